From an optimization exercise on the open Yosys and OpenROAD flow, aimed at small area; shortcuts taken in it are not production practice.
Only simulation tests tie the RTL to the original design; equivalence was not proved.
Order is by start time. A run may have started before the one above it ended, and the first run may already hold edits.
The series may have gaps, and a smaller design here may also do less where the tests do not look.
No activity file was given, so power comes from the tool's default toggle rates.

$ cat design.v
`timescale 1ns/1ps
package synthPkg;
	localparam int NumVoices = 4;
	localparam int VoiceIdxW = 2;
	localparam int PhaseW = 32;
	localparam int SampleW = 16;
	localparam int AmpW = 16;
	typedef enum logic [1:0] {
		WaveSaw,
		WaveSquare,
		WaveTriangle,
		WaveOff
	} waveSelT;
	typedef enum logic {
		CfgPhase,
		CfgVoice
	} cfgKindT;
	typedef struct packed {
		logic [13:0]     unused;
		waveSelT         waveSel;
		logic [AmpW-1:0] amplitude;
	} voiceCtlT;
	typedef union packed {
		logic [PhaseW-1:0] phaseIncr;
		voiceCtlT          voiceCtl;
	} cfgWordT;
endpackage
`timescale 1ns/1ps
module voiceRegs (
	input  logic                           MAX10_CLK2_50,
	input  logic                           arstN,
	input  logic                           cfgWe,
	input  synthPkg::cfgKindT              cfgKind,
	input  logic [synthPkg::VoiceIdxW-1:0] cfgVoice,
	input  synthPkg::cfgWordT              cfgData,
	input  logic [synthPkg::VoiceIdxW-1:0] cfgVoiceIdx,
	output logic [synthPkg::PhaseW-1:0]    cfgPhaseIncr,
	output synthPkg::waveSelT              cfgWaveSel,
	output logic [synthPkg::AmpW-1:0]      cfgAmplitude
);
	logic [synthPkg::PhaseW-1:0] incrReg [synthPkg::NumVoices];
	synthPkg::waveSelT           waveReg [synthPkg::NumVoices];
	logic [synthPkg::AmpW-1:0]   ampReg  [synthPkg::NumVoices];
	always_ff @(posedge MAX10_CLK2_50 or negedge arstN) begin
		if (!arstN) begin
			for (int v = 0; v < synthPkg::NumVoices; v++) begin
				incrReg[v] <= '0;
				waveReg[v] <= synthPkg::WaveOff;
				ampReg[v]  <= '0;
			end
		end else if (cfgWe) begin
			if (cfgKind == synthPkg::CfgPhase) begin
				incrReg[cfgVoice] <= cfgData.phaseIncr;
			end else begin
				waveReg[cfgVoice] <= cfgData.voiceCtl.waveSel;
				ampReg[cfgVoice]  <= cfgData.voiceCtl.amplitude;
			end
		end
	end
	assign cfgPhaseIncr = incrReg[cfgVoiceIdx];
	assign cfgWaveSel   = waveReg[cfgVoiceIdx];
	assign cfgAmplitude = ampReg[cfgVoiceIdx];
endmodule
`timescale 1ns/1ps
module voiceEngine #(
	parameter int FifoDepth = 8
) (
	input  logic                                MAX10_CLK2_50,
	input  logic                                arstN,
	output logic [synthPkg::VoiceIdxW-1:0]      cfgVoiceIdx,
	input  logic [synthPkg::PhaseW-1:0]         cfgPhaseIncr,
	input  synthPkg::waveSelT                   cfgWaveSel,
	input  logic [synthPkg::AmpW-1:0]           cfgAmplitude,
	output logic                                sampleValid,
	output logic signed [synthPkg::SampleW-1:0] sampleData,
	input  logic                                creditReturn
);
	localparam int CreditW = $clog2(FifoDepth + 1);
	localparam int AccW = synthPkg::SampleW + synthPkg::VoiceIdxW;
	localparam logic signed [synthPkg::SampleW-1:0] WaveMax = synthPkg::SampleW'(2 ** (synthPkg::SampleW - 1) - 1);
	localparam logic signed [synthPkg::SampleW-1:0] WaveMin = synthPkg::SampleW'(-(2 ** (synthPkg::SampleW - 1)));
	localparam logic signed [AccW-1:0] SatMax = AccW'(2 ** (synthPkg::SampleW - 1) - 1);
	localparam logic signed [AccW-1:0] SatMin = AccW'(-(2 ** (synthPkg::SampleW - 1)));
	logic                         running;
	logic [synthPkg::VoiceIdxW-1:0]         voiceIdx;
	logic                         lastVoice;
	logic [synthPkg::PhaseW-1:0]            phase [synthPkg::NumVoices];
	logic [synthPkg::PhaseW-1:0]            curPhase;
	logic [synthPkg::SampleW-2:0]           fold;
	logic signed [synthPkg::SampleW-1:0]    waveVal;
	logic signed [synthPkg::SampleW+synthPkg::AmpW:0] product;
	logic signed [synthPkg::SampleW-1:0]    scaled;
	logic signed [AccW-1:0]       acc;
	logic signed [AccW-1:0]       accNext;
	logic signed [synthPkg::SampleW-1:0]    mixed;
	logic [CreditW-1:0]           creditCnt;
	logic [CreditW-1:0]           creditNext;
	assign cfgVoiceIdx = voiceIdx;
	assign lastVoice = voiceIdx == synthPkg::VoiceIdxW'(synthPkg::NumVoices - 1);
	assign curPhase = phase[voiceIdx];
	assign fold = curPhase[synthPkg::PhaseW-1] ? ~curPhase[synthPkg::PhaseW-2 -: synthPkg::SampleW-1]
		: curPhase[synthPkg::PhaseW-2 -: synthPkg::SampleW-1];
	always_comb begin
		case (cfgWaveSel)
			synthPkg::WaveSaw:      waveVal = curPhase[synthPkg::PhaseW-1 -: synthPkg::SampleW];
			synthPkg::WaveSquare:   waveVal = curPhase[synthPkg::PhaseW-1] ? WaveMin : WaveMax;
			synthPkg::WaveTriangle: waveVal = {~fold[synthPkg::SampleW-2], fold[synthPkg::SampleW-3:0], 1'b0};
			default:      waveVal = '0;
		endcase
	end
	assign product = waveVal * $signed({1'b0, cfgAmplitude});
	assign scaled = synthPkg::SampleW'(product >>> synthPkg::AmpW);
	assign accNext = acc + AccW'(scaled);
	always_comb begin
		if (accNext > SatMax) begin
			mixed = WaveMax;
		end else if (accNext < SatMin) begin
			mixed = WaveMin;
		end else begin
			mixed = accNext[synthPkg::SampleW-1:0];
		end
	end
	always_comb begin
		creditNext = creditCnt;
		if (sampleValid && !creditReturn) begin
			creditNext = creditCnt - 1'b1;
		end else if (creditReturn && !sampleValid) begin
			creditNext = creditCnt + 1'b1;
		end
	end
	always_ff @(posedge MAX10_CLK2_50 or negedge arstN) begin
		if (!arstN) begin
			running     <= 1'b0;
			voiceIdx    <= '0;
			acc         <= '0;
			sampleValid <= 1'b0;
			creditCnt   <= CreditW'(FifoDepth);
			for (int v = 0; v < synthPkg::NumVoices; v++) begin
				phase[v] <= '0;
			end
		end else begin
			creditCnt   <= creditNext;
			sampleValid <= 1'b0;
			if (running) begin
				phase[voiceIdx] <= curPhase + cfgPhaseIncr;
				acc <= accNext;
				if (lastVoice) begin
					running     <= 1'b0;
					voiceIdx    <= '0;
					sampleValid <= 1'b1;
				end else begin
					voiceIdx <= voiceIdx + 1'b1;
				end
			end else if (creditNext != '0) begin
				running <= 1'b1;
				acc     <= '0;
			end
		end
	end
	always_ff @(posedge MAX10_CLK2_50) begin
		if (running && lastVoice) begin
			sampleData <= mixed;
		end
	end
endmodule
`timescale 1ns/1ps
module sampleFifo #(
	parameter int FifoDepth = 8
) (
	input  logic                         MAX10_CLK2_50,
	input  logic                         arstN,
	input  logic                         sampleValid,
	input  logic [synthPkg::SampleW-1:0] sampleData,
	output logic                         creditReturn,
	input  logic                         popReq,
	output logic [synthPkg::SampleW-1:0] popData,
	output logic                         fifoEmpty
);
	localparam int PtrW = FifoDepth > 1 ? $clog2(FifoDepth) : 1;
	localparam int CntW = $clog2(FifoDepth + 1);
	logic [synthPkg::SampleW-1:0] mem [FifoDepth];
	logic [PtrW-1:0]    wrPtr;
	logic [PtrW-1:0]    rdPtr;
	logic [CntW-1:0]    count;
	logic               pop;
	assign fifoEmpty = count == '0;
	assign pop = popReq && !fifoEmpty;
	assign popData = mem[rdPtr];
	always_ff @(posedge MAX10_CLK2_50) begin
		if (sampleValid) begin
			mem[wrPtr] <= sampleData;
		end
	end
	always_ff @(posedge MAX10_CLK2_50 or negedge arstN) begin
		if (!arstN) begin
			wrPtr        <= '0;
			rdPtr        <= '0;
			count        <= '0;
			creditReturn <= 1'b0;
		end else begin
			if (sampleValid) begin
				wrPtr <= (wrPtr == PtrW'(FifoDepth - 1)) ? '0 : wrPtr + 1'b1;
			end
			if (pop) begin
				rdPtr <= (rdPtr == PtrW'(FifoDepth - 1)) ? '0 : rdPtr + 1'b1;
			end
			case ({sampleValid, pop})
				2'b10:   count <= count + 1'b1;
				2'b01:   count <= count - 1'b1;
				default: count <= count;
			endcase
			creditReturn <= pop;
		end
	end
endmodule
`timescale 1ns/1ps
module i2sTransmitter #(
	parameter int SclkDiv = 4
) (
	input  logic                         MAX10_CLK2_50,
	input  logic                         arstN,
	output logic                         popReq,
	input  logic [synthPkg::SampleW-1:0] popData,
	input  logic                         fifoEmpty,
	output logic                         i2sSclk,
	output logic                         i2sLrclk,
	output logic                         i2sData
);
	localparam int DivW = SclkDiv > 1 ? $clog2(SclkDiv) : 1;
	localparam int WordBits = 2 * synthPkg::SampleW;
	localparam int BitW = $clog2(WordBits);
	logic [DivW-1:0]     divCnt;
	logic                divTick;
	logic                fallTick;
	logic                loadTick;
	logic [BitW-1:0]     bitCnt;
	logic [BitW-1:0]     bitNext;
	logic [synthPkg::SampleW-1:0]  loadSample;
	logic [WordBits-1:0] shiftReg;
	assign divTick = divCnt == DivW'(SclkDiv - 1);
	assign fallTick = divTick && i2sSclk;
	assign bitNext = bitCnt + 1'b1;
	assign loadTick = fallTick && (bitNext == '0);
	assign popReq = loadTick && !fifoEmpty;
	assign loadSample = fifoEmpty ? '0 : popData;
	always_ff @(posedge MAX10_CLK2_50 or negedge arstN) begin
		if (!arstN) begin
			divCnt   <= '0;
			i2sSclk  <= 1'b0;
			i2sLrclk <= 1'b0;
			i2sData  <= 1'b0;
			bitCnt   <= BitW'(WordBits - 1);
		end else begin
			divCnt <= divTick ? '0 : divCnt + 1'b1;
			if (divTick) begin
				i2sSclk <= ~i2sSclk;
			end
			if (fallTick) begin
				bitCnt   <= bitNext;
				i2sLrclk <= bitNext[BitW-1];
				i2sData  <= loadTick ? loadSample[synthPkg::SampleW-1] : shiftReg[WordBits-1];
			end
		end
	end
	always_ff @(posedge MAX10_CLK2_50) begin
		if (loadTick) begin
			shiftReg <= {loadSample[synthPkg::SampleW-2:0], loadSample, 1'b0};
		end else if (fallTick) begin
			shiftReg <= shiftReg << 1;
		end
	end
endmodule
`timescale 1ns/1ps
module fpgaSynth #(
	parameter int FifoDepth = 8,
	parameter int SclkDiv   = 4
) (
	input  logic                           MAX10_CLK2_50,
	input  logic                           arstN,
	input  logic                           cfgWe,
	input  logic                           cfgKind,
	input  logic [1:0]                     cfgVoice,
	input  logic [31:0]                    cfgData,
	output logic                           i2sSclk,
	output logic                           i2sLrclk,
	output logic                           i2sData
);
	logic [synthPkg::VoiceIdxW-1:0] cfgVoiceIdx;
	logic [synthPkg::PhaseW-1:0]    cfgPhaseIncr;
	synthPkg::waveSelT              cfgWaveSel;
	logic [synthPkg::AmpW-1:0]      cfgAmplitude;
	logic                      sampleValid;
	logic signed [synthPkg::SampleW-1:0] sampleData;
	logic                      creditReturn;
	logic                      popReq;
	logic [synthPkg::SampleW-1:0]        popData;
	logic                      fifoEmpty;
	voiceRegs regs0 (
		.MAX10_CLK2_50 (MAX10_CLK2_50),
		.arstN         (arstN),
		.cfgWe         (cfgWe),
		.cfgKind       (synthPkg::cfgKindT'(cfgKind)),
		.cfgVoice      (cfgVoice),
		.cfgData       (synthPkg::cfgWordT'(cfgData)),
		.cfgVoiceIdx   (cfgVoiceIdx),
		.cfgPhaseIncr  (cfgPhaseIncr),
		.cfgWaveSel    (cfgWaveSel),
		.cfgAmplitude  (cfgAmplitude)
	);
	voiceEngine #(.FifoDepth(FifoDepth)) engine0 (
		.MAX10_CLK2_50 (MAX10_CLK2_50),
		.arstN         (arstN),
		.cfgVoiceIdx   (cfgVoiceIdx),
		.cfgPhaseIncr  (cfgPhaseIncr),
		.cfgWaveSel    (cfgWaveSel),
		.cfgAmplitude  (cfgAmplitude),
		.sampleValid   (sampleValid),
		.sampleData    (sampleData),
		.creditReturn  (creditReturn)
	);
	sampleFifo #(.FifoDepth(FifoDepth)) fifo0 (
		.MAX10_CLK2_50 (MAX10_CLK2_50),
		.arstN         (arstN),
		.sampleValid   (sampleValid),
		.sampleData    (sampleData),
		.creditReturn  (creditReturn),
		.popReq        (popReq),
		.popData       (popData),
		.fifoEmpty     (fifoEmpty)
	);
	i2sTransmitter #(.SclkDiv(SclkDiv)) i2sTx0 (
		.MAX10_CLK2_50 (MAX10_CLK2_50),
		.arstN         (arstN),
		.popReq        (popReq),
		.popData       (popData),
		.fifoEmpty     (fifoEmpty),
		.i2sSclk       (i2sSclk),
		.i2sLrclk      (i2sLrclk),
		.i2sData       (i2sData)
	);
endmodule
$ cat run.sh
#!/bin/bash
# synth_recipe.tcl (not shown) runs the flow's synth.tcl, then flattens the netlist and writes it again
# the make line also repeats each setting of config.mk as NAME=value (left out here)
make -C /OpenROAD-flow-scripts/flow DESIGN_CONFIG=/design/flow/config.mk WORK_HOME=/design/flow/orfs CLKGATE_MAP_FILE= SYNTH_SCRIPT=/design/flow/synth_recipe.tcl finish
$ cat config.mk
export PLATFORM = sky130hd
export DESIGN_NAME = fpgaSynth
export DESIGN_NICKNAME = fpgaSynth
export VERILOG_FILES = /design/flow/design.v
export SDC_FILE = /design/flow/constraint.sdc
export NUM_CORES = 4
export LEC_CHECK = 0
export CAP_MARGIN = 20
export CORE_MARGIN = 2
export CORE_UTILIZATION = 40
export SLEW_MARGIN = 20
$ cat constraint.sdc
create_clock -name core_clock -period 12.0 [get_ports {MAX10_CLK2_50}]
set_input_delay 2.4000 -clock core_clock [delete_from_list [all_inputs] [get_ports {MAX10_CLK2_50}]]
set_output_delay 2.4000 -clock core_clock [all_outputs]
set_load 0.01 [all_outputs]
==> summary.md, run 1 <==
| Metric | Value |
|---|---|
| Global-route wire length before repair | about 130 mm |
| WS Path Type | reg2reg |
| Net Count, Synth | roughly 3,500 |
| Clock Tree Root | clkbuf_16 |
| Place WS | 0.5628 ns |
| Routed WL | roughly 82 mm |
| Final setup viols | 0 |
| Ant diodes | 0 |
| DRC viols | 0 |
| Core ar. | 0.08382 mm² |
| Post-layout instance area | about 0.038 mm² |
| Slew Viols, Final | 0 |
| Detailed Place HPWL | between 50 and 60 mm |
| Max incr delay on CP | 0.56 ns |
| #FFs+latches synth | 550 |
| Seq/Total Area, Yosys | 0.4317 |
| Share of layout cells above drive strength 1 | 0.1522 |
| H-tree depth | 2 |
| Worst slew pin tran | 1.026 ns |
| Worst slew margin | 0.3146 |
| Synthesized area per cell | 11.01 µm² |
| HP Class | reg2reg |
| CTS Hold Bufs | 0 |
| Detailed Route Iter0 Violations | 1,657 |
| Post-route setup slack | around 0.70 ns |
| Largest net degree at the start of global routing | roughly 120 |
| Vias per inst | ~5.3 |
| Post-Syn Instances | ~3,100 |
| IO Port Bufs | 40 |
| Slowest-stage cell, CP | a222oi_1 |
| Yosys warning count | 8 |
| Netlist cell types | 75 |
| Die area | 0.08723 mm² |
| Max-cap violations | 0 |
| Final Hold Viols | 0 |
| EDFF count, synth | 175 |
| Placed Instances | 4,194 |
| Nets | between 3,000 and 4,000 |
| CTS Sinks | 550 |
| Post-Route Skew | approximately 0.060 ns |
| GRT Resource Usage Total | 0.1948 |
| Die Y | a little under 300 µm |
| Peak Freq | just under 0.09 GHz |
| Post-CTS Resized | 0 |
| WP data arrival | around 12 ns |
| DR WL/cell | between 15 and 20 µm |
| Vias in the first global route | between 20,000 and 25,000 |
| IO Pins | 41 |
| Asr flop ratio synth | 0.6818 |
| CTS Buf Count | 59 |
| Row cnt | roughly 110 |
| Top FF cell, synth | dfrtp_1 |
| Final RePlAce weighted congestion | 0.9077 |
| Post-CTS Setup Repair Bufs | 0 |
| Critical-path maximum fanout | 33 |
| Global route overflow | 0 |
| Crit end category | register |
| Instance area after placement | 0.03585 mm² |
| Period utilisation layout | 0.9417 |
| Vias | around 23,000 |
| Status | timing/DRC/antenna clean |
| Skew-Pair Late Insertion Delay | approximately 0.64 ns |
| Mapped Area | ~0.034 mm² |
| Startpoint types | register |
| Initial antenna violation count | 2 |
| Layout Cells excl Fill | between 4,000 and 5,000 |
| Die width | roughly 300 µm |
| Synth-to-Final Area Change | 11.42% |
| Maximum clock path buffer count | 3 |
| Initial core utilization | 0.4050 |
| Worst-path clk slew | ~0.060 ns |
| Final Critical Period | around 11 ns |
| CTS tree | done |
| Worst Path Required | 12.30 ns |
| DRT antenna net count | 0 |
| Drt first pass iters | 9 |
[final timing paths]
kind / from / end / slack (ns) / cells after the start
max in group asynchronous: arstN / regs0.ampReg[3][10]$_DFFE_PN0P_ / 7.96 / 3
worst max-delay path: engine0.voiceIdx[0]$_DFFE_PN0P_ / engine0.sampleData[7]$_SDFFCE_PN1P_ / 0.70 / 43
worst max register to register: engine0.voiceIdx[0]$_DFFE_PN0P_ / engine0.sampleData[7]$_SDFFCE_PN1P_ / 0.70 / 43
worst min register to register: i2sTx0.divCnt[0]$_DFF_PN0_ / i2sTx0.divCnt[0]$_DFF_PN0_ / 0.44 / 1
min in group asynchronous: arstN / regs0.incrReg[2][18]$_DFFE_PN0P_ / 1.82 / 1
worst min-delay path: i2sTx0.divCnt[0]$_DFF_PN0_ / i2sTx0.divCnt[0]$_DFF_PN0_ / 0.44 / 1
[metrics by stage]
step                  util  hold slack (ns)   TNS (ns)
floorplan                -           0.4099          0
global placement    0.4277           0.4245          0
detailed placement  0.4277           0.4286          0
CTS                 0.4507           0.4403          0
global route        0.4513           0.4608  -0.003906
finish              0.4513           0.4360          0
[registers in the layout (all words and copies together), names as in the netlist, 4 cells and up]
name and flops:
regs0.ampReg 64, regs0.waveReg 8, engine0.creditCnt 4, i2sTx0.shiftReg 31, engine0.phase 128, regs0.incrReg 128
engine0.sampleData 16, fifo0.mem 128, i2sTx0.bitCnt 5, engine0.acc 18, fifo0.count 4
[metal layers]
metal  global-route usage  vias up  share of wire
met5                    0        -        0.00013
met4              0.05968        2          0.028
met3              0.03082      120          0.052
met2               0.3086      519           0.45
met1               0.2751    11450           0.47
li1                     -    10660              -
[Yosys cell counts, types with 19 or more instances]
library cell | count | share of area
nand2_1 | 466 | 0.052
dfrtp_1 | 361 | 0.27
inv_1 | 285 | 0.032
nor2_1 | 242 | 0.027
mux2_2 | 239 | 0.079
fa_1 | 196 | 0.12
ha_1 | 182 | 0.067
edfxtp_1 | 175 | 0.15
a21oi_1 | 129 | 0.019
clkbuf_1 | 103 | 0.011
o21ai_0 | 93 | 0.014
a222oi_1 | 66 | 0.019
a21o_1 | 65 | 0.014
xnor2_1 | 62 | 0.016
mux2i_1 | 43 | 0.013
mux4_2 | 32 | 0.021
xor2_1 | 28 | 0.0072
buf_1 | 20 | 0.0022
nand2b_1 | 19 | 0.0035
o21a_1 | 19 | 0.0042
[cells in the final DEF, fill, tap and decap left out, types with 18 or more instances in the layout]
cell             instances
a21o_1                  65
a21oi_1                128
a222oi_1                66
buf_4                   68
clkbuf_16               59
clkdlybuf4s50_1         39
dfrtp_1                359
edfxtp_1               175
fa_1                   196
ha_1                   179
inv_1                  284
mux2_2                 238
mux2i_1                 41
mux4_2                  32
nand2_1                465
nand2b_1                19
nand3_1                 18
nor2_1                 242
o21a_1                  19
o21ai_0                 92
xnor2_1                 62
xor2_1                  28
[cells by family after synthesis]
kind of cell,after synthesis,share of synthesized area
DFF,550,0.4317
adders and majority gates,378,0.1826
AOI/OAI and AO/OA,479,0.09585
and+or+nand+nor,848,0.1033
xor gates and xnor gates,93,0.02465
muxes,316,0.1139
buffers and inverters,420,0.04791
[worst max-delay path, delay by kind of cell (launching register included)]
kind / cells / cell delay, ns
buf+inv: 8 / 0.88
compound gates: 14 / 3.14
mux: 1 / 0.23
fa+ha+maj: 9 / 3.94
flops: 1 / 0.47
xor+xnor: 3 / 0.51
simple gates: 8 / 1.79
[area by class of cell]
class	instances	area, µm²
sequential	550	14660
clock buffer	84	1660
timing repair buffer	109	927.1
inverter	287	1104
clock inverter	23	267.8
multi-input combinational	2114	17790
fill	7855	45990
tap	1134	1419
Power of run 1 is not shown: the default activity estimate is doubtful for this run.
==> inputs of run 2 (changes only) <==
==> design.v (replaced) <==
`timescale 1ns/1ps
package synthPkg;
	localparam int NumVoices = 4;
	localparam int VoiceIdxW = 2;
	localparam int PhaseW = 32;
	localparam int SampleW = 16;
	localparam int AmpW = 16;
	typedef enum logic [1:0] {
		WaveSaw,
		WaveSquare,
		WaveTriangle,
		WaveOff
	} waveSelT;
	typedef enum logic {
		CfgPhase,
		CfgVoice
	} cfgKindT;
	typedef struct packed {
		logic [13:0]     unused;
		waveSelT         waveSel;
		logic [AmpW-1:0] amplitude;
	} voiceCtlT;
	typedef union packed {
		logic [PhaseW-1:0] phaseIncr;
		voiceCtlT          voiceCtl;
	} cfgWordT;
endpackage
`timescale 1ns/1ps
`timescale 1ns/1ps
`timescale 1ns/1ps
`timescale 1ns/1ps
`timescale 1ns/1ps
module fpgaSynth (
	input  logic        MAX10_CLK2_50,
	input  logic        arstN,
	input  logic        cfgWe,
	input  logic        cfgKind,
	input  logic [1:0]  cfgVoice,
	input  logic [31:0] cfgData,
	output logic        i2sSclk,
	output logic        i2sLrclk,
	output logic        i2sData
);
	logic [7:0]  c;
	logic        fill;
	logic        running;
	logic [1:0]  vIdx;
	logic [2:0]  wrPtr;
	logic [2:0]  rdPtr;
	logic        fallTick;
	logic        loadTick;
	logic        lastVoice;
	logic        firstFrame;
	assign fallTick   = c[2:0] == 3'd7;
	assign loadTick   = c == 8'd255;
	assign lastVoice  = running && vIdx == 2'd3;
	assign firstFrame = fill && c >= 8'd249 && c <= 8'd252;
	logic [31:0] incrReg [4];
	logic [15:0] ampReg  [4];
	logic [1:0]  waveReg [4];
	logic [3:0]  incrSet;
	always_ff @(posedge MAX10_CLK2_50) begin
		if (cfgWe) begin
			if (!cfgKind) incrReg[cfgVoice] <= cfgData;
			else          ampReg[cfgVoice]  <= cfgData[15:0];
		end
	end
	always_ff @(posedge MAX10_CLK2_50 or negedge arstN) begin
		if (!arstN) begin
			for (int v = 0; v < 4; v++) waveReg[v] <= 2'd3;
			incrSet <= '0;
		end else if (cfgWe) begin
			if (!cfgKind) incrSet[cfgVoice] <= 1'b1;
			else          waveReg[cfgVoice] <= cfgData[17:16];
		end
	end
	logic [31:0] ph [4];
	logic [31:0] curPhase;
	logic [31:0] curIncr;
	logic [1:0]  curWave;
	logic [15:0] curAmp;
	logic [14:0] fold;
	logic signed [15:0] waveVal;
	logic signed [17:0] acc;
	logic signed [17:0] accIn;
	logic signed [34:0] macc;
	logic signed [17:0] accNext;
	logic [15:0] mixed;
	assign curPhase = firstFrame ? 32'd0 : ph[0];
	assign curIncr  = incrSet[vIdx] ? incrReg[vIdx] : 32'd0;
	assign curWave  = waveReg[vIdx];
	assign curAmp   = ampReg[vIdx];
	assign fold = curPhase[31] ? ~curPhase[30:16] : curPhase[30:16];
	always_comb begin
		case (curWave)
			2'd0:    waveVal = curPhase[31:16];
			2'd1:    waveVal = curPhase[31] ? 16'sh8000 : 16'sh7fff;
			2'd2:    waveVal = {~fold[14], fold[13:0], 1'b0};
			default: waveVal = '0;
		endcase
	end
	assign accIn   = (vIdx == 2'd0) ? 18'sd0 : acc;
	assign macc    = $signed({accIn, 16'd0}) + waveVal * $signed({1'b0, curAmp});
	assign accNext = macc[33:16];
	always_comb begin
		if (accNext > 18'sd32767)       mixed = 16'h7fff;
		else if (accNext < -18'sd32768) mixed = 16'h8000;
		else                            mixed = accNext[15:0];
	end
	always_ff @(posedge MAX10_CLK2_50) begin
		acc <= accNext;
		if (running) begin
			ph[0] <= ph[1];
			ph[1] <= ph[2];
			ph[2] <= ph[3];
			ph[3] <= curPhase + curIncr;
		end
	end
	logic [15:0] mem [8];
	logic [15:0] head;
	logic [15:0] tx;
	assign head = mem[rdPtr];
	always_ff @(posedge MAX10_CLK2_50) begin
		if (lastVoice) mem[wrPtr] <= mixed;
		if (fallTick) begin
			tx <= loadTick ? {head[14:0], head[15]} : {tx[14:0], tx[15]};
		end
	end
	always_ff @(posedge MAX10_CLK2_50 or negedge arstN) begin
		if (!arstN) begin
			c       <= 8'd248;
			fill    <= 1'b1;
			running <= 1'b0;
			vIdx    <= '0;
			wrPtr   <= '0;
			rdPtr   <= '0;
			i2sData <= 1'b0;
		end else begin
			c <= c + 1'b1;
			if (c == 8'd32) fill <= 1'b0;
			if (running) begin
				vIdx <= vIdx + 1'b1;
				if (vIdx == 2'd3) running <= 1'b0;
			end else if (fill || c == 8'd0) begin
				running <= 1'b1;
			end
			if (lastVoice) wrPtr <= wrPtr + 1'b1;
			if (loadTick) rdPtr <= rdPtr + 1'b1;
			if (fallTick) i2sData <= loadTick ? head[15] : tx[15];
		end
	end
	assign i2sSclk  = c[2];
	assign i2sLrclk = c[7] & ~fill;
endmodule
==> run 2 against run 1 <==
  * Still clean
  * Utilization down 0.36 points
  * Area after synthesis fell by 11%
  * Critical endpoint is now mem[4][3]$_DFFE_PP_
  * Clock-buffer cell count shrank 17
==> summary.md, run 2 <==
| Metric | Value |
|---|---|
| Largest family of logic cells by synthesized area | adder cells |
| Slowest-stage cell, CP | nand3_1 |
| IO Pins | 41 (unchanged) |
| Largest net degree at the start of global routing | 90 (-22%) |
| Synth-to-Final Area Change | 10.84% |
| IO Port Bufs | 40 (unchanged) |
| Post-layout instance area | 0.03333 mm² (-12%) |
| Commonest non-fill, non-tap cell in the layout | edfxtp_1 |
| Final setup TNS | 0 ns (unchanged) |
| Critical-path maximum fanout | 22 (-33%) |
| DR WL/cell | 19.85 µm (+3.8%) |
| Share of layout cells above drive strength 1 | 0.1142 (-0.03801) |
| Mapped Area | 0.03007 mm² (-11%) |
| Net Count, Synth | 2,733 (-22%) |
| Seq/Total Area, Yosys | 0.5018 (+0.07008) |
| Asr flop ratio synth | 0.06043 (-0.6214) |
| Top FF cell, synth | edfxtp_1 |
| Worst slew pin tran | 1.095 ns (+0.06978 ns) |
| Vias in the first global route | 18,610 (-20%) |
| Top-area cell type share of the netlist area | 0.4634 (+0.1973) |
| Xor and xnor area share after synthesis | 0.01802 (-0.006636) |
| Die area | 0.07738 mm² (-11%) |
| WP data arrival | 11.12 ns (-0.49 ns) |
| Peak Freq | 0.09229 GHz (+4.3%) |
| Most common library cells after synthesis | edfxtp_1 (464), inv_1 (335), fa_1 (211) |
| HP Class | reg2reg |
| CTS tree | done |
| Hold Path Cell Cnt | 0 (-1) |
| Core ar. | 0.07445 mm² (-11%) |
| Die Y | 278.2 µm (-5.8%) |
| Compound-cell area share of the yosys netlist | 0.06758 (-0.02827) |
| GRT Resource Usage Total | 0.1781 (-0.01671) |
| Vias | 17,740 (-22%) |
| Final Critical Period | 10.84 ns (-0.4658 ns) |
| Worst Path Required | 12.29 ns (about the same) |
| Detailed Route Iter0 Violations | 1,313 (-21%) |
| Status | timing/DRC/antenna clean |
| Drt first pass iters | 5 (-4) |
| Post-Route Skew | 0.01424 ns (-0.04570 ns) |
| Die width | 278.2 µm (-5.8%) |
| Final core area utilization | 0.4477 (-0.003612) |
| Startpoint types | register |
| Initial antenna violation count | 0 (-2) |
| Routed WL | 67.43 mm (-18%) |
| Slew Viols, Final | 0 (unchanged) |
| CTS Sinks | 513 (-6.7%) |
| Detailed Place HPWL | 49.24 mm (-14%) |
| Skew-Pair Late Insertion Delay | 0.60 ns (-0.04 ns) |
| #FFs+latches synth | 513 (-6.7%) |
| Max incr delay on CP | 0.80 ns (+0.24 ns) |
| Layout Cells excl Fill | 3,396 (-21%) |
| H-tree depth | 2 (unchanged) |
| Yosys warning count | 3 (-5) |
| Post-CTS Setup Repair Bufs | 0 (unchanged) |
| DRT antenna net count | 0 (unchanged) |
| Synth top area cells | edfxtp_1 (46%), fa_1 (14%), ha_1 (6.4%), mux4_2 (4.9%), inv_1 (4.2%) |
| # fillers | 6,666 (-15%) |
| CP top delay family | adder cells |
| Netlist cell types | 87 (+16%) |
| Clock Tree Root | clkbuf_16 |
| Crit end category | register |
| CTS Buf Count | 50 (-15%) |
| Most frequent cell after synthesis | edfxtp_1 |
| Worst slew margin | 0.2649 (-0.04970) |
| Mux cell area share after synthesis | 0.06787 (-0.04604) |
| Vias per inst | 5.225 (-1.2%) |
| Nets | 2,787 (-21%) |
| Row cnt | 100 (-5.7%) |
| Post-CTS Resized | 0 (unchanged) |
| Instance area after placement | 0.03174 mm² (-11%) |
| Maximum clock path buffer count | 3 (unchanged) |
| EDFF count, synth | 464 (+170%) |
| Post-Syn Instances | 2,330 (-24%) |
| Final Hold Viols | 0 (unchanged) |
| Most frequent cells in the layout | edfxtp_1 (464), inv_1 (335), fa_1 (211) |
| Worst-path clk slew | 0.06 ns (about the same) |
| RSZ-0062 raised after global routing | false |
| R2R cell count | 28 (-35%) |
| Most used cell along the critical path | fa_1 |
| Top flop regs | incrReg (128), mem (128), ph (128) |
| Leading area contributor after synthesis | edfxtp_1 |
| WS Path Type | reg2reg |
| Final setup viols | 0 (unchanged) |
| Global-route wire length before repair | 107.1 mm (-19%) |
| Global route overflow | 0 (unchanged) |
| DRC viols | 0 (unchanged) |
| Max-cap violations | 0 (unchanged) |
| Initial core utilization | 0.4039 (-0.001166) |
| CTS Hold Bufs | 0 (unchanged) |
| Placed Instances | 3,300 (-21%) |
| Worst Path Buf+Inv | 6 (-2) |
| Synthesized area per cell | 12.90 µm² (+17%) |
| Area share of and/or/nand/nor cells after synthesis | 0.08743 (-0.01591) |
| Period utilisation layout | 0.9029 (-0.03882) |
| Final RePlAce weighted congestion | 0.9332 (+2.8%) |
| Adder-cell share of the synthesized area | 0.2046 (+0.02193) |
| Crit path depth | 28 (-35%) |
run 2: final timing paths:
kind	start	slack (ns)	endpoint
max in group asynchronous	arstN	9.37	vIdx[0]$_DFFE_PN0P_
hold / removal	ph[1][7]$_DFFE_PP_	0.41	ph[0][7]$_DFFE_PP_
hold reg to reg	ph[1][7]$_DFFE_PP_	0.41	ph[0][7]$_DFFE_PP_
setup reg to reg	vIdx[0]$_DFFE_PN0P_	1.16	mem[4][3]$_DFFE_PP_
setup / recovery	vIdx[0]$_DFFE_PN0P_	1.16	mem[4][3]$_DFFE_PP_
min in group asynchronous	arstN	1.96	i2sData$_DFFE_PN0N_
run 2: cell families (layout without fill, tap and decap cells):
family	count (synthesis)	in the layout
adders and majority gates	365	365
other	0	1
and+or+nand+nor	566	566
xor gates and xnor gates	61	61
DFF	513	513
muxes	120	120
buffers and inverters	413	509
AOI/OAI and AO/OA	292	292
run 2: through the flow:
| step | setup slack, ns | hold slack [ns] |
|---|---|---|
| after floorplan | 2.282 | 0.4003 |
| after global placement | 1.656 | 0.4015 |
| after detailed placement | 1.298 | 0.4045 |
| after CTS | 1.229 | 0.4150 |
| after global routing | 0.4553 | 0.4229 |
| final | 1.165 | 0.4118 |
run 2: layout make-up:
type / count / area, µm² / share of cell area
clock buffer: 67 / 1356 / 0.04070
sequential: 513 / 15100 / 0.4531
timing repair buffer: 78 / 709.4 / 0.02129
antenna: 1 / 2.502 / 0.00007508
tap: 969 / 1212 / 0.03638
inverter: 337 / 1265 / 0.03795
multi-input combinational: 1404 / 13480 / 0.4044
clock inverter: 27 / 205.2 / 0.006157
run 2: layer usage:
| layer | track usage | share of wire |
|---|---|---|
| met2 | 0.2914 | 0.47 |
| met4 | 0.04990 | 0.024 |
| met5 | 0 | 0 |
| met1 | 0.2488 | 0.46 |
| met3 | 0.02485 | 0.051 |
Power of run 2 is not shown: the default activity estimate is doubtful for this run.
==> inputs of run 3 (changes only) <==
--- a/config.mk
+++ b/config.mk
@@ -7,5 +7,6 @@
 export LEC_CHECK = 0
 export CAP_MARGIN = 20
 export CORE_MARGIN = 2
-export CORE_UTILIZATION = 40
+export CORE_UTILIZATION = 60
+export CTS_BUF_LIST = sky130_fd_sc_hd__clkbuf_4
 export SLEW_MARGIN = 20
==> run 3 against run 2 <==
  * Still clean
  * Clock skew rose by 0.055 ns
  * Critical endpoint is now mem[3][1]$_DFFE_PP_
  * Non-clock buffer count up 1
  * Worst hold slack lost 0.020 ns
  * Utilization up 22 points
  * Via count is 2.9% higher
==> summary.md, run 3 <==
| Metric | Value |
|---|---|
| Status | timing/DRC/antenna clean |
| Peak Freq | 0.09501 GHz (+2.9%) |
| Crit end category | register |
| Seq/Total Area, Yosys | 0.5018 (unchanged) |
| IO Port Bufs | 40 (unchanged) |
| Initial antenna violation count | 3 (+3) |
| Period utilisation layout | 0.8771 (-0.02582) |
| Leading area contributor after synthesis | edfxtp_1 |
| Post-Syn Instances | 2,330 (unchanged) |
| Top FF cell, synth | edfxtp_1 |
| #FFs+latches synth | 513 (unchanged) |
| Detailed Place HPWL | 47.39 mm (-3.8%) |
| Netlist cell types | 87 (unchanged) |
| RSZ-0062 raised after global routing | false |
| Worst-path clk slew | 0.06 ns (about the same) |
| Max incr delay on CP | 0.71 ns (-0.09 ns) |
| Critical-path maximum fanout | 41 (+86%) |
| Final core area utilization | 0.6639 (+0.2162) |
| Worst slew margin | 0.2381 (-0.02675) |
| DRC viols | 0 (unchanged) |
| CTS Buf Count | 132 (+160%) |
| Drt first pass iters | 5 (unchanged) |
| Post-Route Skew | 0.06909 ns (+0.05485 ns) |
| Post-CTS Setup Repair Bufs | 0 (unchanged) |
| # fillers | 3,806 (-43%) |
| Initial core utilization | 0.6030 (+0.1991) |
| Most frequent cell after synthesis | edfxtp_1 |
| Synth-to-Final Area Change | 10.09% |
| Synth top area cells | edfxtp_1 (46%), fa_1 (14%), ha_1 (6.4%), mux4_2 (4.9%), inv_1 (4.2%) |
| CTS Sinks | 513 (unchanged) |
| Skew-Pair Late Insertion Delay | 0.94 ns (+0.34 ns) |
| Reg area | 0.01510 mm² (unchanged) |
| Slowest-stage cell, CP | nand3_1 |
| Share of layout cells above drive strength 1 | 0.1611 (+0.04691) |
| EDFF count, synth | 464 (unchanged) |
| Vias per inst | 5.626 (+7.7%) |
| Commonest non-fill, non-tap cell in the layout | edfxtp_1 |
| Most used cell along the critical path | fa_1 |
| Row cnt | 82 (-18%) |
| Detailed Route Iter0 Violations | 1,331 (+1.4%) |
| Slew Viols, Final | 0 (unchanged) |
| HP Class | reg2reg |
| H-tree depth | 4 (+2) |
| Die width | 227.9 µm (-18%) |
| Final setup viols | 0 (unchanged) |
| Worst Path Required | 12.62 ns (+0.33 ns) |
| Yosys warning count | 3 (unchanged) |
| CTS tree | done |
| Vias | 18,250 (+2.9%) |
| Final worst hold slack | 0.3917 ns (-0.02011 ns) |
| Top flop regs | incrReg (128), mem (128), ph (128) |
| Net Count, Synth | 2,733 (unchanged) |
| GRT Resource Usage Total | 0.2649 (+0.08683) |
| Multi-input gate area | 0.01344 mm² (-0.29%) |
| Core ar. | 0.04986 mm² (-33%) |
| Global route overflow | 0 (unchanged) |
| Top-area cell type share of the netlist area | 0.4634 (unchanged) |
| Die Y | 227.9 µm (-18%) |
| DRT antenna net count | 0 (unchanged) |
| Largest net degree at the start of global routing | 73 (-19%) |
| Asr flop ratio synth | 0.06043 (unchanged) |
| Final setup TNS | 0 ns (unchanged) |
| Most frequent cells in the layout | edfxtp_1 (464), inv_1 (335), fa_1 (211) |
| CTS Hold Bufs | 0 (unchanged) |
| Synthesized area per cell | 12.90 µm² (unchanged) |
| WP data arrival | 11.14 ns (+0.02 ns) |
| Startpoint types | register |
| Global-route wire length before repair | 104.7 mm (-2.3%) |
| Final RePlAce weighted congestion | 0.9489 (+1.7%) |
| Routed WL | 65.90 mm (-2.3%) |
| Worst slew pin tran | 1.135 ns (+0.03985 ns) |
| Most common library cells after synthesis | edfxtp_1 (464), inv_1 (335), fa_1 (211) |
| DR WL/cell | 20.31 µm (+2.3%) |
| Maximum clock path buffer count | 3 (unchanged) |
| IO Pins | 41 (unchanged) |
| Die area | 0.05192 mm² (-33%) |
| Mapped Area | 0.03007 mm² (unchanged) |
| Final Hold Viols | 0 (unchanged) |
| Final Critical Period | 10.53 ns (-0.3099 ns) |
| Max-cap violations | 0 (unchanged) |
| WS Path Type | reg2reg |
| Nets | 2,870 (+3.0%) |
| Clock Tree Root | clkbuf_4 |
| Vias in the first global route | 19,050 (+2.4%) |
| Post-CTS Resized | 0 (unchanged) |
[run 3: changes by cell type in the layout (fill, tap and decap cells not counted), moves of 3 or more]
cell,delta
o221ai_2,-3
clkbuf_4,+197
o221ai_1,+3
clkinv_4,+4
clkinv_1,+16
clkbuf_16,-51
clkinv_2,-6
clkbuf_1,-14
[run 3: area by class of cell]
cell class                      count  area share
Sequential cell                   513      0.4562
Multi-Input combinational cell   1404      0.4060
Clock buffer                      197     0.04468
Inverter                          337     0.03821
Tap cell                          672     0.02540
Timing Repair Buffer               79     0.02155
Clock inverter                     40    0.007862
Antenna cell                        2   0.0001512
[run 3: worst max-delay path, delay by kind of cell (launching register included)]
kind / cells / cell delay [ns]
flops: 1 / 0.64
compound gates: 6 / 2.22
mux: 1 / 0.17
xor+xnor: 1 / 0.20
simple gates: 7 / 2.31
fa+ha+maj: 8 / 4.07
buf+inv: 5 / 0.63
[run 3: final timing paths]
check	from	to	slack [ns]	cells past startpoint
worst max-delay path	vIdx[0]$_DFFE_PN0P_	mem[3][1]$_DFFE_PP_	1.47	28
worst min-delay path	ph[1][16]$_DFFE_PP_	ph[0][16]$_DFFE_PP_	0.39	0
worst max register to register	vIdx[0]$_DFFE_PN0P_	mem[3][1]$_DFFE_PP_	1.47	28
worst min register to register	ph[1][16]$_DFFE_PP_	ph[0][16]$_DFFE_PP_	0.39	0
max in group asynchronous	arstN	vIdx[0]$_DFFE_PN0P_	9.74	2
min in group asynchronous	arstN	rdPtr[2]$_DFFE_PN0N_	1.88	2
[run 3: logic make-up (layout without fill, tap and decap cells)]
| group | after synthesis | in the layout | share of synthesized area |
|---|---|---|---|
| multiplexers | 120 | 120 | 0.06787 |
| buffers and inverters | 413 | 653 | 0.05276 |
| AND/OR/NAND/NOR | 566 | 566 | 0.08743 |
| adder cells (fa/ha/maj) | 365 | 365 | 0.2046 |
| XOR/XNOR | 61 | 61 | 0.01802 |
| flip-flops | 513 | 513 | 0.5018 |
| other | 0 | 2 | 0 |
| AO/OA/AOI/OAI | 292 | 292 | 0.06758 |
[run 3: through the flow]
stage                     worst slack [ns]  std cells  area [µm²]
after floorplan                      2.282       2330       30070
after global placement               1.767       3003       31320
after detailed placement             1.470       3003       31320
after CTS                            1.479       3240       33060
after global routing                0.8558       3244       33100
final                                1.475       3244       33100
[run 3: routing by layer]
layer | global-route usage | wire length, µm | share of wire | vias up
met1 | 0.3652 | 28630 | 0.43 | 9174
li1 | - | - | - | 8413
met5 | 0 | 0 | 0 | -
met4 | 0.08231 | 1266 | 0.019 | 0
met3 | 0.06063 | 3963 | 0.060 | 86
met2 | 0.4244 | 32040 | 0.49 | 577
Power of run 3 is not shown: the default activity estimate is doubtful for this run.
==> inputs of run 4 (changes only) <==
--- a/config.mk
+++ b/config.mk
@@ -7,6 +7,8 @@
 export LEC_CHECK = 0
 export CAP_MARGIN = 20
 export CORE_MARGIN = 2
-export CORE_UTILIZATION = 60
-export CTS_BUF_LIST = sky130_fd_sc_hd__clkbuf_4
+export CORE_UTILIZATION = 40
+export CTS_BUF_LIST = sky130_fd_sc_hd__clkbuf_8
+export CTS_CLUSTER_SIZE = 40
+export HOLD_SLACK_MARGIN = 0
 export SLEW_MARGIN = 20
==> run 4 against run 3 <==
  * Critical path depth unchanged
  * Clock skew down 0.032 ns
  * Still clean on timing, DRC and antenna
  * Final cell count up 6.4%
  * Highest routed layer unchanged
  * Clock-buffer cell count down 108
  * Worst hold slack better by 0.013 ns
  * Global-route usage down 8.5 points
==> summary.md, run 4 <==
| Metric | Value |
|---|---|
| Status | timing/DRC/antenna clean |
| Asr flop ratio synth | 0.06043 (unchanged) |
| Post-CTS Resized | 0 (unchanged) |
| Die area | 0.07738 mm² (+49%) |
| Routed WL | 68.01 mm (+3.2%) |
| Post-Syn Instances | 2,330 (unchanged) |
| Worst slew margin | 0.2617 (+0.02354) |
| Die width | 278.2 µm (+22%) |
| Share of layout cells above drive strength 1 | 0.1254 (-0.03569) |
| Commonest non-fill, non-tap cell in the layout | edfxtp_1 |
| Final Hold Viols | 0 (unchanged) |
| H-tree depth | 3 (-1) |
| Die Y | 278.2 µm (+22%) |
| Area share of and/or/nand/nor cells after synthesis | 0.08743 (unchanged) |
| Mapped Area | 0.03007 mm² (unchanged) |
| Initial core utilization | 0.4039 (-0.1991) |
| Worst Path Required | 12.36 ns (-0.26 ns) |
| Vias in the first global route | 18,900 (-0.78%) |
| Detailed Place HPWL | 49.24 mm (+3.9%) |
| HP Class | reg2reg |
| Largest family of logic cells by synthesized area | adder cells |
| DR WL/cell | 19.71 µm (-3.0%) |
| Clock Tree Root | clkbuf_8 |
| DRT antenna net count | 0 (unchanged) |
| Period utilisation layout | 0.9059 (+0.02880) |
| Netlist cell types | 87 (unchanged) |
| Final RePlAce weighted congestion | 0.9332 (-1.7%) |
| Seq/Total Area, Yosys | 0.5018 (unchanged) |
| IO Port Bufs | 40 (unchanged) |
| Net Count, Synth | 2,733 (unchanged) |
| Critical-path maximum fanout | 22 (-46%) |
| Final setup viols | 0 (unchanged) |
| Skew-Pair Late Insertion Delay | 0.69 ns (-0.25 ns) |
| GRT Resource Usage Total | 0.1803 (-0.08460) |
| Worst-path clk slew | 0.06 ns (about the same) |
| Vias | 17,860 (-2.1%) |
| Vias per inst | 5.177 (-8.0%) |
| Top FF cell, synth | edfxtp_1 |
| Adder-cell share of the synthesized area | 0.2046 (unchanged) |
| EDFF count, synth | 464 (unchanged) |
| Compound-cell area share of the yosys netlist | 0.06758 (unchanged) |
| DRC viols | 0 (unchanged) |
| Row cnt | 100 (+22%) |
| Post-Route Skew | 0.03662 ns (-0.03248 ns) |
| Synthesized area per cell | 12.90 µm² (unchanged) |
| Largest net degree at the start of global routing | 90 (+23%) |
| CTS Buf Count | 84 (-36%) |
| Max incr delay on CP | 0.77 ns (+0.06 ns) |
| Mux cell area share after synthesis | 0.06787 (unchanged) |
| Core ar. | 0.07445 mm² (+49%) |
| Worst reg2reg setup slack | 1.13 ns (-0.35 ns) |
| Detailed Route Iter0 Violations | 1,259 (-5.4%) |
| Top-area cell type share of the netlist area | 0.4634 (unchanged) |
| Met2 usage in global routing | 0.2924 (-0.1321) |
| WS Path Type | reg2reg |
| Drt first pass iters | 7 (+2) |
| WP data arrival | 11.24 ns (+0.10 ns) |
| Top flop regs | incrReg (128), mem (128), ph (128) |
| Most frequent cell after synthesis | edfxtp_1 |
| Slowest-stage cell, CP | nand3_1 |
| Synth top area cells | edfxtp_1 (46%), fa_1 (14%), ha_1 (6.4%), mux4_2 (4.9%), inv_1 (4.2%) |
| Global-route wire length before repair | 108.1 mm (+3.3%) |
| CTS tree | done |
| Met1 Use GR | 0.2476 (-0.1176) |
| Most Crowded Layer GR | met2 |
| Most used cell along the critical path | fa_1 |
| CTS Hold Bufs | 0 (unchanged) |
| Leading area contributor after synthesis | edfxtp_1 |
| Max-cap violations | 0 (unchanged) |
| RSZ-0062 raised after global routing | false |
| Most frequent cells in the layout | edfxtp_1 (464), inv_1 (364), fa_1 (211) |
| Final Critical Period | 10.87 ns (+0.3457 ns) |
| Global route overflow | 0 (unchanged) |
| Nets | 2,821 (-1.7%) |
| Yosys warning count | 3 (unchanged) |
| Synth-to-Final Area Change | 10.68% |
| Startpoint types | register |
| Final worst hold slack | 0.4043 ns (+0.01256 ns) |
| Most common library cells after synthesis | edfxtp_1 (464), inv_1 (335), fa_1 (211) |
| M3 GR Usage | 0.03022 (-0.03040) |
| Post-CTS Setup Repair Bufs | 0 (unchanged) |
| Instance area after placement | 0.03174 mm² (+1.3%) |
| Post-layout instance area | 0.03328 mm² (+0.54%) |
| Initial antenna violation count | 1 (-2) |
| Crit end category | register |
| #FFs+latches synth | 513 (unchanged) |
| CTS Sinks | 513 (unchanged) |
| Worst slew pin tran | 1.100 ns (-0.03508 ns) |
| Final setup TNS | 0 ns (unchanged) |
| Maximum clock path buffer count | 3 (unchanged) |
| Slew Viols, Final | 0 (unchanged) |
| Peak Freq | 0.09199 GHz (-3.2%) |
| IO Pins | 41 (unchanged) |
| Xor and xnor area share after synthesis | 0.01802 (unchanged) |
[run 4: cell counts after synthesis]
Identical to the previous run, type by type.
[run 4: worst paths after layout]
path                                     start                   to  depth (start not counted)
max                        vIdx[0]$_DFFE_PN0P_  mem[4][3]$_DFFE_PP_                         28
min                         ph[3][3]$_DFFE_PP_   ph[2][3]$_DFFE_PP_                          0
max reg2reg                vIdx[0]$_DFFE_PN0P_  mem[4][3]$_DFFE_PP_                         28
min reg2reg                 ph[3][3]$_DFFE_PP_   ph[2][3]$_DFFE_PP_                          0
max in group asynchronous                arstN    running$_DFF_PN0_                          2
min in group asynchronous                arstN  i2sData$_DFFE_PN0N_                          1
[run 4: final cells by class]
cell class / instances / area [µm²]
clock buffer: 89 / 1225
clock inverter: 59 / 287.8
antenna: 1 / 2.502
multi-input combinational: 1404 / 13480
sequential: 513 / 15100
timing repair buffer: 78 / 709.4
fill: 6698 / 41170
tap: 969 / 1212
inverter: 337 / 1265
[run 4: logic make-up after synthesis]
kind of cell / count (synthesis)
compound gates: 292
buf+inv: 413
mux: 120
simple gates: 566
flops: 513
xor+xnor: 61
fa+ha+maj: 365
[run 4: metrics by stage]
| step | utilization | cells | setup WS [ns] |
|---|---|---|---|
| finish | 0.4470 | 3450 | 1.129 |
| global route | 0.4470 | 3450 | 0.4551 |
| CTS | 0.4467 | 3448 | 1.225 |
| detailed placement | 0.4264 | 3300 | 1.298 |
| global placement | 0.4258 | 3299 | 1.656 |
| floorplan | - | 2330 | 2.282 |
[run 4: worst max-delay path, delay by kind of cell, from the launching register on]
family | cells | cell delay (ns)
muxes | 1 | 0.28
adders and majority gates | 8 | 3.59
DFF | 1 | 0.61
buffers and inverters | 6 | 0.75
and+or+nand+nor | 5 | 1.70
AOI/OAI and AO/OA | 8 | 3.57
[run 4: per-layer routing]
metal | vias up | part of all wire | routed length [µm]
li1 | 8225 | - | -
met3 | 113 | 0.051 | 3469
met4 | 0 | 0.024 | 1651
met2 | 472 | 0.47 | 31860
met5 | - | 0 | 0
met1 | 9050 | 0.46 | 31030
Power of run 4 is not shown: the default activity estimate is doubtful for this run.
==> inputs of run 5 (changes only) <==
==> design.v (replaced) <==
`timescale 1ns/1ps
package synthPkg;
	localparam int NumVoices = 4;
	localparam int VoiceIdxW = 2;
	localparam int PhaseW = 32;
	localparam int SampleW = 16;
	localparam int AmpW = 16;
	typedef enum logic [1:0] {
		WaveSaw,
		WaveSquare,
		WaveTriangle,
		WaveOff
	} waveSelT;
	typedef enum logic {
		CfgPhase,
		CfgVoice
	} cfgKindT;
	typedef struct packed {
		logic [13:0]     unused;
		waveSelT         waveSel;
		logic [AmpW-1:0] amplitude;
	} voiceCtlT;
	typedef union packed {
		logic [PhaseW-1:0] phaseIncr;
		voiceCtlT          voiceCtl;
	} cfgWordT;
endpackage
`timescale 1ns/1ps
`timescale 1ns/1ps
module synthMac (
	input  logic [15:0] w,
	input  logic [15:0] a,
	input  logic [17:0] accS,
	input  logic [17:0] accC,
	input  logic        cin,
	output logic [17:0] nS,
	output logic [17:0] nC,
	output logic        c16
);
	logic [15:0] wn;
	logic [15:0] an;
	assign wn = ~w;
	assign an = ~a;
	logic pp1;
	logic pp2;
	logic pp3;
	logic pp4;
	logic pp5;
	logic pp6;
	logic pp7;
	logic pp8;
	logic pp9;
	logic pp10;
	logic pp11;
	logic pp12;
	logic pp13;
	logic pp14;
	logic pp15;
	logic pp16;
	logic pp17;
	logic pp18;
	logic pp19;
	logic pp20;
	logic pp21;
	logic pp22;
	logic pp23;
	logic pp24;
	logic pp25;
	logic pp26;
	logic pp27;
	logic pp28;
	logic pp29;
	logic pp30;
	logic pp31;
	logic pp32;
	logic pp33;
	logic pp34;
	logic pp35;
	logic pp36;
	logic pp37;
	logic pp38;
	logic pp39;
	logic pp40;
	logic pp41;
	logic pp42;
	logic pp43;
	logic pp44;
	logic pp45;
	logic pp46;
	logic pp47;
	logic pp48;
	logic pp49;
	logic pp50;
	logic pp51;
	logic pp52;
	logic pp53;
	logic pp54;
	logic pp55;
	logic pp56;
	logic pp57;
	logic pp58;
	logic pp59;
	logic pp60;
	logic pp61;
	logic pp62;
	logic pp63;
	logic pp64;
	logic pp65;
	logic pp66;
	logic pp67;
	logic pp68;
	logic pp69;
	logic pp70;
	logic pp71;
	logic pp72;
	logic pp73;
	logic pp74;
	logic pp75;
	logic pp76;
	logic pp77;
	logic pp78;
	logic pp79;
	logic pp80;
	logic pp81;
	logic pp82;
	logic pp83;
	logic pp84;
	logic pp85;
	logic pp86;
	logic pp87;
	logic pp88;
	logic pp89;
	logic pp90;
	logic pp91;
	logic pp92;
	logic pp93;
	logic pp94;
	logic pp95;
	logic pp96;
	logic pp97;
	logic pp98;
	logic pp99;
	logic pp100;
	logic pp101;
	logic pp102;
	logic pp103;
	logic pp104;
	logic pp105;
	logic pp106;
	logic pp107;
	logic pp108;
	logic pp109;
	logic pp110;
	logic pp111;
	logic pp112;
	logic pp113;
	logic pp114;
	logic pp115;
	logic pp116;
	logic pp117;
	logic pp118;
	logic pp119;
	logic pp120;
	logic pp121;
	logic pp122;
	logic pp123;
	logic pp124;
	logic pp125;
	logic pp126;
	logic pp127;
	logic pp128;
	logic pp129;
	logic pp130;
	logic pp131;
	logic pp132;
	logic pp133;
	logic pp134;
	logic pp135;
	logic pp136;
	logic pp137;
	logic pp138;
	logic pp139;
	logic pp140;
	logic pp141;
	logic pp142;
	logic pp143;
	logic pp144;
	logic pp145;
	logic pp146;
	logic pp147;
	logic pp148;
	logic pp149;
	logic pp150;
	logic pp151;
	logic pp152;
	logic pp153;
	logic pp154;
	logic pp155;
	logic pp156;
	logic pp157;
	logic pp158;
	logic pp159;
	logic pp160;
	logic pp161;
	logic pp162;
	logic pp163;
	logic pp164;
	logic pp165;
	logic pp166;
	logic pp167;
	logic pp168;
	logic pp169;
	logic pp170;
	logic pp171;
	logic pp172;
	logic pp173;
	logic pp174;
	logic pp175;
	logic pp176;
	logic pp177;
	logic pp178;
	logic pp179;
	logic pp180;
	logic pp181;
	logic pp182;
	logic pp183;
	logic pp184;
	logic pp185;
	logic pp186;
	logic pp187;
	logic pp188;
	logic pp189;
	logic pp190;
	logic pp191;
	logic pp192;
	logic pp193;
	logic pp194;
	logic pp195;
	logic pp196;
	logic pp197;
	logic pp198;
	logic pp199;
	logic pp200;
	logic pp201;
	logic pp202;
	logic pp203;
	logic pp204;
	logic pp205;
	logic pp206;
	logic pp207;
	logic pp208;
	logic pp209;
	logic pp210;
	logic pp211;
	logic pp212;
	logic pp213;
	logic pp214;
	logic pp215;
	logic pp216;
	logic pp217;
	logic pp218;
	logic pp219;
	logic pp220;
	logic pp221;
	logic pp222;
	logic pp223;
	logic pp224;
	logic pp225;
	logic pp226;
	logic pp227;
	logic pp228;
	logic pp229;
	logic pp230;
	logic pp231;
	logic pp232;
	logic pp233;
	logic pp234;
	logic pp235;
	logic pp236;
	logic pp237;
	logic pp238;
	logic pp239;
	logic pp240;
	logic pp241;
	logic pp242;
	logic pp243;
	logic pp244;
	logic pp245;
	logic pp246;
	logic pp247;
	logic pp248;
	logic pp249;
	logic pp250;
	logic pp251;
	logic pp252;
	logic pp253;
	logic pp254;
	logic pp255;
	logic pp256;
	logic s257;
	logic c258;
	logic s259;
	logic c260;
	logic s261;
	logic c262;
	logic s263;
	logic c264;
	logic s265;
	logic c266;
	logic s267;
	logic c268;
	logic s269;
	logic c270;
	logic s271;
	logic c272;
	logic s273;
	logic c274;
	logic s275;
	logic c276;
	logic s277;
	logic c278;
	logic s279;
	logic c280;
	logic s281;
	logic c282;
	logic s283;
	logic c284;
	logic s285;
	logic c286;
	logic s287;
	logic c288;
	logic s289;
	logic c290;
	logic s291;
	logic c292;
	logic s293;
	logic c294;
	logic s295;
	logic c296;
	logic s297;
	logic c298;
	logic s299;
	logic c300;
	logic s301;
	logic c302;
	logic s303;
	logic c304;
	logic s305;
	logic c306;
	logic s307;
	logic c308;
	logic s309;
	logic c310;
	logic s311;
	logic c312;
	logic s313;
	logic c314;
	logic s315;
	logic c316;
	logic s317;
	logic c318;
	logic s319;
	logic c320;
	logic s321;
	logic c322;
	logic s323;
	logic c324;
	logic s325;
	logic c326;
	logic s327;
	logic c328;
	logic s329;
	logic c330;
	logic s331;
	logic c332;
	logic s333;
	logic c334;
	logic s335;
	logic c336;
	logic s337;
	logic c338;
	logic s339;
	logic c340;
	logic s341;
	logic c342;
	logic s343;
	logic c344;
	logic s345;
	logic c346;
	logic s347;
	logic c348;
	logic s349;
	logic c350;
	logic s351;
	logic c352;
	logic s353;
	logic c354;
	logic s355;
	logic c356;
	logic s357;
	logic c358;
	logic s359;
	logic c360;
	logic s361;
	logic c362;
	logic s363;
	logic c364;
	logic s365;
	logic c366;
	logic s367;
	logic c368;
	logic s369;
	logic c370;
	logic s371;
	logic c372;
	logic s373;
	logic c374;
	logic s375;
	logic c376;
	logic s377;
	logic c378;
	logic s379;
	logic c380;
	logic s381;
	logic c382;
	logic s383;
	logic c384;
	logic s385;
	logic c386;
	logic s387;
	logic c388;
	logic s389;
	logic c390;
	logic s391;
	logic c392;
	logic s393;
	logic c394;
	logic s395;
	logic c396;
	logic s397;
	logic c398;
	logic s399;
	logic c400;
	logic s401;
	logic c402;
	logic s403;
	logic c404;
	logic s405;
	logic c406;
	logic s407;
	logic c408;
	logic s409;
	logic c410;
	logic s411;
	logic c412;
	logic s413;
	logic c414;
	logic s415;
	logic c416;
	logic s417;
	logic c418;
	logic s419;
	logic c420;
	logic s421;
	logic c422;
	logic s423;
	logic c424;
	logic s425;
	logic c426;
	logic s427;
	logic c428;
	logic s429;
	logic c430;
	logic s431;
	logic c432;
	logic s433;
	logic c434;
	logic s435;
	logic c436;
	logic s437;
	logic c438;
	logic s439;
	logic c440;
	logic s441;
	logic c442;
	logic s443;
	logic c444;
	logic s445;
	logic c446;
	logic s447;
	logic c448;
	logic s449;
	logic c450;
	logic s451;
	logic c452;
	logic s453;
	logic c454;
	logic s455;
	logic c456;
	logic s457;
	logic c458;
	logic s459;
	logic c460;
	logic s461;
	logic c462;
	logic s463;
	logic c464;
	logic s465;
	logic c466;
	logic s467;
	logic c468;
	logic s469;
	logic c470;
	logic s471;
	logic c472;
	logic s473;
	logic c474;
	logic s475;
	logic c476;
	logic s477;
	logic c478;
	logic s479;
	logic c480;
	logic s481;
	logic c482;
	logic s483;
	logic c484;
	logic s485;
	logic c486;
	logic s487;
	logic c488;
	logic s489;
	logic c490;
	logic s491;
	logic c492;
	logic s493;
	logic c494;
	logic s495;
	logic c496;
	logic s497;
	logic c498;
	logic s499;
	logic c500;
	logic s501;
	logic c502;
	logic s503;
	logic c504;
	logic s505;
	logic c506;
	logic s507;
	logic c508;
	logic s509;
	logic c510;
	logic s511;
	logic c512;
	logic s513;
	logic c514;
	logic s515;
	logic c516;
	logic s517;
	logic c518;
	logic s519;
	logic c520;
	logic s521;
	logic c522;
	logic s523;
	logic c524;
	logic s525;
	logic c526;
	logic s527;
	logic c528;
	logic s529;
	logic c530;
	logic s531;
	logic c532;
	logic s533;
	logic c534;
	logic s535;
	logic c536;
	logic s537;
	logic c538;
	logic s539;
	logic c540;
	logic s541;
	logic c542;
	logic s543;
	logic c544;
	logic s545;
	logic c546;
	logic s547;
	logic c548;
	logic s549;
	logic c550;
	logic s551;
	logic c552;
	logic s553;
	logic c554;
	logic s555;
	logic c556;
	logic s557;
	logic c558;
	logic s559;
	logic c560;
	logic s561;
	logic c562;
	logic s563;
	logic c564;
	logic s565;
	logic c566;
	logic s567;
	logic c568;
	logic s569;
	logic c570;
	logic s571;
	logic c572;
	logic s573;
	logic c574;
	logic s575;
	logic c576;
	logic s577;
	logic c578;
	logic s579;
	logic c580;
	logic s581;
	logic c582;
	logic s583;
	logic c584;
	logic s585;
	logic c586;
	logic s587;
	logic c588;
	logic s589;
	logic c590;
	logic s591;
	logic c592;
	logic s593;
	logic c594;
	logic s595;
	logic c596;
	logic s597;
	logic c598;
	logic s599;
	logic c600;
	logic s601;
	logic c602;
	logic s603;
	logic c604;
	logic s605;
	logic c606;
	logic s607;
	logic c608;
	logic s609;
	logic c610;
	logic s611;
	logic c612;
	logic s613;
	logic c614;
	logic s615;
	logic c616;
	logic s617;
	logic c618;
	logic s619;
	logic c620;
	logic s621;
	logic c622;
	logic s623;
	logic c624;
	logic s625;
	logic c626;
	logic s627;
	logic c628;
	logic s629;
	logic c630;
	logic s631;
	logic c632;
	logic s633;
	logic c634;
	logic s635;
	logic c636;
	logic s637;
	logic c638;
	logic s639;
	logic c640;
	logic s641;
	logic c642;
	logic s643;
	logic c644;
	logic s645;
	logic c646;
	logic s647;
	logic c648;
	logic s649;
	logic c650;
	logic s651;
	logic c652;
	logic s653;
	logic c654;
	logic s655;
	logic c656;
	logic s657;
	logic c658;
	logic s659;
	logic c660;
	logic s661;
	logic c662;
	logic s663;
	logic c664;
	logic s665;
	logic c666;
	logic s667;
	logic c668;
	logic s669;
	logic c670;
	logic s671;
	logic c672;
	logic s673;
	logic c674;
	logic s675;
	logic c676;
	logic s677;
	logic c678;
	logic s679;
	logic c680;
	logic s681;
	logic c682;
	logic s683;
	logic c684;
	logic s685;
	logic c686;
	logic s687;
	logic c688;
	logic s689;
	logic c690;
	logic s691;
	logic c692;
	logic s693;
	logic c694;
	logic s695;
	logic c696;
	logic s697;
	logic c698;
	logic s699;
	logic c700;
	logic s701;
	logic c702;
	logic s703;
	logic c704;
	logic s705;
	logic c706;
	logic s707;
	logic c708;
	logic s709;
	logic c710;
	logic s711;
	logic c712;
	logic s713;
	logic c714;
	logic s715;
	logic c716;
	logic s717;
	logic c718;
	logic s719;
	logic c720;
	logic s721;
	logic c722;
	logic s723;
	logic c724;
	logic s725;
	logic c726;
	logic s727;
	logic c728;
	logic s729;
	logic c730;
	logic s731;
	logic c732;
	logic s733;
	logic c734;
	logic s735;
	logic c736;
	logic s737;
	logic c738;
	logic s739;
	logic c740;
	logic s741;
	logic c742;
	logic s743;
	logic c744;
	logic s745;
	logic c746;
	assign pp1 = ~(wn[0] | an[0]);
	assign pp2 = ~(wn[1] | an[0]);
	assign pp3 = ~(wn[2] | an[0]);
	assign pp4 = ~(wn[3] | an[0]);
	assign pp5 = ~(wn[4] | an[0]);
	assign pp6 = ~(wn[5] | an[0]);
	assign pp7 = ~(wn[6] | an[0]);
	assign pp8 = ~(wn[7] | an[0]);
	assign pp9 = ~(wn[8] | an[0]);
	assign pp10 = ~(wn[9] | an[0]);
	assign pp11 = ~(wn[10] | an[0]);
	assign pp12 = ~(wn[11] | an[0]);
	assign pp13 = ~(wn[12] | an[0]);
	assign pp14 = ~(wn[13] | an[0]);
	assign pp15 = ~(wn[14] | an[0]);
	assign pp16 = wn[15] | an[0];
	assign pp17 = ~(wn[0] | an[1]);
	assign pp18 = ~(wn[1] | an[1]);
	assign pp19 = ~(wn[2] | an[1]);
	assign pp20 = ~(wn[3] | an[1]);
	assign pp21 = ~(wn[4] | an[1]);
	assign pp22 = ~(wn[5] | an[1]);
	assign pp23 = ~(wn[6] | an[1]);
	assign pp24 = ~(wn[7] | an[1]);
	assign pp25 = ~(wn[8] | an[1]);
	assign pp26 = ~(wn[9] | an[1]);
	assign pp27 = ~(wn[10] | an[1]);
	assign pp28 = ~(wn[11] | an[1]);
	assign pp29 = ~(wn[12] | an[1]);
	assign pp30 = ~(wn[13] | an[1]);
	assign pp31 = ~(wn[14] | an[1]);
	assign pp32 = wn[15] | an[1];
	assign pp33 = ~(wn[0] | an[2]);
	assign pp34 = ~(wn[1] | an[2]);
	assign pp35 = ~(wn[2] | an[2]);
	assign pp36 = ~(wn[3] | an[2]);
	assign pp37 = ~(wn[4] | an[2]);
	assign pp38 = ~(wn[5] | an[2]);
	assign pp39 = ~(wn[6] | an[2]);
	assign pp40 = ~(wn[7] | an[2]);
	assign pp41 = ~(wn[8] | an[2]);
	assign pp42 = ~(wn[9] | an[2]);
	assign pp43 = ~(wn[10] | an[2]);
	assign pp44 = ~(wn[11] | an[2]);
	assign pp45 = ~(wn[12] | an[2]);
	assign pp46 = ~(wn[13] | an[2]);
	assign pp47 = ~(wn[14] | an[2]);
	assign pp48 = wn[15] | an[2];
	assign pp49 = ~(wn[0] | an[3]);
	assign pp50 = ~(wn[1] | an[3]);
	assign pp51 = ~(wn[2] | an[3]);
	assign pp52 = ~(wn[3] | an[3]);
	assign pp53 = ~(wn[4] | an[3]);
	assign pp54 = ~(wn[5] | an[3]);
	assign pp55 = ~(wn[6] | an[3]);
	assign pp56 = ~(wn[7] | an[3]);
	assign pp57 = ~(wn[8] | an[3]);
	assign pp58 = ~(wn[9] | an[3]);
	assign pp59 = ~(wn[10] | an[3]);
	assign pp60 = ~(wn[11] | an[3]);
	assign pp61 = ~(wn[12] | an[3]);
	assign pp62 = ~(wn[13] | an[3]);
	assign pp63 = ~(wn[14] | an[3]);
	assign pp64 = wn[15] | an[3];
	assign pp65 = ~(wn[0] | an[4]);
	assign pp66 = ~(wn[1] | an[4]);
	assign pp67 = ~(wn[2] | an[4]);
	assign pp68 = ~(wn[3] | an[4]);
	assign pp69 = ~(wn[4] | an[4]);
	assign pp70 = ~(wn[5] | an[4]);
	assign pp71 = ~(wn[6] | an[4]);
	assign pp72 = ~(wn[7] | an[4]);
	assign pp73 = ~(wn[8] | an[4]);
	assign pp74 = ~(wn[9] | an[4]);
	assign pp75 = ~(wn[10] | an[4]);
	assign pp76 = ~(wn[11] | an[4]);
	assign pp77 = ~(wn[12] | an[4]);
	assign pp78 = ~(wn[13] | an[4]);
	assign pp79 = ~(wn[14] | an[4]);
	assign pp80 = wn[15] | an[4];
	assign pp81 = ~(wn[0] | an[5]);
	assign pp82 = ~(wn[1] | an[5]);
	assign pp83 = ~(wn[2] | an[5]);
	assign pp84 = ~(wn[3] | an[5]);
	assign pp85 = ~(wn[4] | an[5]);
	assign pp86 = ~(wn[5] | an[5]);
	assign pp87 = ~(wn[6] | an[5]);
	assign pp88 = ~(wn[7] | an[5]);
	assign pp89 = ~(wn[8] | an[5]);
	assign pp90 = ~(wn[9] | an[5]);
	assign pp91 = ~(wn[10] | an[5]);
	assign pp92 = ~(wn[11] | an[5]);
	assign pp93 = ~(wn[12] | an[5]);
	assign pp94 = ~(wn[13] | an[5]);
	assign pp95 = ~(wn[14] | an[5]);
	assign pp96 = wn[15] | an[5];
	assign pp97 = ~(wn[0] | an[6]);
	assign pp98 = ~(wn[1] | an[6]);
	assign pp99 = ~(wn[2] | an[6]);
	assign pp100 = ~(wn[3] | an[6]);
	assign pp101 = ~(wn[4] | an[6]);
	assign pp102 = ~(wn[5] | an[6]);
	assign pp103 = ~(wn[6] | an[6]);
	assign pp104 = ~(wn[7] | an[6]);
	assign pp105 = ~(wn[8] | an[6]);
	assign pp106 = ~(wn[9] | an[6]);
	assign pp107 = ~(wn[10] | an[6]);
	assign pp108 = ~(wn[11] | an[6]);
	assign pp109 = ~(wn[12] | an[6]);
	assign pp110 = ~(wn[13] | an[6]);
	assign pp111 = ~(wn[14] | an[6]);
	assign pp112 = wn[15] | an[6];
	assign pp113 = ~(wn[0] | an[7]);
	assign pp114 = ~(wn[1] | an[7]);
	assign pp115 = ~(wn[2] | an[7]);
	assign pp116 = ~(wn[3] | an[7]);
	assign pp117 = ~(wn[4] | an[7]);
	assign pp118 = ~(wn[5] | an[7]);
	assign pp119 = ~(wn[6] | an[7]);
	assign pp120 = ~(wn[7] | an[7]);
	assign pp121 = ~(wn[8] | an[7]);
	assign pp122 = ~(wn[9] | an[7]);
	assign pp123 = ~(wn[10] | an[7]);
	assign pp124 = ~(wn[11] | an[7]);
	assign pp125 = ~(wn[12] | an[7]);
	assign pp126 = ~(wn[13] | an[7]);
	assign pp127 = ~(wn[14] | an[7]);
	assign pp128 = wn[15] | an[7];
	assign pp129 = ~(wn[0] | an[8]);
	assign pp130 = ~(wn[1] | an[8]);
	assign pp131 = ~(wn[2] | an[8]);
	assign pp132 = ~(wn[3] | an[8]);
	assign pp133 = ~(wn[4] | an[8]);
	assign pp134 = ~(wn[5] | an[8]);
	assign pp135 = ~(wn[6] | an[8]);
	assign pp136 = ~(wn[7] | an[8]);
	assign pp137 = ~(wn[8] | an[8]);
	assign pp138 = ~(wn[9] | an[8]);
	assign pp139 = ~(wn[10] | an[8]);
	assign pp140 = ~(wn[11] | an[8]);
	assign pp141 = ~(wn[12] | an[8]);
	assign pp142 = ~(wn[13] | an[8]);
	assign pp143 = ~(wn[14] | an[8]);
	assign pp144 = wn[15] | an[8];
	assign pp145 = ~(wn[0] | an[9]);
	assign pp146 = ~(wn[1] | an[9]);
	assign pp147 = ~(wn[2] | an[9]);
	assign pp148 = ~(wn[3] | an[9]);
	assign pp149 = ~(wn[4] | an[9]);
	assign pp150 = ~(wn[5] | an[9]);
	assign pp151 = ~(wn[6] | an[9]);
	assign pp152 = ~(wn[7] | an[9]);
	assign pp153 = ~(wn[8] | an[9]);
	assign pp154 = ~(wn[9] | an[9]);
	assign pp155 = ~(wn[10] | an[9]);
	assign pp156 = ~(wn[11] | an[9]);
	assign pp157 = ~(wn[12] | an[9]);
	assign pp158 = ~(wn[13] | an[9]);
	assign pp159 = ~(wn[14] | an[9]);
	assign pp160 = wn[15] | an[9];
	assign pp161 = ~(wn[0] | an[10]);
	assign pp162 = ~(wn[1] | an[10]);
	assign pp163 = ~(wn[2] | an[10]);
	assign pp164 = ~(wn[3] | an[10]);
	assign pp165 = ~(wn[4] | an[10]);
	assign pp166 = ~(wn[5] | an[10]);
	assign pp167 = ~(wn[6] | an[10]);
	assign pp168 = ~(wn[7] | an[10]);
	assign pp169 = ~(wn[8] | an[10]);
	assign pp170 = ~(wn[9] | an[10]);
	assign pp171 = ~(wn[10] | an[10]);
	assign pp172 = ~(wn[11] | an[10]);
	assign pp173 = ~(wn[12] | an[10]);
	assign pp174 = ~(wn[13] | an[10]);
	assign pp175 = ~(wn[14] | an[10]);
	assign pp176 = wn[15] | an[10];
	assign pp177 = ~(wn[0] | an[11]);
	assign pp178 = ~(wn[1] | an[11]);
	assign pp179 = ~(wn[2] | an[11]);
	assign pp180 = ~(wn[3] | an[11]);
	assign pp181 = ~(wn[4] | an[11]);
	assign pp182 = ~(wn[5] | an[11]);
	assign pp183 = ~(wn[6] | an[11]);
	assign pp184 = ~(wn[7] | an[11]);
	assign pp185 = ~(wn[8] | an[11]);
	assign pp186 = ~(wn[9] | an[11]);
	assign pp187 = ~(wn[10] | an[11]);
	assign pp188 = ~(wn[11] | an[11]);
	assign pp189 = ~(wn[12] | an[11]);
	assign pp190 = ~(wn[13] | an[11]);
	assign pp191 = ~(wn[14] | an[11]);
	assign pp192 = wn[15] | an[11];
	assign pp193 = ~(wn[0] | an[12]);
	assign pp194 = ~(wn[1] | an[12]);
	assign pp195 = ~(wn[2] | an[12]);
	assign pp196 = ~(wn[3] | an[12]);
	assign pp197 = ~(wn[4] | an[12]);
	assign pp198 = ~(wn[5] | an[12]);
	assign pp199 = ~(wn[6] | an[12]);
	assign pp200 = ~(wn[7] | an[12]);
	assign pp201 = ~(wn[8] | an[12]);
	assign pp202 = ~(wn[9] | an[12]);
	assign pp203 = ~(wn[10] | an[12]);
	assign pp204 = ~(wn[11] | an[12]);
	assign pp205 = ~(wn[12] | an[12]);
	assign pp206 = ~(wn[13] | an[12]);
	assign pp207 = ~(wn[14] | an[12]);
	assign pp208 = wn[15] | an[12];
	assign pp209 = ~(wn[0] | an[13]);
	assign pp210 = ~(wn[1] | an[13]);
	assign pp211 = ~(wn[2] | an[13]);
	assign pp212 = ~(wn[3] | an[13]);
	assign pp213 = ~(wn[4] | an[13]);
	assign pp214 = ~(wn[5] | an[13]);
	assign pp215 = ~(wn[6] | an[13]);
	assign pp216 = ~(wn[7] | an[13]);
	assign pp217 = ~(wn[8] | an[13]);
	assign pp218 = ~(wn[9] | an[13]);
	assign pp219 = ~(wn[10] | an[13]);
	assign pp220 = ~(wn[11] | an[13]);
	assign pp221 = ~(wn[12] | an[13]);
	assign pp222 = ~(wn[13] | an[13]);
	assign pp223 = ~(wn[14] | an[13]);
	assign pp224 = wn[15] | an[13];
	assign pp225 = ~(wn[0] | an[14]);
	assign pp226 = ~(wn[1] | an[14]);
	assign pp227 = ~(wn[2] | an[14]);
	assign pp228 = ~(wn[3] | an[14]);
	assign pp229 = ~(wn[4] | an[14]);
	assign pp230 = ~(wn[5] | an[14]);
	assign pp231 = ~(wn[6] | an[14]);
	assign pp232 = ~(wn[7] | an[14]);
	assign pp233 = ~(wn[8] | an[14]);
	assign pp234 = ~(wn[9] | an[14]);
	assign pp235 = ~(wn[10] | an[14]);
	assign pp236 = ~(wn[11] | an[14]);
	assign pp237 = ~(wn[12] | an[14]);
	assign pp238 = ~(wn[13] | an[14]);
	assign pp239 = ~(wn[14] | an[14]);
	assign pp240 = wn[15] | an[14];
	assign pp241 = ~(wn[0] | an[15]);
	assign pp242 = ~(wn[1] | an[15]);
	assign pp243 = ~(wn[2] | an[15]);
	assign pp244 = ~(wn[3] | an[15]);
	assign pp245 = ~(wn[4] | an[15]);
	assign pp246 = ~(wn[5] | an[15]);
	assign pp247 = ~(wn[6] | an[15]);
	assign pp248 = ~(wn[7] | an[15]);
	assign pp249 = ~(wn[8] | an[15]);
	assign pp250 = ~(wn[9] | an[15]);
	assign pp251 = ~(wn[10] | an[15]);
	assign pp252 = ~(wn[11] | an[15]);
	assign pp253 = ~(wn[12] | an[15]);
	assign pp254 = ~(wn[13] | an[15]);
	assign pp255 = ~(wn[14] | an[15]);
	assign pp256 = wn[15] | an[15];
	assign s257 = pp14 ^ pp29;
	assign c258 = pp14 & pp29;
	assign s259 = pp15 ^ pp30 ^ pp45;
	assign c260 = (pp15 & pp30) | (pp15 & pp45) | (pp30 & pp45);
	assign s261 = pp60 ^ pp75;
	assign c262 = pp60 & pp75;
	assign s263 = pp16 ^ pp31 ^ pp46;
	assign c264 = (pp16 & pp31) | (pp16 & pp46) | (pp31 & pp46);
	assign s265 = pp61 ^ pp76 ^ pp91;
	assign c266 = (pp61 & pp76) | (pp61 & pp91) | (pp76 & pp91);
	assign s267 = pp106 ^ pp121 ^ pp136;
	assign c268 = (pp106 & pp121) | (pp106 & pp136) | (pp121 & pp136);
	assign s269 = pp32 ^ pp47 ^ pp62;
	assign c270 = (pp32 & pp47) | (pp32 & pp62) | (pp47 & pp62);
	assign s271 = pp77 ^ pp92 ^ pp107;
	assign c272 = (pp77 & pp92) | (pp77 & pp107) | (pp92 & pp107);
	assign s273 = pp122 ^ pp137 ^ pp152;
	assign c274 = (pp122 & pp137) | (pp122 & pp152) | (pp137 & pp152);
	assign s275 = pp167 ^ pp182 ^ pp197;
	assign c276 = (pp167 & pp182) | (pp167 & pp197) | (pp182 & pp197);
	assign s277 = pp48 ^ pp63 ^ pp78;
	assign c278 = (pp48 & pp63) | (pp48 & pp78) | (pp63 & pp78);
	assign s279 = pp93 ^ pp108 ^ pp123;
	assign c280 = (pp93 & pp108) | (pp93 & pp123) | (pp108 & pp123);
	assign s281 = pp138 ^ pp153 ^ pp168;
	assign c282 = (pp138 & pp153) | (pp138 & pp168) | (pp153 & pp168);
	assign s283 = pp183 ^ pp198;
	assign c284 = pp183 & pp198;
	assign s285 = pp64 ^ pp79 ^ pp94;
	assign c286 = (pp64 & pp79) | (pp64 & pp94) | (pp79 & pp94);
	assign s287 = pp109 ^ pp124 ^ pp139;
	assign c288 = (pp109 & pp124) | (pp109 & pp139) | (pp124 & pp139);
	assign s289 = pp154 ^ pp169 ^ pp184;
	assign c290 = (pp154 & pp169) | (pp154 & pp184) | (pp169 & pp184);
	assign s291 = pp80 ^ pp95 ^ pp110;
	assign c292 = (pp80 & pp95) | (pp80 & pp110) | (pp95 & pp110);
	assign s293 = pp125 ^ pp140 ^ pp155;
	assign c294 = (pp125 & pp140) | (pp125 & pp155) | (pp140 & pp155);
	assign s295 = pp96 ^ pp111 ^ pp126;
	assign c296 = (pp96 & pp111) | (pp96 & pp126) | (pp111 & pp126);
	assign s297 = pp10 ^ pp25;
	assign c298 = pp10 & pp25;
	assign s299 = pp11 ^ pp26 ^ pp41;
	assign c300 = (pp11 & pp26) | (pp11 & pp41) | (pp26 & pp41);
	assign s301 = pp56 ^ pp71;
	assign c302 = pp56 & pp71;
	assign s303 = pp12 ^ pp27 ^ pp42;
	assign c304 = (pp12 & pp27) | (pp12 & pp42) | (pp27 & pp42);
	assign s305 = pp57 ^ pp72 ^ pp87;
	assign c306 = (pp57 & pp72) | (pp57 & pp87) | (pp72 & pp87);
	assign s307 = pp102 ^ pp117;
	assign c308 = pp102 & pp117;
	assign s309 = pp13 ^ pp28 ^ pp43;
	assign c310 = (pp13 & pp28) | (pp13 & pp43) | (pp28 & pp43);
	assign s311 = pp58 ^ pp73 ^ pp88;
	assign c312 = (pp58 & pp73) | (pp58 & pp88) | (pp73 & pp88);
	assign s313 = pp103 ^ pp118 ^ pp133;
	assign c314 = (pp103 & pp118) | (pp103 & pp133) | (pp118 & pp133);
	assign s315 = pp148 ^ pp163;
	assign c316 = pp148 & pp163;
	assign s317 = s257 ^ pp44 ^ pp59;
	assign c318 = (s257 & pp44) | (s257 & pp59) | (pp44 & pp59);
	assign s319 = pp74 ^ pp89 ^ pp104;
	assign c320 = (pp74 & pp89) | (pp74 & pp104) | (pp89 & pp104);
	assign s321 = pp119 ^ pp134 ^ pp149;
	assign c322 = (pp119 & pp134) | (pp119 & pp149) | (pp134 & pp149);
	assign s323 = pp164 ^ pp179 ^ pp194;
	assign c324 = (pp164 & pp179) | (pp164 & pp194) | (pp179 & pp194);
	assign s325 = c258 ^ s259 ^ s261;
	assign c326 = (c258 & s259) | (c258 & s261) | (s259 & s261);
	assign s327 = pp90 ^ pp105 ^ pp120;
	assign c328 = (pp90 & pp105) | (pp90 & pp120) | (pp105 & pp120);
	assign s329 = pp135 ^ pp150 ^ pp165;
	assign c330 = (pp135 & pp150) | (pp135 & pp165) | (pp150 & pp165);
	assign s331 = pp180 ^ pp195 ^ pp210;
	assign c332 = (pp180 & pp195) | (pp180 & pp210) | (pp195 & pp210);
	assign s333 = c260 ^ c262 ^ s263;
	assign c334 = (c260 & c262) | (c260 & s263) | (c262 & s263);
	assign s335 = s265 ^ s267 ^ pp151;
	assign c336 = (s265 & s267) | (s265 & pp151) | (s267 & pp151);
	assign s337 = pp166 ^ pp181 ^ pp196;
	assign c338 = (pp166 & pp181) | (pp166 & pp196) | (pp181 & pp196);
	assign s339 = pp211 ^ pp226 ^ pp241;
	assign c340 = (pp211 & pp226) | (pp211 & pp241) | (pp226 & pp241);
	assign s341 = c264 ^ c266 ^ c268;
	assign c342 = (c264 & c266) | (c264 & c268) | (c266 & c268);
	assign s343 = s269 ^ s271 ^ s273;
	assign c344 = (s269 & s271) | (s269 & s273) | (s271 & s273);
	assign s345 = s275 ^ pp212 ^ pp227;
	assign c346 = (s275 & pp212) | (s275 & pp227) | (pp212 & pp227);
	assign s347 = pp242 ^ accS[0] ^ accC[0];
	assign c348 = (pp242 & accS[0]) | (pp242 & accC[0]) | (accS[0] & accC[0]);
	assign s349 = c270 ^ c272 ^ c274;
	assign c350 = (c270 & c272) | (c270 & c274) | (c272 & c274);
	assign s351 = c276 ^ s277 ^ s279;
	assign c352 = (c276 & s277) | (c276 & s279) | (s277 & s279);
	assign s353 = s281 ^ s283 ^ pp213;
	assign c354 = (s281 & s283) | (s281 & pp213) | (s283 & pp213);
	assign s355 = pp228 ^ pp243 ^ accS[1];
	assign c356 = (pp228 & pp243) | (pp228 & accS[1]) | (pp243 & accS[1]);
	assign s357 = c278 ^ c280 ^ c282;
	assign c358 = (c278 & c280) | (c278 & c282) | (c280 & c282);
	assign s359 = c284 ^ s285 ^ s287;
	assign c360 = (c284 & s285) | (c284 & s287) | (s285 & s287);
	assign s361 = s289 ^ pp199 ^ pp214;
	assign c362 = (s289 & pp199) | (s289 & pp214) | (pp199 & pp214);
	assign s363 = pp229 ^ pp244 ^ accS[2];
	assign c364 = (pp229 & pp244) | (pp229 & accS[2]) | (pp244 & accS[2]);
	assign s365 = c286 ^ c288 ^ c290;
	assign c366 = (c286 & c288) | (c286 & c290) | (c288 & c290);
	assign s367 = s291 ^ s293 ^ pp170;
	assign c368 = (s291 & s293) | (s291 & pp170) | (s293 & pp170);
	assign s369 = pp185 ^ pp200 ^ pp215;
	assign c370 = (pp185 & pp200) | (pp185 & pp215) | (pp200 & pp215);
	assign s371 = pp230 ^ pp245 ^ accS[3];
	assign c372 = (pp230 & pp245) | (pp230 & accS[3]) | (pp245 & accS[3]);
	assign s373 = c292 ^ c294 ^ s295;
	assign c374 = (c292 & c294) | (c292 & s295) | (c294 & s295);
	assign s375 = pp141 ^ pp156 ^ pp171;
	assign c376 = (pp141 & pp156) | (pp141 & pp171) | (pp156 & pp171);
	assign s377 = pp186 ^ pp201 ^ pp216;
	assign c378 = (pp186 & pp201) | (pp186 & pp216) | (pp201 & pp216);
	assign s379 = pp231 ^ pp246 ^ accS[4];
	assign c380 = (pp231 & pp246) | (pp231 & accS[4]) | (pp246 & accS[4]);
	assign s381 = c296 ^ pp112 ^ pp127;
	assign c382 = (c296 & pp112) | (c296 & pp127) | (pp112 & pp127);
	assign s383 = pp142 ^ pp157 ^ pp172;
	assign c384 = (pp142 & pp157) | (pp142 & pp172) | (pp157 & pp172);
	assign s385 = pp187 ^ pp202 ^ pp217;
	assign c386 = (pp187 & pp202) | (pp187 & pp217) | (pp202 & pp217);
	assign s387 = pp232 ^ pp247 ^ accS[5];
	assign c388 = (pp232 & pp247) | (pp232 & accS[5]) | (pp247 & accS[5]);
	assign s389 = pp128 ^ pp143 ^ pp158;
	assign c390 = (pp128 & pp143) | (pp128 & pp158) | (pp143 & pp158);
	assign s391 = pp173 ^ pp188 ^ pp203;
	assign c392 = (pp173 & pp188) | (pp173 & pp203) | (pp188 & pp203);
	assign s393 = pp218 ^ pp233 ^ pp248;
	assign c394 = (pp218 & pp233) | (pp218 & pp248) | (pp233 & pp248);
	assign s395 = pp144 ^ pp159 ^ pp174;
	assign c396 = (pp144 & pp159) | (pp144 & pp174) | (pp159 & pp174);
	assign s397 = pp189 ^ pp204 ^ pp219;
	assign c398 = (pp189 & pp204) | (pp189 & pp219) | (pp204 & pp219);
	assign s399 = pp160 ^ pp175 ^ pp190;
	assign c400 = (pp160 & pp175) | (pp160 & pp190) | (pp175 & pp190);
	assign s401 = pp7 ^ pp22;
	assign c402 = pp7 & pp22;
	assign s403 = pp8 ^ pp23 ^ pp38;
	assign c404 = (pp8 & pp23) | (pp8 & pp38) | (pp23 & pp38);
	assign s405 = pp53 ^ pp68;
	assign c406 = pp53 & pp68;
	assign s407 = pp9 ^ pp24 ^ pp39;
	assign c408 = (pp9 & pp24) | (pp9 & pp39) | (pp24 & pp39);
	assign s409 = pp54 ^ pp69 ^ pp84;
	assign c410 = (pp54 & pp69) | (pp54 & pp84) | (pp69 & pp84);
	assign s411 = pp99 ^ pp114;
	assign c412 = pp99 & pp114;
	assign s413 = s297 ^ pp40 ^ pp55;
	assign c414 = (s297 & pp40) | (s297 & pp55) | (pp40 & pp55);
	assign s415 = pp70 ^ pp85 ^ pp100;
	assign c416 = (pp70 & pp85) | (pp70 & pp100) | (pp85 & pp100);
	assign s417 = pp115 ^ pp130 ^ pp145;
	assign c418 = (pp115 & pp130) | (pp115 & pp145) | (pp130 & pp145);
	assign s419 = c298 ^ s299 ^ s301;
	assign c420 = (c298 & s299) | (c298 & s301) | (s299 & s301);
	assign s421 = pp86 ^ pp101 ^ pp116;
	assign c422 = (pp86 & pp101) | (pp86 & pp116) | (pp101 & pp116);
	assign s423 = pp131 ^ pp146 ^ pp161;
	assign c424 = (pp131 & pp146) | (pp131 & pp161) | (pp146 & pp161);
	assign s425 = c300 ^ c302 ^ s303;
	assign c426 = (c300 & c302) | (c300 & s303) | (c302 & s303);
	assign s427 = s305 ^ s307 ^ pp132;
	assign c428 = (s305 & s307) | (s305 & pp132) | (s307 & pp132);
	assign s429 = pp147 ^ pp162 ^ pp177;
	assign c430 = (pp147 & pp162) | (pp147 & pp177) | (pp162 & pp177);
	assign s431 = c304 ^ c306 ^ c308;
	assign c432 = (c304 & c306) | (c304 & c308) | (c306 & c308);
	assign s433 = s309 ^ s311 ^ s313;
	assign c434 = (s309 & s311) | (s309 & s313) | (s311 & s313);
	assign s435 = s315 ^ pp178 ^ pp193;
	assign c436 = (s315 & pp178) | (s315 & pp193) | (pp178 & pp193);
	assign s437 = c310 ^ c312 ^ c314;
	assign c438 = (c310 & c312) | (c310 & c314) | (c312 & c314);
	assign s439 = c316 ^ s317 ^ s319;
	assign c440 = (c316 & s317) | (c316 & s319) | (s317 & s319);
	assign s441 = s321 ^ s323 ^ pp209;
	assign c442 = (s321 & s323) | (s321 & pp209) | (s323 & pp209);
	assign s443 = c318 ^ c320 ^ c322;
	assign c444 = (c318 & c320) | (c318 & c322) | (c320 & c322);
	assign s445 = c324 ^ s325 ^ s327;
	assign c446 = (c324 & s325) | (c324 & s327) | (s325 & s327);
	assign s447 = s329 ^ s331 ^ pp225;
	assign c448 = (s329 & s331) | (s329 & pp225) | (s331 & pp225);
	assign s449 = c326 ^ c328 ^ c330;
	assign c450 = (c326 & c328) | (c326 & c330) | (c328 & c330);
	assign s451 = c332 ^ s333 ^ s335;
	assign c452 = (c332 & s333) | (c332 & s335) | (s333 & s335);
	assign s453 = s337 ^ s339 ^ 1'b1;
	assign c454 = (s337 & s339) | (s337 & 1'b1) | (s339 & 1'b1);
	assign s455 = c334 ^ c336 ^ c338;
	assign c456 = (c334 & c336) | (c334 & c338) | (c336 & c338);
	assign s457 = c340 ^ s341 ^ s343;
	assign c458 = (c340 & s341) | (c340 & s343) | (s341 & s343);
	assign s459 = s345 ^ s347 ^ cin;
	assign c460 = (s345 & s347) | (s345 & cin) | (s347 & cin);
	assign s461 = c342 ^ c344 ^ c346;
	assign c462 = (c342 & c344) | (c342 & c346) | (c344 & c346);
	assign s463 = c348 ^ s349 ^ s351;
	assign c464 = (c348 & s349) | (c348 & s351) | (s349 & s351);
	assign s465 = s353 ^ s355 ^ accC[1];
	assign c466 = (s353 & s355) | (s353 & accC[1]) | (s355 & accC[1]);
	assign s467 = c350 ^ c352 ^ c354;
	assign c468 = (c350 & c352) | (c350 & c354) | (c352 & c354);
	assign s469 = c356 ^ s357 ^ s359;
	assign c470 = (c356 & s357) | (c356 & s359) | (s357 & s359);
	assign s471 = s361 ^ s363 ^ accC[2];
	assign c472 = (s361 & s363) | (s361 & accC[2]) | (s363 & accC[2]);
	assign s473 = c358 ^ c360 ^ c362;
	assign c474 = (c358 & c360) | (c358 & c362) | (c360 & c362);
	assign s475 = c364 ^ s365 ^ s367;
	assign c476 = (c364 & s365) | (c364 & s367) | (s365 & s367);
	assign s477 = s369 ^ s371 ^ accC[3];
	assign c478 = (s369 & s371) | (s369 & accC[3]) | (s371 & accC[3]);
	assign s479 = c366 ^ c368 ^ c370;
	assign c480 = (c366 & c368) | (c366 & c370) | (c368 & c370);
	assign s481 = c372 ^ s373 ^ s375;
	assign c482 = (c372 & s373) | (c372 & s375) | (s373 & s375);
	assign s483 = s377 ^ s379 ^ accC[4];
	assign c484 = (s377 & s379) | (s377 & accC[4]) | (s379 & accC[4]);
	assign s485 = c374 ^ c376 ^ c378;
	assign c486 = (c374 & c376) | (c374 & c378) | (c376 & c378);
	assign s487 = c380 ^ s381 ^ s383;
	assign c488 = (c380 & s381) | (c380 & s383) | (s381 & s383);
	assign s489 = s385 ^ s387 ^ accC[5];
	assign c490 = (s385 & s387) | (s385 & accC[5]) | (s387 & accC[5]);
	assign s491 = c382 ^ c384 ^ c386;
	assign c492 = (c382 & c384) | (c382 & c386) | (c384 & c386);
	assign s493 = c388 ^ s389 ^ s391;
	assign c494 = (c388 & s389) | (c388 & s391) | (s389 & s391);
	assign s495 = s393 ^ accS[6] ^ accC[6];
	assign c496 = (s393 & accS[6]) | (s393 & accC[6]) | (accS[6] & accC[6]);
	assign s497 = c390 ^ c392 ^ c394;
	assign c498 = (c390 & c392) | (c390 & c394) | (c392 & c394);
	assign s499 = s395 ^ s397 ^ pp234;
	assign c500 = (s395 & s397) | (s395 & pp234) | (s397 & pp234);
	assign s501 = pp249 ^ accS[7] ^ accC[7];
	assign c502 = (pp249 & accS[7]) | (pp249 & accC[7]) | (accS[7] & accC[7]);
	assign s503 = c396 ^ c398 ^ s399;
	assign c504 = (c396 & c398) | (c396 & s399) | (c398 & s399);
	assign s505 = pp205 ^ pp220 ^ pp235;
	assign c506 = (pp205 & pp220) | (pp205 & pp235) | (pp220 & pp235);
	assign s507 = pp250 ^ accS[8] ^ accC[8];
	assign c508 = (pp250 & accS[8]) | (pp250 & accC[8]) | (accS[8] & accC[8]);
	assign s509 = c400 ^ pp176 ^ pp191;
	assign c510 = (c400 & pp176) | (c400 & pp191) | (pp176 & pp191);
	assign s511 = pp206 ^ pp221 ^ pp236;
	assign c512 = (pp206 & pp221) | (pp206 & pp236) | (pp221 & pp236);
	assign s513 = pp251 ^ accS[9] ^ accC[9];
	assign c514 = (pp251 & accS[9]) | (pp251 & accC[9]) | (accS[9] & accC[9]);
	assign s515 = pp192 ^ pp207 ^ pp222;
	assign c516 = (pp192 & pp207) | (pp192 & pp222) | (pp207 & pp222);
	assign s517 = pp237 ^ pp252 ^ accS[10];
	assign c518 = (pp237 & pp252) | (pp237 & accS[10]) | (pp252 & accS[10]);
	assign s519 = pp208 ^ pp223 ^ pp238;
	assign c520 = (pp208 & pp223) | (pp208 & pp238) | (pp223 & pp238);
	assign s521 = pp5 ^ pp20;
	assign c522 = pp5 & pp20;
	assign s523 = pp6 ^ pp21 ^ pp36;
	assign c524 = (pp6 & pp21) | (pp6 & pp36) | (pp21 & pp36);
	assign s525 = pp51 ^ pp66;
	assign c526 = pp51 & pp66;
	assign s527 = s401 ^ pp37 ^ pp52;
	assign c528 = (s401 & pp37) | (s401 & pp52) | (pp37 & pp52);
	assign s529 = pp67 ^ pp82 ^ pp97;
	assign c530 = (pp67 & pp82) | (pp67 & pp97) | (pp82 & pp97);
	assign s531 = c402 ^ s403 ^ s405;
	assign c532 = (c402 & s403) | (c402 & s405) | (s403 & s405);
	assign s533 = pp83 ^ pp98 ^ pp113;
	assign c534 = (pp83 & pp98) | (pp83 & pp113) | (pp98 & pp113);
	assign s535 = c404 ^ c406 ^ s407;
	assign c536 = (c404 & c406) | (c404 & s407) | (c406 & s407);
	assign s537 = s409 ^ s411 ^ pp129;
	assign c538 = (s409 & s411) | (s409 & pp129) | (s411 & pp129);
	assign s539 = c408 ^ c410 ^ c412;
	assign c540 = (c408 & c410) | (c408 & c412) | (c410 & c412);
	assign s541 = s413 ^ s415 ^ s417;
	assign c542 = (s413 & s415) | (s413 & s417) | (s415 & s417);
	assign s543 = c414 ^ c416 ^ c418;
	assign c544 = (c414 & c416) | (c414 & c418) | (c416 & c418);
	assign s545 = s419 ^ s421 ^ s423;
	assign c546 = (s419 & s421) | (s419 & s423) | (s421 & s423);
	assign s547 = c420 ^ c422 ^ c424;
	assign c548 = (c420 & c422) | (c420 & c424) | (c422 & c424);
	assign s549 = s425 ^ s427 ^ s429;
	assign c550 = (s425 & s427) | (s425 & s429) | (s427 & s429);
	assign s551 = c426 ^ c428 ^ c430;
	assign c552 = (c426 & c428) | (c426 & c430) | (c428 & c430);
	assign s553 = s431 ^ s433 ^ s435;
	assign c554 = (s431 & s433) | (s431 & s435) | (s433 & s435);
	assign s555 = c432 ^ c434 ^ c436;
	assign c556 = (c432 & c434) | (c432 & c436) | (c434 & c436);
	assign s557 = s437 ^ s439 ^ s441;
	assign c558 = (s437 & s439) | (s437 & s441) | (s439 & s441);
	assign s559 = c438 ^ c440 ^ c442;
	assign c560 = (c438 & c440) | (c438 & c442) | (c440 & c442);
	assign s561 = s443 ^ s445 ^ s447;
	assign c562 = (s443 & s445) | (s443 & s447) | (s445 & s447);
	assign s563 = c444 ^ c446 ^ c448;
	assign c564 = (c444 & c446) | (c444 & c448) | (c446 & c448);
	assign s565 = s449 ^ s451 ^ s453;
	assign c566 = (s449 & s451) | (s449 & s453) | (s451 & s453);
	assign s567 = c450 ^ c452 ^ c454;
	assign c568 = (c450 & c452) | (c450 & c454) | (c452 & c454);
	assign s569 = s455 ^ s457 ^ s459;
	assign c570 = (s455 & s457) | (s455 & s459) | (s457 & s459);
	assign s571 = c456 ^ c458 ^ c460;
	assign c572 = (c456 & c458) | (c456 & c460) | (c458 & c460);
	assign s573 = s461 ^ s463 ^ s465;
	assign c574 = (s461 & s463) | (s461 & s465) | (s463 & s465);
	assign s575 = c462 ^ c464 ^ c466;
	assign c576 = (c462 & c464) | (c462 & c466) | (c464 & c466);
	assign s577 = s467 ^ s469 ^ s471;
	assign c578 = (s467 & s469) | (s467 & s471) | (s469 & s471);
	assign s579 = c468 ^ c470 ^ c472;
	assign c580 = (c468 & c470) | (c468 & c472) | (c470 & c472);
	assign s581 = s473 ^ s475 ^ s477;
	assign c582 = (s473 & s475) | (s473 & s477) | (s475 & s477);
	assign s583 = c474 ^ c476 ^ c478;
	assign c584 = (c474 & c476) | (c474 & c478) | (c476 & c478);
	assign s585 = s479 ^ s481 ^ s483;
	assign c586 = (s479 & s481) | (s479 & s483) | (s481 & s483);
	assign s587 = c480 ^ c482 ^ c484;
	assign c588 = (c480 & c482) | (c480 & c484) | (c482 & c484);
	assign s589 = s485 ^ s487 ^ s489;
	assign c590 = (s485 & s487) | (s485 & s489) | (s487 & s489);
	assign s591 = c486 ^ c488 ^ c490;
	assign c592 = (c486 & c488) | (c486 & c490) | (c488 & c490);
	assign s593 = s491 ^ s493 ^ s495;
	assign c594 = (s491 & s493) | (s491 & s495) | (s493 & s495);
	assign s595 = c492 ^ c494 ^ c496;
	assign c596 = (c492 & c494) | (c492 & c496) | (c494 & c496);
	assign s597 = s497 ^ s499 ^ s501;
	assign c598 = (s497 & s499) | (s497 & s501) | (s499 & s501);
	assign s599 = c498 ^ c500 ^ c502;
	assign c600 = (c498 & c500) | (c498 & c502) | (c500 & c502);
	assign s601 = s503 ^ s505 ^ s507;
	assign c602 = (s503 & s505) | (s503 & s507) | (s505 & s507);
	assign s603 = c504 ^ c506 ^ c508;
	assign c604 = (c504 & c506) | (c504 & c508) | (c506 & c508);
	assign s605 = s509 ^ s511 ^ s513;
	assign c606 = (s509 & s511) | (s509 & s513) | (s511 & s513);
	assign s607 = c510 ^ c512 ^ c514;
	assign c608 = (c510 & c512) | (c510 & c514) | (c512 & c514);
	assign s609 = s515 ^ s517 ^ accC[10];
	assign c610 = (s515 & s517) | (s515 & accC[10]) | (s517 & accC[10]);
	assign s611 = c516 ^ c518 ^ s519;
	assign c612 = (c516 & c518) | (c516 & s519) | (c518 & s519);
	assign s613 = pp253 ^ accS[11] ^ accC[11];
	assign c614 = (pp253 & accS[11]) | (pp253 & accC[11]) | (accS[11] & accC[11]);
	assign s615 = c520 ^ pp224 ^ pp239;
	assign c616 = (c520 & pp224) | (c520 & pp239) | (pp224 & pp239);
	assign s617 = pp254 ^ accS[12] ^ accC[12];
	assign c618 = (pp254 & accS[12]) | (pp254 & accC[12]) | (accS[12] & accC[12]);
	assign s619 = pp240 ^ pp255 ^ accS[13];
	assign c620 = (pp240 & pp255) | (pp240 & accS[13]) | (pp255 & accS[13]);
	assign s621 = pp4 ^ pp19;
	assign c622 = pp4 & pp19;
	assign s623 = s521 ^ pp35 ^ pp50;
	assign c624 = (s521 & pp35) | (s521 & pp50) | (pp35 & pp50);
	assign s625 = c522 ^ s523 ^ s525;
	assign c626 = (c522 & s523) | (c522 & s525) | (s523 & s525);
	assign s627 = c524 ^ c526 ^ s527;
	assign c628 = (c524 & c526) | (c524 & s527) | (c526 & s527);
	assign s629 = c528 ^ c530 ^ s531;
	assign c630 = (c528 & c530) | (c528 & s531) | (c530 & s531);
	assign s631 = c532 ^ c534 ^ s535;
	assign c632 = (c532 & c534) | (c532 & s535) | (c534 & s535);
	assign s633 = c536 ^ c538 ^ s539;
	assign c634 = (c536 & c538) | (c536 & s539) | (c538 & s539);
	assign s635 = c540 ^ c542 ^ s543;
	assign c636 = (c540 & c542) | (c540 & s543) | (c542 & s543);
	assign s637 = c544 ^ c546 ^ s547;
	assign c638 = (c544 & c546) | (c544 & s547) | (c546 & s547);
	assign s639 = c548 ^ c550 ^ s551;
	assign c640 = (c548 & c550) | (c548 & s551) | (c550 & s551);
	assign s641 = c552 ^ c554 ^ s555;
	assign c642 = (c552 & c554) | (c552 & s555) | (c554 & s555);
	assign s643 = c556 ^ c558 ^ s559;
	assign c644 = (c556 & c558) | (c556 & s559) | (c558 & s559);
	assign s645 = c560 ^ c562 ^ s563;
	assign c646 = (c560 & c562) | (c560 & s563) | (c562 & s563);
	assign s647 = c564 ^ c566 ^ s567;
	assign c648 = (c564 & c566) | (c564 & s567) | (c566 & s567);
	assign s649 = c568 ^ c570 ^ s571;
	assign c650 = (c568 & c570) | (c568 & s571) | (c570 & s571);
	assign s651 = c572 ^ c574 ^ s575;
	assign c652 = (c572 & c574) | (c572 & s575) | (c574 & s575);
	assign s653 = c576 ^ c578 ^ s579;
	assign c654 = (c576 & c578) | (c576 & s579) | (c578 & s579);
	assign s655 = c580 ^ c582 ^ s583;
	assign c656 = (c580 & c582) | (c580 & s583) | (c582 & s583);
	assign s657 = c584 ^ c586 ^ s587;
	assign c658 = (c584 & c586) | (c584 & s587) | (c586 & s587);
	assign s659 = c588 ^ c590 ^ s591;
	assign c660 = (c588 & c590) | (c588 & s591) | (c590 & s591);
	assign s661 = c592 ^ c594 ^ s595;
	assign c662 = (c592 & c594) | (c592 & s595) | (c594 & s595);
	assign s663 = c596 ^ c598 ^ s599;
	assign c664 = (c596 & c598) | (c596 & s599) | (c598 & s599);
	assign s665 = c600 ^ c602 ^ s603;
	assign c666 = (c600 & c602) | (c600 & s603) | (c602 & s603);
	assign s667 = c604 ^ c606 ^ s607;
	assign c668 = (c604 & c606) | (c604 & s607) | (c606 & s607);
	assign s669 = c608 ^ c610 ^ s611;
	assign c670 = (c608 & c610) | (c608 & s611) | (c610 & s611);
	assign s671 = c612 ^ c614 ^ s615;
	assign c672 = (c612 & c614) | (c612 & s615) | (c614 & s615);
	assign s673 = c616 ^ c618 ^ s619;
	assign c674 = (c616 & c618) | (c616 & s619) | (c618 & s619);
	assign s675 = c620 ^ pp256 ^ accS[14];
	assign c676 = (c620 & pp256) | (c620 & accS[14]) | (pp256 & accS[14]);
	assign s677 = accS[15] ^ accC[15];
	assign c678 = accS[15] & accC[15];
	assign s679 = accS[16] ^ accC[16];
	assign c680 = accS[16] & accC[16];
	assign s681 = accS[17] ^ accC[17];
	assign c682 = accS[17] & accC[17];
	assign s683 = pp3 ^ pp18;
	assign c684 = pp3 & pp18;
	assign s685 = s621 ^ pp34 ^ pp49;
	assign c686 = (s621 & pp34) | (s621 & pp49) | (pp34 & pp49);
	assign s687 = c622 ^ s623 ^ pp65;
	assign c688 = (c622 & s623) | (c622 & pp65) | (s623 & pp65);
	assign s689 = c624 ^ s625 ^ pp81;
	assign c690 = (c624 & s625) | (c624 & pp81) | (s625 & pp81);
	assign s691 = c626 ^ s627 ^ s529;
	assign c692 = (c626 & s627) | (c626 & s529) | (s627 & s529);
	assign s693 = c628 ^ s629 ^ s533;
	assign c694 = (c628 & s629) | (c628 & s533) | (s629 & s533);
	assign s695 = c630 ^ s631 ^ s537;
	assign c696 = (c630 & s631) | (c630 & s537) | (s631 & s537);
	assign s697 = c632 ^ s633 ^ s541;
	assign c698 = (c632 & s633) | (c632 & s541) | (s633 & s541);
	assign s699 = c634 ^ s635 ^ s545;
	assign c700 = (c634 & s635) | (c634 & s545) | (s635 & s545);
	assign s701 = c636 ^ s637 ^ s549;
	assign c702 = (c636 & s637) | (c636 & s549) | (s637 & s549);
	assign s703 = c638 ^ s639 ^ s553;
	assign c704 = (c638 & s639) | (c638 & s553) | (s639 & s553);
	assign s705 = c640 ^ s641 ^ s557;
	assign c706 = (c640 & s641) | (c640 & s557) | (s641 & s557);
	assign s707 = c642 ^ s643 ^ s561;
	assign c708 = (c642 & s643) | (c642 & s561) | (s643 & s561);
	assign s709 = c644 ^ s645 ^ s565;
	assign c710 = (c644 & s645) | (c644 & s565) | (s645 & s565);
	assign s711 = c646 ^ s647 ^ s569;
	assign c712 = (c646 & s647) | (c646 & s569) | (s647 & s569);
	assign s713 = c648 ^ s649 ^ s573;
	assign c714 = (c648 & s649) | (c648 & s573) | (s649 & s573);
	assign s715 = c650 ^ s651 ^ s577;
	assign c716 = (c650 & s651) | (c650 & s577) | (s651 & s577);
	assign s717 = c652 ^ s653 ^ s581;
	assign c718 = (c652 & s653) | (c652 & s581) | (s653 & s581);
	assign s719 = c654 ^ s655 ^ s585;
	assign c720 = (c654 & s655) | (c654 & s585) | (s655 & s585);
	assign s721 = c656 ^ s657 ^ s589;
	assign c722 = (c656 & s657) | (c656 & s589) | (s657 & s589);
	assign s723 = c658 ^ s659 ^ s593;
	assign c724 = (c658 & s659) | (c658 & s593) | (s659 & s593);
	assign s725 = c660 ^ s661 ^ s597;
	assign c726 = (c660 & s661) | (c660 & s597) | (s661 & s597);
	assign s727 = c662 ^ s663 ^ s601;
	assign c728 = (c662 & s663) | (c662 & s601) | (s663 & s601);
	assign s729 = c664 ^ s665 ^ s605;
	assign c730 = (c664 & s665) | (c664 & s605) | (s665 & s605);
	assign s731 = c666 ^ s667 ^ s609;
	assign c732 = (c666 & s667) | (c666 & s609) | (s667 & s609);
	assign s733 = c668 ^ s669 ^ s613;
	assign c734 = (c668 & s669) | (c668 & s613) | (s669 & s613);
	assign s735 = c670 ^ s671 ^ s617;
	assign c736 = (c670 & s671) | (c670 & s617) | (s671 & s617);
	assign s737 = c672 ^ s673 ^ accC[13];
	assign c738 = (c672 & s673) | (c672 & accC[13]) | (s673 & accC[13]);
	assign s739 = c674 ^ s675 ^ accC[14];
	assign c740 = (c674 & s675) | (c674 & accC[14]) | (s675 & accC[14]);
	assign s741 = c676 ^ s677 ^ 1'b1;
	assign c742 = (c676 & s677) | (c676 & 1'b1) | (s677 & 1'b1);
	assign s743 = c678 ^ s679 ^ 1'b1;
	assign c744 = (c678 & s679) | (c678 & 1'b1) | (s679 & 1'b1);
	assign s745 = c680 ^ s681 ^ 1'b1;
	assign c746 = (c680 & s681) | (c680 & 1'b1) | (s681 & 1'b1);
	logic [16:0] lc;
	assign lc[0] = 1'b0;
	assign lc[1] = (pp1 & 1'b0) | (lc[0] & (pp1 | 1'b0));
	assign lc[2] = (pp2 & pp17) | (lc[1] & (pp2 | pp17));
	assign lc[3] = (s683 & pp33) | (lc[2] & (s683 | pp33));
	assign lc[4] = (c684 & s685) | (lc[3] & (c684 | s685));
	assign lc[5] = (c686 & s687) | (lc[4] & (c686 | s687));
	assign lc[6] = (c688 & s689) | (lc[5] & (c688 | s689));
	assign lc[7] = (c690 & s691) | (lc[6] & (c690 | s691));
	assign lc[8] = (c692 & s693) | (lc[7] & (c692 | s693));
	assign lc[9] = (c694 & s695) | (lc[8] & (c694 | s695));
	assign lc[10] = (c696 & s697) | (lc[9] & (c696 | s697));
	assign lc[11] = (c698 & s699) | (lc[10] & (c698 | s699));
	assign lc[12] = (c700 & s701) | (lc[11] & (c700 | s701));
	assign lc[13] = (c702 & s703) | (lc[12] & (c702 | s703));
	assign lc[14] = (c704 & s705) | (lc[13] & (c704 | s705));
	assign lc[15] = (c706 & s707) | (lc[14] & (c706 | s707));
	assign lc[16] = (c708 & s709) | (lc[15] & (c708 | s709));
	assign c16 = lc[16];
	assign nS = {c744, c742, c740, c738, c736, c734, c732, c730, c728, c726, c724, c722, c720, c718, c716, c714, c712, c710};
	assign nC = {s745, s743, s741, s739, s737, s735, s733, s731, s729, s727, s725, s723, s721, s719, s717, s715, s713, s711};
endmodule
`timescale 1ns/1ps
`timescale 1ns/1ps
`timescale 1ns/1ps
module fpgaSynth (
	input  logic        MAX10_CLK2_50,
	input  logic        arstN,
	input  logic        cfgWe,
	input  logic        cfgKind,
	input  logic [1:0]  cfgVoice,
	input  logic [31:0] cfgData,
	output logic        i2sSclk,
	output logic        i2sLrclk,
	output logic        i2sData
);
	logic [7:0]  c;
	logic        fill;
	logic        running;
	logic [1:0]  vIdx;
	logic [2:0]  wrPtr;
	logic        fallTick;
	logic        firstFrame;
	logic        firstVoice;
	logic        store;
	assign fallTick   = c[2:0] == 3'd7;
	assign firstFrame = fill && c >= 8'd249 && c <= 8'd252;
	assign firstVoice = vIdx == 2'd0;
	assign store = fill ? (!running && c != 8'd248) : (c == 8'd248);
	logic [31:0] incrReg [4];
	logic [15:0] ampReg  [4];
	logic [1:0]  waveReg [4];
	logic [3:0]  incrSet;
	always_ff @(posedge MAX10_CLK2_50) begin
		if (cfgWe) begin
			if (!cfgKind) incrReg[cfgVoice] <= cfgData;
			else          ampReg[cfgVoice]  <= cfgData[15:0];
		end
	end
	always_ff @(posedge MAX10_CLK2_50 or negedge arstN) begin
		if (!arstN) begin
			for (int v = 0; v < 4; v++) waveReg[v] <= 2'd3;
			incrSet <= '0;
		end else if (cfgWe) begin
			if (!cfgKind) incrSet[cfgVoice] <= 1'b1;
			else          waveReg[cfgVoice] <= cfgData[17:16];
		end
	end
	logic [31:0] ph [4];
	logic        phCarry;
	logic [31:0] curPhase;
	logic [31:0] curIncr;
	logic [16:0] loCarry;
	logic [15:0] loSum;
	logic [16:0] hiCarry;
	logic [15:0] hiSum;
	logic [16:0] incCarry;
	logic [15:0] incSum;
	assign curPhase = firstFrame ? 32'd0 : ph[0];
	assign curIncr  = incrSet[vIdx] ? incrReg[vIdx] : 32'd0;
	assign loCarry[0]  = 1'b0;
	assign hiCarry[0]  = 1'b0;
	assign incCarry[0] = phCarry;
	for (genvar i = 0; i < 16; i++) begin : g_add
		assign loSum[i]      = curPhase[i] ^ curIncr[i] ^ loCarry[i];
		assign loCarry[i+1]  = (curPhase[i] & curIncr[i]) | (loCarry[i] & (curPhase[i] ^ curIncr[i]));
		assign hiSum[i]      = curPhase[16+i] ^ curIncr[16+i] ^ hiCarry[i];
		assign hiCarry[i+1]  = (curPhase[16+i] & curIncr[16+i]) | (hiCarry[i] & (curPhase[16+i] ^ curIncr[16+i]));
		assign incSum[i]     = ph[3][16+i] ^ incCarry[i];
		assign incCarry[i+1] = ph[3][16+i] & incCarry[i];
	end
	always_ff @(posedge MAX10_CLK2_50) begin
		if (running) begin
			ph[0]   <= ph[1];
			ph[1]   <= ph[2];
			ph[2]   <= {incSum, ph[3][15:0]};
			ph[3]   <= {hiSum, loSum};
			phCarry <= loCarry[16];
		end
	end
	logic [1:0]  curWave;
	logic [15:0] curAmp;
	logic [14:0] fold;
	logic [15:0] waveVal;
	assign curWave = waveReg[vIdx];
	assign curAmp  = ampReg[vIdx];
	assign fold    = curPhase[31] ? ~curPhase[30:16] : curPhase[30:16];
	always_comb begin
		case (curWave)
			2'd0:    waveVal = curPhase[31:16];
			2'd1:    waveVal = curPhase[31] ? 16'h8000 : 16'h7fff;
			2'd2:    waveVal = {~fold[14], fold[13:0], 1'b0};
			default: waveVal = '0;
		endcase
	end
	logic [17:0] accS;
	logic [17:0] accC;
	logic        accCin;
	logic [17:0] nS;
	logic [17:0] nC;
	logic        c16;
	synthMac mac0 (
		.w    (waveVal),
		.a    (curAmp),
		.accS (firstVoice ? 18'd0 : accS),
		.accC (firstVoice ? 18'd0 : accC),
		.cin  (firstVoice ? 1'b0 : accCin),
		.nS   (nS),
		.nC   (nC),
		.c16  (c16)
	);
	always_ff @(posedge MAX10_CLK2_50) begin
		if (running) begin
			accS   <= nS;
			accC   <= nC;
			accCin <= c16;
		end
	end
	logic [17:0] mixSum;
	logic [15:0] mixed;
	assign mixSum = accS + accC + {17'd0, accCin};
	always_comb begin
		if (!mixSum[17] && mixSum[16:15] != 2'b00)     mixed = 16'h7fff;
		else if (mixSum[17] && mixSum[16:15] != 2'b11) mixed = 16'h8000;
		else                                           mixed = mixSum[15:0];
	end
	logic [15:0] mem [8];
	logic [2:0]  rdSlot;
	logic [3:0]  bitIdx;
	assign rdSlot = fill ? 3'd0 : wrPtr;
	assign bitIdx = 4'd14 - c[6:3];
	always_ff @(posedge MAX10_CLK2_50) begin
		if (store) mem[wrPtr] <= mixed;
	end
	always_ff @(posedge MAX10_CLK2_50 or negedge arstN) begin
		if (!arstN) begin
			c       <= 8'd248;
			fill    <= 1'b1;
			running <= 1'b0;
			vIdx    <= '0;
			wrPtr   <= '0;
			i2sData <= 1'b0;
		end else begin
			c <= c + 1'b1;
			if (c == 8'd32) fill <= 1'b0;
			if (running) begin
				vIdx <= vIdx + 1'b1;
				if (vIdx == 2'd3) running <= 1'b0;
			end else if (fill || c == 8'd0) begin
				running <= 1'b1;
			end
			if (store) wrPtr <= wrPtr + 1'b1;
			if (fallTick) i2sData <= mem[rdSlot][bitIdx];
		end
	end
	assign i2sSclk  = c[2];
	assign i2sLrclk = c[7] & ~fill;
endmodule
--- a/config.mk
+++ b/config.mk
@@ -8,7 +8,4 @@
 export CAP_MARGIN = 20
 export CORE_MARGIN = 2
 export CORE_UTILIZATION = 40
-export CTS_BUF_LIST = sky130_fd_sc_hd__clkbuf_8
-export CTS_CLUSTER_SIZE = 40
-export HOLD_SLACK_MARGIN = 0
 export SLEW_MARGIN = 20
==> run 5 against run 4 <==
  * Clock skew rose by 0.0044 ns
  * Register-to-register slack gained 2.2 ns
  * Synthesized cell count decreased by 12%
  * Critical path depth fell by 6
  * Via count fell by 11%
  * Clock-buffer cell count fell by 18
  * Global-route usage is 0.43 points lower
  * Final cell count shrank 10%
  * Die area fell by 5.1%
  * First-iteration DRC count is 4.5% lower
==> summary.md, run 5 <==
| Metric | Value |
|---|---|
| Worst-path clk slew | 0.08 ns (+0.02 ns) |
| Yosys warning count | 3 (unchanged) |
| Vias per inst | 5.113 (-1.2%) |
| Mapped Area | 0.02852 mm² (-5.2%) |
| Period utilisation layout | 0.7254 (-0.1805) |
| H-tree depth | 2 (-1) |
| Critical-path maximum fanout | 41 (+86%) |
| Detailed Route Iter0 Violations | 1,202 (-4.5%) |
| Hold Path Cell Cnt | 0 (unchanged) |
| Net Count, Synth | 2,406 (-12%) |
| Most frequent cells in the layout | edfxtp_1 (486), inv_1 (273), fa_1 (255) |
| IO Port Bufs | 40 (unchanged) |
| Post-CTS Setup Repair Bufs | 0 (unchanged) |
| WP data arrival | 9.08 ns (-2.16 ns) |
| Initial antenna violation count | 1 (unchanged) |
| Synthesized area per cell | 13.91 µm² (+7.8%) |
| Most common library cells after synthesis | edfxtp_1 (486), inv_1 (273), fa_1 (255) |
| DRC viols | 0 (unchanged) |
| Synth top area cells | edfxtp_1 (51%), fa_1 (18%), mux4_2 (4.1%), inv_1 (3.6%), ha_1 (2.8%) |
| Startpoint types | register |
| DR WL/cell | 20.28 µm (+2.9%) |
| Largest net degree at the start of global routing | 77 (-14%) |
| Detailed Place HPWL | 44.27 mm (-10%) |
| Post-Route Skew | 0.04104 ns (+0.004426 ns) |
| Max incr delay on CP | 0.64 ns (-0.13 ns) |
| Final worst hold slack | 0.4134 ns (+0.009125 ns) |
| RSZ-0062 raised after global routing | false |
| Compound-cell area share of the yosys netlist | 0.05059 (-0.01699) |
| Post-layout instance area | 0.03195 mm² (-4.0%) |
| Maximum clock path buffer count | 3 (unchanged) |
| Clock Tree Root | clkbuf_16 |
| Largest family of logic cells by synthesized area | adder cells |
| DRT antenna net count | 0 (unchanged) |
| Worst slew margin | 0.2414 (-0.02027) |
| Slowest-stage cell, CP | nand3_1 |
| Asr flop ratio synth | 0.05447 (-0.005954) |
| Worst slew pin tran | 1.138 ns (+0.03779 ns) |
| Seq/Total Area, Yosys | 0.5369 (+0.03515) |
| Most used cell along the critical path | fa_1 |
| Leakage | around 12 nW |
| Global route overflow | 0 (unchanged) |
| Routed WL | 62.79 mm (-7.7%) |
| Drt first pass iters | 6 (-1) |
| Most frequent cell after synthesis | edfxtp_1 |
| Top-area cell type share of the netlist area | 0.5117 (+0.04833) |
| Leading area contributor after synthesis | edfxtp_1 |
| Vias in the first global route | 17,280 (-8.6%) |
| Top FF cell, synth | edfxtp_1 |
| Final Critical Period | 8.705 ns (-2.166 ns) |
| Final setup viols | 0 (unchanged) |
| Xor and xnor area share after synthesis | 0.009169 (-0.008849) |
| Commonest non-fill, non-tap cell in the layout | edfxtp_1 |
| Die Y | 271.0 µm (-2.6%) |
| Crit end category | register |
| CTS tree | done |
| WS Path Type | reg2reg |
| Adder-cell share of the synthesized area | 0.2066 (+0.002073) |
| Worst Path Required | 12.37 ns (about the same) |
| Total power | around 0.0054 W |
| EDFF count, synth | 486 (+4.7%) |
| Final Hold Viols | 0 (unchanged) |
| Vias | 15,830 (-11%) |
| Slew Viols, Final | 0 (unchanged) |
| Initial core utilization | 0.4058 (+0.001954) |
| Peak Freq | 0.1149 GHz (+25%) |
| Status | timing/DRC/antenna clean |
| Area share of and/or/nand/nor cells after synthesis | 0.08726 (-0.0001651) |
| #FFs+latches synth | 514 (+0.19%) |
| Power density over the cells | ~170 mW/mm² |
| Worst-path cell chain | inv_1 -> ha_1 -> buf_4 -> mux2_2 -> nor2_2 -> nand3_1 -> o221a_2 -> or2_1 -> fa_1 -> fa_1 -> fa_1 -> fa_1 -> inv_1 -> fa_1 -> a222oi_1 -> o211ai_1 -> nor4_1 -> o21ai_0 -> nor2_1 -> o22ai_1 -> o2111ai_1 -> nand3_1 |
| Skew-Pair Late Insertion Delay | 0.62 ns (-0.07 ns) |
| Die width | 271.0 µm (-2.6%) |
| Die area | 0.07345 mm² (-5.1%) |
| Max-cap violations | 0 (unchanged) |
| Nets | 2,466 (-13%) |
| CTS Buf Count | 54 (-36%) |
| Top flop regs | incrReg (128), mem (128), ph (128) |
| HP Class | reg2reg |
| CTS Hold Bufs | 0 (unchanged) |
| Synth-to-Final Area Change | 12.03% |
| Core ar. | 0.07027 mm² (-5.6%) |
| R2R cell count | 22 (-21%) |
| Post-Syn Instances | 2,050 (-12%) |
| Global-route wire length before repair | 100.0 mm (-7.5%) |
| CTS Sinks | 514 (+0.19%) |
| Final RePlAce weighted congestion | 0.8827 (-5.4%) |
| GRT Resource Usage Total | 0.1760 (-0.004317) |
| Ant diodes | 0 (-1) |
| Row cnt | 97 (-3.0%) |
| Final setup TNS | 0 ns (unchanged) |
| Instance area after placement | 0.03014 mm² (-5.0%) |
| Netlist cell types | 69 (-21%) |
| Share of layout cells above drive strength 1 | 0.1215 (-0.003882) |
| IO Pins | 41 (unchanged) |
| Mux cell area share after synthesis | 0.06177 (-0.006097) |
| Maximum vdd drop | 0.0001162 V |
| Post-CTS Resized | 0 (unchanged) |
[run 5: cells by family after synthesis]
logic type	count (synthesis)
adder cells (fa/ha/maj)	318
AND/OR/NAND/NOR	531
multiplexers	108
AO/OA/AOI/OAI	201
buffers and inverters	349
flip-flops	514
XOR/XNOR	29
[run 5: critical path: cells and delay by family (launching register included)]
family | cells | cell delay (ns)
muxes | 1 | 0.43
AOI/OAI and AO/OA | 6 | 1.41
buffers and inverters | 3 | 1.07
and+or+nand+nor | 6 | 2.20
DFF | 1 | 0.56
adders and majority gates | 6 | 2.79
[run 5: worst paths after layout]
check,start,endpoint,slack [ns]
setup reg to reg,vIdx[1]$_DFFE_PN0P_,accCin$_DFFE_PP_,3.30
hold reg to reg,ph[2][23]$_DFFE_PP_,ph[1][23]$_DFFE_PP_,0.41
setup / recovery,vIdx[1]$_DFFE_PN0P_,accCin$_DFFE_PP_,3.30
max in group asynchronous,arstN,vIdx[0]$_DFFE_PN0P_,9.42
min in group asynchronous,arstN,i2sData$_DFFE_PN0N_,2.20
hold / removal,ph[2][23]$_DFFE_PP_,ph[1][23]$_DFFE_PP_,0.41
[run 5: cell type report]
cell class	instances	area [µm²]
clock inverters	31	285.3
fillers	6196	38320
repair buffers	78	733.2
flip-flops and latches	514	15320
well taps	940	1176
clock buffers	71	1476
multi-input cells	1187	11920
inverters	275	1032
[run 5: power breakdown]
part	switching, W	internal (W)
Combinational	0.000990	0.000678
Sequential	0.00000787	0.00208
Clock	0.000712	0.000924
Total	0.00171	0.00368
[run 5: layer usage]
layer | GRT usage | share of wire
met1 | 0.2368 | 0.44
met2 | 0.2889 | 0.48
met3 | 0.03248 | 0.049
met4 | 0.05714 | 0.031
met5 | 0 | 0.00021
[run 5: metrics by stage]
stage | util | std cells | worst slack [ns]
3_3_place_gp | 0.4285 | 2991 | 3.590
3_5_place_dp | 0.4290 | 2992 | 3.352
5_1_grt | 0.4546 | 3096 | 2.620
6_report | 0.4546 | 3096 | 3.295
2_1_floorplan | - | 2050 | 4.020
4_1_cts | 0.4540 | 3094 | 3.402
==> inputs of run 6 (changes only) <==
--- a/design.v
+++ b/design.v
@@ -37,10 +37,6 @@
 	output logic [17:0] nC,
 	output logic        c16
 );
-	logic [15:0] wn;
-	logic [15:0] an;
-	assign wn = ~w;
-	assign an = ~a;
 	logic pp1;
 	logic pp2;
 	logic pp3;
@@ -787,262 +783,262 @@
 	logic c744;
 	logic s745;
 	logic c746;
-	assign pp1 = ~(wn[0] | an[0]);
-	assign pp2 = ~(wn[1] | an[0]);
-	assign pp3 = ~(wn[2] | an[0]);
-	assign pp4 = ~(wn[3] | an[0]);
-	assign pp5 = ~(wn[4] | an[0]);
-	assign pp6 = ~(wn[5] | an[0]);
-	assign pp7 = ~(wn[6] | an[0]);
-	assign pp8 = ~(wn[7] | an[0]);
-	assign pp9 = ~(wn[8] | an[0]);
-	assign pp10 = ~(wn[9] | an[0]);
-	assign pp11 = ~(wn[10] | an[0]);
-	assign pp12 = ~(wn[11] | an[0]);
-	assign pp13 = ~(wn[12] | an[0]);
-	assign pp14 = ~(wn[13] | an[0]);
-	assign pp15 = ~(wn[14] | an[0]);
-	assign pp16 = wn[15] | an[0];
-	assign pp17 = ~(wn[0] | an[1]);
-	assign pp18 = ~(wn[1] | an[1]);
-	assign pp19 = ~(wn[2] | an[1]);
-	assign pp20 = ~(wn[3] | an[1]);
-	assign pp21 = ~(wn[4] | an[1]);
-	assign pp22 = ~(wn[5] | an[1]);
-	assign pp23 = ~(wn[6] | an[1]);
-	assign pp24 = ~(wn[7] | an[1]);
-	assign pp25 = ~(wn[8] | an[1]);
-	assign pp26 = ~(wn[9] | an[1]);
-	assign pp27 = ~(wn[10] | an[1]);
-	assign pp28 = ~(wn[11] | an[1]);
-	assign pp29 = ~(wn[12] | an[1]);
-	assign pp30 = ~(wn[13] | an[1]);
-	assign pp31 = ~(wn[14] | an[1]);
-	assign pp32 = wn[15] | an[1];
-	assign pp33 = ~(wn[0] | an[2]);
-	assign pp34 = ~(wn[1] | an[2]);
-	assign pp35 = ~(wn[2] | an[2]);
-	assign pp36 = ~(wn[3] | an[2]);
-	assign pp37 = ~(wn[4] | an[2]);
-	assign pp38 = ~(wn[5] | an[2]);
-	assign pp39 = ~(wn[6] | an[2]);
-	assign pp40 = ~(wn[7] | an[2]);
-	assign pp41 = ~(wn[8] | an[2]);
-	assign pp42 = ~(wn[9] | an[2]);
-	assign pp43 = ~(wn[10] | an[2]);
-	assign pp44 = ~(wn[11] | an[2]);
-	assign pp45 = ~(wn[12] | an[2]);
-	assign pp46 = ~(wn[13] | an[2]);
-	assign pp47 = ~(wn[14] | an[2]);
-	assign pp48 = wn[15] | an[2];
-	assign pp49 = ~(wn[0] | an[3]);
-	assign pp50 = ~(wn[1] | an[3]);
-	assign pp51 = ~(wn[2] | an[3]);
-	assign pp52 = ~(wn[3] | an[3]);
-	assign pp53 = ~(wn[4] | an[3]);
-	assign pp54 = ~(wn[5] | an[3]);
-	assign pp55 = ~(wn[6] | an[3]);
-	assign pp56 = ~(wn[7] | an[3]);
-	assign pp57 = ~(wn[8] | an[3]);
-	assign pp58 = ~(wn[9] | an[3]);
-	assign pp59 = ~(wn[10] | an[3]);
-	assign pp60 = ~(wn[11] | an[3]);
-	assign pp61 = ~(wn[12] | an[3]);
-	assign pp62 = ~(wn[13] | an[3]);
-	assign pp63 = ~(wn[14] | an[3]);
-	assign pp64 = wn[15] | an[3];
-	assign pp65 = ~(wn[0] | an[4]);
-	assign pp66 = ~(wn[1] | an[4]);
-	assign pp67 = ~(wn[2] | an[4]);
-	assign pp68 = ~(wn[3] | an[4]);
-	assign pp69 = ~(wn[4] | an[4]);
-	assign pp70 = ~(wn[5] | an[4]);
-	assign pp71 = ~(wn[6] | an[4]);
-	assign pp72 = ~(wn[7] | an[4]);
-	assign pp73 = ~(wn[8] | an[4]);
-	assign pp74 = ~(wn[9] | an[4]);
-	assign pp75 = ~(wn[10] | an[4]);
-	assign pp76 = ~(wn[11] | an[4]);
-	assign pp77 = ~(wn[12] | an[4]);
-	assign pp78 = ~(wn[13] | an[4]);
-	assign pp79 = ~(wn[14] | an[4]);
-	assign pp80 = wn[15] | an[4];
-	assign pp81 = ~(wn[0] | an[5]);
-	assign pp82 = ~(wn[1] | an[5]);
-	assign pp83 = ~(wn[2] | an[5]);
-	assign pp84 = ~(wn[3] | an[5]);
-	assign pp85 = ~(wn[4] | an[5]);
-	assign pp86 = ~(wn[5] | an[5]);
-	assign pp87 = ~(wn[6] | an[5]);
-	assign pp88 = ~(wn[7] | an[5]);
-	assign pp89 = ~(wn[8] | an[5]);
-	assign pp90 = ~(wn[9] | an[5]);
-	assign pp91 = ~(wn[10] | an[5]);
-	assign pp92 = ~(wn[11] | an[5]);
-	assign pp93 = ~(wn[12] | an[5]);
-	assign pp94 = ~(wn[13] | an[5]);
-	assign pp95 = ~(wn[14] | an[5]);
-	assign pp96 = wn[15] | an[5];
-	assign pp97 = ~(wn[0] | an[6]);
-	assign pp98 = ~(wn[1] | an[6]);
-	assign pp99 = ~(wn[2] | an[6]);
-	assign pp100 = ~(wn[3] | an[6]);
-	assign pp101 = ~(wn[4] | an[6]);
-	assign pp102 = ~(wn[5] | an[6]);
-	assign pp103 = ~(wn[6] | an[6]);
-	assign pp104 = ~(wn[7] | an[6]);
-	assign pp105 = ~(wn[8] | an[6]);
-	assign pp106 = ~(wn[9] | an[6]);
-	assign pp107 = ~(wn[10] | an[6]);
-	assign pp108 = ~(wn[11] | an[6]);
-	assign pp109 = ~(wn[12] | an[6]);
-	assign pp110 = ~(wn[13] | an[6]);
-	assign pp111 = ~(wn[14] | an[6]);
-	assign pp112 = wn[15] | an[6];
-	assign pp113 = ~(wn[0] | an[7]);
-	assign pp114 = ~(wn[1] | an[7]);
-	assign pp115 = ~(wn[2] | an[7]);
-	assign pp116 = ~(wn[3] | an[7]);
-	assign pp117 = ~(wn[4] | an[7]);
-	assign pp118 = ~(wn[5] | an[7]);
-	assign pp119 = ~(wn[6] | an[7]);
-	assign pp120 = ~(wn[7] | an[7]);
-	assign pp121 = ~(wn[8] | an[7]);
-	assign pp122 = ~(wn[9] | an[7]);
-	assign pp123 = ~(wn[10] | an[7]);
-	assign pp124 = ~(wn[11] | an[7]);
-	assign pp125 = ~(wn[12] | an[7]);
-	assign pp126 = ~(wn[13] | an[7]);
-	assign pp127 = ~(wn[14] | an[7]);
-	assign pp128 = wn[15] | an[7];
-	assign pp129 = ~(wn[0] | an[8]);
-	assign pp130 = ~(wn[1] | an[8]);
-	assign pp131 = ~(wn[2] | an[8]);
-	assign pp132 = ~(wn[3] | an[8]);
-	assign pp133 = ~(wn[4] | an[8]);
-	assign pp134 = ~(wn[5] | an[8]);
-	assign pp135 = ~(wn[6] | an[8]);
-	assign pp136 = ~(wn[7] | an[8]);
-	assign pp137 = ~(wn[8] | an[8]);
-	assign pp138 = ~(wn[9] | an[8]);
-	assign pp139 = ~(wn[10] | an[8]);
-	assign pp140 = ~(wn[11] | an[8]);
-	assign pp141 = ~(wn[12] | an[8]);
-	assign pp142 = ~(wn[13] | an[8]);
-	assign pp143 = ~(wn[14] | an[8]);
-	assign pp144 = wn[15] | an[8];
-	assign pp145 = ~(wn[0] | an[9]);
-	assign pp146 = ~(wn[1] | an[9]);
-	assign pp147 = ~(wn[2] | an[9]);
-	assign pp148 = ~(wn[3] | an[9]);
-	assign pp149 = ~(wn[4] | an[9]);
-	assign pp150 = ~(wn[5] | an[9]);
-	assign pp151 = ~(wn[6] | an[9]);
-	assign pp152 = ~(wn[7] | an[9]);
-	assign pp153 = ~(wn[8] | an[9]);
-	assign pp154 = ~(wn[9] | an[9]);
-	assign pp155 = ~(wn[10] | an[9]);
-	assign pp156 = ~(wn[11] | an[9]);
-	assign pp157 = ~(wn[12] | an[9]);
-	assign pp158 = ~(wn[13] | an[9]);
-	assign pp159 = ~(wn[14] | an[9]);
-	assign pp160 = wn[15] | an[9];
-	assign pp161 = ~(wn[0] | an[10]);
-	assign pp162 = ~(wn[1] | an[10]);
-	assign pp163 = ~(wn[2] | an[10]);
-	assign pp164 = ~(wn[3] | an[10]);
-	assign pp165 = ~(wn[4] | an[10]);
-	assign pp166 = ~(wn[5] | an[10]);
-	assign pp167 = ~(wn[6] | an[10]);
-	assign pp168 = ~(wn[7] | an[10]);
-	assign pp169 = ~(wn[8] | an[10]);
-	assign pp170 = ~(wn[9] | an[10]);
-	assign pp171 = ~(wn[10] | an[10]);
-	assign pp172 = ~(wn[11] | an[10]);
-	assign pp173 = ~(wn[12] | an[10]);
-	assign pp174 = ~(wn[13] | an[10]);
-	assign pp175 = ~(wn[14] | an[10]);
-	assign pp176 = wn[15] | an[10];
-	assign pp177 = ~(wn[0] | an[11]);
-	assign pp178 = ~(wn[1] | an[11]);
-	assign pp179 = ~(wn[2] | an[11]);
-	assign pp180 = ~(wn[3] | an[11]);
-	assign pp181 = ~(wn[4] | an[11]);
-	assign pp182 = ~(wn[5] | an[11]);
-	assign pp183 = ~(wn[6] | an[11]);
-	assign pp184 = ~(wn[7] | an[11]);
-	assign pp185 = ~(wn[8] | an[11]);
-	assign pp186 = ~(wn[9] | an[11]);
-	assign pp187 = ~(wn[10] | an[11]);
-	assign pp188 = ~(wn[11] | an[11]);
-	assign pp189 = ~(wn[12] | an[11]);
-	assign pp190 = ~(wn[13] | an[11]);
-	assign pp191 = ~(wn[14] | an[11]);
-	assign pp192 = wn[15] | an[11];
-	assign pp193 = ~(wn[0] | an[12]);
-	assign pp194 = ~(wn[1] | an[12]);
-	assign pp195 = ~(wn[2] | an[12]);
-	assign pp196 = ~(wn[3] | an[12]);
-	assign pp197 = ~(wn[4] | an[12]);
-	assign pp198 = ~(wn[5] | an[12]);
-	assign pp199 = ~(wn[6] | an[12]);
-	assign pp200 = ~(wn[7] | an[12]);
-	assign pp201 = ~(wn[8] | an[12]);
-	assign pp202 = ~(wn[9] | an[12]);
-	assign pp203 = ~(wn[10] | an[12]);
-	assign pp204 = ~(wn[11] | an[12]);
-	assign pp205 = ~(wn[12] | an[12]);
-	assign pp206 = ~(wn[13] | an[12]);
-	assign pp207 = ~(wn[14] | an[12]);
-	assign pp208 = wn[15] | an[12];
-	assign pp209 = ~(wn[0] | an[13]);
-	assign pp210 = ~(wn[1] | an[13]);
-	assign pp211 = ~(wn[2] | an[13]);
-	assign pp212 = ~(wn[3] | an[13]);
-	assign pp213 = ~(wn[4] | an[13]);
-	assign pp214 = ~(wn[5] | an[13]);
-	assign pp215 = ~(wn[6] | an[13]);
-	assign pp216 = ~(wn[7] | an[13]);
-	assign pp217 = ~(wn[8] | an[13]);
-	assign pp218 = ~(wn[9] | an[13]);
-	assign pp219 = ~(wn[10] | an[13]);
-	assign pp220 = ~(wn[11] | an[13]);
-	assign pp221 = ~(wn[12] | an[13]);
-	assign pp222 = ~(wn[13] | an[13]);
-	assign pp223 = ~(wn[14] | an[13]);
-	assign pp224 = wn[15] | an[13];
-	assign pp225 = ~(wn[0] | an[14]);
-	assign pp226 = ~(wn[1] | an[14]);
-	assign pp227 = ~(wn[2] | an[14]);
-	assign pp228 = ~(wn[3] | an[14]);
-	assign pp229 = ~(wn[4] | an[14]);
-	assign pp230 = ~(wn[5] | an[14]);
-	assign pp231 = ~(wn[6] | an[14]);
-	assign pp232 = ~(wn[7] | an[14]);
-	assign pp233 = ~(wn[8] | an[14]);
-	assign pp234 = ~(wn[9] | an[14]);
-	assign pp235 = ~(wn[10] | an[14]);
-	assign pp236 = ~(wn[11] | an[14]);
-	assign pp237 = ~(wn[12] | an[14]);
-	assign pp238 = ~(wn[13] | an[14]);
-	assign pp239 = ~(wn[14] | an[14]);
-	assign pp240 = wn[15] | an[14];
-	assign pp241 = ~(wn[0] | an[15]);
-	assign pp242 = ~(wn[1] | an[15]);
-	assign pp243 = ~(wn[2] | an[15]);
-	assign pp244 = ~(wn[3] | an[15]);
-	assign pp245 = ~(wn[4] | an[15]);
-	assign pp246 = ~(wn[5] | an[15]);
-	assign pp247 = ~(wn[6] | an[15]);
-	assign pp248 = ~(wn[7] | an[15]);
-	assign pp249 = ~(wn[8] | an[15]);
-	assign pp250 = ~(wn[9] | an[15]);
-	assign pp251 = ~(wn[10] | an[15]);
-	assign pp252 = ~(wn[11] | an[15]);
-	assign pp253 = ~(wn[12] | an[15]);
-	assign pp254 = ~(wn[13] | an[15]);
-	assign pp255 = ~(wn[14] | an[15]);
-	assign pp256 = wn[15] | an[15];
+	assign pp1 = w[0] & a[0];
+	assign pp2 = w[1] & a[0];
+	assign pp3 = w[2] & a[0];
+	assign pp4 = w[3] & a[0];
+	assign pp5 = w[4] & a[0];
+	assign pp6 = w[5] & a[0];
+	assign pp7 = w[6] & a[0];
+	assign pp8 = w[7] & a[0];
+	assign pp9 = w[8] & a[0];
+	assign pp10 = w[9] & a[0];
+	assign pp11 = w[10] & a[0];
+	assign pp12 = w[11] & a[0];
+	assign pp13 = w[12] & a[0];
+	assign pp14 = w[13] & a[0];
+	assign pp15 = w[14] & a[0];
+	assign pp16 = ~(w[15] & a[0]);
+	assign pp17 = w[0] & a[1];
+	assign pp18 = w[1] & a[1];
+	assign pp19 = w[2] & a[1];
+	assign pp20 = w[3] & a[1];
+	assign pp21 = w[4] & a[1];
+	assign pp22 = w[5] & a[1];
+	assign pp23 = w[6] & a[1];
+	assign pp24 = w[7] & a[1];
+	assign pp25 = w[8] & a[1];
+	assign pp26 = w[9] & a[1];
+	assign pp27 = w[10] & a[1];
+	assign pp28 = w[11] & a[1];
+	assign pp29 = w[12] & a[1];
+	assign pp30 = w[13] & a[1];
+	assign pp31 = w[14] & a[1];
+	assign pp32 = ~(w[15] & a[1]);
+	assign pp33 = w[0] & a[2];
+	assign pp34 = w[1] & a[2];
+	assign pp35 = w[2] & a[2];
+	assign pp36 = w[3] & a[2];
+	assign pp37 = w[4] & a[2];
+	assign pp38 = w[5] & a[2];
+	assign pp39 = w[6] & a[2];
+	assign pp40 = w[7] & a[2];
+	assign pp41 = w[8] & a[2];
+	assign pp42 = w[9] & a[2];
+	assign pp43 = w[10] & a[2];
+	assign pp44 = w[11] & a[2];
+	assign pp45 = w[12] & a[2];
+	assign pp46 = w[13] & a[2];
+	assign pp47 = w[14] & a[2];
+	assign pp48 = ~(w[15] & a[2]);
+	assign pp49 = w[0] & a[3];
+	assign pp50 = w[1] & a[3];
+	assign pp51 = w[2] & a[3];
+	assign pp52 = w[3] & a[3];
+	assign pp53 = w[4] & a[3];
+	assign pp54 = w[5] & a[3];
+	assign pp55 = w[6] & a[3];
+	assign pp56 = w[7] & a[3];
+	assign pp57 = w[8] & a[3];
+	assign pp58 = w[9] & a[3];
+	assign pp59 = w[10] & a[3];
+	assign pp60 = w[11] & a[3];
+	assign pp61 = w[12] & a[3];
+	assign pp62 = w[13] & a[3];
+	assign pp63 = w[14] & a[3];
+	assign pp64 = ~(w[15] & a[3]);
+	assign pp65 = w[0] & a[4];
+	assign pp66 = w[1] & a[4];
+	assign pp67 = w[2] & a[4];
+	assign pp68 = w[3] & a[4];
+	assign pp69 = w[4] & a[4];
+	assign pp70 = w[5] & a[4];
+	assign pp71 = w[6] & a[4];
+	assign pp72 = w[7] & a[4];
+	assign pp73 = w[8] & a[4];
+	assign pp74 = w[9] & a[4];
+	assign pp75 = w[10] & a[4];
+	assign pp76 = w[11] & a[4];
+	assign pp77 = w[12] & a[4];
+	assign pp78 = w[13] & a[4];
+	assign pp79 = w[14] & a[4];
+	assign pp80 = ~(w[15] & a[4]);
+	assign pp81 = w[0] & a[5];
+	assign pp82 = w[1] & a[5];
+	assign pp83 = w[2] & a[5];
+	assign pp84 = w[3] & a[5];
+	assign pp85 = w[4] & a[5];
+	assign pp86 = w[5] & a[5];
+	assign pp87 = w[6] & a[5];
+	assign pp88 = w[7] & a[5];
+	assign pp89 = w[8] & a[5];
+	assign pp90 = w[9] & a[5];
+	assign pp91 = w[10] & a[5];
+	assign pp92 = w[11] & a[5];
+	assign pp93 = w[12] & a[5];
+	assign pp94 = w[13] & a[5];
+	assign pp95 = w[14] & a[5];
+	assign pp96 = ~(w[15] & a[5]);
+	assign pp97 = w[0] & a[6];
+	assign pp98 = w[1] & a[6];
+	assign pp99 = w[2] & a[6];
+	assign pp100 = w[3] & a[6];
+	assign pp101 = w[4] & a[6];
+	assign pp102 = w[5] & a[6];
+	assign pp103 = w[6] & a[6];
+	assign pp104 = w[7] & a[6];
+	assign pp105 = w[8] & a[6];
+	assign pp106 = w[9] & a[6];
+	assign pp107 = w[10] & a[6];
+	assign pp108 = w[11] & a[6];
+	assign pp109 = w[12] & a[6];
+	assign pp110 = w[13] & a[6];
+	assign pp111 = w[14] & a[6];
+	assign pp112 = ~(w[15] & a[6]);
+	assign pp113 = w[0] & a[7];
+	assign pp114 = w[1] & a[7];
+	assign pp115 = w[2] & a[7];
+	assign pp116 = w[3] & a[7];
+	assign pp117 = w[4] & a[7];
+	assign pp118 = w[5] & a[7];
+	assign pp119 = w[6] & a[7];
+	assign pp120 = w[7] & a[7];
+	assign pp121 = w[8] & a[7];
+	assign pp122 = w[9] & a[7];
+	assign pp123 = w[10] & a[7];
+	assign pp124 = w[11] & a[7];
+	assign pp125 = w[12] & a[7];
+	assign pp126 = w[13] & a[7];
+	assign pp127 = w[14] & a[7];
+	assign pp128 = ~(w[15] & a[7]);
+	assign pp129 = w[0] & a[8];
+	assign pp130 = w[1] & a[8];
+	assign pp131 = w[2] & a[8];
+	assign pp132 = w[3] & a[8];
+	assign pp133 = w[4] & a[8];
+	assign pp134 = w[5] & a[8];
+	assign pp135 = w[6] & a[8];
+	assign pp136 = w[7] & a[8];
+	assign pp137 = w[8] & a[8];
+	assign pp138 = w[9] & a[8];
+	assign pp139 = w[10] & a[8];
+	assign pp140 = w[11] & a[8];
+	assign pp141 = w[12] & a[8];
+	assign pp142 = w[13] & a[8];
+	assign pp143 = w[14] & a[8];
+	assign pp144 = ~(w[15] & a[8]);
+	assign pp145 = w[0] & a[9];
+	assign pp146 = w[1] & a[9];
+	assign pp147 = w[2] & a[9];
+	assign pp148 = w[3] & a[9];
+	assign pp149 = w[4] & a[9];
+	assign pp150 = w[5] & a[9];
+	assign pp151 = w[6] & a[9];
+	assign pp152 = w[7] & a[9];
+	assign pp153 = w[8] & a[9];
+	assign pp154 = w[9] & a[9];
+	assign pp155 = w[10] & a[9];
+	assign pp156 = w[11] & a[9];
+	assign pp157 = w[12] & a[9];
+	assign pp158 = w[13] & a[9];
+	assign pp159 = w[14] & a[9];
+	assign pp160 = ~(w[15] & a[9]);
+	assign pp161 = w[0] & a[10];
+	assign pp162 = w[1] & a[10];
+	assign pp163 = w[2] & a[10];
+	assign pp164 = w[3] & a[10];
+	assign pp165 = w[4] & a[10];
+	assign pp166 = w[5] & a[10];
+	assign pp167 = w[6] & a[10];
+	assign pp168 = w[7] & a[10];
+	assign pp169 = w[8] & a[10];
+	assign pp170 = w[9] & a[10];
+	assign pp171 = w[10] & a[10];
+	assign pp172 = w[11] & a[10];
+	assign pp173 = w[12] & a[10];
+	assign pp174 = w[13] & a[10];
+	assign pp175 = w[14] & a[10];
+	assign pp176 = ~(w[15] & a[10]);
+	assign pp177 = w[0] & a[11];
+	assign pp178 = w[1] & a[11];
+	assign pp179 = w[2] & a[11];
+	assign pp180 = w[3] & a[11];
+	assign pp181 = w[4] & a[11];
+	assign pp182 = w[5] & a[11];
+	assign pp183 = w[6] & a[11];
+	assign pp184 = w[7] & a[11];
+	assign pp185 = w[8] & a[11];
+	assign pp186 = w[9] & a[11];
+	assign pp187 = w[10] & a[11];
+	assign pp188 = w[11] & a[11];
+	assign pp189 = w[12] & a[11];
+	assign pp190 = w[13] & a[11];
+	assign pp191 = w[14] & a[11];
+	assign pp192 = ~(w[15] & a[11]);
+	assign pp193 = w[0] & a[12];
+	assign pp194 = w[1] & a[12];
+	assign pp195 = w[2] & a[12];
+	assign pp196 = w[3] & a[12];
+	assign pp197 = w[4] & a[12];
+	assign pp198 = w[5] & a[12];
+	assign pp199 = w[6] & a[12];
+	assign pp200 = w[7] & a[12];
+	assign pp201 = w[8] & a[12];
+	assign pp202 = w[9] & a[12];
+	assign pp203 = w[10] & a[12];
+	assign pp204 = w[11] & a[12];
+	assign pp205 = w[12] & a[12];
+	assign pp206 = w[13] & a[12];
+	assign pp207 = w[14] & a[12];
+	assign pp208 = ~(w[15] & a[12]);
+	assign pp209 = w[0] & a[13];
+	assign pp210 = w[1] & a[13];
+	assign pp211 = w[2] & a[13];
+	assign pp212 = w[3] & a[13];
+	assign pp213 = w[4] & a[13];
+	assign pp214 = w[5] & a[13];
+	assign pp215 = w[6] & a[13];
+	assign pp216 = w[7] & a[13];
+	assign pp217 = w[8] & a[13];
+	assign pp218 = w[9] & a[13];
+	assign pp219 = w[10] & a[13];
+	assign pp220 = w[11] & a[13];
+	assign pp221 = w[12] & a[13];
+	assign pp222 = w[13] & a[13];
+	assign pp223 = w[14] & a[13];
+	assign pp224 = ~(w[15] & a[13]);
+	assign pp225 = w[0] & a[14];
+	assign pp226 = w[1] & a[14];
+	assign pp227 = w[2] & a[14];
+	assign pp228 = w[3] & a[14];
+	assign pp229 = w[4] & a[14];
+	assign pp230 = w[5] & a[14];
+	assign pp231 = w[6] & a[14];
+	assign pp232 = w[7] & a[14];
+	assign pp233 = w[8] & a[14];
+	assign pp234 = w[9] & a[14];
+	assign pp235 = w[10] & a[14];
+	assign pp236 = w[11] & a[14];
+	assign pp237 = w[12] & a[14];
+	assign pp238 = w[13] & a[14];
+	assign pp239 = w[14] & a[14];
+	assign pp240 = ~(w[15] & a[14]);
+	assign pp241 = w[0] & a[15];
+	assign pp242 = w[1] & a[15];
+	assign pp243 = w[2] & a[15];
+	assign pp244 = w[3] & a[15];
+	assign pp245 = w[4] & a[15];
+	assign pp246 = w[5] & a[15];
+	assign pp247 = w[6] & a[15];
+	assign pp248 = w[7] & a[15];
+	assign pp249 = w[8] & a[15];
+	assign pp250 = w[9] & a[15];
+	assign pp251 = w[10] & a[15];
+	assign pp252 = w[11] & a[15];
+	assign pp253 = w[12] & a[15];
+	assign pp254 = w[13] & a[15];
+	assign pp255 = w[14] & a[15];
+	assign pp256 = ~(w[15] & a[15]);
 	assign s257 = pp14 ^ pp29;
 	assign c258 = pp14 & pp29;
 	assign s259 = pp15 ^ pp30 ^ pp45;
@@ -1601,7 +1597,7 @@
 			else          waveReg[cfgVoice] <= cfgData[17:16];
 		end
 	end
-	logic [31:0] ph [4];
+	logic [31:0] ph [5];
 	logic        phCarry;
 	logic [31:0] curPhase;
 	logic [31:0] curIncr;
@@ -1611,8 +1607,9 @@
 	logic [15:0] hiSum;
 	logic [16:0] incCarry;
 	logic [15:0] incSum;
+	logic [31:0] phNext;
 	assign curPhase = firstFrame ? 32'd0 : ph[0];
-	assign curIncr  = incrSet[vIdx] ? incrReg[vIdx] : 32'd0;
+	assign curIncr  = (running && incrSet[vIdx]) ? incrReg[vIdx] : 32'd0;
 	assign loCarry[0]  = 1'b0;
 	assign hiCarry[0]  = 1'b0;
 	assign incCarry[0] = phCarry;
@@ -1624,14 +1621,14 @@
 		assign incSum[i]     = ph[3][16+i] ^ incCarry[i];
 		assign incCarry[i+1] = ph[3][16+i] & incCarry[i];
 	end
+	assign phNext = {incSum, ph[3][15:0]};
 	always_ff @(posedge MAX10_CLK2_50) begin
-		if (running) begin
-			ph[0]   <= ph[1];
-			ph[1]   <= ph[2];
-			ph[2]   <= {incSum, ph[3][15:0]};
-			ph[3]   <= {hiSum, loSum};
-			phCarry <= loCarry[16];
-		end
+		ph[0]   <= ph[1];
+		ph[1]   <= ph[2];
+		ph[2]   <= fill ? ph[4] : phNext;
+		ph[4]   <= phNext;
+		ph[3]   <= {hiSum, loSum};
+		phCarry <= loCarry[16];
 	end
 	logic [1:0]  curWave;
 	logic [15:0] curAmp;
@@ -1697,7 +1694,7 @@
 			i2sData <= 1'b0;
 		end else begin
 			c <= c + 1'b1;
-			if (c == 8'd32) fill <= 1'b0;
+			if (c == 8'd33) fill <= 1'b0;
 			if (running) begin
 				vIdx <= vIdx + 1'b1;
 				if (vIdx == 2'd3) running <= 1'b0;
--- a/config.mk
+++ b/config.mk
@@ -7,5 +7,8 @@
 export LEC_CHECK = 0
 export CAP_MARGIN = 20
 export CORE_MARGIN = 2
-export CORE_UTILIZATION = 40
+export CORE_UTILIZATION = 55
+export CTS_BUF_LIST = sky130_fd_sc_hd__clkbuf_16
+export CTS_CLUSTER_DIAMETER = 100
+export CTS_CLUSTER_SIZE = 30
 export SLEW_MARGIN = 20
==> run 6 against run 5 <==
  * Worst hold slack worse by 0.094 ns
  * Register-to-register slack hardly changed
  * Combinational power is 2% higher
  * Clock-buffer cell count is 47 lower
  * Critical endpoint unchanged
  * Highest routed layer is now met4
==> summary.md, run 6 <==
| Metric | Value |
|---|---|
| IO Port Bufs | 40 (unchanged) |
| Most used cell along the critical path | fa_1 |
| Total power | 0.004854 W (-9.9%) |
| Seq/Total Area, Yosys | 0.5174 (-0.01952) |
| Worst-path clk slew | 0.11 ns (+0.03 ns) |
| Leakage | 11.90 nW (+1.3%) |
| Most frequent cells in the layout | edfxtp_1 (357), inv_1 (291), fa_1 (255) |
| Ant diodes | 0 (unchanged) |
| Post-CTS Setup Repair Bufs | 0 (unchanged) |
| Nets | 2,499 (+1.3%) |
| Detailed Route Iter0 Violations | 965 (-20%) |
| R2R cell count | 21 (-4.5%) |
| Initial antenna violation count | 0 (-1) |
| Place WS | 3.387 ns (+0.03529 ns) |
| Worst reg2reg setup slack | 3.30 ns (about the same) |
| Clock Tree Root | clkbuf_16 |
| IO Pins | 41 (unchanged) |
| Commonest non-fill, non-tap cell in the layout | edfxtp_1 |
| Maximum clock path buffer count | 3 (unchanged) |
| EDFF count, synth | 357 (-27%) |
| Final Hold Viols | 0 (unchanged) |
| Most common library cells after synthesis | edfxtp_1 (357), inv_1 (278), fa_1 (255) |
| Worst slew margin | 0.2858 (+0.04436) |
| Top-area cell type share of the netlist area | 0.3783 (-0.1334) |
| Vias per inst | 5.572 (+9.0%) |
| DRC viols | 0 (unchanged) |
| # fillers | 4,114 (-34%) |
| Post-CTS Resized | 0 (unchanged) |
| Peak Freq | 0.1150 GHz (about the same) |
| Crit end category | register |
| Die Y | 231.0 µm (-15%) |
| Drt first pass iters | 5 (-1) |
| Biggest register | ph |
| Hold Path Cell Cnt | 0 (unchanged) |
| Mapped Area | 0.02834 mm² (-0.64%) |
| Asr flop ratio synth | 0.05128 (-0.003193) |
| Global route overflow | 0 (unchanged) |
| Yosys warning count | 3 (unchanged) |
| Min-Delay Endpoint | ph[0][7]$_DFF_P_ |
| DR WL/cell | 21.63 µm (+6.6%) |
| Post-route setup slack | 3.303 ns (+0.007470 ns) |
| Post-Route Skew | 0.03729 ns (-0.003755 ns) |
| Worst-path cell chain | buf_4 -> inv_1 -> ha_1 -> buf_4 -> a21oi_1 -> a21oi_1 -> nor2_1 -> nand3_1 -> o221a_2 -> or2_2 -> fa_1 -> fa_1 -> inv_1 -> fa_1 -> fa_1 -> inv_1 -> fa_1 -> fa_1 -> a21oi_1 -> a31oi_1 -> nand2_1 |
| Top FF cell, synth | edfxtp_1 |
| H-tree depth | 1 (-1) |
| Slew Viols, Final | 0 (unchanged) |
| #FFs+latches synth | 546 (+6.2%) |
| Row cnt | 83 (-14%) |
| Largest net degree at the start of global routing | 54 (-30%) |
| Power density over the cells | 159.4 mW/mm² (-5.5%) |
| Worst r2r src | vIdx[1]$_DFFE_PN0P_ |
| Top flop regs | ph (160), incrReg (128), mem (128) |
| Leading area contributor after synthesis | edfxtp_1 |
| Slowest-stage cell, CP | nor2_1 |
| DRT antenna net count | 0 (unchanged) |
| CTS Sinks | 546 (+6.2%) |
| Final Critical Period | 8.697 ns (-0.007470 ns) |
| Max incr delay on CP | 0.81 ns (+0.17 ns) |
| Worst Path Required | 12.33 ns (-0.04 ns) |
| Net Count, Synth | 2,476 (+2.9%) |
| GRT Resource Usage Total | 0.2379 (+0.06192) |
| Die width | 231.0 µm (-15%) |
| Share of layout cells above drive strength 1 | 0.1208 (-0.0007439) |
| Maximum vdd drop | 0.0001339 V (+15%) |
| Synthesized area per cell | 13.37 µm² (-3.9%) |
| Max-cap violations | 0 (unchanged) |
| Status | timing/DRC/antenna clean |
| Initial core utilization | 0.5546 (+0.1488) |
| Post-Syn Instances | 2,120 (+3.4%) |
| Final setup viols | 0 (unchanged) |
| Multi-input gate area | 0.01234 mm² (+3.5%) |
| WS Path Type | reg2reg |
| Startpoint types | register |
| Routed WL | 61.44 mm (-2.1%) |
| WP data arrival | 9.02 ns (-0.06 ns) |
| Vias | 15,830 (-0.0063%) |
| FF-to-FF End | accCin$_DFFE_PP_ |
| Netlist cell types | 74 (+7.2%) |
| Global-route wire length before repair | 96.63 mm (-3.4%) |
| Period utilisation layout | 0.7248 (about the same) |
| CTS Hold Bufs | 0 (unchanged) |
| Vias in the first global route | 16,600 (-3.9%) |
| HP Start | ph[1][7]$_DFF_P_ |
| Core ar. | 0.05109 mm² (-27%) |
| Final core area utilization | 0.5958 (+0.1412) |
| Final setup TNS | 0 ns (unchanged) |
| RSZ-0062 raised after global routing | false |
| Final RePlAce weighted congestion | 0.9263 (+4.9%) |
| CTS Buf Count | 24 (-56%) |
| Most frequent cell after synthesis | edfxtp_1 |
| Critical-path maximum fanout | 43 (+4.9%) |
| Number of flip-flops in the largest register | 160 |
| Detailed Place HPWL | 44.33 mm (+0.12%) |
| Worst slew pin tran | 1.060 ns (-0.07774 ns) |
| Skew-Pair Late Insertion Delay | 0.60 ns (-0.02 ns) |
| CTS tree | done |
| HP Class | reg2reg |
| Reg area | 0.01467 mm² (-4.3%) |
| Synth top area cells | edfxtp_1 (38%), fa_1 (18%), dfxtp_1 (11%), mux4_2 (5.0%), inv_1 (3.7%) |
| Die area | 0.05335 mm² (-27%) |
| Synth-to-Final Area Change | 7.436% |
run 6: logic make-up after synthesis:
logic type / count (synthesis) / share of synthesized area
XOR/XNOR: 29 / 0.008963
buffers and inverters: 364 / 0.04967
adder cells (fa/ha/maj): 321 / 0.2090
AND/OR/NAND/NOR: 518 / 0.08553
flip-flops: 546 / 0.5174
AO/OA/AOI/OAI: 200 / 0.04914
multiplexers: 142 / 0.08027
run 6: worst max-delay path: cells and delay by family, from the launching register on:
kind | cells | cell delay [ns]
buf+inv | 5 | 1.32
fa+ha+maj | 7 | 3.32
flops | 1 | 0.69
compound gates | 5 | 1.18
simple gates | 4 | 1.86
run 6: per-layer routing:
layer,vias to the layer above,GRT usage,routed length [µm]
met1,8148,0.3273,26210
met2,390,0.4082,30850
li1,7184,-,-
met5,-,0,0
met4,0,0.06532,1798
met3,108,0.02248,2585
run 6: report_power, final:
group,internal [W],switching [W]
sequential,0.00214,0.0000173
combinational,0.000693,0.00101
clock,0.000399,0.000589
run 6: stage by stage:
step	hold slack, ns	area (µm²)	std cells
2_1_floorplan	0.3096	28340	2120
3_3_place_gp	0.3098	29600	2794
3_5_place_dp	0.3121	29600	2794
4_1_cts	0.3239	30380	2838
5_1_grt	0.3239	30440	2841
6_report	0.3191	30440	2841
run 6: cell type report:
cell class / count / area share
well taps: 680 / 0.02795
clock buffers: 24 / 0.01973
inverters: 278 / 0.03428
clock inverters: 20 / 0.005836
multi-input cells: 1210 / 0.4054
repair buffers: 83 / 0.02507
flip-flops and latches: 546 / 0.4818
run 6: worst max-delay path by stage:
stage | depth (start not counted) | to | from
floorplan | 25 | ph[3][15]$_DFF_P_ | vIdx[0]$_DFFE_PN0P_
CTS | 21 | accCin$_DFFE_PP_ | vIdx[1]$_DFFE_PN0P_
finish | 21 | accCin$_DFFE_PP_ | vIdx[1]$_DFFE_PN0P_
detailed placement | 21 | accCin$_DFFE_PP_ | vIdx[1]$_DFFE_PN0P_
global placement | 21 | accCin$_DFFE_PP_ | vIdx[1]$_DFFE_PN0P_
global route | 21 | accCin$_DFFE_PP_ | vIdx[1]$_DFFE_PN0P_
==> inputs of run 7 (changes only) <==
--- a/config.mk
+++ b/config.mk
@@ -7,8 +7,8 @@
 export LEC_CHECK = 0
 export CAP_MARGIN = 20
 export CORE_MARGIN = 2
-export CORE_UTILIZATION = 55
+export CORE_UTILIZATION = 40
 export CTS_BUF_LIST = sky130_fd_sc_hd__clkbuf_16
-export CTS_CLUSTER_DIAMETER = 100
-export CTS_CLUSTER_SIZE = 30
+export CTS_CLUSTER_DIAMETER = 120
+export CTS_CLUSTER_SIZE = 24
 export SLEW_MARGIN = 20
==> run 7 against run 6 <==
  * Still clean on timing, DRC and antenna
  * Via count down 0.37%
  * Clock-buffer cell count is 4 higher
  * Area after synthesis unchanged
  * Sequential cell count is the same
  * Worst hold slack got worse by 0.018 ns
  * Worst setup slack improved by 0.051 ns
  * Routed wire length decreased by 1.9%
  * Final cell count grew 9.4%
  * Final area rose by 1.3%
  * Clock power increased by 5%
  * Sequential share of layout area down 0.61 points
  * Largest cell class unchanged
  * Highest routed layer unchanged
==> summary.md, run 7 <==
| Metric | Value |
|---|---|
| Leakage | 11.93 nW (+0.30%) |
| Post-Syn Instances | 2,120 (unchanged) |
| # fillers | 6,354 (+54%) |
| Die width | 270.2 µm (+17%) |
| Leading area contributor after synthesis | edfxtp_1 |
| Crit end category | register |
| Biggest register | ph |
| Mapped Area | 0.02834 mm² (unchanged) |
| WP data arrival | 9.01 ns (about the same) |
| Global-route wire length before repair | 97.41 mm (+0.81%) |
| Core ar. | 0.07003 mm² (+37%) |
| Vias | 15,770 (-0.37%) |
| Detailed Place HPWL | 43.17 mm (-2.6%) |
| CTS Sinks | 546 (unchanged) |
| Share of layout cells above drive strength 1 | 0.1191 (-0.001719) |
| Nets | 2,501 (+0.080%) |
| DR WL/cell | 19.40 µm (-10%) |
| Largest net degree at the start of global routing | 51 (-5.6%) |
| Skew-Pair Late Insertion Delay | 0.62 ns (+0.02 ns) |
| Maximum clock path buffer count | 3 (unchanged) |
| Netlist cell types | 74 (unchanged) |
| Final RePlAce weighted congestion | 0.9244 (-0.21%) |
| Worst Path Required | 12.36 ns (+0.03 ns) |
| Net Count, Synth | 2,476 (unchanged) |
| RSZ-0062 raised after global routing | false |
| Maximum vdd drop | 0.0001177 V (-12%) |
| Final core area utilization | 0.4404 (-0.1555) |
| Top flop regs | ph (160), incrReg (128), mem (128) |
| Initial antenna violation count | 0 (unchanged) |
| Period utilisation layout | 0.7205 (-0.004233) |
| CTS Hold Bufs | 0 (unchanged) |
| Row cnt | 97 (+17%) |
| Post-CTS Resized | 0 (unchanged) |
| Peak Freq | 0.1157 GHz (+0.59%) |
| Routed WL | 60.26 mm (-1.9%) |
| Max-cap violations | 0 (unchanged) |
| Commonest non-fill, non-tap cell in the layout | edfxtp_1 |
| Status | timing/DRC/antenna clean |
| Global route overflow | 0 (unchanged) |
| Most frequent cell after synthesis | edfxtp_1 |
| IO Pins | 41 (unchanged) |
| Post-Route Skew | 0.03980 ns (+0.002511 ns) |
| Met2 usage in global routing | 0.2903 (-0.1179) |
| Worst-path cell chain | buf_4 -> inv_1 -> ha_1 -> buf_4 -> a21oi_1 -> a21oi_1 -> nor2_1 -> nand3_1 -> o221a_2 -> or2_2 -> fa_1 -> fa_1 -> inv_1 -> fa_1 -> inv_1 -> fa_1 -> fa_1 -> fa_1 -> a21oi_1 -> a31oi_1 -> nand2_1 |
| Max incr delay on CP | 0.85 ns (+0.04 ns) |
| CTS Buf Count | 28 (+17%) |
| M3 GR Usage | 0.01840 (-0.004077) |
| #FFs+latches synth | 546 (unchanged) |
| Post-layout instance area | 0.03084 mm² (+1.3%) |
| Power density over the cells | 157.5 mW/mm² (-1.2%) |
| Clock Tree Root | clkbuf_16 |
| Most Crowded Layer GR | met2 |
| Multi-input gate area | 0.01234 mm² (about the same) |
| Final Critical Period | 8.647 ns (-0.05080 ns) |
| Final setup TNS | 0 ns (unchanged) |
| Total power | 0.004856 W (about the same) |
| CTS tree | done |
| Critical-path maximum fanout | 49 (+14%) |
| Slowest-stage cell, CP | nor2_1 |
| DRT antenna net count | 0 (unchanged) |
| Most frequent cells in the layout | edfxtp_1 (357), inv_1 (298), fa_1 (255) |
| Worst reg2reg setup slack | 3.35 ns (+0.05 ns) |
| Final worst hold slack | 0.3008 ns (-0.01829 ns) |
| Synthesized area per cell | 13.37 µm² (unchanged) |
| Ant diodes | 0 (unchanged) |
| Most used cell along the critical path | fa_1 |
| Asr flop ratio synth | 0.05128 (unchanged) |
| Synth-to-Final Area Change | 8.822% |
| Reg area | 0.01467 mm² (unchanged) |
| WS Path Type | reg2reg |
| IO Port Bufs | 40 (unchanged) |
| DRC viols | 0 (unchanged) |
| Top-area cell type share of the netlist area | 0.3783 (unchanged) |
| Most common library cells after synthesis | edfxtp_1 (357), inv_1 (278), fa_1 (255) |
| Worst-path clk slew | 0.10 ns (about the same) |
| H-tree depth | 1 (unchanged) |
| Drt first pass iters | 7 (+2) |
| Worst slew margin | 0.2883 (+0.002555) |
| Die Y | 270.2 µm (+17%) |
| Vias in the first global route | 17,220 (+3.7%) |
| Detailed Route Iter0 Violations | 1,101 (+14%) |
| Slew Viols, Final | 0 (unchanged) |
| Final setup viols | 0 (unchanged) |
| EDFF count, synth | 357 (unchanged) |
| Post-CTS Setup Repair Bufs | 0 (unchanged) |
| Vias per inst | 5.076 (-8.9%) |
| Seq/Total Area, Yosys | 0.5174 (unchanged) |
| Worst slew pin tran | 1.064 ns (+0.003442 ns) |
| Top FF cell, synth | edfxtp_1 |
| Yosys warning count | 3 (unchanged) |
| Startpoint types | register |
| Die area | 0.07299 mm² (+37%) |
| Number of flip-flops in the largest register | 160 (unchanged) |
| GRT Resource Usage Total | 0.1696 (-0.06832) |
| Instance area after placement | 0.02992 mm² (+1.1%) |
| Synth top area cells | edfxtp_1 (38%), fa_1 (18%), dfxtp_1 (11%), mux4_2 (5.0%), inv_1 (3.7%) |
| Initial core utilization | 0.4047 (-0.1500) |
| HP Class | reg2reg |
| R2R cell count | 21 (unchanged) |
| Final Hold Viols | 0 (unchanged) |
| Met1 Use GR | 0.2281 (-0.09922) |
| Hold Path Cell Cnt | 0 (unchanged) |
[run 7: path summary, 6_finish.rpt]
check                                    startpoint                   to
worst min-delay path              ph[2][20]$_DFF_P_    ph[1][20]$_DFF_P_
worst max register to register  vIdx[1]$_DFFE_PN0P_     accCin$_DFFE_PP_
min in group asynchronous                     arstN    running$_DFF_PN0_
worst max-delay path            vIdx[1]$_DFFE_PN0P_     accCin$_DFFE_PP_
max in group asynchronous                     arstN  vIdx[0]$_DFFE_PN0P_
worst min register to register    ph[2][20]$_DFF_P_    ph[1][20]$_DFF_P_
[run 7: report_power, final]
group	internal [W]	switching, W
Sequential	0.00214	0.0000168
Clock	0.000441	0.000600
Combinational	0.000673	0.000984
Total	0.00326	0.00160
[run 7: through the flow]
| step | setup WS, ns | std cells |
|---|---|---|
| floorplan | 4.039 | 2120 |
| global placement | 3.590 | 3052 |
| detailed placement | 3.420 | 3052 |
| CTS | 3.325 | 3104 |
| global route | 2.645 | 3107 |
| finish | 3.353 | 3107 |
[run 7: area by class of cell]
cell class / count / area share
Multi-Input combinational cell: 1210 / 0.4003
Timing Repair Buffer: 81 / 0.02378
Clock buffer: 28 / 0.02272
Inverter: 278 / 0.03384
Sequential cell: 546 / 0.4757
Tap cell: 940 / 0.03814
Clock inverter: 24 / 0.005559
[run 7: critical path: cells and delay by family (launching register included)]
kind / cells / cell delay, ns
and+or+nand+nor: 4 / 1.91
buffers and inverters: 5 / 1.37
AOI/OAI and AO/OA: 5 / 1.16
DFF: 1 / 0.58
adders and majority gates: 7 / 3.31
[run 7: logic make-up (layout without fill, tap and decap cells)]
group	Yosys count	count (layout)	share of synthesized area
DFF	546	546	0.5174
and+or+nand+nor	518	518	0.08553
buffers and inverters	364	411	0.04967
adders and majority gates	321	321	0.2090
AOI/OAI and AO/OA	200	200	0.04914
muxes	142	142	0.08027
xor gates and xnor gates	29	29	0.008963
[run 7: layer usage]
metal  share of wire  vias up
met4           0.030        0
met5               0        -
met3           0.039       91
li1                -     7183
met2            0.49      322
met1            0.44     8176
==> inputs of run 8 (changes only) <==
==> flow/run.sh (new file) <==
#!/bin/bash
# Layout flow: the standard ORFS layout, with one change to synthesis.
# Yosys's "synth" normally runs a quick "abc -fast" before ORFS extracts full
# adders; that pass rewrites the explicit carry-save adder trees with mixed
# polarities, and the extracted full adders then need inverters between them.
# SYNTH_ARGS=-noabc skips only that early pass; ORFS's own ABC mapping still
# runs afterwards, and registers, floorplan, power grid, placement, CTS and
# routing are the standard ones.
set -euo pipefail
export SYNTH_ARGS="-noabc"
bash standard.sh > standard_flow.log 2>&1
==> standard.sh (new file) <==
#!/bin/bash
# synth_recipe.tcl (not shown) runs the flow's synth.tcl, then flattens the netlist and writes it again
# the make line also repeats each setting of config.mk as NAME=value (left out here)
make -C /OpenROAD-flow-scripts/flow DESIGN_CONFIG=/design/flow/config.mk WORK_HOME=/design/flow/orfs CLKGATE_MAP_FILE= SYNTH_SCRIPT=/design/flow/synth_recipe.tcl "${@:-finish}"
--- a/config.mk
+++ b/config.mk
@@ -7,8 +7,8 @@
 export LEC_CHECK = 0
 export CAP_MARGIN = 20
 export CORE_MARGIN = 2
-export CORE_UTILIZATION = 40
+export CORE_UTILIZATION = 55
 export CTS_BUF_LIST = sky130_fd_sc_hd__clkbuf_16
-export CTS_CLUSTER_DIAMETER = 120
-export CTS_CLUSTER_SIZE = 24
+export CTS_CLUSTER_DIAMETER = 100
+export CTS_CLUSTER_SIZE = 28
 export SLEW_MARGIN = 20
removed: run.sh
==> run 8 against run 7 <==
  * Worst setup slack better by 0.27 ns
  * Total power is 4.0% lower
  * Non-clock buffer count is 3 lower
  * First-iteration DRC count is 7.6% lower
  * Register-to-register slack better by 0.27 ns
  * Routed wire length is 0.51% lower
  * Sequential share of layout area is 1.6 points higher
  * Sequential power hardly changed
  * Worst hold slack better by 0.029 ns
  * Critical endpoint is now ph[3][31]$_DFF_P_
  * Largest cell class unchanged
==> summary.md, run 8 <==
| Metric | Value |
|---|---|
| #FFs+latches synth | 546 (unchanged) |
| Final RePlAce weighted congestion | 0.8298 (-10%) |
| H-tree depth | 1 (unchanged) |
| WL met1 | 27.88 mm (+6.0%) |
| Drt first pass iters | 6 (-1) |
| Vias per inst | 5.736 (+13%) |
| Status | timing/DRC/antenna clean |
| Slew Viols, Final | 0 (unchanged) |
| Most frequent cell after synthesis | edfxtp_1 |
| Crit end category | register |
| Startpoint types | register |
| Share of layout cells above drive strength 1 | 0.1111 (-0.007947) |
| Synth-to-Final Area Change | 6.695% |
| Netlist cell types | 77 (+4.1%) |
| Top flop regs | ph (160), incrReg (128), mem (128) |
| Detailed Place HPWL | 41.62 mm (-3.6%) |
| CTS tree | done |
| GRT Resource Usage Total | 0.2332 (+0.06368) |
| HP Class | reg2reg |
| WL met2 | 28.50 mm (-4.4%) |
| Post-CTS Setup Repair Bufs | 0 (unchanged) |
| Peak Freq | 0.1194 GHz (+3.3%) |
| Most common library cells after synthesis | edfxtp_1 (357), nor2_1 (257), fa_1 (255) |
| Maximum vdd drop | 0.0001305 V (+11%) |
| R2R cell count | 20 (-4.8%) |
| Synthesized area per cell | 14.12 µm² (+5.6%) |
| Initial core utilization | 0.5569 (+0.1522) |
| Ant diodes | 0 (unchanged) |
| Clock Tree Root | clkbuf_16 |
| Period utilisation layout | 0.6978 (-0.02270) |
| CTS Hold Bufs | 0 (unchanged) |
| Detailed Route Iter0 Violations | 1,017 (-7.6%) |
| Number of flip-flops in the largest register | 160 (unchanged) |
| Worst slew margin | 0.3179 (+0.02961) |
| Die width | 229.4 µm (-15%) |
| DR WL/cell | 22.46 µm (+16%) |
| Final setup viols | 0 (unchanged) |
| Layout Cells excl Fill | 2,670 (-14%) |
| Vias in the first global route | 16,010 (-7.0%) |
| Critical-path maximum fanout | 37 (-24%) |
| Top FF cell, synth | edfxtp_1 |
| Final Critical Period | 8.374 ns (-0.2724 ns) |
| CTS Buf Count | 24 (-14%) |
| Row cnt | 82 (-15%) |
| WP data arrival | 8.90 ns (-0.11 ns) |
| DRT antenna net count | 0 (unchanged) |
| Yosys warning count | 3 (unchanged) |
| Mapped Area | 0.02794 mm² (-1.4%) |
| Final setup TNS | 0 ns (unchanged) |
| Max-cap violations | 0 (unchanged) |
| Post-CTS Resized | 0 (unchanged) |
| Worst-path clk slew | 0.11 ns (about the same) |
| Final worst hold slack | 0.3299 ns (+0.02905 ns) |
| Global-route wire length before repair | 93.94 mm (-3.6%) |
| Post-Syn Instances | 1,979 (-6.7%) |
| DRC viols | 0 (unchanged) |
| Seq/Total Area, Yosys | 0.5248 (+0.007392) |
| Routed WL | 59.96 mm (-0.51%) |
| Asr flop ratio synth | 0.05128 (unchanged) |
| Post-Route Skew | 0.02199 ns (-0.01780 ns) |
| RSZ-0062 raised after global routing | false |
| Die area | 0.05262 mm² (-28%) |
| EDFF count, synth | 357 (unchanged) |
| Core ar. | 0.05017 mm² (-28%) |
| Power density over the cells | 156.3 mW/mm² (-0.73%) |
| IO Port Bufs | 40 (unchanged) |
| Maximum clock path buffer count | 3 (unchanged) |
| Met3 WL post-DR | 2.582 mm (+10%) |
| Vias | 15,320 (-2.9%) |
| CTS Sinks | 546 (unchanged) |
| Commonest non-fill, non-tap cell in the layout | edfxtp_1 |
| Nets | 2,354 (-5.9%) |
| WS Path Type | reg2reg |
| Hold Path Cell Cnt | 0 (unchanged) |
| Top-area cell type share of the netlist area | 0.3837 (+0.005405) |
| Die Y | 229.4 µm (-15%) |
| Leakage | 11.71 nW (-1.9%) |
| Final Hold Viols | 0 (unchanged) |
| Top layer in use | met4 |
| Worst Path Required | 12.52 ns (+0.16 ns) |
| Global route overflow | 0 (unchanged) |
| IO Pins | 41 (unchanged) |
| Leading area contributor after synthesis | edfxtp_1 |
| Net Count, Synth | 2,352 (-5.0%) |
| Placed Instances | 2,627 (-14%) |
| Skew-Pair Late Insertion Delay | 0.60 ns (-0.02 ns) |
| Biggest register | ph |
| Most frequent cells in the layout | edfxtp_1 (357), nor2_1 (257), fa_1 (255) |
| Synth top area cells | edfxtp_1 (38%), fa_1 (18%), dfxtp_1 (12%), mux4_2 (3.9%), ha_1 (3.6%) |
| Largest net degree at the start of global routing | 76 (+49%) |
| Worst slew pin tran | 1.023 ns (-0.04048 ns) |
| Initial antenna violation count | 0 (unchanged) |
-- run 8: critical path, cell delays in order (launching register included) --
cell,delay [ns]
dfrtp_4,0.80
buf_4,0.66
mux4_2,0.57
and3_1,0.20
ha_1,0.18
fa_1,0.38
fa_1,0.39
fa_1,0.39
fa_1,0.39
fa_1,0.40
fa_1,0.39
fa_1,0.39
fa_1,0.40
fa_1,0.41
fa_1,0.39
fa_1,0.39
fa_1,0.40
fa_1,0.39
fa_1,0.38
xnor2_1,0.20
xnor2_1,0.13
-- run 8: final timing paths --
| check | start | endpoint | slack, ns |
|---|---|---|---|
| setup / recovery | vIdx[0]$_DFFE_PN0P_ | ph[3][31]$_DFF_P_ | 3.63 |
| hold / removal | ph[1][12]$_DFF_P_ | ph[0][12]$_DFF_P_ | 0.33 |
| setup reg to reg | vIdx[0]$_DFFE_PN0P_ | ph[3][31]$_DFF_P_ | 3.63 |
| hold reg to reg | ph[1][12]$_DFF_P_ | ph[0][12]$_DFF_P_ | 0.33 |
| max in group asynchronous | arstN | c[4]$_DFF_PN1_ | 9.46 |
| min in group asynchronous | arstN | vIdx[1]$_DFFE_PN0P_ | 2.20 |
-- run 8: cell type report --
cell class / instances / area [µm²]
fillers: 3945 / 20360
flip-flops and latches: 546 / 14670
multi-input cells: 1258 / 12610
well taps: 672 / 840.8
repair buffers: 78 / 685.7
clock buffers: 24 / 600.6
inverters: 73 / 274.0
clock inverters: 19 / 135.1
-- run 8: where the power goes --
part           switching (W)  internal [W]  total (W)
logic               0.000867      0.000674    0.00154
clock network       0.000573      0.000390   0.000963
registers          0.0000171       0.00214    0.00216
total                0.00146       0.00320    0.00466
-- run 8: per-layer routing --
layer  track usage  vias up
li1              -     6951
met1        0.3446     7911
met2        0.3816      392
met3       0.02403       61
met4       0.04525        0
met5             0        -
-- run 8: per-stage QoR --
stage	util	setup slack, ns	power, W	instance area [µm²]
3_3_place_gp	0.5795	3.591	0.003688	29070
5_1_grt	0.5941	3.257	0.005002	29810
3_5_place_dp	0.5795	3.615	0.003747	29070
6_report	0.5941	3.626	0.004659	29810
4_1_cts	0.5941	3.593	0.004714	29810
2_1_floorplan	-	4.281	0.003344	27940
-- run 8: cells by family (layout without fill, tap and decap cells) --
family,after synthesis,in the layout,share of synthesized area
AND/OR/NAND/NOR,544,544,0.09172
adder cells (fa/ha/maj),336,336,0.2189
buffers and inverters,175,194,0.02584
XOR/XNOR,39,39,0.01223
flip-flops,546,546,0.5248
AO/OA/AOI/OAI,197,197,0.05150
multiplexers,142,142,0.07501
==> inputs of run 9 (changes only) <==
==> run.sh (new file) <==
#!/bin/bash
# synth_recipe.tcl (not shown) runs the flow's synth.tcl, then flattens the netlist and writes it again
# the make line also repeats each setting of config.mk as NAME=value (left out here)
make -C /OpenROAD-flow-scripts/flow DESIGN_CONFIG=/design/flow/config.mk WORK_HOME=/design/flow/orfs CLKGATE_MAP_FILE= SYNTH_SCRIPT=/design/flow/synth_recipe.tcl finish
removed: flow/run.sh
removed: standard.sh
==> run 9 against run 8 <==
  * Register-to-register slack lost 0.31 ns
  * Final cell count grew 6.5%
  * Worst hold slack lost 0.0023 ns
  * Clock-buffer cell count grew 1
  * Clock power grew 2.2%
  * Global-route usage grew 0.42 points
  * Non-clock buffer count grew 5
  * Routed wire length grew 2.7%
  * Sequential power is essentially flat
  * Area after synthesis grew 1.4%
  * Critical path depth grew 1
  * Critical endpoint is now accCin$_DFFE_PP_
  * Highest routed layer unchanged
==> summary.md, run 9 <==
| Metric | Value |
|---|---|
| HP Class | reg2reg |
| Power density over the cells | 159.5 mW/mm² (+2.1%) |
| Worst Path Required | 12.33 ns (-0.19 ns) |
| Die width | 231.0 µm (+0.70%) |
| Final Hold Viols | 0 (unchanged) |
| Synth-to-Final Area Change | 7.418% |
| Asr flop ratio synth | 0.05128 (unchanged) |
| Net Count, Synth | 2,476 (+5.3%) |
| Commonest non-fill, non-tap cell in the layout | edfxtp_1 |
| Drt first pass iters | 5 (-1) |
| CTS Hold Bufs | 0 (unchanged) |
| DRC viols | 0 (unchanged) |
| Leakage | 11.90 nW (+1.6%) |
| Top flop regs | ph (160), incrReg (128), mem (128) |
| Slowest-stage cell, CP | nor2_1 |
| Layout Cells excl Fill | 2,843 (+6.5%) |
| Most frequent cells in the layout | edfxtp_1 (357), inv_1 (293), fa_1 (255) |
| Initial antenna violation count | 0 (unchanged) |
| WP data arrival | 9.02 ns (+0.12 ns) |
| Max-cap violations | 0 (unchanged) |
| Largest net degree at the start of global routing | 54 (-29%) |
| Max incr delay on CP | 0.81 ns (about the same) |
| WS Path Type | reg2reg |
| Die Y | 231.0 µm (+0.70%) |
| CTS tree | done |
| Final Critical Period | 8.687 ns (+0.3131 ns) |
| Placed Instances | 2,794 (+6.4%) |
| Most common library cells after synthesis | edfxtp_1 (357), inv_1 (278), fa_1 (255) |
| Synth top area cells | edfxtp_1 (38%), fa_1 (18%), dfxtp_1 (11%), mux4_2 (5.0%), inv_1 (3.7%) |
| GRT Resource Usage Total | 0.2375 (+0.004248) |
| Skew-Pair Late Insertion Delay | 0.59 ns (about the same) |
| DRT antenna net count | 0 (unchanged) |
| Worst-path clk slew | 0.11 ns (about the same) |
| Post-Syn Instances | 2,120 (+7.1%) |
| Most used cell along the critical path | fa_1 |
| Post-Route Skew | 0.02554 ns (+0.003550 ns) |
| Most frequent cell after synthesis | edfxtp_1 |
| Nets | 2,500 (+6.2%) |
| IO Pins | 41 (unchanged) |
| Worst-path cell chain | buf_4 -> inv_1 -> ha_1 -> buf_4 -> a21oi_1 -> a21oi_1 -> nor2_1 -> nand3_1 -> o221a_2 -> or2_2 -> fa_1 -> fa_1 -> inv_1 -> fa_1 -> inv_1 -> fa_1 -> fa_1 -> fa_1 -> a21oi_1 -> a31oi_1 -> nand2_1 |
| Startpoint types | register |
| Maximum clock path buffer count | 3 (unchanged) |
| Share of layout cells above drive strength 1 | 0.1207 (+0.009555) |
| Period utilisation layout | 0.7239 (+0.02609) |
| Vias in the first global route | 16,670 (+4.1%) |
| Detailed Place HPWL | 44.33 mm (+6.5%) |
| EDFF count, synth | 357 (unchanged) |
| Global route overflow | 0 (unchanged) |
| Core ar. | 0.05109 mm² (+1.8%) |
| Final setup viols | 0 (unchanged) |
| Final setup TNS | 0 ns (unchanged) |
| Post-CTS Resized | 0 (unchanged) |
| CTS Sinks | 546 (unchanged) |
| Peak Freq | 0.1151 GHz (-3.6%) |
| Global-route wire length before repair | 96.56 mm (+2.8%) |
| Slew Viols, Final | 0 (unchanged) |
| Top-area cell type share of the netlist area | 0.3783 (-0.005405) |
| #FFs+latches synth | 546 (unchanged) |
| Final RePlAce weighted congestion | 0.9263 (+12%) |
| Vias | 15,820 (+3.3%) |
| Mapped Area | 0.02834 mm² (+1.4%) |
| Post-CTS Setup Repair Bufs | 0 (unchanged) |
| Routed WL | 61.58 mm (+2.7%) |
| Total power | 0.004856 W (+4.2%) |
| Synthesized area per cell | 13.37 µm² (-5.3%) |
| DR WL/cell | 21.66 µm (-3.5%) |
| Initial core utilization | 0.5546 (-0.002252) |
| IO Port Bufs | 40 (unchanged) |
| Row cnt | 83 (+1.2%) |
| Netlist cell types | 74 (-3.9%) |
| Worst slew margin | 0.2855 (-0.03243) |
| Crit end category | register |
| Leading area contributor after synthesis | edfxtp_1 |
| Status | timing/DRC/antenna clean |
| Worst slew pin tran | 1.061 ns (+0.03744 ns) |
| Critical-path maximum fanout | 43 (+16%) |
| Detailed Route Iter0 Violations | 925 (-9.0%) |
| Number of flip-flops in the largest register | 160 (unchanged) |
| Maximum vdd drop | 0.0001285 V (-1.5%) |
| Final core area utilization | 0.5957 (+0.001605) |
| Biggest register | ph |
| Die area | 0.05335 mm² (+1.4%) |
| Seq/Total Area, Yosys | 0.5174 (-0.007392) |
| Ant diodes | 0 (unchanged) |
| RSZ-0062 raised after global routing | false |
| CTS Buf Count | 25 (+4.2%) |
| Clock Tree Root | clkbuf_16 |
| Yosys warning count | 3 (unchanged) |
| Top FF cell, synth | edfxtp_1 |
| H-tree depth | 1 (unchanged) |
| Vias per inst | 5.566 (-3.0%) |
run 9: cell count changes after synthesis, sizes merged, moves of 16 or more:
cell | before | now
inv | 73 | 278
nor2 | 257 | 199
nor2b | 73 | 36
nand2 | 91 | 127
nand2b | 11 | 45
a21oi | 17 | 47
and2 | 4 | 29
a22oi | 21 | 1
o21ai | 38 | 58
ha | 80 | 63
a21o | 24 | 8
run 9: where the power goes:
| part | leakage, nW | switching [W] | internal [W] |
|---|---|---|---|
| clock network | 0.431 | 0.000585 | 0.000399 |
| registers | 4.85 | 0.0000174 | 0.00214 |
| logic | 6.62 | 0.00102 | 0.000694 |
run 9: critical path: cells and delay by family, from the launching register on:
kind | cells | cell delay (ns)
AOI/OAI and AO/OA | 5 | 1.18
adders and majority gates | 7 | 3.34
DFF | 1 | 0.69
buffers and inverters | 5 | 1.32
and+or+nand+nor | 4 | 1.86
run 9: metrics by stage:
stage	setup WS, ns	hold slack [ns]	area (µm²)
2_1_floorplan	4.039	0.3096	28340
3_3_place_gp	3.600	0.3098	29600
3_5_place_dp	3.387	0.3121	29600
4_1_cts	3.348	0.3301	30370
5_1_grt	2.700	0.3327	30440
6_report	3.313	0.3275	30440
run 9: final cells by class:
cell class,instances,area [µm²]
tap,680,850.8
sequential,546,14670
inverter,278,1044
clock inverter,21,147.6
clock buffer,25,625.6
fill,4119,20650
multi-input combinational,1210,12340
timing repair buffer,83,763.2
run 9: routing by layer:
layer,GRT usage,vias up,share of wire
met4,0.06270,0,0.026
met3,0.02409,101,0.043
met2,0.4097,373,0.50
met1,0.3247,8171,0.43
li1,-,7178,-
met5,0,-,0
run 9: final timing paths:
kind	startpoint	end	slack, ns	depth (start not counted)
max in group asynchronous	arstN	vIdx[0]$_DFFE_PN0P_	9.43	2
setup / recovery	vIdx[1]$_DFFE_PN0P_	accCin$_DFFE_PP_	3.31	21
setup reg to reg	vIdx[1]$_DFFE_PN0P_	accCin$_DFFE_PP_	3.31	21
min in group asynchronous	arstN	wrPtr[2]$_DFFE_PN0P_	2.22	2
hold reg to reg	ph[1][19]$_DFF_P_	ph[0][19]$_DFF_P_	0.33	0
hold / removal	ph[1][19]$_DFF_P_	ph[0][19]$_DFF_P_	0.33	0
run 9: cell families (layout without fill, tap and decap cells):
| logic type | Yosys count | count (layout) | share of synthesized area |
|---|---|---|---|
| simple gates | 518 | 518 | 0.08553 |
| compound gates | 200 | 200 | 0.04914 |
| fa+ha+maj | 321 | 321 | 0.2090 |
| xor+xnor | 29 | 29 | 0.008963 |
| flops | 546 | 546 | 0.5174 |
| mux | 142 | 142 | 0.08027 |
| buf+inv | 364 | 407 | 0.04967 |
==> inputs of run 10 (changes only) <==
--- a/design.v
+++ b/design.v
@@ -1569,15 +1569,12 @@
 	logic        fill;
 	logic        running;
 	logic [1:0]  vIdx;
-	logic [2:0]  wrPtr;
 	logic        fallTick;
 	logic        firstFrame;
 	logic        firstVoice;
-	logic        store;
 	assign fallTick   = c[2:0] == 3'd7;
 	assign firstFrame = fill && c >= 8'd249 && c <= 8'd252;
 	assign firstVoice = vIdx == 2'd0;
-	assign store = fill ? (!running && c != 8'd248) : (c == 8'd248);
 	logic [31:0] incrReg [4];
 	logic [15:0] ampReg  [4];
 	logic [1:0]  waveReg [4];
@@ -1676,13 +1673,41 @@
 		else if (mixSum[17] && mixSum[16:15] != 2'b11) mixed = 16'h8000;
 		else                                           mixed = mixSum[15:0];
 	end
-	logic [15:0] mem [8];
-	logic [2:0]  rdSlot;
-	logic [3:0]  bitIdx;
-	assign rdSlot = fill ? 3'd0 : wrPtr;
-	assign bitIdx = 4'd14 - c[6:3];
+	logic [127:0] ring;
+	logic [127:0] ringNext;
+	logic [2:0]   slot;
+	logic [3:0]   bitIdx;
+	logic         rightHalf;
+	logic         fillWrite;
+	logic         swap;
+	logic [7:0]   tapBits;
+	logic         newBit;
+	assign bitIdx    = 4'd14 - c[6:3];
+	assign rightHalf = c >= 8'd127 && c <= 8'd247;
+	assign fillWrite = fill && !running && c != 8'd248;
+	assign swap      = !fill && fallTick && rightHalf;
+	assign newBit    = mixed[bitIdx];
+	assign tapBits = {ring[93], ring[98], ring[103], ring[108], ring[113], ring[118], ring[123], ring[0]};
+	always_comb begin
+		ringNext = {ring[126:0], ring[127]};
+		if (fillWrite) begin
+			for (int b = 0; b < 16; b++) ringNext[7 + 8 * b] = mixed[b];
+		end
+		if (swap) begin
+			case (slot)
+				3'd0: ringNext[1]   = newBit;
+				3'd1: ringNext[124] = newBit;
+				3'd2: ringNext[119] = newBit;
+				3'd3: ringNext[114] = newBit;
+				3'd4: ringNext[109] = newBit;
+				3'd5: ringNext[104] = newBit;
+				3'd6: ringNext[99]  = newBit;
+				default: ringNext[94] = newBit;
+			endcase
+		end
+	end
 	always_ff @(posedge MAX10_CLK2_50) begin
-		if (store) mem[wrPtr] <= mixed;
+		ring <= ringNext;
 	end
 	always_ff @(posedge MAX10_CLK2_50 or negedge arstN) begin
 		if (!arstN) begin
@@ -1690,7 +1715,7 @@
 			fill    <= 1'b1;
 			running <= 1'b0;
 			vIdx    <= '0;
-			wrPtr   <= '0;
+			slot    <= '0;
 			i2sData <= 1'b0;
 		end else begin
 			c <= c + 1'b1;
@@ -1701,8 +1726,8 @@
 			end else if (fill || c == 8'd0) begin
 				running <= 1'b1;
 			end
-			if (store) wrPtr <= wrPtr + 1'b1;
-			if (fallTick) i2sData <= mem[rdSlot][bitIdx];
+			if (c == 8'd247) slot <= slot + 1'b1;
+			if (fallTick) i2sData <= tapBits[slot];
 		end
 	end
 	assign i2sSclk  = c[2];
==> run 10 against run 9 <==
  * Still clean on timing, DRC and antenna
  * Routed wire length shrank 10%
  * Utilization grew 0.41 points
  * Critical path depth grew 3
  * Worst setup slack lost 0.015 ns
  * Maximum frequency shrank 0.17%
  * Sequential power shrank 2%
  * Area after synthesis shrank 6.3%
  * Final cell count shrank 1.2%
  * Global-route usage shrank 0.91 points
  * Register-to-register slack is essentially flat
  * Non-clock buffer count shrank 9
  * Largest power group unchanged
==> summary.md, run 10 <==
| Metric | Value |
|---|---|
| Worst-path clk slew | 0.11 ns (about the same) |
| IO Port Bufs | 40 (unchanged) |
| Most common library cells after synthesis | dfxtp_1 (289), inv_1 (284), fa_1 (255) |
| Worst slew margin | 0.2613 (-0.02414) |
| Crit end category | register |
| Worst slew pin tran | 1.108 ns (+0.04741 ns) |
| Detailed Route Iter0 Violations | 1,037 (+12%) |
| FF-to-FF End | ph[3][15]$_DFF_P_ |
| Drt first pass iters | 5 (unchanged) |
| Biggest register | ph |
| Vias | 15,160 (-4.2%) |
| CP top delay family | adder cells |
| Critical-path maximum fanout | 36 (-16%) |
| Routed WL | 55.21 mm (-10%) |
| Final setup TNS | 0 ns (unchanged) |
| Mapped Area | 0.02656 mm² (-6.3%) |
| Die width | 223.8 µm (-3.1%) |
| Top FF cell, synth | dfxtp_1 |
| Yosys warning count | 3 (unchanged) |
| R2R cell count | 24 (+14%) |
| IO Pins | 41 (unchanged) |
| Worst reg2reg setup slack | 3.30 ns (about the same) |
| DRT antenna net count | 0 (unchanged) |
| Global-route wire length before repair | 88.11 mm (-8.8%) |
| Slowest-stage cell, CP | dfstp_2 |
| Die area | 0.05007 mm² (-6.1%) |
| Maximum vdd drop | 0.0001467 V (+14%) |
| Most frequent cell after synthesis | dfxtp_1 |
| Worst-path cell chain | inv_1 -> a211o_1 -> or2_2 -> and2_1 -> ha_1 -> inv_1 -> fa_1 -> inv_1 -> fa_1 -> fa_1 -> fa_1 -> fa_1 -> fa_1 -> fa_1 -> fa_1 -> fa_1 -> fa_1 -> fa_1 -> fa_1 -> fa_1 -> fa_1 -> inv_1 -> fa_1 -> inv_1 |
| Commonest non-fill, non-tap cell in the layout | inv_1 |
| Die Y | 223.8 µm (-3.1%) |
| Placed Instances | 2,764 (-1.1%) |
| H-tree depth | 1 (unchanged) |
| Post-Syn Instances | 2,155 (+1.7%) |
| Worst Path Buf+Inv | 5 (unchanged) |
| Skew-Pair Late Insertion Delay | 0.59 ns (about the same) |
| Global route overflow | 0 (unchanged) |
| Share of layout cells above drive strength 1 | 0.1035 (-0.01715) |
| Initial core utilization | 0.5564 (+0.001759) |
| Core ar. | 0.04775 mm² (-6.6%) |
| Vias in the first global route | 15,930 (-4.4%) |
| Top-area cell type share of the netlist area | 0.2589 (-0.1194) |
| Post-CTS Setup Repair Bufs | 0 (unchanged) |
| Synth-to-Final Area Change | 7.809% |
| Ant diodes | 0 (unchanged) |
| Asr flop ratio synth | 0.05128 (unchanged) |
| Final setup viols | 0 (unchanged) |
| Hold Path Cell Cnt | 0 (unchanged) |
| Max incr delay on CP | 1.19 ns (+0.38 ns) |
| Slew Viols, Final | 0 (unchanged) |
| Top flop regs | ph (160), incrReg (128), ring (128) |
| Worst Path Required | 12.54 ns (+0.21 ns) |
| Initial antenna violation count | 0 (unchanged) |
| Final RePlAce weighted congestion | 0.8816 (-4.8%) |
| Synthesized area per cell | 12.33 µm² (-7.8%) |
| Post-CTS Resized | 0 (unchanged) |
| Status | timing/DRC/antenna clean |
| Leading area contributor after synthesis | edfxtp_1 |
| HP Class | reg2reg |
| Leakage | 11.64 nW (-2.2%) |
| EDFF count, synth | 229 (-36%) |
| GRT Resource Usage Total | 0.2284 (-0.009066) |
| Worst r2r src | fill$_DFFE_PN1N_ |
| Most used cell along the critical path | fa_1 |
| Row cnt | 80 (-3.6%) |
| DR WL/cell | 19.66 µm (-9.2%) |
| Netlist cell types | 79 (+6.8%) |
| Maximum clock path buffer count | 3 (unchanged) |
| Final Critical Period | 8.702 ns (+0.01492 ns) |
| Largest net degree at the start of global routing | 47 (-13%) |
| Detailed Place HPWL | 40.45 mm (-8.7%) |
| WS Path Type | reg2reg |
| Peak Freq | 0.1149 GHz (-0.17%) |
| Max-cap violations | 0 (unchanged) |
| Synth top area cells | edfxtp_1 (26%), dfxtp_1 (22%), fa_1 (19%), inv_1 (4.0%), ha_1 (3.2%) |
| CTS Hold Bufs | 0 (unchanged) |
| Nets | 2,537 (+1.5%) |
| Vias per inst | 5.398 (-3.0%) |
| HP Start | ring[36]$_DFF_P_ |
| Layout Cells excl Fill | 2,808 (-1.2%) |
| Startpoint types | register |
| Seq/Total Area, Yosys | 0.5037 (-0.01370) |
| CTS tree | done |
| Number of flip-flops in the largest register | 160 (unchanged) |
| CTS Sinks | 546 (unchanged) |
| Post-Route Skew | 0.02316 ns (-0.002379 ns) |
| RSZ-0062 raised after global routing | false |
| Most frequent cells in the layout | inv_1 (296), dfxtp_1 (289), fa_1 (255) |
| Clock Tree Root | clkbuf_16 |
| CTS Buf Count | 25 (unchanged) |
| Power density over the cells | 171.3 mW/mm² (+7.4%) |
| Final Hold Viols | 0 (unchanged) |
| WP data arrival | 9.24 ns (+0.22 ns) |
| Period utilisation layout | 0.7252 (+0.001243) |
| #FFs+latches synth | 546 (unchanged) |
| DRC viols | 0 (unchanged) |
| Min-Delay Endpoint | ring[37]$_DFF_P_ |
| Net Count, Synth | 2,515 (+1.6%) |
==> run 10: cell types whose count changed in the layout (fill, tap and decap cells not counted), moves of 5 or more <==
cell and change:
buf_4 -9, dfxtp_1 +128, edfxtp_1 -128, mux2_2 +5
mux2i_1 -11, mux4_2 -28, nand2_1 +41, nor2_1 +21
nor3_2 +6, o221a_2 -13, or3_1 +6, xor2_1 -5
==> run 10: logic make-up (layout without fill, tap and decap cells) <==
group | after synthesis | count (layout) | synth area share
adder cells (fa/ha/maj) | 327 | 327 | 0.2256
AND/OR/NAND/NOR | 603 | 603 | 0.1056
multiplexers | 108 | 108 | 0.05987
XOR/XNOR | 27 | 27 | 0.008902
flip-flops | 546 | 546 | 0.5037
AO/OA/AOI/OAI | 180 | 180 | 0.04451
buffers and inverters | 364 | 402 | 0.05181
==> run 10: per-stage QoR <==
stage	total power (W)	utilization	instance area, µm²	hold slack, ns	setup slack [ns]
finish	0.004905	0.5998	28640	0.3295	3.298
global route	0.005310	0.5998	28640	0.3374	2.803
CTS	0.004961	0.5995	28630	0.3306	3.036
detailed placement	0.003973	0.5828	27820	0.3121	3.048
global placement	0.003885	0.5816	27770	0.3096	3.272
floorplan	0.003460	-	26560	0.3096	3.901
==> run 10: routing by layer <==
layer	GRT usage	vias to the layer above	share of wire
met5	0	-	0
met4	0.06452	0	0.030
met3	0.03541	93	0.050
met2	0.3836	327	0.49
met1	0.3115	7704	0.43
li1	-	7033	-
==> run 10: layout make-up <==
| cell class | instances | area (µm²) |
|---|---|---|
| repair buffers | 74 | 699.4 |
| clock inverters | 18 | 175.2 |
| multi-input cells | 1245 | 11910 |
| well taps | 615 | 769.5 |
| fillers | 3846 | 19110 |
| inverters | 285 | 1070 |
| clock buffers | 25 | 625.6 |
| flip-flops and latches | 546 | 13390 |
==> run 10: how the worst max path moves through the flow <==
stage	endpoint	from	cells past startpoint	slack [ns]
after global placement	accCin$_DFFE_PP_	vIdx[1]$_DFFE_PN0P_	22	3.27
after global routing	accCin$_DFFE_PP_	vIdx[1]$_DFFE_PN0P_	25	2.80
after detailed placement	accCin$_DFFE_PP_	vIdx[1]$_DFFE_PN0P_	22	3.05
after floorplan	ph[3][15]$_DFF_P_	vIdx[0]$_DFFE_PN0P_	23	3.90
final	ph[3][15]$_DFF_P_	fill$_DFFE_PN1N_	24	3.30
after CTS	accCin$_DFFE_PP_	vIdx[1]$_DFFE_PN0P_	22	3.04
==> run 10: where the power goes <==
group,internal [W],switching [W],total (W)
clock,0.000411,0.000576,0.000988
combinational,0.000740,0.00107,0.00181
sequential,0.00209,0.0000175,0.00211
==> inputs of run 11 (changes only) <==
==> flow/run.sh (new file) <==
#!/bin/bash
# Layout flow: the standard ORFS layout, with one change to synthesis.
# Yosys's "synth" normally runs a quick "abc -fast" before ORFS extracts full
# adders; that pass rewrites the explicit carry-save adder trees with mixed
# polarities, and the extracted full adders then need inverters between them.
# SYNTH_ARGS=-noabc skips only that early pass; ORFS's own ABC mapping still
# runs afterwards, and registers, floorplan, power grid, placement, CTS and
# routing are the standard ones.
set -euo pipefail
export SYNTH_ARGS="-noabc"
bash standard.sh > standard_flow.log 2>&1
==> standard.sh (new file) <==
#!/bin/bash
# synth_recipe.tcl (not shown) runs the flow's synth.tcl, then flattens the netlist and writes it again
# the make line also repeats each setting of config.mk as NAME=value (left out here)
make -C /OpenROAD-flow-scripts/flow DESIGN_CONFIG=/design/flow/config.mk WORK_HOME=/design/flow/orfs CLKGATE_MAP_FILE= SYNTH_SCRIPT=/design/flow/synth_recipe.tcl "${@:-finish}"
removed: run.sh
==> run 11 against run 10 <==
  * Still clean
  * Area after synthesis shrank 2.7%
  * First-iteration DRC count shrank 12%
  * Final cell count shrank 10%
  * Global-route usage shrank 0.49 points
  * Sequential power is essentially flat
  * Clock power shrank 4.4%
  * Sequential share of layout area grew 1.7 points
  * Critical path depth shrank 5
  * Maximum frequency grew 4.4%
  * Final area shrank 3.6%
  * Synthesized cell count shrank 12%
==> summary.md, run 11 <==
| Metric | Value |
|---|---|
| GRT Resource Usage Total | 0.2235 (-0.004924) |
| Drt first pass iters | 5 (unchanged) |
| Post-route setup slack | 3.664 ns (+0.3657 ns) |
| Net Count, Synth | 2,275 (-9.5%) |
| Startpoint types | register |
| CP top delay family | adder cells |
| Vias | 13,830 (-8.8%) |
| WP data arrival | 8.81 ns (-0.43 ns) |
| CTS Hold Bufs | 0 (unchanged) |
| Switching power | 0.001439 W (-13%) |
| Global-route wire length before repair | 82.52 mm (-6.3%) |
| P_int | 0.003141 W (-3.1%) |
| Number of flip-flops in the largest register | 160 (unchanged) |
| Commonest non-fill, non-tap cell in the layout | dfxtp_1 |
| Most frequent cell after synthesis | dfxtp_1 |
| Slew Viols, Final | 0 (unchanged) |
| Total power | 0.004581 W (-6.6%) |
| Vias in the first global route | 14,570 (-8.6%) |
| Ant diodes | 0 (unchanged) |
| Initial core utilization | 0.5562 (about the same) |
| Post-layout instance area | 0.02761 mm² (-3.6%) |
| Post-CTS Setup Repair Bufs | 0 (unchanged) |
| Post-Syn Instances | 1,898 (-12%) |
| Flop pwr share | 0.458 (+0.028) |
| Peak Freq | 0.1200 GHz (+4.4%) |
| Most frequent cells in the layout | dfxtp_1 (289), fa_1 (255), nor2_1 (249) |
| Clock power share | 0.206 (+0.005) |
| Die width | 220.8 µm (-1.3%) |
| Worst slew pin tran | 0.9648 ns (-0.1432 ns) |
| Critical-path maximum fanout | 37 (+2.8%) |
| Synth-to-Final Area Change | 6.832% |
| Row cnt | 79 (-1.3%) |
| Worst Path Required | 12.48 ns (-0.06 ns) |
| Die area | 0.04873 mm² (-2.7%) |
| Final Hold Viols | 0 (unchanged) |
| Maximum vdd drop | 0.0001839 V (+25%) |
| IO Pins | 41 (unchanged) |
| CTS tree | done |
| Share of layout cells above drive strength 1 | 0.1017 (-0.001843) |
| #FFs+latches synth | 546 (unchanged) |
| Maximum clock path buffer count | 3 (unchanged) |
| Yosys warning count | 3 (unchanged) |
| Detailed Place HPWL | 36.86 mm (-8.9%) |
| Crit end category | register |
| Leakage | 11.39 nW (-2.1%) |
| Mapped Area | 0.02584 mm² (-2.7%) |
| DR WL/cell | 20.72 µm (+5.4%) |
| Global route overflow | 0 (unchanged) |
| EDFF count, synth | 229 (unchanged) |
| Power density over the cells | 165.9 mW/mm² (-3.1%) |
| Post-CTS Resized | 0 (unchanged) |
| H-tree depth | 1 (unchanged) |
| Final Critical Period | 8.336 ns (-0.3657 ns) |
| Instance area after placement | 0.02686 mm² (-3.5%) |
| Synth top area cells | edfxtp_1 (27%), dfxtp_1 (22%), fa_1 (20%), ha_1 (4.1%), nor2_1 (3.6%) |
| WS Path Type | reg2reg |
| Max incr delay on CP | 0.99 ns (-0.20 ns) |
| Max-cap violations | 0 (unchanged) |
| Vias per inst | 5.475 (+1.4%) |
| Top flop regs | ph (160), incrReg (128), ring (128) |
| Period utilisation layout | 0.6947 (-0.03047) |
| Worst Path Buf+Inv | 1 (-4) |
| Slowest-stage cell, CP | dfrtp_2 |
| Skew-Pair Late Insertion Delay | 0.59 ns (about the same) |
| Worst-path clk slew | 0.11 ns (about the same) |
| Clock Tree Root | clkbuf_16 |
| Top-area cell type share of the netlist area | 0.2661 (+0.007245) |
| Combinational group share of total power | 0.335 (-0.034) |
| Worst-path cell chain | buf_4 -> mux4_2 -> and3_1 -> ha_1 -> fa_1 -> fa_1 -> fa_1 -> fa_1 -> fa_1 -> fa_1 -> fa_1 -> fa_1 -> fa_1 -> fa_1 -> fa_1 -> fa_1 -> fa_1 -> fa_1 -> fa_1 |
| Place WS | 3.441 ns (+0.3929 ns) |
| Worst reg2reg setup slack | 3.66 ns (+0.37 ns) |
| Netlist cell types | 75 (-5.1%) |
| Final setup TNS | 0 ns (unchanged) |
| Biggest register | ph |
| Final RePlAce weighted congestion | 0.8226 (-6.7%) |
| Seq/Total Area, Yosys | 0.5178 (+0.01410) |
| Status | timing/DRC/antenna clean |
| Synthesized area per cell | 13.61 µm² (+10%) |
| Worst slew margin | 0.3538 (+0.09245) |
| Net Sw Frac | 0.3142 (-0.02495) |
| CTS Buf Count | 24 (-4.0%) |
| Post-Route Skew | 0.04748 ns (+0.02432 ns) |
| Initial antenna violation count | 0 (unchanged) |
| Core ar. | 0.04646 mm² (-2.7%) |
| DRC viols | 0 (unchanged) |
| Detailed Route Iter0 Violations | 910 (-12%) |
| Asr flop ratio synth | 0.05128 (unchanged) |
| Top FF cell, synth | dfxtp_1 |
| Most used cell along the critical path | fa_1 |
| HP Class | reg2reg |
| RSZ-0062 raised after global routing | false |
| Most common library cells after synthesis | dfxtp_1 (289), fa_1 (255), nor2_1 (249) |
| IO Port Bufs | 40 (unchanged) |
| Largest net degree at the start of global routing | 46 (-2.1%) |
| Routed WL | 52.33 mm (-5.2%) |
| Final setup viols | 0 (unchanged) |
| Die Y | 220.8 µm (-1.3%) |
| Nets | 2,280 (-10%) |
| CTS Sinks | 546 (unchanged) |
| Leading area contributor after synthesis | edfxtp_1 |
| DRT antenna net count | 0 (unchanged) |
-- run 11: cell count changes in the layout (fill, tap and decap cells not counted), moves of 17 or more --
cell      before  now
nand2_1      168   89
inv_1        296   84
a21o_1         6   26
a22oi_1        0   19
nor2_1       218  249
ha_1          67   84
a21oi_1       51   25
xor2_1        11   28
nand2b_1      46    3
-- run 11: cells by family after synthesis --
| family | Yosys count | synth area share |
|---|---|---|
| fa+ha+maj | 342 | 0.2394 |
| flops | 546 | 0.5178 |
| mux | 124 | 0.06827 |
| xor+xnor | 43 | 0.01457 |
| buf+inv | 161 | 0.02406 |
| simple gates | 510 | 0.09011 |
| compound gates | 172 | 0.04581 |
-- run 11: area by class of cell --
class | count | area (µm²)
repair buffers | 68 | 618.1
clock buffers | 25 | 625.6
inverters | 72 | 270.3
flip-flops and latches | 546 | 13380
clock inverters | 16 | 103.9
well taps | 607 | 759.5
multi-input cells | 1191 | 11850
fillers | 3701 | 18850
-- run 11: layer usage --
layer  vias to the layer above  track usage  wire length [µm]
met2                       291       0.3730             24930
met1                      7038       0.3071             23550
met3                        75      0.03546              2395
met4                         0      0.05911              1459
met5                         -            0                 0
li1                       6421            -                 -
-- run 11: final timing paths --
kind,start,to,cells past startpoint
min reg2reg,ph[1][16]$_DFF_P_,ph[0][16]$_DFF_P_,0
max reg2reg,vIdx[1]$_DFFE_PN0P_,ph[3][15]$_DFF_P_,19
max in group asynchronous,arstN,c[7]$_DFF_PN1_,2
min,ph[1][16]$_DFF_P_,ph[0][16]$_DFF_P_,0
max,vIdx[1]$_DFFE_PN0P_,ph[3][15]$_DFF_P_,19
min in group asynchronous,arstN,incrSet[0]$_DFFE_PN0P_,2
-- run 11: power groups by stage --
stage               sequential (W)  combinational [W]  clock [W]
global route               0.00210            0.00178    0.00104
detailed placement         0.00214            0.00156          0
global placement           0.00214            0.00150          0
floorplan                  0.00213            0.00115          0
finish                     0.00210            0.00154   0.000945
CTS                        0.00210            0.00157   0.000978
-- run 11: stage by stage --
| stage | hold WS [ns] | utilization | cells |
|---|---|---|---|
| floorplan | 0.3096 | - | 1898 |
| global placement | 0.3098 | 0.5782 | 2483 |
| detailed placement | 0.3121 | 0.5782 | 2483 |
| CTS | 0.3111 | 0.5939 | 2524 |
| global route | 0.3315 | 0.5942 | 2525 |
| finish | 0.3247 | 0.5942 | 2525 |
==> inputs of run 12 (changes only) <==
==> flow/run.sh (replaced) <==
#!/bin/bash
# Layout flow: the standard ORFS layout with two changes.
# 1. Yosys's "synth" normally runs a quick "abc -fast" before ORFS extracts
#    full adders; that pass rewrites the explicit carry-save adder trees with
#    mixed polarities, and the extracted full adders then need inverters
#    between them. SYNTH_ARGS=-noabc skips only that early pass; ORFS's own
#    ABC mapping still runs afterwards.
# 2. Every port still gets its own buffer, but a plain buf_1 instead of the
#    clkdlybuf4s50_1 that buffer_ports picks by default.
# Registers, floorplan, power grid, placement, CTS and routing are standard.
set -euo pipefail
export SYNTH_ARGS="-noabc"
export BUFFER_PORTS_ARGS="-buffer_cell sky130_fd_sc_hd__buf_1"
bash standard.sh > standard_flow.log 2>&1
==> run 12 against run 11 <==
  * Sequential share of layout area is 0.41 points higher
  * Critical path depth unchanged
  * Worst hold slack gained 0.0028 ns
  * Utilization decreased by 0.50 points
  * Clock power up 3.4%
  * Sequential power is essentially flat
  * Final area down 0.84%
  * Final cell count is the same
  * Synthesized cell count unchanged
==> summary.md, run 12 <==
| Metric | Value |
|---|---|
| Status | timing/DRC/antenna clean |
| DRT antenna net count | 0 (unchanged) |
| Largest net degree at the start of global routing | 44 (-4.3%) |
| Startpoint types | register |
| Ant diodes | 0 (unchanged) |
| Net Sw Frac | 0.3149 (+0.0006727) |
| Most frequent cells in the layout | dfxtp_1 (289), fa_1 (255), nor2_1 (249) |
| Commonest non-fill, non-tap cell in the layout | dfxtp_1 |
| IO Pins | 41 (unchanged) |
| Hold Path Cell Cnt | 0 (unchanged) |
| Seq/Total Area, Yosys | 0.5178 (unchanged) |
| Maximum vdd drop | 0.0001537 V (-16%) |
| Max incr delay on CP | 0.97 ns (-0.02 ns) |
| Synth-to-Final Area Change | 5.936% |
| Top FF cell, synth | dfxtp_1 |
| Peak Freq | 0.1196 GHz (-0.30%) |
| Leakage | 11.30 nW (-0.83%) |
| Netlist cell types | 75 (unchanged) |
| Combinational group share of total power | 0.330 (-0.005) |
| Top flop regs | ph (160), incrReg (128), ring (128) |
| Maximum clock path buffer count | 3 (unchanged) |
| Worst slew pin tran | 1.029 ns (+0.06432 ns) |
| Core ar. | 0.04646 mm² (unchanged) |
| Initial antenna violation count | 0 (unchanged) |
| DR WL/cell | 20.69 µm (-0.15%) |
| Drt first pass iters | 5 (unchanged) |
| Die area | 0.04873 mm² (unchanged) |
| Yosys warning count | 3 (unchanged) |
| Worst Path Required | 12.49 ns (about the same) |
| Row cnt | 79 (unchanged) |
| Final Hold Viols | 0 (unchanged) |
| Switching power | 0.001446 W (+0.47%) |
| Synth top area cells | edfxtp_1 (27%), dfxtp_1 (22%), fa_1 (20%), ha_1 (4.1%), nor2_1 (3.6%) |
| Crit end category | register |
| Clock Tree Root | clkbuf_16 |
| Top-area cell type share of the netlist area | 0.2661 (unchanged) |
| Asr flop ratio synth | 0.05128 (unchanged) |
| WP data arrival | 8.86 ns (+0.05 ns) |
| Max-cap violations | 0 (unchanged) |
| Worst r2r src | vIdx[1]$_DFFE_PN0P_ |
| Global route overflow | 0 (unchanged) |
| Final Critical Period | 8.361 ns (+0.02499 ns) |
| Number of flip-flops in the largest register | 160 (unchanged) |
| Final core area utilization | 0.5893 (-0.004982) |
| Routed WL | 52.25 mm (-0.15%) |
| Vias in the first global route | 14,510 (-0.36%) |
| IO Port Bufs | 40 (unchanged) |
| GRT Resource Usage Total | 0.2219 (-0.001637) |
| Most used cell along the critical path | fa_1 |
| DRC viols | 0 (unchanged) |
| WS Path Type | reg2reg |
| Post-Syn Instances | 1,898 (unchanged) |
| Min-Delay Endpoint | ph[1][29]$_DFF_P_ |
| Worst reg2reg setup slack | 3.64 ns (-0.02 ns) |
| Worst Path Buf+Inv | 1 (unchanged) |
| Global-route wire length before repair | 82.10 mm (-0.51%) |
| Final worst hold slack | 0.3275 ns (+0.002766 ns) |
| Slowest-stage cell, CP | dfrtp_2 |
| Skew-Pair Late Insertion Delay | 0.60 ns (about the same) |
| Post-Route Skew | 0.01684 ns (-0.03064 ns) |
| Most common library cells after synthesis | dfxtp_1 (289), fa_1 (255), nor2_1 (249) |
| Share of layout cells above drive strength 1 | 0.1017 (unchanged) |
| Worst slew margin | 0.3132 (-0.04063) |
| Net Count, Synth | 2,275 (unchanged) |
| Die Y | 220.8 µm (unchanged) |
| Flop pwr share | 0.457 (about the same) |
| CTS tree | done |
| CTS Buf Count | 24 (unchanged) |
| HP Class | reg2reg |
| FF-to-FF End | ph[3][15]$_DFF_P_ |
| Total power | 0.004593 W (+0.26%) |
| RSZ-0062 raised after global routing | false |
| Worst-path clk slew | 0.11 ns (about the same) |
| #FFs+latches synth | 546 (unchanged) |
| Clock power share | 0.213 (+0.007) |
| CP top delay family | adder cells |
| Post-CTS Setup Repair Bufs | 0 (unchanged) |
| EDFF count, synth | 229 (unchanged) |
| HP Start | ph[2][29]$_DFF_P_ |
| CTS Hold Bufs | 0 (unchanged) |
| Detailed Route Iter0 Violations | 787 (-14%) |
| Post-CTS Resized | 0 (unchanged) |
| Worst Setup SP | vIdx[1]$_DFFE_PN0P_ |
| Detailed Place HPWL | 36.80 mm (-0.16%) |
| Post-route setup slack | 3.639 ns (-0.02499 ns) |
| Vias per inst | 5.456 (-0.35%) |
| Synthesized area per cell | 13.61 µm² (unchanged) |
| Biggest register | ph |
| Place WS | 3.614 ns (+0.1722 ns) |
| P_int | 0.003146 W (+0.16%) |
| Final setup viols | 0 (unchanged) |
| Final RePlAce weighted congestion | 0.8366 (+1.7%) |
| H-tree depth | 1 (unchanged) |
| Vias | 13,780 (-0.35%) |
| Slew Viols, Final | 0 (unchanged) |
| R2R cell count | 19 (unchanged) |
| Critical-path maximum fanout | 35 (-5.4%) |
| Period utilisation layout | 0.6968 (+0.002083) |
| Nets | 2,278 (-0.088%) |
| Die width | 220.8 µm (unchanged) |
| # fillers | 3,745 (+1.2%) |
| Worst-path cell chain | buf_4 -> mux4_2 -> and3_1 -> ha_1 -> fa_1 -> fa_1 -> fa_1 -> fa_1 -> fa_1 -> fa_1 -> fa_1 -> fa_1 -> fa_1 -> fa_1 -> fa_1 -> fa_1 -> fa_1 -> fa_1 -> fa_1 |
| Power density over the cells | 167.8 mW/mm² (+1.1%) |
| Initial core utilization | 0.5562 (unchanged) |
| Final setup TNS | 0 ns (unchanged) |
| Mapped Area | 0.02584 mm² (unchanged) |
| Leading area contributor after synthesis | edfxtp_1 |
| CTS Sinks | 546 (unchanged) |
| Most frequent cell after synthesis | dfxtp_1 |
[run 12: layout make-up]
class                      instances  area (µm²)  area share
sequential                       546       13380      0.4889
multi-input combinational       1191       11850      0.4327
tap                              607       759.5     0.02774
clock buffer                      26       650.6     0.02377
timing repair buffer              66       346.6     0.01266
inverter                          72       270.3    0.009872
clock inverter                    17       118.9    0.004342
[run 12: how the worst max path moves through the flow]
stage | endpoint | cells past startpoint
after global routing | accCin$_DFFE_PP_ | 22
final | ph[3][15]$_DFF_P_ | 19
after floorplan | ph[3][15]$_DFF_P_ | 20
after detailed placement | ph[3][15]$_DFF_P_ | 19
after CTS | ph[3][15]$_DFF_P_ | 19
after global placement | ph[3][15]$_DFF_P_ | 19
[run 12: routing by layer]
| metal | part of all wire | global-route usage |
|---|---|---|
| met1 | 0.45 | 0.3103 |
| met2 | 0.48 | 0.3693 |
| met3 | 0.046 | 0.02790 |
| met4 | 0.024 | 0.06022 |
| met5 | 0 | 0 |
[run 12: cell families after synthesis]
logic type / synth area share
flops: 0.5178
simple gates: 0.09011
fa+ha+maj: 0.2394
compound gates: 0.04581
buf+inv: 0.02406
mux: 0.06827
xor+xnor: 0.01457
[run 12: worst register-to-register path, delay by kind of cell, from the launching register on]
kind / cells / cell delay [ns]
multiplexers: 1 / 0.39
flip-flops: 1 / 0.97
buffers and inverters: 1 / 0.60
adder cells (fa/ha/maj): 16 / 6.10
AND/OR/NAND/NOR: 1 / 0.19
[run 12: power by group through the flow]
stage	Sequential (W)	Combinational, W	Clock (W)
after global routing	0.00211	0.00175	0.00107
final	0.00210	0.00152	0.000977
after detailed placement	0.00214	0.00153	0
after CTS	0.00210	0.00155	0.00101
after floorplan	0.00213	0.00115	0
after global placement	0.00214	0.00149	0
[run 12: metrics by stage]
step	instances	area, µm²
CTS	2525	27380
floorplan	1898	25840
global route	2525	27380
detailed placement	2482	26610
finish	2525	27380
global placement	2482	26610
==> inputs of run 13 (changes only) <==
==> config.mk (replaced) <==
export PLATFORM = sky130hd
export DESIGN_NAME = fpgaSynth
export DESIGN_NICKNAME = fpgaSynth
export VERILOG_FILES = /design/flow/design.v
export SDC_FILE = /design/flow/constraint.sdc
export NUM_CORES = 4
export LEC_CHECK = 0
export CAP_MARGIN = 5
export CORE_MARGIN = 2
export CORE_UTILIZATION = 70
export CTS_BUF_LIST = sky130_fd_sc_hd__clkbuf_16
export CTS_CLUSTER_DIAMETER = 100
export CTS_CLUSTER_SIZE = 28
export SLEW_MARGIN = 5
==> run 13 against run 12 <==
  * Total power fell by 0.18%
  * Sequential share of layout area rose by 0.36 points
  * Largest cell class unchanged
  * Critical path type unchanged
  * Routed wire length fell by 2.5%
  * Sequential power barely moved
  * Maximum frequency rose by 1.3%
  * Global-route usage rose by 5.7 points
  * Area after synthesis did not move
  * Non-clock buffer count rose by 3
  * Clock-buffer cell count fell by 1
  * Largest power group unchanged
  * Worst setup slack improved by 0.11 ns
  * Final area fell by 0.72%
  * Still clean on timing, DRC and antenna
  * Clock power fell by 4.6%
==> summary.md, run 13 <==
| Metric | Value |
|---|---|
| Top FF cell, synth | dfxtp_1 |
| DRT antenna net count | 0 (unchanged) |
| Biggest register | ph |
| Ant diodes | 0 (unchanged) |
| Worst slew margin | 0.3626 (+0.04945) |
| Worst Path Required | 12.45 ns (-0.04 ns) |
| Mapped Area | 0.02584 mm² (unchanged) |
| Maximum clock path buffer count | 3 (unchanged) |
| Asr flop ratio synth | 0.05128 (unchanged) |
| Maximum vdd drop | 0.0001479 V (-3.8%) |
| Reg area | 0.01338 mm² (unchanged) |
| GRT Resource Usage Total | 0.2786 (+0.05677) |
| Final Critical Period | 8.254 ns (-0.1076 ns) |
| Netlist cell types | 75 (unchanged) |
| EDFF count, synth | 229 (unchanged) |
| R2R cell count | 20 (+1) |
| Die width | 196.1 µm (-11%) |
| RSZ-0062 raised after global routing | false |
| Critical-path maximum fanout | 38 (+8.6%) |
| DR WL/cell | 21.37 µm (+3.3%) |
| Row cnt | 70 (-11%) |
| Multi-input gate area | 0.01185 mm² (about the same) |
| Crit end category | register |
| Synth-to-Final Area Change | 5.171% |
| Detailed Route Iter0 Violations | 974 (+24%) |
| Seq/Total Area, Yosys | 0.5178 (unchanged) |
| Post-CTS Setup Repair Bufs | 0 (unchanged) |
| Net Count, Synth | 2,275 (unchanged) |
| Routed WL | 50.97 mm (-2.5%) |
| H-tree depth | 1 (unchanged) |
| WP data arrival | 8.70 ns (-0.16 ns) |
| Post-route setup slack | 3.746 ns (+0.1076 ns) |
| Nets | 2,281 (+0.13%) |
| Vias in the first global route | 14,840 (+2.2%) |
| Synth top area cells | edfxtp_1 (27%), dfxtp_1 (22%), fa_1 (20%), ha_1 (4.1%), nor2_1 (3.6%) |
| Startpoint types | register |
| CTS Hold Bufs | 0 (unchanged) |
| Post-Syn Instances | 1,898 (unchanged) |
| Status | timing/DRC/antenna clean |
| Post-Route Skew | 0.02759 ns (+0.01075 ns) |
| Share of layout cells above drive strength 1 | 0.1028 (+0.001096) |
| Initial core utilization | 0.7075 (+0.1513) |
| Net Sw Frac | 0.3149 (about the same) |
| Max incr delay on CP | 0.49 ns (-0.48 ns) |
| Clock power share | 0.203 (-0.010) |
| CTS Buf Count | 24 (unchanged) |
| WS Path Type | reg2reg |
| Global route overflow | 0 (unchanged) |
| Worst slew pin tran | 0.9561 ns (-0.07304 ns) |
| Detailed Place HPWL | 35.98 mm (-2.2%) |
| Core ar. | 0.03652 mm² (-21%) |
| CP top delay family | adder cells |
| Largest net degree at the start of global routing | 44 (unchanged) |
| Worst-path cell chain | buf_4 -> buf_4 -> mux4_2 -> and3_1 -> ha_1 -> fa_1 -> fa_1 -> fa_1 -> fa_1 -> fa_1 -> fa_1 -> fa_1 -> fa_1 -> fa_1 -> fa_1 -> fa_1 -> fa_1 -> fa_1 -> fa_1 -> fa_1 |
| Worst Path Buf+Inv | 2 (+1) |
| Period utilisation layout | 0.6878 (-0.008963) |
| HP Class | reg2reg |
| Final Hold Viols | 0 (unchanged) |
| Crit path depth | 20 (+1) |
| CTS tree | done |
| Vias | 14,060 (+2.0%) |
| Most frequent cells in the layout | dfxtp_1 (289), fa_1 (255), nor2_1 (249) |
| Place WS | 3.779 ns (+0.1655 ns) |
| Number of flip-flops in the largest register | 160 (unchanged) |
| DRC viols | 0 (unchanged) |
| Flop pwr share | 0.458 (about the same) |
| Final RePlAce weighted congestion | 0.8981 (+7.4%) |
| Top-area cell type share of the netlist area | 0.2661 (unchanged) |
| #FFs+latches synth | 546 (unchanged) |
| Post-CTS Resized | 0 (unchanged) |
| Vias per inst | 5.894 (+8.0%) |
| # fillers | 2,375 (-37%) |
| P_int | 0.003141 W (-0.18%) |
| Hold Path Cell Cnt | 0 (unchanged) |
| Drt first pass iters | 5 (unchanged) |
| IO Pins | 41 (unchanged) |
| Most frequent cell after synthesis | dfxtp_1 |
| IO Port Bufs | 40 (unchanged) |
| Final setup viols | 0 (unchanged) |
| Power density over the cells | 168.7 mW/mm² (+0.54%) |
| Leading area contributor after synthesis | edfxtp_1 |
| Skew-Pair Late Insertion Delay | 0.58 ns (-0.02 ns) |
| CTS Sinks | 546 (unchanged) |
| Commonest non-fill, non-tap cell in the layout | dfxtp_1 |
| Max-cap violations | 0 (unchanged) |
| Slew Viols, Final | 0 (unchanged) |
| Final setup TNS | 0 ns (unchanged) |
| Leakage | 11.28 nW (-0.14%) |
| Worst-path clk slew | 0.10 ns (about the same) |
| Die area | 0.03847 mm² (-21%) |
| Switching power | 0.001444 W (-0.18%) |
| Synthesized area per cell | 13.61 µm² (unchanged) |
| Die Y | 196.1 µm (-11%) |
| Most common library cells after synthesis | dfxtp_1 (289), fa_1 (255), nor2_1 (249) |
| Global-route wire length before repair | 81.56 mm (-0.66%) |
| Clock Tree Root | clkbuf_16 |
| Yosys warning count | 3 (unchanged) |
| Peak Freq | 0.1212 GHz (+1.3%) |
| Combinational group share of total power | 0.338 (+0.008) |
| Slowest-stage cell, CP | buf_4 |
| Initial antenna violation count | 1 (+1) |
| Most used cell along the critical path | fa_1 |
| Top flop regs | ph (160), incrReg (128), ring (128) |
-- run 13: cell counts after synthesis --
No cell type changed its count.
-- run 13: worst paths after layout --
check	slack [ns]	from	end
worst max-delay path	3.75	vIdx[1]$_DFFE_PN0P_	ph[3][15]$_DFF_P_
worst min-delay path	0.33	ph[1][20]$_DFF_P_	ph[0][20]$_DFF_P_
worst max register to register	3.75	vIdx[1]$_DFFE_PN0P_	ph[3][15]$_DFF_P_
worst min register to register	0.33	ph[1][20]$_DFF_P_	ph[0][20]$_DFF_P_
max in group asynchronous	9.60	arstN	vIdx[1]$_DFFE_PN0P_
min in group asynchronous	1.89	arstN	i2sData$_DFFE_PN0N_
-- run 13: final cells by class --
cell class | count | area share
repair buffers | 69 | 0.01358
multi-input cells | 1191 | 0.4360
flip-flops and latches | 546 | 0.4925
well taps | 468 | 0.02155
clock buffers | 25 | 0.02302
inverters | 72 | 0.009944
clock inverters | 14 | 0.003453
-- run 13: power by group through the flow --
stage | clock network, W | registers, W | logic, W
2_1_floorplan | 0 | 0.00213 | 0.00115
3_3_place_gp | 0 | 0.00214 | 0.00147
3_5_place_dp | 0 | 0.00214 | 0.00154
4_1_cts | 0.000956 | 0.00210 | 0.00156
5_1_grt | 0.00102 | 0.00211 | 0.00179
6_report | 0.000932 | 0.00210 | 0.00155
-- run 13: kinds of logic (layout without fill, tap and decap cells) --
family	Yosys count	in the layout	synth area share
fa+ha+maj	342	342	0.2394
mux	124	124	0.06827
flops	546	546	0.5178
compound gates	172	172	0.04581
xor+xnor	43	43	0.01457
simple gates	510	510	0.09011
buf+inv	161	180	0.02406
-- run 13: metrics by stage --
step           hold WS, ns  utilization  area [µm²]  cells  power (W)
2_1_floorplan       0.3096            -       25840   1898   0.003285
3_3_place_gp        0.3098       0.7244       26460   2346   0.003612
3_5_place_dp        0.3121       0.7244       26460   2346   0.003683
4_1_cts             0.3316       0.7441       27180   2385   0.004619
5_1_grt             0.3344       0.7441       27180   2385   0.004912
6_report            0.3312       0.7441       27180   2385   0.004584
-- run 13: metal layers --
metal	wire length [µm]	track usage
met3	3643	0.06240
met1	21540	0.3871
met4	1630	0.08642
met5	12	0
met2	24140	0.4473
==> inputs of run 14 (changes only) <==
==> design.v (replaced) <==
`timescale 1ns/1ps
package synthPkg;
	localparam int NumVoices = 4;
	localparam int VoiceIdxW = 2;
	localparam int PhaseW = 32;
	localparam int SampleW = 16;
	localparam int AmpW = 16;
	typedef enum logic [1:0] {
		WaveSaw,
		WaveSquare,
		WaveTriangle,
		WaveOff
	} waveSelT;
	typedef enum logic {
		CfgPhase,
		CfgVoice
	} cfgKindT;
	typedef struct packed {
		logic [13:0]     unused;
		waveSelT         waveSel;
		logic [AmpW-1:0] amplitude;
	} voiceCtlT;
	typedef union packed {
		logic [PhaseW-1:0] phaseIncr;
		voiceCtlT          voiceCtl;
	} cfgWordT;
endpackage
`timescale 1ns/1ps
`timescale 1ns/1ps
module synthMac (
	input  logic [15:0] w,
	input  logic [15:0] a,
	input  logic [17:0] acc,
	input  logic        cin,
	output logic [17:0] nS,
	output logic [17:0] nC,
	output logic        c16
);
	logic pp1;
	logic pp2;
	logic pp3;
	logic pp4;
	logic pp5;
	logic pp6;
	logic pp7;
	logic pp8;
	logic pp9;
	logic pp10;
	logic pp11;
	logic pp12;
	logic pp13;
	logic pp14;
	logic pp15;
	logic pp16;
	logic pp17;
	logic pp18;
	logic pp19;
	logic pp20;
	logic pp21;
	logic pp22;
	logic pp23;
	logic pp24;
	logic pp25;
	logic pp26;
	logic pp27;
	logic pp28;
	logic pp29;
	logic pp30;
	logic pp31;
	logic pp32;
	logic pp33;
	logic pp34;
	logic pp35;
	logic pp36;
	logic pp37;
	logic pp38;
	logic pp39;
	logic pp40;
	logic pp41;
	logic pp42;
	logic pp43;
	logic pp44;
	logic pp45;
	logic pp46;
	logic pp47;
	logic pp48;
	logic pp49;
	logic pp50;
	logic pp51;
	logic pp52;
	logic pp53;
	logic pp54;
	logic pp55;
	logic pp56;
	logic pp57;
	logic pp58;
	logic pp59;
	logic pp60;
	logic pp61;
	logic pp62;
	logic pp63;
	logic pp64;
	logic pp65;
	logic pp66;
	logic pp67;
	logic pp68;
	logic pp69;
	logic pp70;
	logic pp71;
	logic pp72;
	logic pp73;
	logic pp74;
	logic pp75;
	logic pp76;
	logic pp77;
	logic pp78;
	logic pp79;
	logic pp80;
	logic pp81;
	logic pp82;
	logic pp83;
	logic pp84;
	logic pp85;
	logic pp86;
	logic pp87;
	logic pp88;
	logic pp89;
	logic pp90;
	logic pp91;
	logic pp92;
	logic pp93;
	logic pp94;
	logic pp95;
	logic pp96;
	logic pp97;
	logic pp98;
	logic pp99;
	logic pp100;
	logic pp101;
	logic pp102;
	logic pp103;
	logic pp104;
	logic pp105;
	logic pp106;
	logic pp107;
	logic pp108;
	logic pp109;
	logic pp110;
	logic pp111;
	logic pp112;
	logic pp113;
	logic pp114;
	logic pp115;
	logic pp116;
	logic pp117;
	logic pp118;
	logic pp119;
	logic pp120;
	logic pp121;
	logic pp122;
	logic pp123;
	logic pp124;
	logic pp125;
	logic pp126;
	logic pp127;
	logic pp128;
	logic pp129;
	logic pp130;
	logic pp131;
	logic pp132;
	logic pp133;
	logic pp134;
	logic pp135;
	logic pp136;
	logic pp137;
	logic pp138;
	logic pp139;
	logic pp140;
	logic pp141;
	logic pp142;
	logic pp143;
	logic pp144;
	logic pp145;
	logic pp146;
	logic pp147;
	logic pp148;
	logic pp149;
	logic pp150;
	logic pp151;
	logic pp152;
	logic pp153;
	logic pp154;
	logic pp155;
	logic pp156;
	logic pp157;
	logic pp158;
	logic pp159;
	logic pp160;
	logic pp161;
	logic pp162;
	logic pp163;
	logic pp164;
	logic pp165;
	logic pp166;
	logic pp167;
	logic pp168;
	logic pp169;
	logic pp170;
	logic pp171;
	logic pp172;
	logic pp173;
	logic pp174;
	logic pp175;
	logic pp176;
	logic pp177;
	logic pp178;
	logic pp179;
	logic pp180;
	logic pp181;
	logic pp182;
	logic pp183;
	logic pp184;
	logic pp185;
	logic pp186;
	logic pp187;
	logic pp188;
	logic pp189;
	logic pp190;
	logic pp191;
	logic pp192;
	logic pp193;
	logic pp194;
	logic pp195;
	logic pp196;
	logic pp197;
	logic pp198;
	logic pp199;
	logic pp200;
	logic pp201;
	logic pp202;
	logic pp203;
	logic pp204;
	logic pp205;
	logic pp206;
	logic pp207;
	logic pp208;
	logic pp209;
	logic pp210;
	logic pp211;
	logic pp212;
	logic pp213;
	logic pp214;
	logic pp215;
	logic pp216;
	logic pp217;
	logic pp218;
	logic pp219;
	logic pp220;
	logic pp221;
	logic pp222;
	logic pp223;
	logic pp224;
	logic pp225;
	logic pp226;
	logic pp227;
	logic pp228;
	logic pp229;
	logic pp230;
	logic pp231;
	logic pp232;
	logic pp233;
	logic pp234;
	logic pp235;
	logic pp236;
	logic pp237;
	logic pp238;
	logic pp239;
	logic pp240;
	logic pp241;
	logic pp242;
	logic pp243;
	logic pp244;
	logic pp245;
	logic pp246;
	logic pp247;
	logic pp248;
	logic pp249;
	logic pp250;
	logic pp251;
	logic pp252;
	logic pp253;
	logic pp254;
	logic pp255;
	logic pp256;
	logic s257;
	logic c258;
	logic s259;
	logic c260;
	logic s261;
	logic c262;
	logic s263;
	logic c264;
	logic s265;
	logic c266;
	logic s267;
	logic c268;
	logic s269;
	logic c270;
	logic s271;
	logic c272;
	logic s273;
	logic c274;
	logic s275;
	logic c276;
	logic s277;
	logic c278;
	logic s279;
	logic c280;
	logic s281;
	logic c282;
	logic s283;
	logic c284;
	logic s285;
	logic c286;
	logic s287;
	logic c288;
	logic s289;
	logic c290;
	logic s291;
	logic c292;
	logic s293;
	logic c294;
	logic s295;
	logic c296;
	logic s297;
	logic c298;
	logic s299;
	logic c300;
	logic s301;
	logic c302;
	logic s303;
	logic c304;
	logic s305;
	logic c306;
	logic s307;
	logic c308;
	logic s309;
	logic c310;
	logic s311;
	logic c312;
	logic s313;
	logic c314;
	logic s315;
	logic c316;
	logic s317;
	logic c318;
	logic s319;
	logic c320;
	logic s321;
	logic c322;
	logic s323;
	logic c324;
	logic s325;
	logic c326;
	logic s327;
	logic c328;
	logic s329;
	logic c330;
	logic s331;
	logic c332;
	logic s333;
	logic c334;
	logic s335;
	logic c336;
	logic s337;
	logic c338;
	logic s339;
	logic c340;
	logic s341;
	logic c342;
	logic s343;
	logic c344;
	logic s345;
	logic c346;
	logic s347;
	logic c348;
	logic s349;
	logic c350;
	logic s351;
	logic c352;
	logic s353;
	logic c354;
	logic s355;
	logic c356;
	logic s357;
	logic c358;
	logic s359;
	logic c360;
	logic s361;
	logic c362;
	logic s363;
	logic c364;
	logic s365;
	logic c366;
	logic s367;
	logic c368;
	logic s369;
	logic c370;
	logic s371;
	logic c372;
	logic s373;
	logic c374;
	logic s375;
	logic c376;
	logic s377;
	logic c378;
	logic s379;
	logic c380;
	logic s381;
	logic c382;
	logic s383;
	logic c384;
	logic s385;
	logic c386;
	logic s387;
	logic c388;
	logic s389;
	logic c390;
	logic s391;
	logic c392;
	logic s393;
	logic c394;
	logic s395;
	logic c396;
	logic s397;
	logic c398;
	logic s399;
	logic c400;
	logic s401;
	logic c402;
	logic s403;
	logic c404;
	logic s405;
	logic c406;
	logic s407;
	logic c408;
	logic s409;
	logic c410;
	logic s411;
	logic c412;
	logic s413;
	logic c414;
	logic s415;
	logic c416;
	logic s417;
	logic c418;
	logic s419;
	logic c420;
	logic s421;
	logic c422;
	logic s423;
	logic c424;
	logic s425;
	logic c426;
	logic s427;
	logic c428;
	logic s429;
	logic c430;
	logic s431;
	logic c432;
	logic s433;
	logic c434;
	logic s435;
	logic c436;
	logic s437;
	logic c438;
	logic s439;
	logic c440;
	logic s441;
	logic c442;
	logic s443;
	logic c444;
	logic s445;
	logic c446;
	logic s447;
	logic c448;
	logic s449;
	logic c450;
	logic s451;
	logic c452;
	logic s453;
	logic c454;
	logic s455;
	logic c456;
	logic s457;
	logic c458;
	logic s459;
	logic c460;
	logic s461;
	logic c462;
	logic s463;
	logic c464;
	logic s465;
	logic c466;
	logic s467;
	logic c468;
	logic s469;
	logic c470;
	logic s471;
	logic c472;
	logic s473;
	logic c474;
	logic s475;
	logic c476;
	logic s477;
	logic c478;
	logic s479;
	logic c480;
	logic s481;
	logic c482;
	logic s483;
	logic c484;
	logic s485;
	logic c486;
	logic s487;
	logic c488;
	logic s489;
	logic c490;
	logic s491;
	logic c492;
	logic s493;
	logic c494;
	logic s495;
	logic c496;
	logic s497;
	logic c498;
	logic s499;
	logic c500;
	logic s501;
	logic c502;
	logic s503;
	logic c504;
	logic s505;
	logic c506;
	logic s507;
	logic c508;
	logic s509;
	logic c510;
	logic s511;
	logic c512;
	logic s513;
	logic c514;
	logic s515;
	logic c516;
	logic s517;
	logic c518;
	logic s519;
	logic c520;
	logic s521;
	logic c522;
	logic s523;
	logic c524;
	logic s525;
	logic c526;
	logic s527;
	logic c528;
	logic s529;
	logic c530;
	logic s531;
	logic c532;
	logic s533;
	logic c534;
	logic s535;
	logic c536;
	logic s537;
	logic c538;
	logic s539;
	logic c540;
	logic s541;
	logic c542;
	logic s543;
	logic c544;
	logic s545;
	logic c546;
	logic s547;
	logic c548;
	logic s549;
	logic c550;
	logic s551;
	logic c552;
	logic s553;
	logic c554;
	logic s555;
	logic c556;
	logic s557;
	logic c558;
	logic s559;
	logic c560;
	logic s561;
	logic c562;
	logic s563;
	logic c564;
	logic s565;
	logic c566;
	logic s567;
	logic c568;
	logic s569;
	logic c570;
	logic s571;
	logic c572;
	logic s573;
	logic c574;
	logic s575;
	logic c576;
	logic s577;
	logic c578;
	logic s579;
	logic c580;
	logic s581;
	logic c582;
	logic s583;
	logic c584;
	logic s585;
	logic c586;
	logic s587;
	logic c588;
	logic s589;
	logic c590;
	logic s591;
	logic c592;
	logic s593;
	logic c594;
	logic s595;
	logic c596;
	logic s597;
	logic c598;
	logic s599;
	logic c600;
	logic s601;
	logic c602;
	logic s603;
	logic c604;
	logic s605;
	logic c606;
	logic s607;
	logic c608;
	logic s609;
	logic c610;
	logic s611;
	logic c612;
	logic s613;
	logic c614;
	logic s615;
	logic c616;
	logic s617;
	logic c618;
	logic s619;
	logic c620;
	logic s621;
	logic c622;
	logic s623;
	logic c624;
	logic s625;
	logic c626;
	logic s627;
	logic c628;
	logic s629;
	logic c630;
	logic s631;
	logic c632;
	logic s633;
	logic c634;
	logic s635;
	logic c636;
	logic s637;
	logic c638;
	logic s639;
	logic c640;
	logic s641;
	logic c642;
	logic s643;
	logic c644;
	logic s645;
	logic c646;
	logic s647;
	logic c648;
	logic s649;
	logic c650;
	logic s651;
	logic c652;
	logic s653;
	logic c654;
	logic s655;
	logic c656;
	logic s657;
	logic c658;
	logic s659;
	logic c660;
	logic s661;
	logic c662;
	logic s663;
	logic c664;
	logic s665;
	logic c666;
	logic s667;
	logic c668;
	logic s669;
	logic c670;
	logic s671;
	logic c672;
	logic s673;
	logic c674;
	logic s675;
	logic c676;
	logic s677;
	logic c678;
	logic s679;
	logic c680;
	logic s681;
	logic c682;
	logic s683;
	logic c684;
	logic s685;
	logic c686;
	logic s687;
	logic c688;
	logic s689;
	logic c690;
	logic s691;
	logic c692;
	logic s693;
	logic c694;
	logic s695;
	logic c696;
	logic s697;
	logic c698;
	logic s699;
	logic c700;
	logic s701;
	logic c702;
	logic s703;
	logic c704;
	logic s705;
	logic c706;
	logic s707;
	logic c708;
	logic s709;
	logic c710;
	logic s711;
	logic c712;
	assign pp1 = w[0] & a[0];
	assign pp2 = w[1] & a[0];
	assign pp3 = w[2] & a[0];
	assign pp4 = w[3] & a[0];
	assign pp5 = w[4] & a[0];
	assign pp6 = w[5] & a[0];
	assign pp7 = w[6] & a[0];
	assign pp8 = w[7] & a[0];
	assign pp9 = w[8] & a[0];
	assign pp10 = w[9] & a[0];
	assign pp11 = w[10] & a[0];
	assign pp12 = w[11] & a[0];
	assign pp13 = w[12] & a[0];
	assign pp14 = w[13] & a[0];
	assign pp15 = w[14] & a[0];
	assign pp16 = ~(w[15] & a[0]);
	assign pp17 = w[0] & a[1];
	assign pp18 = w[1] & a[1];
	assign pp19 = w[2] & a[1];
	assign pp20 = w[3] & a[1];
	assign pp21 = w[4] & a[1];
	assign pp22 = w[5] & a[1];
	assign pp23 = w[6] & a[1];
	assign pp24 = w[7] & a[1];
	assign pp25 = w[8] & a[1];
	assign pp26 = w[9] & a[1];
	assign pp27 = w[10] & a[1];
	assign pp28 = w[11] & a[1];
	assign pp29 = w[12] & a[1];
	assign pp30 = w[13] & a[1];
	assign pp31 = w[14] & a[1];
	assign pp32 = ~(w[15] & a[1]);
	assign pp33 = w[0] & a[2];
	assign pp34 = w[1] & a[2];
	assign pp35 = w[2] & a[2];
	assign pp36 = w[3] & a[2];
	assign pp37 = w[4] & a[2];
	assign pp38 = w[5] & a[2];
	assign pp39 = w[6] & a[2];
	assign pp40 = w[7] & a[2];
	assign pp41 = w[8] & a[2];
	assign pp42 = w[9] & a[2];
	assign pp43 = w[10] & a[2];
	assign pp44 = w[11] & a[2];
	assign pp45 = w[12] & a[2];
	assign pp46 = w[13] & a[2];
	assign pp47 = w[14] & a[2];
	assign pp48 = ~(w[15] & a[2]);
	assign pp49 = w[0] & a[3];
	assign pp50 = w[1] & a[3];
	assign pp51 = w[2] & a[3];
	assign pp52 = w[3] & a[3];
	assign pp53 = w[4] & a[3];
	assign pp54 = w[5] & a[3];
	assign pp55 = w[6] & a[3];
	assign pp56 = w[7] & a[3];
	assign pp57 = w[8] & a[3];
	assign pp58 = w[9] & a[3];
	assign pp59 = w[10] & a[3];
	assign pp60 = w[11] & a[3];
	assign pp61 = w[12] & a[3];
	assign pp62 = w[13] & a[3];
	assign pp63 = w[14] & a[3];
	assign pp64 = ~(w[15] & a[3]);
	assign pp65 = w[0] & a[4];
	assign pp66 = w[1] & a[4];
	assign pp67 = w[2] & a[4];
	assign pp68 = w[3] & a[4];
	assign pp69 = w[4] & a[4];
	assign pp70 = w[5] & a[4];
	assign pp71 = w[6] & a[4];
	assign pp72 = w[7] & a[4];
	assign pp73 = w[8] & a[4];
	assign pp74 = w[9] & a[4];
	assign pp75 = w[10] & a[4];
	assign pp76 = w[11] & a[4];
	assign pp77 = w[12] & a[4];
	assign pp78 = w[13] & a[4];
	assign pp79 = w[14] & a[4];
	assign pp80 = ~(w[15] & a[4]);
	assign pp81 = w[0] & a[5];
	assign pp82 = w[1] & a[5];
	assign pp83 = w[2] & a[5];
	assign pp84 = w[3] & a[5];
	assign pp85 = w[4] & a[5];
	assign pp86 = w[5] & a[5];
	assign pp87 = w[6] & a[5];
	assign pp88 = w[7] & a[5];
	assign pp89 = w[8] & a[5];
	assign pp90 = w[9] & a[5];
	assign pp91 = w[10] & a[5];
	assign pp92 = w[11] & a[5];
	assign pp93 = w[12] & a[5];
	assign pp94 = w[13] & a[5];
	assign pp95 = w[14] & a[5];
	assign pp96 = ~(w[15] & a[5]);
	assign pp97 = w[0] & a[6];
	assign pp98 = w[1] & a[6];
	assign pp99 = w[2] & a[6];
	assign pp100 = w[3] & a[6];
	assign pp101 = w[4] & a[6];
	assign pp102 = w[5] & a[6];
	assign pp103 = w[6] & a[6];
	assign pp104 = w[7] & a[6];
	assign pp105 = w[8] & a[6];
	assign pp106 = w[9] & a[6];
	assign pp107 = w[10] & a[6];
	assign pp108 = w[11] & a[6];
	assign pp109 = w[12] & a[6];
	assign pp110 = w[13] & a[6];
	assign pp111 = w[14] & a[6];
	assign pp112 = ~(w[15] & a[6]);
	assign pp113 = w[0] & a[7];
	assign pp114 = w[1] & a[7];
	assign pp115 = w[2] & a[7];
	assign pp116 = w[3] & a[7];
	assign pp117 = w[4] & a[7];
	assign pp118 = w[5] & a[7];
	assign pp119 = w[6] & a[7];
	assign pp120 = w[7] & a[7];
	assign pp121 = w[8] & a[7];
	assign pp122 = w[9] & a[7];
	assign pp123 = w[10] & a[7];
	assign pp124 = w[11] & a[7];
	assign pp125 = w[12] & a[7];
	assign pp126 = w[13] & a[7];
	assign pp127 = w[14] & a[7];
	assign pp128 = ~(w[15] & a[7]);
	assign pp129 = w[0] & a[8];
	assign pp130 = w[1] & a[8];
	assign pp131 = w[2] & a[8];
	assign pp132 = w[3] & a[8];
	assign pp133 = w[4] & a[8];
	assign pp134 = w[5] & a[8];
	assign pp135 = w[6] & a[8];
	assign pp136 = w[7] & a[8];
	assign pp137 = w[8] & a[8];
	assign pp138 = w[9] & a[8];
	assign pp139 = w[10] & a[8];
	assign pp140 = w[11] & a[8];
	assign pp141 = w[12] & a[8];
	assign pp142 = w[13] & a[8];
	assign pp143 = w[14] & a[8];
	assign pp144 = ~(w[15] & a[8]);
	assign pp145 = w[0] & a[9];
	assign pp146 = w[1] & a[9];
	assign pp147 = w[2] & a[9];
	assign pp148 = w[3] & a[9];
	assign pp149 = w[4] & a[9];
	assign pp150 = w[5] & a[9];
	assign pp151 = w[6] & a[9];
	assign pp152 = w[7] & a[9];
	assign pp153 = w[8] & a[9];
	assign pp154 = w[9] & a[9];
	assign pp155 = w[10] & a[9];
	assign pp156 = w[11] & a[9];
	assign pp157 = w[12] & a[9];
	assign pp158 = w[13] & a[9];
	assign pp159 = w[14] & a[9];
	assign pp160 = ~(w[15] & a[9]);
	assign pp161 = w[0] & a[10];
	assign pp162 = w[1] & a[10];
	assign pp163 = w[2] & a[10];
	assign pp164 = w[3] & a[10];
	assign pp165 = w[4] & a[10];
	assign pp166 = w[5] & a[10];
	assign pp167 = w[6] & a[10];
	assign pp168 = w[7] & a[10];
	assign pp169 = w[8] & a[10];
	assign pp170 = w[9] & a[10];
	assign pp171 = w[10] & a[10];
	assign pp172 = w[11] & a[10];
	assign pp173 = w[12] & a[10];
	assign pp174 = w[13] & a[10];
	assign pp175 = w[14] & a[10];
	assign pp176 = ~(w[15] & a[10]);
	assign pp177 = w[0] & a[11];
	assign pp178 = w[1] & a[11];
	assign pp179 = w[2] & a[11];
	assign pp180 = w[3] & a[11];
	assign pp181 = w[4] & a[11];
	assign pp182 = w[5] & a[11];
	assign pp183 = w[6] & a[11];
	assign pp184 = w[7] & a[11];
	assign pp185 = w[8] & a[11];
	assign pp186 = w[9] & a[11];
	assign pp187 = w[10] & a[11];
	assign pp188 = w[11] & a[11];
	assign pp189 = w[12] & a[11];
	assign pp190 = w[13] & a[11];
	assign pp191 = w[14] & a[11];
	assign pp192 = ~(w[15] & a[11]);
	assign pp193 = w[0] & a[12];
	assign pp194 = w[1] & a[12];
	assign pp195 = w[2] & a[12];
	assign pp196 = w[3] & a[12];
	assign pp197 = w[4] & a[12];
	assign pp198 = w[5] & a[12];
	assign pp199 = w[6] & a[12];
	assign pp200 = w[7] & a[12];
	assign pp201 = w[8] & a[12];
	assign pp202 = w[9] & a[12];
	assign pp203 = w[10] & a[12];
	assign pp204 = w[11] & a[12];
	assign pp205 = w[12] & a[12];
	assign pp206 = w[13] & a[12];
	assign pp207 = w[14] & a[12];
	assign pp208 = ~(w[15] & a[12]);
	assign pp209 = w[0] & a[13];
	assign pp210 = w[1] & a[13];
	assign pp211 = w[2] & a[13];
	assign pp212 = w[3] & a[13];
	assign pp213 = w[4] & a[13];
	assign pp214 = w[5] & a[13];
	assign pp215 = w[6] & a[13];
	assign pp216 = w[7] & a[13];
	assign pp217 = w[8] & a[13];
	assign pp218 = w[9] & a[13];
	assign pp219 = w[10] & a[13];
	assign pp220 = w[11] & a[13];
	assign pp221 = w[12] & a[13];
	assign pp222 = w[13] & a[13];
	assign pp223 = w[14] & a[13];
	assign pp224 = ~(w[15] & a[13]);
	assign pp225 = w[0] & a[14];
	assign pp226 = w[1] & a[14];
	assign pp227 = w[2] & a[14];
	assign pp228 = w[3] & a[14];
	assign pp229 = w[4] & a[14];
	assign pp230 = w[5] & a[14];
	assign pp231 = w[6] & a[14];
	assign pp232 = w[7] & a[14];
	assign pp233 = w[8] & a[14];
	assign pp234 = w[9] & a[14];
	assign pp235 = w[10] & a[14];
	assign pp236 = w[11] & a[14];
	assign pp237 = w[12] & a[14];
	assign pp238 = w[13] & a[14];
	assign pp239 = w[14] & a[14];
	assign pp240 = ~(w[15] & a[14]);
	assign pp241 = w[0] & a[15];
	assign pp242 = w[1] & a[15];
	assign pp243 = w[2] & a[15];
	assign pp244 = w[3] & a[15];
	assign pp245 = w[4] & a[15];
	assign pp246 = w[5] & a[15];
	assign pp247 = w[6] & a[15];
	assign pp248 = w[7] & a[15];
	assign pp249 = w[8] & a[15];
	assign pp250 = w[9] & a[15];
	assign pp251 = w[10] & a[15];
	assign pp252 = w[11] & a[15];
	assign pp253 = w[12] & a[15];
	assign pp254 = w[13] & a[15];
	assign pp255 = w[14] & a[15];
	assign pp256 = ~(w[15] & a[15]);
	assign s257 = pp14 ^ pp29;
	assign c258 = pp14 & pp29;
	assign s259 = pp15 ^ pp30 ^ pp45;
	assign c260 = (pp15 & pp30) | (pp15 & pp45) | (pp30 & pp45);
	assign s261 = pp60 ^ pp75;
	assign c262 = pp60 & pp75;
	assign s263 = pp16 ^ pp31 ^ pp46;
	assign c264 = (pp16 & pp31) | (pp16 & pp46) | (pp31 & pp46);
	assign s265 = pp61 ^ pp76 ^ pp91;
	assign c266 = (pp61 & pp76) | (pp61 & pp91) | (pp76 & pp91);
	assign s267 = pp106 ^ pp121 ^ pp136;
	assign c268 = (pp106 & pp121) | (pp106 & pp136) | (pp121 & pp136);
	assign s269 = pp32 ^ pp47 ^ pp62;
	assign c270 = (pp32 & pp47) | (pp32 & pp62) | (pp47 & pp62);
	assign s271 = pp77 ^ pp92 ^ pp107;
	assign c272 = (pp77 & pp92) | (pp77 & pp107) | (pp92 & pp107);
	assign s273 = pp122 ^ pp137 ^ pp152;
	assign c274 = (pp122 & pp137) | (pp122 & pp152) | (pp137 & pp152);
	assign s275 = pp167 ^ pp182;
	assign c276 = pp167 & pp182;
	assign s277 = pp48 ^ pp63 ^ pp78;
	assign c278 = (pp48 & pp63) | (pp48 & pp78) | (pp63 & pp78);
	assign s279 = pp93 ^ pp108 ^ pp123;
	assign c280 = (pp93 & pp108) | (pp93 & pp123) | (pp108 & pp123);
	assign s281 = pp138 ^ pp153 ^ pp168;
	assign c282 = (pp138 & pp153) | (pp138 & pp168) | (pp153 & pp168);
	assign s283 = pp64 ^ pp79 ^ pp94;
	assign c284 = (pp64 & pp79) | (pp64 & pp94) | (pp79 & pp94);
	assign s285 = pp109 ^ pp124 ^ pp139;
	assign c286 = (pp109 & pp124) | (pp109 & pp139) | (pp124 & pp139);
	assign s287 = pp80 ^ pp95 ^ pp110;
	assign c288 = (pp80 & pp95) | (pp80 & pp110) | (pp95 & pp110);
	assign s289 = pp10 ^ pp25;
	assign c290 = pp10 & pp25;
	assign s291 = pp11 ^ pp26 ^ pp41;
	assign c292 = (pp11 & pp26) | (pp11 & pp41) | (pp26 & pp41);
	assign s293 = pp56 ^ pp71;
	assign c294 = pp56 & pp71;
	assign s295 = pp12 ^ pp27 ^ pp42;
	assign c296 = (pp12 & pp27) | (pp12 & pp42) | (pp27 & pp42);
	assign s297 = pp57 ^ pp72 ^ pp87;
	assign c298 = (pp57 & pp72) | (pp57 & pp87) | (pp72 & pp87);
	assign s299 = pp102 ^ pp117;
	assign c300 = pp102 & pp117;
	assign s301 = pp13 ^ pp28 ^ pp43;
	assign c302 = (pp13 & pp28) | (pp13 & pp43) | (pp28 & pp43);
	assign s303 = pp58 ^ pp73 ^ pp88;
	assign c304 = (pp58 & pp73) | (pp58 & pp88) | (pp73 & pp88);
	assign s305 = pp103 ^ pp118 ^ pp133;
	assign c306 = (pp103 & pp118) | (pp103 & pp133) | (pp118 & pp133);
	assign s307 = pp148 ^ pp163;
	assign c308 = pp148 & pp163;
	assign s309 = s257 ^ pp44 ^ pp59;
	assign c310 = (s257 & pp44) | (s257 & pp59) | (pp44 & pp59);
	assign s311 = pp74 ^ pp89 ^ pp104;
	assign c312 = (pp74 & pp89) | (pp74 & pp104) | (pp89 & pp104);
	assign s313 = pp119 ^ pp134 ^ pp149;
	assign c314 = (pp119 & pp134) | (pp119 & pp149) | (pp134 & pp149);
	assign s315 = pp164 ^ pp179 ^ pp194;
	assign c316 = (pp164 & pp179) | (pp164 & pp194) | (pp179 & pp194);
	assign s317 = c258 ^ s259 ^ s261;
	assign c318 = (c258 & s259) | (c258 & s261) | (s259 & s261);
	assign s319 = pp90 ^ pp105 ^ pp120;
	assign c320 = (pp90 & pp105) | (pp90 & pp120) | (pp105 & pp120);
	assign s321 = pp135 ^ pp150 ^ pp165;
	assign c322 = (pp135 & pp150) | (pp135 & pp165) | (pp150 & pp165);
	assign s323 = pp180 ^ pp195 ^ pp210;
	assign c324 = (pp180 & pp195) | (pp180 & pp210) | (pp195 & pp210);
	assign s325 = c260 ^ c262 ^ s263;
	assign c326 = (c260 & c262) | (c260 & s263) | (c262 & s263);
	assign s327 = s265 ^ s267 ^ pp151;
	assign c328 = (s265 & s267) | (s265 & pp151) | (s267 & pp151);
	assign s329 = pp166 ^ pp181 ^ pp196;
	assign c330 = (pp166 & pp181) | (pp166 & pp196) | (pp181 & pp196);
	assign s331 = pp211 ^ pp226 ^ pp241;
	assign c332 = (pp211 & pp226) | (pp211 & pp241) | (pp226 & pp241);
	assign s333 = c264 ^ c266 ^ c268;
	assign c334 = (c264 & c266) | (c264 & c268) | (c266 & c268);
	assign s335 = s269 ^ s271 ^ s273;
	assign c336 = (s269 & s271) | (s269 & s273) | (s271 & s273);
	assign s337 = s275 ^ pp197 ^ pp212;
	assign c338 = (s275 & pp197) | (s275 & pp212) | (pp197 & pp212);
	assign s339 = pp227 ^ pp242 ^ acc[0];
	assign c340 = (pp227 & pp242) | (pp227 & acc[0]) | (pp242 & acc[0]);
	assign s341 = c270 ^ c272 ^ c274;
	assign c342 = (c270 & c272) | (c270 & c274) | (c272 & c274);
	assign s343 = c276 ^ s277 ^ s279;
	assign c344 = (c276 & s277) | (c276 & s279) | (s277 & s279);
	assign s345 = s281 ^ pp183 ^ pp198;
	assign c346 = (s281 & pp183) | (s281 & pp198) | (pp183 & pp198);
	assign s347 = pp213 ^ pp228 ^ pp243;
	assign c348 = (pp213 & pp228) | (pp213 & pp243) | (pp228 & pp243);
	assign s349 = c278 ^ c280 ^ c282;
	assign c350 = (c278 & c280) | (c278 & c282) | (c280 & c282);
	assign s351 = s283 ^ s285 ^ pp154;
	assign c352 = (s283 & s285) | (s283 & pp154) | (s285 & pp154);
	assign s353 = pp169 ^ pp184 ^ pp199;
	assign c354 = (pp169 & pp184) | (pp169 & pp199) | (pp184 & pp199);
	assign s355 = pp214 ^ pp229 ^ pp244;
	assign c356 = (pp214 & pp229) | (pp214 & pp244) | (pp229 & pp244);
	assign s357 = c284 ^ c286 ^ s287;
	assign c358 = (c284 & c286) | (c284 & s287) | (c286 & s287);
	assign s359 = pp125 ^ pp140 ^ pp155;
	assign c360 = (pp125 & pp140) | (pp125 & pp155) | (pp140 & pp155);
	assign s361 = pp170 ^ pp185 ^ pp200;
	assign c362 = (pp170 & pp185) | (pp170 & pp200) | (pp185 & pp200);
	assign s363 = pp215 ^ pp230 ^ pp245;
	assign c364 = (pp215 & pp230) | (pp215 & pp245) | (pp230 & pp245);
	assign s365 = c288 ^ pp96 ^ pp111;
	assign c366 = (c288 & pp96) | (c288 & pp111) | (pp96 & pp111);
	assign s367 = pp126 ^ pp141 ^ pp156;
	assign c368 = (pp126 & pp141) | (pp126 & pp156) | (pp141 & pp156);
	assign s369 = pp171 ^ pp186 ^ pp201;
	assign c370 = (pp171 & pp186) | (pp171 & pp201) | (pp186 & pp201);
	assign s371 = pp216 ^ pp231 ^ pp246;
	assign c372 = (pp216 & pp231) | (pp216 & pp246) | (pp231 & pp246);
	assign s373 = pp112 ^ pp127 ^ pp142;
	assign c374 = (pp112 & pp127) | (pp112 & pp142) | (pp127 & pp142);
	assign s375 = pp157 ^ pp172 ^ pp187;
	assign c376 = (pp157 & pp172) | (pp157 & pp187) | (pp172 & pp187);
	assign s377 = pp202 ^ pp217 ^ pp232;
	assign c378 = (pp202 & pp217) | (pp202 & pp232) | (pp217 & pp232);
	assign s379 = pp128 ^ pp143 ^ pp158;
	assign c380 = (pp128 & pp143) | (pp128 & pp158) | (pp143 & pp158);
	assign s381 = pp173 ^ pp188 ^ pp203;
	assign c382 = (pp173 & pp188) | (pp173 & pp203) | (pp188 & pp203);
	assign s383 = pp144 ^ pp159 ^ pp174;
	assign c384 = (pp144 & pp159) | (pp144 & pp174) | (pp159 & pp174);
	assign s385 = pp7 ^ pp22;
	assign c386 = pp7 & pp22;
	assign s387 = pp8 ^ pp23 ^ pp38;
	assign c388 = (pp8 & pp23) | (pp8 & pp38) | (pp23 & pp38);
	assign s389 = pp53 ^ pp68;
	assign c390 = pp53 & pp68;
	assign s391 = pp9 ^ pp24 ^ pp39;
	assign c392 = (pp9 & pp24) | (pp9 & pp39) | (pp24 & pp39);
	assign s393 = pp54 ^ pp69 ^ pp84;
	assign c394 = (pp54 & pp69) | (pp54 & pp84) | (pp69 & pp84);
	assign s395 = pp99 ^ pp114;
	assign c396 = pp99 & pp114;
	assign s397 = s289 ^ pp40 ^ pp55;
	assign c398 = (s289 & pp40) | (s289 & pp55) | (pp40 & pp55);
	assign s399 = pp70 ^ pp85 ^ pp100;
	assign c400 = (pp70 & pp85) | (pp70 & pp100) | (pp85 & pp100);
	assign s401 = pp115 ^ pp130 ^ pp145;
	assign c402 = (pp115 & pp130) | (pp115 & pp145) | (pp130 & pp145);
	assign s403 = c290 ^ s291 ^ s293;
	assign c404 = (c290 & s291) | (c290 & s293) | (s291 & s293);
	assign s405 = pp86 ^ pp101 ^ pp116;
	assign c406 = (pp86 & pp101) | (pp86 & pp116) | (pp101 & pp116);
	assign s407 = pp131 ^ pp146 ^ pp161;
	assign c408 = (pp131 & pp146) | (pp131 & pp161) | (pp146 & pp161);
	assign s409 = c292 ^ c294 ^ s295;
	assign c410 = (c292 & c294) | (c292 & s295) | (c294 & s295);
	assign s411 = s297 ^ s299 ^ pp132;
	assign c412 = (s297 & s299) | (s297 & pp132) | (s299 & pp132);
	assign s413 = pp147 ^ pp162 ^ pp177;
	assign c414 = (pp147 & pp162) | (pp147 & pp177) | (pp162 & pp177);
	assign s415 = c296 ^ c298 ^ c300;
	assign c416 = (c296 & c298) | (c296 & c300) | (c298 & c300);
	assign s417 = s301 ^ s303 ^ s305;
	assign c418 = (s301 & s303) | (s301 & s305) | (s303 & s305);
	assign s419 = s307 ^ pp178 ^ pp193;
	assign c420 = (s307 & pp178) | (s307 & pp193) | (pp178 & pp193);
	assign s421 = c302 ^ c304 ^ c306;
	assign c422 = (c302 & c304) | (c302 & c306) | (c304 & c306);
	assign s423 = c308 ^ s309 ^ s311;
	assign c424 = (c308 & s309) | (c308 & s311) | (s309 & s311);
	assign s425 = s313 ^ s315 ^ pp209;
	assign c426 = (s313 & s315) | (s313 & pp209) | (s315 & pp209);
	assign s427 = c310 ^ c312 ^ c314;
	assign c428 = (c310 & c312) | (c310 & c314) | (c312 & c314);
	assign s429 = c316 ^ s317 ^ s319;
	assign c430 = (c316 & s317) | (c316 & s319) | (s317 & s319);
	assign s431 = s321 ^ s323 ^ pp225;
	assign c432 = (s321 & s323) | (s321 & pp225) | (s323 & pp225);
	assign s433 = c318 ^ c320 ^ c322;
	assign c434 = (c318 & c320) | (c318 & c322) | (c320 & c322);
	assign s435 = c324 ^ s325 ^ s327;
	assign c436 = (c324 & s325) | (c324 & s327) | (s325 & s327);
	assign s437 = s329 ^ s331 ^ 1'b1;
	assign c438 = (s329 & s331) | (s329 & 1'b1) | (s331 & 1'b1);
	assign s439 = c326 ^ c328 ^ c330;
	assign c440 = (c326 & c328) | (c326 & c330) | (c328 & c330);
	assign s441 = c332 ^ s333 ^ s335;
	assign c442 = (c332 & s333) | (c332 & s335) | (s333 & s335);
	assign s443 = s337 ^ s339 ^ cin;
	assign c444 = (s337 & s339) | (s337 & cin) | (s339 & cin);
	assign s445 = c334 ^ c336 ^ c338;
	assign c446 = (c334 & c336) | (c334 & c338) | (c336 & c338);
	assign s447 = c340 ^ s341 ^ s343;
	assign c448 = (c340 & s341) | (c340 & s343) | (s341 & s343);
	assign s449 = s345 ^ s347 ^ acc[1];
	assign c450 = (s345 & s347) | (s345 & acc[1]) | (s347 & acc[1]);
	assign s451 = c342 ^ c344 ^ c346;
	assign c452 = (c342 & c344) | (c342 & c346) | (c344 & c346);
	assign s453 = c348 ^ s349 ^ s351;
	assign c454 = (c348 & s349) | (c348 & s351) | (s349 & s351);
	assign s455 = s353 ^ s355 ^ acc[2];
	assign c456 = (s353 & s355) | (s353 & acc[2]) | (s355 & acc[2]);
	assign s457 = c350 ^ c352 ^ c354;
	assign c458 = (c350 & c352) | (c350 & c354) | (c352 & c354);
	assign s459 = c356 ^ s357 ^ s359;
	assign c460 = (c356 & s357) | (c356 & s359) | (s357 & s359);
	assign s461 = s361 ^ s363 ^ acc[3];
	assign c462 = (s361 & s363) | (s361 & acc[3]) | (s363 & acc[3]);
	assign s463 = c358 ^ c360 ^ c362;
	assign c464 = (c358 & c360) | (c358 & c362) | (c360 & c362);
	assign s465 = c364 ^ s365 ^ s367;
	assign c466 = (c364 & s365) | (c364 & s367) | (s365 & s367);
	assign s467 = s369 ^ s371 ^ acc[4];
	assign c468 = (s369 & s371) | (s369 & acc[4]) | (s371 & acc[4]);
	assign s469 = c366 ^ c368 ^ c370;
	assign c470 = (c366 & c368) | (c366 & c370) | (c368 & c370);
	assign s471 = c372 ^ s373 ^ s375;
	assign c472 = (c372 & s373) | (c372 & s375) | (s373 & s375);
	assign s473 = s377 ^ pp247 ^ acc[5];
	assign c474 = (s377 & pp247) | (s377 & acc[5]) | (pp247 & acc[5]);
	assign s475 = c374 ^ c376 ^ c378;
	assign c476 = (c374 & c376) | (c374 & c378) | (c376 & c378);
	assign s477 = s379 ^ s381 ^ pp218;
	assign c478 = (s379 & s381) | (s379 & pp218) | (s381 & pp218);
	assign s479 = pp233 ^ pp248 ^ acc[6];
	assign c480 = (pp233 & pp248) | (pp233 & acc[6]) | (pp248 & acc[6]);
	assign s481 = c380 ^ c382 ^ s383;
	assign c482 = (c380 & c382) | (c380 & s383) | (c382 & s383);
	assign s483 = pp189 ^ pp204 ^ pp219;
	assign c484 = (pp189 & pp204) | (pp189 & pp219) | (pp204 & pp219);
	assign s485 = pp234 ^ pp249 ^ acc[7];
	assign c486 = (pp234 & pp249) | (pp234 & acc[7]) | (pp249 & acc[7]);
	assign s487 = c384 ^ pp160 ^ pp175;
	assign c488 = (c384 & pp160) | (c384 & pp175) | (pp160 & pp175);
	assign s489 = pp190 ^ pp205 ^ pp220;
	assign c490 = (pp190 & pp205) | (pp190 & pp220) | (pp205 & pp220);
	assign s491 = pp235 ^ pp250 ^ acc[8];
	assign c492 = (pp235 & pp250) | (pp235 & acc[8]) | (pp250 & acc[8]);
	assign s493 = pp176 ^ pp191 ^ pp206;
	assign c494 = (pp176 & pp191) | (pp176 & pp206) | (pp191 & pp206);
	assign s495 = pp221 ^ pp236 ^ pp251;
	assign c496 = (pp221 & pp236) | (pp221 & pp251) | (pp236 & pp251);
	assign s497 = pp192 ^ pp207 ^ pp222;
	assign c498 = (pp192 & pp207) | (pp192 & pp222) | (pp207 & pp222);
	assign s499 = pp5 ^ pp20;
	assign c500 = pp5 & pp20;
	assign s501 = pp6 ^ pp21 ^ pp36;
	assign c502 = (pp6 & pp21) | (pp6 & pp36) | (pp21 & pp36);
	assign s503 = pp51 ^ pp66;
	assign c504 = pp51 & pp66;
	assign s505 = s385 ^ pp37 ^ pp52;
	assign c506 = (s385 & pp37) | (s385 & pp52) | (pp37 & pp52);
	assign s507 = pp67 ^ pp82 ^ pp97;
	assign c508 = (pp67 & pp82) | (pp67 & pp97) | (pp82 & pp97);
	assign s509 = c386 ^ s387 ^ s389;
	assign c510 = (c386 & s387) | (c386 & s389) | (s387 & s389);
	assign s511 = pp83 ^ pp98 ^ pp113;
	assign c512 = (pp83 & pp98) | (pp83 & pp113) | (pp98 & pp113);
	assign s513 = c388 ^ c390 ^ s391;
	assign c514 = (c388 & c390) | (c388 & s391) | (c390 & s391);
	assign s515 = s393 ^ s395 ^ pp129;
	assign c516 = (s393 & s395) | (s393 & pp129) | (s395 & pp129);
	assign s517 = c392 ^ c394 ^ c396;
	assign c518 = (c392 & c394) | (c392 & c396) | (c394 & c396);
	assign s519 = s397 ^ s399 ^ s401;
	assign c520 = (s397 & s399) | (s397 & s401) | (s399 & s401);
	assign s521 = c398 ^ c400 ^ c402;
	assign c522 = (c398 & c400) | (c398 & c402) | (c400 & c402);
	assign s523 = s403 ^ s405 ^ s407;
	assign c524 = (s403 & s405) | (s403 & s407) | (s405 & s407);
	assign s525 = c404 ^ c406 ^ c408;
	assign c526 = (c404 & c406) | (c404 & c408) | (c406 & c408);
	assign s527 = s409 ^ s411 ^ s413;
	assign c528 = (s409 & s411) | (s409 & s413) | (s411 & s413);
	assign s529 = c410 ^ c412 ^ c414;
	assign c530 = (c410 & c412) | (c410 & c414) | (c412 & c414);
	assign s531 = s415 ^ s417 ^ s419;
	assign c532 = (s415 & s417) | (s415 & s419) | (s417 & s419);
	assign s533 = c416 ^ c418 ^ c420;
	assign c534 = (c416 & c418) | (c416 & c420) | (c418 & c420);
	assign s535 = s421 ^ s423 ^ s425;
	assign c536 = (s421 & s423) | (s421 & s425) | (s423 & s425);
	assign s537 = c422 ^ c424 ^ c426;
	assign c538 = (c422 & c424) | (c422 & c426) | (c424 & c426);
	assign s539 = s427 ^ s429 ^ s431;
	assign c540 = (s427 & s429) | (s427 & s431) | (s429 & s431);
	assign s541 = c428 ^ c430 ^ c432;
	assign c542 = (c428 & c430) | (c428 & c432) | (c430 & c432);
	assign s543 = s433 ^ s435 ^ s437;
	assign c544 = (s433 & s435) | (s433 & s437) | (s435 & s437);
	assign s545 = c434 ^ c436 ^ c438;
	assign c546 = (c434 & c436) | (c434 & c438) | (c436 & c438);
	assign s547 = s439 ^ s441 ^ s443;
	assign c548 = (s439 & s441) | (s439 & s443) | (s441 & s443);
	assign s549 = c440 ^ c442 ^ c444;
	assign c550 = (c440 & c442) | (c440 & c444) | (c442 & c444);
	assign s551 = s445 ^ s447 ^ s449;
	assign c552 = (s445 & s447) | (s445 & s449) | (s447 & s449);
	assign s553 = c446 ^ c448 ^ c450;
	assign c554 = (c446 & c448) | (c446 & c450) | (c448 & c450);
	assign s555 = s451 ^ s453 ^ s455;
	assign c556 = (s451 & s453) | (s451 & s455) | (s453 & s455);
	assign s557 = c452 ^ c454 ^ c456;
	assign c558 = (c452 & c454) | (c452 & c456) | (c454 & c456);
	assign s559 = s457 ^ s459 ^ s461;
	assign c560 = (s457 & s459) | (s457 & s461) | (s459 & s461);
	assign s561 = c458 ^ c460 ^ c462;
	assign c562 = (c458 & c460) | (c458 & c462) | (c460 & c462);
	assign s563 = s463 ^ s465 ^ s467;
	assign c564 = (s463 & s465) | (s463 & s467) | (s465 & s467);
	assign s565 = c464 ^ c466 ^ c468;
	assign c566 = (c464 & c466) | (c464 & c468) | (c466 & c468);
	assign s567 = s469 ^ s471 ^ s473;
	assign c568 = (s469 & s471) | (s469 & s473) | (s471 & s473);
	assign s569 = c470 ^ c472 ^ c474;
	assign c570 = (c470 & c472) | (c470 & c474) | (c472 & c474);
	assign s571 = s475 ^ s477 ^ s479;
	assign c572 = (s475 & s477) | (s475 & s479) | (s477 & s479);
	assign s573 = c476 ^ c478 ^ c480;
	assign c574 = (c476 & c478) | (c476 & c480) | (c478 & c480);
	assign s575 = s481 ^ s483 ^ s485;
	assign c576 = (s481 & s483) | (s481 & s485) | (s483 & s485);
	assign s577 = c482 ^ c484 ^ c486;
	assign c578 = (c482 & c484) | (c482 & c486) | (c484 & c486);
	assign s579 = s487 ^ s489 ^ s491;
	assign c580 = (s487 & s489) | (s487 & s491) | (s489 & s491);
	assign s581 = c488 ^ c490 ^ c492;
	assign c582 = (c488 & c490) | (c488 & c492) | (c490 & c492);
	assign s583 = s493 ^ s495 ^ acc[9];
	assign c584 = (s493 & s495) | (s493 & acc[9]) | (s495 & acc[9]);
	assign s585 = c494 ^ c496 ^ s497;
	assign c586 = (c494 & c496) | (c494 & s497) | (c496 & s497);
	assign s587 = pp237 ^ pp252 ^ acc[10];
	assign c588 = (pp237 & pp252) | (pp237 & acc[10]) | (pp252 & acc[10]);
	assign s589 = c498 ^ pp208 ^ pp223;
	assign c590 = (c498 & pp208) | (c498 & pp223) | (pp208 & pp223);
	assign s591 = pp238 ^ pp253 ^ acc[11];
	assign c592 = (pp238 & pp253) | (pp238 & acc[11]) | (pp253 & acc[11]);
	assign s593 = pp224 ^ pp239 ^ pp254;
	assign c594 = (pp224 & pp239) | (pp224 & pp254) | (pp239 & pp254);
	assign s595 = pp4 ^ pp19;
	assign c596 = pp4 & pp19;
	assign s597 = s499 ^ pp35 ^ pp50;
	assign c598 = (s499 & pp35) | (s499 & pp50) | (pp35 & pp50);
	assign s599 = c500 ^ s501 ^ s503;
	assign c600 = (c500 & s501) | (c500 & s503) | (s501 & s503);
	assign s601 = c502 ^ c504 ^ s505;
	assign c602 = (c502 & c504) | (c502 & s505) | (c504 & s505);
	assign s603 = c506 ^ c508 ^ s509;
	assign c604 = (c506 & c508) | (c506 & s509) | (c508 & s509);
	assign s605 = c510 ^ c512 ^ s513;
	assign c606 = (c510 & c512) | (c510 & s513) | (c512 & s513);
	assign s607 = c514 ^ c516 ^ s517;
	assign c608 = (c514 & c516) | (c514 & s517) | (c516 & s517);
	assign s609 = c518 ^ c520 ^ s521;
	assign c610 = (c518 & c520) | (c518 & s521) | (c520 & s521);
	assign s611 = c522 ^ c524 ^ s525;
	assign c612 = (c522 & c524) | (c522 & s525) | (c524 & s525);
	assign s613 = c526 ^ c528 ^ s529;
	assign c614 = (c526 & c528) | (c526 & s529) | (c528 & s529);
	assign s615 = c530 ^ c532 ^ s533;
	assign c616 = (c530 & c532) | (c530 & s533) | (c532 & s533);
	assign s617 = c534 ^ c536 ^ s537;
	assign c618 = (c534 & c536) | (c534 & s537) | (c536 & s537);
	assign s619 = c538 ^ c540 ^ s541;
	assign c620 = (c538 & c540) | (c538 & s541) | (c540 & s541);
	assign s621 = c542 ^ c544 ^ s545;
	assign c622 = (c542 & c544) | (c542 & s545) | (c544 & s545);
	assign s623 = c546 ^ c548 ^ s549;
	assign c624 = (c546 & c548) | (c546 & s549) | (c548 & s549);
	assign s625 = c550 ^ c552 ^ s553;
	assign c626 = (c550 & c552) | (c550 & s553) | (c552 & s553);
	assign s627 = c554 ^ c556 ^ s557;
	assign c628 = (c554 & c556) | (c554 & s557) | (c556 & s557);
	assign s629 = c558 ^ c560 ^ s561;
	assign c630 = (c558 & c560) | (c558 & s561) | (c560 & s561);
	assign s631 = c562 ^ c564 ^ s565;
	assign c632 = (c562 & c564) | (c562 & s565) | (c564 & s565);
	assign s633 = c566 ^ c568 ^ s569;
	assign c634 = (c566 & c568) | (c566 & s569) | (c568 & s569);
	assign s635 = c570 ^ c572 ^ s573;
	assign c636 = (c570 & c572) | (c570 & s573) | (c572 & s573);
	assign s637 = c574 ^ c576 ^ s577;
	assign c638 = (c574 & c576) | (c574 & s577) | (c576 & s577);
	assign s639 = c578 ^ c580 ^ s581;
	assign c640 = (c578 & c580) | (c578 & s581) | (c580 & s581);
	assign s641 = c582 ^ c584 ^ s585;
	assign c642 = (c582 & c584) | (c582 & s585) | (c584 & s585);
	assign s643 = c586 ^ c588 ^ s589;
	assign c644 = (c586 & c588) | (c586 & s589) | (c588 & s589);
	assign s645 = c590 ^ c592 ^ s593;
	assign c646 = (c590 & c592) | (c590 & s593) | (c592 & s593);
	assign s647 = c594 ^ pp240 ^ pp255;
	assign c648 = (c594 & pp240) | (c594 & pp255) | (pp240 & pp255);
	assign s649 = pp3 ^ pp18;
	assign c650 = pp3 & pp18;
	assign s651 = s595 ^ pp34 ^ pp49;
	assign c652 = (s595 & pp34) | (s595 & pp49) | (pp34 & pp49);
	assign s653 = c596 ^ s597 ^ pp65;
	assign c654 = (c596 & s597) | (c596 & pp65) | (s597 & pp65);
	assign s655 = c598 ^ s599 ^ pp81;
	assign c656 = (c598 & s599) | (c598 & pp81) | (s599 & pp81);
	assign s657 = c600 ^ s601 ^ s507;
	assign c658 = (c600 & s601) | (c600 & s507) | (s601 & s507);
	assign s659 = c602 ^ s603 ^ s511;
	assign c660 = (c602 & s603) | (c602 & s511) | (s603 & s511);
	assign s661 = c604 ^ s605 ^ s515;
	assign c662 = (c604 & s605) | (c604 & s515) | (s605 & s515);
	assign s663 = c606 ^ s607 ^ s519;
	assign c664 = (c606 & s607) | (c606 & s519) | (s607 & s519);
	assign s665 = c608 ^ s609 ^ s523;
	assign c666 = (c608 & s609) | (c608 & s523) | (s609 & s523);
	assign s667 = c610 ^ s611 ^ s527;
	assign c668 = (c610 & s611) | (c610 & s527) | (s611 & s527);
	assign s669 = c612 ^ s613 ^ s531;
	assign c670 = (c612 & s613) | (c612 & s531) | (s613 & s531);
	assign s671 = c614 ^ s615 ^ s535;
	assign c672 = (c614 & s615) | (c614 & s535) | (s615 & s535);
	assign s673 = c616 ^ s617 ^ s539;
	assign c674 = (c616 & s617) | (c616 & s539) | (s617 & s539);
	assign s675 = c618 ^ s619 ^ s543;
	assign c676 = (c618 & s619) | (c618 & s543) | (s619 & s543);
	assign s677 = c620 ^ s621 ^ s547;
	assign c678 = (c620 & s621) | (c620 & s547) | (s621 & s547);
	assign s679 = c622 ^ s623 ^ s551;
	assign c680 = (c622 & s623) | (c622 & s551) | (s623 & s551);
	assign s681 = c624 ^ s625 ^ s555;
	assign c682 = (c624 & s625) | (c624 & s555) | (s625 & s555);
	assign s683 = c626 ^ s627 ^ s559;
	assign c684 = (c626 & s627) | (c626 & s559) | (s627 & s559);
	assign s685 = c628 ^ s629 ^ s563;
	assign c686 = (c628 & s629) | (c628 & s563) | (s629 & s563);
	assign s687 = c630 ^ s631 ^ s567;
	assign c688 = (c630 & s631) | (c630 & s567) | (s631 & s567);
	assign s689 = c632 ^ s633 ^ s571;
	assign c690 = (c632 & s633) | (c632 & s571) | (s633 & s571);
	assign s691 = c634 ^ s635 ^ s575;
	assign c692 = (c634 & s635) | (c634 & s575) | (s635 & s575);
	assign s693 = c636 ^ s637 ^ s579;
	assign c694 = (c636 & s637) | (c636 & s579) | (s637 & s579);
	assign s695 = c638 ^ s639 ^ s583;
	assign c696 = (c638 & s639) | (c638 & s583) | (s639 & s583);
	assign s697 = c640 ^ s641 ^ s587;
	assign c698 = (c640 & s641) | (c640 & s587) | (s641 & s587);
	assign s699 = c642 ^ s643 ^ s591;
	assign c700 = (c642 & s643) | (c642 & s591) | (s643 & s591);
	assign s701 = c644 ^ s645 ^ acc[12];
	assign c702 = (c644 & s645) | (c644 & acc[12]) | (s645 & acc[12]);
	assign s703 = c646 ^ s647 ^ acc[13];
	assign c704 = (c646 & s647) | (c646 & acc[13]) | (s647 & acc[13]);
	assign s705 = c648 ^ pp256 ^ acc[14];
	assign c706 = (c648 & pp256) | (c648 & acc[14]) | (pp256 & acc[14]);
	assign s707 = acc[15] ^ 1'b1;
	assign c708 = acc[15] & 1'b1;
	assign s709 = acc[16] ^ 1'b1;
	assign c710 = acc[16] & 1'b1;
	assign s711 = acc[17] ^ 1'b1;
	assign c712 = acc[17] & 1'b1;
	logic [16:0] lc;
	assign lc[0] = 1'b0;
	assign lc[1] = (pp1 & 1'b0) | (lc[0] & (pp1 | 1'b0));
	assign lc[2] = (pp2 & pp17) | (lc[1] & (pp2 | pp17));
	assign lc[3] = (s649 & pp33) | (lc[2] & (s649 | pp33));
	assign lc[4] = (c650 & s651) | (lc[3] & (c650 | s651));
	assign lc[5] = (c652 & s653) | (lc[4] & (c652 | s653));
	assign lc[6] = (c654 & s655) | (lc[5] & (c654 | s655));
	assign lc[7] = (c656 & s657) | (lc[6] & (c656 | s657));
	assign lc[8] = (c658 & s659) | (lc[7] & (c658 | s659));
	assign lc[9] = (c660 & s661) | (lc[8] & (c660 | s661));
	assign lc[10] = (c662 & s663) | (lc[9] & (c662 | s663));
	assign lc[11] = (c664 & s665) | (lc[10] & (c664 | s665));
	assign lc[12] = (c666 & s667) | (lc[11] & (c666 | s667));
	assign lc[13] = (c668 & s669) | (lc[12] & (c668 | s669));
	assign lc[14] = (c670 & s671) | (lc[13] & (c670 | s671));
	assign lc[15] = (c672 & s673) | (lc[14] & (c672 | s673));
	assign lc[16] = (c674 & s675) | (lc[15] & (c674 | s675));
	assign c16 = lc[16];
	assign nS = {c710, c708, c706, c704, c702, c700, c698, c696, c694, c692, c690, c688, c686, c684, c682, c680, c678, c676};
	assign nC = {s711, s709, s707, s705, s703, s701, s699, s697, s695, s693, s691, s689, s687, s685, s683, s681, s679, s677};
endmodule
`timescale 1ns/1ps
`timescale 1ns/1ps
`timescale 1ns/1ps
module fpgaSynth (
	input  logic        MAX10_CLK2_50,
	input  logic        arstN,
	input  logic        cfgWe,
	input  logic        cfgKind,
	input  logic [1:0]  cfgVoice,
	input  logic [31:0] cfgData,
	output logic        i2sSclk,
	output logic        i2sLrclk,
	output logic        i2sData
);
	logic [7:0]  c;
	logic        fill;
	logic        running;
	logic [1:0]  vIdx;
	logic        fallTick;
	logic        firstFrame;
	logic        firstVoice;
	assign fallTick   = c[2:0] == 3'd7;
	assign firstFrame = fill && c >= 8'd249 && c <= 8'd252;
	assign firstVoice = vIdx == 2'd0;
	logic [31:0] incrReg [4];
	logic [15:0] ampReg  [4];
	logic [1:0]  waveReg [4];
	logic [3:0]  incrSet;
	always_ff @(posedge MAX10_CLK2_50) begin
		if (cfgWe) begin
			if (!cfgKind) incrReg[cfgVoice] <= cfgData;
			else          ampReg[cfgVoice]  <= cfgData[15:0];
		end
	end
	always_ff @(posedge MAX10_CLK2_50 or negedge arstN) begin
		if (!arstN) begin
			for (int v = 0; v < 4; v++) waveReg[v] <= 2'd3;
			incrSet <= '0;
		end else if (cfgWe) begin
			if (!cfgKind) incrSet[cfgVoice] <= 1'b1;
			else          waveReg[cfgVoice] <= cfgData[17:16];
		end
	end
	logic [31:0] ph [5];
	logic        phCarry;
	logic [31:0] curPhase;
	logic [31:0] curIncr;
	logic [16:0] loCarry;
	logic [15:0] loSum;
	logic [16:0] hiCarry;
	logic [15:0] hiSum;
	logic [16:0] incCarry;
	logic [15:0] incSum;
	logic [31:0] phNext;
	assign curPhase = firstFrame ? 32'd0 : ph[0];
	assign curIncr  = (running && incrSet[vIdx]) ? incrReg[vIdx] : 32'd0;
	assign loCarry[0]  = 1'b0;
	assign hiCarry[0]  = 1'b0;
	assign incCarry[0] = phCarry;
	for (genvar i = 0; i < 16; i++) begin : g_add
		assign loSum[i]      = curPhase[i] ^ curIncr[i] ^ loCarry[i];
		assign loCarry[i+1]  = (curPhase[i] & curIncr[i]) | (loCarry[i] & (curPhase[i] ^ curIncr[i]));
		assign hiSum[i]      = curPhase[16+i] ^ curIncr[16+i] ^ hiCarry[i];
		assign hiCarry[i+1]  = (curPhase[16+i] & curIncr[16+i]) | (hiCarry[i] & (curPhase[16+i] ^ curIncr[16+i]));
		assign incSum[i]     = ph[3][16+i] ^ incCarry[i];
		assign incCarry[i+1] = ph[3][16+i] & incCarry[i];
	end
	assign phNext = {incSum, ph[3][15:0]};
	always_ff @(posedge MAX10_CLK2_50) begin
		ph[0]   <= ph[1];
		ph[1]   <= ph[2];
		ph[2]   <= fill ? ph[4] : phNext;
		ph[4]   <= phNext;
		ph[3]   <= {hiSum, loSum};
		phCarry <= loCarry[16];
	end
	logic [1:0]  curWave;
	logic [15:0] curAmp;
	logic [14:0] fold;
	logic [15:0] waveVal;
	assign curWave = waveReg[vIdx];
	assign curAmp  = ampReg[vIdx];
	assign fold    = curPhase[31] ? ~curPhase[30:16] : curPhase[30:16];
	always_comb begin
		case (curWave)
			2'd0:    waveVal = curPhase[31:16];
			2'd1:    waveVal = curPhase[31] ? 16'h8000 : 16'h7fff;
			2'd2:    waveVal = {~fold[14], fold[13:0], 1'b0};
			default: waveVal = '0;
		endcase
	end
	logic [17:0] acc;
	logic        accCin;
	logic [17:0] nS;
	logic [17:0] nC;
	logic        c16;
	synthMac mac0 (
		.w    (waveVal),
		.a    (curAmp),
		.acc  (firstVoice ? 18'd0 : acc),
		.cin  (firstVoice ? 1'b0 : accCin),
		.nS   (nS),
		.nC   (nC),
		.c16  (c16)
	);
	always_ff @(posedge MAX10_CLK2_50) begin
		if (running) begin
			acc    <= nS + nC;
			accCin <= c16;
		end
	end
	logic [17:0] mixSum;
	logic [15:0] mixed;
	assign mixSum = acc + {17'd0, accCin};
	always_comb begin
		if (!mixSum[17] && mixSum[16:15] != 2'b00)     mixed = 16'h7fff;
		else if (mixSum[17] && mixSum[16:15] != 2'b11) mixed = 16'h8000;
		else                                           mixed = mixSum[15:0];
	end
	logic [127:0] ring;
	logic [127:0] ringNext;
	logic [2:0]   slot;
	logic [3:0]   bitIdx;
	logic         rightHalf;
	logic         fillWrite;
	logic         swap;
	logic [7:0]   tapBits;
	logic         newBit;
	assign bitIdx    = 4'd14 - c[6:3];
	assign rightHalf = c >= 8'd127 && c <= 8'd247;
	assign fillWrite = fill && !running && c != 8'd248;
	assign swap      = !fill && fallTick && rightHalf;
	assign newBit    = mixed[bitIdx];
	assign tapBits = {ring[93], ring[98], ring[103], ring[108], ring[113], ring[118], ring[123], ring[0]};
	always_comb begin
		ringNext = {ring[126:0], ring[127]};
		if (fillWrite) begin
			for (int b = 0; b < 16; b++) ringNext[7 + 8 * b] = mixed[b];
		end
		if (swap) begin
			case (slot)
				3'd0: ringNext[1]   = newBit;
				3'd1: ringNext[124] = newBit;
				3'd2: ringNext[119] = newBit;
				3'd3: ringNext[114] = newBit;
				3'd4: ringNext[109] = newBit;
				3'd5: ringNext[104] = newBit;
				3'd6: ringNext[99]  = newBit;
				default: ringNext[94] = newBit;
			endcase
		end
	end
	always_ff @(posedge MAX10_CLK2_50) begin
		ring <= ringNext;
	end
	always_ff @(posedge MAX10_CLK2_50 or negedge arstN) begin
		if (!arstN) begin
			c       <= 8'd248;
			fill    <= 1'b1;
			running <= 1'b0;
			vIdx    <= '0;
			slot    <= '0;
			i2sData <= 1'b0;
		end else begin
			c <= c + 1'b1;
			if (c == 8'd33) fill <= 1'b0;
			if (running) begin
				vIdx <= vIdx + 1'b1;
				if (vIdx == 2'd3) running <= 1'b0;
			end else if (fill || c == 8'd0) begin
				running <= 1'b1;
			end
			if (c == 8'd247) slot <= slot + 1'b1;
			if (fallTick) i2sData <= tapBits[slot];
		end
	end
	assign i2sSclk  = c[2];
	assign i2sLrclk = c[7] & ~fill;
endmodule
--- a/config.mk
+++ b/config.mk
@@ -5,10 +5,10 @@
 export SDC_FILE = /design/flow/constraint.sdc
 export NUM_CORES = 4
 export LEC_CHECK = 0
-export CAP_MARGIN = 5
+export CAP_MARGIN = 20
 export CORE_MARGIN = 2
-export CORE_UTILIZATION = 70
+export CORE_UTILIZATION = 55
 export CTS_BUF_LIST = sky130_fd_sc_hd__clkbuf_16
 export CTS_CLUSTER_DIAMETER = 100
 export CTS_CLUSTER_SIZE = 28
-export SLEW_MARGIN = 5
+export SLEW_MARGIN = 20
==> run 14 against run 13 <==
  * Clock-buffer cell count stayed put
  * Utilization is 15 points lower
  * Largest power group is now combinational cells
  * Maximum frequency down 15%
  * Final cell count up 7.5%
  * Synthesized cell count up 2.2%
  * Via count is 1.9% higher
  * Largest cell class unchanged
  * Register-to-register slack lost 1.4 ns
==> summary.md, run 14 <==
| Metric | Value |
|---|---|
| Largest net degree at the start of global routing | 43 (-2.3%) |
| Worst slew pin tran | 1.216 ns (+0.2601 ns) |
| Slowest-stage cell, CP | o41ai_1 |
| Global route overflow | 0 (unchanged) |
| Global-route wire length before repair | 86.57 mm (+6.2%) |
| Startpoint types | register |
| Max incr delay on CP | 0.71 ns (+0.22 ns) |
| Vias in the first global route | 15,200 (+2.4%) |
| Synth-to-Final Area Change | 5.912% |
| Final Hold Viols | 0 (unchanged) |
| Maximum vdd drop | 0.0004143 V (+180%) |
| Hold Path Cell Cnt | 0 (unchanged) |
| DR WL/cell | 21.00 µm (-1.7%) |
| WP data arrival | 9.95 ns (+1.25 ns) |
| Worst-path clk slew | 0.11 ns (about the same) |
| Mapped Area | 0.02555 mm² (-1.1%) |
| Final worst hold slack | 0.3250 ns (-0.006191 ns) |
| Yosys warning count | 3 (unchanged) |
| Worst Path Buf+Inv | 6 (+4) |
| Worst Path Required | 12.30 ns (-0.15 ns) |
| Detailed Place HPWL | 38.30 mm (+6.4%) |
| Nets | 2,307 (+1.1%) |
| Worst reg2reg setup slack | 2.35 ns (-1.40 ns) |
| Most frequent cells in the layout | dfxtp_1 (289), nor2_1 (280), fa_1 (240) |
| HP Start | ph[2][2]$_DFF_P_ |
| IO Pins | 41 (unchanged) |
| DRT antenna net count | 0 (unchanged) |
| Drt first pass iters | 5 (unchanged) |
| Power density over the cells | 241.0 mW/mm² (+43%) |
| # fillers | 3,643 (+53%) |
| Share of layout cells above drive strength 1 | 0.1086 (+0.005798) |
| Synth top area cells | edfxtp_1 (25%), dfxtp_1 (23%), fa_1 (19%), nor2_1 (4.1%), ha_1 (4.1%) |
| CP top delay family | adder cells |
| Asr flop ratio synth | 0.05303 (+0.001748) |
| WS Path Type | reg2reg |
| Post-Route Skew | 0.02458 ns (-0.003015 ns) |
| Final core area utilization | 0.5936 (-0.1505) |
| Detailed Route Iter0 Violations | 981 (+0.72%) |
| Leakage | 11.07 nW (-1.9%) |
| Netlist cell types | 83 (+11%) |
| Vias per inst | 5.588 (-5.2%) |
| GRT Resource Usage Total | 0.2341 (-0.04457) |
| Seq/Total Area, Yosys | 0.5026 (-0.01517) |
| H-tree depth | 1 (unchanged) |
| Die Y | 219.5 µm (+12%) |
| Min-Delay Endpoint | ph[1][2]$_DFF_P_ |
| CTS Hold Bufs | 0 (unchanged) |
| Die area | 0.04819 mm² (+25%) |
| Final setup TNS | 0 ns (unchanged) |
| Net Count, Synth | 2,301 (+1.1%) |
| Top-area cell type share of the netlist area | 0.2480 (-0.01808) |
| Leading area contributor after synthesis | edfxtp_1 |
| CTS Buf Count | 24 (unchanged) |
| Final setup viols | 0 (unchanged) |
| DRC viols | 0 (unchanged) |
| IO Port Bufs | 40 (unchanged) |
| Clock Tree Root | clkbuf_16 |
| Top FF cell, synth | dfxtp_1 |
| Core ar. | 0.04558 mm² (+25%) |
| Maximum clock path buffer count | 3 (unchanged) |
| Max-cap violations | 0 (unchanged) |
| Total power | 0.006521 W (+42%) |
| Top flop regs | ph (160), incrReg (128), ring (128) |
| #FFs+latches synth | 528 (-3.3%) |
| Final Critical Period | 9.654 ns (+1.401 ns) |
| Period utilisation layout | 0.8045 (+0.1167) |
| Post-route setup slack | 2.346 ns (-1.401 ns) |
| Initial core utilization | 0.5605 (-0.1470) |
| Place WS | 2.318 ns (-1.461 ns) |
| R2R cell count | 28 (+40%) |
| FF-to-FF End | acc[14]$_DFFE_PP_ |
| Vias | 14,320 (+1.9%) |
| Synthesized area per cell | 13.17 µm² (-3.3%) |
| Commonest non-fill, non-tap cell in the layout | dfxtp_1 |
| Most frequent cell after synthesis | dfxtp_1 |
| Most common library cells after synthesis | dfxtp_1 (289), nor2_1 (280), fa_1 (240) |
| Die width | 219.5 µm (+12%) |
| Post-CTS Resized | 0 (unchanged) |
| EDFF count, synth | 211 (-7.9%) |
| HP Class | reg2reg |
| Status | timing/DRC/antenna clean |
| Critical-path maximum fanout | 29 (-24%) |
| Most used cell along the critical path | fa_1 |
| RSZ-0062 raised after global routing | false |
| Post-CTS Setup Repair Bufs | 0 (unchanged) |
| Post-Syn Instances | 1,940 (+2.2%) |
| Peak Freq | 0.1036 GHz (-15%) |
| Slew Viols, Final | 0 (unchanged) |
| Row cnt | 78 (+11%) |
| Worst slew margin | 0.1887 (-0.1739) |
| Biggest register | ph |
| Skew-Pair Late Insertion Delay | 0.59 ns (about the same) |
| Routed WL | 53.83 mm (+5.6%) |
| CTS Sinks | 528 (-3.3%) |
| Final RePlAce weighted congestion | 0.8606 (-4.2%) |
| CTS tree | done |
| Number of flip-flops in the largest register | 160 (unchanged) |
| Crit end category | register |
| Worst r2r src | vIdx[1]$_DFFE_PN0P_ |
| Initial antenna violation count | 1 (unchanged) |
==> run 14: cell count changes after synthesis, sizes merged, moves of 15 or more <==
cell | previous run | this run
nor2b | 38 | 16
nor2 | 249 | 281
buf | 22 | 39
edfxtp | 229 | 211
a21o | 26 | 7
fa | 255 | 240
==> run 14: worst max-delay path by stage <==
| stage | start | cells after the start | endpoint |
|---|---|---|---|
| after CTS | vIdx[1]$_DFFE_PN0P_ | 28 | acc[14]$_DFFE_PP_ |
| after global routing | vIdx[1]$_DFFE_PN0P_ | 28 | acc[14]$_DFFE_PP_ |
| final | vIdx[1]$_DFFE_PN0P_ | 28 | acc[14]$_DFFE_PP_ |
| after global placement | vIdx[1]$_DFFE_PN0P_ | 26 | acc[16]$_DFFE_PP_ |
| after detailed placement | vIdx[1]$_DFFE_PN0P_ | 28 | acc[14]$_DFFE_PP_ |
| after floorplan | vIdx[0]$_DFFE_PN0P_ | 32 | acc[16]$_DFFE_PP_ |
==> run 14: logic make-up (layout without fill, tap and decap cells) <==
logic type,after synthesis,after routing,share of synthesized area
and+or+nand+nor,565,565,0.1035
AOI/OAI and AO/OA,186,186,0.05211
xor gates and xnor gates,53,53,0.01817
DFF,528,528,0.5026
other,0,1,0
muxes,121,121,0.06852
adders and majority gates,323,323,0.2287
buffers and inverters,164,186,0.02630
==> run 14: metrics by stage <==
stage          area (µm²)  std cells
6_report            27060       2563
5_1_grt             27050       2562
4_1_cts             27050       2562
3_5_place_dp        26310       2520
3_3_place_gp        26300       2519
2_1_floorplan       25550       1940
==> run 14: area by class of cell <==
cell class	instances	area (µm²)	share of cell area
clock buffer	25	625.6	0.02312
inverter	72	270.3	0.009989
tap	600	750.7	0.02775
clock inverter	17	120.1	0.004440
timing repair buffer	72	395.4	0.01461
multi-input combinational	1248	12050	0.4452
sequential	528	12850	0.4748
antenna	1	2.502	0.00009249
==> run 14: layer usage <==
| layer | global-route usage | wire (µm) | up-vias |
|---|---|---|---|
| met5 | 0 | 0 | - |
| met4 | 0.04640 | 989 | 0 |
| met3 | 0.02843 | 2373 | 56 |
| met2 | 0.3931 | 25920 | 312 |
| met1 | 0.3316 | 24550 | 7329 |
| li1 | - | - | 6626 |
==> run 14: where the power goes <==
part           switching [W]  leakage, nW  internal [W]
registers          0.0000188         4.58       0.00209
logic                0.00194         6.09       0.00151
clock network       0.000561        0.404      0.000392
==> inputs of run 15 (changes only) <==
==> design.v (replaced) <==
`timescale 1ns/1ps
package synthPkg;
	localparam int NumVoices = 4;
	localparam int VoiceIdxW = 2;
	localparam int PhaseW = 32;
	localparam int SampleW = 16;
	localparam int AmpW = 16;
	typedef enum logic [1:0] {
		WaveSaw,
		WaveSquare,
		WaveTriangle,
		WaveOff
	} waveSelT;
	typedef enum logic {
		CfgPhase,
		CfgVoice
	} cfgKindT;
	typedef struct packed {
		logic [13:0]     unused;
		waveSelT         waveSel;
		logic [AmpW-1:0] amplitude;
	} voiceCtlT;
	typedef union packed {
		logic [PhaseW-1:0] phaseIncr;
		voiceCtlT          voiceCtl;
	} cfgWordT;
endpackage
`timescale 1ns/1ps
`timescale 1ns/1ps
module synthMac (
	input  logic [15:0] w,
	input  logic [15:0] a,
	input  logic [17:0] acc,
	output logic [17:0] accNext
);
	logic pp1;
	logic pp2;
	logic pp3;
	logic pp4;
	logic pp5;
	logic pp6;
	logic pp7;
	logic pp8;
	logic pp9;
	logic pp10;
	logic pp11;
	logic pp12;
	logic pp13;
	logic pp14;
	logic pp15;
	logic pp16;
	logic pp17;
	logic pp18;
	logic pp19;
	logic pp20;
	logic pp21;
	logic pp22;
	logic pp23;
	logic pp24;
	logic pp25;
	logic pp26;
	logic pp27;
	logic pp28;
	logic pp29;
	logic pp30;
	logic pp31;
	logic pp32;
	logic pp33;
	logic pp34;
	logic pp35;
	logic pp36;
	logic pp37;
	logic pp38;
	logic pp39;
	logic pp40;
	logic pp41;
	logic pp42;
	logic pp43;
	logic pp44;
	logic pp45;
	logic pp46;
	logic pp47;
	logic pp48;
	logic pp49;
	logic pp50;
	logic pp51;
	logic pp52;
	logic pp53;
	logic pp54;
	logic pp55;
	logic pp56;
	logic pp57;
	logic pp58;
	logic pp59;
	logic pp60;
	logic pp61;
	logic pp62;
	logic pp63;
	logic pp64;
	logic pp65;
	logic pp66;
	logic pp67;
	logic pp68;
	logic pp69;
	logic pp70;
	logic pp71;
	logic pp72;
	logic pp73;
	logic pp74;
	logic pp75;
	logic pp76;
	logic pp77;
	logic pp78;
	logic pp79;
	logic pp80;
	logic pp81;
	logic pp82;
	logic pp83;
	logic pp84;
	logic pp85;
	logic pp86;
	logic pp87;
	logic pp88;
	logic pp89;
	logic pp90;
	logic pp91;
	logic pp92;
	logic pp93;
	logic pp94;
	logic pp95;
	logic pp96;
	logic pp97;
	logic pp98;
	logic pp99;
	logic pp100;
	logic pp101;
	logic pp102;
	logic pp103;
	logic pp104;
	logic pp105;
	logic pp106;
	logic pp107;
	logic pp108;
	logic pp109;
	logic pp110;
	logic pp111;
	logic pp112;
	logic pp113;
	logic pp114;
	logic pp115;
	logic pp116;
	logic pp117;
	logic pp118;
	logic pp119;
	logic pp120;
	logic pp121;
	logic pp122;
	logic pp123;
	logic pp124;
	logic pp125;
	logic pp126;
	logic pp127;
	logic pp128;
	logic pp129;
	logic pp130;
	logic pp131;
	logic pp132;
	logic pp133;
	logic pp134;
	logic pp135;
	logic pp136;
	logic pp137;
	logic pp138;
	logic pp139;
	logic pp140;
	logic pp141;
	logic pp142;
	logic pp143;
	logic pp144;
	logic pp145;
	logic pp146;
	logic pp147;
	logic pp148;
	logic pp149;
	logic pp150;
	logic pp151;
	logic pp152;
	logic pp153;
	logic pp154;
	logic pp155;
	logic pp156;
	logic pp157;
	logic pp158;
	logic pp159;
	logic pp160;
	logic pp161;
	logic pp162;
	logic pp163;
	logic pp164;
	logic pp165;
	logic pp166;
	logic pp167;
	logic pp168;
	logic pp169;
	logic pp170;
	logic pp171;
	logic pp172;
	logic pp173;
	logic pp174;
	logic pp175;
	logic pp176;
	logic pp177;
	logic pp178;
	logic pp179;
	logic pp180;
	logic pp181;
	logic pp182;
	logic pp183;
	logic pp184;
	logic pp185;
	logic pp186;
	logic pp187;
	logic pp188;
	logic pp189;
	logic pp190;
	logic pp191;
	logic pp192;
	logic pp193;
	logic pp194;
	logic pp195;
	logic pp196;
	logic pp197;
	logic pp198;
	logic pp199;
	logic pp200;
	logic pp201;
	logic pp202;
	logic pp203;
	logic pp204;
	logic pp205;
	logic pp206;
	logic pp207;
	logic pp208;
	logic pp209;
	logic pp210;
	logic pp211;
	logic pp212;
	logic pp213;
	logic pp214;
	logic pp215;
	logic pp216;
	logic pp217;
	logic pp218;
	logic pp219;
	logic pp220;
	logic pp221;
	logic pp222;
	logic pp223;
	logic pp224;
	logic pp225;
	logic pp226;
	logic pp227;
	logic pp228;
	logic pp229;
	logic pp230;
	logic pp231;
	logic pp232;
	logic pp233;
	logic pp234;
	logic pp235;
	logic pp236;
	logic pp237;
	logic pp238;
	logic pp239;
	logic pp240;
	logic pp241;
	logic pp242;
	logic pp243;
	logic pp244;
	logic pp245;
	logic pp246;
	logic pp247;
	logic pp248;
	logic pp249;
	logic pp250;
	logic pp251;
	logic pp252;
	logic pp253;
	logic pp254;
	logic pp255;
	logic pp256;
	logic s257;
	logic c258;
	logic s259;
	logic c260;
	logic s261;
	logic c262;
	logic s263;
	logic c264;
	logic s265;
	logic c266;
	logic s267;
	logic c268;
	logic s269;
	logic c270;
	logic s271;
	logic c272;
	logic s273;
	logic c274;
	logic s275;
	logic c276;
	logic s277;
	logic c278;
	logic s279;
	logic c280;
	logic s281;
	logic c282;
	logic s283;
	logic c284;
	logic s285;
	logic c286;
	logic s287;
	logic c288;
	logic s289;
	logic c290;
	logic s291;
	logic c292;
	logic s293;
	logic c294;
	logic s295;
	logic c296;
	logic s297;
	logic c298;
	logic s299;
	logic c300;
	logic s301;
	logic c302;
	logic s303;
	logic c304;
	logic s305;
	logic c306;
	logic s307;
	logic c308;
	logic s309;
	logic c310;
	logic s311;
	logic c312;
	logic s313;
	logic c314;
	logic s315;
	logic c316;
	logic s317;
	logic c318;
	logic s319;
	logic c320;
	logic s321;
	logic c322;
	logic s323;
	logic c324;
	logic s325;
	logic c326;
	logic s327;
	logic c328;
	logic s329;
	logic c330;
	logic s331;
	logic c332;
	logic s333;
	logic c334;
	logic s335;
	logic c336;
	logic s337;
	logic c338;
	logic s339;
	logic c340;
	logic s341;
	logic c342;
	logic s343;
	logic c344;
	logic s345;
	logic c346;
	logic s347;
	logic c348;
	logic s349;
	logic c350;
	logic s351;
	logic c352;
	logic s353;
	logic c354;
	logic s355;
	logic c356;
	logic s357;
	logic c358;
	logic s359;
	logic c360;
	logic s361;
	logic c362;
	logic s363;
	logic c364;
	logic s365;
	logic c366;
	logic s367;
	logic c368;
	logic s369;
	logic c370;
	logic s371;
	logic c372;
	logic s373;
	logic c374;
	logic s375;
	logic c376;
	logic s377;
	logic c378;
	logic s379;
	logic c380;
	logic s381;
	logic c382;
	logic s383;
	logic c384;
	logic s385;
	logic c386;
	logic s387;
	logic c388;
	logic s389;
	logic c390;
	logic s391;
	logic c392;
	logic s393;
	logic c394;
	logic s395;
	logic c396;
	logic s397;
	logic c398;
	logic s399;
	logic c400;
	logic s401;
	logic c402;
	logic s403;
	logic c404;
	logic s405;
	logic c406;
	logic s407;
	logic c408;
	logic s409;
	logic c410;
	logic s411;
	logic c412;
	logic s413;
	logic c414;
	logic s415;
	logic c416;
	logic s417;
	logic c418;
	logic s419;
	logic c420;
	logic s421;
	logic c422;
	logic s423;
	logic c424;
	logic s425;
	logic c426;
	logic s427;
	logic c428;
	logic s429;
	logic c430;
	logic s431;
	logic c432;
	logic s433;
	logic c434;
	logic s435;
	logic c436;
	logic s437;
	logic c438;
	logic s439;
	logic c440;
	logic s441;
	logic c442;
	logic s443;
	logic c444;
	logic s445;
	logic c446;
	logic s447;
	logic c448;
	logic s449;
	logic c450;
	logic s451;
	logic c452;
	logic s453;
	logic c454;
	logic s455;
	logic c456;
	logic s457;
	logic c458;
	logic s459;
	logic c460;
	logic s461;
	logic c462;
	logic s463;
	logic c464;
	logic s465;
	logic c466;
	logic s467;
	logic c468;
	logic s469;
	logic c470;
	logic s471;
	logic c472;
	logic s473;
	logic c474;
	logic s475;
	logic c476;
	logic s477;
	logic c478;
	logic s479;
	logic c480;
	logic s481;
	logic c482;
	logic s483;
	logic c484;
	logic s485;
	logic c486;
	logic s487;
	logic c488;
	logic s489;
	logic c490;
	logic s491;
	logic c492;
	logic s493;
	logic c494;
	logic s495;
	logic c496;
	logic s497;
	logic c498;
	logic s499;
	logic c500;
	logic s501;
	logic c502;
	logic s503;
	logic c504;
	logic s505;
	logic c506;
	logic s507;
	logic c508;
	logic s509;
	logic c510;
	logic s511;
	logic c512;
	logic s513;
	logic c514;
	logic s515;
	logic c516;
	logic s517;
	logic c518;
	logic s519;
	logic c520;
	logic s521;
	logic c522;
	logic s523;
	logic c524;
	logic s525;
	logic c526;
	logic s527;
	logic c528;
	logic s529;
	logic c530;
	logic s531;
	logic c532;
	logic s533;
	logic c534;
	logic s535;
	logic c536;
	logic s537;
	logic c538;
	logic s539;
	logic c540;
	logic s541;
	logic c542;
	logic s543;
	logic c544;
	logic s545;
	logic c546;
	logic s547;
	logic c548;
	logic s549;
	logic c550;
	logic s551;
	logic c552;
	logic s553;
	logic c554;
	logic s555;
	logic c556;
	logic s557;
	logic c558;
	logic s559;
	logic c560;
	logic s561;
	logic c562;
	logic s563;
	logic c564;
	logic s565;
	logic c566;
	logic s567;
	logic c568;
	logic s569;
	logic c570;
	logic s571;
	logic c572;
	logic s573;
	logic c574;
	logic s575;
	logic c576;
	logic s577;
	logic c578;
	logic s579;
	logic c580;
	logic s581;
	logic c582;
	logic s583;
	logic c584;
	logic s585;
	logic c586;
	logic s587;
	logic c588;
	logic s589;
	logic c590;
	logic s591;
	logic c592;
	logic s593;
	logic c594;
	logic s595;
	logic c596;
	logic s597;
	logic c598;
	logic s599;
	logic c600;
	logic s601;
	logic c602;
	logic s603;
	logic c604;
	logic s605;
	logic c606;
	logic s607;
	logic c608;
	logic s609;
	logic c610;
	logic s611;
	logic c612;
	logic s613;
	logic c614;
	logic s615;
	logic c616;
	logic s617;
	logic c618;
	logic s619;
	logic c620;
	logic s621;
	logic c622;
	logic s623;
	logic c624;
	logic s625;
	logic c626;
	logic s627;
	logic c628;
	logic s629;
	logic c630;
	logic s631;
	logic c632;
	logic s633;
	logic c634;
	logic s635;
	logic c636;
	logic s637;
	logic c638;
	logic s639;
	logic c640;
	logic s641;
	logic c642;
	logic s643;
	logic c644;
	logic s645;
	logic c646;
	logic s647;
	logic c648;
	logic s649;
	logic c650;
	logic s651;
	logic c652;
	logic s653;
	logic c654;
	logic s655;
	logic c656;
	logic s657;
	logic c658;
	logic s659;
	logic c660;
	logic s661;
	logic c662;
	logic s663;
	logic c664;
	logic s665;
	logic c666;
	logic s667;
	logic c668;
	logic s669;
	logic c670;
	logic s671;
	logic c672;
	logic s673;
	logic c674;
	logic s675;
	logic c676;
	logic s677;
	logic c678;
	logic s679;
	logic c680;
	logic s681;
	logic c682;
	logic s683;
	logic c684;
	logic s685;
	logic c686;
	logic s687;
	logic c688;
	logic s689;
	logic c690;
	logic s691;
	logic c692;
	logic s693;
	logic c694;
	logic s695;
	logic c696;
	logic s697;
	logic c698;
	logic s699;
	logic c700;
	logic s701;
	logic c702;
	logic s703;
	logic c704;
	logic s705;
	logic c706;
	logic s707;
	logic c708;
	logic s709;
	logic c710;
	assign pp1 = w[0] & a[0];
	assign pp2 = w[1] & a[0];
	assign pp3 = w[2] & a[0];
	assign pp4 = w[3] & a[0];
	assign pp5 = w[4] & a[0];
	assign pp6 = w[5] & a[0];
	assign pp7 = w[6] & a[0];
	assign pp8 = w[7] & a[0];
	assign pp9 = w[8] & a[0];
	assign pp10 = w[9] & a[0];
	assign pp11 = w[10] & a[0];
	assign pp12 = w[11] & a[0];
	assign pp13 = w[12] & a[0];
	assign pp14 = w[13] & a[0];
	assign pp15 = w[14] & a[0];
	assign pp16 = ~(w[15] & a[0]);
	assign pp17 = w[0] & a[1];
	assign pp18 = w[1] & a[1];
	assign pp19 = w[2] & a[1];
	assign pp20 = w[3] & a[1];
	assign pp21 = w[4] & a[1];
	assign pp22 = w[5] & a[1];
	assign pp23 = w[6] & a[1];
	assign pp24 = w[7] & a[1];
	assign pp25 = w[8] & a[1];
	assign pp26 = w[9] & a[1];
	assign pp27 = w[10] & a[1];
	assign pp28 = w[11] & a[1];
	assign pp29 = w[12] & a[1];
	assign pp30 = w[13] & a[1];
	assign pp31 = w[14] & a[1];
	assign pp32 = ~(w[15] & a[1]);
	assign pp33 = w[0] & a[2];
	assign pp34 = w[1] & a[2];
	assign pp35 = w[2] & a[2];
	assign pp36 = w[3] & a[2];
	assign pp37 = w[4] & a[2];
	assign pp38 = w[5] & a[2];
	assign pp39 = w[6] & a[2];
	assign pp40 = w[7] & a[2];
	assign pp41 = w[8] & a[2];
	assign pp42 = w[9] & a[2];
	assign pp43 = w[10] & a[2];
	assign pp44 = w[11] & a[2];
	assign pp45 = w[12] & a[2];
	assign pp46 = w[13] & a[2];
	assign pp47 = w[14] & a[2];
	assign pp48 = ~(w[15] & a[2]);
	assign pp49 = w[0] & a[3];
	assign pp50 = w[1] & a[3];
	assign pp51 = w[2] & a[3];
	assign pp52 = w[3] & a[3];
	assign pp53 = w[4] & a[3];
	assign pp54 = w[5] & a[3];
	assign pp55 = w[6] & a[3];
	assign pp56 = w[7] & a[3];
	assign pp57 = w[8] & a[3];
	assign pp58 = w[9] & a[3];
	assign pp59 = w[10] & a[3];
	assign pp60 = w[11] & a[3];
	assign pp61 = w[12] & a[3];
	assign pp62 = w[13] & a[3];
	assign pp63 = w[14] & a[3];
	assign pp64 = ~(w[15] & a[3]);
	assign pp65 = w[0] & a[4];
	assign pp66 = w[1] & a[4];
	assign pp67 = w[2] & a[4];
	assign pp68 = w[3] & a[4];
	assign pp69 = w[4] & a[4];
	assign pp70 = w[5] & a[4];
	assign pp71 = w[6] & a[4];
	assign pp72 = w[7] & a[4];
	assign pp73 = w[8] & a[4];
	assign pp74 = w[9] & a[4];
	assign pp75 = w[10] & a[4];
	assign pp76 = w[11] & a[4];
	assign pp77 = w[12] & a[4];
	assign pp78 = w[13] & a[4];
	assign pp79 = w[14] & a[4];
	assign pp80 = ~(w[15] & a[4]);
	assign pp81 = w[0] & a[5];
	assign pp82 = w[1] & a[5];
	assign pp83 = w[2] & a[5];
	assign pp84 = w[3] & a[5];
	assign pp85 = w[4] & a[5];
	assign pp86 = w[5] & a[5];
	assign pp87 = w[6] & a[5];
	assign pp88 = w[7] & a[5];
	assign pp89 = w[8] & a[5];
	assign pp90 = w[9] & a[5];
	assign pp91 = w[10] & a[5];
	assign pp92 = w[11] & a[5];
	assign pp93 = w[12] & a[5];
	assign pp94 = w[13] & a[5];
	assign pp95 = w[14] & a[5];
	assign pp96 = ~(w[15] & a[5]);
	assign pp97 = w[0] & a[6];
	assign pp98 = w[1] & a[6];
	assign pp99 = w[2] & a[6];
	assign pp100 = w[3] & a[6];
	assign pp101 = w[4] & a[6];
	assign pp102 = w[5] & a[6];
	assign pp103 = w[6] & a[6];
	assign pp104 = w[7] & a[6];
	assign pp105 = w[8] & a[6];
	assign pp106 = w[9] & a[6];
	assign pp107 = w[10] & a[6];
	assign pp108 = w[11] & a[6];
	assign pp109 = w[12] & a[6];
	assign pp110 = w[13] & a[6];
	assign pp111 = w[14] & a[6];
	assign pp112 = ~(w[15] & a[6]);
	assign pp113 = w[0] & a[7];
	assign pp114 = w[1] & a[7];
	assign pp115 = w[2] & a[7];
	assign pp116 = w[3] & a[7];
	assign pp117 = w[4] & a[7];
	assign pp118 = w[5] & a[7];
	assign pp119 = w[6] & a[7];
	assign pp120 = w[7] & a[7];
	assign pp121 = w[8] & a[7];
	assign pp122 = w[9] & a[7];
	assign pp123 = w[10] & a[7];
	assign pp124 = w[11] & a[7];
	assign pp125 = w[12] & a[7];
	assign pp126 = w[13] & a[7];
	assign pp127 = w[14] & a[7];
	assign pp128 = ~(w[15] & a[7]);
	assign pp129 = w[0] & a[8];
	assign pp130 = w[1] & a[8];
	assign pp131 = w[2] & a[8];
	assign pp132 = w[3] & a[8];
	assign pp133 = w[4] & a[8];
	assign pp134 = w[5] & a[8];
	assign pp135 = w[6] & a[8];
	assign pp136 = w[7] & a[8];
	assign pp137 = w[8] & a[8];
	assign pp138 = w[9] & a[8];
	assign pp139 = w[10] & a[8];
	assign pp140 = w[11] & a[8];
	assign pp141 = w[12] & a[8];
	assign pp142 = w[13] & a[8];
	assign pp143 = w[14] & a[8];
	assign pp144 = ~(w[15] & a[8]);
	assign pp145 = w[0] & a[9];
	assign pp146 = w[1] & a[9];
	assign pp147 = w[2] & a[9];
	assign pp148 = w[3] & a[9];
	assign pp149 = w[4] & a[9];
	assign pp150 = w[5] & a[9];
	assign pp151 = w[6] & a[9];
	assign pp152 = w[7] & a[9];
	assign pp153 = w[8] & a[9];
	assign pp154 = w[9] & a[9];
	assign pp155 = w[10] & a[9];
	assign pp156 = w[11] & a[9];
	assign pp157 = w[12] & a[9];
	assign pp158 = w[13] & a[9];
	assign pp159 = w[14] & a[9];
	assign pp160 = ~(w[15] & a[9]);
	assign pp161 = w[0] & a[10];
	assign pp162 = w[1] & a[10];
	assign pp163 = w[2] & a[10];
	assign pp164 = w[3] & a[10];
	assign pp165 = w[4] & a[10];
	assign pp166 = w[5] & a[10];
	assign pp167 = w[6] & a[10];
	assign pp168 = w[7] & a[10];
	assign pp169 = w[8] & a[10];
	assign pp170 = w[9] & a[10];
	assign pp171 = w[10] & a[10];
	assign pp172 = w[11] & a[10];
	assign pp173 = w[12] & a[10];
	assign pp174 = w[13] & a[10];
	assign pp175 = w[14] & a[10];
	assign pp176 = ~(w[15] & a[10]);
	assign pp177 = w[0] & a[11];
	assign pp178 = w[1] & a[11];
	assign pp179 = w[2] & a[11];
	assign pp180 = w[3] & a[11];
	assign pp181 = w[4] & a[11];
	assign pp182 = w[5] & a[11];
	assign pp183 = w[6] & a[11];
	assign pp184 = w[7] & a[11];
	assign pp185 = w[8] & a[11];
	assign pp186 = w[9] & a[11];
	assign pp187 = w[10] & a[11];
	assign pp188 = w[11] & a[11];
	assign pp189 = w[12] & a[11];
	assign pp190 = w[13] & a[11];
	assign pp191 = w[14] & a[11];
	assign pp192 = ~(w[15] & a[11]);
	assign pp193 = w[0] & a[12];
	assign pp194 = w[1] & a[12];
	assign pp195 = w[2] & a[12];
	assign pp196 = w[3] & a[12];
	assign pp197 = w[4] & a[12];
	assign pp198 = w[5] & a[12];
	assign pp199 = w[6] & a[12];
	assign pp200 = w[7] & a[12];
	assign pp201 = w[8] & a[12];
	assign pp202 = w[9] & a[12];
	assign pp203 = w[10] & a[12];
	assign pp204 = w[11] & a[12];
	assign pp205 = w[12] & a[12];
	assign pp206 = w[13] & a[12];
	assign pp207 = w[14] & a[12];
	assign pp208 = ~(w[15] & a[12]);
	assign pp209 = w[0] & a[13];
	assign pp210 = w[1] & a[13];
	assign pp211 = w[2] & a[13];
	assign pp212 = w[3] & a[13];
	assign pp213 = w[4] & a[13];
	assign pp214 = w[5] & a[13];
	assign pp215 = w[6] & a[13];
	assign pp216 = w[7] & a[13];
	assign pp217 = w[8] & a[13];
	assign pp218 = w[9] & a[13];
	assign pp219 = w[10] & a[13];
	assign pp220 = w[11] & a[13];
	assign pp221 = w[12] & a[13];
	assign pp222 = w[13] & a[13];
	assign pp223 = w[14] & a[13];
	assign pp224 = ~(w[15] & a[13]);
	assign pp225 = w[0] & a[14];
	assign pp226 = w[1] & a[14];
	assign pp227 = w[2] & a[14];
	assign pp228 = w[3] & a[14];
	assign pp229 = w[4] & a[14];
	assign pp230 = w[5] & a[14];
	assign pp231 = w[6] & a[14];
	assign pp232 = w[7] & a[14];
	assign pp233 = w[8] & a[14];
	assign pp234 = w[9] & a[14];
	assign pp235 = w[10] & a[14];
	assign pp236 = w[11] & a[14];
	assign pp237 = w[12] & a[14];
	assign pp238 = w[13] & a[14];
	assign pp239 = w[14] & a[14];
	assign pp240 = ~(w[15] & a[14]);
	assign pp241 = w[0] & a[15];
	assign pp242 = w[1] & a[15];
	assign pp243 = w[2] & a[15];
	assign pp244 = w[3] & a[15];
	assign pp245 = w[4] & a[15];
	assign pp246 = w[5] & a[15];
	assign pp247 = w[6] & a[15];
	assign pp248 = w[7] & a[15];
	assign pp249 = w[8] & a[15];
	assign pp250 = w[9] & a[15];
	assign pp251 = w[10] & a[15];
	assign pp252 = w[11] & a[15];
	assign pp253 = w[12] & a[15];
	assign pp254 = w[13] & a[15];
	assign pp255 = w[14] & a[15];
	assign pp256 = ~(w[15] & a[15]);
	assign s257 = pp14 ^ pp29;
	assign c258 = pp14 & pp29;
	assign s259 = pp15 ^ pp30 ^ pp45;
	assign c260 = (pp15 & pp30) | (pp15 & pp45) | (pp30 & pp45);
	assign s261 = pp60 ^ pp75;
	assign c262 = pp60 & pp75;
	assign s263 = pp16 ^ pp31 ^ pp46;
	assign c264 = (pp16 & pp31) | (pp16 & pp46) | (pp31 & pp46);
	assign s265 = pp61 ^ pp76 ^ pp91;
	assign c266 = (pp61 & pp76) | (pp61 & pp91) | (pp76 & pp91);
	assign s267 = pp106 ^ pp121 ^ pp136;
	assign c268 = (pp106 & pp121) | (pp106 & pp136) | (pp121 & pp136);
	assign s269 = pp32 ^ pp47 ^ pp62;
	assign c270 = (pp32 & pp47) | (pp32 & pp62) | (pp47 & pp62);
	assign s271 = pp77 ^ pp92 ^ pp107;
	assign c272 = (pp77 & pp92) | (pp77 & pp107) | (pp92 & pp107);
	assign s273 = pp122 ^ pp137 ^ pp152;
	assign c274 = (pp122 & pp137) | (pp122 & pp152) | (pp137 & pp152);
	assign s275 = pp48 ^ pp63 ^ pp78;
	assign c276 = (pp48 & pp63) | (pp48 & pp78) | (pp63 & pp78);
	assign s277 = pp93 ^ pp108 ^ pp123;
	assign c278 = (pp93 & pp108) | (pp93 & pp123) | (pp108 & pp123);
	assign s279 = pp138 ^ pp153;
	assign c280 = pp138 & pp153;
	assign s281 = pp64 ^ pp79 ^ pp94;
	assign c282 = (pp64 & pp79) | (pp64 & pp94) | (pp79 & pp94);
	assign s283 = pp109 ^ pp124 ^ pp139;
	assign c284 = (pp109 & pp124) | (pp109 & pp139) | (pp124 & pp139);
	assign s285 = pp80 ^ pp95 ^ pp110;
	assign c286 = (pp80 & pp95) | (pp80 & pp110) | (pp95 & pp110);
	assign s287 = pp10 ^ pp25;
	assign c288 = pp10 & pp25;
	assign s289 = pp11 ^ pp26 ^ pp41;
	assign c290 = (pp11 & pp26) | (pp11 & pp41) | (pp26 & pp41);
	assign s291 = pp56 ^ pp71;
	assign c292 = pp56 & pp71;
	assign s293 = pp12 ^ pp27 ^ pp42;
	assign c294 = (pp12 & pp27) | (pp12 & pp42) | (pp27 & pp42);
	assign s295 = pp57 ^ pp72 ^ pp87;
	assign c296 = (pp57 & pp72) | (pp57 & pp87) | (pp72 & pp87);
	assign s297 = pp102 ^ pp117;
	assign c298 = pp102 & pp117;
	assign s299 = pp13 ^ pp28 ^ pp43;
	assign c300 = (pp13 & pp28) | (pp13 & pp43) | (pp28 & pp43);
	assign s301 = pp58 ^ pp73 ^ pp88;
	assign c302 = (pp58 & pp73) | (pp58 & pp88) | (pp73 & pp88);
	assign s303 = pp103 ^ pp118 ^ pp133;
	assign c304 = (pp103 & pp118) | (pp103 & pp133) | (pp118 & pp133);
	assign s305 = pp148 ^ pp163;
	assign c306 = pp148 & pp163;
	assign s307 = s257 ^ pp44 ^ pp59;
	assign c308 = (s257 & pp44) | (s257 & pp59) | (pp44 & pp59);
	assign s309 = pp74 ^ pp89 ^ pp104;
	assign c310 = (pp74 & pp89) | (pp74 & pp104) | (pp89 & pp104);
	assign s311 = pp119 ^ pp134 ^ pp149;
	assign c312 = (pp119 & pp134) | (pp119 & pp149) | (pp134 & pp149);
	assign s313 = pp164 ^ pp179 ^ pp194;
	assign c314 = (pp164 & pp179) | (pp164 & pp194) | (pp179 & pp194);
	assign s315 = c258 ^ s259 ^ s261;
	assign c316 = (c258 & s259) | (c258 & s261) | (s259 & s261);
	assign s317 = pp90 ^ pp105 ^ pp120;
	assign c318 = (pp90 & pp105) | (pp90 & pp120) | (pp105 & pp120);
	assign s319 = pp135 ^ pp150 ^ pp165;
	assign c320 = (pp135 & pp150) | (pp135 & pp165) | (pp150 & pp165);
	assign s321 = pp180 ^ pp195 ^ pp210;
	assign c322 = (pp180 & pp195) | (pp180 & pp210) | (pp195 & pp210);
	assign s323 = c260 ^ c262 ^ s263;
	assign c324 = (c260 & c262) | (c260 & s263) | (c262 & s263);
	assign s325 = s265 ^ s267 ^ pp151;
	assign c326 = (s265 & s267) | (s265 & pp151) | (s267 & pp151);
	assign s327 = pp166 ^ pp181 ^ pp196;
	assign c328 = (pp166 & pp181) | (pp166 & pp196) | (pp181 & pp196);
	assign s329 = pp211 ^ pp226 ^ pp241;
	assign c330 = (pp211 & pp226) | (pp211 & pp241) | (pp226 & pp241);
	assign s331 = c264 ^ c266 ^ c268;
	assign c332 = (c264 & c266) | (c264 & c268) | (c266 & c268);
	assign s333 = s269 ^ s271 ^ s273;
	assign c334 = (s269 & s271) | (s269 & s273) | (s271 & s273);
	assign s335 = pp167 ^ pp182 ^ pp197;
	assign c336 = (pp167 & pp182) | (pp167 & pp197) | (pp182 & pp197);
	assign s337 = pp212 ^ pp227 ^ pp242;
	assign c338 = (pp212 & pp227) | (pp212 & pp242) | (pp227 & pp242);
	assign s339 = c270 ^ c272 ^ c274;
	assign c340 = (c270 & c272) | (c270 & c274) | (c272 & c274);
	assign s341 = s275 ^ s277 ^ s279;
	assign c342 = (s275 & s277) | (s275 & s279) | (s277 & s279);
	assign s343 = pp168 ^ pp183 ^ pp198;
	assign c344 = (pp168 & pp183) | (pp168 & pp198) | (pp183 & pp198);
	assign s345 = pp213 ^ pp228 ^ pp243;
	assign c346 = (pp213 & pp228) | (pp213 & pp243) | (pp228 & pp243);
	assign s347 = c276 ^ c278 ^ c280;
	assign c348 = (c276 & c278) | (c276 & c280) | (c278 & c280);
	assign s349 = s281 ^ s283 ^ pp154;
	assign c350 = (s281 & s283) | (s281 & pp154) | (s283 & pp154);
	assign s351 = pp169 ^ pp184 ^ pp199;
	assign c352 = (pp169 & pp184) | (pp169 & pp199) | (pp184 & pp199);
	assign s353 = pp214 ^ pp229 ^ pp244;
	assign c354 = (pp214 & pp229) | (pp214 & pp244) | (pp229 & pp244);
	assign s355 = c282 ^ c284 ^ s285;
	assign c356 = (c282 & c284) | (c282 & s285) | (c284 & s285);
	assign s357 = pp125 ^ pp140 ^ pp155;
	assign c358 = (pp125 & pp140) | (pp125 & pp155) | (pp140 & pp155);
	assign s359 = pp170 ^ pp185 ^ pp200;
	assign c360 = (pp170 & pp185) | (pp170 & pp200) | (pp185 & pp200);
	assign s361 = pp215 ^ pp230 ^ pp245;
	assign c362 = (pp215 & pp230) | (pp215 & pp245) | (pp230 & pp245);
	assign s363 = c286 ^ pp96 ^ pp111;
	assign c364 = (c286 & pp96) | (c286 & pp111) | (pp96 & pp111);
	assign s365 = pp126 ^ pp141 ^ pp156;
	assign c366 = (pp126 & pp141) | (pp126 & pp156) | (pp141 & pp156);
	assign s367 = pp171 ^ pp186 ^ pp201;
	assign c368 = (pp171 & pp186) | (pp171 & pp201) | (pp186 & pp201);
	assign s369 = pp216 ^ pp231 ^ pp246;
	assign c370 = (pp216 & pp231) | (pp216 & pp246) | (pp231 & pp246);
	assign s371 = pp112 ^ pp127 ^ pp142;
	assign c372 = (pp112 & pp127) | (pp112 & pp142) | (pp127 & pp142);
	assign s373 = pp157 ^ pp172 ^ pp187;
	assign c374 = (pp157 & pp172) | (pp157 & pp187) | (pp172 & pp187);
	assign s375 = pp202 ^ pp217 ^ pp232;
	assign c376 = (pp202 & pp217) | (pp202 & pp232) | (pp217 & pp232);
	assign s377 = pp128 ^ pp143 ^ pp158;
	assign c378 = (pp128 & pp143) | (pp128 & pp158) | (pp143 & pp158);
	assign s379 = pp173 ^ pp188 ^ pp203;
	assign c380 = (pp173 & pp188) | (pp173 & pp203) | (pp188 & pp203);
	assign s381 = pp144 ^ pp159 ^ pp174;
	assign c382 = (pp144 & pp159) | (pp144 & pp174) | (pp159 & pp174);
	assign s383 = pp7 ^ pp22;
	assign c384 = pp7 & pp22;
	assign s385 = pp8 ^ pp23 ^ pp38;
	assign c386 = (pp8 & pp23) | (pp8 & pp38) | (pp23 & pp38);
	assign s387 = pp53 ^ pp68;
	assign c388 = pp53 & pp68;
	assign s389 = pp9 ^ pp24 ^ pp39;
	assign c390 = (pp9 & pp24) | (pp9 & pp39) | (pp24 & pp39);
	assign s391 = pp54 ^ pp69 ^ pp84;
	assign c392 = (pp54 & pp69) | (pp54 & pp84) | (pp69 & pp84);
	assign s393 = pp99 ^ pp114;
	assign c394 = pp99 & pp114;
	assign s395 = s287 ^ pp40 ^ pp55;
	assign c396 = (s287 & pp40) | (s287 & pp55) | (pp40 & pp55);
	assign s397 = pp70 ^ pp85 ^ pp100;
	assign c398 = (pp70 & pp85) | (pp70 & pp100) | (pp85 & pp100);
	assign s399 = pp115 ^ pp130 ^ pp145;
	assign c400 = (pp115 & pp130) | (pp115 & pp145) | (pp130 & pp145);
	assign s401 = c288 ^ s289 ^ s291;
	assign c402 = (c288 & s289) | (c288 & s291) | (s289 & s291);
	assign s403 = pp86 ^ pp101 ^ pp116;
	assign c404 = (pp86 & pp101) | (pp86 & pp116) | (pp101 & pp116);
	assign s405 = pp131 ^ pp146 ^ pp161;
	assign c406 = (pp131 & pp146) | (pp131 & pp161) | (pp146 & pp161);
	assign s407 = c290 ^ c292 ^ s293;
	assign c408 = (c290 & c292) | (c290 & s293) | (c292 & s293);
	assign s409 = s295 ^ s297 ^ pp132;
	assign c410 = (s295 & s297) | (s295 & pp132) | (s297 & pp132);
	assign s411 = pp147 ^ pp162 ^ pp177;
	assign c412 = (pp147 & pp162) | (pp147 & pp177) | (pp162 & pp177);
	assign s413 = c294 ^ c296 ^ c298;
	assign c414 = (c294 & c296) | (c294 & c298) | (c296 & c298);
	assign s415 = s299 ^ s301 ^ s303;
	assign c416 = (s299 & s301) | (s299 & s303) | (s301 & s303);
	assign s417 = s305 ^ pp178 ^ pp193;
	assign c418 = (s305 & pp178) | (s305 & pp193) | (pp178 & pp193);
	assign s419 = c300 ^ c302 ^ c304;
	assign c420 = (c300 & c302) | (c300 & c304) | (c302 & c304);
	assign s421 = c306 ^ s307 ^ s309;
	assign c422 = (c306 & s307) | (c306 & s309) | (s307 & s309);
	assign s423 = s311 ^ s313 ^ pp209;
	assign c424 = (s311 & s313) | (s311 & pp209) | (s313 & pp209);
	assign s425 = c308 ^ c310 ^ c312;
	assign c426 = (c308 & c310) | (c308 & c312) | (c310 & c312);
	assign s427 = c314 ^ s315 ^ s317;
	assign c428 = (c314 & s315) | (c314 & s317) | (s315 & s317);
	assign s429 = s319 ^ s321 ^ pp225;
	assign c430 = (s319 & s321) | (s319 & pp225) | (s321 & pp225);
	assign s431 = c316 ^ c318 ^ c320;
	assign c432 = (c316 & c318) | (c316 & c320) | (c318 & c320);
	assign s433 = c322 ^ s323 ^ s325;
	assign c434 = (c322 & s323) | (c322 & s325) | (s323 & s325);
	assign s435 = s327 ^ s329 ^ 1'b1;
	assign c436 = (s327 & s329) | (s327 & 1'b1) | (s329 & 1'b1);
	assign s437 = c324 ^ c326 ^ c328;
	assign c438 = (c324 & c326) | (c324 & c328) | (c326 & c328);
	assign s439 = c330 ^ s331 ^ s333;
	assign c440 = (c330 & s331) | (c330 & s333) | (s331 & s333);
	assign s441 = s335 ^ s337 ^ acc[0];
	assign c442 = (s335 & s337) | (s335 & acc[0]) | (s337 & acc[0]);
	assign s443 = c332 ^ c334 ^ c336;
	assign c444 = (c332 & c334) | (c332 & c336) | (c334 & c336);
	assign s445 = c338 ^ s339 ^ s341;
	assign c446 = (c338 & s339) | (c338 & s341) | (s339 & s341);
	assign s447 = s343 ^ s345 ^ acc[1];
	assign c448 = (s343 & s345) | (s343 & acc[1]) | (s345 & acc[1]);
	assign s449 = c340 ^ c342 ^ c344;
	assign c450 = (c340 & c342) | (c340 & c344) | (c342 & c344);
	assign s451 = c346 ^ s347 ^ s349;
	assign c452 = (c346 & s347) | (c346 & s349) | (s347 & s349);
	assign s453 = s351 ^ s353 ^ acc[2];
	assign c454 = (s351 & s353) | (s351 & acc[2]) | (s353 & acc[2]);
	assign s455 = c348 ^ c350 ^ c352;
	assign c456 = (c348 & c350) | (c348 & c352) | (c350 & c352);
	assign s457 = c354 ^ s355 ^ s357;
	assign c458 = (c354 & s355) | (c354 & s357) | (s355 & s357);
	assign s459 = s359 ^ s361 ^ acc[3];
	assign c460 = (s359 & s361) | (s359 & acc[3]) | (s361 & acc[3]);
	assign s461 = c356 ^ c358 ^ c360;
	assign c462 = (c356 & c358) | (c356 & c360) | (c358 & c360);
	assign s463 = c362 ^ s363 ^ s365;
	assign c464 = (c362 & s363) | (c362 & s365) | (s363 & s365);
	assign s465 = s367 ^ s369 ^ acc[4];
	assign c466 = (s367 & s369) | (s367 & acc[4]) | (s369 & acc[4]);
	assign s467 = c364 ^ c366 ^ c368;
	assign c468 = (c364 & c366) | (c364 & c368) | (c366 & c368);
	assign s469 = c370 ^ s371 ^ s373;
	assign c470 = (c370 & s371) | (c370 & s373) | (s371 & s373);
	assign s471 = s375 ^ pp247 ^ acc[5];
	assign c472 = (s375 & pp247) | (s375 & acc[5]) | (pp247 & acc[5]);
	assign s473 = c372 ^ c374 ^ c376;
	assign c474 = (c372 & c374) | (c372 & c376) | (c374 & c376);
	assign s475 = s377 ^ s379 ^ pp218;
	assign c476 = (s377 & s379) | (s377 & pp218) | (s379 & pp218);
	assign s477 = pp233 ^ pp248 ^ acc[6];
	assign c478 = (pp233 & pp248) | (pp233 & acc[6]) | (pp248 & acc[6]);
	assign s479 = c378 ^ c380 ^ s381;
	assign c480 = (c378 & c380) | (c378 & s381) | (c380 & s381);
	assign s481 = pp189 ^ pp204 ^ pp219;
	assign c482 = (pp189 & pp204) | (pp189 & pp219) | (pp204 & pp219);
	assign s483 = pp234 ^ pp249 ^ acc[7];
	assign c484 = (pp234 & pp249) | (pp234 & acc[7]) | (pp249 & acc[7]);
	assign s485 = c382 ^ pp160 ^ pp175;
	assign c486 = (c382 & pp160) | (c382 & pp175) | (pp160 & pp175);
	assign s487 = pp190 ^ pp205 ^ pp220;
	assign c488 = (pp190 & pp205) | (pp190 & pp220) | (pp205 & pp220);
	assign s489 = pp235 ^ pp250 ^ acc[8];
	assign c490 = (pp235 & pp250) | (pp235 & acc[8]) | (pp250 & acc[8]);
	assign s491 = pp176 ^ pp191 ^ pp206;
	assign c492 = (pp176 & pp191) | (pp176 & pp206) | (pp191 & pp206);
	assign s493 = pp221 ^ pp236 ^ pp251;
	assign c494 = (pp221 & pp236) | (pp221 & pp251) | (pp236 & pp251);
	assign s495 = pp192 ^ pp207 ^ pp222;
	assign c496 = (pp192 & pp207) | (pp192 & pp222) | (pp207 & pp222);
	assign s497 = pp5 ^ pp20;
	assign c498 = pp5 & pp20;
	assign s499 = pp6 ^ pp21 ^ pp36;
	assign c500 = (pp6 & pp21) | (pp6 & pp36) | (pp21 & pp36);
	assign s501 = pp51 ^ pp66;
	assign c502 = pp51 & pp66;
	assign s503 = s383 ^ pp37 ^ pp52;
	assign c504 = (s383 & pp37) | (s383 & pp52) | (pp37 & pp52);
	assign s505 = pp67 ^ pp82 ^ pp97;
	assign c506 = (pp67 & pp82) | (pp67 & pp97) | (pp82 & pp97);
	assign s507 = c384 ^ s385 ^ s387;
	assign c508 = (c384 & s385) | (c384 & s387) | (s385 & s387);
	assign s509 = pp83 ^ pp98 ^ pp113;
	assign c510 = (pp83 & pp98) | (pp83 & pp113) | (pp98 & pp113);
	assign s511 = c386 ^ c388 ^ s389;
	assign c512 = (c386 & c388) | (c386 & s389) | (c388 & s389);
	assign s513 = s391 ^ s393 ^ pp129;
	assign c514 = (s391 & s393) | (s391 & pp129) | (s393 & pp129);
	assign s515 = c390 ^ c392 ^ c394;
	assign c516 = (c390 & c392) | (c390 & c394) | (c392 & c394);
	assign s517 = s395 ^ s397 ^ s399;
	assign c518 = (s395 & s397) | (s395 & s399) | (s397 & s399);
	assign s519 = c396 ^ c398 ^ c400;
	assign c520 = (c396 & c398) | (c396 & c400) | (c398 & c400);
	assign s521 = s401 ^ s403 ^ s405;
	assign c522 = (s401 & s403) | (s401 & s405) | (s403 & s405);
	assign s523 = c402 ^ c404 ^ c406;
	assign c524 = (c402 & c404) | (c402 & c406) | (c404 & c406);
	assign s525 = s407 ^ s409 ^ s411;
	assign c526 = (s407 & s409) | (s407 & s411) | (s409 & s411);
	assign s527 = c408 ^ c410 ^ c412;
	assign c528 = (c408 & c410) | (c408 & c412) | (c410 & c412);
	assign s529 = s413 ^ s415 ^ s417;
	assign c530 = (s413 & s415) | (s413 & s417) | (s415 & s417);
	assign s531 = c414 ^ c416 ^ c418;
	assign c532 = (c414 & c416) | (c414 & c418) | (c416 & c418);
	assign s533 = s419 ^ s421 ^ s423;
	assign c534 = (s419 & s421) | (s419 & s423) | (s421 & s423);
	assign s535 = c420 ^ c422 ^ c424;
	assign c536 = (c420 & c422) | (c420 & c424) | (c422 & c424);
	assign s537 = s425 ^ s427 ^ s429;
	assign c538 = (s425 & s427) | (s425 & s429) | (s427 & s429);
	assign s539 = c426 ^ c428 ^ c430;
	assign c540 = (c426 & c428) | (c426 & c430) | (c428 & c430);
	assign s541 = s431 ^ s433 ^ s435;
	assign c542 = (s431 & s433) | (s431 & s435) | (s433 & s435);
	assign s543 = c432 ^ c434 ^ c436;
	assign c544 = (c432 & c434) | (c432 & c436) | (c434 & c436);
	assign s545 = s437 ^ s439 ^ s441;
	assign c546 = (s437 & s439) | (s437 & s441) | (s439 & s441);
	assign s547 = c438 ^ c440 ^ c442;
	assign c548 = (c438 & c440) | (c438 & c442) | (c440 & c442);
	assign s549 = s443 ^ s445 ^ s447;
	assign c550 = (s443 & s445) | (s443 & s447) | (s445 & s447);
	assign s551 = c444 ^ c446 ^ c448;
	assign c552 = (c444 & c446) | (c444 & c448) | (c446 & c448);
	assign s553 = s449 ^ s451 ^ s453;
	assign c554 = (s449 & s451) | (s449 & s453) | (s451 & s453);
	assign s555 = c450 ^ c452 ^ c454;
	assign c556 = (c450 & c452) | (c450 & c454) | (c452 & c454);
	assign s557 = s455 ^ s457 ^ s459;
	assign c558 = (s455 & s457) | (s455 & s459) | (s457 & s459);
	assign s559 = c456 ^ c458 ^ c460;
	assign c560 = (c456 & c458) | (c456 & c460) | (c458 & c460);
	assign s561 = s461 ^ s463 ^ s465;
	assign c562 = (s461 & s463) | (s461 & s465) | (s463 & s465);
	assign s563 = c462 ^ c464 ^ c466;
	assign c564 = (c462 & c464) | (c462 & c466) | (c464 & c466);
	assign s565 = s467 ^ s469 ^ s471;
	assign c566 = (s467 & s469) | (s467 & s471) | (s469 & s471);
	assign s567 = c468 ^ c470 ^ c472;
	assign c568 = (c468 & c470) | (c468 & c472) | (c470 & c472);
	assign s569 = s473 ^ s475 ^ s477;
	assign c570 = (s473 & s475) | (s473 & s477) | (s475 & s477);
	assign s571 = c474 ^ c476 ^ c478;
	assign c572 = (c474 & c476) | (c474 & c478) | (c476 & c478);
	assign s573 = s479 ^ s481 ^ s483;
	assign c574 = (s479 & s481) | (s479 & s483) | (s481 & s483);
	assign s575 = c480 ^ c482 ^ c484;
	assign c576 = (c480 & c482) | (c480 & c484) | (c482 & c484);
	assign s577 = s485 ^ s487 ^ s489;
	assign c578 = (s485 & s487) | (s485 & s489) | (s487 & s489);
	assign s579 = c486 ^ c488 ^ c490;
	assign c580 = (c486 & c488) | (c486 & c490) | (c488 & c490);
	assign s581 = s491 ^ s493 ^ acc[9];
	assign c582 = (s491 & s493) | (s491 & acc[9]) | (s493 & acc[9]);
	assign s583 = c492 ^ c494 ^ s495;
	assign c584 = (c492 & c494) | (c492 & s495) | (c494 & s495);
	assign s585 = pp237 ^ pp252 ^ acc[10];
	assign c586 = (pp237 & pp252) | (pp237 & acc[10]) | (pp252 & acc[10]);
	assign s587 = c496 ^ pp208 ^ pp223;
	assign c588 = (c496 & pp208) | (c496 & pp223) | (pp208 & pp223);
	assign s589 = pp238 ^ pp253 ^ acc[11];
	assign c590 = (pp238 & pp253) | (pp238 & acc[11]) | (pp253 & acc[11]);
	assign s591 = pp224 ^ pp239 ^ pp254;
	assign c592 = (pp224 & pp239) | (pp224 & pp254) | (pp239 & pp254);
	assign s593 = pp4 ^ pp19;
	assign c594 = pp4 & pp19;
	assign s595 = s497 ^ pp35 ^ pp50;
	assign c596 = (s497 & pp35) | (s497 & pp50) | (pp35 & pp50);
	assign s597 = c498 ^ s499 ^ s501;
	assign c598 = (c498 & s499) | (c498 & s501) | (s499 & s501);
	assign s599 = c500 ^ c502 ^ s503;
	assign c600 = (c500 & c502) | (c500 & s503) | (c502 & s503);
	assign s601 = c504 ^ c506 ^ s507;
	assign c602 = (c504 & c506) | (c504 & s507) | (c506 & s507);
	assign s603 = c508 ^ c510 ^ s511;
	assign c604 = (c508 & c510) | (c508 & s511) | (c510 & s511);
	assign s605 = c512 ^ c514 ^ s515;
	assign c606 = (c512 & c514) | (c512 & s515) | (c514 & s515);
	assign s607 = c516 ^ c518 ^ s519;
	assign c608 = (c516 & c518) | (c516 & s519) | (c518 & s519);
	assign s609 = c520 ^ c522 ^ s523;
	assign c610 = (c520 & c522) | (c520 & s523) | (c522 & s523);
	assign s611 = c524 ^ c526 ^ s527;
	assign c612 = (c524 & c526) | (c524 & s527) | (c526 & s527);
	assign s613 = c528 ^ c530 ^ s531;
	assign c614 = (c528 & c530) | (c528 & s531) | (c530 & s531);
	assign s615 = c532 ^ c534 ^ s535;
	assign c616 = (c532 & c534) | (c532 & s535) | (c534 & s535);
	assign s617 = c536 ^ c538 ^ s539;
	assign c618 = (c536 & c538) | (c536 & s539) | (c538 & s539);
	assign s619 = c540 ^ c542 ^ s543;
	assign c620 = (c540 & c542) | (c540 & s543) | (c542 & s543);
	assign s621 = c544 ^ c546 ^ s547;
	assign c622 = (c544 & c546) | (c544 & s547) | (c546 & s547);
	assign s623 = c548 ^ c550 ^ s551;
	assign c624 = (c548 & c550) | (c548 & s551) | (c550 & s551);
	assign s625 = c552 ^ c554 ^ s555;
	assign c626 = (c552 & c554) | (c552 & s555) | (c554 & s555);
	assign s627 = c556 ^ c558 ^ s559;
	assign c628 = (c556 & c558) | (c556 & s559) | (c558 & s559);
	assign s629 = c560 ^ c562 ^ s563;
	assign c630 = (c560 & c562) | (c560 & s563) | (c562 & s563);
	assign s631 = c564 ^ c566 ^ s567;
	assign c632 = (c564 & c566) | (c564 & s567) | (c566 & s567);
	assign s633 = c568 ^ c570 ^ s571;
	assign c634 = (c568 & c570) | (c568 & s571) | (c570 & s571);
	assign s635 = c572 ^ c574 ^ s575;
	assign c636 = (c572 & c574) | (c572 & s575) | (c574 & s575);
	assign s637 = c576 ^ c578 ^ s579;
	assign c638 = (c576 & c578) | (c576 & s579) | (c578 & s579);
	assign s639 = c580 ^ c582 ^ s583;
	assign c640 = (c580 & c582) | (c580 & s583) | (c582 & s583);
	assign s641 = c584 ^ c586 ^ s587;
	assign c642 = (c584 & c586) | (c584 & s587) | (c586 & s587);
	assign s643 = c588 ^ c590 ^ s591;
	assign c644 = (c588 & c590) | (c588 & s591) | (c590 & s591);
	assign s645 = c592 ^ pp240 ^ pp255;
	assign c646 = (c592 & pp240) | (c592 & pp255) | (pp240 & pp255);
	assign s647 = pp3 ^ pp18;
	assign c648 = pp3 & pp18;
	assign s649 = s593 ^ pp34 ^ pp49;
	assign c650 = (s593 & pp34) | (s593 & pp49) | (pp34 & pp49);
	assign s651 = c594 ^ s595 ^ pp65;
	assign c652 = (c594 & s595) | (c594 & pp65) | (s595 & pp65);
	assign s653 = c596 ^ s597 ^ pp81;
	assign c654 = (c596 & s597) | (c596 & pp81) | (s597 & pp81);
	assign s655 = c598 ^ s599 ^ s505;
	assign c656 = (c598 & s599) | (c598 & s505) | (s599 & s505);
	assign s657 = c600 ^ s601 ^ s509;
	assign c658 = (c600 & s601) | (c600 & s509) | (s601 & s509);
	assign s659 = c602 ^ s603 ^ s513;
	assign c660 = (c602 & s603) | (c602 & s513) | (s603 & s513);
	assign s661 = c604 ^ s605 ^ s517;
	assign c662 = (c604 & s605) | (c604 & s517) | (s605 & s517);
	assign s663 = c606 ^ s607 ^ s521;
	assign c664 = (c606 & s607) | (c606 & s521) | (s607 & s521);
	assign s665 = c608 ^ s609 ^ s525;
	assign c666 = (c608 & s609) | (c608 & s525) | (s609 & s525);
	assign s667 = c610 ^ s611 ^ s529;
	assign c668 = (c610 & s611) | (c610 & s529) | (s611 & s529);
	assign s669 = c612 ^ s613 ^ s533;
	assign c670 = (c612 & s613) | (c612 & s533) | (s613 & s533);
	assign s671 = c614 ^ s615 ^ s537;
	assign c672 = (c614 & s615) | (c614 & s537) | (s615 & s537);
	assign s673 = c616 ^ s617 ^ s541;
	assign c674 = (c616 & s617) | (c616 & s541) | (s617 & s541);
	assign s675 = c618 ^ s619 ^ s545;
	assign c676 = (c618 & s619) | (c618 & s545) | (s619 & s545);
	assign s677 = c620 ^ s621 ^ s549;
	assign c678 = (c620 & s621) | (c620 & s549) | (s621 & s549);
	assign s679 = c622 ^ s623 ^ s553;
	assign c680 = (c622 & s623) | (c622 & s553) | (s623 & s553);
	assign s681 = c624 ^ s625 ^ s557;
	assign c682 = (c624 & s625) | (c624 & s557) | (s625 & s557);
	assign s683 = c626 ^ s627 ^ s561;
	assign c684 = (c626 & s627) | (c626 & s561) | (s627 & s561);
	assign s685 = c628 ^ s629 ^ s565;
	assign c686 = (c628 & s629) | (c628 & s565) | (s629 & s565);
	assign s687 = c630 ^ s631 ^ s569;
	assign c688 = (c630 & s631) | (c630 & s569) | (s631 & s569);
	assign s689 = c632 ^ s633 ^ s573;
	assign c690 = (c632 & s633) | (c632 & s573) | (s633 & s573);
	assign s691 = c634 ^ s635 ^ s577;
	assign c692 = (c634 & s635) | (c634 & s577) | (s635 & s577);
	assign s693 = c636 ^ s637 ^ s581;
	assign c694 = (c636 & s637) | (c636 & s581) | (s637 & s581);
	assign s695 = c638 ^ s639 ^ s585;
	assign c696 = (c638 & s639) | (c638 & s585) | (s639 & s585);
	assign s697 = c640 ^ s641 ^ s589;
	assign c698 = (c640 & s641) | (c640 & s589) | (s641 & s589);
	assign s699 = c642 ^ s643 ^ acc[12];
	assign c700 = (c642 & s643) | (c642 & acc[12]) | (s643 & acc[12]);
	assign s701 = c644 ^ s645 ^ acc[13];
	assign c702 = (c644 & s645) | (c644 & acc[13]) | (s645 & acc[13]);
	assign s703 = c646 ^ pp256 ^ acc[14];
	assign c704 = (c646 & pp256) | (c646 & acc[14]) | (pp256 & acc[14]);
	assign s705 = acc[15] ^ 1'b1;
	assign c706 = acc[15] & 1'b1;
	assign s707 = acc[16] ^ 1'b1;
	assign c708 = acc[16] & 1'b1;
	assign s709 = acc[17] ^ 1'b1;
	assign c710 = acc[17] & 1'b1;
	logic [33:0] ra;
	logic [33:0] rb;
	logic [33:0] sum;
	assign ra = {c708, c706, c704, c702, c700, c698, c696, c694, c692, c690, c688, c686, c684, c682, c680, c678, c676, c674, c672, c670, c668, c666, c664, c662, c660, c658, c656, c654, c652, c650, c648, s647, pp2, pp1};
	assign rb = {s709, s707, s705, s703, s701, s699, s697, s695, s693, s691, s689, s687, s685, s683, s681, s679, s677, s675, s673, s671, s669, s667, s665, s663, s661, s659, s657, s655, s653, s651, s649, pp33, pp17, 1'b0};
	assign sum = ra + rb;
	assign accNext = sum[33:16];
endmodule
`timescale 1ns/1ps
`timescale 1ns/1ps
`timescale 1ns/1ps
module fpgaSynth (
	input  logic        MAX10_CLK2_50,
	input  logic        arstN,
	input  logic        cfgWe,
	input  logic        cfgKind,
	input  logic [1:0]  cfgVoice,
	input  logic [31:0] cfgData,
	output logic        i2sSclk,
	output logic        i2sLrclk,
	output logic        i2sData
);
	logic [7:0]  c;
	logic        fill;
	logic        running;
	logic [1:0]  vIdx;
	logic        fallTick;
	logic        firstFrame;
	logic        firstVoice;
	assign fallTick   = c[2:0] == 3'd7;
	assign firstFrame = fill && c >= 8'd249 && c <= 8'd252;
	assign firstVoice = vIdx == 2'd0;
	logic [31:0] incrReg [4];
	logic [15:0] ampReg  [4];
	logic [1:0]  waveReg [4];
	logic [3:0]  incrSet;
	always_ff @(posedge MAX10_CLK2_50) begin
		if (cfgWe) begin
			if (!cfgKind) incrReg[cfgVoice] <= cfgData;
			else          ampReg[cfgVoice]  <= cfgData[15:0];
		end
	end
	always_ff @(posedge MAX10_CLK2_50 or negedge arstN) begin
		if (!arstN) begin
			for (int v = 0; v < 4; v++) waveReg[v] <= 2'd3;
			incrSet <= '0;
		end else if (cfgWe) begin
			if (!cfgKind) incrSet[cfgVoice] <= 1'b1;
			else          waveReg[cfgVoice] <= cfgData[17:16];
		end
	end
	logic [31:0] ph [5];
	logic        phCarry;
	logic [31:0] curPhase;
	logic [31:0] curIncr;
	logic [16:0] loCarry;
	logic [15:0] loSum;
	logic [16:0] hiCarry;
	logic [15:0] hiSum;
	logic [16:0] incCarry;
	logic [15:0] incSum;
	logic [31:0] phNext;
	assign curPhase = firstFrame ? 32'd0 : ph[0];
	assign curIncr  = (running && incrSet[vIdx]) ? incrReg[vIdx] : 32'd0;
	assign loCarry[0]  = 1'b0;
	assign hiCarry[0]  = 1'b0;
	assign incCarry[0] = phCarry;
	for (genvar i = 0; i < 16; i++) begin : g_add
		assign loSum[i]      = curPhase[i] ^ curIncr[i] ^ loCarry[i];
		assign loCarry[i+1]  = (curPhase[i] & curIncr[i]) | (loCarry[i] & (curPhase[i] ^ curIncr[i]));
		assign hiSum[i]      = curPhase[16+i] ^ curIncr[16+i] ^ hiCarry[i];
		assign hiCarry[i+1]  = (curPhase[16+i] & curIncr[16+i]) | (hiCarry[i] & (curPhase[16+i] ^ curIncr[16+i]));
		assign incSum[i]     = ph[3][16+i] ^ incCarry[i];
		assign incCarry[i+1] = ph[3][16+i] & incCarry[i];
	end
	assign phNext = {incSum, ph[3][15:0]};
	always_ff @(posedge MAX10_CLK2_50) begin
		ph[0]   <= ph[1];
		ph[1]   <= ph[2];
		ph[2]   <= fill ? ph[4] : phNext;
		ph[4]   <= phNext;
		ph[3]   <= {hiSum, loSum};
		phCarry <= loCarry[16];
	end
	logic [1:0]  curWave;
	logic [15:0] curAmp;
	logic [14:0] fold;
	logic [15:0] waveVal;
	assign curWave = waveReg[vIdx];
	assign curAmp  = ampReg[vIdx];
	assign fold    = curPhase[31] ? ~curPhase[30:16] : curPhase[30:16];
	always_comb begin
		case (curWave)
			2'd0:    waveVal = curPhase[31:16];
			2'd1:    waveVal = curPhase[31] ? 16'h8000 : 16'h7fff;
			2'd2:    waveVal = {~fold[14], fold[13:0], 1'b0};
			default: waveVal = '0;
		endcase
	end
	logic [17:0] acc;
	logic [17:0] accNext;
	synthMac mac0 (
		.w       (waveVal),
		.a       (curAmp),
		.acc     (firstVoice ? 18'd0 : acc),
		.accNext (accNext)
	);
	always_ff @(posedge MAX10_CLK2_50) begin
		if (running) acc <= accNext;
	end
	logic [17:0] mixSum;
	logic [15:0] mixed;
	assign mixSum = acc;
	always_comb begin
		if (!mixSum[17] && mixSum[16:15] != 2'b00)     mixed = 16'h7fff;
		else if (mixSum[17] && mixSum[16:15] != 2'b11) mixed = 16'h8000;
		else                                           mixed = mixSum[15:0];
	end
	logic [127:0] ring;
	logic [127:0] ringNext;
	logic [2:0]   slot;
	logic [3:0]   bitIdx;
	logic         rightHalf;
	logic         fillWrite;
	logic         swap;
	logic [7:0]   tapBits;
	logic         newBit;
	assign bitIdx    = 4'd14 - c[6:3];
	assign rightHalf = c >= 8'd127 && c <= 8'd247;
	assign fillWrite = fill && !running && c != 8'd248;
	assign swap      = !fill && fallTick && rightHalf;
	assign newBit    = mixed[bitIdx];
	assign tapBits = {ring[93], ring[98], ring[103], ring[108], ring[113], ring[118], ring[123], ring[0]};
	always_comb begin
		ringNext = {ring[126:0], ring[127]};
		if (fillWrite) begin
			for (int b = 0; b < 16; b++) ringNext[7 + 8 * b] = mixed[b];
		end
		if (swap) begin
			case (slot)
				3'd0: ringNext[1]   = newBit;
				3'd1: ringNext[124] = newBit;
				3'd2: ringNext[119] = newBit;
				3'd3: ringNext[114] = newBit;
				3'd4: ringNext[109] = newBit;
				3'd5: ringNext[104] = newBit;
				3'd6: ringNext[99]  = newBit;
				default: ringNext[94] = newBit;
			endcase
		end
	end
	always_ff @(posedge MAX10_CLK2_50) begin
		ring <= ringNext;
	end
	always_ff @(posedge MAX10_CLK2_50 or negedge arstN) begin
		if (!arstN) begin
			c       <= 8'd248;
			fill    <= 1'b1;
			running <= 1'b0;
			vIdx    <= '0;
			slot    <= '0;
			i2sData <= 1'b0;
		end else begin
			c <= c + 1'b1;
			if (c == 8'd33) fill <= 1'b0;
			if (running) begin
				vIdx <= vIdx + 1'b1;
				if (vIdx == 2'd3) running <= 1'b0;
			end else if (fill || c == 8'd0) begin
				running <= 1'b1;
			end
			if (c == 8'd247) slot <= slot + 1'b1;
			if (fallTick) i2sData <= tapBits[slot];
		end
	end
	assign i2sSclk  = c[2];
	assign i2sLrclk = c[7] & ~fill;
endmodule
--- a/config.mk
+++ b/config.mk
@@ -7,7 +7,7 @@
 export LEC_CHECK = 0
 export CAP_MARGIN = 20
 export CORE_MARGIN = 2
-export CORE_UTILIZATION = 55
+export CORE_UTILIZATION = 70
 export CTS_BUF_LIST = sky130_fd_sc_hd__clkbuf_16
 export CTS_CLUSTER_DIAMETER = 100
 export CTS_CLUSTER_SIZE = 28
==> run 15 against run 14 <==
  * Still clean
  * Register-to-register slack worse by 0.04 ns
  * Die area down 23%
  * First-iteration DRC count down 5.4%
  * Critical path type unchanged
==> summary.md, run 15 <==
| Metric | Value |
|---|---|
| WP data arrival | 10.00 ns (+0.05 ns) |
| Post-Route Skew | 0.03215 ns (+0.007570 ns) |
| Most frequent cell after synthesis | dfxtp_1 |
| Initial core utilization | 0.7063 (+0.1458) |
| Commonest non-fill, non-tap cell in the layout | dfxtp_1 |
| WS Path Type | reg2reg |
| GRT Resource Usage Total | 0.2817 (+0.04762) |
| Top FF cell, synth | dfxtp_1 |
| Synth-to-Final Area Change | 4.910% |
| Final setup TNS | 0 ns (unchanged) |
| Worst-path clk slew | 0.11 ns (about the same) |
| CTS Buf Count | 22 (-8.3%) |
| Routed WL | 50.18 mm (-6.8%) |
| Startpoint types | register |
| Top-area cell type share of the netlist area | 0.2523 (+0.004224) |
| Post-CTS Resized | 0 (unchanged) |
| HP Class | reg2reg |
| Period utilisation layout | 0.8081 (+0.003574) |
| Number of flip-flops in the largest register | 160 (unchanged) |
| Instance area after placement | 0.02560 mm² (-2.7%) |
| Global route overflow | 0 (unchanged) |
| Row cnt | 69 (-12%) |
| Core ar. | 0.03540 mm² (-22%) |
| CTS tree | done |
| Slowest-stage cell, CP | a31oi_1 |
| Final worst hold slack | 0.3243 ns (-0.0007020 ns) |
| Worst Path Buf+Inv | 4 (-2) |
| Initial antenna violation count | 0 (-1) |
| EDFF count, synth | 210 (-0.47%) |
| Detailed Route Iter0 Violations | 928 (-5.4%) |
| Global-route wire length before repair | 79.59 mm (-8.1%) |
| Final Hold Viols | 0 (unchanged) |
| DRC viols | 0 (unchanged) |
| CTS Hold Bufs | 0 (unchanged) |
| Ant diodes | 0 (-1) |
| IO Pins | 41 (unchanged) |
| Detailed Place HPWL | 35.70 mm (-6.8%) |
| Seq/Total Area, Yosys | 0.5124 (+0.009792) |
| Critical-path maximum fanout | 46 (+59%) |
| Net Count, Synth | 2,227 (-3.2%) |
| Biggest register | ph |
| IO Port Bufs | 40 (unchanged) |
| Most common library cells after synthesis | dfxtp_1 (289), nor2_1 (249), fa_1 (238) |
| RSZ-0062 raised after global routing | false |
| Asr flop ratio synth | 0.05313 (+0.0001006) |
| Skew-Pair Late Insertion Delay | 0.57 ns (-0.02 ns) |
| Netlist cell types | 63 (-24%) |
| Most used cell along the critical path | fa_1 |
| Share of layout cells above drive strength 1 | 0.1022 (-0.006381) |
| Die width | 193.0 µm (-12%) |
| DRT antenna net count | 0 (unchanged) |
| Maximum clock path buffer count | 3 (unchanged) |
| Slew Viols, Final | 0 (unchanged) |
| Status | timing/DRC/antenna clean |
| Die area | 0.03724 mm² (-23%) |
| Max incr delay on CP | 0.85 ns (+0.14 ns) |
| Clock Tree Root | clkbuf_16 |
| Worst slew margin | 0.3269 (+0.1382) |
| Synthesized area per cell | 13.47 µm² (+2.3%) |
| Die Y | 193.0 µm (-12%) |
| Most frequent cells in the layout | dfxtp_1 (289), nor2_1 (249), fa_1 (238) |
| Final core area utilization | 0.7409 (+0.1473) |
| Final setup viols | 0 (unchanged) |
| Post-Syn Instances | 1,856 (-4.3%) |
| Max-cap violations | 0 (unchanged) |
| Drt first pass iters | 5 (unchanged) |
| Vias | 13,950 (-2.6%) |
| #FFs+latches synth | 527 (-0.19%) |
| DR WL/cell | 21.45 µm (+2.1%) |
| Worst slew pin tran | 1.005 ns (-0.2112 ns) |
| Post-CTS Setup Repair Bufs | 0 (unchanged) |
| Final RePlAce weighted congestion | 0.8955 (+4.1%) |
| H-tree depth | 1 (unchanged) |
| CP top delay family | adder cells |
| Nets | 2,235 (-3.1%) |
| Top flop regs | ph (160), incrReg (128), ring (128) |
| Final Critical Period | 9.697 ns (+0.04289 ns) |
| Vias in the first global route | 14,670 (-3.5%) |
| Crit end category | register |
| Yosys warning count | 3 (unchanged) |
| Worst Path Required | 12.30 ns (about the same) |
| Largest net degree at the start of global routing | 47 (+9.3%) |
| Peak Freq | 0.1031 GHz (-0.44%) |
| Vias per inst | 5.962 (+6.7%) |
| Synth top area cells | edfxtp_1 (25%), dfxtp_1 (23%), fa_1 (19%), ha_1 (4.8%), nor2_1 (3.7%) |
| CTS Sinks | 527 (-0.19%) |
| Mapped Area | 0.02500 mm² (-2.1%) |
| Leading area contributor after synthesis | edfxtp_1 |
| # fillers | 2,328 (-36%) |
| Post-layout instance area | 0.02623 mm² (-3.1%) |
-- run 15: cell types whose count changed in the layout (fill, tap and decap cells not counted), sizes merged, moves of 7 or more --
cell    change
and2       -27
nor2b      +37
o21bai     -13
or3         -7
a21o       +25
or2         -7
nor4        -8
o21ai      +15
o211ai     -11
nor3        -7
nor2       -31
nand3      -13
ha         +12
-- run 15: per-layer routing --
metal / GRT usage / up-vias / wire [µm]
li1: - / 6297 / -
met1: 0.3918 / 7082 / 21120
met2: 0.4657 / 485 / 24460
met3: 0.05394 / 87 / 3557
met4: 0.07110 / 0 / 1041
met5: 0 / - / 0
-- run 15: worst reg2reg max path, stage by stage, from the launching register on --
cell,delay (ns)
dfrtp_4,0.77
inv_1,0.18
ha_1,0.71
mux2i_1,0.38
ha_1,0.25
nor2b_1,0.68
nand2_1,0.16
a31oi_1,0.85
nand2_1,0.18
fa_1,0.55
inv_1,0.06
fa_1,0.49
fa_1,0.52
inv_1,0.06
fa_1,0.39
inv_1,0.09
fa_1,0.44
fa_1,0.49
ha_1,0.39
a21o_1,0.19
a21o_1,0.19
a2111o_1,0.43
a32o_1,0.31
o2111ai_2,0.21
nand3_1,0.14
a31oi_1,0.25
xor2_1,0.09
-- run 15: path summary, 6_finish.rpt --
kind                                          end  slack (ns)                 from  depth (start not counted)
max                             acc[17]$_DFFE_PP_        2.30  vIdx[0]$_DFFE_PN0P_                         26
min                             ph[1][26]$_DFF_P_        0.32    ph[2][26]$_DFF_P_                          0
max reg2reg                     acc[17]$_DFFE_PP_        2.30  vIdx[0]$_DFFE_PN0P_                         26
min reg2reg                     ph[1][26]$_DFF_P_        0.32    ph[2][26]$_DFF_P_                          0
max in group asynchronous     vIdx[0]$_DFFE_PN0P_        9.52                arstN                          1
min in group asynchronous  incrSet[3]$_DFFE_PN0P_        1.89                arstN                          1
-- run 15: cell type report --
type,count,area [µm²],share of cell area
inverters,67,251.5,0.009589
clock inverters,17,78.83,0.003006
multi-input cells,1180,11610,0.4426
flip-flops and latches,527,12810,0.4886
well taps,461,576.8,0.02199
repair buffers,66,346.6,0.01322
clock buffers,22,550.5,0.02099
-- run 15: logic make-up after synthesis --
kind of cell,after synthesis,synth area share
flops,527,0.5124
simple gates,497,0.08999
fa+ha+maj,333,0.2381
compound gates,179,0.04605
buf+inv,149,0.02392
mux,125,0.07337
xor+xnor,46,0.01612
-- run 15: metrics by stage --
step,worst slack (ns),std cells
6_report,2.303,2340
4_1_cts,2.368,2340
3_3_place_gp,2.665,2301
2_1_floorplan,3.442,1856
5_1_grt,1.654,2340
3_5_place_dp,2.416,2301
Power of run 15 is not shown: the default activity estimate is doubtful for this run.
==> inputs of run 16 (changes only) <==
==> flow/run.sh (replaced) <==
#!/bin/bash
# Layout flow: the standard ORFS layout with three changes.
# 1. Yosys's "synth" normally runs a quick "abc -fast" before ORFS extracts
#    full adders; that pass rewrites the explicit carry-save adder trees with
#    mixed polarities, and the extracted full adders then need inverters
#    between them. SYNTH_ARGS=-noabc skips only that early pass; ORFS's own
#    ABC mapping still runs afterwards.
# 2. Adders' carry chains use Yosys's default Brent-Kung lookahead instead of
#    ORFS's Kogge-Stone map: setting SYNTH_OPERATIONS_ARGS (to the harmless
#    -noshare, which the standard flow's synth wrapper passes anyway) replaces the
#    default "-extra-map lcu_kogge_stone.v".
# 3. Every port still gets its own buffer, but a plain buf_1 instead of the
#    clkdlybuf4s50_1 that buffer_ports picks by default.
# Registers, floorplan, power grid, placement, CTS and routing are standard.
set -euo pipefail
export SYNTH_ARGS="-noabc"
export SYNTH_OPERATIONS_ARGS="-noshare"
export BUFFER_PORTS_ARGS="-buffer_cell sky130_fd_sc_hd__buf_1"
bash standard.sh > standard_flow.log 2>&1
==> run 16 against run 15 <==
  * Largest cell class unchanged
  * Clock-buffer cell count is 1 higher
  * Clock skew rose by 0.0037 ns
  * Highest routed layer is now met5
  * Non-clock buffer count unchanged
  * Sequential cell count did not move
  * Synthesized cell count is 4.2% lower
  * First-iteration DRC count decreased by 1.4%
  * Final cell count is 3.3% lower
  * Die area is 1.7% lower
  * Critical path depth grew 2
  * Register-to-register slack improved by 0.096 ns
  * Global-route usage shrank 0.36 points
==> summary.md, run 16 <==
| Metric | Value |
|---|---|
| Status | timing/DRC/antenna clean |
| Peak Freq | 0.1041 GHz (+1.0%) |
| Top flop regs | ph (160), incrReg (128), ring (128) |
| Worst slew margin | 0.3168 (-0.01006) |
| Vias | 13,370 (-4.2%) |
| Post-Route Skew | 0.03586 ns (+0.003714 ns) |
| Leakage | roughly 11 nW |
| Netlist cell types | 51 (-19%) |
| Final setup TNS | 0 ns (unchanged) |
| DRC viols | 0 (unchanged) |
| Synthesized area per cell | 13.82 µm² (+2.6%) |
| Die area | 0.03663 mm² (-1.7%) |
| Final setup viols | 0 (unchanged) |
| FF-to-FF End | acc[16]$_DFFE_PP_ |
| Flop pwr share | 0.367 |
| IO Pins | 41 (unchanged) |
| Initial antenna violation count | 1 (+1) |
| CTS Sinks | 527 (unchanged) |
| Power density over the cells | roughly 220 mW/mm² |
| Net Count, Synth | 2,160 (-3.0%) |
| Startpoint types | register |
| Nets | 2,173 (-2.8%) |
| Maximum clock path buffer count | 3 (unchanged) |
| #FFs+latches synth | 527 (unchanged) |
| Clock power share | 0.154 |
| Detailed Route Iter0 Violations | 915 (-1.4%) |
| Biggest register | ph |
| Crit end category | register |
| Worst Path Required | 12.32 ns (+0.02 ns) |
| Initial core utilization | 0.7115 (+0.005276) |
| WP data arrival | 9.92 ns (-0.08 ns) |
| CTS tree | done |
| HP Class | reg2reg |
| H-tree depth | 1 (unchanged) |
| Leading area contributor after synthesis | edfxtp_1 |
| Most used cell along the critical path | fa_1 |
| Most common library cells after synthesis | dfxtp_1 (289), fa_1 (246), nor2_1 (240) |
| RSZ-0062 raised after global routing | false |
| CTS Hold Bufs | 0 (unchanged) |
| Yosys warning count | 3 (unchanged) |
| Core ar. | 0.03454 mm² (-2.4%) |
| Worst-path clk slew | 0.11 ns (about the same) |
| Skew-Pair Late Insertion Delay | 0.56 ns (about the same) |
| Die Y | 191.4 µm (-0.83%) |
| Post-CTS Setup Repair Bufs | 0 (unchanged) |
| Final Critical Period | 9.602 ns (-0.09565 ns) |
| Top FF cell, synth | dfxtp_1 |
| WS Path Type | reg2reg |
| Switching power | 0.002073 W |
| Synth-to-Final Area Change | 5.284% |
| Critical-path maximum fanout | 44 (-4.3%) |
| Combinational group share of total power | 0.479 |
| Slew Viols, Final | 0 (unchanged) |
| Seq/Total Area, Yosys | 0.5212 (+0.008765) |
| P_int | around 0.0036 W |
| DR WL/cell | 21.54 µm (+0.42%) |
| R2R cell count | 28 (+7.7%) |
| Commonest non-fill, non-tap cell in the layout | dfxtp_1 |
| Period utilisation layout | 0.8001 (-0.007971) |
| Global-route wire length before repair | 76.86 mm (-3.4%) |
| Min-Delay Endpoint | ring[67]$_DFF_P_ |
| HP Start | ring[66]$_DFF_P_ |
| Routed WL | 48.72 mm (-2.9%) |
| Maximum vdd drop | around 0.00039 V |
| Die width | 191.4 µm (-0.83%) |
| Most frequent cell after synthesis | dfxtp_1 |
| Row cnt | 68 (-1.4%) |
| GRT Resource Usage Total | 0.2781 (-0.003589) |
| Slowest-stage cell, CP | dfrtp_4 |
| Drt first pass iters | 5 (unchanged) |
| Max-cap violations | 0 (unchanged) |
| EDFF count, synth | 210 (unchanged) |
| Worst reg2reg setup slack | 2.40 ns (+0.10 ns) |
| Top-area cell type share of the netlist area | 0.2566 (+0.004315) |
| Net Sw Frac | 0.3644 |
| Clock Tree Root | clkbuf_16 |
| Final Hold Viols | 0 (unchanged) |
| DRT antenna net count | 0 (unchanged) |
| Hold Path Cell Cnt | 0 (unchanged) |
| Number of flip-flops in the largest register | 160 (unchanged) |
| Asr flop ratio synth | 0.05313 (unchanged) |
| Detailed Place HPWL | 33.88 mm (-5.1%) |
| Global route overflow | 0 (unchanged) |
| Total power | 0.005689 W |
| Placed Instances | 2,221 (-3.5%) |
| Max incr delay on CP | 0.92 ns (+0.07 ns) |
| Post-Syn Instances | 1,778 (-4.2%) |
| Layout Cells excl Fill | 2,262 (-3.3%) |
| Mapped Area | 0.02458 mm² (-1.7%) |
| Vias per inst | 5.909 (-0.89%) |
| Share of layout cells above drive strength 1 | 0.1024 (+0.0002543) |
| Largest net degree at the start of global routing | 54 (+15%) |
| Worst r2r src | vIdx[0]$_DFFE_PN0P_ |
| Vias in the first global route | 14,170 (-3.4%) |
| CTS Buf Count | 23 (+4.5%) |
| Most frequent cells in the layout | dfxtp_1 (289), fa_1 (246), nor2_1 (240) |
| IO Port Bufs | 40 (unchanged) |
| Post-CTS Resized | 0 (unchanged) |
| Synth top area cells | edfxtp_1 (26%), dfxtp_1 (24%), fa_1 (20%), ha_1 (5.0%), nor2_1 (3.7%) |
| Worst slew pin tran | 1.025 ns (+0.01964 ns) |
| Final RePlAce weighted congestion | 0.8844 (-1.2%) |
run 16: changes by cell type after synthesis, moves of 4 or more:
cell,delta
buf_2,-15
o21ai_0,-7
a21o_1,-6
inv_1,+4
fa_1,+8
nand4_1,-6
a21oi_1,-11
xnor2_1,-15
clkbuf_1,+8
nor2_1,-9
a211oi_1,-4
nand3_1,-7
run 16: per-stage QoR:
| stage | setup slack, ns | cell area (µm²) | hold WS (ns) | util |
|---|---|---|---|---|
| after floorplan | 3.170 | 24580 | 0.3096 | - |
| after detailed placement | 2.292 | 25200 | 0.3121 | 0.7295 |
| final | 2.398 | 25880 | 0.3224 | 0.7491 |
| after global placement | 2.361 | 25190 | 0.3096 | 0.7292 |
| after CTS | 2.277 | 25870 | 0.3247 | 0.7489 |
| after global routing | 1.911 | 25870 | 0.3350 | 0.7491 |
run 16: how the worst max path moves through the flow:
| stage | from | endpoint | slack, ns | depth (start not counted) |
|---|---|---|---|---|
| finish | vIdx[0]$_DFFE_PN0P_ | acc[16]$_DFFE_PP_ | 2.40 | 28 |
| global route | vIdx[0]$_DFFE_PN0P_ | acc[16]$_DFFE_PP_ | 1.91 | 28 |
| CTS | vIdx[0]$_DFFE_PN0P_ | acc[16]$_DFFE_PP_ | 2.28 | 28 |
| detailed placement | vIdx[0]$_DFFE_PN0P_ | acc[16]$_DFFE_PP_ | 2.29 | 27 |
| global placement | vIdx[0]$_DFFE_PN0P_ | acc[15]$_DFFE_PP_ | 2.36 | 28 |
| floorplan | vIdx[0]$_DFFE_PN0P_ | acc[16]$_DFFE_PP_ | 3.17 | 32 |
run 16: power by group through the flow:
stage / Combinational (W) / Sequential, W / Clock [W]
2_1_floorplan: 0.00204 / 0.00212 / 0
3_3_place_gp: 0.00256 / 0.00213 / 0
3_5_place_dp: 0.00273 / 0.00213 / 0
4_1_cts: 0.00273 / 0.00209 / 0.000895
5_1_grt: 0.00309 / 0.00209 / 0.000952
6_report: 0.00272 / 0.00209 / 0.000876
run 16: logic make-up after synthesis:
logic type	after synthesis	share of synthesized area
adder cells (fa/ha/maj)	344	0.2503
multiplexers	126	0.07422
AO/OA/AOI/OAI	138	0.03543
buffers and inverters	148	0.02357
flip-flops	527	0.5212
AND/OR/NAND/NOR	461	0.08323
XOR/XNOR	34	0.01212
run 16: critical path, delay by kind of cell (launching register included):
kind | cells | cell delay, ns
buffers and inverters | 4 | 0.78
AO/OA/AOI/OAI | 7 | 2.20
XOR/XNOR | 1 | 0.14
adder cells (fa/ha/maj) | 10 | 4.18
multiplexers | 1 | 0.28
flip-flops | 1 | 0.92
AND/OR/NAND/NOR | 5 | 0.85
run 16: routing by layer:
metal	GRT usage	part of all wire	vias up	wire [µm]
li1	-	-	5997	-
met1	0.3886	0.43	6860	20720
met2	0.4613	0.49	422	23800
met3	0.04516	0.062	85	2997
met4	0.07249	0.024	2	1186
met5	0	0.00027	-	13
run 16: layout make-up:
type | count | area (µm²)
Antenna cell | 1 | 2.502
Clock buffer | 23 | 575.6
Clock inverter | 17 | 95.09
Fill cell | 2232 | 8666
Inverter | 70 | 262.8
Multi-Input combinational cell | 1103 | 11210
Sequential cell | 527 | 12810
Tap cell | 455 | 569.3
Timing Repair Buffer | 66 | 346.6
==> inputs of run 17 (changes only) <==
--- a/config.mk
+++ b/config.mk
@@ -11,4 +11,6 @@
 export CTS_BUF_LIST = sky130_fd_sc_hd__clkbuf_16
 export CTS_CLUSTER_DIAMETER = 100
 export CTS_CLUSTER_SIZE = 28
+export GPL_ROUTABILITY_DRIVEN = 0
+export GPL_TIMING_DRIVEN = 0
 export SLEW_MARGIN = 20
==> run 17 against run 16 <==
  * Combinational power increased by 3%
  * Critical path depth increased by 3
  * Total power increased by 2.1%
  * Clock skew increased by 0.0037 ns
  * Critical path type unchanged
  * Synthesized cell count unchanged
  * Global-route usage increased by 1.1 points
  * Final cell count increased by 2.4%
  * First-iteration DRC count increased by 6.0%
  * Clock power increased by 3.9%
  * Area after synthesis unchanged
  * Register-to-register slack got worse by 1.1 ns
  * Largest cell class unchanged
==> summary.md, run 17 <==
| Metric | Value |
|---|---|
| Post-Syn Instances | 1,778 (unchanged) |
| Most frequent cells in the layout | dfxtp_1 (289), fa_1 (246), nor2_1 (240) |
| Net Count, Synth | 2,160 (unchanged) |
| Skew-Pair Late Insertion Delay | 0.59 ns (+0.03 ns) |
| Global route overflow | 0 (unchanged) |
| Top flop regs | ph (160), incrReg (128), ring (128) |
| Initial antenna violation count | 1 (unchanged) |
| CTS Buf Count | 23 (unchanged) |
| Final setup TNS | 0 ns (unchanged) |
| Number of flip-flops in the largest register | 160 (unchanged) |
| Final core area utilization | 0.7554 (+0.006302) |
| Clock Tree Root | clkbuf_16 |
| Worst r2r src | vIdx[1]$_DFFE_PN0P_ |
| EDFF count, synth | 210 (unchanged) |
| Top FF cell, synth | dfxtp_1 |
| Vias per inst | 5.854 (-0.93%) |
| Biggest register | ph |
| Status | timing/DRC/antenna clean |
| Ant diodes | 0 (-1) |
| Maximum vdd drop | 0.0005887 V (+50%) |
| Vias in the first global route | 14,380 (+1.5%) |
| Synth top area cells | edfxtp_1 (26%), dfxtp_1 (24%), fa_1 (20%), ha_1 (5.0%), nor2_1 (3.7%) |
| Power density over the cells | 222.7 mW/mm² (+1.3%) |
| Core ar. | 0.03454 mm² (unchanged) |
| Most used cell along the critical path | fa_1 |
| Most frequent cell after synthesis | dfxtp_1 |
| Slowest-stage cell, CP | clkbuf_1 |
| Worst reg2reg setup slack | 1.29 ns (-1.11 ns) |
| Global-route wire length before repair | 78.89 mm (+2.6%) |
| Worst Path Required | 12.34 ns (+0.02 ns) |
| Startpoint types | register |
| Top-area cell type share of the netlist area | 0.2566 (unchanged) |
| Post-Route Skew | 0.03956 ns (+0.003696 ns) |
| WP data arrival | 11.06 ns (+1.14 ns) |
| CTS Hold Bufs | 0 (unchanged) |
| Worst Setup SP | vIdx[1]$_DFFE_PN0P_ |
| Peak Freq | 0.09335 GHz (-10%) |
| Netlist cell types | 51 (unchanged) |
| Most common library cells after synthesis | dfxtp_1 (289), fa_1 (246), nor2_1 (240) |
| Largest net degree at the start of global routing | 30 (-44%) |
| Die width | 191.4 µm (unchanged) |
| IO Port Bufs | 40 (unchanged) |
| RSZ-0062 raised after global routing | false |
| Synthesized area per cell | 13.82 µm² (unchanged) |
| Worst-path clk slew | 0.10 ns (about the same) |
| Vias | 13,560 (+1.5%) |
| Worst slew pin tran | 0.9981 ns (-0.02651 ns) |
| DR WL/cell | 21.78 µm (+1.1%) |
| WS Path Type | reg2reg |
| Nets | 2,229 (+2.6%) |
| Final Critical Period | 10.71 ns (+1.111 ns) |
| Mapped Area | 0.02458 mm² (unchanged) |
| Drt first pass iters | 5 (unchanged) |
| H-tree depth | 1 (unchanged) |
| Period utilisation layout | 0.8927 (+0.09255) |
| Detailed Route Iter0 Violations | 970 (+6.0%) |
| DRT antenna net count | 0 (unchanged) |
| Maximum clock path buffer count | 3 (unchanged) |
| Commonest non-fill, non-tap cell in the layout | dfxtp_1 |
| Die area | 0.03663 mm² (unchanged) |
| Max-cap violations | 0 (unchanged) |
| Max incr delay on CP | 0.61 ns (-0.31 ns) |
| CTS Sinks | 527 (unchanged) |
| Leading area contributor after synthesis | edfxtp_1 |
| CTS tree | done |
| GRT Resource Usage Total | 0.2887 (+0.01060) |
| Crit end category | register |
| Row cnt | 68 (unchanged) |
| DRC viols | 0 (unchanged) |
| HP Start | ring[25]$_DFF_P_ |
| R2R cell count | 31 (+11%) |
| Worst slew margin | 0.3346 (+0.01777) |
| #FFs+latches synth | 527 (unchanged) |
| Leakage | 11.04 nW (+0.45%) |
| HP Class | reg2reg |
| Asr flop ratio synth | 0.05313 (unchanged) |
| FF-to-FF End | acc[15]$_DFFE_PP_ |
| Final setup viols | 0 (unchanged) |
| Critical-path maximum fanout | 11 (-75%) |
| Slew Viols, Final | 0 (unchanged) |
| Yosys warning count | 3 (unchanged) |
| Post-CTS Resized | 0 (unchanged) |
| # fillers | 2,198 (-1.5%) |
| Detailed Place HPWL | 37.63 mm (+11%) |
| Initial core utilization | 0.7115 (unchanged) |
| Die Y | 191.4 µm (unchanged) |
| IO Pins | 41 (unchanged) |
| Seq/Total Area, Yosys | 0.5212 (unchanged) |
| Post-CTS Setup Repair Bufs | 0 (unchanged) |
| Synth-to-Final Area Change | 6.170% |
| Final Hold Viols | 0 (unchanged) |
| CP endpoint | acc[15]$_DFFE_PP_ |
| Routed WL | 50.46 mm (+3.6%) |
| Share of layout cells above drive strength 1 | 0.09345 (-0.008988) |
==> run 17: cell counts after synthesis <==
No cell type changed its count.
==> run 17: cell families after synthesis <==
kind of cell | synth area share
buf+inv | 0.02357
flops | 0.5212
simple gates | 0.08323
compound gates | 0.03543
xor+xnor | 0.01212
mux | 0.07422
fa+ha+maj | 0.2503
==> run 17: where the power goes <==
group	internal (W)	switching, W	leakage (nW)
registers	0.00207	0.0000170	4.57
logic	0.00121	0.00160	6.07
clock network	0.000374	0.000536	0.393
==> run 17: worst min-delay path by stage <==
stage | cells past startpoint | endpoint
3_3_place_gp | 0 | ph[1][28]$_DFF_P_
4_1_cts | 0 | ph[1][22]$_DFF_P_
3_5_place_dp | 0 | ph[0][22]$_DFF_P_
6_report | 0 | ring[26]$_DFF_P_
2_1_floorplan | 0 | ph[0][0]$_DFF_P_
5_1_grt | 0 | ring[29]$_DFF_P_
==> run 17: layout make-up <==
| cell class | count | area [µm²] | area share |
|---|---|---|---|
| sequential | 527 | 12810 | 0.4909 |
| clock buffer | 23 | 575.6 | 0.02206 |
| buffer | 78 | 316.6 | 0.01213 |
| inverter | 70 | 262.8 | 0.01007 |
| timing repair buffer | 44 | 239.0 | 0.009158 |
| clock inverter | 17 | 127.6 | 0.004891 |
| tap | 455 | 569.3 | 0.02182 |
| multi-input combinational | 1103 | 11190 | 0.4290 |
==> run 17: metal layers <==
metal | global-route usage | up-vias | share of wire
met3 | 0.05801 | 113 | 0.066
li1 | - | 6107 | -
met4 | 0.1098 | 2 | 0.041
met1 | 0.3896 | 6878 | 0.41
met2 | 0.4689 | 464 | 0.48
met5 | 0 | - | 0.00016
==> run 17: through the flow <==
| step | hold slack [ns] | instance area (µm²) | instances | power, W | worst slack [ns] |
|---|---|---|---|---|---|
| after detailed placement | 0.3121 | 25390 | 2277 | 0.004857 | 1.446 |
| after global placement | 0.3095 | 25300 | 2273 | 0.004665 | 1.588 |
| after global routing | 0.3293 | 26100 | 2317 | 0.006235 | 0.7154 |
| after floorplan | 0.3096 | 24580 | 1778 | 0.004164 | 3.170 |
| after CTS | 0.3322 | 26100 | 2317 | 0.005817 | 1.288 |
| final | 0.3249 | 26100 | 2317 | 0.005810 | 1.288 |
==> run 17: critical path, delay by kind of cell (launching register included) <==
kind | cells | cell delay, ns
buffers and inverters | 9 | 2.45
AND/OR/NAND/NOR | 5 | 0.83
adder cells (fa/ha/maj) | 10 | 4.59
flip-flops | 1 | 0.42
AO/OA/AOI/OAI | 6 | 1.80
multiplexers | 1 | 0.39
==> inputs of run 18 (changes only) <==
--- a/config.mk
+++ b/config.mk
@@ -11,6 +11,5 @@
 export CTS_BUF_LIST = sky130_fd_sc_hd__clkbuf_16
 export CTS_CLUSTER_DIAMETER = 100
 export CTS_CLUSTER_SIZE = 28
-export GPL_ROUTABILITY_DRIVEN = 0
-export GPL_TIMING_DRIVEN = 0
+export PLACE_DENSITY = 0.8
 export SLEW_MARGIN = 20
==> run 18 against run 17 <==
  * Non-clock buffer count down 56
  * Sequential cell count is the same
  * Clock skew down 0.014 ns
  * Largest cell class unchanged
  * Register-to-register slack better by 0.94 ns
  * Critical path type unchanged
  * Utilization down 0.68 points
  * Still clean
  * Critical path depth decreased by 3
  * Maximum frequency is 9.6% higher
  * Global-route usage shrank 1.5 points
==> summary.md, run 18 <==
| Metric | Value |
|---|---|
| Slowest-stage cell, CP | a31oi_1 |
| Power density over the cells | 216.7 mW/mm² (-2.7%) |
| Mapped Area | 0.02458 mm² (unchanged) |
| Place WS | 2.247 ns (+0.8004 ns) |
| CTS Hold Bufs | 0 (unchanged) |
| FF-to-FF End | acc[15]$_DFFE_PP_ |
| Global route overflow | 0 (unchanged) |
| Worst r2r src | vIdx[1]$_DFFE_PN0P_ |
| Top layer in use | met4 |
| Top-area cell type share of the netlist area | 0.2566 (unchanged) |
| Top flop regs | ph (160), incrReg (128), ring (128) |
| Most frequent cells in the layout | dfxtp_1 (289), fa_1 (246), nor2_1 (240) |
| Final setup TNS | 0 ns (unchanged) |
| Final RePlAce weighted congestion | around 0.86 |
| Share of layout cells above drive strength 1 | 0.1008 (+0.007327) |
| Worst slew pin tran | 1.106 ns (+0.1082 ns) |
| Leakage | 10.98 nW (-0.48%) |
| Asr flop ratio synth | 0.05313 (unchanged) |
| Initial core utilization | 0.7115 (unchanged) |
| Row cnt | 68 (unchanged) |
| Yosys warning count | 3 (unchanged) |
| WS Path Type | reg2reg |
| Die Y | 191.4 µm (unchanged) |
| EDFF count, synth | 210 (unchanged) |
| Critical-path maximum fanout | 32 (+21) |
| IO Pins | 41 (unchanged) |
| Routed WL | 47.81 mm (-5.2%) |
| Maximum vdd drop | 0.0002516 V (-57%) |
| Maximum clock path buffer count | 3 (unchanged) |
| WL met1 | 19.73 mm (-5.7%) |
| Post-Route Skew | 0.02555 ns (-0.01400 ns) |
| Period utilisation layout | 0.8147 (-0.07804) |
| Detailed Route Iter0 Violations | 1,040 (+7.2%) |
| Max-cap violations | 0 (unchanged) |
| WL met2 | 23.36 mm (-3.1%) |
| DRC viols | 0 (unchanged) |
| Met3 WL post-DR | 3.303 mm (-0.54%) |
| Post-CTS Resized | 0 (unchanged) |
| Die width | 191.4 µm (unchanged) |
| Placed Instances | 2,221 (-2.5%) |
| Crit path depth | 28 (-9.7%) |
| Netlist cell types | 51 (unchanged) |
| Synth top area cells | edfxtp_1 (26%), dfxtp_1 (24%), fa_1 (20%), ha_1 (5.0%), nor2_1 (3.7%) |
| Layout Cells excl Fill | 2,261 (-2.4%) |
| Number of flip-flops in the largest register | 160 (unchanged) |
| RSZ-0062 raised after global routing | false |
| Biggest register | ph |
| CTS Buf Count | 22 (-4.3%) |
| Skew-Pair Late Insertion Delay | 0.57 ns (-0.02 ns) |
| Vias per inst | 5.929 (+1.3%) |
| Peak Freq | 0.1023 GHz (+9.6%) |
| Worst reg2reg setup slack | 2.22 ns (+0.94 ns) |
| Ant diodes | 0 (unchanged) |
| CP endpoint | acc[15]$_DFFE_PP_ |
| Net Count, Synth | 2,160 (unchanged) |
| Global-route wire length before repair | 76.27 mm (-3.3%) |
| Commonest non-fill, non-tap cell in the layout | dfxtp_1 |
| Post-CTS Setup Repair Bufs | 0 (unchanged) |
| Seq/Total Area, Yosys | 0.5212 (unchanged) |
| Final Hold Viols | 0 (unchanged) |
| CP top delay family | adder cells |
| Die area | 0.03663 mm² (unchanged) |
| # fillers | 2,195 (-0.14%) |
| Status | timing/DRC/antenna clean |
| Nets | 2,172 (-2.6%) |
| DRT antenna net count | 0 (unchanged) |
| Crit end category | register |
| Clock power share | 0.155 (-0.002) |
| Worst-path clk slew | 0.10 ns (about the same) |
| Post-route setup slack | 2.224 ns (+0.9364 ns) |
| Post-layout instance area | 0.02586 mm² (-0.90%) |
| Switching power | 0.002009 W (-6.7%) |
| Leading area contributor after synthesis | edfxtp_1 |
| Top FF cell, synth | dfxtp_1 |
| P_int | 0.003596 W (-1.6%) |
| Most used cell along the critical path | fa_1 |
| Combinational group share of total power | 0.472 (-0.012) |
| Most common library cells after synthesis | dfxtp_1 (289), fa_1 (246), nor2_1 (240) |
| H-tree depth | 1 (unchanged) |
| Multi-input gate area | 0.01120 mm² (about the same) |
| Detailed Place HPWL | 33.47 mm (-11%) |
| Startpoint types | register |
| GRT Resource Usage Total | 0.2738 (-0.01487) |
| HP Class | reg2reg |
| Clock Tree Root | clkbuf_16 |
| Reg area | 0.01281 mm² (about the same) |
| Worst Path Buf+Inv | 6 (-3) |
| CTS Sinks | 527 (unchanged) |
| IO Port Bufs | 40 (unchanged) |
| Net Sw Frac | 0.3584 (-0.01236) |
| Worst Path Required | 12.33 ns (about the same) |
| CTS tree | done |
| #FFs+latches synth | 527 (unchanged) |
| Largest net degree at the start of global routing | 47 (+57%) |
| Vias in the first global route | 14,290 (-0.66%) |
| Post-Syn Instances | 1,778 (unchanged) |
| Final Critical Period | 9.776 ns (-0.9364 ns) |
| WP data arrival | 10.10 ns (-0.96 ns) |
| Instance area after placement | 0.02519 mm² (-0.78%) |
| Core ar. | 0.03454 mm² (unchanged) |
| Slew Viols, Final | 0 (unchanged) |
| Max incr delay on CP | 0.87 ns (+0.26 ns) |
| Final setup viols | 0 (unchanged) |
| Drt first pass iters | 8 (+3) |
| Most frequent cell after synthesis | dfxtp_1 |
| Worst Setup SP | vIdx[1]$_DFFE_PN0P_ |
| Worst slew margin | 0.2590 (-0.07558) |
| Initial antenna violation count | 0 (-1) |
| Synth-to-Final Area Change | 5.213% |
| Vias | 13,410 (-1.2%) |
| R2R cell count | 28 (-9.7%) |
| Synthesized area per cell | 13.82 µm² (unchanged) |
| Flop pwr share | 0.373 (+0.013) |
| DR WL/cell | 21.15 µm (-2.9%) |
==> run 18: cell counts after synthesis <==
Identical to the previous run, type by type.
==> run 18: layer usage <==
metal	global-route usage	up-vias
li1	-	5984
met1	0.3756	6786
met2	0.4515	518
met3	0.04902	117
met4	0.08609	0
met5	0	-
==> run 18: power groups by stage <==
stage                     Sequential [W]  Clock, W  Combinational [W]
after floorplan                  0.00212         0            0.00204
after global placement           0.00213         0            0.00252
after detailed placement         0.00213         0            0.00265
after CTS                        0.00209  0.000886            0.00266
after global routing             0.00210  0.000947            0.00305
final                            0.00209  0.000867            0.00265
==> run 18: area by class of cell <==
class / count / share of cell area
clock buffer: 23 / 0.02226
clock inverter: 17 / 0.003484
inverter: 70 / 0.01016
multi-input combinational: 1103 / 0.4331
sequential: 527 / 0.4955
tap: 455 / 0.02201
timing repair buffer: 66 / 0.01340
==> run 18: how the worst min path moves through the flow <==
stage / startpoint / to / slack (ns) / cells past startpoint
2_1_floorplan: ph[1][0]$_DFF_P_ / ph[0][0]$_DFF_P_ / 0.31 / 0
3_3_place_gp: ph[2][20]$_DFF_P_ / ph[1][20]$_DFF_P_ / 0.31 / 0
3_5_place_dp: ring[90]$_DFF_P_ / ring[91]$_DFF_P_ / 0.31 / 0
4_1_cts: ph[1][29]$_DFF_P_ / ph[0][29]$_DFF_P_ / 0.32 / 0
5_1_grt: ph[2][3]$_DFF_P_ / ph[1][3]$_DFF_P_ / 0.34 / 0
6_report: ph[1][29]$_DFF_P_ / ph[0][29]$_DFF_P_ / 0.32 / 0
==> run 18: cell families (layout without fill, tap and decap cells) <==
logic type | Yosys count | in the layout | share of synthesized area
flops | 527 | 527 | 0.5212
simple gates | 461 | 461 | 0.08323
fa+ha+maj | 344 | 344 | 0.2503
buf+inv | 148 | 176 | 0.02357
compound gates | 138 | 138 | 0.03543
mux | 126 | 126 | 0.07422
xor+xnor | 34 | 34 | 0.01212
==> run 18: metrics by stage <==
stage,total power [W],util,hold WS (ns)
final,0.005605,0.7486,0.3231
after global routing,0.006089,0.7486,0.3397
after CTS,0.005635,0.7486,0.3211
after detailed placement,0.004776,0.7294,0.3121
after global placement,0.004642,0.7294,0.3095
after floorplan,0.004164,-,0.3096

-- separate check: timing with driven ports --
No port has a modelled driver above. Below, the same layouts with a new extraction and two added sets of constraints. Step 1 (the two cells are an assumption about what drives the block):
set clk [get_ports {MAX10_CLK2_50}]
set_driving_cell -lib_cell sky130_fd_sc_hd__clkbuf_16 $clk
set_driving_cell -lib_cell sky130_fd_sc_hd__buf_2 [delete_from_list [all_inputs] $clk]
Step 2 times the ports against the registers' clock, not the clock port: input delays grow and output delays shrink by t, the midpoint of the rising clock arrivals with the driver on. Slacks: ideal / step 1 / step 2; pairs: ideal / step 1.
run	shift t [ns]	setup slack, ns	worst slew at a driven data input, ns
run 1	0.672	0.699 / 0.699 / 0.699	0.06
run 2	0.653	1.165 / 1.165 / 1.165	0.06
run 3	0.954	1.475 / 1.475 / 1.475	0.07
run 4	0.734	1.129 / 1.129 / 1.129	0.06
run 5	0.659	3.295 / 3.295 / 3.295	0.04
run 6	0.637	3.303 / 3.303 / 3.303	0.04
run 7	0.661	3.353 / 3.353 / 3.353	0.04
run 8	0.645	3.626 / 3.626 / 3.626	0.05
run 9	0.637	3.313 / 3.313 / 3.313	0.04
run 10	0.634	3.298 / 3.298 / 3.298	0.07
run 11	0.631	3.664 / 3.664 / 3.664	0.05
run 12	0.653	3.639 / 3.639 / 3.639	0.05
run 13	0.621	3.746 / 3.746 / 3.746	0.06
run 14	0.638	2.346 / 2.346 / 2.346	0.06
run 15	0.609	2.303 / 2.303 / 2.303	0.06
run 16	0.596	2.398 / 2.398 / 2.398	0.07
run 17	0.625	1.288 / 1.288 / 1.288	0.07
run 18	0.615	2.224 / 2.224 / 2.224	0.05
After both steps every run listed still meets setup and hold.
